This is an optimization exercise on Yosys and OpenROAD, whose aim is small area, a short achievable clock period and few clock cycles, not a production implementation. Where RTL was checked, it was by simulation tests only, not by an equivalence proof against the original. The runs stand in the order in which they began. Some may have run side by side, so a run need not build on the results above it, and the first need not be the original design. Some runs may be left out. An edit can pass the tests and still lose a function that they never use. For runs 4, 9 to 12, 15 and 24, only the layout was checked, not whether the RTL still works.

## design.v

```verilog
`default_nettype none
package ucode_pkg;
    localparam int INSTR_W = 32;
    localparam int REG_AW  = 4;   
    localparam int DATA_W  = 32;
    localparam int IMM_W   = 16;
    localparam int OPC_W   = 7;   
    localparam logic [OPC_W-1:0] OP_MOV  = 7'b0000000;  
    localparam logic [OPC_W-1:0] OP_ADD  = 7'b0110001;  
    localparam logic [OPC_W-1:0] OP_SUB  = 7'b0110010;  
    localparam logic [OPC_W-1:0] OP_MULI = 7'b0111000;  
    localparam logic [OPC_W-1:0] OP_NOP  = 7'b1100100;
    typedef struct packed {
        logic [OPC_W-1:0]                    opcode;
        logic [REG_AW-1:0]                   rd;
        logic [REG_AW-1:0]                   rs1;
        logic [REG_AW-1:0]                   rs2;
        logic [INSTR_W-OPC_W-3*REG_AW-1:0]   spare;  
    } instr_alu_t;
    typedef struct packed {
        logic [OPC_W-1:0]  opcode;
        logic [REG_AW-1:0] rd;
        logic [REG_AW-1:0] rs1;    
        logic              pad;
        logic [IMM_W-1:0]  imm;
    } instr_imm_t;
    typedef union packed {
        instr_alu_t alu;
        instr_imm_t imm;
    } instr_word_u;
endpackage
`default_nettype wire
`timescale 1ns/100ps
`default_nettype none
module mul_sequencer (
    input  logic                   clk,
    input  logic                   rst,
    input  logic                   in_valid,
    output logic                   in_ready,
    input  ucode_pkg::instr_word_u in_instr,
    output logic                   uop_valid,
    input  logic                   uop_ready,
    output ucode_pkg::instr_word_u uop_instr
);
    localparam logic [1:0] S_IDLE  = 2'd0;  
    localparam logic [1:0] S_CLEAR = 2'd1;  
    localparam logic [1:0] S_MOVE  = 2'd2;  
    localparam logic [1:0] S_ADD   = 2'd3;  
    logic [1:0]                      state;
    logic [ucode_pkg::IMM_W-1:0]     count;    
    logic [ucode_pkg::REG_AW-1:0]    mul_rd;   
    logic [ucode_pkg::REG_AW-1:0]    mul_rs;   
    logic                            run;      
    logic                            out_free;
    logic                            last_uop;
    logic                            take;
    logic                            is_muli;
    logic                            imm_zero;
    function automatic logic [ucode_pkg::INSTR_W-1:0] mk_alu(
        input logic [ucode_pkg::OPC_W-1:0]  op,
        input logic [ucode_pkg::REG_AW-1:0] rd,
        input logic [ucode_pkg::REG_AW-1:0] rs1,
        input logic [ucode_pkg::REG_AW-1:0] rs2
    );
        mk_alu = {op, rd, rs1, rs2, 13'h0};
    endfunction
    function automatic logic [ucode_pkg::INSTR_W-1:0] mk_mov0(
        input logic [ucode_pkg::REG_AW-1:0] rd
    );
        mk_mov0 = {ucode_pkg::OP_MOV, rd, 4'h0, 1'b0, 16'h0};
    endfunction
    assign out_free = !uop_valid || uop_ready;           
    assign last_uop = (state == S_CLEAR) ||
                      (state == S_ADD && count == ucode_pkg::IMM_W'(1));
    assign in_ready = run && out_free && (state == S_IDLE || last_uop);
    assign take     = in_valid && in_ready;
    assign is_muli  = in_instr.imm.opcode == ucode_pkg::OP_MULI;
    assign imm_zero = in_instr.imm.imm == '0;
    always_ff @(posedge clk or posedge rst) begin
        if (rst) begin
            run       <= 1'b0;
            state     <= S_IDLE;
            count     <= '0;
            uop_valid <= 1'b0;
        end else begin
            run <= 1'b1;
            if (take) begin
                uop_valid <= 1'b1;                       
                if (!is_muli) begin
                    state <= S_IDLE;
                end else if (imm_zero) begin
                    state <= S_CLEAR;
                end else begin
                    state <= S_MOVE;
                    count <= in_instr.imm.imm;           
                end
            end else if (uop_valid && uop_ready) begin
                case (state)
                    S_MOVE: state <= S_ADD;              
                    S_ADD: begin
                        if (count == ucode_pkg::IMM_W'(1)) begin
                            state     <= S_IDLE;         
                            uop_valid <= 1'b0;
                        end else begin
                            count <= count - 1'b1;
                        end
                    end
                    default: begin                       
                        state     <= S_IDLE;
                        uop_valid <= 1'b0;
                    end
                endcase
            end
        end
    end
    always_ff @(posedge clk) begin
        if (take) begin
            mul_rd <= in_instr.imm.rd;
            mul_rs <= in_instr.imm.rs1;
            if (!is_muli) begin
                uop_instr <= in_instr;                   
            end else if (imm_zero) begin
                uop_instr <= mk_alu(ucode_pkg::OP_SUB, in_instr.imm.rd,
                                    in_instr.imm.rd, in_instr.imm.rd);
            end else begin
                uop_instr <= mk_mov0(in_instr.imm.rd);
            end
        end else if (uop_valid && uop_ready && state == S_MOVE) begin
            uop_instr <= mk_alu(ucode_pkg::OP_ADD, mul_rd, mul_rd, mul_rs);
        end
    end
endmodule
`default_nettype wire
`timescale 1ns/100ps
`default_nettype none
module uop_fifo #(
    parameter int FIFO_DEPTH = 4   
) (
    input  logic                          clk,
    input  logic                          rst,
    input  logic                          wr_valid,
    output logic                          wr_ready,
    input  logic [ucode_pkg::INSTR_W-1:0] wr_data,
    output logic                          rd_valid,
    input  logic                          rd_ready,
    output logic [ucode_pkg::INSTR_W-1:0] rd_data
);
    localparam int AW = $clog2(FIFO_DEPTH);
    logic [ucode_pkg::INSTR_W-1:0] mem [FIFO_DEPTH];
    logic [AW:0]                   wr_ptr;    
    logic [AW:0]                   rd_ptr;
    logic                          full;
    logic                          empty;
    logic                          do_wr;
    logic                          do_rd;
    assign empty = wr_ptr == rd_ptr;
    assign full  = (wr_ptr[AW] != rd_ptr[AW]) && (wr_ptr[AW-1:0] == rd_ptr[AW-1:0]);
    assign rd_valid = !empty;
    assign wr_ready = !full || rd_ready;                 
    assign rd_data  = mem[rd_ptr[AW-1:0]];
    assign do_wr    = wr_valid && wr_ready;
    assign do_rd    = rd_valid && rd_ready;
    always_ff @(posedge clk or posedge rst) begin
        if (rst) begin
            wr_ptr <= '0;
            rd_ptr <= '0;
        end else begin
            if (do_wr) begin
                wr_ptr <= wr_ptr + 1'b1;
            end
            if (do_rd) begin
                rd_ptr <= rd_ptr + 1'b1;
            end
        end
    end
    always_ff @(posedge clk) begin
        if (do_wr) begin
            mem[wr_ptr[AW-1:0]] <= wr_data;
        end
    end
endmodule
`default_nettype wire
`timescale 1ns/100ps
`default_nettype none
module exec_unit (
    input  logic                         clk,
    input  logic                         rst,
    input  logic                         ex_valid,
    output logic                         ex_ready,
    input  ucode_pkg::instr_word_u       ex_instr,
    output logic                         wb_valid,
    input  logic                         wb_ready,
    output logic [ucode_pkg::REG_AW-1:0] wb_reg,
    output logic [ucode_pkg::DATA_W-1:0] wb_data
);
    localparam int NREG = 2 ** ucode_pkg::REG_AW;
    logic [ucode_pkg::DATA_W-1:0] rf [NREG];
    logic                         accept;
    logic                         do_wr;     
    logic [ucode_pkg::REG_AW-1:0] dst;
    logic [ucode_pkg::DATA_W-1:0] result;
    assign ex_ready = !wb_valid || wb_ready;             
    assign accept   = ex_valid && ex_ready;
    always_comb begin
        do_wr  = 1'b0;
        dst    = ex_instr.alu.rd;                        
        result = '0;
        case (ex_instr.alu.opcode)
            ucode_pkg::OP_MOV: begin
                do_wr  = 1'b1;
                result = ucode_pkg::DATA_W'(ex_instr.imm.imm);  
            end
            ucode_pkg::OP_ADD: begin
                do_wr  = 1'b1;
                result = rf[ex_instr.alu.rs1] + rf[ex_instr.alu.rs2];
            end
            ucode_pkg::OP_SUB: begin
                do_wr  = 1'b1;
                result = rf[ex_instr.alu.rs1] - rf[ex_instr.alu.rs2];  
            end
            default: begin
                do_wr = 1'b0;                            
            end
        endcase
    end
    always_ff @(posedge clk or posedge rst) begin
        if (rst) begin
            for (int i = 0; i < NREG; i++) begin
                rf[i] <= '0;
            end
            wb_valid <= 1'b0;
        end else begin
            if (wb_ready) begin
                wb_valid <= 1'b0;                        
            end
            if (accept && do_wr) begin
                rf[dst]  <= result;
                wb_valid <= 1'b1;
            end
        end
    end
    always_ff @(posedge clk) begin
        if (accept && do_wr) begin
            wb_reg  <= dst;
            wb_data <= result;
        end
    end
endmodule
`default_nettype wire
`timescale 1ns/100ps
`default_nettype none
module ucode_core #(
    parameter int FIFO_DEPTH = 4
) (
    input  logic                         clk,
    input  logic                         rst,
    input  logic                         in_valid,
    output logic                         in_ready,
    input  logic [ucode_pkg::INSTR_W-1:0] in_instr,
    output logic                         wb_valid,
    input  logic                         wb_ready,
    output logic [ucode_pkg::REG_AW-1:0] wb_reg,
    output logic [ucode_pkg::DATA_W-1:0] wb_data
);
    logic                   uop_valid;
    logic                   uop_ready;
    ucode_pkg::instr_word_u uop_instr;
    logic                   ex_valid;
    logic                   ex_ready;
    ucode_pkg::instr_word_u ex_instr;
    mul_sequencer mul_sequencer_i (
        .clk       (clk),
        .rst       (rst),
        .in_valid  (in_valid),
        .in_ready  (in_ready),
        .in_instr  (in_instr),
        .uop_valid (uop_valid),
        .uop_ready (uop_ready),
        .uop_instr (uop_instr)
    );
    uop_fifo #(
        .FIFO_DEPTH (FIFO_DEPTH)
    ) uop_fifo_i (
        .clk      (clk),
        .rst      (rst),
        .wr_valid (uop_valid),
        .wr_ready (uop_ready),
        .wr_data  (uop_instr),       
        .rd_valid (ex_valid),
        .rd_ready (ex_ready),
        .rd_data  (ex_instr)
    );
    exec_unit exec_unit_i (
        .clk      (clk),
        .rst      (rst),
        .ex_valid (ex_valid),
        .ex_ready (ex_ready),
        .ex_instr (ex_instr),
        .wb_valid (wb_valid),
        .wb_ready (wb_ready),
        .wb_reg   (wb_reg),
        .wb_data  (wb_data)
    );
endmodule
`default_nettype wire
```

## constraint.sdc

```tcl
create_clock -name core_clock -period 8.5 [get_ports {clk}]
set_input_delay 1.7000 -clock core_clock [delete_from_list [all_inputs] [get_ports {clk}]]
set_output_delay 1.7000 -clock core_clock [all_outputs]
set_load 0.01 [all_outputs]
```

## config.mk

```make
export PLATFORM = sky130hd
export DESIGN_NAME = ucode_core
export DESIGN_NICKNAME = ucode_core
export VERILOG_FILES = /design/flow/design.v
export SDC_FILE = /design/flow/constraint.sdc
export NUM_CORES = 4
export LEC_CHECK = 0
export CAP_MARGIN = 20
export CORE_MARGIN = 2
export CORE_UTILIZATION = 40
export SLEW_MARGIN = 20
```

## run.sh

```bash
#!/bin/bash
# synth_recipe.tcl (not shown) runs the flow's synth.tcl, then flattens the netlist and writes it again
# the make line also repeats each setting of config.mk as NAME=value (left out here)
make -C /OpenROAD-flow-scripts/flow DESIGN_CONFIG=/design/flow/config.mk WORK_HOME=/design/flow/orfs CLKGATE_MAP_FILE= SYNTH_SCRIPT=/design/flow/synth_recipe.tcl finish
```

==> qor.yml, run 1 <==
outcome: "no timing/DRC/antenna violations"
groute.layer.met1.usage_pct: 42.5
fmaxAchievable_mhz: 128
die_area_mm2: 0.0965
yosys-top-cells-area: "sky130_fd_sc_hd__dfrtp_1 (36%), sky130_fd_sc_hd__edfxtp_1 (16%), sky130_fd_sc_hd__o21ai_0 (4.8%)"
drt-initial-drc-count: 5031
syn-num-nets: 3711
die_height_um: 311
gpl.final_weighted_congestion: 1.02
clkLatencyLatePin_ps: 700
synthDominantCellAreaShare_pct: 35.8
critical_path.max_stage_delay_ps: 930
synth-edff-count: 204
synth_area_per_cell_um2: 10.4
grt_use_met3_pct: 8.88
port-buffer-count: 73
final_core_util_pct: 46.4
post_cts_hold_buffer_count: 0
clock_sinks: 743
synth_sequential_area_ratio_pct: 52.1
cp-start-kind: "flip-flop"
first_global_vias: 31100
grt_remaining_overflow: 0
netlist_instances: 3635
finClkSkew_ps: 45.9
grt_start_max_net_pins: 171
timing.final.crit_share_pct: 92.0
worst-setup-path-type: "flip-flop to flip-flop"
worstPathMaxFanout: 25
die_w_um: 311
ys.flop_type: "sky130_fd_sc_hd__dfrtp_1"
clock-root-buffer: "sky130_fd_sc_hd__clkbuf_16"
clock_tree_from_tritoncts: "built"
placeableCoreArea_mm2: 0.0933
clkTransAtPathRegs_ps: 60
critical_path.cell_chain: "mux4_4 -> nor2b_1 -> buf_4 -> a221oi_1 -> nor3_1 -> a211o_1 -> a2111oi_4 -> nand4_1 -> o31ai_1 -> xor2_1 -> ha_1 -> nand3_1 -> or2_2 -> nor2_1 -> o211ai_1 -> a31oi_1 -> o21ai_0 -> a211oi_1 -> a41o_1 -> a31oi_1 -> xnor3_2 -> o21ai_0"
antenna_found_initial: 4
cts_setup_buffers: 0
gr-usage-met2_pct: 47.2
detailroute.via_count: 32600
starting_density_pct: 40.3
syn2layout_area_growth_pct: 15.1
final_layout_size_suffix_gt1_share_pct: 15.7
most-common-layout-cells: "sky130_fd_sc_hd__dfrtp_1 (537), sky130_fd_sc_hd__nand2_1 (449), sky130_fd_sc_hd__o21ai_0 (364)"
ys_async_sr_fraction_pct: 72.5
hold_depth: 1
ctsHtreeMaxLevel: 3
timing.final.setup_violations: 0
timing.critical_path.required_ps: 9040
max-slew-margin-rel_pct: 20.1
layout.cells.most_common: "sky130_fd_sc_hd__dfrtp_1"
detailedPlacementHpwl_um: 101000
cts_buffers: 84
final-hold-violation-count: 0
gr-max-usage-layer: "met2"
routed_wire_length_per_instance_um: 31.6
max_flop_register: "exec_unit_i.rf"
ys.warnings.count: 4
yosys.area.top_type: "sky130_fd_sc_hd__dfrtp_1"
routed_via_density: 6.53
final_net_count: 3751
post_synth_num_cell_types: 95
reg2reg_depth: 22
drv.max_cap_violation_count: 0
crit_path_end_kind: "flip-flop"
drtAntennaViolNets: 0
io_pins: 74
rows: 112
grt_setup_unrepaired: "false"
worst-slew-pin-transition_ps: 1170
grt_pass1_wl_um: 227000
cp_data_arrival_time_ps: 8360
detailedRoute.firstPassIterationCount: 9
worstHoldPathType: "flip-flop to flip-flop"
synth.ff_latch_count: 743
period_needed_ps: 7820
slew_violations: 0
drt_drc_violations_left: 0
largest_reg_flops: 512
crit_path_top_delay_cell: "sky130_fd_sc_hd__mux4_4"
detail_route.wirelength_um: 158000
cts_max_path_buffers: 3
post_synthesis_cell_area_mm2: 0.0376
grt_util_all_layers_pct: 32.1
ctsResizeCount: 0
==> synthesized netlist by cell type, types with 10 or more instances <==
cell type and instances:
sky130_fd_sc_hd__inv_1 59, sky130_fd_sc_hd__nor3b_1 24, sky130_fd_sc_hd__a21o_1 16, sky130_fd_sc_hd__and2_1 15, sky130_fd_sc_hd__a22oi_1 152, sky130_fd_sc_hd__xor2_1 25
sky130_fd_sc_hd__nand3b_1 11, sky130_fd_sc_hd__dfrtp_1 539, sky130_fd_sc_hd__nor2b_1 36, sky130_fd_sc_hd__a32oi_1 39, sky130_fd_sc_hd__o2bb2ai_1 10, sky130_fd_sc_hd__nor3_1 43
sky130_fd_sc_hd__buf_2 33, sky130_fd_sc_hd__nor2_1 221, sky130_fd_sc_hd__buf_1 21, sky130_fd_sc_hd__ha_1 39, sky130_fd_sc_hd__a222oi_1 24, sky130_fd_sc_hd__mux2_2 138
sky130_fd_sc_hd__a21oi_1 221, sky130_fd_sc_hd__nand4_1 24, sky130_fd_sc_hd__nand3_1 51, sky130_fd_sc_hd__clkbuf_1 231, sky130_fd_sc_hd__nand2_1 459, sky130_fd_sc_hd__o21ai_0 364
sky130_fd_sc_hd__a211oi_1 12, sky130_fd_sc_hd__o22ai_1 27, sky130_fd_sc_hd__mux4_2 33, sky130_fd_sc_hd__buf_6 12, sky130_fd_sc_hd__o22a_1 16, sky130_fd_sc_hd__nor4_1 11
sky130_fd_sc_hd__a22o_1 67, sky130_fd_sc_hd__a41oi_1 18, sky130_fd_sc_hd__o21a_1 12, sky130_fd_sc_hd__edfxtp_1 204, sky130_fd_sc_hd__nand2b_1 15, sky130_fd_sc_hd__a31oi_1 25
sky130_fd_sc_hd__mux2i_1 44, sky130_fd_sc_hd__o32a_1 12, sky130_fd_sc_hd__or2_2 13, sky130_fd_sc_hd__and3_1 46, sky130_fd_sc_hd__a221oi_1 89, sky130_fd_sc_hd__xnor2_1 29
==> layout make-up <==
type | instances | area [um^2]
fill | 8729 | 50000
sequential | 743 | 19600
multi-input combinational | 2532 | 16900
clock buffer | 115 | 2390
timing repair buffer | 253 | 2160
tap | 1254 | 1570
clock inverter | 41 | 493
inverter | 61 | 233
antenna | 1 | 2.50
==> critical path, delay by kind of cell (launching register included) <==
| family | cells | cell delay (ps) |
|---|---|---|
| adder cells (fa/ha/maj) | 1 | 410 |
| buffers and inverters | 1 | 300 |
| XOR/XNOR | 2 | 690 |
| AND/OR/NAND/NOR | 6 | 1380 |
| AO/OA/AOI/OAI | 11 | 3410 |
| multiplexers | 1 | 930 |
| flip-flops | 1 | 520 |
==> per-stage QoR <==
| step | instances | setup TNS, ps | cell area [um^2] | worst slack [ps] | hold slack (ps) |
|---|---|---|---|---|---|
| floorplan | 3635 | -285660 | 37600 | -530 | 450 |
| global placement | 4843 | 0 | 40400 | 921 | 468 |
| detailed placement | 4843 | 0 | 40400 | 875 | 480 |
| CTS | 4999 | 0 | 43300 | 834 | 493 |
| global route | 4999 | 0 | 43300 | 289 | 508 |
| finish | 5000 | 0 | 43300 | 684 | 492 |
==> cell families after synthesis <==
family,synth area share (%)
multiplexers,7.52
XOR/XNOR,1.32
flip-flops,52.1
adder cells (fa/ha/maj),1.35
AND/OR/NAND/NOR,12.8
AO/OA/AOI/OAI,21.0
other,0.00997
buffers and inverters,3.96
==> layer usage <==
metal / wire (um) / share of wire [%] / vias to the layer above
li1: - / - / 13700
met1: 61100 / 39 / 16000
met2: 67400 / 43 / 2329
met3: 18900 / 12 / 638
met4: 10700 / 6.8 / 8
met5: 61 / 0.039 / -
==> path summary, 6_finish.rpt <==
path                                                  startpoint  slack [ps]                            endpoint
worst min register to register  uop_fifo_i.wr_ptr[2]$_DFFE_PP0P_         490    uop_fifo_i.wr_ptr[2]$_DFFE_PP0P_
max in group asynchronous                                    rst        5130  exec_unit_i.rf[11][18]$_DFFE_PP0P_
worst min-delay path            uop_fifo_i.wr_ptr[2]$_DFFE_PP0P_         490    uop_fifo_i.wr_ptr[2]$_DFFE_PP0P_
worst max register to register  uop_fifo_i.rd_ptr[0]$_DFFE_PP0P_         680   exec_unit_i.rf[9][31]$_DFFE_PP0P_
min in group asynchronous                                    rst        1450    exec_unit_i.rf[7][2]$_DFFE_PP0P_
worst max-delay path            uop_fifo_i.rd_ptr[0]$_DFFE_PP0P_         680   exec_unit_i.rf[9][31]$_DFFE_PP0P_
Testbench counts, summed over its fixed seeds: cycles 8,659.
Power of run 1 is not shown: the default activity estimate is doubtful for this run.
==> inputs of run 2 (changes only) <==
==> design.v (replaced) <==
`default_nettype none
package ucode_pkg;
    localparam int INSTR_W = 32;
    localparam int REG_AW  = 4;   
    localparam int DATA_W  = 32;
    localparam int IMM_W   = 16;
    localparam int OPC_W   = 7;   
    localparam logic [OPC_W-1:0] OP_MOV  = 7'b0000000;  
    localparam logic [OPC_W-1:0] OP_ADD  = 7'b0110001;  
    localparam logic [OPC_W-1:0] OP_SUB  = 7'b0110010;  
    localparam logic [OPC_W-1:0] OP_MULI = 7'b0111000;  
    localparam logic [OPC_W-1:0] OP_NOP  = 7'b1100100;
    typedef struct packed {
        logic [OPC_W-1:0]                    opcode;
        logic [REG_AW-1:0]                   rd;
        logic [REG_AW-1:0]                   rs1;
        logic [REG_AW-1:0]                   rs2;
        logic [INSTR_W-OPC_W-3*REG_AW-1:0]   spare;  
    } instr_alu_t;
    typedef struct packed {
        logic [OPC_W-1:0]  opcode;
        logic [REG_AW-1:0] rd;
        logic [REG_AW-1:0] rs1;    
        logic              pad;
        logic [IMM_W-1:0]  imm;
    } instr_imm_t;
    typedef union packed {
        instr_alu_t alu;
        instr_imm_t imm;
    } instr_word_u;
endpackage
`default_nettype wire
`timescale 1ns/100ps
`default_nettype none
module ucode_core (
    input  logic                          clk,
    input  logic                          rst,
    input  logic                          in_valid,
    output logic                          in_ready,
    input  logic [ucode_pkg::INSTR_W-1:0] in_instr,
    output logic                          wb_valid,
    input  logic                          wb_ready,
    output logic [ucode_pkg::REG_AW-1:0]  wb_reg,
    output logic [ucode_pkg::DATA_W-1:0]  wb_data
);
    logic [6:0]  in_op;
    logic        dec_mov, dec_sub, dec_muli, dec_real;
    logic [3:0]  dec_rd, dec_ra, dec_rb;
    logic [15:0] dec_imm;
    assign in_op = in_instr[31:25];
    always_comb begin
        dec_mov  = 1'b0;
        dec_sub  = 1'b0;
        dec_muli = 1'b0;
        dec_real = 1'b0;
        dec_rd   = in_instr[24:21];
        dec_ra   = in_instr[20:17];
        dec_rb   = in_instr[16:13];
        dec_imm  = in_instr[15:0];
        case (in_op)
            ucode_pkg::OP_MOV: begin
                dec_real = 1'b1;
                dec_mov  = 1'b1;
            end
            ucode_pkg::OP_ADD: dec_real = 1'b1;
            ucode_pkg::OP_SUB: begin
                dec_real = 1'b1;
                dec_sub  = 1'b1;
            end
            ucode_pkg::OP_MULI: begin
                dec_real = 1'b1;
                if (in_instr[15:0] == 16'h0) begin
                    dec_mov = 1'b1;                      
                end else begin
                    dec_muli = 1'b1;                     
                    dec_ra   = in_instr[24:21];
                    dec_rb   = in_instr[20:17];
                end
            end
            default: dec_real = 1'b0;                    
        endcase
    end
    logic        skv;
    logic        sk_mov, sk_sub, sk_muli;
    logic [3:0]  sk_rd, sk_ra, sk_rb;
    logic [15:0] sk_imm;
    logic        irv;
    logic        ir_mov, ir_sub, ir_muli;
    logic [3:0]  ir_rd, ir_ra, ir_rb;
    logic [15:0] ir_imm;                                 
    logic        ir_ph;                                  
    logic        take;
    logic        ir_free;
    logic        d_issue;
    logic        d_last;
    logic        e_fire;
    assign in_ready = !skv;
    assign take     = in_valid && !skv;
    logic        ev;
    logic [3:0]  e_rd;
    logic [31:0] e_a, e_b;
    logic        e_fa, e_fb;                             
    logic        e_sub;
    assign e_fire  = ev && (!wb_valid || wb_ready);
    assign d_issue = irv && (!ev || e_fire);
    assign d_last  = !ir_muli || (ir_ph && ir_imm == 16'd1);
    assign ir_free = !irv || (d_issue && d_last);
    always_ff @(posedge clk or posedge rst) begin
        if (rst) begin
            skv   <= 1'b0;
            irv   <= 1'b0;
            ir_ph <= 1'b0;
        end else begin
            if (ir_free) begin
                ir_ph <= 1'b0;
                if (skv) begin
                    irv <= 1'b1;
                    skv <= 1'b0;
                end else begin
                    irv <= take && dec_real;
                end
            end else begin
                if (take && dec_real) skv <= 1'b1;
                if (d_issue) ir_ph <= 1'b1;
            end
        end
    end
    always_ff @(posedge clk) begin
        if (!skv && !ir_free) begin
            sk_mov  <= dec_mov;
            sk_sub  <= dec_sub;
            sk_muli <= dec_muli;
            sk_rd   <= dec_rd;
            sk_ra   <= dec_ra;
            sk_rb   <= dec_rb;
            sk_imm  <= dec_imm;
        end
        if (ir_free) begin
            if (skv) begin
                ir_mov  <= sk_mov;
                ir_sub  <= sk_sub;
                ir_muli <= sk_muli;
                ir_rd   <= sk_rd;
                ir_ra   <= sk_ra;
                ir_rb   <= sk_rb;
                ir_imm  <= sk_imm;
            end else begin
                ir_mov  <= dec_mov;
                ir_sub  <= dec_sub;
                ir_muli <= dec_muli;
                ir_rd   <= dec_rd;
                ir_ra   <= dec_ra;
                ir_rb   <= dec_rb;
                ir_imm  <= dec_imm;
            end
        end else if (d_issue && ir_ph) begin
            ir_imm <= ir_imm - 16'd1;                    
        end
    end
    logic [31:0] rf [16];
    logic [15:0] rv;                                     
    logic [31:0] rd_a, rd_b;
    logic        u_mov;
    logic [31:0] e_res;
    logic [31:0] op_a, op_b;
    assign rd_a  = rv[ir_ra] ? rf[ir_ra] : 32'h0;
    assign rd_b  = rv[ir_rb] ? rf[ir_rb] : 32'h0;
    assign u_mov = ir_mov || (ir_muli && !ir_ph);
    always_ff @(posedge clk or posedge rst) begin
        if (rst) begin
            ev       <= 1'b0;
            rv       <= '0;
            wb_valid <= 1'b0;
        end else begin
            if (d_issue) begin
                ev <= 1'b1;
            end else if (e_fire) begin
                ev <= 1'b0;
            end
            if (wb_ready) begin
                wb_valid <= 1'b0;
            end
            if (e_fire) begin
                rv[e_rd] <= 1'b1;
                wb_valid <= 1'b1;
            end
        end
    end
    always_ff @(posedge clk) begin
        if (d_issue) begin
            e_rd  <= ir_rd;
            e_sub <= ir_sub;
            e_a   <= u_mov ? (ir_muli ? 32'h0 : {16'h0, ir_imm}) : rd_a;
            e_b   <= u_mov ? 32'h0 : rd_b;
            e_fa  <= !u_mov && ev && e_rd == ir_ra;
            e_fb  <= !u_mov && ev && e_rd == ir_rb;
        end
    end
    assign op_a  = e_fa ? wb_data : e_a;
    assign op_b  = e_fb ? wb_data : e_b;
    assign e_res = e_sub ? op_a - op_b : op_a + op_b;
    always_ff @(posedge clk) begin
        if (e_fire) begin
            rf[e_rd] <= e_res;
            wb_reg   <= e_rd;
            wb_data  <= e_res;
        end
    end
endmodule
`default_nettype wire
==> qor.yml, run 2 <==
detailedPlacementHpwl_um: 54400  # -46%
final_net_count: 2065  # -45%
crit_top_cell: "sky130_fd_sc_hd__ha_1"
gpl.final_weighted_congestion: 0.906  # -11%
multi_input_comb_area_mm2: 0.0129  # -23%
clkLatencyLatePin_ps: 630  # -70 ps
final_cell_count_no_fill: 3186  # -36%
starting_density_pct: 40.3  # about the same
most_repeated_cell_in_the_gate_level_netlist_after_synthesis: "sky130_fd_sc_hd__edfxtp_1"
syn2layout_area_growth_pct: 13.7
drv.max_cap_violation_count: 0  # unchanged
critical_path.max_stage_delay_ps: 680  # -250 ps
place.detailed.instances: 3057  # -37%
drtAntennaViolNets: 0  # unchanged
critical_path.cell_chain: "buf_4 -> mux2i_1 -> ha_1 -> o221ai_1 -> nor4_1 -> and3_1 -> and2_1 -> a21oi_1 -> xor2_1 -> ha_1 -> nand2_1 -> or4b_2 -> o211ai_1 -> a211oi_1 -> xnor2_2"
detail_route.wirelength_um: 95200  # -40%
worstReg2RegStart: "e_fb$_DFFE_PP_"
fin_worst_hold_slack_ps: 397  # -95.4 ps
finClkSkew_ps: 33.2  # -12.6 ps
die_w_um: 297  # -4.4%
max-slew-margin-rel_pct: 10.8  # -9.3 points
placeableCoreArea_mm2: 0.0851  # -8.8%
grt_pass1_wl_um: 139000  # -39%
crit_start: "e_fb$_DFFE_PP_"
synth.ff_latch_count: 706  # -5.0%
cp-start-kind: "flip-flop"
grt_remaining_overflow: 0  # unchanged
drt-initial-drc-count: 2065  # -59%
post_synthesis_cell_area_mm2: 0.0343  # -8.7%
crit_path_top_delay_cell: "sky130_fd_sc_hd__or4b_2"
rows: 107  # -4.5%
crit_path_end_kind: "flip-flop"
ff_latch_area_mm2: 0.0211  # +7.4%
grt_setup_unrepaired: "false"
yosys-top-cells-area: "sky130_fd_sc_hd__edfxtp_1 (60%), sky130_fd_sc_hd__mux4_2 (22%), sky130_fd_sc_hd__mux2_2 (1.9%)"
antenna_found_initial: 0  # -4
drt_drc_violations_left: 0  # unchanged
ys_async_sr_fraction_pct: 2.97  # -70 points
worstPathMaxFanout: 78  # +210%
timing.final.setup_violations: 0  # unchanged
routed_wire_length_per_instance_um: 29.9  # -5.5%
synth_area_per_cell_um2: 17.9  # +73%
post_synth_most_frequent_cells: "sky130_fd_sc_hd__edfxtp_1 (681), sky130_fd_sc_hd__mux4_2 (330), sky130_fd_sc_hd__clkbuf_1 (77)"
layout.cells.most_common: "sky130_fd_sc_hd__edfxtp_1"
largest_reg_flops: 512  # unchanged
netlist_instances: 1923  # -47%
worst_hold_startpoint: "ir_rd[0]$_DFFE_PN_"
die_height_um: 297  # -4.4%
detailedRoute.firstPassIterationCount: 5  # -4
die_area_mm2: 0.0882  # -8.6%
final-hold-violation-count: 0  # unchanged
max_flop_register: "rf"
period_needed_ps: 6150  # -1660 ps
synthDominantCellAreaShare_pct: 59.5  # +24 points
grt_start_max_net_pins: 134  # -22%
synth-edff-count: 681  # +230%
io_pins: 74  # unchanged
worst-setup-path-type: "flip-flop to flip-flop"
slew_violations: 0  # unchanged
cp_data_arrival_time_ps: 6460  # -1900 ps
post_cts_hold_buffer_count: 0  # unchanged
fillerInstances: 7258  # -17%
ys.flop_type: "sky130_fd_sc_hd__edfxtp_1"
cts_max_path_buffers: 3  # unchanged
totalNegativeSetupSlack_ps: 0  # unchanged
ys.warnings.count: 1  # -3
clkTransAtPathRegs_ps: 60  # about the same
worstHoldPathType: "flip-flop to flip-flop"
cts_buffers: 73  # -13%
ctsResizeCount: 0  # unchanged
worst-slew-pin-transition_ps: 1340  # +164 ps
port-buffer-count: 73  # unchanged
timing.critical_path.required_ps: 8810  # -230 ps
ctsHtreeMaxLevel: 3  # unchanged
clock_tree_from_tritoncts: "built"
num_antenna_cells: 0  # -1
grt_util_all_layers_pct: 21.6  # -11 points
syn-num-nets: 1999  # -46%
final_layout_size_suffix_gt1_share_pct: 28.8  # +13 points
detailroute.via_count: 19700  # -40%
fmaxAchievable_mhz: 163  # +27%
first_global_vias: 20500  # -34%
routed_via_density: 6.17  # -5.5%
clock-root-buffer: "sky130_fd_sc_hd__clkbuf_16"
timing.final.crit_share_pct: 72.4  # -20 points
synth_sequential_area_ratio_pct: 61.3  # +9.2 points
outcome: "no timing/DRC/antenna violations"
post_synth_num_cell_types: 66  # -31%
yosys.area.top_type: "sky130_fd_sc_hd__edfxtp_1"
final_core_util_pct: 45.9  # -0.55 points
cts_setup_buffers: 0  # unchanged
clock_sinks: 706  # -5.0%
most-common-layout-cells: "sky130_fd_sc_hd__edfxtp_1 (681), sky130_fd_sc_hd__mux4_2 (330), sky130_fd_sc_hd__clkbuf_16 (74)"
run 2: final timing paths:
path	to	slack, ps	depth (start not counted)
max in group asynchronous	rv[15]$_DFFE_PP0P_	6340	2
worst max-delay path	rf[8][26]$_DFFE_PP_	2350	15
worst min register to register	e_rd[0]$_DFFE_PP_	400	0
min in group asynchronous	ev$_DFFE_PP0P_	1570	2
worst max register to register	rf[8][26]$_DFFE_PP_	2350	15
worst min-delay path	e_rd[0]$_DFFE_PP_	400	0
run 2: cell families (layout without fill, tap and decap cells):
logic type      count (synthesis)  in the layout  share of synthesized area, %
buf+inv                       145            264                          1.69
compound gates                209            209                          4.14
mux                           419            419                          24.4
flops                         706            706                          61.3
xor+xnor                       81             81                          2.07
fa+ha+maj                      40             40                          1.48
simple gates                  323            323                          4.87
run 2: per-stage QoR:
| stage | setup WS (ps) | area, um^2 |
|---|---|---|
| 2_1_floorplan | 2150 | 34300 |
| 3_3_place_gp | 2260 | 36500 |
| 3_5_place_dp | 2060 | 36500 |
| 4_1_cts | 2040 | 39000 |
| 5_1_grt | 1880 | 39100 |
| 6_report | 2350 | 39100 |
run 2: area by class of cell:
cell class                 count  share of cell area (%)
clock buffer                  84                    4.84
clock inverter                44                    1.42
inverter                      23                   0.221
multi-input combinational   1072                    33.1
sequential                   706                    53.9
tap                         1144                    3.66
timing repair buffer         113                    2.79
run 2: worst max-delay path, delay by kind of cell, from the launching register on:
| kind | cells | cell delay [ps] |
|---|---|---|
| simple gates | 5 | 1970 |
| fa+ha+maj | 2 | 660 |
| mux | 1 | 310 |
| buf+inv | 1 | 640 |
| compound gates | 4 | 970 |
| flops | 1 | 450 |
| xor+xnor | 2 | 820 |
run 2: per-layer routing:
metal | part of all wire, % | up-vias | global-route usage (%)
met2 | 49 | 780 | 35.8
met1 | 40 | 10600 | 29.1
li1 | - | 8152 | -
met4 | 2.9 | 0 | 7.07
met5 | 0 | - | 0
met3 | 7.3 | 148 | 3.65
Testbench counts for the RTL of run 2, summed over its fixed seeds: cycles 8,520.
Power of run 2 is not shown: the default activity estimate is doubtful for this run.
==> inputs of run 3 (changes only) <==
--- a/config.mk
+++ b/config.mk
@@ -8,4 +8,5 @@
 export CAP_MARGIN = 20
 export CORE_MARGIN = 2
-export CORE_UTILIZATION = 40
+export CORE_UTILIZATION = 65
+export SETUP_SLACK_MARGIN = 5
 export SLEW_MARGIN = 20
==> qor.yml, run 3 <==
outcome: "no timing/DRC/antenna violations"
max-slew-margin-rel_pct: 28.4  # +18 points
worstReg2RegStart: "e_fb$_DFFE_PP_"
detailedPlacementHpwl_um: 54100  # -0.58%
hold_end: "e_rd[1]$_DFFE_PP_"
clock-root-buffer: "sky130_fd_sc_hd__clkbuf_16"
drt-initial-drc-count: 3093  # +50%
clock_sinks: 706  # unchanged
routed_via_density: 7.62  # +23%
drtAntennaViolNets: 0  # unchanged
critical_path.cell_chain: "buf_6 -> buf_16 -> or4b_4 -> a222oi_1 -> buf_4 -> nand4_1 -> nor2_4 -> buf_6 -> a31oi_4 -> xor2_2 -> ha_4 -> a21o_1 -> o21bai_4 -> or3_1 -> a211oi_2 -> nor2_2 -> nand2b_4 -> xor2_4 -> buf_12"
starting_density_pct: 65.5  # +25 points
largest_reg_flops: 512  # unchanged
layout.cells.most_common: "sky130_fd_sc_hd__edfxtp_1"
post_synthesis_cell_area_mm2: 0.0343  # unchanged
ys.warnings.count: 1  # unchanged
worst_hold_startpoint: "ir_rd[1]$_DFFE_PN_"
final_layout_size_suffix_gt1_share_pct: 39.5  # +11 points
syn2layout_area_growth_pct: 21.3
detailroute.via_count: 21800  # +11%
crit_start: "e_fb$_DFFE_PP_"
clkLatencyLatePin_ps: 650  # +20 ps
ctsHtreeMaxLevel: 3  # unchanged
post_cts_hold_buffer_count: 0  # unchanged
io_pins: 74  # unchanged
most-common-layout-cells: "sky130_fd_sc_hd__edfxtp_1 (681), sky130_fd_sc_hd__mux4_2 (330), sky130_fd_sc_hd__clkbuf_16 (83)"
final_net_count: 2201  # +6.6%
worst-slew-pin-transition_ps: 1070  # -264 ps
rows: 84  # -21%
die_height_um: 234  # -21%
syn-num-nets: 1999  # unchanged
reg2reg_depth: 19  # +4
crit_path_top_delay_cell: "sky130_fd_sc_hd__or4b_4"
num_antenna_cells: 0  # unchanged
cts_buffers: 73  # unchanged
grt_util_all_layers_pct: 37.4  # +16 points
crit_top_cell: "sky130_fd_sc_hd__buf_6"
final-hold-violation-count: 0  # unchanged
ys_async_sr_fraction_pct: 2.97  # unchanged
clock_tree_from_tritoncts: "built"
timing.final.crit_share_pct: 53.7  # -19 points
hold_depth: 0  # unchanged
synth-edff-count: 681  # unchanged
die_area_mm2: 0.0547  # -38%
synth_area_per_cell_um2: 17.9  # unchanged
worstHoldPathType: "flip-flop to flip-flop"
cts_max_path_buffers: 3  # unchanged
yosys.area.top_type: "sky130_fd_sc_hd__edfxtp_1"
grt_setup_unrepaired: "true"
first_global_vias: 21000  # +2.3%
critical_path.max_stage_delay_ps: 470  # -210 ps
netlist_instances: 1923  # unchanged
place.detailed.instances: 2596  # -15%
period_needed_ps: 4570  # -1580 ps
cp_data_arrival_time_ps: 4940  # -1520 ps
crit_path_end_kind: "flip-flop"
slew_violations: 0  # unchanged
grt_remaining_overflow: 0  # unchanged
worst-setup-path-type: "flip-flop to flip-flop"
drv.max_cap_violation_count: 0  # unchanged
fillerInstances: 2575  # -65%
final.setup.worst_slack_ps: 3930  # +1580 ps
synth_sequential_area_ratio_pct: 61.3  # unchanged
totalNegativeSetupSlack_ps: 0  # unchanged
cp-start-kind: "flip-flop"
final_cell_count_no_fill: 2864  # -10%
post_synth_most_frequent_cells: "sky130_fd_sc_hd__edfxtp_1 (681), sky130_fd_sc_hd__mux4_2 (330), sky130_fd_sc_hd__clkbuf_1 (77)"
finClkSkew_ps: 36.3  # +3.03 ps
antenna_found_initial: 4  # +4
yosys-top-cells-area: "sky130_fd_sc_hd__edfxtp_1 (60%), sky130_fd_sc_hd__mux4_2 (22%), sky130_fd_sc_hd__mux2_2 (1.9%)"
synth.ff_latch_count: 706  # unchanged
grt_start_max_net_pins: 134  # unchanged
placeableCoreArea_mm2: 0.0524  # -38%
detail_route.wirelength_um: 105000  # +9.8%
crit-reg2reg-capture: "rf[3][27]$_DFFE_PP_"
synthDominantCellAreaShare_pct: 59.5  # unchanged
detailedRoute.firstPassIterationCount: 6  # +1
die_w_um: 234  # -21%
timing.final.setup_violations: 0  # unchanged
drt_drc_violations_left: 0  # unchanged
max_flop_register: "rf"
ys.flop_type: "sky130_fd_sc_hd__edfxtp_1"
timing.reg2reg.setup_slack_ps: 3930  # +1580 ps
gpl.final_weighted_congestion: 0.942  # +3.9%
fmaxAchievable_mhz: 219  # +35%
timing.critical_path.required_ps: 8870  # +60 ps
grt_pass1_wl_um: 143000  # +2.9%
port-buffer-count: 73  # unchanged
routed_wire_length_per_instance_um: 36.5  # +22%
dp_slack_ps: 2910  # +844 ps
worstPathMaxFanout: 17  # -78%
most_repeated_cell_in_the_gate_level_netlist_after_synthesis: "sky130_fd_sc_hd__edfxtp_1"
post_synth_num_cell_types: 66  # unchanged
clkTransAtPathRegs_ps: 70  # about the same
[run 3: cell counts after synthesis]
No cell type changed its count.
[run 3: worst max-delay path, delay by kind of cell (launching register included)]
family	cells	cell delay, ps
AO/OA/AOI/OAI	5	1100
XOR/XNOR	2	350
adder cells (fa/ha/maj)	1	190
buffers and inverters	5	730
AND/OR/NAND/NOR	6	1500
flip-flops	1	420
[run 3: logic make-up (layout without fill, tap and decap cells)]
family | Yosys count | in the layout | share of synthesized area [%]
simple gates | 323 | 324 | 4.87
flops | 706 | 706 | 61.3
buf+inv | 145 | 396 | 1.69
mux | 419 | 419 | 24.4
compound gates | 209 | 209 | 4.14
xor+xnor | 81 | 82 | 2.07
fa+ha+maj | 40 | 40 | 1.48
[run 3: metal layers]
layer | GRT usage [%] | up-vias | wire (um)
met5 | 0 | - | 0
met4 | 14.7 | 0 | 4780
met3 | 9.78 | 286 | 14200
met2 | 55.8 | 1731 | 48400
met1 | 53.8 | 11400 | 37100
li1 | - | 8445 | -
[run 3: area by class of cell]
type | instances | area [um^2] | share of cell area (%)
clock buffer | 88 | 1890 | 4.54
timing repair inverter | 1 | 8.76 | 0.0210
timing repair buffer | 246 | 3080 | 7.39
inverter | 23 | 103 | 0.246
clock inverter | 38 | 420 | 1.01
tap | 688 | 861 | 2.07
sequential | 706 | 21100 | 50.6
multi-input combinational | 1074 | 14200 | 34.2
[run 3: worst max path at each step]
stage | slack (ps) | depth (start not counted) | to
floorplan | 3690 | 21 | rf[0][26]$_DFFE_PP_
detailed placement | 2910 | 14 | rf[0][26]$_DFFE_PP_
global placement | 2980 | 14 | rf[0][26]$_DFFE_PP_
global route | 3830 | 19 | wb_data[27]$_DFFE_PP_
CTS | 4200 | 19 | wb_data[27]$_DFFE_PP_
finish | 3930 | 19 | rf[3][27]$_DFFE_PP_
[run 3: stage by stage]
| step | cell area, um^2 | utilization (%) | hold slack, ps |
|---|---|---|---|
| CTS | 40700 | 77.7 | 418 |
| detailed placement | 36400 | 69.5 | 410 |
| global route | 41700 | 79.4 | 436 |
| floorplan | 35000 | - | 400 |
| finish | 41700 | 79.4 | 418 |
| global placement | 36400 | 69.4 | 408 |
[run 3: repair_timing]
item,4_1_cts,5_1_grt
endpoints found under the setup margin,835,797
pin swaps,60,39
gates cloned,9,12
setup buffers,85,36
resized for setup,147,74
Power of run 3 is not shown: the default activity estimate is doubtful for this run.
==> inputs of run 4 (changes only) <==
--- a/design.v
+++ b/design.v
@@ -100,5 +100,4 @@
     logic [3:0]  e_rd;
     logic [31:0] e_a, e_b;
-    logic        e_fa, e_fb;                             
     logic        e_sub;
     assign e_fire  = ev && (!wb_valid || wb_ready);
@@ -162,9 +161,14 @@
     logic [31:0] rd_a, rd_b;
     logic        u_mov;
+    logic        fw_a, fw_b;                             
     logic [31:0] e_res;
-    logic [31:0] op_a, op_b;
+    logic [31:0] nx_a, nx_b;
     assign rd_a  = rv[ir_ra] ? rf[ir_ra] : 32'h0;
     assign rd_b  = rv[ir_rb] ? rf[ir_rb] : 32'h0;
     assign u_mov = ir_mov || (ir_muli && !ir_ph);
+    assign fw_a  = ev && e_rd == ir_ra;                  
+    assign fw_b  = ev && e_rd == ir_rb;
+    assign nx_a  = u_mov ? (ir_muli ? 32'h0 : {16'h0, ir_imm}) : (fw_a ? e_res : rd_a);
+    assign nx_b  = u_mov ? 32'h0 : ((fw_b ? e_res : rd_b) ^ {32{ir_sub}});
     always_ff @(posedge clk or posedge rst) begin
         if (rst) begin
@@ -190,14 +194,33 @@
         if (d_issue) begin
             e_rd  <= ir_rd;
-            e_sub <= ir_sub;
-            e_a   <= u_mov ? (ir_muli ? 32'h0 : {16'h0, ir_imm}) : rd_a;
-            e_b   <= u_mov ? 32'h0 : rd_b;
-            e_fa  <= !u_mov && ev && e_rd == ir_ra;
-            e_fb  <= !u_mov && ev && e_rd == ir_rb;
-        end
-    end
-    assign op_a  = e_fa ? wb_data : e_a;
-    assign op_b  = e_fb ? wb_data : e_b;
-    assign e_res = e_sub ? op_a - op_b : op_a + op_b;
+            e_sub <= ir_sub && !u_mov;
+            e_a   <= nx_a;
+            e_b   <= nx_b;                               
+        end
+    end
+    logic [31:0] pg_g, pg_p;
+    logic [31:0] gg [6];
+    logic [31:0] pp [6];
+    logic [32:0] cy;
+    assign pg_g = e_a & e_b;
+    assign pg_p = e_a ^ e_b;
+    always_comb begin
+        gg[0] = pg_g;
+        pp[0] = pg_p;
+        gg[0][0] = pg_g[0] | (pg_p[0] & e_sub);          
+        for (int l = 0; l < 5; l++) begin
+            gg[l+1] = gg[l];
+            pp[l+1] = pp[l];
+            for (int i = 0; i < 32; i++) begin
+                if ((i >> l) & 1) begin
+                    gg[l+1][i] = gg[l][i] | (pp[l][i] & gg[l][((i >> l) << l) - 1]);
+                    pp[l+1][i] = pp[l][i] & pp[l][((i >> l) << l) - 1];
+                end
+            end
+        end
+        cy[0] = e_sub;
+        for (int i = 0; i < 32; i++) cy[i+1] = gg[5][i];
+    end
+    assign e_res = pg_p ^ cy[31:0];
     always_ff @(posedge clk) begin
         if (e_fire) begin
==> qor.yml, run 4 <==
die_height_um: 231  # -1.3%
die_w_um: 231  # -1.3%
finClkSkew_ps: 19.8  # -16.5 ps
routed_wire_length_per_instance_um: 31.2  # -15%
syn-num-nets: 1919  # -4.0%
first_global_vias: 19400  # -7.5%
grt_util_all_layers_pct: 32.1  # -5.3 points
layout.cells.most_common: "sky130_fd_sc_hd__edfxtp_1"
gpl.final_weighted_congestion: 0.847  # -10%
crit-reg2reg-capture: "e_b[16]$_SDFFCE_PN0P_"
timing.final.setup_violations: 0  # unchanged
clkLatencyLatePin_ps: 610  # -40 ps
fmaxAchievable_mhz: 289  # +32%
clock_tree_from_tritoncts: "built"
placeableCoreArea_mm2: 0.0511  # -2.6%
ys_async_sr_fraction_pct: 2.97  # -0.0084 points
hold_depth: 0  # unchanged
place.detailed.instances: 2525  # -2.7%
max-slew-margin-rel_pct: 33.1  # +4.7 points
largest_reg_flops: 512  # unchanged
timing.reg2reg.setup_slack_ps: 5040  # +1110 ps
cp_data_arrival_time_ps: 3800  # -1140 ps
final_core_util_pct: 74.7  # -4.7 points
worst-slew-pin-transition_ps: 1000  # -70.7 ps
grt_start_max_net_pins: 108  # -19%
final_cell_count_no_fill: 2680  # -6.4%
worst-setup-path-type: "flip-flop to flip-flop"
antenna_found_initial: 1  # -3
reg2reg_depth: 12  # -7
cts_max_path_buffers: 3  # unchanged
synth.ff_latch_count: 708  # +0.28%
synth_sequential_area_ratio_pct: 63.0  # +1.7 points
ys.flop_type: "sky130_fd_sc_hd__edfxtp_1"
starting_density_pct: 65.5  # about the same
dp_slack_ps: 4040  # +1130 ps
detailroute.via_count: 19100  # -12%
drtAntennaViolNets: 0  # unchanged
hold_end: "e_rd[3]$_DFFE_PP_"
drt-initial-drc-count: 2400  # -22%
clock_sinks: 708  # +0.28%
synthDominantCellAreaShare_pct: 60.9  # +1.4 points
synth-edff-count: 679  # -0.29%
final_net_count: 2028  # -7.9%
synth_area_per_cell_um2: 18.2  # +1.8%
grt_remaining_overflow: 0  # unchanged
ys.warnings.count: 3  # +2
timing.critical_path.required_ps: 8840  # -30 ps
rows: 83  # -1.2%
port-buffer-count: 73  # unchanged
crit_path_end_kind: "flip-flop"
grt_pass1_wl_um: 123000  # -14%
outcome: "no timing/DRC/antenna violations"
routed_via_density: 7.13  # -6.4%
timing.final.crit_share_pct: 40.7  # -13 points
grt_setup_unrepaired: "true"
netlist_instances: 1841  # -4.3%
post_synthesis_cell_area_mm2: 0.0335  # -2.6%
totalNegativeSetupSlack_ps: 0  # unchanged
final-hold-violation-count: 0  # unchanged
drt_drc_violations_left: 0  # unchanged
detailedRoute.firstPassIterationCount: 5  # -1
slew_violations: 0  # unchanged
syn2layout_area_growth_pct: 14.1
ctsHtreeMaxLevel: 3  # unchanged
drv.max_cap_violation_count: 0  # unchanged
cts_buffers: 72  # -1.4%
num_antenna_cells: 0  # unchanged
yosys.area.top_type: "sky130_fd_sc_hd__edfxtp_1"
yosys-top-cells-area: "sky130_fd_sc_hd__edfxtp_1 (61%), sky130_fd_sc_hd__mux4_2 (22%), sky130_fd_sc_hd__dfrtp_1 (1.6%)"
worstHoldPathType: "flip-flop to flip-flop"
worstReg2RegStart: "e_a[0]$_DFFE_PP_"
clkTransAtPathRegs_ps: 60  # about the same
final.setup.worst_slack_ps: 5040  # +1110 ps
detail_route.wirelength_um: 83600  # -20%
io_pins: 74  # unchanged
worstPathMaxFanout: 6  # -11
max_flop_register: "rf"
most_repeated_cell_in_the_gate_level_netlist_after_synthesis: "sky130_fd_sc_hd__edfxtp_1"
clock-root-buffer: "sky130_fd_sc_hd__clkbuf_16"
final_layout_size_suffix_gt1_share_pct: 29.9  # -9.6 points
period_needed_ps: 3460  # -1110 ps
worst_hold_startpoint: "ir_rd[3]$_DFFE_PN_"
post_synth_most_frequent_cells: "sky130_fd_sc_hd__edfxtp_1 (679), sky130_fd_sc_hd__mux4_2 (330), sky130_fd_sc_hd__inv_1 (76)"
most-common-layout-cells: "sky130_fd_sc_hd__edfxtp_1 (679), sky130_fd_sc_hd__mux4_2 (330), sky130_fd_sc_hd__clkbuf_16 (76)"
detailedPlacementHpwl_um: 46700  # -14%
cp-start-kind: "flip-flop"
post_synth_num_cell_types: 71  # +7.6%
die_area_mm2: 0.0533  # -2.5%
[run 4: layout make-up]
class	count	area [um^2]
clock buffer	92	1940
clock inverter	32	413
fill	2975	12900
inverter	78	310
multi-input combinational	945	12100
sequential	708	21100
tap	680	851
timing repair buffer	145	1480
[run 4: repair_timing]
action | 4_1_cts | 5_1_grt
gates resized for setup | 29 | 35
pin swaps | 6 | 4
setup buffers | 12 | 17
hold buffers | 0 | 0
gates cloned | 1 | 1
endpoints found under the setup margin | 348 | 526
[run 4: cells by family after synthesis]
family,share of synthesized area (%)
AND/OR/NAND/NOR,3.98
AO/OA/AOI/OAI,3.62
multiplexers,23.7
flip-flops,63.0
adder cells (fa/ha/maj),1.71
XOR/XNOR,1.81
buffers and inverters,2.22
[run 4: worst max path at each step]
stage,start,endpoint,slack (ps),depth (start not counted)
floorplan,wb_ready,rf[12][0]$_DFFE_PP_,4840,5
global placement,in_instr[8],flip-flop,4080,9
detailed placement,in_instr[8],flip-flop,4040,9
CTS,e_a[0]$_DFFE_PP_,e_a[22]$_SDFFCE_PN0P_,4840,12
global route,e_a[0]$_DFFE_PP_,e_b[20]$_SDFFCE_PN0P_,4900,15
finish,e_a[0]$_DFFE_PP_,e_b[16]$_SDFFCE_PN0P_,5040,12
[run 4: critical path, cell delays in order, from the launching register on]
cell and delay (ps):
sky130_fd_sc_hd__edfxtp_1 410, sky130_fd_sc_hd__fa_1 440, sky130_fd_sc_hd__inv_1 90, sky130_fd_sc_hd__fa_2 210, sky130_fd_sc_hd__nand2b_4 130, sky130_fd_sc_hd__a21o_1 200, sky130_fd_sc_hd__a21oi_4 110, sky130_fd_sc_hd__or3_4 440
sky130_fd_sc_hd__a31oi_4 220, sky130_fd_sc_hd__fa_2 500, sky130_fd_sc_hd__o22ai_1 230, sky130_fd_sc_hd__xnor2_1 150, sky130_fd_sc_hd__nor2_1 60
[run 4: stage by stage]
stage | instance area, um^2 | hold WS [ps]
3_3_place_gp | 35200 | 402
6_report | 38200 | 417
5_1_grt | 38200 | 424
2_1_floorplan | 33600 | 400
4_1_cts | 37900 | 418
3_5_place_dp | 35200 | 405
[run 4: routing by layer]
metal	vias to the layer above	global-route usage [%]	part of all wire, %
met5	-	0	0.011
li1	7833	-	-
met4	2	10.1	2.7
met1	9954	46.7	39
met2	1149	49.2	48
met3	162	7.63	11
Power of run 4 is not shown: the default activity estimate is doubtful for this run.
==> inputs of run 5 (changes only) <==
--- a/design.v
+++ b/design.v
@@ -164,6 +164,12 @@
     logic [31:0] e_res;
     logic [31:0] nx_a, nx_b;
-    assign rd_a  = rv[ir_ra] ? rf[ir_ra] : 32'h0;
-    assign rd_b  = rv[ir_rb] ? rf[ir_rb] : 32'h0;
+    always_comb begin
+        rd_a = '0;
+        rd_b = '0;
+        for (int i = 0; i < 16; i++) begin
+            rd_a = rd_a | (rf[i] & {32{rv[i] && ir_ra == 4'(i)}});
+            rd_b = rd_b | (rf[i] & {32{rv[i] && ir_rb == 4'(i)}});
+        end
+    end
     assign u_mov = ir_mov || (ir_muli && !ir_ph);
     assign fw_a  = ev && e_rd == ir_ra;                  
==> qor.yml, run 5 <==
outcome: "no timing/DRC/antenna violations"
netlist_instances: 2303  # +25%
ys.warnings.count: 3  # unchanged
timing.critical_path.required_ps: 8760  # -80 ps
post_synth_num_cell_types: 78  # +9.9%
clkTransAtPathRegs_ps: 60  # about the same
worst-setup-path-type: "input pin to flip-flop"
die_height_um: 223  # -3.3%
clock-root-buffer: "sky130_fd_sc_hd__clkbuf_16"
routed_wire_length_per_instance_um: 36.0  # +16%
yosys.area.top_type: "sky130_fd_sc_hd__edfxtp_1"
largest_reg_flops: 512  # unchanged
grt_setup_unrepaired: "true"
starting_density_pct: 65.6  # +0.15 points
drt_drc_violations_left: 0  # unchanged
synth-edff-count: 679  # unchanged
fin_worst_hold_slack_ps: 422  # +4.84 ps
detailedPlacementHpwl_um: 57200  # +22%
clkLatencyLatePin_ps: 630  # +20 ps
slew_violations: 0  # unchanged
critical_path.max_stage_delay_ps: 470  # -30 ps
synthDominantCellAreaShare_pct: 65.2  # +4.3 points
worstHoldPathType: "flip-flop to flip-flop"
final_layout_size_suffix_gt1_share_pct: 13.5  # -16 points
finClkSkew_ps: 31.1  # +11.3 ps
hold_depth: 0  # unchanged
grt_util_all_layers_pct: 43.9  # +12 points
routed_via_density: 7.87  # +10%
worst-slew-pin-transition_ps: 1130  # +125 ps
crit_path_top_delay_cell: "sky130_fd_sc_hd__clkdlybuf4s50_1"
yosys-top-cells-area: "sky130_fd_sc_hd__edfxtp_1 (65%), sky130_fd_sc_hd__a22oi_1 (8.4%), sky130_fd_sc_hd__a22o_1 (2.4%)"
synth_sequential_area_ratio_pct: 66.9  # +3.9 points
rows: 80  # -3.6%
most-common-layout-cells: "sky130_fd_sc_hd__edfxtp_1 (679), sky130_fd_sc_hd__a22oi_1 (348), sky130_fd_sc_hd__nand2_1 (191)"
synth_area_per_cell_um2: 13.6  # -25%
totalNegativeSetupSlack_ps: 0  # unchanged
synth.ff_latch_count: 700  # -1.1%
layout.cells.most_common: "sky130_fd_sc_hd__edfxtp_1"
period_needed_ps: 3470  # +4.91 ps
gpl.final_weighted_congestion: 0.926  # +9.3%
design_area_mm2: 0.0357  # -6.6%
crit_path_end_kind: "flip-flop"
ys_async_sr_fraction_pct: 3.00  # +0.034 points
die_area_mm2: 0.0499  # -6.4%
timing.final.setup_violations: 0  # unchanged
syn2layout_area_growth_pct: 14.0  # about the same
worstPathMaxFanout: 32  # +26
detail_route.wirelength_um: 110000  # +31%
ctsHtreeMaxLevel: 3  # unchanged
fillerInstances: 2931  # -1.5%
final_core_util_pct: 74.8  # +0.099 points
clock_sinks: 700  # -1.1%
die_w_um: 223  # -3.3%
grt_pass1_wl_um: 155000  # +26%
post_synth_most_frequent_cells: "sky130_fd_sc_hd__edfxtp_1 (679), sky130_fd_sc_hd__a22oi_1 (348), sky130_fd_sc_hd__nand2_1 (193)"
drv.max_cap_violation_count: 0  # unchanged
max_flop_register: "rf"
syn-num-nets: 2381  # +24%
cp-start-kind: "input pin"
first_global_vias: 23200  # +19%
critical_path.cell_chain: "clkdlybuf4s50_1 -> nand2b_1 -> nand2_2 -> clkinv_8 -> nand3_2 -> nor2_4 -> clkbuf_8"
detailedRoute.firstPassIterationCount: 7  # +2
grt_start_max_net_pins: 70  # -35%
grt_remaining_overflow: 0  # unchanged
fmaxAchievable_mhz: 288  # -0.14%
detailroute.via_count: 23900  # +25%
io_pins: 74  # unchanged
max-slew-margin-rel_pct: 24.8  # -8.4 points
timing.final.crit_share_pct: 40.8  # +0.058 points
placeableCoreArea_mm2: 0.0476  # -6.7%
cp_data_arrival_time_ps: 3730  # -70 ps
reg2reg_depth: 9  # -3
clock_tree_from_tritoncts: "built"
post_synthesis_cell_area_mm2: 0.0313  # -6.5%
path_delay_family: "buffers and inverters"
critical_path_buf_inv_count: 3  # +2
final-hold-violation-count: 0  # unchanged
most_repeated_cell_in_the_gate_level_netlist_after_synthesis: "sky130_fd_sc_hd__edfxtp_1"
drt-initial-drc-count: 5041  # +110%
antenna_found_initial: 1  # unchanged
placedInstanceArea_mm2: 0.0328  # -6.7%
ys.flop_type: "sky130_fd_sc_hd__edfxtp_1"
cts_buffers: 71  # -1.4%
cts_max_path_buffers: 3  # unchanged
worst-path-stages: 7  # -5
final_net_count: 2448  # +21%
drtAntennaViolNets: 0  # unchanged
port-buffer-count: 73  # unchanged
-- run 5: changes by cell type after synthesis, moves of 13 or more --
cell,delta
sky130_fd_sc_hd__a22oi_1,+348
sky130_fd_sc_hd__mux4_2,-330
sky130_fd_sc_hd__nand2_1,+123
sky130_fd_sc_hd__clkbuf_1,+83
sky130_fd_sc_hd__a22o_1,+82
sky130_fd_sc_hd__a221oi_1,+80
sky130_fd_sc_hd__inv_1,-46
sky130_fd_sc_hd__nor2_1,+38
sky130_fd_sc_hd__nand4_1,+33
sky130_fd_sc_hd__o21ai_0,+30
sky130_fd_sc_hd__nor4_1,+27
sky130_fd_sc_hd__buf_2,-26
sky130_fd_sc_hd__o22ai_1,-20
sky130_fd_sc_hd__and3_1,+13
-- run 5: final timing paths --
path,start,end,slack (ps)
max in group asynchronous,rst,rv[7]$_DFFE_PP0P_,6360
min in group asynchronous,rst,rv[8]$_DFFE_PP0P_,1580
min reg2reg,ir_rd[2]$_DFFE_PN_,e_rd[2]$_DFFE_PP_,420
min,ir_rd[2]$_DFFE_PN_,e_rd[2]$_DFFE_PP_,420
max reg2reg,ir_rb[2]$_DFFE_PN_,e_b[1]$_SDFFCE_PN0P_,5040
max,wb_ready,rf[15][19]$_DFFE_PP_,5030
-- run 5: logic make-up after synthesis --
logic type	after synthesis	synth area share, %
AO/OA/AOI/OAI	700	16.9
XOR/XNOR	63	1.76
AND/OR/NAND/NOR	551	8.45
flip-flops	700	66.9
buffers and inverters	203	2.67
multiplexers	44	1.47
adder cells (fa/ha/maj)	42	1.82
-- run 5: layer usage --
| metal | global-route usage, % | vias up | part of all wire [%] |
|---|---|---|---|
| li1 | - | 9353 | - |
| met1 | 58.3 | 11400 | 33 |
| met2 | 64.7 | 2530 | 43 |
| met3 | 13.9 | 661 | 17 |
| met4 | 25.3 | 0 | 7.5 |
| met5 | 0 | - | 0 |
-- run 5: final cells by class --
cell class	instances	area, um^2	share of cell area [%]
Timing Repair inverter	1	8.76	0.0246
Clock inverter	39	490	1.38
Clock buffer	90	1880	5.27
Multi-Input combinational cell	1400	9930	27.9
Tap cell	615	769	2.16
Inverter	35	155	0.435
Timing Repair Buffer	161	1500	4.22
Antenna cell	1	2.50	0.00702
Sequential cell	700	20900	58.7
-- run 5: repair_timing --
item                                    in CTS  in global routing
pin swaps                                    5                  8
endpoints found under the setup margin     610                392
hold buffers                                 0                  0
gates cloned                                 1                  0
setup buffers                               13                  5
gates resized for setup                     33                 31
-- run 5: per-stage QoR --
| step | std cells | worst slack, ps |
|---|---|---|
| floorplan | 2303 | 4950 |
| global placement | 2892 | 4020 |
| detailed placement | 2893 | 3980 |
| CTS | 3036 | 4980 |
| global route | 3041 | 4960 |
| finish | 3042 | 5030 |
Testbench counts for the RTL of run 5, summed over its fixed seeds: cycles 8,520.
Power of run 5 is not shown: the default activity estimate is doubtful for this run.
==> inputs of run 6 (changes only) <==
--- a/design.v
+++ b/design.v
@@ -46,6 +46,4 @@
     logic [6:0]  in_op;
     logic        dec_mov, dec_sub, dec_muli, dec_real;
-    logic [3:0]  dec_rd, dec_ra, dec_rb;
-    logic [15:0] dec_imm;
     assign in_op = in_instr[31:25];
     always_comb begin
@@ -54,8 +52,4 @@
         dec_muli = 1'b0;
         dec_real = 1'b0;
-        dec_rd   = in_instr[24:21];
-        dec_ra   = in_instr[20:17];
-        dec_rb   = in_instr[16:13];
-        dec_imm  = in_instr[15:0];
         case (in_op)
             ucode_pkg::OP_MOV: begin
@@ -71,9 +65,7 @@
                 dec_real = 1'b1;
                 if (in_instr[15:0] == 16'h0) begin
-                    dec_mov = 1'b1;                      
+                    dec_mov  = 1'b1;                     
                 end else begin
                     dec_muli = 1'b1;                     
-                    dec_ra   = in_instr[24:21];
-                    dec_rb   = in_instr[20:17];
                 end
             end
@@ -83,11 +75,13 @@
     logic        skv;
     logic        sk_mov, sk_sub, sk_muli;
-    logic [3:0]  sk_rd, sk_ra, sk_rb;
-    logic [15:0] sk_imm;
+    logic [24:0] sk_w;
     logic        irv;
     logic        ir_mov, ir_sub, ir_muli;
+    logic [24:0] ir_w;                                   
+    logic        ir_ph;                                  
     logic [3:0]  ir_rd, ir_ra, ir_rb;
-    logic [15:0] ir_imm;                                 
-    logic        ir_ph;                                  
+    assign ir_rd = ir_w[24:21];
+    assign ir_ra = ir_w[20:17];                          
+    assign ir_rb = ir_w[16:13];                          
     logic        take;
     logic        ir_free;
@@ -103,5 +97,5 @@
     assign e_fire  = ev && (!wb_valid || wb_ready);
     assign d_issue = irv && (!ev || e_fire);
-    assign d_last  = !ir_muli || (ir_ph && ir_imm == 16'd1);
+    assign d_last  = !ir_muli || (ir_ph && ir_w[15:0] == 16'd1);
     assign ir_free = !irv || (d_issue && d_last);
     always_ff @(posedge clk or posedge rst) begin
@@ -130,8 +124,5 @@
             sk_sub  <= dec_sub;
             sk_muli <= dec_muli;
-            sk_rd   <= dec_rd;
-            sk_ra   <= dec_ra;
-            sk_rb   <= dec_rb;
-            sk_imm  <= dec_imm;
+            sk_w    <= in_instr[24:0];
         end
         if (ir_free) begin
@@ -140,19 +131,13 @@
                 ir_sub  <= sk_sub;
                 ir_muli <= sk_muli;
-                ir_rd   <= sk_rd;
-                ir_ra   <= sk_ra;
-                ir_rb   <= sk_rb;
-                ir_imm  <= sk_imm;
+                ir_w    <= sk_w;
             end else begin
                 ir_mov  <= dec_mov;
                 ir_sub  <= dec_sub;
                 ir_muli <= dec_muli;
-                ir_rd   <= dec_rd;
-                ir_ra   <= dec_ra;
-                ir_rb   <= dec_rb;
-                ir_imm  <= dec_imm;
+                ir_w    <= in_instr[24:0];
             end
         end else if (d_issue && ir_ph) begin
-            ir_imm <= ir_imm - 16'd1;                    
+            ir_w[15:0] <= ir_w[15:0] - 16'd1;            
         end
     end
@@ -174,6 +159,6 @@
     assign u_mov = ir_mov || (ir_muli && !ir_ph);
     assign fw_a  = ev && e_rd == ir_ra;                  
-    assign fw_b  = ev && e_rd == ir_rb;
-    assign nx_a  = u_mov ? (ir_muli ? 32'h0 : {16'h0, ir_imm}) : (fw_a ? e_res : rd_a);
+    assign fw_b  = ir_muli || (ev && e_rd == ir_rb);
+    assign nx_a  = u_mov ? (ir_muli ? 32'h0 : {16'h0, ir_w[15:0]}) : (fw_a ? e_res : rd_a);
     assign nx_b  = u_mov ? 32'h0 : ((fw_b ? e_res : rd_b) ^ {32{ir_sub}});
     always_ff @(posedge clk or posedge rst) begin
--- a/config.mk
+++ b/config.mk
@@ -9,4 +9,6 @@
 export CORE_MARGIN = 2
 export CORE_UTILIZATION = 65
+export CTS_BUF_LIST = sky130_fd_sc_hd__clkbuf_4 sky130_fd_sc_hd__clkbuf_8
+export CTS_CLUSTER_SIZE = 30
 export SETUP_SLACK_MARGIN = 5
 export SLEW_MARGIN = 20
==> qor.yml, run 6 <==
antenna_found_initial: 6  # +5
ctsHtreeMaxLevel: 3  # unchanged
netlist_instances: 2245  # -2.5%
synth_area_per_cell_um2: 13.7  # +0.90%
worst-setup-path-type: "flip-flop to flip-flop"
ys_async_sr_fraction_pct: 3.03  # +0.026 points
final.setup.worst_slack_ps: 4970  # -58.6 ps
final_layout_size_suffix_gt1_share_pct: 15.8  # +2.3 points
worstHoldPathType: "flip-flop to flip-flop"
syn2layout_area_growth_pct: 14.1  # about the same
placeableCoreArea_mm2: 0.0467  # -2.1%
slew_violations: 0  # unchanged
clock-root-buffer: "sky130_fd_sc_hd__clkbuf_8"
ys.warnings.count: 3  # unchanged
synthDominantCellAreaShare_pct: 65.7  # +0.50 points
rows: 79  # -1.3%
final_cell_count_no_fill: 3065  # +0.76%
gpl.final_weighted_congestion: 0.967  # +4.4%
port-buffer-count: 73  # unchanged
max_flop_register: "rf"
max-slew-margin-rel_pct: 26.7  # +1.9 points
dp_slack_ps: 3780  # -204 ps
outcome: "no timing/DRC/antenna violations"
grt_remaining_overflow: 0  # unchanged
clock_sinks: 694  # -0.86%
detail_route.wirelength_um: 108000  # -1.7%
detailedPlacementHpwl_um: 59300  # +3.6%
post_synth_num_cell_types: 74  # -5.1%
yosys.area.top_type: "sky130_fd_sc_hd__edfxtp_1"
cp_data_arrival_time_ps: 3950  # +220 ps
io_pins: 74  # unchanged
synth-edff-count: 673  # -0.88%
layout.cells.most_common: "sky130_fd_sc_hd__edfxtp_1"
drv.max_cap_violation_count: 0  # unchanged
period_needed_ps: 3530  # +58.6 ps
clkTransAtPathRegs_ps: 60  # about the same
grt_start_max_net_pins: 58  # -17%
synth_sequential_area_ratio_pct: 67.4  # +0.53 points
crit_path_end_kind: "flip-flop"
most_repeated_cell_in_the_gate_level_netlist_after_synthesis: "sky130_fd_sc_hd__edfxtp_1"
fmaxAchievable_mhz: 284  # -1.7%
die_area_mm2: 0.0491  # -1.6%
drt_drc_violations_left: 0  # unchanged
drt-initial-drc-count: 5157  # +2.3%
cts_max_path_buffers: 3  # unchanged
grt_util_all_layers_pct: 43.5  # -0.38 points
post_synthesis_cell_area_mm2: 0.0308  # -1.6%
timing.critical_path.required_ps: 8930  # +170 ps
final_net_count: 2442  # -0.25%
synth.ff_latch_count: 694  # -0.86%
post_synth_most_frequent_cells: "sky130_fd_sc_hd__edfxtp_1 (673), sky130_fd_sc_hd__a22oi_1 (326), sky130_fd_sc_hd__nand2_1 (169)"
yosys-top-cells-area: "sky130_fd_sc_hd__edfxtp_1 (66%), sky130_fd_sc_hd__a22oi_1 (8.0%), sky130_fd_sc_hd__a22o_1 (2.7%)"
cp-start-kind: "flip-flop"
first_global_vias: 23200  # -0.069%
worst-slew-pin-transition_ps: 1100  # -32.3 ps
routed_via_density: 7.79  # -0.98%
clkLatencyLatePin_ps: 720  # +90 ps
ys.flop_type: "sky130_fd_sc_hd__edfxtp_1"
timing.final.setup_violations: 0  # unchanged
die_height_um: 222  # -0.81%
worstPathMaxFanout: 18  # -44%
most-common-layout-cells: "sky130_fd_sc_hd__edfxtp_1 (673), sky130_fd_sc_hd__a22oi_1 (326), sky130_fd_sc_hd__nand2_1 (167)"
clock_tree_from_tritoncts: "built"
detailedRoute.firstPassIterationCount: 10  # +3
timing.final.crit_share_pct: 41.5  # +0.69 points
die_w_um: 222  # -0.81%
cts_buffers: 106  # +49%
drtAntennaViolNets: 0  # unchanged
starting_density_pct: 65.9  # +0.29 points
grt_pass1_wl_um: 154000  # -1.1%
largest_reg_flops: 512  # unchanged
routed_wire_length_per_instance_um: 35.1  # -2.5%
finClkSkew_ps: 39.6  # +8.47 ps
totalNegativeSetupSlack_ps: 0  # unchanged
final-hold-violation-count: 0  # unchanged
grt_setup_unrepaired: "true"
syn-num-nets: 2323  # -2.4%
place.detailed.instances: 2833  # -2.1%
detailroute.via_count: 23900  # -0.23%
## run 6: area by class of cell
cell class / count / area (um^2)
clock buffers: 144 / 1780
diodes: 5 / 12.5
repair buffers: 176 / 1620
fillers: 2988 / 11600
clock inverters: 53 / 313
multi-input cells: 1357 / 9740
inverters: 29 / 125
well taps: 607 / 759
flip-flops and latches: 694 / 20700
## run 6: cells by family after synthesis
family	after synthesis	synth area share (%)
flops	694	67.4
compound gates	691	17.0
simple gates	518	8.10
xor+xnor	67	1.93
mux	36	1.23
buf+inv	197	2.48
fa+ha+maj	42	1.85
## run 6: final timing paths
kind / start / endpoint / slack (ps) / cells past startpoint
setup / recovery: ir_w[15]$_DFFE_PP_ / e_b[0]$_SDFFCE_PN0P_ / 4970 / 9
hold / removal: ir_w[24]$_DFFE_PN_ / e_rd[3]$_DFFE_PP_ / 420 / 0
setup reg to reg: ir_w[15]$_DFFE_PP_ / e_b[0]$_SDFFCE_PN0P_ / 4970 / 9
hold reg to reg: ir_w[24]$_DFFE_PN_ / e_rd[3]$_DFFE_PP_ / 420 / 0
max in group asynchronous: rst / rv[7]$_DFFE_PP0P_ / 6390 / 2
min in group asynchronous: rst / ir_ph$_DFFE_PP0P_ / 1530 / 2
## run 6: timing repair
action                                 4_1_cts  5_1_grt
hold buffers                                 0        0
resized for setup                           27       19
endpoints found under the hold margin        0        0
setup endpoints to repair                  482      378
setup buffers                               14       13
pin swaps                                    9        5
gates cloned                                 3        0
## run 6: through the flow
step / hold slack, ps / cell area, um^2 / utilization [%]
after floorplan: 400 / 30900 / -
after CTS: 426 / 34900 / 74.7
after global routing: 429 / 35100 / 75.2
final: 424 / 35100 / 75.2
after detailed placement: 405 / 32400 / 69.5
after global placement: 402 / 32400 / 69.4
## run 6: routing by layer
metal / vias up / GRT usage (%) / wire (um)
met5: - / 0.391 / 8
met4: 2 / 29.7 / 9320
met3: 715 / 14.2 / 18200
met2: 2623 / 62.7 / 45100
met1: 11200 / 56.8 / 35000
li1: 9297 / - / -
## run 6: critical path: stages (launching register included)
cell and delay (ps):
sky130_fd_sc_hd__edfxtp_1 540, sky130_fd_sc_hd__nor2_1 360, sky130_fd_sc_hd__and3_2 730, sky130_fd_sc_hd__buf_4 500, sky130_fd_sc_hd__a22oi_1 130, sky130_fd_sc_hd__nand2_1 110
sky130_fd_sc_hd__nor4_1 50, sky130_fd_sc_hd__o21ai_0 450, sky130_fd_sc_hd__xnor2_1 290, sky130_fd_sc_hd__nor2_1 80
Testbench counts for the RTL of run 6, summed over its fixed seeds: cycles 8,520.
Power of run 6 is not shown: the default activity estimate is doubtful for this run.
==> inputs of run 7 (changes only) <==
--- a/config.mk
+++ b/config.mk
@@ -8,7 +8,5 @@
 export CAP_MARGIN = 20
 export CORE_MARGIN = 2
-export CORE_UTILIZATION = 65
-export CTS_BUF_LIST = sky130_fd_sc_hd__clkbuf_4 sky130_fd_sc_hd__clkbuf_8
-export CTS_CLUSTER_SIZE = 30
+export CORE_UTILIZATION = 55
 export SETUP_SLACK_MARGIN = 5
 export SLEW_MARGIN = 20
==> qor.yml, run 7 <==
outcome: "no timing/DRC/antenna violations"
most-common-layout-cells: "sky130_fd_sc_hd__edfxtp_1 (673), sky130_fd_sc_hd__a22oi_1 (326), sky130_fd_sc_hd__nand2_1 (166)"
grt_remaining_overflow: 0  # unchanged
grt_setup_unrepaired: "false"
synth_sequential_area_ratio_pct: 67.4  # unchanged
yosys.area.top_type: "sky130_fd_sc_hd__edfxtp_1"
worstPathMaxFanout: 20  # +2
timing.final.setup_violations: 0  # unchanged
clock_sinks: 694  # unchanged
syn2layout_area_growth_pct: 14.9
final_layout_size_suffix_gt1_share_pct: 13.4  # -2.4 points
max_flop_register: "rf"
clkLatencyLatePin_ps: 630  # -90 ps
die_w_um: 240  # +8.6%
max-slew-margin-rel_pct: 20.8  # -5.8 points
ys.warnings.count: 3  # unchanged
num_antenna_cells: 0  # -5
period_needed_ps: 3500  # -28.5 ps
io_pins: 74  # unchanged
grt_util_all_layers_pct: 38.0  # -5.5 points
critical_path.cell_chain: "clkdlybuf4s50_1 -> nand2b_1 -> nand2_4 -> bufinv_16 -> nand2_8 -> nor3_4 -> buf_6"
synth_area_per_cell_um2: 13.7  # unchanged
gpl.final_weighted_congestion: 0.937  # -3.1%
totalNegativeSetupSlack_ps: 0  # unchanged
routed_wire_length_per_instance_um: 35.0  # -0.40%
timing.final.crit_share_pct: 41.1  # -0.34 points
critical_path.max_stage_delay_ps: 520  # -210 ps
netlist_instances: 2245  # unchanged
rows: 86  # +8.9%
crit_path_top_delay_cell: "sky130_fd_sc_hd__clkdlybuf4s50_1"
slew_violations: 0  # unchanged
yosys-top-cells-area: "sky130_fd_sc_hd__edfxtp_1 (66%), sky130_fd_sc_hd__a22oi_1 (8.0%), sky130_fd_sc_hd__a22o_1 (2.7%)"
worst-setup-path-type: "input pin to flip-flop"
cp-start-kind: "input pin"
synth-edff-count: 673  # unchanged
final_net_count: 2402  # -1.6%
detailedRoute.firstPassIterationCount: 7  # -3
grt_start_max_net_pins: 58  # unchanged
worstHoldPathType: "flip-flop to flip-flop"
final-hold-violation-count: 0  # unchanged
routed_via_density: 7.25  # -7.0%
cts_buffers: 72  # -32%
finClkSkew_ps: 27.2  # -12.4 ps
largest_reg_flops: 512  # unchanged
layout.cells.most_common: "sky130_fd_sc_hd__edfxtp_1"
synth.ff_latch_count: 694  # unchanged
antenna_found_initial: 1  # -5
port-buffer-count: 73  # unchanged
timing.critical_path.required_ps: 8790  # -140 ps
design_area_mm2: 0.0354  # +0.76%
detailedPlacementHpwl_um: 60800  # +2.5%
ys.flop_type: "sky130_fd_sc_hd__edfxtp_1"
cp_data_arrival_time_ps: 3790  # -160 ps
die_area_mm2: 0.0578  # +18%
grt_pass1_wl_um: 154000  # +0.38%
drv.max_cap_violation_count: 0  # unchanged
starting_density_pct: 55.7  # -10 points
drtAntennaViolNets: 0  # unchanged
detailroute.via_count: 22700  # -5.1%
fmaxAchievable_mhz: 286  # +0.81%
crit_path_end_kind: "flip-flop"
path_delay_family: "buffers and inverters"
clock_tree_from_tritoncts: "built"
post_synth_most_frequent_cells: "sky130_fd_sc_hd__edfxtp_1 (673), sky130_fd_sc_hd__a22oi_1 (326), sky130_fd_sc_hd__nand2_1 (169)"
detail_route.wirelength_um: 109000  # +1.6%
clkTransAtPathRegs_ps: 60  # about the same
clock-root-buffer: "sky130_fd_sc_hd__clkbuf_16"
post_synthesis_cell_area_mm2: 0.0308  # unchanged
ctsHtreeMaxLevel: 3  # unchanged
placeableCoreArea_mm2: 0.0552  # +18%
critical_path_buf_inv_count: 3  # +2
ys_async_sr_fraction_pct: 3.03  # unchanged
synthDominantCellAreaShare_pct: 65.7  # unchanged
post_synth_num_cell_types: 74  # unchanged
syn-num-nets: 2323  # unchanged
drt-initial-drc-count: 4025  # -22%
die_height_um: 240  # +8.6%
drt_drc_violations_left: 0  # unchanged
most_repeated_cell_in_the_gate_level_netlist_after_synthesis: "sky130_fd_sc_hd__edfxtp_1"
first_global_vias: 22200  # -4.3%
cts_max_path_buffers: 3  # unchanged
placedInstanceArea_mm2: 0.0326  # +0.57%
worst-slew-pin-transition_ps: 1180  # +82.4 ps
## run 7: cell counts after synthesis
Identical to the previous run, type by type.
## run 7: per-stage QoR
stage	hold slack (ps)	cells	utilization [%]	setup slack, ps
2_1_floorplan	400	2245	-	4790
3_3_place_gp	405	2978	59.1	3800
3_5_place_dp	405	2978	59.1	3810
4_1_cts	414	3115	63.7	4900
5_1_grt	421	3127	64.0	4990
6_report	414	3127	64.0	5000
## run 7: final cells by class
type	instances	area, um^2
Inverter	29	139
Fill cell	4098	19800
Sequential cell	694	20700
Tap cell	748	936
Timing Repair Buffer	169	1590
Timing Repair inverter	2	17.5
Multi-Input combinational cell	1356	9640
Clock inverter	49	424
Clock buffer	80	1870
## run 7: final timing paths
kind / start / endpoint / slack (ps) / cells past startpoint
setup / recovery: wb_ready / rf[7][31]$_DFFE_PP_ / 5000 / 7
hold / removal: ir_w[21]$_DFFE_PN_ / e_rd[0]$_DFFE_PP_ / 410 / 0
setup reg to reg: ir_w[14]$_DFFE_PP_ / e_b[2]$_SDFFCE_PN0P_ / 5010 / 9
hold reg to reg: ir_w[21]$_DFFE_PN_ / e_rd[0]$_DFFE_PP_ / 410 / 0
max in group asynchronous: rst / rv[13]$_DFFE_PP0P_ / 6280 / 2
min in group asynchronous: rst / rv[11]$_DFFE_PP0P_ / 1640 / 2
## run 7: per-layer routing
metal | global-route usage [%] | vias up | wire (um)
met2 | 54.9 | 2032 | 46800
met3 | 10.4 | 427 | 15200
met1 | 50.8 | 11000 | 39300
met4 | 24.4 | 0 | 8220
met5 | 0 | - | 0
li1 | - | 9193 | -
## run 7: cell families after synthesis
group,share of synthesized area [%]
AO/OA/AOI/OAI,17.0
XOR/XNOR,1.93
adder cells (fa/ha/maj),1.85
buffers and inverters,2.48
flip-flops,67.4
multiplexers,1.23
AND/OR/NAND/NOR,8.10
## run 7: repair_timing
item	4_1_cts	5_1_grt
pin swaps	7	6
resized for setup	39	24
gates cloned	1	3
setup endpoints to repair	514	425
hold buffers	0	0
setup buffers	7	8
Power of run 7 is not shown: the default activity estimate is doubtful for this run.
==> inputs of run 8 (changes only) <==
--- a/design.v
+++ b/design.v
@@ -153,13 +153,13 @@
         rd_b = '0;
         for (int i = 0; i < 16; i++) begin
-            rd_a = rd_a | (rf[i] & {32{rv[i] && ir_ra == 4'(i)}});
-            rd_b = rd_b | (rf[i] & {32{rv[i] && ir_rb == 4'(i)}});
+            rd_a = rd_a | (rf[i] & {32{rv[i] && ir_ra == 4'(i) && !fw_a && !u_mov}});
+            rd_b = rd_b | (rf[i] & {32{rv[i] && ir_rb == 4'(i) && !fw_b && !u_mov}});
         end
     end
     assign u_mov = ir_mov || (ir_muli && !ir_ph);
-    assign fw_a  = ev && e_rd == ir_ra;                  
-    assign fw_b  = ir_muli || (ev && e_rd == ir_rb);
-    assign nx_a  = u_mov ? (ir_muli ? 32'h0 : {16'h0, ir_w[15:0]}) : (fw_a ? e_res : rd_a);
-    assign nx_b  = u_mov ? 32'h0 : ((fw_b ? e_res : rd_b) ^ {32{ir_sub}});
+    assign fw_a  = !u_mov && ev && e_rd == ir_ra;        
+    assign fw_b  = !u_mov && (ir_muli || (ev && e_rd == ir_rb));
+    assign nx_a  = (e_res & {32{fw_a}}) | rd_a | {16'h0, ir_w[15:0] & {16{ir_mov}}};
+    assign nx_b  = ((e_res & {32{fw_b}}) | rd_b) ^ {32{ir_sub}};
     always_ff @(posedge clk or posedge rst) begin
         if (rst) begin
==> qor.yml, run 8 <==
worstReg2RegStart: "e_a[0]$_DFFE_PP_"
routed_via_density: 7.68  # +6.0%
layout.cells.most_common: "sky130_fd_sc_hd__edfxtp_1"
routed_wire_length_per_instance_um: 38.0  # +8.6%
gpl.final_weighted_congestion: 0.910  # -2.9%
rows: 85  # -1.2%
detailedRoute.firstPassIterationCount: 10  # +3
ys.warnings.count: 3  # unchanged
finClkSkew_ps: 19.4  # -7.79 ps
worstHoldPathType: "flip-flop to flip-flop"
most_repeated_cell_in_the_gate_level_netlist_after_synthesis: "sky130_fd_sc_hd__edfxtp_1"
clock-root-buffer: "sky130_fd_sc_hd__clkbuf_16"
post_synthesis_cell_area_mm2: 0.0303  # -1.6%
reg2reg_depth: 15  # +6
grt_util_all_layers_pct: 39.1  # +1.1 points
grt_setup_unrepaired: "true"
fmaxAchievable_mhz: 281  # -1.7%
synthDominantCellAreaShare_pct: 66.8  # +1.1 points
period_needed_ps: 3560  # +62.3 ps
crit_start: "e_a[0]$_DFFE_PP_"
cp-start-kind: "flip-flop"
yosys.area.top_type: "sky130_fd_sc_hd__edfxtp_1"
final-hold-violation-count: 0  # unchanged
drt-initial-drc-count: 4962  # +23%
worst-setup-path-type: "flip-flop to flip-flop"
first_global_vias: 21500  # -2.9%
drt_drc_violations_left: 0  # unchanged
detailroute.via_count: 22600  # -0.14%
worstPathMaxFanout: 5  # -75%
cp_data_arrival_time_ps: 3890  # +100 ps
ys_async_sr_fraction_pct: 3.03  # unchanged
cts_max_path_buffers: 3  # unchanged
totalNegativeSetupSlack_ps: 0  # unchanged
netlist_instances: 2062  # -8.2%
synth_area_per_cell_um2: 14.7  # +7.1%
ys.flop_type: "sky130_fd_sc_hd__edfxtp_1"
largest_reg_flops: 512  # unchanged
clock_sinks: 694  # unchanged
placeableCoreArea_mm2: 0.0541  # -1.9%
worst-slew-pin-transition_ps: 939  # -240 ps
worst_hold_startpoint: "ir_w[23]$_DFFE_PN_"
clock_tree_from_tritoncts: "built"
drtAntennaViolNets: 0  # unchanged
synth.ff_latch_count: 694  # unchanged
post_cts_hold_buffer_count: 0  # unchanged
ctsHtreeMaxLevel: 3  # unchanged
synth_sequential_area_ratio_pct: 68.5  # +1.1 points
crit_path_end_kind: "flip-flop"
post_synth_most_frequent_cells: "sky130_fd_sc_hd__edfxtp_1 (673), sky130_fd_sc_hd__a22oi_1 (286), sky130_fd_sc_hd__a222oi_1 (112)"
syn2layout_area_growth_pct: 16.5
synth-edff-count: 673  # unchanged
grt_start_max_net_pins: 70  # +21%
port-buffer-count: 73  # unchanged
most-common-layout-cells: "sky130_fd_sc_hd__edfxtp_1 (673), sky130_fd_sc_hd__a22oi_1 (286), sky130_fd_sc_hd__a222oi_1 (112)"
antenna_found_initial: 0  # -1
final_layout_size_suffix_gt1_share_pct: 16.0  # +2.6 points
max_flop_register: "rf"
final_net_count: 2272  # -5.4%
max-slew-margin-rel_pct: 37.3  # +17 points
num_antenna_cells: 0  # unchanged
fillerInstances: 3885  # -5.2%
timing.final.crit_share_pct: 41.9  # +0.73 points
clkTransAtPathRegs_ps: 70  # about the same
grt_remaining_overflow: 0  # unchanged
timing.final.setup_violations: 0  # unchanged
die_height_um: 239  # -0.80%
io_pins: 74  # unchanged
clkLatencyLatePin_ps: 630  # about the same
die_w_um: 239  # -0.80%
slew_violations: 0  # unchanged
hold_depth: 0  # unchanged
drv.max_cap_violation_count: 0  # unchanged
timing.critical_path.required_ps: 8830  # +40 ps
starting_density_pct: 55.9  # +0.17 points
detail_route.wirelength_um: 112000  # +2.3%
outcome: "no timing/DRC/antenna violations"
syn-num-nets: 2140  # -7.9%
detailedPlacementHpwl_um: 54500  # -10%
post_synth_num_cell_types: 75  # +1.4%
grt_pass1_wl_um: 155000  # +0.80%
die_area_mm2: 0.0569  # -1.6%
yosys-top-cells-area: "sky130_fd_sc_hd__edfxtp_1 (67%), sky130_fd_sc_hd__a22oi_1 (7.1%), sky130_fd_sc_hd__a222oi_1 (3.7%)"
cts_buffers: 73  # +1.4%
run 8: cell types whose count changed after synthesis, moves of 22 or more:
cell,change
sky130_fd_sc_hd__a222oi_1,+112
sky130_fd_sc_hd__a22o_1,-71
sky130_fd_sc_hd__nand2_1,-68
sky130_fd_sc_hd__a221oi_1,-64
sky130_fd_sc_hd__clkbuf_1,-62
sky130_fd_sc_hd__nand4_1,+41
sky130_fd_sc_hd__o21ai_0,-41
sky130_fd_sc_hd__a22oi_1,-40
sky130_fd_sc_hd__buf_2,+39
sky130_fd_sc_hd__nor4_1,-28
sky130_fd_sc_hd__nor2_1,-22
sky130_fd_sc_hd__nor3_1,-22
run 8: layout make-up:
| cell class | count | area (um^2) | area share, % |
|---|---|---|---|
| clock buffer | 83 | 1910 | 5.40 |
| clock inverter | 47 | 422 | 1.20 |
| inverter | 32 | 154 | 0.436 |
| multi-input combinational | 1198 | 9380 | 26.6 |
| sequential | 694 | 20700 | 58.8 |
| tap | 696 | 871 | 2.47 |
| timing repair buffer | 195 | 1800 | 5.10 |
run 8: cells by family after synthesis:
group           count (synthesis)  synth area share, %
compound gates                608                 16.1
xor+xnor                       78                 2.26
fa+ha+maj                      42                 1.89
buf+inv                       171                 2.44
flops                         694                 68.5
mux                            35                 1.22
simple gates                  434                 7.61
run 8: timing repair:
item / CTS / global route
gates cloned: 0 / 1
pin swaps: 13 / 12
gates resized for setup: 46 / 48
setup buffers: 23 / 26
endpoints found under the setup margin: 560 / 396
run 8: worst max-delay path, stage by stage (launching register included):
cell and delay (ps):
sky130_fd_sc_hd__edfxtp_1 400, sky130_fd_sc_hd__inv_2 80, sky130_fd_sc_hd__fa_2 230, sky130_fd_sc_hd__inv_2 50, sky130_fd_sc_hd__fa_2 400, sky130_fd_sc_hd__a211oi_2 240, sky130_fd_sc_hd__o21a_2 220, sky130_fd_sc_hd__o21bai_4 90
sky130_fd_sc_hd__a311oi_4 300, sky130_fd_sc_hd__buf_12 180, sky130_fd_sc_hd__fa_2 470, sky130_fd_sc_hd__buf_4 160, sky130_fd_sc_hd__o21ai_2 130, sky130_fd_sc_hd__a221oi_2 50, sky130_fd_sc_hd__nand4_1 170, sky130_fd_sc_hd__xor2_1 100
run 8: stage by stage:
step           std cells  instance area [um^2]  hold WS (ps)  utilization (%)  setup WS (ps)
6_report            2945                 35300           422             65.1           4940
5_1_grt             2945                 35300           443             65.1           4800
4_1_cts             2917                 34800           422             64.3           4950
3_5_place_dp        2764                 32100           407             59.3           3740
3_3_place_gp        2764                 32100           406             59.3           3800
2_1_floorplan       2062                 30400           400                -           5010
run 8: final timing paths:
path / to / slack (ps)
setup / recovery: e_b[16]$_DFFE_PP_ / 4940
min in group asynchronous: rv[6]$_DFFE_PP0P_ / 1590
max in group asynchronous: rv[11]$_DFFE_PP0P_ / 6330
setup reg to reg: e_b[16]$_DFFE_PP_ / 4940
hold / removal: e_rd[2]$_DFFE_PP_ / 420
hold reg to reg: e_rd[2]$_DFFE_PP_ / 420
run 8: metal layers:
layer	share of wire (%)	routed length [um]	up-vias	GRT usage (%)
met5	0	0	-	0
met4	5.5	6190	0	18.7
met3	16	17900	466	12.1
met2	43	47600	2278	56.4
met1	36	40200	11000	54.3
li1	-	-	8861	-
Testbench counts for the RTL of run 8, summed over its fixed seeds: cycles 8,520.
Power of run 8 is not shown: the default activity estimate is doubtful for this run.
==> inputs of run 9 (changes only) <==
--- a/design.v
+++ b/design.v
@@ -147,4 +147,5 @@
     logic        u_mov;
     logic        fw_a, fw_b;                             
+    logic        fw_wa, fw_wb;                           
     logic [31:0] e_res;
     logic [31:0] nx_a, nx_b;
@@ -153,6 +154,6 @@
         rd_b = '0;
         for (int i = 0; i < 16; i++) begin
-            rd_a = rd_a | (rf[i] & {32{rv[i] && ir_ra == 4'(i) && !fw_a && !u_mov}});
-            rd_b = rd_b | (rf[i] & {32{rv[i] && ir_rb == 4'(i) && !fw_b && !u_mov}});
+            rd_a = rd_a | (rf[i] & {32{rv[i] && ir_ra == 4'(i) && !fw_a && !fw_wa && !u_mov}});
+            rd_b = rd_b | (rf[i] & {32{rv[i] && ir_rb == 4'(i) && !fw_b && !fw_wb && !u_mov}});
         end
     end
@@ -160,6 +161,9 @@
     assign fw_a  = !u_mov && ev && e_rd == ir_ra;        
     assign fw_b  = !u_mov && (ir_muli || (ev && e_rd == ir_rb));
-    assign nx_a  = (e_res & {32{fw_a}}) | rd_a | {16'h0, ir_w[15:0] & {16{ir_mov}}};
-    assign nx_b  = ((e_res & {32{fw_b}}) | rd_b) ^ {32{ir_sub}};
+    assign fw_wa = !u_mov && !fw_a && wb_valid && wb_reg == ir_ra;
+    assign fw_wb = !u_mov && !fw_b && wb_valid && wb_reg == ir_rb;
+    assign nx_a  = (e_res & {32{fw_a}}) | (wb_data & {32{fw_wa}}) | rd_a |
+                   {16'h0, ir_w[15:0] & {16{ir_mov}}};
+    assign nx_b  = ((e_res & {32{fw_b}}) | (wb_data & {32{fw_wb}}) | rd_b) ^ {32{ir_sub}};
     always_ff @(posedge clk or posedge rst) begin
         if (rst) begin
@@ -176,6 +180,8 @@
                 wb_valid <= 1'b0;
             end
+            if (wb_valid) begin
+                rv[wb_reg] <= 1'b1;
+            end
             if (e_fire) begin
-                rv[e_rd] <= 1'b1;
                 wb_valid <= 1'b1;
             end
@@ -216,7 +222,11 @@
     always_ff @(posedge clk) begin
         if (e_fire) begin
-            rf[e_rd] <= e_res;
-            wb_reg   <= e_rd;
-            wb_data  <= e_res;
+            wb_reg  <= e_rd;
+            wb_data <= e_res;
+        end
+    end
+    always_ff @(posedge clk) begin
+        if (wb_valid) begin
+            rf[wb_reg] <= wb_data;
         end
     end
==> flow/run.sh (new file) <==
#!/bin/bash
# Standard ORFS layout; repair_timing aims for extra setup slack
set -euo pipefail
bash standard.sh finish SETUP_SLACK_MARGIN=5.6 > standard.log 2>&1
==> standard.sh (new file) <==
#!/bin/bash
# synth_recipe.tcl (not shown) runs the flow's synth.tcl, then flattens the netlist and writes it again
# the make line also repeats each setting of config.mk as NAME=value (left out here)
make -C /OpenROAD-flow-scripts/flow DESIGN_CONFIG=/design/flow/config.mk WORK_HOME=/design/flow/orfs CLKGATE_MAP_FILE= SYNTH_SCRIPT=/design/flow/synth_recipe.tcl "${@:-finish}"
--- a/config.mk
+++ b/config.mk
@@ -9,4 +9,3 @@
 export CORE_MARGIN = 2
 export CORE_UTILIZATION = 55
-export SETUP_SLACK_MARGIN = 5
 export SLEW_MARGIN = 20
removed: run.sh
==> qor.yml, run 9 <==
timing.reg2reg.setup_slack_ps: 4840  # -100 ps
outcome: "no timing/DRC/antenna violations"
grt_remaining_overflow: 0  # unchanged
clock_sinks: 694  # unchanged
worstReg2RegStart: "e_a[0]$_DFFE_PP_"
detailroute.via_count: 25400  # +12%
slew_violations: 0  # unchanged
drt_drc_violations_left: 0  # unchanged
ys.warnings.count: 3  # unchanged
crit-reg2reg-capture: "e_a[17]$_DFFE_PP_"
layout.cells.most_common: "sky130_fd_sc_hd__edfxtp_1"
starting_density_pct: 55.5  # -0.41 points
critical_path_buf_inv_count: 2  # -2
syn-num-nets: 2209  # +3.2%
fin_worst_hold_slack_ps: 438  # +15.7 ps
post_synthesis_cell_area_mm2: 0.0312  # +3.2%
dp_slack_ps: 4400  # +660 ps
max_flop_register: "rf"
path_delay_family: "compound AO/OA/AOI/OAI gates"
grt_setup_unrepaired: "true"
fmaxAchievable_mhz: 273  # -2.8%
clock_tree_from_tritoncts: "built"
timing.final.crit_share_pct: 43.1  # +1.2 points
worst-path-stages: 15  # unchanged
synth_sequential_area_ratio_pct: 66.4  # -2.1 points
synthDominantCellAreaShare_pct: 64.7  # -2.1 points
post_synth_most_frequent_cells: "sky130_fd_sc_hd__edfxtp_1 (673), sky130_fd_sc_hd__a22oi_1 (237), sky130_fd_sc_hd__a221oi_1 (100)"
period_needed_ps: 3660  # +101 ps
io_pins: 74  # unchanged
final_layout_size_suffix_gt1_share_pct: 28.9  # +13 points
drt-initial-drc-count: 5370  # +8.2%
grt_util_all_layers_pct: 43.4  # +4.3 points
detail_route.wirelength_um: 132000  # +18%
finClkSkew_ps: 23.9  # +4.56 ps
gpl.final_weighted_congestion: 0.882  # -3.1%
grt_start_max_net_pins: 50  # -29%
drv.max_cap_violation_count: 0  # unchanged
timing.critical_path.required_ps: 8860  # +30 ps
synth-edff-count: 673  # unchanged
timing.final.setup_violations: 0  # unchanged
totalNegativeSetupSlack_ps: 0  # unchanged
crit_start: "e_a[0]$_DFFE_PP_"
yosys.area.top_type: "sky130_fd_sc_hd__edfxtp_1"
placeableCoreArea_mm2: 0.0563  # +4.0%
die_area_mm2: 0.0587  # +3.1%
die_w_um: 242  # +1.6%
final.setup.worst_slack_ps: 4840  # -101 ps
worst-slew-pin-transition_ps: 1020  # +85.4 ps
detailedRoute.firstPassIterationCount: 17  # +7
synth.ff_latch_count: 694  # unchanged
final_net_count: 2558  # +13%
cp_data_arrival_time_ps: 4020  # +130 ps
cts_max_path_buffers: 3  # unchanged
yosys-top-cells-area: "sky130_fd_sc_hd__edfxtp_1 (65%), sky130_fd_sc_hd__a22oi_1 (5.7%), sky130_fd_sc_hd__a222oi_1 (3.0%)"
ys.flop_type: "sky130_fd_sc_hd__edfxtp_1"
routed_wire_length_per_instance_um: 40.2  # +5.7%
crit_top_cell: "sky130_fd_sc_hd__fa_2"
first_global_vias: 24300  # +13%
clkLatencyLatePin_ps: 640  # about the same
cts_buffers: 73  # unchanged
cp-start-kind: "flip-flop"
rows: 87  # +2.4%
final-hold-violation-count: 0  # unchanged
worst-setup-path-type: "flip-flop to flip-flop"
critical_path.max_stage_delay_ps: 400  # -70 ps
synth_area_per_cell_um2: 14.7  # -0.14%
placedInstanceArea_mm2: 0.0330  # +2.8%
max-slew-margin-rel_pct: 31.7  # -5.6 points
worstHoldPathType: "flip-flop to flip-flop"
netlist_instances: 2131  # +3.3%
syn2layout_area_growth_pct: 27.2
post_synth_num_cell_types: 79  # +5.3%
ys_async_sr_fraction_pct: 3.03  # unchanged
reg2reg_depth: 15  # unchanged
largest_reg_flops: 512  # unchanged
detailedPlacementHpwl_um: 59300  # +8.7%
drtAntennaViolNets: 0  # unchanged
design_area_mm2: 0.0397  # +13%
crit_end: "e_a[17]$_DFFE_PP_"
die_height_um: 242  # +1.6%
critical_path.cell_chain: "inv_2 -> fa_2 -> inv_2 -> fa_2 -> a211oi_4 -> o21ai_4 -> a21o_4 -> a211oi_4 -> fa_2 -> xnor2_2 -> a222oi_1 -> nand2_1 -> a221oi_2 -> and3_1 -> nand3_1"
routed_via_density: 7.70  # +0.21%
crit_path_top_delay_cell: "sky130_fd_sc_hd__fa_2"
port-buffer-count: 73  # unchanged
antenna_found_initial: 3  # +3
clkTransAtPathRegs_ps: 60  # about the same
most-common-layout-cells: "sky130_fd_sc_hd__edfxtp_1 (673), sky130_fd_sc_hd__a22oi_1 (234), sky130_fd_sc_hd__buf_4 (208)"
most_repeated_cell_in_the_gate_level_netlist_after_synthesis: "sky130_fd_sc_hd__edfxtp_1"
clock-root-buffer: "sky130_fd_sc_hd__clkbuf_16"
crit_path_end_kind: "flip-flop"
ctsHtreeMaxLevel: 3  # unchanged
grt_pass1_wl_um: 178000  # +15%
worstPathMaxFanout: 3  # -2
## run 9: cell count changes in the layout (fill, tap and decap cells not counted), sizes merged, moves of 15 or more
cell	change
buf	+253
a221oi	+73
a22oi	-49
a22o	+46
clkdlybuf4s50	-38
nand3	+23
a222oi	-19
nand4	-16
clkinv	-15
## run 9: worst min-delay path by stage
stage                  startpoint           endpoint  cells past startpoint
2_1_floorplan  ir_w[21]$_DFFE_PN_  e_rd[0]$_DFFE_PP_                      0
3_3_place_gp   ir_w[24]$_DFFE_PN_  e_rd[3]$_DFFE_PP_                      0
3_5_place_dp   ir_w[23]$_DFFE_PN_  e_rd[2]$_DFFE_PP_                      0
4_1_cts        ir_w[24]$_DFFE_PN_  e_rd[3]$_DFFE_PP_                      0
5_1_grt        ir_w[24]$_DFFE_PN_  e_rd[3]$_DFFE_PP_                      0
6_report       ir_w[23]$_DFFE_PN_  e_rd[2]$_DFFE_PP_                      0
## run 9: cell type report
class / count / area [um^2]
flip-flops and latches: 694 / 20700
diodes: 4 / 10.0
well taps: 756 / 946
multi-input cells: 1266 / 10900
repair buffers: 418 / 4600
clock buffers: 89 / 1990
fillers: 3774 / 16500
clock inverters: 40 / 477
inverters: 27 / 101
## run 9: kinds of logic after synthesis
group / count (synthesis) / share of synthesized area (%)
DFF: 694 / 66.4
AOI/OAI and AO/OA: 655 / 17.3
and+or+nand+nor: 444 / 8.08
buffers and inverters: 175 / 2.78
xor gates and xnor gates: 88 / 2.49
adders and majority gates: 42 / 1.83
muxes: 33 / 1.11
## run 9: timing repair
item	CTS	global route
setup endpoints to repair	276	182
hold buffers	0	0
setup buffers	191	64
gates resized for setup	413	78
cloned	20	8
pin swaps	109	79
## run 9: layer usage
metal	routed length, um	GRT usage [%]	part of all wire, %
met2	56700	63.8	43
met1	42800	54.6	32
met5	29	0	0.022
met4	11400	30.2	8.6
met3	21500	14.1	16
## run 9: metrics by stage
step / util, % / std cells
floorplan: - / 2131
global placement: 58.6 / 2878
detailed placement: 58.7 / 2878
CTS: 68.7 / 3218
global route: 70.6 / 3291
finish: 70.6 / 3294
Power of run 9 is not shown: the default activity estimate is doubtful for this run.
==> inputs of run 10 (changes only) <==
==> run.sh (new file) <==
#!/bin/bash
# synth_recipe.tcl (not shown) runs the flow's synth.tcl, then flattens the netlist and writes it again
# the make line also repeats each setting of config.mk as NAME=value (left out here)
make -C /OpenROAD-flow-scripts/flow DESIGN_CONFIG=/design/flow/config.mk WORK_HOME=/design/flow/orfs CLKGATE_MAP_FILE= SYNTH_SCRIPT=/design/flow/synth_recipe.tcl finish
--- a/config.mk
+++ b/config.mk
@@ -9,3 +9,4 @@
 export CORE_MARGIN = 2
 export CORE_UTILIZATION = 55
+export SETUP_SLACK_MARGIN = 5
 export SLEW_MARGIN = 20
removed: flow/run.sh
removed: standard.sh
==> qor.yml, run 10 <==
detailroute.via_count: 23700  # -6.4%
period_needed_ps: 3700  # +41.2 ps
netlist_instances: 2131  # unchanged
max-slew-margin-rel_pct: 33.0  # +1.3 points
drv.max_cap_violation_count: 0  # unchanged
cp_data_arrival_time_ps: 4020  # about the same
drt-initial-drc-count: 4978  # -7.3%
yosys-top-cells-area: "sky130_fd_sc_hd__edfxtp_1 (65%), sky130_fd_sc_hd__a22oi_1 (5.7%), sky130_fd_sc_hd__a222oi_1 (3.0%)"
final_net_count: 2379  # -7.0%
placeableCoreArea_mm2: 0.0563  # unchanged
gpl.final_weighted_congestion: 0.905  # +2.6%
timing.final.setup_violations: 0  # unchanged
max_flop_register: "rf"
starting_density_pct: 55.5  # unchanged
clkTransAtPathRegs_ps: 60  # about the same
worstReg2RegStart: "e_sub$_DFFE_PP_"
final_layout_size_suffix_gt1_share_pct: 19.0  # -9.9 points
synth.ff_latch_count: 694  # unchanged
routed_wire_length_per_instance_um: 37.5  # -6.6%
grt_setup_unrepaired: "true"
post_synth_num_cell_types: 79  # unchanged
synthDominantCellAreaShare_pct: 64.7  # unchanged
gr-usage-met2_pct: 59.1  # -4.7 points
syn2layout_area_growth_pct: 17.0
clock_sinks: 694  # unchanged
groute.layer.met1.usage_pct: 50.5  # -4.1 points
worst_hold_startpoint: "ir_w[21]$_DFFE_PN_"
most-common-layout-cells: "sky130_fd_sc_hd__edfxtp_1 (673), sky130_fd_sc_hd__a22oi_1 (237), sky130_fd_sc_hd__buf_4 (150)"
fmaxAchievable_mhz: 270  # -1.1%
timing.critical_path.required_ps: 8820  # -40 ps
drtAntennaViolNets: 0  # unchanged
reg2reg_depth: 14  # -1
cp-start-kind: "flip-flop"
detailedRoute.firstPassIterationCount: 12  # -5
detail_route.wirelength_um: 117000  # -12%
cts_buffers: 72  # -1.4%
ys.warnings.count: 3  # unchanged
worst-setup-path-type: "flip-flop to flip-flop"
io_pins: 74  # unchanged
final-hold-violation-count: 0  # unchanged
outcome: "no timing/DRC/antenna violations"
grt_start_max_net_pins: 71  # +42%
slew_violations: 0  # unchanged
clkLatencyLatePin_ps: 630  # about the same
crit_path_end_kind: "flip-flop"
post_synth_most_frequent_cells: "sky130_fd_sc_hd__edfxtp_1 (673), sky130_fd_sc_hd__a22oi_1 (237), sky130_fd_sc_hd__a221oi_1 (100)"
grt_util_all_layers_pct: 39.1  # -4.2 points
syn-num-nets: 2209  # unchanged
ys.flop_type: "sky130_fd_sc_hd__edfxtp_1"
grt_remaining_overflow: 0  # unchanged
grt_pass1_wl_um: 163000  # -8.6%
totalNegativeSetupSlack_ps: 0  # unchanged
layout.cells.most_common: "sky130_fd_sc_hd__edfxtp_1"
die_area_mm2: 0.0587  # unchanged
synth_sequential_area_ratio_pct: 66.4  # unchanged
worst-slew-pin-transition_ps: 1000  # -21.5 ps
ctsHtreeMaxLevel: 3  # unchanged
crit_start: "e_sub$_DFFE_PP_"
routed_via_density: 7.62  # -1.0%
hold_depth: 0  # unchanged
worstHoldPathType: "flip-flop to flip-flop"
ys_async_sr_fraction_pct: 3.03  # unchanged
port-buffer-count: 73  # unchanged
cts_max_path_buffers: 3  # unchanged
die_w_um: 242  # unchanged
timing.final.crit_share_pct: 43.6  # +0.48 points
clock_tree_from_tritoncts: "built"
antenna_found_initial: 1  # -2
gr-max-usage-layer: "met2"
largest_reg_flops: 512  # unchanged
grt_use_met3_pct: 13.0  # -1.1 points
yosys.area.top_type: "sky130_fd_sc_hd__edfxtp_1"
drt_drc_violations_left: 0  # unchanged
clock-root-buffer: "sky130_fd_sc_hd__clkbuf_16"
synth-edff-count: 673  # unchanged
finClkSkew_ps: 23.6  # -0.379 ps
synth_area_per_cell_um2: 14.7  # unchanged
post_synthesis_cell_area_mm2: 0.0312  # unchanged
first_global_vias: 23000  # -5.6%
worstPathMaxFanout: 4  # +1
rows: 87  # unchanged
fillerInstances: 4161  # +10%
detailedPlacementHpwl_um: 58300  # -1.6%
most_repeated_cell_in_the_gate_level_netlist_after_synthesis: "sky130_fd_sc_hd__edfxtp_1"
die_height_um: 242  # unchanged
## run 10: cell count changes in the layout (fill, tap and decap cells not counted), moves of 5 or more
cell	delta
sky130_fd_sc_hd__xnor2_2	-7
sky130_fd_sc_hd__buf_2	-25
sky130_fd_sc_hd__clkdlybuf4s50_1	+36
sky130_fd_sc_hd__buf_6	-57
sky130_fd_sc_hd__nor3_1	+5
sky130_fd_sc_hd__buf_12	-47
sky130_fd_sc_hd__buf_4	-58
sky130_fd_sc_hd__a221oi_2	-19
sky130_fd_sc_hd__clkinv_1	+13
sky130_fd_sc_hd__xnor2_1	+8
sky130_fd_sc_hd__a221oi_1	+19
sky130_fd_sc_hd__clkbuf_16	-9
sky130_fd_sc_hd__buf_16	-16
## run 10: metrics by stage
| step | util, % | setup WS (ps) | hold slack, ps | std cells | area [um^2] |
|---|---|---|---|---|---|
| 6_report | 64.9 | 4800 | 436 | 3113 | 36500 |
| 5_1_grt | 64.9 | 4580 | 451 | 3112 | 36500 |
| 4_1_cts | 64.0 | 4870 | 438 | 3078 | 36000 |
| 3_5_place_dp | 58.4 | 4000 | 418 | 2874 | 32900 |
| 3_3_place_gp | 58.4 | 4070 | 412 | 2874 | 32900 |
| 2_1_floorplan | - | 5020 | 400 | 2131 | 31200 |
## run 10: repair_timing
action                                 in CTS  in global routing
gates resized for setup                    61                 52
setup endpoints to repair                 150                 69
setup buffers                              74                 34
hold buffers                                0                  0
gates cloned                                1                  0
endpoints found under the hold margin       0                  0
pin swaps                                  41                 52
## run 10: kinds of logic (layout without fill, tap and decap cells)
logic type	after synthesis	after routing	share of synthesized area (%)
flip-flops	694	694	66.4
XOR/XNOR	88	88	2.49
adder cells (fa/ha/maj)	42	42	1.83
multiplexers	33	33	1.11
buffers and inverters	175	399	2.78
AO/OA/AOI/OAI	655	656	17.3
AND/OR/NAND/NOR	444	444	8.08
other	0	1	0
## run 10: layout make-up
| class | count | area, um^2 | share of cell area (%) |
|---|---|---|---|
| Sequential cell | 694 | 20700 | 56.8 |
| Multi-Input combinational cell | 1263 | 10300 | 28.2 |
| Timing Repair Buffer | 243 | 2120 | 5.80 |
| Clock buffer | 81 | 1880 | 5.14 |
| Tap cell | 756 | 946 | 2.59 |
| Clock inverter | 48 | 432 | 1.18 |
| Inverter | 27 | 101 | 0.277 |
| Antenna cell | 1 | 2.50 | 0.00685 |
## run 10: path summary, 6_finish.rpt
check                                        to  slack (ps)
setup reg to reg              e_b[15]$_DFFE_PP_        4800
min in group asynchronous  wb_valid$_DFFE_PP0P_        1570
hold reg to reg               e_rd[0]$_DFFE_PP_         440
max in group asynchronous  wb_valid$_DFFE_PP0P_        6320
hold / removal                e_rd[0]$_DFFE_PP_         440
setup / recovery              e_b[15]$_DFFE_PP_        4800
## run 10: critical path: stages (launching register included)
cell,delay (ps)
sky130_fd_sc_hd__edfxtp_1,400
sky130_fd_sc_hd__inv_2,80
sky130_fd_sc_hd__fa_2,220
sky130_fd_sc_hd__inv_2,50
sky130_fd_sc_hd__fa_2,400
sky130_fd_sc_hd__a211oi_4,260
sky130_fd_sc_hd__o21ai_2,130
sky130_fd_sc_hd__buf_6,160
sky130_fd_sc_hd__a2111oi_1,500
sky130_fd_sc_hd__o21bai_2,190
sky130_fd_sc_hd__a21o_1,230
sky130_fd_sc_hd__a21oi_1,210
sky130_fd_sc_hd__xnor2_1,250
sky130_fd_sc_hd__a211oi_2,140
sky130_fd_sc_hd__xnor2_1,170
## run 10: layer usage
metal | vias up | part of all wire, %
li1 | 9282 | -
met1 | 11500 | 34
met2 | 2396 | 44
met3 | 574 | 15
met4 | 0 | 6.6
met5 | - | 0
Power of run 10 is not shown: the default activity estimate is doubtful for this run.
==> inputs of run 11 (changes only) <==
--- a/design.v
+++ b/design.v
@@ -64,9 +64,5 @@
             ucode_pkg::OP_MULI: begin
                 dec_real = 1'b1;
-                if (in_instr[15:0] == 16'h0) begin
-                    dec_mov  = 1'b1;                     
-                end else begin
-                    dec_muli = 1'b1;                     
-                end
+                dec_muli = 1'b1;                         
             end
             default: dec_real = 1'b0;                    
@@ -97,5 +93,5 @@
     assign e_fire  = ev && (!wb_valid || wb_ready);
     assign d_issue = irv && (!ev || e_fire);
-    assign d_last  = !ir_muli || (ir_ph && ir_w[15:0] == 16'd1);
+    assign d_last  = !ir_muli || (ir_ph ? ir_w[15:0] == 16'd1 : ir_w[15:0] == 16'd0);
     assign ir_free = !irv || (d_issue && d_last);
     always_ff @(posedge clk or posedge rst) begin
@@ -147,5 +143,4 @@
     logic        u_mov;
     logic        fw_a, fw_b;                             
-    logic        fw_wa, fw_wb;                           
     logic [31:0] e_res;
     logic [31:0] nx_a, nx_b;
@@ -154,6 +149,6 @@
         rd_b = '0;
         for (int i = 0; i < 16; i++) begin
-            rd_a = rd_a | (rf[i] & {32{rv[i] && ir_ra == 4'(i) && !fw_a && !fw_wa && !u_mov}});
-            rd_b = rd_b | (rf[i] & {32{rv[i] && ir_rb == 4'(i) && !fw_b && !fw_wb && !u_mov}});
+            rd_a = rd_a | (rf[i] & {32{rv[i] && ir_ra == 4'(i) && !fw_a && !u_mov}});
+            rd_b = rd_b | (rf[i] & {32{rv[i] && ir_rb == 4'(i) && !fw_b && !u_mov}});
         end
     end
@@ -161,9 +156,6 @@
     assign fw_a  = !u_mov && ev && e_rd == ir_ra;        
     assign fw_b  = !u_mov && (ir_muli || (ev && e_rd == ir_rb));
-    assign fw_wa = !u_mov && !fw_a && wb_valid && wb_reg == ir_ra;
-    assign fw_wb = !u_mov && !fw_b && wb_valid && wb_reg == ir_rb;
-    assign nx_a  = (e_res & {32{fw_a}}) | (wb_data & {32{fw_wa}}) | rd_a |
-                   {16'h0, ir_w[15:0] & {16{ir_mov}}};
-    assign nx_b  = ((e_res & {32{fw_b}}) | (wb_data & {32{fw_wb}}) | rd_b) ^ {32{ir_sub}};
+    assign nx_a  = fw_a ? e_res : (rd_a | {16'h0, ir_w[15:0] & {16{ir_mov}}});
+    assign nx_b  = fw_b ? (e_res ^ {32{ir_sub}}) : (rd_b ^ {32{ir_sub}});
     always_ff @(posedge clk or posedge rst) begin
         if (rst) begin
@@ -180,8 +172,6 @@
                 wb_valid <= 1'b0;
             end
-            if (wb_valid) begin
-                rv[wb_reg] <= 1'b1;
-            end
             if (e_fire) begin
+                rv[e_rd] <= 1'b1;
                 wb_valid <= 1'b1;
             end
@@ -199,5 +189,5 @@
     logic [31:0] gg [6];
     logic [31:0] pp [6];
-    logic [32:0] cy;
+    logic [31:0] cy0, cy1;                               
     assign pg_g = e_a & e_b;
     assign pg_p = e_a ^ e_b;
@@ -205,5 +195,4 @@
         gg[0] = pg_g;
         pp[0] = pg_p;
-        gg[0][0] = pg_g[0] | (pg_p[0] & e_sub);          
         for (int l = 0; l < 5; l++) begin
             gg[l+1] = gg[l];
@@ -216,17 +205,13 @@
             end
         end
-        cy[0] = e_sub;
-        for (int i = 0; i < 32; i++) cy[i+1] = gg[5][i];
-    end
-    assign e_res = pg_p ^ cy[31:0];
+    end
+    assign cy0   = {gg[5][30:0], 1'b0};
+    assign cy1   = cy0 | {pp[5][30:0], 1'b1};
+    assign e_res = e_sub ? (pg_p ^ cy1) : (pg_p ^ cy0);
     always_ff @(posedge clk) begin
         if (e_fire) begin
-            wb_reg  <= e_rd;
-            wb_data <= e_res;
-        end
-    end
-    always_ff @(posedge clk) begin
-        if (wb_valid) begin
-            rf[wb_reg] <= wb_data;
+            rf[e_rd] <= e_res;
+            wb_reg   <= e_rd;
+            wb_data  <= e_res;
         end
     end
==> flow/run.sh (new file) <==
#!/bin/bash
# Standard ORFS layout; repair_timing aims for extra setup slack
set -euo pipefail
bash standard.sh finish SETUP_SLACK_MARGIN=5.6 > standard.log 2>&1
==> standard.sh (new file) <==
#!/bin/bash
# synth_recipe.tcl (not shown) runs the flow's synth.tcl, then flattens the netlist and writes it again
# the make line also repeats each setting of config.mk as NAME=value (left out here)
make -C /OpenROAD-flow-scripts/flow DESIGN_CONFIG=/design/flow/config.mk WORK_HOME=/design/flow/orfs CLKGATE_MAP_FILE= SYNTH_SCRIPT=/design/flow/synth_recipe.tcl "${@:-finish}"
--- a/config.mk
+++ b/config.mk
@@ -8,5 +8,4 @@
 export CAP_MARGIN = 20
 export CORE_MARGIN = 2
-export CORE_UTILIZATION = 55
-export SETUP_SLACK_MARGIN = 5
+export CORE_UTILIZATION = 50
 export SLEW_MARGIN = 20
removed: run.sh
==> qor.yml, run 11 <==
gpl.final_weighted_congestion: 0.918  # +1.4%
grt_setup_unrepaired: "true"
netlist_instances: 2034  # -4.6%
drtAntennaViolNets: 0  # unchanged
synth-edff-count: 673  # unchanged
crit_path_end_kind: "flip-flop"
grt_start_max_net_pins: 51  # -28%
starting_density_pct: 50.6  # -4.9 points
synthDominantCellAreaShare_pct: 66.3  # +1.6 points
most-common-layout-cells: "sky130_fd_sc_hd__edfxtp_1 (673), sky130_fd_sc_hd__buf_4 (162), sky130_fd_sc_hd__a22oi_1 (138)"
post_synth_most_frequent_cells: "sky130_fd_sc_hd__edfxtp_1 (673), sky130_fd_sc_hd__a22oi_1 (140), sky130_fd_sc_hd__a222oi_1 (122)"
design_area_mm2: 0.0394  # +7.9%
placedInstanceArea_mm2: 0.0324  # -1.3%
synth_area_per_cell_um2: 15.0  # +2.2%
final.setup.worst_slack_ps: 5210  # +415 ps
outcome: "no timing/DRC/antenna violations"
rows: 90  # +3.4%
ys_async_sr_fraction_pct: 3.03  # unchanged
die_height_um: 251  # +3.5%
drt_drc_violations_left: 0  # unchanged
worstHoldPathType: "flip-flop to flip-flop"
port-buffer-count: 73  # unchanged
timing.reg2reg.setup_slack_ps: 5210  # +420 ps
clock_tree_from_tritoncts: "built"
ys.warnings.count: 3  # unchanged
final_layout_size_suffix_gt1_share_pct: 30.4  # +11 points
synth_sequential_area_ratio_pct: 68.1  # +1.7 points
detailedPlacementHpwl_um: 59900  # +2.7%
cts_buffers: 72  # unchanged
worst-slew-pin-transition_ps: 1140  # +141 ps
io_pins: 74  # unchanged
die_w_um: 251  # +3.5%
drv.max_cap_violation_count: 0  # unchanged
largest_reg_flops: 512  # unchanged
synth.ff_latch_count: 694  # unchanged
routed_via_density: 7.60  # -0.26%
final-hold-violation-count: 0  # unchanged
final_net_count: 2471  # +3.9%
post_cts_hold_buffer_count: 0  # unchanged
max-slew-margin-rel_pct: 23.7  # -9.3 points
timing.final.setup_violations: 0  # unchanged
ctsHtreeMaxLevel: 3  # unchanged
drt-initial-drc-count: 6224  # +25%
ys.flop_type: "sky130_fd_sc_hd__edfxtp_1"
most_repeated_cell_in_the_gate_level_netlist_after_synthesis: "sky130_fd_sc_hd__edfxtp_1"
fmaxAchievable_mhz: 304  # +13%
timing.final.crit_share_pct: 38.7  # -4.9 points
yosys-top-cells-area: "sky130_fd_sc_hd__edfxtp_1 (66%), sky130_fd_sc_hd__a222oi_1 (4.0%), sky130_fd_sc_hd__a22oi_1 (3.5%)"
totalNegativeSetupSlack_ps: 0  # unchanged
clkLatencyLatePin_ps: 630  # about the same
first_global_vias: 23600  # +2.6%
detailroute.via_count: 24600  # +3.7%
cp-start-kind: "flip-flop"
placeableCoreArea_mm2: 0.0602  # +7.1%
syn-num-nets: 2110  # -4.5%
max_flop_register: "rf"
grt_remaining_overflow: 0  # unchanged
timing.critical_path.required_ps: 8830  # about the same
cp_data_arrival_time_ps: 3620  # -400 ps
post_synthesis_cell_area_mm2: 0.0305  # -2.5%
detail_route.wirelength_um: 124000  # +6.1%
die_area_mm2: 0.0629  # +7.2%
period_needed_ps: 3290  # -415 ps
syn2layout_area_growth_pct: 29.5
yosys.area.top_type: "sky130_fd_sc_hd__edfxtp_1"
worstPathMaxFanout: 5  # +1
final_cell_count_no_fill: 3237  # +4.0%
grt_pass1_wl_um: 169000  # +3.4%
detailedRoute.firstPassIterationCount: 10  # -2
finClkSkew_ps: 27.5  # +3.95 ps
fillerInstances: 4187  # +0.62%
dp_slack_ps: 3390  # -607 ps
worst-setup-path-type: "flip-flop to flip-flop"
slew_violations: 0  # unchanged
routed_wire_length_per_instance_um: 38.3  # +2.1%
clkTransAtPathRegs_ps: 60  # about the same
antenna_found_initial: 4  # +3
cts_max_path_buffers: 3  # unchanged
clock-root-buffer: "sky130_fd_sc_hd__clkbuf_16"
clock_sinks: 694  # unchanged
grt_util_all_layers_pct: 37.9  # -1.2 points
place.detailed.instances: 2822  # -1.8%
layout.cells.most_common: "sky130_fd_sc_hd__edfxtp_1"
post_synth_num_cell_types: 83  # +5.1%
-- run 11: cell count changes after synthesis, moves of 15 or more --
cell,change
sky130_fd_sc_hd__a222oi_1,+29
sky130_fd_sc_hd__o22a_1,+15
sky130_fd_sc_hd__a22o_1,-17
sky130_fd_sc_hd__a221oi_1,-31
sky130_fd_sc_hd__a22oi_1,-97
sky130_fd_sc_hd__a221o_1,+41
-- run 11: cells by family after synthesis --
kind of cell	Yosys count	synth area share (%)
flops	694	68.1
compound gates	633	17.6
simple gates	402	6.93
buf+inv	162	2.70
xor+xnor	79	2.27
fa+ha+maj	40	1.64
mux	24	0.830
-- run 11: layout make-up --
cell class / instances / area (um^2) / share of cell area [%]
diodes: 3 / 7.51 / 0.0190
clock buffers: 94 / 2020 / 5.12
clock inverters: 37 / 313 / 0.793
inverters: 23 / 114 / 0.289
multi-input cells: 1194 / 10600 / 27.0
flip-flops and latches: 694 / 20700 / 52.6
well taps: 782 / 978 / 2.48
repair buffers: 410 / 4630 / 11.7
-- run 11: metal layers --
metal	wire length (um)	track usage, %	vias to the layer above	part of all wire, %
li1	-	-	9399	-
met1	42100	49.5	12000	34
met2	52300	54.7	2653	42
met3	20900	13.3	601	17
met4	8580	22.9	8	6.9
met5	53	0	-	0.043
-- run 11: critical path: stages (launching register included) --
cell                        delay (ps)
sky130_fd_sc_hd__edfxtp_1          380
sky130_fd_sc_hd__inv_2              60
sky130_fd_sc_hd__ha_4              270
sky130_fd_sc_hd__a21oi_4            70
sky130_fd_sc_hd__nand3b_1          210
sky130_fd_sc_hd__buf_12            170
sky130_fd_sc_hd__a2111oi_4         350
sky130_fd_sc_hd__buf_6             180
sky130_fd_sc_hd__o31ai_4            70
sky130_fd_sc_hd__buf_12            170
sky130_fd_sc_hd__a311oi_4          210
sky130_fd_sc_hd__buf_6             170
sky130_fd_sc_hd__o21ai_4            90
sky130_fd_sc_hd__a21oi_4           240
sky130_fd_sc_hd__o22ai_2           160
sky130_fd_sc_hd__xnor2_1           180
-- run 11: final timing paths --
kind,start,to,cells past startpoint
setup / recovery,e_b[0]$_DFFE_PP_,e_b[30]$_DFFE_PP_,15
hold / removal,ir_w[21]$_DFFE_PN_,e_rd[0]$_DFFE_PP_,0
setup reg to reg,e_b[0]$_DFFE_PP_,e_b[30]$_DFFE_PP_,15
hold reg to reg,ir_w[21]$_DFFE_PN_,e_rd[0]$_DFFE_PP_,0
max in group asynchronous,rst,rv[13]$_DFFE_PP0P_,2
min in group asynchronous,rst,rv[0]$_DFFE_PP0P_,2
-- run 11: timing repair --
| action | CTS | global route |
|---|---|---|
| setup buffers | 167 | 75 |
| endpoints found under the hold margin | 0 | 0 |
| pin swaps | 98 | 103 |
| cloned | 27 | 12 |
| setup endpoints to repair | 1139 | 453 |
| resized for setup | 438 | 163 |
-- run 11: per-stage QoR --
stage / utilization, % / hold WS (ps)
6_report: 65.5 / 422
5_1_grt: 65.4 / 443
4_1_cts: 62.8 / 427
3_5_place_dp: 53.8 / 414
3_3_place_gp: 53.8 / 403
2_1_floorplan: - / 400
Power of run 11 is not shown: the default activity estimate is doubtful for this run.
==> inputs of run 12 (changes only) <==
--- a/design.v
+++ b/design.v
@@ -143,4 +143,5 @@
     logic        u_mov;
     logic        fw_a, fw_b;                             
+    logic        fw_wa, fw_wb;                           
     logic [31:0] e_res;
     logic [31:0] nx_a, nx_b;
@@ -149,6 +150,6 @@
         rd_b = '0;
         for (int i = 0; i < 16; i++) begin
-            rd_a = rd_a | (rf[i] & {32{rv[i] && ir_ra == 4'(i) && !fw_a && !u_mov}});
-            rd_b = rd_b | (rf[i] & {32{rv[i] && ir_rb == 4'(i) && !fw_b && !u_mov}});
+            rd_a = rd_a | (rf[i] & {32{rv[i] && ir_ra == 4'(i) && !fw_a && !fw_wa && !u_mov}});
+            rd_b = rd_b | (rf[i] & {32{rv[i] && ir_rb == 4'(i) && !fw_b && !fw_wb && !u_mov}});
         end
     end
@@ -156,6 +157,10 @@
     assign fw_a  = !u_mov && ev && e_rd == ir_ra;        
     assign fw_b  = !u_mov && (ir_muli || (ev && e_rd == ir_rb));
-    assign nx_a  = fw_a ? e_res : (rd_a | {16'h0, ir_w[15:0] & {16{ir_mov}}});
-    assign nx_b  = fw_b ? (e_res ^ {32{ir_sub}}) : (rd_b ^ {32{ir_sub}});
+    assign fw_wa = !u_mov && !fw_a && wb_valid && wb_reg == ir_ra;
+    assign fw_wb = !u_mov && !fw_b && wb_valid && wb_reg == ir_rb;
+    assign nx_a  = fw_a ? e_res
+                        : ((wb_data & {32{fw_wa}}) | rd_a | {16'h0, ir_w[15:0] & {16{ir_mov}}});
+    assign nx_b  = fw_b ? (e_res ^ {32{ir_sub}})
+                        : (((wb_data & {32{fw_wb}}) | rd_b) ^ {32{ir_sub}});
     always_ff @(posedge clk or posedge rst) begin
         if (rst) begin
@@ -172,6 +177,8 @@
                 wb_valid <= 1'b0;
             end
+            if (wb_valid) begin
+                rv[wb_reg] <= 1'b1;
+            end
             if (e_fire) begin
-                rv[e_rd] <= 1'b1;
                 wb_valid <= 1'b1;
             end
@@ -211,7 +218,11 @@
     always_ff @(posedge clk) begin
         if (e_fire) begin
-            rf[e_rd] <= e_res;
-            wb_reg   <= e_rd;
-            wb_data  <= e_res;
+            wb_reg  <= e_rd;
+            wb_data <= e_res;
+        end
+    end
+    always_ff @(posedge clk) begin
+        if (wb_valid) begin
+            rf[wb_reg] <= wb_data;
         end
     end
==> qor.yml, run 12 <==
reg2reg_depth: 12  # -3
rows: 91  # +1.1%
antenna_found_initial: 4  # unchanged
synth-edff-count: 673  # unchanged
syn2layout_area_growth_pct: 28.7
final_net_count: 2637  # +6.7%
timing.final.setup_violations: 0  # unchanged
detailedPlacementHpwl_um: 66400  # +11%
clkTransAtPathRegs_ps: 60  # about the same
grt_pass1_wl_um: 179000  # +6.4%
routed_wire_length_per_instance_um: 39.4  # +2.8%
worstReg2RegStart: "ir_w[14]$_DFFE_PP_"
final_layout_size_suffix_gt1_share_pct: 29.9  # -0.57 points
die_height_um: 254  # +1.2%
worst-setup-path-type: "flip-flop to flip-flop"
port-buffer-count: 73  # unchanged
cp_data_arrival_time_ps: 3580  # -40 ps
synth.ff_latch_count: 694  # unchanged
most-common-layout-cells: "sky130_fd_sc_hd__edfxtp_1 (673), sky130_fd_sc_hd__a22oi_1 (223), sky130_fd_sc_hd__buf_4 (214)"
fmaxAchievable_mhz: 310  # +1.9%
outcome: "no timing/DRC/antenna violations"
cts_buffers: 73  # +1.4%
timing.critical_path.required_ps: 8850  # +20 ps
yosys.area.top_type: "sky130_fd_sc_hd__edfxtp_1"
final.setup.worst_slack_ps: 5280  # +62.6 ps
worst-slew-pin-transition_ps: 978  # -166 ps
max-slew-margin-rel_pct: 34.8  # +11 points
grt_remaining_overflow: 0  # unchanged
yosys-top-cells-area: "sky130_fd_sc_hd__edfxtp_1 (65%), sky130_fd_sc_hd__a22oi_1 (6.5%), sky130_fd_sc_hd__a221oi_1 (2.9%)"
grt_util_all_layers_pct: 40.1  # +2.1 points
dp_slack_ps: 4240  # +852 ps
final-hold-violation-count: 0  # unchanged
detailedRoute.firstPassIterationCount: 10  # unchanged
drt_drc_violations_left: 0  # unchanged
drtAntennaViolNets: 0  # unchanged
routed_via_density: 7.68  # +1.0%
hold_end: "e_rd[3]$_DFFE_PP_"
worstPathMaxFanout: 19  # +14
cp-start-kind: "flip-flop"
clock-root-buffer: "sky130_fd_sc_hd__clkbuf_16"
starting_density_pct: 50.6  # about the same
worst_hold_startpoint: "ir_w[24]$_DFFE_PN_"
totalNegativeSetupSlack_ps: 0  # unchanged
die_w_um: 254  # +1.2%
synthDominantCellAreaShare_pct: 64.7  # -1.6 points
synth_sequential_area_ratio_pct: 66.4  # -1.6 points
synth_area_per_cell_um2: 14.0  # -6.3%
drt-initial-drc-count: 6140  # -1.3%
slew_violations: 0  # unchanged
die_area_mm2: 0.0644  # +2.4%
timing.final.crit_share_pct: 37.9  # -0.74 points
final_cell_count_no_fill: 3458  # +6.8%
clock_sinks: 694  # unchanged
max_flop_register: "rf"
crit_path_end_kind: "flip-flop"
most_repeated_cell_in_the_gate_level_netlist_after_synthesis: "sky130_fd_sc_hd__edfxtp_1"
drv.max_cap_violation_count: 0  # unchanged
layout.cells.most_common: "sky130_fd_sc_hd__edfxtp_1"
placeableCoreArea_mm2: 0.0617  # +2.4%
fillerInstances: 4424  # +5.7%
detailroute.via_count: 26600  # +7.9%
netlist_instances: 2224  # +9.3%
ctsHtreeMaxLevel: 3  # unchanged
multi_input_comb_area_mm2: 0.0115  # +7.9%
finClkSkew_ps: 29.0  # +1.50 ps
timing.reg2reg.setup_slack_ps: 5280  # +60 ps
ff_latch_area_mm2: 0.0207  # about the same
post_cts_hold_buffer_count: 0  # unchanged
place.detailed.instances: 3046  # +7.9%
post_synth_num_cell_types: 70  # -16%
detail_route.wirelength_um: 136000  # +9.8%
syn-num-nets: 2300  # +9.0%
io_pins: 74  # unchanged
crit-reg2reg-capture: "e_b[19]$_DFFE_PP_"
largest_reg_flops: 512  # unchanged
gpl.final_weighted_congestion: 0.958  # +4.4%
clock_tree_from_tritoncts: "built"
first_global_vias: 25000  # +5.9%
cts_max_path_buffers: 3  # unchanged
clkLatencyLatePin_ps: 650  # +20 ps
ys.flop_type: "sky130_fd_sc_hd__edfxtp_1"
grt_start_max_net_pins: 51  # unchanged
post_synth_most_frequent_cells: "sky130_fd_sc_hd__edfxtp_1 (673), sky130_fd_sc_hd__a22oi_1 (269), sky130_fd_sc_hd__a221oi_1 (104)"
grt_setup_unrepaired: "true"
hold_depth: 0  # unchanged
period_needed_ps: 3220  # -62.6 ps
ys.warnings.count: 3  # unchanged
ys_async_sr_fraction_pct: 3.03  # unchanged
post_synthesis_cell_area_mm2: 0.0312  # +2.5%
worstHoldPathType: "flip-flop to flip-flop"
-- run 12: repair_timing --
item                       4_1_cts  5_1_grt
setup buffers                  171       76
pin swaps                      101       97
setup endpoints to repair      248      169
cloned                          16       14
gates resized for setup        469      179
-- run 12: worst max-delay path by stage --
stage	start	end	depth (start not counted)
finish	ir_w[14]$_DFFE_PP_	e_b[19]$_DFFE_PP_	12
CTS	wb_data[12]$_DFFE_PP_	wb_data[12]	1
global route	e_rd[1]$_DFFE_PP_	e_b[26]$_DFFE_PP_	12
global placement	e_a[2]$_DFFE_PP_	e_b[30]$_DFFE_PP_	10
detailed placement	e_a[2]$_DFFE_PP_	e_b[30]$_DFFE_PP_	10
floorplan	wb_ready	e_a[0]$_DFFE_PP_	2
-- run 12: final cells by class --
cell class / count / share of cell area (%)
timing repair buffer: 414 / 11.1
multi-input combinational: 1354 / 28.6
antenna: 5 / 0.0311
clock buffer: 93 / 4.94
sequential: 694 / 51.6
clock inverter: 37 / 0.869
inverter: 24 / 0.237
tap: 837 / 2.61
-- run 12: per-layer routing --
metal,share of wire (%),routed length [um],GRT usage (%)
met5,0,0,0.463
met4,7.6,10400,22.3
met1,33,45300,51.7
met3,18,24000,15.8
met2,41,56500,57.7
-- run 12: cell families (layout without fill, tap and decap cells) --
group	Yosys count	count (layout)	synth area share (%)
buffers and inverters	180	568	2.50
and+or+nand+nor	465	468	7.94
xor gates and xnor gates	94	94	2.64
adders and majority gates	40	40	1.60
other	0	5	0
AOI/OAI and AO/OA	723	724	17.9
DFF	694	694	66.4
muxes	28	28	0.946
-- run 12: per-stage QoR --
stage	hold WS [ps]	utilization, %	instance area, um^2
CTS	426	62.2	38400
global placement	402	53.5	33000
detailed placement	412	53.5	33000
finish	422	65.1	40200
floorplan	400	-	31300
global route	426	65.1	40200
-- run 12: critical path, stage by stage, from the launching register on --
cell                       delay (ps)
sky130_fd_sc_hd__edfxtp_1         440
sky130_fd_sc_hd__buf_6            160
sky130_fd_sc_hd__buf_12           130
sky130_fd_sc_hd__buf_4            180
sky130_fd_sc_hd__nor2b_1          440
sky130_fd_sc_hd__nand3_1          260
sky130_fd_sc_hd__nor3_4           340
sky130_fd_sc_hd__buf_6            350
sky130_fd_sc_hd__a222oi_1         180
sky130_fd_sc_hd__nand3_1          140
sky130_fd_sc_hd__nor3_2            60
sky130_fd_sc_hd__nor2_1           170
sky130_fd_sc_hd__xor2_1            90
Power of run 12 is not shown: the default activity estimate is doubtful for this run.
==> inputs of run 13 (changes only) <==
==> design.v: back to that of run 8 <==
--- a/config.mk
+++ b/config.mk
@@ -8,4 +8,4 @@
 export CAP_MARGIN = 20
 export CORE_MARGIN = 2
-export CORE_UTILIZATION = 50
+export CORE_UTILIZATION = 55
 export SLEW_MARGIN = 20
==> qor.yml, run 13 <==
outcome: "no timing/DRC/antenna violations"
post_cts_hold_buffer_count: 0  # unchanged
layout.cells.most_common: "sky130_fd_sc_hd__edfxtp_1"
final_layout_size_suffix_gt1_share_pct: 27.7  # -2.2 points
drv.max_cap_violation_count: 0  # unchanged
io_pins: 74  # unchanged
clkTransAtPathRegs_ps: 60  # about the same
timing.final.crit_share_pct: 42.0  # +4.1 points
slew_violations: 0  # unchanged
clock-root-buffer: "sky130_fd_sc_hd__clkbuf_16"
ys.flop_type: "sky130_fd_sc_hd__edfxtp_1"
most-common-layout-cells: "sky130_fd_sc_hd__edfxtp_1 (673), sky130_fd_sc_hd__a22oi_1 (284), sky130_fd_sc_hd__a222oi_1 (112)"
clock_sinks: 694  # unchanged
routed_wire_length_per_instance_um: 39.2  # -0.35%
starting_density_pct: 55.9  # +5.3 points
die_height_um: 239  # -6.0%
fillerInstances: 3408  # -23%
synth.ff_latch_count: 694  # unchanged
grt_util_all_layers_pct: 42.0  # +2.0 points
timing.critical_path.required_ps: 8860  # about the same
syn2layout_area_growth_pct: 28.9
totalNegativeSetupSlack_ps: 0  # unchanged
placeableCoreArea_mm2: 0.0541  # -12%
synthDominantCellAreaShare_pct: 66.8  # +2.0 points
grt_start_max_net_pins: 51  # unchanged
netlist_instances: 2062  # -7.3%
cts_buffers: 72  # -1.4%
crit_path_end_kind: "flip-flop"
grt_remaining_overflow: 0  # unchanged
fmaxAchievable_mhz: 280  # -9.8%
first_global_vias: 23100  # -7.7%
die_w_um: 239  # -6.0%
drt_drc_violations_left: 0  # unchanged
die_area_mm2: 0.0569  # -12%
detailedPlacementHpwl_um: 54300  # -18%
detail_route.wirelength_um: 123000  # -9.7%
multi_input_comb_area_mm2: 0.0104  # -9.8%
grt_setup_unrepaired: "true"
worstPathMaxFanout: 3  # -16
ys.warnings.count: 3  # unchanged
cp-start-kind: "flip-flop"
drtAntennaViolNets: 0  # unchanged
ctsHtreeMaxLevel: 3  # unchanged
yosys-top-cells-area: "sky130_fd_sc_hd__edfxtp_1 (67%), sky130_fd_sc_hd__a22oi_1 (7.1%), sky130_fd_sc_hd__a222oi_1 (3.7%)"
detailedRoute.firstPassIterationCount: 15  # +5
detailroute.via_count: 24300  # -8.5%
worstHoldPathType: "flip-flop to flip-flop"
finClkSkew_ps: 21.8  # -7.23 ps
worst-setup-path-type: "flip-flop to flip-flop"
drt-initial-drc-count: 5637  # -8.2%
rows: 85  # -6.6%
antenna_found_initial: 3  # -1
port-buffer-count: 73  # unchanged
max-slew-margin-rel_pct: 37.0  # +2.2 points
cp_data_arrival_time_ps: 3930  # +350 ps
final-hold-violation-count: 0  # unchanged
synth_sequential_area_ratio_pct: 68.5  # +2.1 points
timing.final.setup_violations: 0  # unchanged
clock_tree_from_tritoncts: "built"
yosys.area.top_type: "sky130_fd_sc_hd__edfxtp_1"
cts_max_path_buffers: 3  # unchanged
grt_pass1_wl_um: 167000  # -7.0%
syn-num-nets: 2140  # -7.0%
clkLatencyLatePin_ps: 620  # -30 ps
fin_worst_hold_slack_ps: 422  # +0.543 ps
ys_async_sr_fraction_pct: 3.03  # unchanged
post_synth_most_frequent_cells: "sky130_fd_sc_hd__edfxtp_1 (673), sky130_fd_sc_hd__a22oi_1 (286), sky130_fd_sc_hd__a222oi_1 (112)"
largest_reg_flops: 512  # unchanged
synth-edff-count: 673  # unchanged
most_repeated_cell_in_the_gate_level_netlist_after_synthesis: "sky130_fd_sc_hd__edfxtp_1"
gpl.final_weighted_congestion: 0.921  # -3.9%
post_synth_num_cell_types: 75  # +7.1%
synth_area_per_cell_um2: 14.7  # +4.6%
max_flop_register: "rf"
post_synthesis_cell_area_mm2: 0.0303  # -3.1%
ff_latch_area_mm2: 0.0207  # about the same
worst-slew-pin-transition_ps: 945  # -33.4 ps
final_net_count: 2457  # -6.8%
routed_via_density: 7.75  # +0.91%
period_needed_ps: 3570  # +350 ps
[run 13: cell types whose count changed in the layout (fill, tap and decap cells not counted), sizes merged, moves of 15 or more]
cell and change:
a222oi +82, a221oi -75, buf -50, nand3 -45, a22o -38, a221o -27
o22a -24, a21oi -22, o22ai -20, a22oi +17, a211oi +15
[run 13: final timing paths]
path / startpoint / end / slack [ps] / cells after the start
min in group asynchronous: rst / rv[13]$_DFFE_PP0P_ / 1600 / 2
min reg2reg: ir_w[22]$_DFFE_PN_ / e_rd[1]$_DFFE_PP_ / 420 / 0
max in group asynchronous: rst / wb_valid$_DFFE_PP0P_ / 6270 / 2
max reg2reg: e_a[0]$_DFFE_PP_ / e_a[31]$_DFFE_PP_ / 4930 / 17
min: ir_w[22]$_DFFE_PN_ / e_rd[1]$_DFFE_PP_ / 420 / 0
max: e_a[0]$_DFFE_PP_ / e_a[31]$_DFFE_PP_ / 4930 / 17
[run 13: final cells by class]
type | count | share of cell area, %
Multi-Input combinational cell | 1204 | 26.6
Timing Repair inverter | 3 | 0.112
Clock buffer | 85 | 4.91
Tap cell | 696 | 2.23
Sequential cell | 694 | 53.2
Antenna cell | 3 | 0.0193
Timing Repair Buffer | 372 | 11.5
Clock inverter | 46 | 1.07
Inverter | 32 | 0.417
[run 13: per-stage QoR]
stage / utilization [%] / setup slack, ps / std cells / cell area, um^2
3_3_place_gp: 59.8 / 4260 / 2749 / 32300
4_1_cts: 69.5 / 4900 / 3062 / 37600
2_1_floorplan: - / 5090 / 2062 / 30800
6_report: 72.0 / 4930 / 3135 / 39000
5_1_grt: 72.0 / 4820 / 3132 / 39000
3_5_place_dp: 59.8 / 4240 / 2749 / 32300
[run 13: logic make-up after synthesis]
group	Yosys count	share of synthesized area, %
multiplexers	35	1.22
XOR/XNOR	78	2.26
AO/OA/AOI/OAI	608	16.1
buffers and inverters	171	2.44
adder cells (fa/ha/maj)	42	1.89
flip-flops	694	68.5
AND/OR/NAND/NOR	434	7.61
[run 13: critical path, cell delays in order (launching register included)]
cell                       delay [ps]
sky130_fd_sc_hd__edfxtp_1         380
sky130_fd_sc_hd__inv_2             70
sky130_fd_sc_hd__fa_2             200
sky130_fd_sc_hd__inv_2             40
sky130_fd_sc_hd__fa_2             380
sky130_fd_sc_hd__a211oi_4         290
sky130_fd_sc_hd__o21a_4           200
sky130_fd_sc_hd__buf_4            120
sky130_fd_sc_hd__buf_6             80
sky130_fd_sc_hd__buf_6             80
sky130_fd_sc_hd__nor2_4            50
sky130_fd_sc_hd__o41ai_4          220
sky130_fd_sc_hd__buf_6            190
sky130_fd_sc_hd__nand2_8           90
sky130_fd_sc_hd__a31o_4           300
sky130_fd_sc_hd__mux2i_4          220
sky130_fd_sc_hd__nand2_4          120
sky130_fd_sc_hd__a211o_1          280
[run 13: what timing repair did]
item	in CTS	in global routing
pin swaps	87	90
hold endpoints to repair	0	0
setup buffers	153	53
cloned	29	17
setup endpoints to repair	1087	580
gates resized for setup	433	132
[run 13: metal layers]
metal | up-vias | GRT usage [%] | wire (um)
li1 | 9261 | - | -
met1 | 11700 | 55.6 | 42600
met2 | 2576 | 60.9 | 51600
met3 | 714 | 15.2 | 19700
met4 | 8 | 22.4 | 9040
met5 | - | 0.779 | 60
Testbench counts for the RTL of run 13, summed over its fixed seeds: cycles 8,520.
Power of run 13 is not shown: the default activity estimate is doubtful for this run.
==> inputs of run 14 (changes only) <==
--- a/design.v
+++ b/design.v
@@ -153,13 +153,13 @@
         rd_b = '0;
         for (int i = 0; i < 16; i++) begin
-            rd_a = rd_a | (rf[i] & {32{rv[i] && ir_ra == 4'(i) && !fw_a && !u_mov}});
-            rd_b = rd_b | (rf[i] & {32{rv[i] && ir_rb == 4'(i) && !fw_b && !u_mov}});
+            rd_a = rd_a | (rf[i] & {32{rv[i] && ir_ra == 4'(i)}});
+            rd_b = rd_b | (rf[i] & {32{rv[i] && ir_rb == 4'(i)}});
         end
     end
     assign u_mov = ir_mov || (ir_muli && !ir_ph);
-    assign fw_a  = !u_mov && ev && e_rd == ir_ra;        
-    assign fw_b  = !u_mov && (ir_muli || (ev && e_rd == ir_rb));
-    assign nx_a  = (e_res & {32{fw_a}}) | rd_a | {16'h0, ir_w[15:0] & {16{ir_mov}}};
-    assign nx_b  = ((e_res & {32{fw_b}}) | rd_b) ^ {32{ir_sub}};
+    assign fw_a  = ev && e_rd == ir_ra;                  
+    assign fw_b  = ir_muli || (ev && e_rd == ir_rb);
+    assign nx_a  = u_mov ? (ir_muli ? 32'h0 : {16'h0, ir_w[15:0]}) : (fw_a ? e_res : rd_a);
+    assign nx_b  = u_mov ? 32'h0 : ((fw_b ? e_res : rd_b) ^ {32{ir_sub}});
     always_ff @(posedge clk or posedge rst) begin
         if (rst) begin
==> qor.yml, run 14 <==
drt_drc_violations_left: 0  # unchanged
routed_via_density: 7.32  # -5.6%
cp_data_arrival_time_ps: 3530  # -400 ps
max_flop_register: "rf"
place.detailed.instances: 2964  # +7.8%
path_delay_family: "compound AO/OA/AOI/OAI gates"
port-buffer-count: 73  # unchanged
crit-reg2reg-capture: "e_a[31]$_SDFFCE_PN0P_"
most_repeated_cell_in_the_gate_level_netlist_after_synthesis: "sky130_fd_sc_hd__edfxtp_1"
crit_path_end_kind: "flip-flop"
final_net_count: 2508  # +2.1%
yosys.area.top_type: "sky130_fd_sc_hd__edfxtp_1"
hold_end: "e_rd[2]$_DFFE_PP_"
critical_path_buf_inv_count: 3  # -3
ys_async_sr_fraction_pct: 3.03  # unchanged
clkLatencyLatePin_ps: 620  # about the same
drtAntennaViolNets: 0  # unchanged
clkTransAtPathRegs_ps: 60  # about the same
ctsHtreeMaxLevel: 3  # unchanged
ys.warnings.count: 3  # unchanged
detailedPlacementHpwl_um: 58000  # +6.8%
clock_sinks: 694  # unchanged
yosys-top-cells-area: "sky130_fd_sc_hd__edfxtp_1 (66%), sky130_fd_sc_hd__a22oi_1 (8.0%), sky130_fd_sc_hd__a22o_1 (2.7%)"
syn2layout_area_growth_pct: 22.5
max-slew-margin-rel_pct: 36.9  # -0.065 points
post_synth_num_cell_types: 74  # -1.3%
drt-initial-drc-count: 4489  # -20%
critical_path.max_stage_delay_ps: 360  # -20 ps
design_area_mm2: 0.0377  # -3.4%
fmaxAchievable_mhz: 315  # +13%
cts_max_path_buffers: 3  # unchanged
clock_tree_from_tritoncts: "built"
crit_start: "e_b[0]$_SDFFCE_PN0P_"
reg2reg_depth: 14  # -3
rows: 86  # +1.2%
detailroute.via_count: 23700  # -2.6%
io_pins: 74  # unchanged
final_layout_size_suffix_gt1_share_pct: 22.0  # -5.7 points
grt_util_all_layers_pct: 39.7  # -2.3 points
slew_violations: 0  # unchanged
synth_xor_xnor_area_share_pct: 1.93  # -0.33 points
first_global_vias: 22900  # -0.80%
outcome: "no timing/DRC/antenna violations"
timing.final.setup_violations: 0  # unchanged
worst-setup-path-type: "flip-flop to flip-flop"
cp-start-kind: "flip-flop"
drv.max_cap_violation_count: 0  # unchanged
timing.critical_path.required_ps: 8860  # about the same
worstHoldPathType: "flip-flop to flip-flop"
worstPathMaxFanout: 5  # +2
gpl.final_weighted_congestion: 0.884  # -4.0%
layout.cells.most_common: "sky130_fd_sc_hd__edfxtp_1"
worst_hold_startpoint: "ir_w[23]$_DFFE_PN_"
dp_slack_ps: 4120  # -119 ps
finClkSkew_ps: 24.5  # +2.75 ps
worstReg2RegStart: "e_b[0]$_SDFFCE_PN0P_"
totalNegativeSetupSlack_ps: 0  # unchanged
synthDominantCellAreaShare_pct: 65.7  # -1.1 points
num_antenna_cells: 0  # -3
detailedRoute.firstPassIterationCount: 7  # -8
syn-num-nets: 2323  # +8.6%
most-common-layout-cells: "sky130_fd_sc_hd__edfxtp_1 (673), sky130_fd_sc_hd__a22oi_1 (326), sky130_fd_sc_hd__nand2_1 (164)"
grt_pass1_wl_um: 161000  # -3.8%
netlist_instances: 2245  # +8.9%
fillerInstances: 3878  # +14%
clock-root-buffer: "sky130_fd_sc_hd__clkbuf_16"
largest_reg_flops: 512  # unchanged
final.setup.worst_slack_ps: 5330  # +399 ps
grt_setup_unrepaired: "true"
ys.flop_type: "sky130_fd_sc_hd__edfxtp_1"
timing.reg2reg.setup_slack_ps: 5330  # +400 ps
muxShareOfSynthArea_pct: 1.23  # +0.013 points
synth_sequential_area_ratio_pct: 67.4  # -1.1 points
die_w_um: 240  # +0.81%
final-hold-violation-count: 0  # unchanged
synth_compound_gate_area_share_pct: 17.0  # +0.93 points
synth.ff_latch_count: 694  # unchanged
post_synthesis_cell_area_mm2: 0.0308  # +1.7%
detail_route.wirelength_um: 116000  # -5.5%
grt_remaining_overflow: 0  # unchanged
die_height_um: 240  # +0.81%
main_combinational_cell_family_by_area_after_synthesis: "compound AO/OA/AOI/OAI gates"
die_area_mm2: 0.0578  # +1.6%
grt_start_max_net_pins: 58  # +14%
placeableCoreArea_mm2: 0.0552  # +2.0%
period_needed_ps: 3170  # -399 ps
hold_depth: 0  # unchanged
synth_fa_ha_area_share_pct: 1.85  # -0.031 points
starting_density_pct: 55.7  # -0.17 points
timing.final.crit_share_pct: 37.3  # -4.7 points
crit_path_top_delay_cell: "sky130_fd_sc_hd__edfxtp_1"
synth_area_per_cell_um2: 13.7  # -6.6%
synth-edff-count: 673  # unchanged
antenna_found_initial: 0  # -3
final_cell_count_no_fill: 3235  # +3.2%
worst-slew-pin-transition_ps: 945  # -0.0722 ps
post_synth_most_frequent_cells: "sky130_fd_sc_hd__edfxtp_1 (673), sky130_fd_sc_hd__a22oi_1 (326), sky130_fd_sc_hd__nand2_1 (169)"
routed_wire_length_per_instance_um: 35.9  # -8.4%
critical_path.cell_chain: "fa_2 -> inv_2 -> fa_2 -> nand2b_4 -> a21oi_4 -> o211ai_4 -> buf_12 -> a211oi_4 -> buf_6 -> nor2_4 -> o21ai_4 -> a21oi_4 -> xnor2_4 -> o221a_2"
placedInstanceArea_mm2: 0.0328  # +1.3%
cts_buffers: 73  # +1.4%
synth_simple_gate_area_share_pct: 8.10  # +0.49 points
[run 14: how the worst max path moves through the flow]
stage	to	slack [ps]	cells past startpoint
after global routing	e_a[26]$_SDFFCE_PN0P_	5240	11
final	e_a[31]$_SDFFCE_PN0P_	5330	14
after CTS	wb_data[30]$_DFFE_PP_	5350	13
after floorplan	rf[8][0]$_DFFE_PP_	5070	5
after detailed placement	rf[6][28]$_DFFE_PP_	4120	7
after global placement	rf[6][28]$_DFFE_PP_	4160	7
[run 14: cells by family after synthesis]
family / after synthesis
flops: 694
compound gates: 691
xor+xnor: 67
mux: 36
fa+ha+maj: 42
buf+inv: 197
simple gates: 518
[run 14: repair_timing]
item	CTS	global route
hold buffers	0	0
setup buffers	76	41
pin swaps	53	48
cloned	15	7
gates resized for setup	338	110
hold endpoints to repair	0	0
setup endpoints to repair	1110	839
[run 14: cell type report]
cell class / count / area [um^2] / share of cell area, %
inverters: 29 / 146 / 0.389
multi-input cells: 1364 / 10600 / 28.2
well taps: 748 / 936 / 2.48
repair inverters: 2 / 32.5 / 0.0864
clock inverters: 32 / 277 / 0.734
clock buffers: 100 / 2070 / 5.48
repair buffers: 266 / 2850 / 7.57
flip-flops and latches: 694 / 20700 / 55.0
[run 14: per-stage QoR]
stage | hold WS [ps] | util [%]
6_report | 417 | 68.2
5_1_grt | 421 | 68.2
4_1_cts | 419 | 66.5
3_5_place_dp | 405 | 59.4
3_3_place_gp | 405 | 59.3
2_1_floorplan | 400 | -
[run 14: layer usage]
metal,wire length (um),vias to the layer above,track usage [%]
li1,-,9422,-
met1,40600,11400,53.0
met2,50300,2257,57.9
met3,17200,584,11.2
met4,8200,0,24.2
met5,0,-,0
Testbench counts for the RTL of run 14, summed over its fixed seeds: cycles 8,520.
Power of run 14 is not shown: the default activity estimate is doubtful for this run.
==> inputs of run 15 (changes only) <==
--- a/design.v
+++ b/design.v
@@ -64,9 +64,5 @@
             ucode_pkg::OP_MULI: begin
                 dec_real = 1'b1;
-                if (in_instr[15:0] == 16'h0) begin
-                    dec_mov  = 1'b1;                     
-                end else begin
-                    dec_muli = 1'b1;                     
-                end
+                dec_muli = 1'b1;                         
             end
             default: dec_real = 1'b0;                    
@@ -96,6 +92,6 @@
     logic        e_sub;
     assign e_fire  = ev && (!wb_valid || wb_ready);
-    assign d_issue = irv && (!ev || e_fire);
-    assign d_last  = !ir_muli || (ir_ph && ir_w[15:0] == 16'd1);
+    assign d_issue = irv && (!ev || e_fire) && !(ir_sub && ev && e_rd == ir_w[16:13]);
+    assign d_last  = !ir_muli || (ir_ph ? ir_w[15:0] == 16'd1 : ir_w[15:0] == 16'd0);
     assign ir_free = !irv || (d_issue && d_last);
     always_ff @(posedge clk or posedge rst) begin
@@ -153,13 +149,13 @@
         rd_b = '0;
         for (int i = 0; i < 16; i++) begin
-            rd_a = rd_a | (rf[i] & {32{rv[i] && ir_ra == 4'(i)}});
-            rd_b = rd_b | (rf[i] & {32{rv[i] && ir_rb == 4'(i)}});
+            rd_a = rd_a | (rf[i] & {32{rv[i] && ir_ra == 4'(i) && !fw_a && !u_mov}});
+            rd_b = rd_b | (rf[i] & {32{rv[i] && ir_rb == 4'(i) && !fw_b && !u_mov}});
         end
     end
     assign u_mov = ir_mov || (ir_muli && !ir_ph);
-    assign fw_a  = ev && e_rd == ir_ra;                  
-    assign fw_b  = ir_muli || (ev && e_rd == ir_rb);
-    assign nx_a  = u_mov ? (ir_muli ? 32'h0 : {16'h0, ir_w[15:0]}) : (fw_a ? e_res : rd_a);
-    assign nx_b  = u_mov ? 32'h0 : ((fw_b ? e_res : rd_b) ^ {32{ir_sub}});
+    assign fw_a  = !u_mov && ev && e_rd == ir_ra;        
+    assign fw_b  = !u_mov && (ir_muli || (ev && e_rd == ir_rb));
+    assign nx_a  = fw_a ? e_res : (rd_a | {16'h0, ir_w[15:0] & {16{ir_mov}}});
+    assign nx_b  = fw_b ? e_res : (rd_b ^ {32{ir_sub}});
     always_ff @(posedge clk or posedge rst) begin
         if (rst) begin
@@ -193,5 +189,5 @@
     logic [31:0] gg [6];
     logic [31:0] pp [6];
-    logic [32:0] cy;
+    logic [31:0] cy0, cy1;                               
     assign pg_g = e_a & e_b;
     assign pg_p = e_a ^ e_b;
@@ -199,5 +195,4 @@
         gg[0] = pg_g;
         pp[0] = pg_p;
-        gg[0][0] = pg_g[0] | (pg_p[0] & e_sub);          
         for (int l = 0; l < 5; l++) begin
             gg[l+1] = gg[l];
@@ -210,8 +205,8 @@
             end
         end
-        cy[0] = e_sub;
-        for (int i = 0; i < 32; i++) cy[i+1] = gg[5][i];
-    end
-    assign e_res = pg_p ^ cy[31:0];
+    end
+    assign cy0   = {gg[5][30:0], 1'b0};
+    assign cy1   = cy0 | {pp[5][30:0], 1'b1};
+    assign e_res = e_sub ? (pg_p ^ cy1) : (pg_p ^ cy0);
     always_ff @(posedge clk) begin
         if (e_fire) begin
==> qor.yml, run 15 <==
rows: 87  # +1.2%
ff_latch_area_mm2: 0.0207  # about the same
fin_worst_hold_slack_ps: 417  # +0.210 ps
gpl.final_weighted_congestion: 0.914  # +3.4%
grt_start_max_net_pins: 53  # -8.6%
final_layout_size_suffix_gt1_share_pct: 35.4  # +13 points
syn-num-nets: 2245  # -3.4%
cp_data_arrival_time_ps: 3620  # +90 ps
routed_wire_length_per_instance_um: 39.7  # +10%
hold_depth: 0  # unchanged
grt_pass1_wl_um: 177000  # +10%
worstHoldPathType: "flip-flop to flip-flop"
die_area_mm2: 0.0583  # +0.87%
reg2reg_depth: 11  # -3
synthDominantCellAreaShare_pct: 65.1  # -0.57 points
drv.max_cap_violation_count: 0  # unchanged
grt_remaining_overflow: 0  # unchanged
timing.critical_path.required_ps: 8880  # +20 ps
routed_via_density: 7.68  # +5.0%
drt_drc_violations_left: 0  # unchanged
worst_hold_startpoint: "ir_w[24]$_DFFE_PN_"
crit_path_end_kind: "flip-flop"
timing.reg2reg.setup_slack_ps: 5260  # -70 ps
place.detailed.instances: 2942  # -0.74%
final_net_count: 2680  # +6.9%
clock_tree_from_tritoncts: "built"
slew_violations: 0  # unchanged
fillerInstances: 3470  # -11%
post_cts_hold_buffer_count: 0  # unchanged
timing.final.setup_violations: 0  # unchanged
ys.warnings.count: 3  # unchanged
yosys.area.top_type: "sky130_fd_sc_hd__edfxtp_1"
ctsHtreeMaxLevel: 3  # unchanged
most_repeated_cell_in_the_gate_level_netlist_after_synthesis: "sky130_fd_sc_hd__edfxtp_1"
cp-start-kind: "flip-flop"
worstReg2RegStart: "e_rd[3]$_DFFE_PP_"
synth-edff-count: 673  # unchanged
synth_sequential_area_ratio_pct: 66.8  # -0.59 points
starting_density_pct: 55.4  # -0.37 points
crit-reg2reg-capture: "e_b[10]$_DFFE_PP_"
detailedPlacementHpwl_um: 62200  # +7.4%
detail_route.wirelength_um: 136000  # +17%
post_synthesis_cell_area_mm2: 0.0310  # +0.88%
fmaxAchievable_mhz: 308  # -2.1%
clock_sinks: 694  # unchanged
worst-setup-path-type: "flip-flop to flip-flop"
post_synth_most_frequent_cells: "sky130_fd_sc_hd__edfxtp_1 (673), sky130_fd_sc_hd__a22oi_1 (191), sky130_fd_sc_hd__and3_1 (94)"
synth_area_per_cell_um2: 14.3  # +4.4%
largest_reg_flops: 512  # unchanged
die_height_um: 242  # +0.43%
drtAntennaViolNets: 0  # unchanged
final-hold-violation-count: 0  # unchanged
layout.cells.most_common: "sky130_fd_sc_hd__edfxtp_1"
cts_max_path_buffers: 3  # unchanged
period_needed_ps: 3240  # +68.1 ps
antenna_found_initial: 5  # +5
totalNegativeSetupSlack_ps: 0  # unchanged
clkLatencyLatePin_ps: 650  # +30 ps
max-slew-margin-rel_pct: 28.3  # -8.6 points
finClkSkew_ps: 38.4  # +13.9 ps
placeableCoreArea_mm2: 0.0561  # +1.6%
post_synth_num_cell_types: 81  # +9.5%
cts_buffers: 74  # +1.4%
grt_setup_unrepaired: "true"
detailroute.via_count: 26200  # +11%
outcome: "no timing/DRC/antenna violations"
most-common-layout-cells: "sky130_fd_sc_hd__edfxtp_1 (673), sky130_fd_sc_hd__buf_4 (226), sky130_fd_sc_hd__a22oi_1 (157)"
timing.final.crit_share_pct: 38.2  # +0.80 points
ys.flop_type: "sky130_fd_sc_hd__edfxtp_1"
syn2layout_area_growth_pct: 33.7
io_pins: 74  # unchanged
hold_end: "e_rd[3]$_DFFE_PP_"
worstPathMaxFanout: 8  # +3
clock-root-buffer: "sky130_fd_sc_hd__clkbuf_16"
die_w_um: 242  # +0.43%
yosys-top-cells-area: "sky130_fd_sc_hd__edfxtp_1 (65%), sky130_fd_sc_hd__a22oi_1 (4.6%), sky130_fd_sc_hd__a221oi_1 (2.5%)"
netlist_instances: 2169  # -3.4%
clkTransAtPathRegs_ps: 60  # about the same
synth.ff_latch_count: 694  # unchanged
ys_async_sr_fraction_pct: 3.03  # unchanged
grt_util_all_layers_pct: 42.9  # +3.2 points
detailedRoute.firstPassIterationCount: 9  # +2
drt-initial-drc-count: 5189  # +16%
multi_input_comb_area_mm2: 0.0120  # +13%
final_cell_count_no_fill: 3414  # +5.5%
worst-slew-pin-transition_ps: 1070  # +121 ps
port-buffer-count: 73  # unchanged
max_flop_register: "rf"
crit_start: "e_rd[3]$_DFFE_PP_"
first_global_vias: 24400  # +6.5%
## run 15: cell count changes in the layout (fill, tap and decap cells not counted), moves of 27 or more
cell                       before  now
sky130_fd_sc_hd__a221oi_1      93   34
sky130_fd_sc_hd__nand2_1      164   79
sky130_fd_sc_hd__and3_1         4   58
sky130_fd_sc_hd__a22oi_1      326  157
sky130_fd_sc_hd__buf_12        29   61
sky130_fd_sc_hd__a222oi_1       0   51
sky130_fd_sc_hd__a21oi_1       33   60
sky130_fd_sc_hd__a22oi_2        0   34
sky130_fd_sc_hd__buf_4         93  226
sky130_fd_sc_hd__a221o_1        1   44
sky130_fd_sc_hd__a22o_1        94   45
sky130_fd_sc_hd__buf_6         49   85
sky130_fd_sc_hd__a221oi_2       1   53
## run 15: worst max-delay path, cell delays in order (launching register included)
cell	delay [ps]
sky130_fd_sc_hd__edfxtp_1	510
sky130_fd_sc_hd__xor2_4	240
sky130_fd_sc_hd__buf_6	140
sky130_fd_sc_hd__o31a_1	370
sky130_fd_sc_hd__buf_12	180
sky130_fd_sc_hd__and2_4	190
sky130_fd_sc_hd__buf_16	160
sky130_fd_sc_hd__a22o_1	200
sky130_fd_sc_hd__a221oi_2	190
sky130_fd_sc_hd__nand4_1	190
sky130_fd_sc_hd__or3_1	390
sky130_fd_sc_hd__a31o_1	210
## run 15: metal layers
metal | up-vias | global-route usage [%] | wire length, um
met5 | - | 0 | 51
met4 | 2 | 24.8 | 11700
met3 | 803 | 15.6 | 23700
met2 | 2759 | 62.4 | 55500
met1 | 12800 | 55.8 | 44500
li1 | 9912 | - | -
## run 15: how the worst max path moves through the flow
stage | end | cells past startpoint
3_5_place_dp | rf[15][24]$_DFFE_PP_ | 6
3_3_place_gp | rf[15][30]$_DFFE_PP_ | 6
4_1_cts | e_b[26]$_DFFE_PP_ | 12
5_1_grt | e_b[29]$_DFFE_PP_ | 13
2_1_floorplan | rf[10][0]$_DFFE_PP_ | 5
6_report | e_b[10]$_DFFE_PP_ | 11
## run 15: timing repair
item                                    in CTS  in global routing
gates resized for setup                    569                227
setup buffers                              181                119
pin swaps                                  167                190
endpoints found under the setup margin    1099                645
cloned                                      31                 11
## run 15: metrics by stage
step | setup WS [ps] | instance area, um^2 | utilization, %
floorplan | 4960 | 31300 | -
global placement | 3330 | 33000 | 58.8
detailed placement | 3270 | 33000 | 58.9
CTS | 5280 | 39200 | 70.0
global route | 5190 | 41500 | 74.0
finish | 5260 | 41500 | 74.0
## run 15: logic make-up (layout without fill, tap and decap cells)
group | after synthesis | in the layout | share of synthesized area [%]
flops | 694 | 694 | 66.8
mux | 42 | 42 | 1.42
fa+ha+maj | 40 | 40 | 1.61
xor+xnor | 83 | 83 | 2.37
simple gates | 499 | 507 | 8.70
buf+inv | 174 | 644 | 2.62
other cells | 0 | 5 | 0
compound gates | 637 | 643 | 16.5
## run 15: layout make-up
class	instances	share of cell area, %
repair inverters	2	0.0362
flip-flops and latches	694	50.0
clock inverters	33	0.640
multi-input cells	1315	29.0
inverters	31	0.326
clock buffers	92	4.68
well taps	756	2.28
diodes	5	0.0302
repair buffers	486	13.0
Power of run 15 is not shown: the default activity estimate is doubtful for this run.
==> inputs of run 16 (changes only) <==
==> design.v: back to that of run 6 <==
==> flow/run.sh (replaced) <==
#!/bin/bash
# Standard ORFS layout; repair_timing aims for extra setup slack
set -euo pipefail
bash standard.sh finish SETUP_SLACK_MARGIN=5.8 > standard.log 2>&1
==> qor.yml, run 16 <==
final_core_util_pct: 70.7  # -3.3 points
placeableCoreArea_mm2: 0.0552  # -1.5%
synth_compound_gate_area_share_pct: 17.0  # +0.54 points
final_layout_size_suffix_gt1_share_pct: 26.0  # -9.3 points
muxShareOfSynthArea_pct: 1.23  # -0.19 points
clock-root-buffer: "sky130_fd_sc_hd__clkbuf_16"
detailedPlacementHpwl_um: 61000  # -1.9%
syn-num-nets: 2323  # +3.5%
worstReg2RegStart: "e_a[10]$_DFFE_PP_"
fillerInstances: 3651  # +5.2%
die_height_um: 240  # -0.43%
worst-slew-pin-transition_ps: 848  # -218 ps
largest_reg_flops: 512  # unchanged
cts_max_path_buffers: 3  # unchanged
drv.max_cap_violation_count: 0  # unchanged
placedInstanceArea_mm2: 0.0331  # +0.35%
starting_density_pct: 55.7  # +0.37 points
drtAntennaViolNets: 0  # unchanged
fmaxAchievable_mhz: 324  # +5.1%
post_synth_most_frequent_cells: "sky130_fd_sc_hd__edfxtp_1 (673), sky130_fd_sc_hd__a22oi_1 (326), sky130_fd_sc_hd__nand2_1 (169)"
io_pins: 74  # unchanged
worstPathMaxFanout: 8  # unchanged
yosys-top-cells-area: "sky130_fd_sc_hd__edfxtp_1 (66%), sky130_fd_sc_hd__a22oi_1 (8.0%), sky130_fd_sc_hd__a22o_1 (2.7%)"
cp-start-kind: "flip-flop"
grt_start_max_net_pins: 58  # +9.4%
synth_simple_gate_area_share_pct: 8.10  # -0.60 points
outcome: "no timing/DRC/antenna violations"
most_repeated_cell_in_the_gate_level_netlist_after_synthesis: "sky130_fd_sc_hd__edfxtp_1"
synth.ff_latch_count: 694  # unchanged
final-hold-violation-count: 0  # unchanged
yosys.area.top_type: "sky130_fd_sc_hd__edfxtp_1"
post_synthesis_cell_area_mm2: 0.0308  # -0.87%
grt_remaining_overflow: 0  # unchanged
synth_xor_xnor_area_share_pct: 1.93  # -0.43 points
first_global_vias: 23100  # -5.1%
synth_sequential_area_ratio_pct: 67.4  # +0.59 points
layout.cells.most_common: "sky130_fd_sc_hd__edfxtp_1"
clock_tree_from_tritoncts: "built"
rows: 86  # -1.1%
worstHoldPathType: "flip-flop to flip-flop"
ys_async_sr_fraction_pct: 3.03  # unchanged
ctsHtreeMaxLevel: 3  # unchanged
totalNegativeSetupSlack_ps: 0  # unchanged
most-common-layout-cells: "sky130_fd_sc_hd__edfxtp_1 (673), sky130_fd_sc_hd__a22oi_1 (324), sky130_fd_sc_hd__nand2_1 (164)"
netlist_instances: 2245  # +3.5%
detail_route.wirelength_um: 119000  # -12%
cp_data_arrival_time_ps: 3440  # -180 ps
timing.final.setup_violations: 0  # unchanged
drt_drc_violations_left: 0  # unchanged
finClkSkew_ps: 37.3  # -1.12 ps
grt_setup_unrepaired: "true"
die_area_mm2: 0.0578  # -0.86%
routed_wire_length_per_instance_um: 36.3  # -8.6%
hold_depth: 0  # unchanged
synth_fa_ha_area_share_pct: 1.85  # +0.24 points
synthDominantCellAreaShare_pct: 65.7  # +0.57 points
timing.reg2reg.setup_slack_ps: 5410  # +160 ps
crit-reg2reg-capture: "rf[4][29]$_DFFE_PP_"
ys.warnings.count: 3  # unchanged
post_synth_num_cell_types: 74  # -8.6%
crit_path_end_kind: "flip-flop"
synth_area_per_cell_um2: 13.7  # -4.2%
timing.critical_path.required_ps: 8860  # -20 ps
gpl.final_weighted_congestion: 0.925  # +1.3%
worst_hold_startpoint: "ir_w[23]$_DFFE_PN_"
grt_util_all_layers_pct: 40.3  # -2.6 points
routed_via_density: 7.33  # -4.7%
ys.flop_type: "sky130_fd_sc_hd__edfxtp_1"
max-slew-margin-rel_pct: 42.9  # +15 points
synth-edff-count: 673  # unchanged
slew_violations: 0  # unchanged
period_needed_ps: 3090  # -158 ps
hold_end: "e_rd[2]$_DFFE_PP_"
antenna_found_initial: 1  # -4
final_cell_count_no_fill: 3275  # -4.1%
design_area_mm2: 0.0390  # -6.0%
place.detailed.instances: 2962  # +0.68%
port-buffer-count: 73  # unchanged
drt-initial-drc-count: 4301  # -17%
detailroute.via_count: 24000  # -8.5%
final_net_count: 2545  # -5.0%
reg2reg_depth: 11  # unchanged
timing.final.crit_share_pct: 36.3  # -1.9 points
max_flop_register: "rf"
grt_pass1_wl_um: 162000  # -8.3%
clkTransAtPathRegs_ps: 60  # about the same
syn2layout_area_growth_pct: 26.8
clock_sinks: 694  # unchanged
worst-setup-path-type: "flip-flop to flip-flop"
clkLatencyLatePin_ps: 630  # -20 ps
main_combinational_cell_family_by_area_after_synthesis: "compound AO/OA/AOI/OAI gates"
detailedRoute.firstPassIterationCount: 9  # unchanged
cts_buffers: 73  # -1.4%
die_w_um: 240  # -0.43%
==> run 16: cell types whose count changed after synthesis, moves of 38 or more <==
cell                       previous run  this run
sky130_fd_sc_hd__a221o_1             44         1
sky130_fd_sc_hd__a222oi_1            51         0
sky130_fd_sc_hd__a22o_1              46        94
sky130_fd_sc_hd__a22oi_1            191       326
sky130_fd_sc_hd__and3_1              94        40
sky130_fd_sc_hd__buf_2               51         3
sky130_fd_sc_hd__clkbuf_1            67       151
sky130_fd_sc_hd__nand2_1             84       169
sky130_fd_sc_hd__o21ai_0             16        54
==> run 16: repair_timing <==
item,4_1_cts,5_1_grt
hold buffers,0,0
setup endpoints to repair,1143,852
gates resized for setup,405,152
pin swaps,73,72
setup buffers,103,44
gates cloned,18,13
==> run 16: through the flow <==
step           hold WS, ps  worst slack [ps]
6_report               423              5410
5_1_grt                439              5320
4_1_cts                419              5470
3_5_place_dp           409              4030
3_3_place_gp           401              4080
2_1_floorplan          400              5070
==> run 16: final cells by class <==
type	count	area [um^2]	share of cell area, %
Antenna cell	1	2.50	0.00642
Clock buffer	87	1890	4.84
Clock inverter	47	581	1.49
Inverter	29	146	0.375
Multi-Input combinational cell	1364	11100	28.5
Sequential cell	694	20700	53.2
Tap cell	748	936	2.40
Timing Repair Buffer	302	3560	9.12
Timing Repair inverter	3	48.8	0.125
==> run 16: cells by family (layout without fill, tap and decap cells) <==
kind of cell | after synthesis | after routing
XOR/XNOR | 67 | 73
other | 0 | 1
flip-flops | 694 | 694
adder cells (fa/ha/maj) | 42 | 42
buffers and inverters | 197 | 468
AND/OR/NAND/NOR | 518 | 522
AO/OA/AOI/OAI | 691 | 691
multiplexers | 36 | 36
==> run 16: critical path, cell delays in order (launching register included) <==
cell	delay, ps
sky130_fd_sc_hd__edfxtp_1	370
sky130_fd_sc_hd__ha_1	410
sky130_fd_sc_hd__o211ai_1	410
sky130_fd_sc_hd__nor4b_4	290
sky130_fd_sc_hd__buf_6	170
sky130_fd_sc_hd__a211oi_4	70
sky130_fd_sc_hd__buf_4	140
sky130_fd_sc_hd__or2_4	280
sky130_fd_sc_hd__a31oi_4	240
sky130_fd_sc_hd__xnor2_4	120
sky130_fd_sc_hd__buf_6	170
sky130_fd_sc_hd__clkbuf_16	170
==> run 16: worst max path at each step <==
| stage | startpoint | cells after the start | slack [ps] | end |
|---|---|---|---|---|
| 4_1_cts | e_a[0]$_DFFE_PP_ | 15 | 5470 | e_a[29]$_SDFFCE_PN0P_ |
| 5_1_grt | e_a[10]$_DFFE_PP_ | 10 | 5320 | e_b[25]$_SDFFCE_PN0P_ |
| 3_3_place_gp | wb_ready | 7 | 4080 | rf[4][30]$_DFFE_PP_ |
| 3_5_place_dp | wb_ready | 7 | 4030 | rf[4][31]$_DFFE_PP_ |
| 6_report | e_a[10]$_DFFE_PP_ | 11 | 5410 | rf[4][29]$_DFFE_PP_ |
| 2_1_floorplan | wb_ready | 5 | 5070 | rf[8][0]$_DFFE_PP_ |
==> run 16: layer usage <==
metal | global-route usage [%] | share of wire, %
met1 | 52.3 | 35
met2 | 60.0 | 44
met3 | 10.8 | 14
met4 | 25.8 | 7.7
met5 | 2.16 | 0.14
Testbench counts for the RTL of run 16, summed over its fixed seeds: cycles 8,520.
Power of run 16 is not shown: the default activity estimate is doubtful for this run.
==> inputs of run 17 (changes only) <==
==> flow/run.sh (replaced) <==
#!/bin/bash
# Standard ORFS layout; repair_timing aims for extra setup slack
set -euo pipefail
bash standard.sh finish SETUP_SLACK_MARGIN=5.4 > standard.log 2>&1
==> qor.yml, run 17 <==
grt_start_max_net_pins: 58  # unchanged
worstHoldPathType: "flip-flop to flip-flop"
most-common-layout-cells: "sky130_fd_sc_hd__edfxtp_1 (673), sky130_fd_sc_hd__a22oi_1 (326), sky130_fd_sc_hd__nand2_1 (166)"
yosys.area.top_type: "sky130_fd_sc_hd__edfxtp_1"
post_synthesis_cell_area_mm2: 0.0308  # unchanged
final_net_count: 2456  # -3.5%
die_area_mm2: 0.0578  # unchanged
final_layout_size_suffix_gt1_share_pct: 16.9  # -9.2 points
drt_drc_violations_left: 0  # unchanged
detailroute.via_count: 23700  # -1.4%
post_synth_num_cell_types: 74  # unchanged
drv.max_cap_violation_count: 0  # unchanged
syn2layout_area_growth_pct: 18.7
io_pins: 74  # unchanged
worstPathMaxFanout: 23  # +15
final.setup.worst_slack_ps: 5360  # -50.2 ps
place.detailed.instances: 2965  # +0.10%
crit_path_end_kind: "flip-flop"
rows: 86  # unchanged
crit-reg2reg-capture: "e_b[27]$_SDFFCE_PN0P_"
die_w_um: 240  # unchanged
cp-start-kind: "flip-flop"
detailedPlacementHpwl_um: 60500  # -0.85%
antenna_found_initial: 1  # unchanged
layout.cells.most_common: "sky130_fd_sc_hd__edfxtp_1"
synth_sequential_area_ratio_pct: 67.4  # unchanged
hold_depth: 0  # unchanged
final-hold-violation-count: 0  # unchanged
detail_route.wirelength_um: 114000  # -3.7%
period_needed_ps: 3140  # +50.2 ps
largest_reg_flops: 512  # unchanged
hold_end: "e_rd[1]$_DFFE_PP_"
cts_max_path_buffers: 3  # unchanged
synthDominantCellAreaShare_pct: 65.7  # unchanged
cts_buffers: 74  # +1.4%
drt-initial-drc-count: 4786  # +11%
dp_slack_ps: 3900  # -134 ps
ctsHtreeMaxLevel: 3  # unchanged
worst-setup-path-type: "flip-flop to flip-flop"
die_height_um: 240  # unchanged
worstReg2RegStart: "ir_w[15]$_DFFE_PP_"
detailedRoute.firstPassIterationCount: 13  # +4
syn-num-nets: 2323  # unchanged
finClkSkew_ps: 24.6  # -12.8 ps
timing.final.setup_violations: 0  # unchanged
ys.warnings.count: 3  # unchanged
port-buffer-count: 73  # unchanged
clock_tree_from_tritoncts: "built"
ys.flop_type: "sky130_fd_sc_hd__edfxtp_1"
timing.critical_path.required_ps: 8840  # -20 ps
reg2reg_depth: 10  # -1
post_synth_most_frequent_cells: "sky130_fd_sc_hd__edfxtp_1 (673), sky130_fd_sc_hd__a22oi_1 (326), sky130_fd_sc_hd__nand2_1 (169)"
clock-root-buffer: "sky130_fd_sc_hd__clkbuf_16"
max-slew-margin-rel_pct: 36.6  # -6.4 points
clkLatencyLatePin_ps: 620  # about the same
grt_remaining_overflow: 0  # unchanged
synth_area_per_cell_um2: 13.7  # unchanged
starting_density_pct: 55.7  # unchanged
final_cell_count_no_fill: 3181  # -2.9%
totalNegativeSetupSlack_ps: 0  # unchanged
grt_setup_unrepaired: "true"
routed_via_density: 7.44  # +1.5%
grt_util_all_layers_pct: 39.4  # -0.87 points
ys_async_sr_fraction_pct: 3.03  # unchanged
fmaxAchievable_mhz: 319  # -1.6%
netlist_instances: 2245  # unchanged
clkTransAtPathRegs_ps: 60  # about the same
clock_sinks: 694  # unchanged
gpl.final_weighted_congestion: 0.912  # -1.5%
worst_hold_startpoint: "ir_w[22]$_DFFE_PN_"
synth-edff-count: 673  # unchanged
timing.reg2reg.setup_slack_ps: 5360  # -50 ps
synth.ff_latch_count: 694  # unchanged
slew_violations: 0  # unchanged
timing.final.crit_share_pct: 36.9  # +0.59 points
grt_pass1_wl_um: 160000  # -1.5%
worst-slew-pin-transition_ps: 943  # +94.4 ps
yosys-top-cells-area: "sky130_fd_sc_hd__edfxtp_1 (66%), sky130_fd_sc_hd__a22oi_1 (8.0%), sky130_fd_sc_hd__a22o_1 (2.7%)"
drtAntennaViolNets: 0  # unchanged
first_global_vias: 22900  # -1.1%
outcome: "no timing/DRC/antenna violations"
placeableCoreArea_mm2: 0.0552  # unchanged
most_repeated_cell_in_the_gate_level_netlist_after_synthesis: "sky130_fd_sc_hd__edfxtp_1"
routed_wire_length_per_instance_um: 36.0  # -0.83%
max_flop_register: "rf"
cp_data_arrival_time_ps: 3470  # +30 ps
post_cts_hold_buffer_count: 0  # unchanged
run 17: layer usage:
layer | GRT usage [%] | vias up | share of wire [%]
li1 | - | 9319 | -
met1 | 53.4 | 11600 | 36
met2 | 58.1 | 2235 | 43
met3 | 11.5 | 541 | 15
met4 | 20.5 | 0 | 6.2
met5 | 0 | - | 0
run 17: timing repair:
item / in CTS / in global routing
setup buffers: 50 / 26
resized for setup: 137 / 66
endpoints found under the setup margin: 959 / 536
pin swaps: 21 / 19
cloned: 7 / 2
run 17: layout make-up:
type / count / area, um^2
Sequential cell: 694 / 20700
Fill cell: 3947 / 18700
Multi-Input combinational cell: 1358 / 10200
Timing Repair Buffer: 219 / 2140
Clock buffer: 93 / 2030
Tap cell: 748 / 936
Clock inverter: 37 / 304
Inverter: 29 / 146
Timing Repair inverter: 2 / 32.5
Antenna cell: 1 / 2.50
run 17: cells by family (layout without fill, tap and decap cells):
family,after synthesis,count (layout),synth area share (%)
flip-flops,694,694,67.4
AO/OA/AOI/OAI,691,691,17.0
other,0,1,0
buffers and inverters,197,380,2.48
multiplexers,36,36,1.23
adder cells (fa/ha/maj),42,42,1.85
AND/OR/NAND/NOR,518,520,8.10
XOR/XNOR,67,69,1.93
run 17: worst max-delay path by stage:
stage	end	depth (start not counted)	startpoint	slack, ps
after floorplan	rf[8][0]$_DFFE_PP_	5	wb_ready	5070
after global placement	rf[11][31]$_DFFE_PP_	7	wb_ready	3960
after detailed placement	rf[11][29]$_DFFE_PP_	7	wb_ready	3900
after CTS	e_b[31]$_SDFFCE_PN0P_	14	e_a[0]$_DFFE_PP_	5400
after global routing	e_b[27]$_SDFFCE_PN0P_	13	e_a[0]$_DFFE_PP_	5310
final	e_b[27]$_SDFFCE_PN0P_	10	ir_w[15]$_DFFE_PP_	5360
run 17: per-stage QoR:
stage / area [um^2] / hold WS, ps / util, %
2_1_floorplan: 31100 / 400 / -
3_3_place_gp: 32600 / 401 / 59.1
3_5_place_dp: 32700 / 405 / 59.2
4_1_cts: 36100 / 417 / 65.3
5_1_grt: 36500 / 422 / 66.2
6_report: 36500 / 416 / 66.2
run 17: worst max-delay path, stage by stage (launching register included):
cell                       delay (ps)
sky130_fd_sc_hd__edfxtp_1         500
sky130_fd_sc_hd__buf_4            190
sky130_fd_sc_hd__nor2b_1          250
sky130_fd_sc_hd__and3_2           500
sky130_fd_sc_hd__buf_6            450
sky130_fd_sc_hd__a221oi_1         150
sky130_fd_sc_hd__nand4_1          240
sky130_fd_sc_hd__o21ai_2           90
sky130_fd_sc_hd__a311oi_2         240
sky130_fd_sc_hd__xnor2_1          170
sky130_fd_sc_hd__nor2_1            60
Power of run 17 is not shown: the default activity estimate is doubtful for this run.
==> inputs of run 18 (changes only) <==
==> flow/run.sh (replaced) <==
#!/bin/bash
# Standard ORFS layout; repair_timing aims for extra setup slack
set -euo pipefail
bash standard.sh finish SETUP_SLACK_MARGIN=5.2 > standard.log 2>&1
==> qor.yml, run 18 <==
outcome: "no timing/DRC/antenna violations"
grt_remaining_overflow: 0  # unchanged
clock_tree_from_tritoncts: "built"
clock-root-buffer: "sky130_fd_sc_hd__clkbuf_16"
die_area_mm2: 0.0578  # unchanged
finClkSkew_ps: 18.4  # -6.15 ps
syn2layout_area_growth_pct: 16.5
timing.critical_path.required_ps: 8860  # +20 ps
timing.final.crit_share_pct: 38.9  # +2.0 points
grt_util_all_layers_pct: 38.3  # -1.2 points
routed_wire_length_per_instance_um: 35.1  # -2.6%
crit_top_cell: "sky130_fd_sc_hd__nor2_1"
netlist_instances: 2245  # unchanged
final-hold-violation-count: 0  # unchanged
layout.cells.most_common: "sky130_fd_sc_hd__edfxtp_1"
ys_async_sr_fraction_pct: 3.03  # unchanged
ctsHtreeMaxLevel: 3  # unchanged
cts_max_path_buffers: 3  # unchanged
worstHoldPathType: "flip-flop to flip-flop"
drt-initial-drc-count: 4101  # -14%
drv.max_cap_violation_count: 0  # unchanged
drt_drc_violations_left: 0  # unchanged
yosys-top-cells-area: "sky130_fd_sc_hd__edfxtp_1 (66%), sky130_fd_sc_hd__a22oi_1 (8.0%), sky130_fd_sc_hd__a22o_1 (2.7%)"
rows: 86  # unchanged
syn-num-nets: 2323  # unchanged
post_synthesis_cell_area_mm2: 0.0308  # unchanged
cp_data_arrival_time_ps: 3670  # +200 ps
detail_route.wirelength_um: 110000  # -3.7%
ys.warnings.count: 3  # unchanged
max-slew-margin-rel_pct: 30.3  # -6.3 points
detailroute.via_count: 23000  # -2.6%
ff_latch_area_mm2: 0.0207  # unchanged
synthDominantCellAreaShare_pct: 65.7  # unchanged
placeableCoreArea_mm2: 0.0552  # unchanged
critical_path.cell_chain: "nor2_1 -> and3_4 -> buf_4 -> a22oi_1 -> nand2_1 -> nor4_2 -> o21ai_0 -> xnor2_1 -> nor2_1"
die_height_um: 240  # unchanged
post_cts_hold_buffer_count: 0  # unchanged
grt_start_max_net_pins: 58  # unchanged
hold_depth: 0  # unchanged
synth.ff_latch_count: 694  # unchanged
clock_sinks: 694  # unchanged
detailedPlacementHpwl_um: 60400  # -0.20%
io_pins: 74  # unchanged
timing.reg2reg.setup_slack_ps: 5190  # -170 ps
grt_setup_unrepaired: "true"
hold_end: "e_rd[1]$_DFFE_PP_"
multi_input_comb_area_mm2: 0.00982  # -3.7%
slew_violations: 0  # unchanged
crit-reg2reg-capture: "e_b[3]$_SDFFCE_PN0P_"
ys.flop_type: "sky130_fd_sc_hd__edfxtp_1"
totalNegativeSetupSlack_ps: 0  # unchanged
drtAntennaViolNets: 0  # unchanged
synth_sequential_area_ratio_pct: 67.4  # unchanged
final_layout_size_suffix_gt1_share_pct: 14.7  # -2.2 points
cp-start-kind: "flip-flop"
synth-edff-count: 673  # unchanged
first_global_vias: 22100  # -3.2%
reg2reg_depth: 9  # -1
most_repeated_cell_in_the_gate_level_netlist_after_synthesis: "sky130_fd_sc_hd__edfxtp_1"
synth_area_per_cell_um2: 13.7  # unchanged
post_synth_num_cell_types: 74  # unchanged
cts_buffers: 74  # unchanged
max_flop_register: "rf"
yosys.area.top_type: "sky130_fd_sc_hd__edfxtp_1"
fmaxAchievable_mhz: 302  # -5.3%
most-common-layout-cells: "sky130_fd_sc_hd__edfxtp_1 (673), sky130_fd_sc_hd__a22oi_1 (326), sky130_fd_sc_hd__nand2_1 (166)"
routed_via_density: 7.33  # -1.5%
crit_path_top_delay_cell: "sky130_fd_sc_hd__edfxtp_1"
port-buffer-count: 73  # unchanged
fillerInstances: 4087  # +3.5%
post_synth_most_frequent_cells: "sky130_fd_sc_hd__edfxtp_1 (673), sky130_fd_sc_hd__a22oi_1 (326), sky130_fd_sc_hd__nand2_1 (169)"
period_needed_ps: 3310  # +174 ps
critical_path.max_stage_delay_ps: 540  # +40 ps
worst-slew-pin-transition_ps: 1040  # +95.3 ps
worst-setup-path-type: "flip-flop to flip-flop"
worstPathMaxFanout: 20  # -13%
final_net_count: 2413  # -1.8%
die_w_um: 240  # unchanged
worstReg2RegStart: "ir_w[14]$_DFFE_PP_"
clkTransAtPathRegs_ps: 60  # about the same
antenna_found_initial: 2  # +1
detailedRoute.firstPassIterationCount: 8  # -5
timing.final.setup_violations: 0  # unchanged
gpl.final_weighted_congestion: 0.945  # +3.7%
clkLatencyLatePin_ps: 630  # about the same
grt_pass1_wl_um: 155000  # -3.2%
starting_density_pct: 55.7  # unchanged
crit_start: "ir_w[14]$_DFFE_PP_"
crit_path_end_kind: "flip-flop"
worst_hold_startpoint: "ir_w[22]$_DFFE_PN_"
largest_reg_flops: 512  # unchanged
run 18: cell counts after synthesis:
No cell type changed its count.
run 18: kinds of logic (layout without fill, tap and decap cells):
group / Yosys count / count (layout) / share of synthesized area [%]
XOR/XNOR: 67 / 67 / 1.93
other: 0 / 1 / 0
AND/OR/NAND/NOR: 518 / 520 / 8.10
adder cells (fa/ha/maj): 42 / 42 / 1.85
AO/OA/AOI/OAI: 691 / 691 / 17.0
multiplexers: 36 / 36 / 1.23
buffers and inverters: 197 / 346 / 2.48
flip-flops: 694 / 694 / 67.4
run 18: worst max-delay path by stage:
stage | endpoint | cells past startpoint
2_1_floorplan | rf[8][0]$_DFFE_PP_ | 5
3_3_place_gp | rf[4][4]$_DFFE_PP_ | 7
3_5_place_dp | rf[4][28]$_DFFE_PP_ | 7
4_1_cts | e_a[26]$_SDFFCE_PN0P_ | 13
5_1_grt | e_b[9]$_SDFFCE_PN0P_ | 9
6_report | e_b[3]$_SDFFCE_PN0P_ | 9
run 18: final cells by class:
cell class	instances	share of cell area [%]
Sequential cell	694	57.9
Multi-Input combinational cell	1356	27.4
Clock buffer	83	5.35
Timing Repair Buffer	180	4.77
Tap cell	748	2.61
Clock inverter	54	1.57
Inverter	29	0.398
Antenna cell	1	0.00699
run 18: worst max-delay path: cells and delay by family, from the launching register on:
family                    cells  cell delay (ps)
and+or+nand+nor               5             1150
AOI/OAI and AO/OA             2              670
DFF                           1              540
buffers and inverters         1              460
xor gates and xnor gates      1              190
run 18: metrics by stage:
stage          util (%)  instances  hold WS (ps)  cell area (um^2)  setup WS (ps)
6_report           64.9       3145           422             35800           5190
5_1_grt            64.9       3144           423             35800           5150
4_1_cts            64.3       3132           424             35500           5190
3_5_place_dp       59.2       2981           410             32700           3780
3_3_place_gp       59.2       2981           409             32700           3810
2_1_floorplan         -       2245           400             31000           5070
run 18: routing by layer:
| layer | vias to the layer above | track usage (%) | wire [um] | part of all wire (%) |
|---|---|---|---|---|
| met5 | - | 0 | 16 | 0.015 |
| met4 | 2 | 25.0 | 8670 | 7.9 |
| met3 | 521 | 11.8 | 15200 | 14 |
| met2 | 2098 | 55.3 | 47100 | 43 |
| met1 | 11200 | 50.2 | 39300 | 36 |
| li1 | 9230 | - | - | - |
run 18: what timing repair did:
| item | 4_1_cts | 5_1_grt |
|---|---|---|
| cloned | 2 | 0 |
| endpoints found under the setup margin | 607 | 243 |
| resized for setup | 56 | 49 |
| pin swaps | 11 | 3 |
| setup buffers | 12 | 12 |
Power of run 18 is not shown: the default activity estimate is doubtful for this run.
==> inputs of run 19 (changes only) <==
==> flow/run.sh (replaced) <==
#!/bin/bash
# Standard ORFS layout; repair_timing aims for extra setup slack
set -euo pipefail
bash standard.sh finish SETUP_SLACK_MARGIN=5.4 > standard.log 2>&1
--- a/config.mk
+++ b/config.mk
@@ -10,2 +10,3 @@
 export CORE_UTILIZATION = 55
 export SLEW_MARGIN = 20
+export TNS_END_PERCENT = 5
==> qor.yml, run 19 <==
worstPathMaxFanout: 45  # +130%
cp-start-kind: "input pin"
max_flop_register: "rf"
final_net_count: 2436  # +0.95%
ctsHtreeMaxLevel: 3  # unchanged
post_synth_most_frequent_cells: "sky130_fd_sc_hd__edfxtp_1 (673), sky130_fd_sc_hd__a22oi_1 (326), sky130_fd_sc_hd__nand2_1 (169)"
detailedPlacementHpwl_um: 60200  # -0.33%
clock_sinks: 694  # unchanged
ys.warnings.count: 3  # unchanged
antenna_found_initial: 1  # -1
clock-root-buffer: "sky130_fd_sc_hd__clkbuf_16"
max-slew-margin-rel_pct: 41.3  # +11 points
grt_pass1_wl_um: 156000  # +1.0%
synth.ff_latch_count: 694  # unchanged
worst-setup-path-type: "input pin to flip-flop"
grt_util_all_layers_pct: 38.4  # +0.16 points
drt-initial-drc-count: 4210  # +2.7%
netlist_instances: 2245  # unchanged
syn-num-nets: 2323  # unchanged
synth_area_per_cell_um2: 13.7  # unchanged
die_w_um: 240  # unchanged
syn2layout_area_growth_pct: 17.1
timing.final.crit_share_pct: 38.9  # -0.075 points
final-hold-violation-count: 0  # unchanged
routed_via_density: 7.41  # +1.1%
worstHoldPathType: "flip-flop to flip-flop"
detailroute.via_count: 23400  # +1.7%
synthDominantCellAreaShare_pct: 65.7  # unchanged
detail_route.wirelength_um: 112000  # +1.3%
yosys.area.top_type: "sky130_fd_sc_hd__edfxtp_1"
synth_sequential_area_ratio_pct: 67.4  # unchanged
gr-max-usage-layer: "met2"
clkTransAtPathRegs_ps: 60  # about the same
final_core_util_pct: 65.3  # +0.38 points
finClkSkew_ps: 20.0  # +1.60 ps
most-common-layout-cells: "sky130_fd_sc_hd__edfxtp_1 (673), sky130_fd_sc_hd__a22oi_1 (326), sky130_fd_sc_hd__nand2_1 (165)"
drtAntennaViolNets: 0  # unchanged
drt_drc_violations_left: 0  # unchanged
period_needed_ps: 3300  # -6.36 ps
drv.max_cap_violation_count: 0  # unchanged
slew_violations: 0  # unchanged
die_area_mm2: 0.0578  # unchanged
cp_data_arrival_time_ps: 3540  # -130 ps
largest_reg_flops: 512  # unchanged
grt_use_met3_pct: 10.5  # -1.3 points
crit_path_end_kind: "flip-flop"
layout.cells.most_common: "sky130_fd_sc_hd__edfxtp_1"
outcome: "no timing/DRC/antenna violations"
grt_start_max_net_pins: 58  # unchanged
fmaxAchievable_mhz: 303  # +0.19%
port-buffer-count: 73  # unchanged
groute.layer.met1.usage_pct: 52.4  # +2.3 points
yosys-top-cells-area: "sky130_fd_sc_hd__edfxtp_1 (66%), sky130_fd_sc_hd__a22oi_1 (8.0%), sky130_fd_sc_hd__a22o_1 (2.7%)"
post_synth_num_cell_types: 74  # unchanged
grt_setup_unrepaired: "true"
detailedRoute.firstPassIterationCount: 9  # +1
timing.final.setup_violations: 0  # unchanged
starting_density_pct: 55.7  # unchanged
first_global_vias: 22600  # +1.8%
synth-edff-count: 673  # unchanged
clock_tree_from_tritoncts: "built"
post_cts_hold_buffer_count: 0  # unchanged
ys.flop_type: "sky130_fd_sc_hd__edfxtp_1"
post_synthesis_cell_area_mm2: 0.0308  # unchanged
placeableCoreArea_mm2: 0.0552  # unchanged
rows: 86  # unchanged
final_layout_size_suffix_gt1_share_pct: 15.6  # +0.93 points
totalNegativeSetupSlack_ps: 0  # unchanged
io_pins: 74  # unchanged
most_repeated_cell_in_the_gate_level_netlist_after_synthesis: "sky130_fd_sc_hd__edfxtp_1"
gr-usage-met2_pct: 56.8  # +1.5 points
gpl.final_weighted_congestion: 0.909  # -3.8%
worst-slew-pin-transition_ps: 880  # -159 ps
routed_wire_length_per_instance_um: 35.3  # +0.78%
ys_async_sr_fraction_pct: 3.03  # unchanged
fillerInstances: 4036  # -1.2%
cts_max_path_buffers: 3  # unchanged
timing.critical_path.required_ps: 8730  # -130 ps
die_height_um: 240  # unchanged
grt_remaining_overflow: 0  # unchanged
cts_buffers: 73  # -1.4%
clkLatencyLatePin_ps: 620  # about the same
run 19: cell count changes in the layout (fill, tap and decap cells not counted), sizes merged:
cell / delta
bufbuf: +1
and2: -1
buf: +24
clkdlybuf4s50: +1
clkinv: -8
clkbuf: +8
dlymetal6s2s: +1
dlygate4sd2: -1
inv: -2
bufinv: -3
clkinvlp: -3
run 19: cell type report:
type,count,area (um^2),area share [%]
timing repair buffer,205,1980,5.50
sequential,694,20700,57.5
clock buffer,92,2010,5.59
inverter,29,129,0.358
antenna,1,2.50,0.00694
multi-input combinational,1355,9860,27.4
clock inverter,38,372,1.03
tap,748,936,2.60
run 19: path summary, 6_finish.rpt:
| path | startpoint | endpoint | slack [ps] | cells past startpoint |
|---|---|---|---|---|
| setup / recovery | wb_ready | rf[1][31]$_DFFE_PP_ | 5200 | 5 |
| hold / removal | ir_w[23]$_DFFE_PN_ | e_rd[2]$_DFFE_PP_ | 420 | 0 |
| setup reg to reg | e_sub$_DFFE_PP_ | e_a[31]$_SDFFCE_PN0P_ | 5290 | 13 |
| hold reg to reg | ir_w[23]$_DFFE_PN_ | e_rd[2]$_DFFE_PP_ | 420 | 0 |
| max in group asynchronous | rst | rv[1]$_DFFE_PP0P_ | 6380 | 2 |
| min in group asynchronous | rst | skv$_DFFE_PP0P_ | 1580 | 2 |
run 19: logic make-up (layout without fill, tap and decap cells):
group                      Yosys count  after routing  synth area share (%)
AOI/OAI and AO/OA                  691            691                  17.0
adders and majority gates           42             42                  1.85
other                                0              1                     0
xor gates and xnor gates            67             67                  1.93
and+or+nand+nor                    518            519                  8.10
DFF                                694            694                  67.4
muxes                               36             36                  1.23
buffers and inverters              197            364                  2.48
run 19: layer usage:
| layer | share of wire (%) | up-vias |
|---|---|---|
| met4 | 6.0 | 2 |
| li1 | - | 9249 |
| met2 | 43 | 2231 |
| met1 | 36 | 11400 |
| met5 | 0.031 | - |
| met3 | 14 | 526 |
run 19: repair_timing:
| action | in CTS | in global routing |
|---|---|---|
| setup buffers | 19 | 31 |
| pin swaps | 16 | 24 |
| gates cloned | 2 | 0 |
| gates resized for setup | 58 | 66 |
| setup endpoints to repair | 969 | 754 |
run 19: worst max-delay path, stage by stage:
cell and delay, ps:
sky130_fd_sc_hd__clkdlybuf4s50_1 480, sky130_fd_sc_hd__nand2b_4 150, sky130_fd_sc_hd__nand2_4 80, sky130_fd_sc_hd__clkinv_8 280, sky130_fd_sc_hd__and3_4 740
run 19: stage by stage:
stage | setup slack (ps) | std cells | cell area (um^2) | hold WS, ps
2_1_floorplan | 5070 | 2245 | 31000 | 400
3_3_place_gp | 4040 | 2979 | 32700 | 404
3_5_place_dp | 3980 | 2979 | 32700 | 406
4_1_cts | 5190 | 3130 | 35500 | 422
5_1_grt | 5190 | 3161 | 36000 | 432
6_report | 5200 | 3162 | 36000 | 424
Power of run 19 is not shown: the default activity estimate is doubtful for this run.
==> inputs of run 20 (changes only) <==
--- a/config.mk
+++ b/config.mk
@@ -9,4 +9,6 @@
 export CORE_MARGIN = 2
 export CORE_UTILIZATION = 55
+export CTS_CLUSTER_DIAMETER = 60
+export CTS_CLUSTER_SIZE = 22
 export SLEW_MARGIN = 20
-export TNS_END_PERCENT = 5
+export TNS_END_PERCENT = 30
==> qor.yml, run 20 <==
outcome: "no timing/DRC/antenna violations"
post_synth_most_frequent_cells: "sky130_fd_sc_hd__edfxtp_1 (673), sky130_fd_sc_hd__a22oi_1 (326), sky130_fd_sc_hd__nand2_1 (169)"
rows: 86  # unchanged
syn2layout_area_growth_pct: 16.7
drt-initial-drc-count: 4416  # +4.9%
clkLatencyLatePin_ps: 650  # +30 ps
most_repeated_cell_in_the_gate_level_netlist_after_synthesis: "sky130_fd_sc_hd__edfxtp_1"
gr-max-usage-layer: "met2"
die_height_um: 240  # unchanged
synthDominantCellAreaShare_pct: 65.7  # unchanged
post_synth_num_cell_types: 74  # unchanged
fmaxAchievable_mhz: 301  # -0.60%
final_net_count: 2437  # +0.041%
detailroute.via_count: 23400  # -0.0085%
grt_setup_unrepaired: "true"
reg2reg_depth: 7  # -6
antenna_found_initial: 1  # unchanged
grt_util_all_layers_pct: 38.8  # +0.34 points
synth_sequential_area_ratio_pct: 67.4  # unchanged
drv.max_cap_violation_count: 0  # unchanged
finClkSkew_ps: 46.3  # +26.4 ps
crit_path_end_kind: "flip-flop"
netlist_instances: 2245  # unchanged
fillerInstances: 4051  # +0.37%
cp-start-kind: "flip-flop"
max_flop_register: "rf"
grt_remaining_overflow: 0  # unchanged
crit-reg2reg-capture: "e_a[0]$_DFFE_PP_"
timing.reg2reg.setup_slack_ps: 5180  # -110 ps
synth_area_per_cell_um2: 13.7  # unchanged
post_synthesis_cell_area_mm2: 0.0308  # unchanged
cts_max_path_buffers: 3  # unchanged
ctsHtreeMaxLevel: 2  # -1
clock_tree_from_tritoncts: "built"
worst-slew-pin-transition_ps: 941  # +61.8 ps
worstReg2RegStart: "ir_w[19]$_DFFE_PN_"
detailedRoute.firstPassIterationCount: 14  # +5
cp_data_arrival_time_ps: 3650  # +110 ps
worst-setup-path-type: "flip-flop to flip-flop"
final-hold-violation-count: 0  # unchanged
max-slew-margin-rel_pct: 36.8  # -4.5 points
yosys-top-cells-area: "sky130_fd_sc_hd__edfxtp_1 (66%), sky130_fd_sc_hd__a22oi_1 (8.0%), sky130_fd_sc_hd__a22o_1 (2.7%)"
period_needed_ps: 3320  # +20.0 ps
starting_density_pct: 55.7  # unchanged
die_area_mm2: 0.0578  # unchanged
routed_wire_length_per_instance_um: 36.7  # +3.9%
largest_reg_flops: 512  # unchanged
totalNegativeSetupSlack_ps: 0  # unchanged
timing.final.crit_share_pct: 39.1  # +0.24 points
placeableCoreArea_mm2: 0.0552  # unchanged
most-common-layout-cells: "sky130_fd_sc_hd__edfxtp_1 (673), sky130_fd_sc_hd__a22oi_1 (326), sky130_fd_sc_hd__nand2_1 (166)"
grt_use_met3_pct: 11.3  # +0.78 points
worst_hold_startpoint: "ir_w[23]$_DFFE_PN_"
routed_via_density: 7.45  # +0.53%
final_layout_size_suffix_gt1_share_pct: 16.5  # +0.86 points
worstPathMaxFanout: 19  # -58%
ys.flop_type: "sky130_fd_sc_hd__edfxtp_1"
die_w_um: 240  # unchanged
grt_pass1_wl_um: 157000  # +0.30%
io_pins: 74  # unchanged
grt_start_max_net_pins: 58  # unchanged
timing.critical_path.required_ps: 8830  # +100 ps
clkTransAtPathRegs_ps: 80  # +20 ps
port-buffer-count: 73  # unchanged
clock_sinks: 694  # unchanged
ys_async_sr_fraction_pct: 3.03  # unchanged
layout.cells.most_common: "sky130_fd_sc_hd__edfxtp_1"
hold_depth: 0  # unchanged
slew_violations: 0  # unchanged
synth-edff-count: 673  # unchanged
synth.ff_latch_count: 694  # unchanged
ys.warnings.count: 3  # unchanged
clock-root-buffer: "sky130_fd_sc_hd__clkbuf_16"
worstHoldPathType: "flip-flop to flip-flop"
gr-usage-met2_pct: 56.8  # about the same
groute.layer.met1.usage_pct: 52.2  # -0.24 points
syn-num-nets: 2323  # unchanged
first_global_vias: 22500  # -0.43%
drt_drc_violations_left: 0  # unchanged
drtAntennaViolNets: 0  # unchanged
timing.final.setup_violations: 0  # unchanged
num_antenna_cells: 0  # -1
yosys.area.top_type: "sky130_fd_sc_hd__edfxtp_1"
detail_route.wirelength_um: 115000  # +3.4%
gpl.final_weighted_congestion: 0.931  # +2.5%
hold_end: "e_rd[2]$_DFFE_PP_"
cts_buffers: 48  # -34%
detailedPlacementHpwl_um: 60700  # +0.91%
run 20: layer usage:
layer  share of wire [%]  routed length (um)
met5               0.011                  13
met4                 7.0                8120
met3                  15               17200
met2                  43               49300
met1                  35               40900
run 20: area by class of cell:
cell class / instances / area [um^2] / area share (%)
timing repair buffer: 226 / 2340 / 6.53
tap: 748 / 936 / 2.61
inverter: 29 / 143 / 0.397
clock buffer: 50 / 1230 / 3.43
clock inverter: 38 / 425 / 1.19
sequential: 694 / 20700 / 57.8
multi-input combinational: 1358 / 10100 / 28.0
timing repair inverter: 2 / 22.5 / 0.0628
run 20: worst max-delay path by stage:
| stage | from | endpoint | slack, ps | depth (start not counted) |
|---|---|---|---|---|
| floorplan | wb_ready | rf[8][0]$_DFFE_PP_ | 5070 | 5 |
| global placement | wb_ready | rf[12][29]$_DFFE_PP_ | 4150 | 7 |
| detailed placement | wb_ready | rf[12][16]$_DFFE_PP_ | 4110 | 7 |
| CTS | wb_ready | sk_w[2]$_DFFE_PP_ | 5230 | 6 |
| global route | e_b[0]$_SDFFCE_PN0P_ | e_b[8]$_SDFFCE_PN0P_ | 5250 | 13 |
| finish | ir_w[19]$_DFFE_PN_ | e_a[0]$_DFFE_PP_ | 5180 | 7 |
run 20: kinds of logic (layout without fill, tap and decap cells):
group | after synthesis | in the layout | share of synthesized area (%)
AND/OR/NAND/NOR | 518 | 522 | 8.10
flip-flops | 694 | 694 | 67.4
buffers and inverters | 197 | 345 | 2.48
adder cells (fa/ha/maj) | 42 | 42 | 1.85
multiplexers | 36 | 36 | 1.23
XOR/XNOR | 67 | 67 | 1.93
AO/OA/AOI/OAI | 691 | 691 | 17.0
run 20: what timing repair did:
item	4_1_cts	5_1_grt
endpoints found under the setup margin	950	667
pin swaps	21	17
gates cloned	2	9
setup buffers	40	29
gates resized for setup	103	121
hold buffers	0	0
run 20: metrics by stage:
step	hold slack [ps]	worst slack [ps]	utilization, %	cells	cell area, um^2
final	428	5180	65.0	3145	35900
after global routing	433	5250	65.0	3145	35900
after global placement	405	4150	59.1	2977	32600
after detailed placement	407	4110	59.1	2977	32600
after floorplan	400	5070	-	2245	31000
after CTS	431	5230	63.6	3107	35100
run 20: critical path, cell delays in order (launching register included):
cell and delay [ps]:
sky130_fd_sc_hd__edfxtp_1 470, sky130_fd_sc_hd__and2_1 240, sky130_fd_sc_hd__and3_2 430, sky130_fd_sc_hd__buf_4 390
sky130_fd_sc_hd__a221oi_1 350, sky130_fd_sc_hd__nand3_1 120, sky130_fd_sc_hd__nor3_1 770, sky130_fd_sc_hd__o21ai_0 220
Power of run 20 is not shown: the default activity estimate is doubtful for this run.
==> inputs of run 21 (changes only) <==
--- a/config.mk
+++ b/config.mk
@@ -9,6 +9,5 @@
 export CORE_MARGIN = 2
 export CORE_UTILIZATION = 55
-export CTS_CLUSTER_DIAMETER = 60
-export CTS_CLUSTER_SIZE = 22
+export CTS_CLUSTER_DIAMETER = 70
+export CTS_CLUSTER_SIZE = 28
 export SLEW_MARGIN = 20
-export TNS_END_PERCENT = 30
==> qor.yml, run 21 <==
port-buffer-count: 73  # unchanged
grt_util_all_layers_pct: 39.0  # +0.22 points
clock_tree_from_tritoncts: "built"
dp_slack_ps: 3900  # -213 ps
gpl.final_weighted_congestion: 0.912  # -2.1%
largest_reg_flops: 512  # unchanged
worst-setup-path-type: "flip-flop to flip-flop"
grt_setup_unrepaired: "true"
synthDominantCellAreaShare_pct: 65.7  # unchanged
io_pins: 74  # unchanged
totalNegativeSetupSlack_ps: 0  # unchanged
fmaxAchievable_mhz: 319  # +6.0%
die_w_um: 240  # unchanged
max-slew-margin-rel_pct: 32.0  # -4.8 points
final-hold-violation-count: 0  # unchanged
yosys.area.top_type: "sky130_fd_sc_hd__edfxtp_1"
final_layout_size_suffix_gt1_share_pct: 15.7  # -0.77 points
post_synth_most_frequent_cells: "sky130_fd_sc_hd__edfxtp_1 (673), sky130_fd_sc_hd__a22oi_1 (326), sky130_fd_sc_hd__nand2_1 (169)"
grt_start_max_net_pins: 58  # unchanged
ctsHtreeMaxLevel: 2  # unchanged
synth.ff_latch_count: 694  # unchanged
worstHoldPathType: "flip-flop to flip-flop"
crit_path_end_kind: "flip-flop"
cp-start-kind: "flip-flop"
fillerInstances: 4023  # -0.69%
clkLatencyLatePin_ps: 620  # -30 ps
first_global_vias: 22300  # -0.72%
worstPathMaxFanout: 24  # +5
detail_route.wirelength_um: 114000  # -1.7%
die_area_mm2: 0.0578  # unchanged
detailedPlacementHpwl_um: 60500  # -0.37%
synth_sequential_area_ratio_pct: 67.4  # unchanged
multi_input_comb_area_mm2: 0.0102  # +1.5%
period_needed_ps: 3140  # -187 ps
detailedRoute.firstPassIterationCount: 9  # -5
antenna_found_initial: 1  # unchanged
netlist_instances: 2245  # unchanged
post_synth_num_cell_types: 74  # unchanged
ys.warnings.count: 3  # unchanged
yosys-top-cells-area: "sky130_fd_sc_hd__edfxtp_1 (66%), sky130_fd_sc_hd__a22oi_1 (8.0%), sky130_fd_sc_hd__a22o_1 (2.7%)"
timing.final.crit_share_pct: 36.9  # -2.2 points
post_synthesis_cell_area_mm2: 0.0308  # unchanged
ys.flop_type: "sky130_fd_sc_hd__edfxtp_1"
ff_latch_area_mm2: 0.0207  # about the same
outcome: "no timing/DRC/antenna violations"
drt-initial-drc-count: 4646  # +5.2%
grt_pass1_wl_um: 158000  # +0.78%
slew_violations: 0  # unchanged
syn2layout_area_growth_pct: 15.8
max_flop_register: "rf"
rows: 86  # unchanged
cts_max_path_buffers: 3  # unchanged
most-common-layout-cells: "sky130_fd_sc_hd__edfxtp_1 (673), sky130_fd_sc_hd__a22oi_1 (326), sky130_fd_sc_hd__nand2_1 (166)"
detailroute.via_count: 23300  # -0.57%
routed_wire_length_per_instance_um: 36.4  # -0.78%
cts_buffers: 38  # -21%
timing.final.setup_violations: 0  # unchanged
grt_remaining_overflow: 0  # unchanged
worst-slew-pin-transition_ps: 1020  # +74.9 ps
routed_via_density: 7.47  # +0.32%
timing.critical_path.required_ps: 8830  # about the same
finClkSkew_ps: 20.9  # -25.4 ps
ys_async_sr_fraction_pct: 3.03  # unchanged
final_net_count: 2418  # -0.78%
clock-root-buffer: "sky130_fd_sc_hd__clkbuf_16"
drtAntennaViolNets: 0  # unchanged
most_repeated_cell_in_the_gate_level_netlist_after_synthesis: "sky130_fd_sc_hd__edfxtp_1"
die_height_um: 240  # unchanged
layout.cells.most_common: "sky130_fd_sc_hd__edfxtp_1"
syn-num-nets: 2323  # unchanged
final.setup.worst_slack_ps: 5360  # +187 ps
cp_data_arrival_time_ps: 3470  # -180 ps
starting_density_pct: 55.7  # unchanged
timing.reg2reg.setup_slack_ps: 5360  # +190 ps
clkTransAtPathRegs_ps: 90  # about the same
drt_drc_violations_left: 0  # unchanged
placeableCoreArea_mm2: 0.0552  # unchanged
drv.max_cap_violation_count: 0  # unchanged
clock_sinks: 694  # unchanged
synth_area_per_cell_um2: 13.7  # unchanged
synth-edff-count: 673  # unchanged
run 21: cell counts after synthesis:
No cell type changed its count.
run 21: critical path: stages, from the launching register on:
cell and delay, ps:
sky130_fd_sc_hd__edfxtp_1 550, sky130_fd_sc_hd__and2_1 270, sky130_fd_sc_hd__and3_2 360, sky130_fd_sc_hd__buf_6 300, sky130_fd_sc_hd__a22o_1 280, sky130_fd_sc_hd__a221oi_1 220, sky130_fd_sc_hd__nand4_1 240, sky130_fd_sc_hd__o21ai_1 230
sky130_fd_sc_hd__a311oi_2 80, sky130_fd_sc_hd__xnor2_1 240, sky130_fd_sc_hd__nor2_1 70
run 21: what timing repair did:
item                       in CTS  in global routing
hold buffers                    0                  0
resized for setup             147                 65
setup endpoints to repair     960                456
setup buffers                  56                 16
pin swaps                      22                 24
cloned                          7                  4
run 21: cells by family after synthesis:
group / synth area share (%)
AO/OA/AOI/OAI: 17.0
XOR/XNOR: 1.93
adder cells (fa/ha/maj): 1.85
buffers and inverters: 2.48
flip-flops: 67.4
multiplexers: 1.23
AND/OR/NAND/NOR: 8.10
run 21: metal layers:
layer / wire [um] / track usage (%) / part of all wire (%) / up-vias
met5: 0 / 0 / 0 / -
met4: 6650 / 18.4 / 5.9 / 0
met3: 16200 / 11.4 / 14 / 491
met2: 49800 / 57.9 / 44 / 2125
met1: 41000 / 53.1 / 36 / 11500
li1: - / - / - / 9203
run 21: stage by stage:
step	instances	area, um^2	utilization [%]	hold slack [ps]
after floorplan	2245	31100	-	400
after global placement	2965	32600	59.1	401
after detailed placement	2965	32700	59.2	405
after CTS	3096	35200	63.8	426
after global routing	3116	35600	64.5	431
final	3117	35600	64.5	425
run 21: worst paths after layout:
check / start / endpoint / depth (start not counted)
worst max-delay path: ir_w[13]$_DFFE_PP_ / e_b[27]$_SDFFCE_PN0P_ / 10
worst min-delay path: ir_w[24]$_DFFE_PN_ / e_rd[3]$_DFFE_PP_ / 0
worst max register to register: ir_w[13]$_DFFE_PP_ / e_b[27]$_SDFFCE_PN0P_ / 10
worst min register to register: ir_w[24]$_DFFE_PN_ / e_rd[3]$_DFFE_PP_ / 0
max in group asynchronous: rst / wb_valid$_DFFE_PP0P_ / 2
min in group asynchronous: rst / irv$_DFFE_PP0N_ / 2
run 21: final cells by class:
| class | count | area share, % |
|---|---|---|
| antenna | 1 | 0.00702 |
| multi-input combinational | 1359 | 28.6 |
| timing repair inverter | 2 | 0.0913 |
| clock inverter | 25 | 0.976 |
| sequential | 694 | 58.2 |
| tap | 748 | 2.63 |
| timing repair buffer | 216 | 6.15 |
| inverter | 29 | 0.411 |
| clock buffer | 43 | 2.90 |
Power of run 21 is not shown: the default activity estimate is doubtful for this run.
==> inputs of run 22 (changes only) <==
--- a/config.mk
+++ b/config.mk
@@ -9,5 +9,5 @@
 export CORE_MARGIN = 2
 export CORE_UTILIZATION = 55
-export CTS_CLUSTER_DIAMETER = 70
-export CTS_CLUSTER_SIZE = 28
+export CTS_CLUSTER_DIAMETER = 60
+export CTS_CLUSTER_SIZE = 22
 export SLEW_MARGIN = 20
==> qor.yml, run 22 <==
outcome: "no timing/DRC/antenna violations"
timing.final.crit_share_pct: 36.5  # -0.43 points
synth.ff_latch_count: 694  # unchanged
syn2layout_area_growth_pct: 16.7
reg2reg_depth: 9  # -1
drv.max_cap_violation_count: 0  # unchanged
placedInstanceArea_mm2: 0.0327  # unchanged
ys.warnings.count: 3  # unchanged
routed_wire_length_per_instance_um: 36.1  # -0.79%
totalNegativeSetupSlack_ps: 0  # unchanged
detailroute.via_count: 23400  # +0.34%
synth-edff-count: 673  # unchanged
main_combinational_cell_family_by_area_after_synthesis: "compound AO/OA/AOI/OAI gates"
max-slew-margin-rel_pct: 38.6  # +6.6 points
cp_data_arrival_time_ps: 3460  # about the same
final_cell_count_no_fill: 3136  # +0.61%
finClkSkew_ps: 38.2  # +17.3 ps
cts_buffers: 49  # +29%
first_global_vias: 22600  # +1.2%
synth_simple_gate_area_share_pct: 8.10  # unchanged
post_synthesis_cell_area_mm2: 0.0308  # unchanged
post_cts_hold_buffer_count: 0  # unchanged
period_needed_ps: 3100  # -36.5 ps
placeableCoreArea_mm2: 0.0552  # unchanged
drt-initial-drc-count: 4580  # -1.4%
detailedRoute.firstPassIterationCount: 10  # +1
largest_reg_flops: 512  # unchanged
netlist_instances: 2245  # unchanged
most-common-layout-cells: "sky130_fd_sc_hd__edfxtp_1 (673), sky130_fd_sc_hd__a22oi_1 (326), sky130_fd_sc_hd__nand2_1 (166)"
hold_end: "e_rd[0]$_DFFE_PP_"
design_area_mm2: 0.0359  # +0.74%
grt_start_max_net_pins: 58  # unchanged
crit_path_end_kind: "flip-flop"
grt_util_all_layers_pct: 39.0  # about the same
synth_xor_xnor_area_share_pct: 1.93  # unchanged
layout.cells.most_common: "sky130_fd_sc_hd__edfxtp_1"
syn-num-nets: 2323  # unchanged
die_height_um: 240  # unchanged
rows: 86  # unchanged
clock_tree_from_tritoncts: "built"
cts_max_path_buffers: 3  # unchanged
routed_via_density: 7.45  # -0.27%
ys_async_sr_fraction_pct: 3.03  # unchanged
ys.flop_type: "sky130_fd_sc_hd__edfxtp_1"
worst-slew-pin-transition_ps: 921  # -94.9 ps
timing.reg2reg.setup_slack_ps: 5400  # +40 ps
muxShareOfSynthArea_pct: 1.23  # unchanged
antenna_found_initial: 2  # +1
clkTransAtPathRegs_ps: 70  # -20 ps
fmaxAchievable_mhz: 323  # +1.2%
worstPathMaxFanout: 23  # -4.2%
grt_pass1_wl_um: 158000  # +0.30%
worst_hold_startpoint: "ir_w[21]$_DFFE_PN_"
die_area_mm2: 0.0578  # unchanged
synthDominantCellAreaShare_pct: 65.7  # unchanged
starting_density_pct: 55.7  # unchanged
detailedPlacementHpwl_um: 60500  # unchanged
grt_remaining_overflow: 0  # unchanged
yosys-top-cells-area: "sky130_fd_sc_hd__edfxtp_1 (66%), sky130_fd_sc_hd__a22oi_1 (8.0%), sky130_fd_sc_hd__a22o_1 (2.7%)"
drt_drc_violations_left: 0  # unchanged
synth_sequential_area_ratio_pct: 67.4  # unchanged
post_synth_num_cell_types: 74  # unchanged
detail_route.wirelength_um: 113000  # -0.19%
slew_violations: 0  # unchanged
timing.final.setup_violations: 0  # unchanged
cp-start-kind: "flip-flop"
clock_sinks: 694  # unchanged
worstReg2RegStart: "ir_w[15]$_DFFE_PP_"
clkLatencyLatePin_ps: 640  # +20 ps
synth_fa_ha_area_share_pct: 1.85  # unchanged
most_repeated_cell_in_the_gate_level_netlist_after_synthesis: "sky130_fd_sc_hd__edfxtp_1"
timing.critical_path.required_ps: 8860  # +30 ps
port-buffer-count: 73  # unchanged
place.detailed.instances: 2965  # unchanged
drtAntennaViolNets: 0  # unchanged
clock-root-buffer: "sky130_fd_sc_hd__clkbuf_16"
final-hold-violation-count: 0  # unchanged
ctsHtreeMaxLevel: 2  # unchanged
worst-setup-path-type: "flip-flop to flip-flop"
grt_setup_unrepaired: "true"
crit-reg2reg-capture: "e_b[27]$_SDFFCE_PN0P_"
gpl.final_weighted_congestion: 0.912  # unchanged
die_w_um: 240  # unchanged
io_pins: 74  # unchanged
num_antenna_cells: 0  # -1
synth_area_per_cell_um2: 13.7  # unchanged
final_net_count: 2431  # +0.54%
post_synth_most_frequent_cells: "sky130_fd_sc_hd__edfxtp_1 (673), sky130_fd_sc_hd__a22oi_1 (326), sky130_fd_sc_hd__nand2_1 (169)"
final_layout_size_suffix_gt1_share_pct: 16.3  # +0.58 points
yosys.area.top_type: "sky130_fd_sc_hd__edfxtp_1"
synth_compound_gate_area_share_pct: 17.0  # unchanged
hold_depth: 0  # unchanged
worstHoldPathType: "flip-flop to flip-flop"
max_flop_register: "rf"
[run 22: cell counts after synthesis]
No cell type changed its count.
[run 22: per-layer routing]
layer	up-vias	part of all wire (%)	track usage (%)	wire [um]
met5	-	0.011	0	13
met4	2	5.8	18.7	6600
met3	521	14	12.1	16100
met2	2123	43	57.9	49000
met1	11500	37	52.5	41600
li1	9244	-	-	-
[run 22: kinds of logic after synthesis]
family,Yosys count
buf+inv,197
mux,36
xor+xnor,67
flops,694
simple gates,518
compound gates,691
fa+ha+maj,42
[run 22: through the flow]
step | utilization, % | hold WS [ps] | worst slack, ps
floorplan | - | 400 | 5070
global placement | 59.1 | 401 | 3960
detailed placement | 59.2 | 405 | 3900
CTS | 64.2 | 422 | 5390
global route | 65.0 | 426 | 5280
finish | 65.0 | 420 | 5400
[run 22: worst max-delay path by stage]
stage	slack, ps	end	cells after the start	startpoint
after CTS	5390	e_a[31]$_SDFFCE_PN0P_	11	e_a[25]$_SDFFCE_PN0P_
after detailed placement	3900	rf[11][29]$_DFFE_PP_	7	wb_ready
after global routing	5280	e_a[28]$_SDFFCE_PN0P_	11	e_b[12]$_SDFFCE_PN0P_
after floorplan	5070	rf[8][0]$_DFFE_PP_	5	wb_ready
final	5400	e_b[27]$_SDFFCE_PN0P_	9	ir_w[15]$_DFFE_PP_
after global placement	3960	rf[11][31]$_DFFE_PP_	7	wb_ready
[run 22: what timing repair did]
action	CTS	global route
resized for setup	142	67
setup buffers	54	21
endpoints found under the setup margin	960	474
pin swaps	23	27
cloned	8	2
[run 22: area by class of cell]
cell class / instances / area, um^2
fill: 4014 / 19300
sequential: 694 / 20700
clock inverter: 34 / 378
inverter: 29 / 146
multi-input combinational: 1360 / 10200
timing repair buffer: 217 / 2180
clock buffer: 52 / 1280
timing repair inverter: 2 / 32.5
tap: 748 / 936
[run 22: worst max-delay path, stage by stage, from the launching register on]
cell and delay (ps):
sky130_fd_sc_hd__edfxtp_1 500, sky130_fd_sc_hd__nor2b_1 390, sky130_fd_sc_hd__and3_2 530, sky130_fd_sc_hd__buf_6 420, sky130_fd_sc_hd__a221oi_1 160, sky130_fd_sc_hd__nand4_1 210
sky130_fd_sc_hd__o21ai_2 80, sky130_fd_sc_hd__a311oi_2 290, sky130_fd_sc_hd__xnor2_1 170, sky130_fd_sc_hd__nor2_1 70
Power of run 22 is not shown: the default activity estimate is doubtful for this run.
==> inputs of run 23 (changes only) <==
--- a/config.mk
+++ b/config.mk
@@ -8,5 +8,5 @@
 export CAP_MARGIN = 20
 export CORE_MARGIN = 2
-export CORE_UTILIZATION = 55
+export CORE_UTILIZATION = 62
 export CTS_CLUSTER_DIAMETER = 60
 export CTS_CLUSTER_SIZE = 22
==> qor.yml, run 23 <==
detailroute.via_count: 23900  # +2.1%
final.setup.worst_slack_ps: 5260  # -143 ps
synth_area_per_cell_um2: 13.7  # unchanged
totalNegativeSetupSlack_ps: 0  # unchanged
yosys.area.top_type: "sky130_fd_sc_hd__edfxtp_1"
port-buffer-count: 73  # unchanged
cts_max_path_buffers: 3  # unchanged
die_height_um: 227  # -5.7%
routed_via_density: 7.78  # +4.5%
timing.final.crit_share_pct: 38.1  # +1.7 points
detail_route.wirelength_um: 113000  # -0.21%
drt-initial-drc-count: 5111  # +12%
first_global_vias: 23100  # +2.2%
drv.max_cap_violation_count: 0  # unchanged
worstPathMaxFanout: 32  # +39%
cp_data_arrival_time_ps: 3610  # +150 ps
timing.reg2reg.setup_slack_ps: 5260  # -140 ps
grt_util_all_layers_pct: 44.1  # +5.1 points
die_w_um: 227  # -5.7%
met2RoutedLength_um: 47500  # -3.1%
maxUsedRoutingLayer: "met4"
fin_worst_hold_slack_ps: 427  # +7.19 ps
clkLatencyLatePin_ps: 630  # about the same
cp-start-kind: "flip-flop"
period_needed_ps: 3240  # +143 ps
grt_pass1_wl_um: 158000  # -0.16%
synthDominantCellAreaShare_pct: 65.7  # unchanged
ctsHtreeMaxLevel: 2  # unchanged
post_synth_most_frequent_cells: "sky130_fd_sc_hd__edfxtp_1 (673), sky130_fd_sc_hd__a22oi_1 (326), sky130_fd_sc_hd__nand2_1 (169)"
slew_violations: 0  # unchanged
detailedRoute.firstPassIterationCount: 9  # -1
worst-setup-path-type: "flip-flop to flip-flop"
ys.flop_type: "sky130_fd_sc_hd__edfxtp_1"
clock_sinks: 694  # unchanged
final-hold-violation-count: 0  # unchanged
ys_async_sr_fraction_pct: 3.03  # unchanged
multi_input_comb_area_mm2: 0.0104  # +1.5%
antenna_found_initial: 1  # -1
detailroute.wirelength.met3_um: 18400  # +14%
final_cell_count_no_fill: 3064  # -2.3%
netlist_instances: 2245  # unchanged
post_synthesis_cell_area_mm2: 0.0308  # unchanged
largest_reg_flops: 512  # unchanged
syn-num-nets: 2323  # unchanged
final_net_count: 2441  # +0.41%
clkTransAtPathRegs_ps: 90  # +20 ps
final_layout_size_suffix_gt1_share_pct: 17.5  # +1.2 points
yosys-top-cells-area: "sky130_fd_sc_hd__edfxtp_1 (66%), sky130_fd_sc_hd__a22oi_1 (8.0%), sky130_fd_sc_hd__a22o_1 (2.7%)"
ff_latch_area_mm2: 0.0207  # unchanged
grt_start_max_net_pins: 58  # unchanged
place.detailed.instances: 2882  # -2.8%
cts_buffers: 47  # -4.1%
finClkSkew_ps: 29.6  # -8.58 ps
routed_wire_length_per_instance_um: 36.9  # +2.1%
post_synth_num_cell_types: 74  # unchanged
layout.cells.most_common: "sky130_fd_sc_hd__edfxtp_1"
drt_drc_violations_left: 0  # unchanged
dp_slack_ps: 3890  # -8.83 ps
timing.critical_path.required_ps: 8870  # about the same
clock-root-buffer: "sky130_fd_sc_hd__clkbuf_16"
syn2layout_area_growth_pct: 16.9
ys.warnings.count: 3  # unchanged
worst-slew-pin-transition_ps: 1170  # +250 ps
fmaxAchievable_mhz: 308  # -4.4%
io_pins: 74  # unchanged
most-common-layout-cells: "sky130_fd_sc_hd__edfxtp_1 (673), sky130_fd_sc_hd__a22oi_1 (326), sky130_fd_sc_hd__nand2_1 (165)"
die_area_mm2: 0.0514  # -11%
synth_sequential_area_ratio_pct: 67.4  # unchanged
max-slew-margin-rel_pct: 21.3  # -17 points
max_flop_register: "rf"
rows: 81  # -5.8%
worstHoldPathType: "flip-flop to flip-flop"
drtAntennaViolNets: 0  # unchanged
timing.final.setup_violations: 0  # unchanged
clock_tree_from_tritoncts: "built"
fillerInstances: 3166  # -21%
grt_remaining_overflow: 0  # unchanged
synth-edff-count: 673  # unchanged
synth.ff_latch_count: 694  # unchanged
gpl.final_weighted_congestion: 0.909  # -0.33%
outcome: "no timing/DRC/antenna violations"
post_cts_hold_buffer_count: 0  # unchanged
most_repeated_cell_in_the_gate_level_netlist_after_synthesis: "sky130_fd_sc_hd__edfxtp_1"
placeableCoreArea_mm2: 0.0490  # -11%
wirelength_met1_um: 38500  # -7.5%
starting_density_pct: 62.8  # +7.1 points
crit_path_end_kind: "flip-flop"
detailedPlacementHpwl_um: 56600  # -6.4%
grt_setup_unrepaired: "true"
## run 23: layer usage
metal / global-route usage, % / vias to the layer above
li1: - / 9274
met1: 59.3 / 11500
met2: 63.3 / 2508
met3: 13.3 / 597
met4: 26.8 / 0
met5: 0.880 / -
## run 23: layout make-up
cell class                      instances  share of cell area [%]
Tap cell                              664                    2.31
Antenna cell                            4                  0.0278
Sequential cell                       694                    57.7
Timing Repair inverter                  2                  0.0905
Clock inverter                         32                    1.18
Clock buffer                           50                    3.42
Multi-Input combinational cell       1363                    28.8
Timing Repair Buffer                  226                    6.08
Inverter                               29                   0.407
## run 23: stage by stage
| step | util, % | cell area [um^2] |
|---|---|---|
| 2_1_floorplan | - | 31100 |
| 4_1_cts | 72.0 | 35300 |
| 6_report | 73.5 | 36000 |
| 5_1_grt | 73.4 | 35900 |
| 3_3_place_gp | 66.5 | 32500 |
| 3_5_place_dp | 66.5 | 32500 |
## run 23: logic make-up after synthesis
family | count (synthesis) | share of synthesized area, %
XOR/XNOR | 67 | 1.93
buffers and inverters | 197 | 2.48
adder cells (fa/ha/maj) | 42 | 1.85
multiplexers | 36 | 1.23
AO/OA/AOI/OAI | 691 | 17.0
AND/OR/NAND/NOR | 518 | 8.10
flip-flops | 694 | 67.4
## run 23: what timing repair did
item                       CTS  global route
cloned                       9             4
pin swaps                   20            32
hold endpoints to repair     0             0
gates resized for setup    133            78
setup endpoints to repair  960           458
setup buffers               48            35
## run 23: worst max-delay path, cell delays in order (launching register included)
cell                       delay, ps
sky130_fd_sc_hd__edfxtp_1        510
sky130_fd_sc_hd__nor2b_1         230
sky130_fd_sc_hd__and3_2          220
sky130_fd_sc_hd__buf_4           340
sky130_fd_sc_hd__a22oi_1         260
sky130_fd_sc_hd__nand2_1          90
sky130_fd_sc_hd__nor4_1          520
sky130_fd_sc_hd__o21ai_0         190
sky130_fd_sc_hd__xnor2_1         170
sky130_fd_sc_hd__nor2_1          380
## run 23: path summary, 6_finish.rpt
path | startpoint | to | cells past startpoint
min in group asynchronous | rst | ir_ph$_DFFE_PP0P_ | 2
max in group asynchronous | rst | wb_valid$_DFFE_PP0P_ | 2
worst min register to register | ir_w[21]$_DFFE_PN_ | e_rd[0]$_DFFE_PP_ | 0
worst max-delay path | ir_w[13]$_DFFE_PP_ | e_b[2]$_SDFFCE_PN0P_ | 9
worst max register to register | ir_w[13]$_DFFE_PP_ | e_b[2]$_SDFFCE_PN0P_ | 9
worst min-delay path | ir_w[21]$_DFFE_PN_ | e_rd[0]$_DFFE_PP_ | 0
Power of run 23 is not shown: the default activity estimate is doubtful for this run.
==> inputs of run 24 (changes only) <==
--- a/design.v
+++ b/design.v
@@ -193,5 +193,5 @@
     logic [31:0] gg [6];
     logic [31:0] pp [6];
-    logic [32:0] cy;
+    logic [31:0] cy0, cy1;                               
     assign pg_g = e_a & e_b;
     assign pg_p = e_a ^ e_b;
@@ -199,5 +199,4 @@
         gg[0] = pg_g;
         pp[0] = pg_p;
-        gg[0][0] = pg_g[0] | (pg_p[0] & e_sub);          
         for (int l = 0; l < 5; l++) begin
             gg[l+1] = gg[l];
@@ -210,8 +209,8 @@
             end
         end
-        cy[0] = e_sub;
-        for (int i = 0; i < 32; i++) cy[i+1] = gg[5][i];
-    end
-    assign e_res = pg_p ^ cy[31:0];
+    end
+    assign cy0   = {gg[5][30:0], 1'b0};
+    assign cy1   = cy0 | {pp[5][30:0], 1'b1};
+    assign e_res = e_sub ? (pg_p ^ cy1) : (pg_p ^ cy0);
     always_ff @(posedge clk) begin
         if (e_fire) begin
--- a/config.mk
+++ b/config.mk
@@ -8,5 +8,5 @@
 export CAP_MARGIN = 20
 export CORE_MARGIN = 2
-export CORE_UTILIZATION = 62
+export CORE_UTILIZATION = 55
 export CTS_CLUSTER_DIAMETER = 60
 export CTS_CLUSTER_SIZE = 22
==> qor.yml, run 24 <==
synth.ff_latch_count: 694  # unchanged
ctsHtreeMaxLevel: 2  # unchanged
drt-initial-drc-count: 4155  # -19%
ys.warnings.count: 3  # unchanged
first_global_vias: 22600  # -1.8%
max_flop_register: "rf"
most-common-layout-cells: "sky130_fd_sc_hd__edfxtp_1 (673), sky130_fd_sc_hd__a22oi_1 (320), sky130_fd_sc_hd__nand2_1 (177)"
fillerInstances: 4079  # +29%
worstReg2RegStart: "ir_w[19]$_DFFE_PN_"
antenna_found_initial: 0  # -1
detailedRoute.firstPassIterationCount: 12  # +3
period_needed_ps: 3200  # -41.4 ps
grt_pass1_wl_um: 159000  # +0.53%
worstHoldPathType: "flip-flop to flip-flop"
crit_path_top_delay_cell: "sky130_fd_sc_hd__and2_4"
syn2layout_area_growth_pct: 16.2
clock_tree_from_tritoncts: "built"
cts_buffers: 50  # +6.4%
hold_depth: 0  # unchanged
detailroute.via_count: 23500  # -1.5%
timing.final.setup_violations: 0  # unchanged
slew_violations: 0  # unchanged
cts_max_path_buffers: 3  # unchanged
timing.reg2reg.setup_slack_ps: 5400  # +140 ps
layout.cells.most_common: "sky130_fd_sc_hd__edfxtp_1"
drv.max_cap_violation_count: 0  # unchanged
synthDominantCellAreaShare_pct: 65.3  # -0.43 points
num_antenna_cells: 0  # -4
syn-num-nets: 2359  # +1.5%
crit_start: "wb_ready"
die_height_um: 241  # +6.4%
place.detailed.instances: 3013  # +4.5%
clkLatencyLatePin_ps: 650  # +20 ps
worstPathMaxFanout: 32  # unchanged
ys.flop_type: "sky130_fd_sc_hd__edfxtp_1"
totalNegativeSetupSlack_ps: 0  # unchanged
drt_drc_violations_left: 0  # unchanged
path_delay_family: "simple AND/OR/NAND/NOR gates"
post_synth_num_cell_types: 75  # +1.4%
clock_sinks: 694  # unchanged
final-hold-violation-count: 0  # unchanged
timing.critical_path.required_ps: 8740  # -130 ps
critical_path.cell_chain: "clkdlybuf4s50_1 -> nand2b_4 -> nand2_8 -> nor3b_4 -> and2_4"
max-slew-margin-rel_pct: 34.0  # +13 points
cp-start-kind: "input pin"
fin_worst_hold_slack_ps: 424  # -3.45 ps
worst-slew-pin-transition_ps: 986  # -186 ps
port-buffer-count: 73  # unchanged
outcome: "no timing/DRC/antenna violations"
clkTransAtPathRegs_ps: 80  # about the same
io_pins: 74  # unchanged
clock-root-buffer: "sky130_fd_sc_hd__clkbuf_16"
cp_data_arrival_time_ps: 3440  # -170 ps
most_repeated_cell_in_the_gate_level_netlist_after_synthesis: "sky130_fd_sc_hd__edfxtp_1"
post_synthesis_cell_area_mm2: 0.0310  # +0.65%
finClkSkew_ps: 43.0  # +13.3 ps
drtAntennaViolNets: 0  # unchanged
synth_sequential_area_ratio_pct: 67.0  # -0.44 points
routed_wire_length_per_instance_um: 36.0  # -2.5%
final_cell_count_no_fill: 3173  # +3.6%
gpl.final_weighted_congestion: 0.927  # +2.0%
routed_via_density: 7.40  # -4.9%
reg2reg_depth: 8  # -1
crit_path_end_kind: "flip-flop"
critical_path_buf_inv_count: 1  # unchanged
final_core_util_pct: 64.9  # -8.5 points
crit_end: "rf[5][4]$_DFFE_PP_"
grt_setup_unrepaired: "true"
fmaxAchievable_mhz: 312  # +1.3%
crit-reg2reg-capture: "e_a[9]$_DFFE_PP_"
starting_density_pct: 55.9  # -7.0 points
die_w_um: 241  # +6.4%
grt_remaining_overflow: 0  # unchanged
grt_util_all_layers_pct: 39.0  # -5.1 points
placeableCoreArea_mm2: 0.0554  # +13%
timing.final.crit_share_pct: 37.7  # -0.49 points
ys_async_sr_fraction_pct: 3.03  # unchanged
synth-edff-count: 673  # unchanged
yosys.area.top_type: "sky130_fd_sc_hd__edfxtp_1"
final_layout_size_suffix_gt1_share_pct: 16.7  # -0.83 points
worst-path-stages: 5  # -4
detail_route.wirelength_um: 114000  # +0.97%
post_synth_most_frequent_cells: "sky130_fd_sc_hd__edfxtp_1 (673), sky130_fd_sc_hd__a22oi_1 (320), sky130_fd_sc_hd__nand2_1 (180)"
synth_area_per_cell_um2: 13.6  # -1.1%
largest_reg_flops: 512  # unchanged
rows: 86  # +6.2%
detailedPlacementHpwl_um: 59700  # +5.4%
yosys-top-cells-area: "sky130_fd_sc_hd__edfxtp_1 (65%), sky130_fd_sc_hd__a22oi_1 (7.8%), sky130_fd_sc_hd__a221oi_1 (2.7%)"
grt_start_max_net_pins: 61  # +5.2%
final_net_count: 2462  # +0.86%
die_area_mm2: 0.0582  # +13%
critical_path.max_stage_delay_ps: 650  # +130 ps
netlist_instances: 2284  # +1.7%
worst-setup-path-type: "input pin to flip-flop"
## run 24: cell families after synthesis
logic type / count (synthesis) / synth area share [%]
muxes: 36 / 1.22
adders and majority gates: 39 / 1.58
and+or+nand+nor: 552 / 8.51
DFF: 694 / 67.0
AOI/OAI and AO/OA: 705 / 17.3
xor gates and xnor gates: 69 / 1.98
buffers and inverters: 189 / 2.41
## run 24: per-layer routing
layer  part of all wire (%)  GRT usage [%]
met3                     14           9.92
met5                      0              0
met4                    8.4           27.1
met1                     36           51.8
met2                     42           56.4
## run 24: repair_timing
item                                    4_1_cts  5_1_grt
endpoints found under the setup margin      683      322
gates resized for setup                     123       80
hold buffers                                  0        0
cloned                                        7        3
pin swaps                                    12       16
setup buffers                                29       30
## run 24: area by class of cell
| class | instances | area, um^2 | area share [%] |
|---|---|---|---|
| inverter | 20 | 104 | 0.289 |
| timing repair inverter | 2 | 32.5 | 0.0904 |
| timing repair buffer | 213 | 2050 | 5.71 |
| clock inverter | 36 | 424 | 1.18 |
| multi-input combinational | 1406 | 10400 | 28.8 |
| sequential | 694 | 20700 | 57.6 |
| clock buffer | 54 | 1330 | 3.70 |
| tap | 748 | 936 | 2.60 |
## run 24: worst min path at each step
stage                  startpoint           endpoint  slack, ps
6_report       ir_w[21]$_DFFE_PN_  e_rd[0]$_DFFE_PP_        420
5_1_grt        ir_w[23]$_DFFE_PN_  e_rd[2]$_DFFE_PP_        430
4_1_cts        ir_w[21]$_DFFE_PN_  e_rd[0]$_DFFE_PP_        430
3_5_place_dp   ir_w[21]$_DFFE_PN_  e_rd[0]$_DFFE_PP_        410
3_3_place_gp   ir_w[23]$_DFFE_PN_  e_rd[2]$_DFFE_PP_        400
2_1_floorplan  ir_w[21]$_DFFE_PN_  e_rd[0]$_DFFE_PP_        400
## run 24: through the flow
| stage | cell area, um^2 | setup slack, ps |
|---|---|---|
| final | 36000 | 5300 |
| after global routing | 36000 | 5260 |
| after CTS | 35300 | 5340 |
| after detailed placement | 32800 | 3820 |
| after global placement | 32800 | 3850 |
| after floorplan | 31100 | 5100 |
## run 24: worst reg2reg max path: cells and delay by family (launching register included)
family	cells	cell delay (ps)
flip-flops	1	450
buffers and inverters	1	350
AND/OR/NAND/NOR	3	940
AO/OA/AOI/OAI	4	1100
Power of run 24 is not shown: the default activity estimate is doubtful for this run.
==> inputs of run 25 (changes only) <==
--- a/design.v
+++ b/design.v
@@ -193,5 +193,5 @@
     logic [31:0] gg [6];
     logic [31:0] pp [6];
-    logic [31:0] cy0, cy1;                               
+    logic [32:0] cy;
     assign pg_g = e_a & e_b;
     assign pg_p = e_a ^ e_b;
@@ -199,4 +199,5 @@
         gg[0] = pg_g;
         pp[0] = pg_p;
+        gg[0][0] = pg_g[0] | (pg_p[0] & e_sub);          
         for (int l = 0; l < 5; l++) begin
             gg[l+1] = gg[l];
@@ -209,8 +210,8 @@
             end
         end
-    end
-    assign cy0   = {gg[5][30:0], 1'b0};
-    assign cy1   = cy0 | {pp[5][30:0], 1'b1};
-    assign e_res = e_sub ? (pg_p ^ cy1) : (pg_p ^ cy0);
+        cy[0] = e_sub;
+        for (int i = 0; i < 32; i++) cy[i+1] = gg[5][i];
+    end
+    assign e_res = pg_p ^ cy[31:0];
     always_ff @(posedge clk) begin
         if (e_fire) begin
==> flow/run.sh (replaced) <==
#!/bin/bash
# Standard ORFS layout; repair_timing aims for extra setup slack
set -euo pipefail
bash standard.sh finish SETUP_SLACK_MARGIN=5.5 > standard.log 2>&1
==> qor.yml, run 25 <==
grt_remaining_overflow: 0  # unchanged
timing.final.crit_share_pct: 36.6  # -1.0 points
final_net_count: 2463  # +0.041%
io_pins: 74  # unchanged
crit-reg2reg-capture: "e_b[25]$_SDFFCE_PN0P_"
synth-edff-count: 673  # unchanged
first_global_vias: 22700  # +0.38%
worst-setup-path-type: "flip-flop to flip-flop"
max_flop_register: "rf"
most-common-layout-cells: "sky130_fd_sc_hd__edfxtp_1 (673), sky130_fd_sc_hd__a22oi_1 (326), sky130_fd_sc_hd__nand2_1 (164)"
cp_data_arrival_time_ps: 3460  # +20 ps
clkTransAtPathRegs_ps: 80  # about the same
die_area_mm2: 0.0578  # -0.64%
layout.cells.most_common: "sky130_fd_sc_hd__edfxtp_1"
die_height_um: 240  # -0.32%
synth_sequential_area_ratio_pct: 67.4  # +0.44 points
syn2layout_area_growth_pct: 18.6
yosys-top-cells-area: "sky130_fd_sc_hd__edfxtp_1 (66%), sky130_fd_sc_hd__a22oi_1 (8.0%), sky130_fd_sc_hd__a22o_1 (2.7%)"
timing.reg2reg.setup_slack_ps: 5390  # about the same
drt-initial-drc-count: 4946  # +19%
detailedPlacementHpwl_um: 61500  # +3.0%
outcome: "no timing/DRC/antenna violations"
syn-num-nets: 2323  # -1.5%
totalNegativeSetupSlack_ps: 0  # unchanged
clock-root-buffer: "sky130_fd_sc_hd__clkbuf_16"
largest_reg_flops: 512  # unchanged
period_needed_ps: 3110  # -86.3 ps
worst-slew-pin-transition_ps: 927  # -59.0 ps
fillerInstances: 4019  # -1.5%
detailedRoute.firstPassIterationCount: 7  # -5
synth_area_per_cell_um2: 13.7  # +1.1%
finClkSkew_ps: 42.4  # -0.594 ps
starting_density_pct: 55.7  # -0.15 points
die_w_um: 240  # -0.32%
fin_worst_hold_slack_ps: 431  # +6.99 ps
crit_path_end_kind: "flip-flop"
synthDominantCellAreaShare_pct: 65.7  # +0.43 points
clock_tree_from_tritoncts: "built"
post_synth_num_cell_types: 74  # -1.3%
drtAntennaViolNets: 0  # unchanged
detailroute.via_count: 23500  # +0.23%
final_core_util_pct: 66.1  # +1.2 points
multi_input_comb_area_mm2: 0.0104  # +0.59%
fmaxAchievable_mhz: 321  # +2.8%
post_synth_most_frequent_cells: "sky130_fd_sc_hd__edfxtp_1 (673), sky130_fd_sc_hd__a22oi_1 (326), sky130_fd_sc_hd__nand2_1 (169)"
grt_setup_unrepaired: "true"
crit_start: "e_a[0]$_DFFE_PP_"
grt_start_max_net_pins: 58  # -4.9%
routed_via_density: 7.44  # +0.42%
final.setup.worst_slack_ps: 5390  # +86.3 ps
clkLatencyLatePin_ps: 640  # about the same
timing.final.setup_violations: 0  # unchanged
grt_pass1_wl_um: 162000  # +1.7%
ys.flop_type: "sky130_fd_sc_hd__edfxtp_1"
max-slew-margin-rel_pct: 37.6  # +3.7 points
ff_latch_area_mm2: 0.0207  # unchanged
drt_drc_violations_left: 0  # unchanged
ctsHtreeMaxLevel: 2  # unchanged
clock_sinks: 694  # unchanged
antenna_found_initial: 3  # +3
rows: 86  # unchanged
detail_route.wirelength_um: 116000  # +1.6%
ys_async_sr_fraction_pct: 3.03  # unchanged
worstPathMaxFanout: 5  # -84%
gpl.final_weighted_congestion: 0.932  # +0.53%
reg2reg_depth: 14  # +6
synth.ff_latch_count: 694  # unchanged
yosys.area.top_type: "sky130_fd_sc_hd__edfxtp_1"
worst_hold_startpoint: "ir_w[23]$_DFFE_PN_"
hold_depth: 0  # unchanged
final_layout_size_suffix_gt1_share_pct: 18.6  # +1.9 points
worstReg2RegStart: "e_a[0]$_DFFE_PP_"
slew_violations: 0  # unchanged
routed_wire_length_per_instance_um: 36.6  # +1.8%
post_synthesis_cell_area_mm2: 0.0308  # -0.65%
grt_util_all_layers_pct: 40.0  # +1.0 points
placeableCoreArea_mm2: 0.0552  # -0.39%
netlist_instances: 2245  # -1.7%
port-buffer-count: 73  # unchanged
cp-start-kind: "flip-flop"
drv.max_cap_violation_count: 0  # unchanged
cts_buffers: 48  # -4.0%
final-hold-violation-count: 0  # unchanged
crit_end: "e_b[25]$_SDFFCE_PN0P_"
ys.warnings.count: 3  # unchanged
worstHoldPathType: "flip-flop to flip-flop"
dp_slack_ps: 3840  # +20.4 ps
timing.critical_path.required_ps: 8840  # +100 ps
cts_max_path_buffers: 3  # unchanged
most_repeated_cell_in_the_gate_level_netlist_after_synthesis: "sky130_fd_sc_hd__edfxtp_1"
run 25: cell count changes in the layout (fill, tap and decap cells not counted), moves of 12 or more:
cell / change
sky130_fd_sc_hd__dlygate4sd2_1: -21
sky130_fd_sc_hd__nor2_1: -20
sky130_fd_sc_hd__xor2_1: -15
sky130_fd_sc_hd__clkdlybuf4s15_1: +14
sky130_fd_sc_hd__nand2_1: -13
sky130_fd_sc_hd__o21ai_0: -13
sky130_fd_sc_hd__a21oi_1: -12
sky130_fd_sc_hd__buf_8: +12
run 25: logic make-up after synthesis:
kind of cell	Yosys count	synth area share [%]
and+or+nand+nor	518	8.10
adders and majority gates	42	1.85
muxes	36	1.23
AOI/OAI and AO/OA	691	17.0
DFF	694	67.4
xor gates and xnor gates	67	1.93
buffers and inverters	197	2.48
run 25: through the flow:
step / instances / cell area (um^2)
after detailed placement: 2969 / 32700
after floorplan: 2245 / 31100
after CTS: 3130 / 35900
final: 3167 / 36500
after global placement: 2969 / 32700
after global routing: 3165 / 36500
run 25: critical path: stages (launching register included):
cell and delay [ps]:
sky130_fd_sc_hd__edfxtp_1 410, sky130_fd_sc_hd__fa_2 400, sky130_fd_sc_hd__inv_2 60, sky130_fd_sc_hd__fa_2 210
sky130_fd_sc_hd__nand2b_4 140, sky130_fd_sc_hd__a21oi_4 80, sky130_fd_sc_hd__o211ai_4 190, sky130_fd_sc_hd__buf_12 160
sky130_fd_sc_hd__a211oi_4 60, sky130_fd_sc_hd__buf_6 140, sky130_fd_sc_hd__or3_4 350, sky130_fd_sc_hd__buf_4 160
sky130_fd_sc_hd__xor2_4 220, sky130_fd_sc_hd__a21oi_2 100, sky130_fd_sc_hd__mux2i_1 140
run 25: per-layer routing:
layer | GRT usage (%) | routed length (um)
met1 | 54.0 | 41000
met2 | 57.6 | 49400
met3 | 12.2 | 17600
met5 | 0 | 33
met4 | 22.9 | 7940
run 25: how the worst min path moves through the flow:
stage | to | slack, ps
finish | e_rd[2]$_DFFE_PP_ | 430
global route | e_rd[2]$_DFFE_PP_ | 440
CTS | e_rd[3]$_DFFE_PP_ | 430
detailed placement | e_rd[3]$_DFFE_PP_ | 410
global placement | e_rd[2]$_DFFE_PP_ | 400
floorplan | e_rd[0]$_DFFE_PP_ | 400
run 25: timing repair:
| action | in CTS | in global routing |
|---|---|---|
| setup buffers | 68 | 31 |
| hold buffers | 0 | 0 |
| setup endpoints to repair | 1040 | 359 |
| gates cloned | 11 | 4 |
| gates resized for setup | 233 | 74 |
| pin swaps | 46 | 35 |
run 25: final cells by class:
type	count	share of cell area [%]
clock inverters	31	1.05
repair buffers	250	7.14
inverters	29	0.391
repair inverters	2	0.0891
diodes	2	0.0137
multi-input cells	1360	28.6
well taps	748	2.56
clock buffers	51	3.38
flip-flops and latches	694	56.8
Testbench counts for the RTL of run 25, summed over its fixed seeds: cycles 8,520.
Power of run 25 is not shown: the default activity estimate is doubtful for this run.
==> inputs of run 26 (changes only) <==
==> flow/run.sh (replaced) <==
#!/bin/bash
# Standard ORFS layout; repair_timing aims for extra setup slack
set -euo pipefail
bash standard.sh finish SETUP_SLACK_MARGIN=5.4 > standard.log 2>&1
--- a/config.mk
+++ b/config.mk
@@ -8,5 +8,5 @@
 export CAP_MARGIN = 20
 export CORE_MARGIN = 2
-export CORE_UTILIZATION = 55
+export CORE_UTILIZATION = 50
 export CTS_CLUSTER_DIAMETER = 60
 export CTS_CLUSTER_SIZE = 22
==> qor.yml, run 26 <==
post_synth_num_cell_types: 74  # unchanged
detailedPlacementHpwl_um: 57500  # -6.4%
max-slew-margin-rel_pct: 23.0  # -15 points
cts_buffers: 48  # unchanged
final-hold-violation-count: 0  # unchanged
synth_area_per_cell_um2: 13.7  # unchanged
clock_sinks: 694  # unchanged
yosys.area.top_type: "sky130_fd_sc_hd__edfxtp_1"
ctsHtreeMaxLevel: 2  # unchanged
layout.cells.most_common: "sky130_fd_sc_hd__edfxtp_1"
cp_data_arrival_time_ps: 3590  # +130 ps
period_needed_ps: 3210  # +98.6 ps
syn2layout_area_growth_pct: 17.3
grt_util_all_layers_pct: 34.8  # -5.2 points
crit_path_top_delay_cell: "sky130_fd_sc_hd__fa_2"
critical_path_buf_inv_count: 5  # +1
finClkSkew_ps: 34.3  # -8.12 ps
synth.ff_latch_count: 694  # unchanged
post_cts_hold_buffer_count: 0  # unchanged
worst-setup-path-type: "flip-flop to flip-flop"
first_global_vias: 22600  # -0.62%
clock-root-buffer: "sky130_fd_sc_hd__clkbuf_16"
netlist_instances: 2245  # unchanged
worstHoldPathType: "flip-flop to flip-flop"
io_pins: 74  # unchanged
final_net_count: 2439  # -0.97%
most-common-layout-cells: "sky130_fd_sc_hd__edfxtp_1 (673), sky130_fd_sc_hd__a22oi_1 (326), sky130_fd_sc_hd__nand2_1 (165)"
largest_reg_flops: 512  # unchanged
critical_path.max_stage_delay_ps: 390  # -20 ps
drtAntennaViolNets: 0  # unchanged
die_w_um: 252  # +4.8%
design_area_mm2: 0.0361  # -1.1%
routed_via_density: 7.23  # -2.8%
max_flop_register: "rf"
starting_density_pct: 50.8  # -5.0 points
fmaxAchievable_mhz: 311  # -3.1%
ys.flop_type: "sky130_fd_sc_hd__edfxtp_1"
placeableCoreArea_mm2: 0.0606  # +9.8%
drt-initial-drc-count: 4527  # -8.5%
crit_path_end_kind: "flip-flop"
drv.max_cap_violation_count: 0  # unchanged
worstPathMaxFanout: 18  # +13
clkTransAtPathRegs_ps: 80  # about the same
drt_drc_violations_left: 0  # unchanged
critical_path.cell_chain: "fa_2 -> inv_2 -> fa_2 -> nand2b_4 -> a21oi_4 -> o211ai_4 -> buf_12 -> a211oi_4 -> or2_4 -> buf_4 -> a21boi_2 -> xnor2_1 -> buf_6 -> buf_12"
outcome: "no timing/DRC/antenna violations"
ys.warnings.count: 3  # unchanged
grt_setup_unrepaired: "true"
gpl.final_weighted_congestion: 0.881  # -5.4%
timing.critical_path.required_ps: 8880  # +40 ps
synth-edff-count: 673  # unchanged
final_layout_size_suffix_gt1_share_pct: 17.5  # -1.1 points
grt_pass1_wl_um: 158000  # -2.3%
final_core_util_pct: 59.6  # -6.5 points
path_delay_family: "compound AO/OA/AOI/OAI gates"
clock_tree_from_tritoncts: "built"
placedInstanceArea_mm2: 0.0327  # about the same
antenna_found_initial: 4  # +1
timing.final.crit_share_pct: 37.8  # +1.2 points
ys_async_sr_fraction_pct: 3.03  # unchanged
worst-slew-pin-transition_ps: 1150  # +225 ps
post_synthesis_cell_area_mm2: 0.0308  # unchanged
die_area_mm2: 0.0635  # +9.8%
clkLatencyLatePin_ps: 640  # about the same
synthDominantCellAreaShare_pct: 65.7  # unchanged
slew_violations: 0  # unchanged
cts_max_path_buffers: 3  # unchanged
detailedRoute.firstPassIterationCount: 7  # unchanged
detailroute.via_count: 23000  # -2.4%
most_repeated_cell_in_the_gate_level_netlist_after_synthesis: "sky130_fd_sc_hd__edfxtp_1"
syn-num-nets: 2323  # unchanged
fin_worst_hold_slack_ps: 423  # -7.60 ps
routed_wire_length_per_instance_um: 35.4  # -3.5%
cp-start-kind: "flip-flop"
grt_remaining_overflow: 0  # unchanged
post_synth_most_frequent_cells: "sky130_fd_sc_hd__edfxtp_1 (673), sky130_fd_sc_hd__a22oi_1 (326), sky130_fd_sc_hd__nand2_1 (169)"
die_height_um: 252  # +4.8%
port-buffer-count: 73  # unchanged
rows: 90  # +4.7%
synth_sequential_area_ratio_pct: 67.4  # unchanged
yosys-top-cells-area: "sky130_fd_sc_hd__edfxtp_1 (66%), sky130_fd_sc_hd__a22oi_1 (8.0%), sky130_fd_sc_hd__a22o_1 (2.7%)"
grt_start_max_net_pins: 58  # unchanged
timing.final.setup_violations: 0  # unchanged
totalNegativeSetupSlack_ps: 0  # unchanged
detail_route.wirelength_um: 112000  # -3.1%
-- run 26: cell counts after synthesis --
No cell type changed its count.
-- run 26: per-stage QoR --
stage / instances / worst slack, ps
global placement: 3001 / 4030
CTS: 3146 / 5260
floorplan: 2245 / 5070
global route: 3179 / 5230
finish: 3180 / 5290
detailed placement: 3001 / 3980
-- run 26: cell type report --
class / instances / area (um^2)
flip-flops and latches: 694 / 20700
repair buffers: 227 / 2310
well taps: 782 / 978
repair inverters: 2 / 27.5
fillers: 4676 / 24500
clock buffers: 52 / 1240
clock inverters: 32 / 350
multi-input cells: 1359 / 10300
inverters: 29 / 145
diodes: 3 / 7.51
-- run 26: final timing paths --
kind | start | to | slack, ps | depth (start not counted)
setup / recovery | e_sub$_DFFE_PP_ | wb_data[28]$_DFFE_PP_ | 5290 | 14
min in group asynchronous | rst | ev$_DFFE_PP0P_ | 1560 | 2
hold / removal | ir_w[21]$_DFFE_PN_ | e_rd[0]$_DFFE_PP_ | 420 | 0
max in group asynchronous | rst | rv[10]$_DFFE_PP0P_ | 6360 | 2
setup reg to reg | e_sub$_DFFE_PP_ | wb_data[28]$_DFFE_PP_ | 5290 | 14
hold reg to reg | ir_w[21]$_DFFE_PN_ | e_rd[0]$_DFFE_PP_ | 420 | 0
-- run 26: cells by family after synthesis --
logic type	count (synthesis)	share of synthesized area, %
flops	694	67.4
compound gates	691	17.0
simple gates	518	8.10
buf+inv	197	2.48
xor+xnor	67	1.93
fa+ha+maj	42	1.85
mux	36	1.23
-- run 26: repair_timing --
| item | CTS | global route |
|---|---|---|
| setup endpoints to repair | 1027 | 387 |
| setup buffers | 52 | 29 |
| cloned | 9 | 2 |
| pin swaps | 29 | 41 |
| gates resized for setup | 189 | 69 |
-- run 26: metal layers --
metal	wire, um	vias to the layer above	share of wire [%]	track usage (%)
met5	12	-	0.011	0
met4	6780	2	6.0	16.9
met3	15200	468	14	9.08
met2	49300	1984	44	52.7
met1	41100	11300	37	47.1
li1	-	9244	-	-
Power of run 26 is not shown: the default activity estimate is doubtful for this run.
==> inputs of run 27 (changes only) <==
--- a/config.mk
+++ b/config.mk
@@ -8,6 +8,7 @@
 export CAP_MARGIN = 20
 export CORE_MARGIN = 2
-export CORE_UTILIZATION = 50
-export CTS_CLUSTER_DIAMETER = 60
-export CTS_CLUSTER_SIZE = 22
+export CORE_UTILIZATION = 55
+export CTS_BUF_LIST = sky130_fd_sc_hd__clkbuf_8
+export CTS_CLUSTER_DIAMETER = 50
+export CTS_CLUSTER_SIZE = 12
 export SLEW_MARGIN = 20
==> qor.yml, run 27 <==
outcome: "no timing/DRC/antenna violations"
io_pins: 74  # unchanged
final-hold-violation-count: 0  # unchanged
drv.max_cap_violation_count: 0  # unchanged
grt_setup_unrepaired: "true"
post_synth_num_cell_types: 74  # unchanged
cts_buffers: 75  # +56%
port-buffer-count: 73  # unchanged
synth-edff-count: 673  # unchanged
post_cts_hold_buffer_count: 0  # unchanged
fmaxAchievable_mhz: 314  # +0.76%
totalNegativeSetupSlack_ps: 0  # unchanged
clock-root-buffer: "sky130_fd_sc_hd__clkbuf_8"
synth_sequential_area_ratio_pct: 67.4  # unchanged
clkTransAtPathRegs_ps: 90  # about the same
design_area_mm2: 0.0355  # -1.5%
routed_wire_length_per_instance_um: 36.1  # +2.1%
ys.warnings.count: 3  # unchanged
syn2layout_area_growth_pct: 15.5
syn-num-nets: 2323  # unchanged
synthDominantCellAreaShare_pct: 65.7  # unchanged
period_needed_ps: 3190  # -24.3 ps
worstPathMaxFanout: 23  # +5
yosys-top-cells-area: "sky130_fd_sc_hd__edfxtp_1 (66%), sky130_fd_sc_hd__a22oi_1 (8.0%), sky130_fd_sc_hd__a22o_1 (2.7%)"
clkLatencyLatePin_ps: 700  # +60 ps
detailroute.via_count: 23400  # +1.8%
final_core_util_pct: 64.4  # +4.8 points
ctsHtreeMaxLevel: 3  # +1
cp_data_arrival_time_ps: 3610  # +20 ps
layout.cells.most_common: "sky130_fd_sc_hd__edfxtp_1"
first_global_vias: 22700  # +0.40%
grt_remaining_overflow: 0  # unchanged
detailedPlacementHpwl_um: 60500  # +5.2%
post_synthesis_cell_area_mm2: 0.0308  # unchanged
max-slew-margin-rel_pct: 39.3  # +16 points
synth.ff_latch_count: 694  # unchanged
synth_area_per_cell_um2: 13.7  # unchanged
fillerInstances: 4061  # -13%
worst-setup-path-type: "flip-flop to flip-flop"
gpl.final_weighted_congestion: 0.912  # +3.5%
grt_start_max_net_pins: 58  # unchanged
most_repeated_cell_in_the_gate_level_netlist_after_synthesis: "sky130_fd_sc_hd__edfxtp_1"
rows: 86  # -4.4%
ys_async_sr_fraction_pct: 3.03  # unchanged
clock_tree_from_tritoncts: "built"
max_flop_register: "rf"
detailedRoute.firstPassIterationCount: 11  # +4
final_net_count: 2449  # +0.41%
placeableCoreArea_mm2: 0.0552  # -8.9%
die_height_um: 240  # -4.6%
slew_violations: 0  # unchanged
die_w_um: 240  # -4.6%
placedInstanceArea_mm2: 0.0327  # -0.17%
drt_drc_violations_left: 0  # unchanged
detail_route.wirelength_um: 114000  # +1.3%
post_synth_most_frequent_cells: "sky130_fd_sc_hd__edfxtp_1 (673), sky130_fd_sc_hd__a22oi_1 (326), sky130_fd_sc_hd__nand2_1 (169)"
drt-initial-drc-count: 4789  # +5.8%
drtAntennaViolNets: 0  # unchanged
yosys.area.top_type: "sky130_fd_sc_hd__edfxtp_1"
worst-slew-pin-transition_ps: 911  # -241 ps
starting_density_pct: 55.7  # +5.0 points
ys.flop_type: "sky130_fd_sc_hd__edfxtp_1"
die_area_mm2: 0.0578  # -9.0%
antenna_found_initial: 2  # -2
largest_reg_flops: 512  # unchanged
grt_util_all_layers_pct: 38.8  # +4.0 points
most-common-layout-cells: "sky130_fd_sc_hd__edfxtp_1 (673), sky130_fd_sc_hd__a22oi_1 (326), sky130_fd_sc_hd__nand2_1 (166)"
finClkSkew_ps: 34.1  # -0.139 ps
timing.final.crit_share_pct: 37.5  # -0.29 points
worstHoldPathType: "flip-flop to flip-flop"
crit_path_end_kind: "flip-flop"
netlist_instances: 2245  # unchanged
clock_sinks: 694  # unchanged
cts_max_path_buffers: 3  # unchanged
timing.final.setup_violations: 0  # unchanged
routed_via_density: 7.42  # +2.6%
final_layout_size_suffix_gt1_share_pct: 17.0  # -0.54 points
grt_pass1_wl_um: 158000  # -0.15%
cp-start-kind: "flip-flop"
timing.critical_path.required_ps: 8920  # +40 ps
## run 27: logic make-up after synthesis
kind of cell,synth area share (%)
AO/OA/AOI/OAI,17.0
AND/OR/NAND/NOR,8.10
XOR/XNOR,1.93
multiplexers,1.23
buffers and inverters,2.48
adder cells (fa/ha/maj),1.85
flip-flops,67.4
## run 27: path summary, 6_finish.rpt
| path | from | to | slack (ps) | cells past startpoint |
|---|---|---|---|---|
| max reg2reg | ir_w[13]$_DFFE_PP_ | e_b[0]$_SDFFCE_PN0P_ | 5310 | 9 |
| min reg2reg | ir_w[24]$_DFFE_PN_ | e_rd[3]$_DFFE_PP_ | 430 | 0 |
| min in group asynchronous | rst | ir_ph$_DFFE_PP0P_ | 1540 | 2 |
| max | ir_w[13]$_DFFE_PP_ | e_b[0]$_SDFFCE_PN0P_ | 5310 | 9 |
| min | ir_w[24]$_DFFE_PN_ | e_rd[3]$_DFFE_PP_ | 430 | 0 |
| max in group asynchronous | rst | wb_valid$_DFFE_PP0P_ | 6350 | 2 |
## run 27: cell type report
type | instances | area [um^2] | share of cell area, %
Antenna cell | 1 | 2.50 | 0.00704
Clock inverter | 36 | 309 | 0.870
Sequential cell | 694 | 20700 | 58.4
Timing Repair inverter | 2 | 22.5 | 0.0634
Multi-Input combinational cell | 1356 | 10200 | 28.6
Tap cell | 748 | 936 | 2.63
Inverter | 29 | 146 | 0.412
Clock buffer | 77 | 1060 | 2.98
Timing Repair Buffer | 213 | 2140 | 6.03
## run 27: metal layers
| layer | up-vias | global-route usage [%] | part of all wire (%) |
|---|---|---|---|
| met1 | 11400 | 52.6 | 36 |
| met2 | 2244 | 57.7 | 43 |
| met3 | 534 | 11.4 | 15 |
| met4 | 0 | 18.6 | 5.9 |
| li1 | 9243 | - | - |
| met5 | - | 0 | 0 |
## run 27: per-stage QoR
step	std cells	hold slack (ps)	setup slack [ps]
6_report	3156	426	5310
3_5_place_dp	2965	405	3900
5_1_grt	3156	436	5340
4_1_cts	3133	429	5370
2_1_floorplan	2245	400	5070
3_3_place_gp	2965	401	3960
## run 27: repair_timing
action | 4_1_cts | 5_1_grt
setup buffers | 52 | 19
hold endpoints to repair | 0 | 0
pin swaps | 22 | 24
endpoints found under the setup margin | 931 | 441
resized for setup | 161 | 85
gates cloned | 3 | 3
## run 27: worst max-delay path: stages, from the launching register on
cell and delay (ps):
sky130_fd_sc_hd__edfxtp_1 550, sky130_fd_sc_hd__nor2b_1 260, sky130_fd_sc_hd__and3_2 390, sky130_fd_sc_hd__buf_6 310, sky130_fd_sc_hd__a22oi_1 200, sky130_fd_sc_hd__nand2_1 70, sky130_fd_sc_hd__nor4_1 400, sky130_fd_sc_hd__o21ai_0 210
sky130_fd_sc_hd__xnor2_2 450, sky130_fd_sc_hd__nor2_1 80
Power of run 27 is not shown: the default activity estimate is doubtful for this run.
==> inputs of run 28 (changes only) <==
--- a/config.mk
+++ b/config.mk
@@ -11,4 +11,4 @@
 export CTS_BUF_LIST = sky130_fd_sc_hd__clkbuf_8
 export CTS_CLUSTER_DIAMETER = 50
-export CTS_CLUSTER_SIZE = 12
+export CTS_CLUSTER_SIZE = 16
 export SLEW_MARGIN = 20
==> qor.yml, run 28 <==
grt_remaining_overflow: 0  # unchanged
period_needed_ps: 3130  # -55.8 ps
drt_drc_violations_left: 0  # unchanged
ys.warnings.count: 3  # unchanged
drt-initial-drc-count: 4876  # +1.8%
first_global_vias: 22700  # +0.18%
starting_density_pct: 55.7  # unchanged
post_synthesis_cell_area_mm2: 0.0308  # unchanged
max_flop_register: "rf"
fillerInstances: 4093  # +0.79%
cts_buffers: 71  # -5.3%
gpl.final_weighted_congestion: 0.912  # unchanged
die_height_um: 240  # unchanged
worstHoldPathType: "flip-flop to flip-flop"
ys_async_sr_fraction_pct: 3.03  # unchanged
die_area_mm2: 0.0578  # unchanged
rows: 86  # unchanged
placeableCoreArea_mm2: 0.0552  # unchanged
post_cts_hold_buffer_count: 0  # unchanged
syn-num-nets: 2323  # unchanged
final_layout_size_suffix_gt1_share_pct: 17.6  # +0.69 points
fmaxAchievable_mhz: 319  # +1.8%
synth-edff-count: 673  # unchanged
clock-root-buffer: "sky130_fd_sc_hd__clkbuf_8"
post_synth_num_cell_types: 74  # unchanged
outcome: "no timing/DRC/antenna violations"
grt_util_all_layers_pct: 39.0  # +0.15 points
grt_setup_unrepaired: "true"
yosys.area.top_type: "sky130_fd_sc_hd__edfxtp_1"
drtAntennaViolNets: 0  # unchanged
timing.final.crit_share_pct: 36.9  # -0.66 points
timing.final.setup_violations: 0  # unchanged
worst-slew-pin-transition_ps: 946  # +35.9 ps
detailroute.via_count: 23400  # -0.060%
final-hold-violation-count: 0  # unchanged
post_synth_most_frequent_cells: "sky130_fd_sc_hd__edfxtp_1 (673), sky130_fd_sc_hd__a22oi_1 (326), sky130_fd_sc_hd__nand2_1 (169)"
yosys-top-cells-area: "sky130_fd_sc_hd__edfxtp_1 (66%), sky130_fd_sc_hd__a22oi_1 (8.0%), sky130_fd_sc_hd__a22o_1 (2.7%)"
slew_violations: 0  # unchanged
netlist_instances: 2245  # unchanged
clkLatencyLatePin_ps: 710  # about the same
timing.critical_path.required_ps: 8920  # about the same
worst-setup-path-type: "flip-flop to flip-flop"
port-buffer-count: 73  # unchanged
grt_pass1_wl_um: 158000  # +0.28%
cp_data_arrival_time_ps: 3560  # -50 ps
synth.ff_latch_count: 694  # unchanged
worstPathMaxFanout: 23  # unchanged
cp-start-kind: "flip-flop"
routed_wire_length_per_instance_um: 35.6  # -1.3%
synth_area_per_cell_um2: 13.7  # unchanged
drv.max_cap_violation_count: 0  # unchanged
syn2layout_area_growth_pct: 15.4  # about the same
most_repeated_cell_in_the_gate_level_netlist_after_synthesis: "sky130_fd_sc_hd__edfxtp_1"
most-common-layout-cells: "sky130_fd_sc_hd__edfxtp_1 (673), sky130_fd_sc_hd__a22oi_1 (326), sky130_fd_sc_hd__nand2_1 (166)"
detailedRoute.firstPassIterationCount: 12  # +1
clkTransAtPathRegs_ps: 90  # about the same
routed_via_density: 7.38  # -0.53%
totalNegativeSetupSlack_ps: 0  # unchanged
clock_sinks: 694  # unchanged
antenna_found_initial: 3  # +1
final_net_count: 2443  # -0.24%
synthDominantCellAreaShare_pct: 65.7  # unchanged
cts_max_path_buffers: 3  # unchanged
crit_path_end_kind: "flip-flop"
synth_sequential_area_ratio_pct: 67.4  # unchanged
grt_start_max_net_pins: 58  # unchanged
clock_tree_from_tritoncts: "built"
detail_route.wirelength_um: 113000  # -0.88%
fin_worst_hold_slack_ps: 424  # -1.46 ps
layout.cells.most_common: "sky130_fd_sc_hd__edfxtp_1"
reg2reg_depth: 9  # unchanged
max-slew-margin-rel_pct: 36.9  # -2.4 points
hold_depth: 0  # unchanged
die_w_um: 240  # unchanged
finClkSkew_ps: 39.9  # +5.75 ps
io_pins: 74  # unchanged
largest_reg_flops: 512  # unchanged
ctsHtreeMaxLevel: 3  # unchanged
detailedPlacementHpwl_um: 60500  # unchanged
ys.flop_type: "sky130_fd_sc_hd__edfxtp_1"
[run 28: cell counts after synthesis]
Identical to the previous run, type by type.
[run 28: area by class of cell]
class	count	area, um^2	area share [%]
clock inverter	54	445	1.25
sequential	694	20700	58.4
multi-input combinational	1357	10200	28.6
timing repair buffer	212	2040	5.74
antenna	2	5.00	0.0141
inverter	29	146	0.412
tap	748	936	2.64
clock buffer	75	1030	2.91
[run 28: worst max-delay path, cell delays in order, from the launching register on]
cell                       delay, ps
sky130_fd_sc_hd__edfxtp_1        540
sky130_fd_sc_hd__and2_1          270
sky130_fd_sc_hd__and3_2          390
sky130_fd_sc_hd__buf_6           310
sky130_fd_sc_hd__a22oi_1         220
sky130_fd_sc_hd__nand2_1          70
sky130_fd_sc_hd__nor4_1          360
sky130_fd_sc_hd__o21ai_0         220
sky130_fd_sc_hd__xnor2_2         400
sky130_fd_sc_hd__nor2_1           80
[run 28: per-layer routing]
metal / vias to the layer above / GRT usage (%) / wire length (um) / part of all wire [%]
met5: - / 0 / 66 / 0.058
met4: 2 / 18.4 / 6530 / 5.8
met3: 509 / 12.0 / 16100 / 14
met2: 2150 / 58.0 / 49200 / 44
met1: 11500 / 52.4 / 41100 / 36
li1: 9271 / - / - / -
[run 28: through the flow]
stage          utilization, %  instance area [um^2]  std cells  worst slack [ps]
2_1_floorplan               -                 31100       2245              5070
3_3_place_gp             59.1                 32600       2965              3960
3_5_place_dp             59.2                 32700       2965              3900
4_1_cts                  63.8                 35200       3156              5330
5_1_grt                  64.3                 35500       3170              5270
6_report                 64.3                 35500       3171              5370
[run 28: final timing paths]
check,slack (ps),from,endpoint
max reg2reg,5370,ir_w[13]$_DFFE_PP_,e_b[0]$_SDFFCE_PN0P_
max in group asynchronous,6370,rst,wb_valid$_DFFE_PP0P_
max,5370,ir_w[13]$_DFFE_PP_,e_b[0]$_SDFFCE_PN0P_
min in group asynchronous,1530,rst,ir_ph$_DFFE_PP0P_
min reg2reg,420,ir_w[24]$_DFFE_PN_,e_rd[3]$_DFFE_PP_
min,420,ir_w[24]$_DFFE_PN_,e_rd[3]$_DFFE_PP_
[run 28: cells by family (layout without fill, tap and decap cells)]
family | after synthesis | count (layout) | share of synthesized area (%)
compound gates | 691 | 691 | 17.0
xor+xnor | 67 | 69 | 1.93
fa+ha+maj | 42 | 42 | 1.85
buf+inv | 197 | 370 | 2.48
flops | 694 | 694 | 67.4
mux | 36 | 36 | 1.23
other cells | 0 | 2 | 0
simple gates | 518 | 519 | 8.10
[run 28: repair_timing]
action                     CTS  global route
pin swaps                   24            22
gates resized for setup    172            75
setup buffers               59            12
gates cloned                 3             1
setup endpoints to repair  929           418
Power of run 28 is not shown: the default activity estimate is doubtful for this run.
==> inputs of run 29 (changes only) <==
==> flow/run.sh (replaced) <==
#!/bin/bash
# Standard ORFS layout; repair_timing aims for extra setup slack
set -euo pipefail
bash standard.sh finish SETUP_SLACK_MARGIN=5.5 > standard.log 2>&1
==> qor.yml, run 29 <==
outcome: "no timing/DRC/antenna violations"
grt_util_all_layers_pct: 39.8  # +0.83 points
dp_slack_ps: 3840  # -51.8 ps
timing.critical_path.required_ps: 8930  # about the same
place.detailed.instances: 2969  # +0.13%
critical_path_buf_inv_count: 1  # unchanged
most_repeated_cell_in_the_gate_level_netlist_after_synthesis: "sky130_fd_sc_hd__edfxtp_1"
clock_tree_from_tritoncts: "built"
detailedRoute.firstPassIterationCount: 7  # -5
ctsHtreeMaxLevel: 3  # unchanged
final_cell_count_no_fill: 3196  # +0.79%
path_delay_family: "simple AND/OR/NAND/NOR gates"
worst-slew-pin-transition_ps: 873  # -73.6 ps
slew_violations: 0  # unchanged
ys.flop_type: "sky130_fd_sc_hd__edfxtp_1"
synth-edff-count: 673  # unchanged
placeableCoreArea_mm2: 0.0552  # unchanged
cp-start-kind: "flip-flop"
rows: 86  # unchanged
cts_max_path_buffers: 3  # unchanged
worstHoldPathType: "flip-flop to flip-flop"
timing.reg2reg.setup_slack_ps: 5370  # about the same
synth_sequential_area_ratio_pct: 67.4  # unchanged
port-buffer-count: 73  # unchanged
worst-setup-path-type: "flip-flop to flip-flop"
max-slew-margin-rel_pct: 41.7  # +4.8 points
final.setup.worst_slack_ps: 5370  # +5.76 ps
final_layout_size_suffix_gt1_share_pct: 20.5  # +2.9 points
ys_async_sr_fraction_pct: 3.03  # unchanged
grt_start_max_net_pins: 58  # unchanged
post_synth_num_cell_types: 74  # unchanged
clock-root-buffer: "sky130_fd_sc_hd__clkbuf_8"
final_net_count: 2470  # +1.1%
clkLatencyLatePin_ps: 710  # about the same
drt-initial-drc-count: 4774  # -2.1%
die_height_um: 240  # unchanged
die_area_mm2: 0.0578  # unchanged
period_needed_ps: 3130  # -5.76 ps
grt_remaining_overflow: 0  # unchanged
netlist_instances: 2245  # unchanged
drtAntennaViolNets: 0  # unchanged
layout.cells.most_common: "sky130_fd_sc_hd__edfxtp_1"
cp_data_arrival_time_ps: 3560  # about the same
finClkSkew_ps: 41.0  # +1.07 ps
critical_path.max_stage_delay_ps: 550  # about the same
yosys.area.top_type: "sky130_fd_sc_hd__edfxtp_1"
starting_density_pct: 55.7  # unchanged
die_w_um: 240  # unchanged
detailedPlacementHpwl_um: 61500  # +1.6%
routed_wire_length_per_instance_um: 36.3  # +1.9%
fillerInstances: 4088  # -0.12%
totalNegativeSetupSlack_ps: 0  # unchanged
post_synthesis_cell_area_mm2: 0.0308  # unchanged
critical_path.cell_chain: "and2_1 -> and3_2 -> buf_6 -> a22oi_1 -> nand2_1 -> nor4_1 -> o21ai_0 -> xnor2_1 -> nor2_1"
detail_route.wirelength_um: 116000  # +2.7%
synth_area_per_cell_um2: 13.7  # unchanged
syn2layout_area_growth_pct: 17.3
clock_sinks: 694  # unchanged
detailroute.via_count: 23500  # +0.41%
routed_via_density: 7.35  # -0.38%
syn-num-nets: 2323  # unchanged
clkTransAtPathRegs_ps: 90  # about the same
antenna_found_initial: 2  # -1
timing.final.setup_violations: 0  # unchanged
ys.warnings.count: 3  # unchanged
final-hold-violation-count: 0  # unchanged
grt_setup_unrepaired: "true"
synth.ff_latch_count: 694  # unchanged
worstPathMaxFanout: 24  # +4.3%
crit_path_top_delay_cell: "sky130_fd_sc_hd__edfxtp_1"
grt_pass1_wl_um: 160000  # +1.5%
drt_drc_violations_left: 0  # unchanged
reg2reg_depth: 9  # unchanged
crit_path_end_kind: "flip-flop"
io_pins: 74  # unchanged
worst-path-stages: 9  # unchanged
hold_depth: 0  # unchanged
gpl.final_weighted_congestion: 0.932  # +2.2%
fmaxAchievable_mhz: 320  # +0.18%
first_global_vias: 22800  # +0.25%
timing.final.crit_share_pct: 36.8  # -0.068 points
drv.max_cap_violation_count: 0  # unchanged
max_flop_register: "rf"
largest_reg_flops: 512  # unchanged
final_core_util_pct: 65.3  # +1.0 points
synthDominantCellAreaShare_pct: 65.7  # unchanged
cts_buffers: 71  # unchanged
yosys-top-cells-area: "sky130_fd_sc_hd__edfxtp_1 (66%), sky130_fd_sc_hd__a22oi_1 (8.0%), sky130_fd_sc_hd__a22o_1 (2.7%)"
most-common-layout-cells: "sky130_fd_sc_hd__edfxtp_1 (673), sky130_fd_sc_hd__a22oi_1 (326), sky130_fd_sc_hd__nand2_1 (163)"
post_synth_most_frequent_cells: "sky130_fd_sc_hd__edfxtp_1 (673), sky130_fd_sc_hd__a22oi_1 (326), sky130_fd_sc_hd__nand2_1 (169)"
==> run 29: cell counts after synthesis <==
Identical to the previous run, type by type.
==> run 29: metrics by stage <==
stage / hold slack, ps / area [um^2]
2_1_floorplan: 400 / 31100
3_3_place_gp: 403 / 32700
3_5_place_dp: 408 / 32700
4_1_cts: 432 / 35600
5_1_grt: 444 / 36100
6_report: 433 / 36100
==> run 29: repair_timing <==
item / CTS / global route
resized for setup: 322 / 54
hold buffers: 0 / 0
pin swaps: 37 / 31
gates cloned: 7 / 3
setup buffers: 65 / 23
setup endpoints to repair: 953 / 626
==> run 29: metal layers <==
layer,global-route usage [%],up-vias,share of wire [%]
li1,-,9315,-
met1,53.6,11300,36
met2,57.2,2278,42
met3,12.2,566,15
met4,23.4,2,7.2
met5,0,-,0.012
==> run 29: cell families (layout without fill, tap and decap cells) <==
group                    Yosys count  in the layout  share of synthesized area, %
AO/OA/AOI/OAI                    691            691                          17.0
XOR/XNOR                          67             71                          1.93
adder cells (fa/ha/maj)           42             42                          1.85
buffers and inverters            197            391                          2.48
flip-flops                       694            694                          67.4
multiplexers                      36             36                          1.23
other                              0              2                             0
AND/OR/NAND/NOR                  518            521                          8.10
==> run 29: path summary, 6_finish.rpt <==
| check | startpoint | endpoint |
|---|---|---|
| worst max-delay path | ir_w[14]$_DFFE_PP_ | e_b[3]$_SDFFCE_PN0P_ |
| worst min register to register | ir_w[24]$_DFFE_PN_ | e_rd[3]$_DFFE_PP_ |
| max in group asynchronous | rst | wb_valid$_DFFE_PP0P_ |
| min in group asynchronous | rst | rv[5]$_DFFE_PP0P_ |
| worst min-delay path | ir_w[24]$_DFFE_PN_ | e_rd[3]$_DFFE_PP_ |
| worst max register to register | ir_w[14]$_DFFE_PP_ | e_b[3]$_SDFFCE_PN0P_ |
==> run 29: final cells by class <==
| cell class | instances | area (um^2) | area share [%] |
|---|---|---|---|
| clock inverter | 52 | 554 | 1.54 |
| timing repair buffer | 233 | 2230 | 6.20 |
| sequential | 694 | 20700 | 57.5 |
| antenna | 2 | 5.00 | 0.0139 |
| timing repair inverter | 2 | 22.5 | 0.0624 |
| clock buffer | 75 | 1030 | 2.86 |
| multi-input combinational | 1361 | 10400 | 28.9 |
| inverter | 29 | 143 | 0.395 |
| tap | 748 | 936 | 2.59 |
==> run 29: worst reg2reg max path, delay by kind of cell, from the launching register on <==
family,cells,cell delay [ps]
XOR/XNOR,1,480
flip-flops,1,550
buffers and inverters,1,290
AND/OR/NAND/NOR,5,1060
AO/OA/AOI/OAI,2,490
Power of run 29 is not shown: the default activity estimate is doubtful for this run.
==> inputs of run 30 (changes only) <==
==> flow/run.sh (replaced) <==
#!/bin/bash
# Standard ORFS layout; repair_timing aims for extra setup slack
set -euo pipefail
bash standard.sh finish SETUP_SLACK_MARGIN=5.4 > standard.log 2>&1
--- a/config.mk
+++ b/config.mk
@@ -11,4 +11,4 @@
 export CTS_BUF_LIST = sky130_fd_sc_hd__clkbuf_8
 export CTS_CLUSTER_DIAMETER = 50
-export CTS_CLUSTER_SIZE = 16
+export CTS_CLUSTER_SIZE = 20
 export SLEW_MARGIN = 20
==> qor.yml, run 30 <==
routed_wire_length_per_instance_um: 35.7  # -1.6%
die_w_um: 240  # unchanged
ys.flop_type: "sky130_fd_sc_hd__edfxtp_1"
grt_util_all_layers_pct: 39.0  # -0.79 points
grt_setup_unrepaired: "true"
clock-root-buffer: "sky130_fd_sc_hd__clkbuf_8"
worstHoldPathType: "flip-flop to flip-flop"
cp-start-kind: "flip-flop"
fmaxAchievable_mhz: 316  # -1.1%
cp_data_arrival_time_ps: 3570  # about the same
die_height_um: 240  # unchanged
timing.critical_path.required_ps: 8910  # -20 ps
cts_max_path_buffers: 3  # unchanged
post_synthesis_cell_area_mm2: 0.0308  # unchanged
starting_density_pct: 55.7  # unchanged
antenna_found_initial: 2  # unchanged
synth_area_per_cell_um2: 13.7  # unchanged
timing.final.setup_violations: 0  # unchanged
rows: 86  # unchanged
ys_async_sr_fraction_pct: 3.03  # unchanged
drt_drc_violations_left: 0  # unchanged
ys.warnings.count: 3  # unchanged
crit_path_end_kind: "flip-flop"
syn2layout_area_growth_pct: 15.5
synth-edff-count: 673  # unchanged
clkTransAtPathRegs_ps: 90  # about the same
max-slew-margin-rel_pct: 38.4  # -3.4 points
place.detailed.instances: 2965  # -0.13%
worstPathMaxFanout: 24  # unchanged
grt_remaining_overflow: 0  # unchanged
die_area_mm2: 0.0578  # unchanged
timing.final.crit_share_pct: 37.2  # +0.40 points
detailedPlacementHpwl_um: 60500  # -1.6%
yosys-top-cells-area: "sky130_fd_sc_hd__edfxtp_1 (66%), sky130_fd_sc_hd__a22oi_1 (8.0%), sky130_fd_sc_hd__a22o_1 (2.7%)"
ctsHtreeMaxLevel: 3  # unchanged
synth.ff_latch_count: 694  # unchanged
placedInstanceArea_mm2: 0.0327  # -0.18%
post_synth_most_frequent_cells: "sky130_fd_sc_hd__edfxtp_1 (673), sky130_fd_sc_hd__a22oi_1 (326), sky130_fd_sc_hd__nand2_1 (169)"
clkLatencyLatePin_ps: 710  # about the same
detailedRoute.firstPassIterationCount: 8  # +1
clock_sinks: 694  # unchanged
port-buffer-count: 73  # unchanged
clock_tree_from_tritoncts: "built"
design_area_mm2: 0.0355  # -1.5%
final-hold-violation-count: 0  # unchanged
totalNegativeSetupSlack_ps: 0  # unchanged
most-common-layout-cells: "sky130_fd_sc_hd__edfxtp_1 (673), sky130_fd_sc_hd__a22oi_1 (326), sky130_fd_sc_hd__nand2_1 (166)"
yosys.area.top_type: "sky130_fd_sc_hd__edfxtp_1"
syn-num-nets: 2323  # unchanged
layout.cells.most_common: "sky130_fd_sc_hd__edfxtp_1"
final_net_count: 2438  # -1.3%
finClkSkew_ps: 44.8  # +3.82 ps
detail_route.wirelength_um: 113000  # -2.7%
outcome: "no timing/DRC/antenna violations"
routed_via_density: 7.42  # +0.96%
cts_buffers: 67  # -5.6%
detailroute.via_count: 23400  # -0.17%
synthDominantCellAreaShare_pct: 65.7  # unchanged
drv.max_cap_violation_count: 0  # unchanged
largest_reg_flops: 512  # unchanged
grt_pass1_wl_um: 158000  # -1.3%
period_needed_ps: 3160  # +34.0 ps
max_flop_register: "rf"
final_cell_count_no_fill: 3160  # -1.1%
netlist_instances: 2245  # unchanged
io_pins: 74  # unchanged
slew_violations: 0  # unchanged
most_repeated_cell_in_the_gate_level_netlist_after_synthesis: "sky130_fd_sc_hd__edfxtp_1"
post_synth_num_cell_types: 74  # unchanged
post_cts_hold_buffer_count: 0  # unchanged
grt_start_max_net_pins: 58  # unchanged
first_global_vias: 22600  # -0.95%
final_core_util_pct: 64.4  # -0.97 points
drtAntennaViolNets: 0  # unchanged
synth_sequential_area_ratio_pct: 67.4  # unchanged
worst-setup-path-type: "flip-flop to flip-flop"
worst-slew-pin-transition_ps: 925  # +51.8 ps
placeableCoreArea_mm2: 0.0552  # unchanged
final_layout_size_suffix_gt1_share_pct: 17.5  # -3.0 points
gpl.final_weighted_congestion: 0.912  # -2.2%
drt-initial-drc-count: 4738  # -0.75%
-- run 30: worst max-delay path, stage by stage (launching register included) --
cell	delay, ps
sky130_fd_sc_hd__edfxtp_1	520
sky130_fd_sc_hd__nor2b_1	360
sky130_fd_sc_hd__and3_2	460
sky130_fd_sc_hd__buf_6	440
sky130_fd_sc_hd__a22o_1	220
sky130_fd_sc_hd__a221oi_1	50
sky130_fd_sc_hd__nand4_1	180
sky130_fd_sc_hd__o21ai_1	100
sky130_fd_sc_hd__a311oi_2	300
sky130_fd_sc_hd__xnor2_1	170
sky130_fd_sc_hd__nor2_1	70
-- run 30: routing by layer --
metal	wire length [um]	vias to the layer above	track usage, %
met3	16300	514	11.8
met1	40800	11500	52.8
met4	6480	4	18.5
li1	-	9257	-
met2	49200	2139	57.9
met5	30	-	0
-- run 30: area by class of cell --
class,count,area [um^2]
Fill cell,4072,19700
Tap cell,748,936
Inverter,29,146
Timing Repair inverter,1,16.3
Sequential cell,694,20700
Clock inverter,51,548
Clock buffer,69,950
Timing Repair Buffer,211,2080
Multi-Input combinational cell,1356,10100
Antenna cell,1,2.50
-- run 30: stage by stage --
step	setup slack, ps	hold slack [ps]
after global placement	3960	401
final	5340	425
after CTS	5350	428
after detailed placement	3900	405
after floorplan	5070	400
after global routing	5280	433
-- run 30: logic make-up (layout without fill, tap and decap cells) --
group	Yosys count	in the layout	synth area share (%)
DFF	694	694	67.4
AOI/OAI and AO/OA	691	691	17.0
and+or+nand+nor	518	518	8.10
buffers and inverters	197	361	2.48
xor gates and xnor gates	67	69	1.93
adders and majority gates	42	42	1.85
muxes	36	36	1.23
other	0	1	0
-- run 30: worst paths after layout --
check | slack (ps) | cells past startpoint | from | to
worst max-delay path | 5340 | 10 | ir_w[15]$_DFFE_PP_ | e_b[27]$_SDFFCE_PN0P_
worst min-delay path | 420 | 0 | ir_w[24]$_DFFE_PN_ | e_rd[3]$_DFFE_PP_
worst max register to register | 5340 | 10 | ir_w[15]$_DFFE_PP_ | e_b[27]$_SDFFCE_PN0P_
worst min register to register | 420 | 0 | ir_w[24]$_DFFE_PN_ | e_rd[3]$_DFFE_PP_
max in group asynchronous | 6350 | 2 | rst | wb_valid$_DFFE_PP0P_
min in group asynchronous | 1540 | 2 | rst | irv$_DFFE_PP0N_
-- run 30: what timing repair did --
item,CTS,global route
resized for setup,164,66
cloned,5,1
setup buffers,56,12
pin swaps,23,29
setup endpoints to repair,931,316
Power of run 30 is not shown: the default activity estimate is doubtful for this run.
==> inputs of run 31 (changes only) <==
--- a/config.mk
+++ b/config.mk
@@ -10,5 +10,5 @@
 export CORE_UTILIZATION = 55
 export CTS_BUF_LIST = sky130_fd_sc_hd__clkbuf_8
-export CTS_CLUSTER_DIAMETER = 50
-export CTS_CLUSTER_SIZE = 20
+export CTS_CLUSTER_DIAMETER = 60
+export CTS_CLUSTER_SIZE = 16
 export SLEW_MARGIN = 20
==> qor.yml, run 31 <==
timing.critical_path.required_ps: 6800  # -2110 ps
drt-initial-drc-count: 4787  # +1.0%
routed_via_density: 7.44  # +0.34%
antenna_found_initial: 2  # unchanged
drv.max_cap_violation_count: 0  # unchanged
worstPathMaxFanout: 2  # -92%
gpl.final_weighted_congestion: 0.912  # unchanged
synthDominantCellAreaShare_pct: 65.7  # unchanged
drt_drc_violations_left: 0  # unchanged
post_synth_most_frequent_cells: "sky130_fd_sc_hd__edfxtp_1 (673), sky130_fd_sc_hd__a22oi_1 (326), sky130_fd_sc_hd__nand2_1 (169)"
detailedRoute.firstPassIterationCount: 9  # +1
cts_max_path_buffers: 3  # unchanged
syn-num-nets: 2323  # unchanged
detail_route.wirelength_um: 113000  # -0.11%
die_area_mm2: 0.0578  # unchanged
most_repeated_cell_in_the_gate_level_netlist_after_synthesis: "sky130_fd_sc_hd__edfxtp_1"
final-hold-violation-count: 0  # unchanged
synth-edff-count: 673  # unchanged
crit_path_end_kind: "primary output"
placedInstanceArea_mm2: 0.0327  # unchanged
drtAntennaViolNets: 0  # unchanged
detailroute.wirelength.met3_um: 16200  # -0.37%
maxUsedRoutingLayer: "met4"
grt_pass1_wl_um: 157000  # -0.86%
worst-setup-path-type: "flip-flop to primary output"
worstHoldPathType: "flip-flop to flip-flop"
clock-root-buffer: "sky130_fd_sc_hd__clkbuf_8"
grt_util_all_layers_pct: 38.6  # -0.42 points
max_flop_register: "rf"
detailedPlacementHpwl_um: 60500  # unchanged
timing.reg2reg.setup_slack_ps: 5370  # +30 ps
slew_violations: 0  # unchanged
period_needed_ps: 3140  # -25.0 ps
fillerInstances: 4105  # +0.81%
hold_depth: 0  # unchanged
final_net_count: 2427  # -0.45%
detailroute.via_count: 23300  # -0.61%
ys.flop_type: "sky130_fd_sc_hd__edfxtp_1"
clkTransAtPathRegs_ps: 100  # about the same
outcome: "no timing/DRC/antenna violations"
hold_end: "e_rd[3]$_DFFE_PP_"
finClkSkew_ps: 35.9  # -8.89 ps
ys.warnings.count: 3  # unchanged
grt_start_max_net_pins: 58  # unchanged
placeableCoreArea_mm2: 0.0552  # unchanged
yosys-top-cells-area: "sky130_fd_sc_hd__edfxtp_1 (66%), sky130_fd_sc_hd__a22oi_1 (8.0%), sky130_fd_sc_hd__a22o_1 (2.7%)"
final_core_util_pct: 63.7  # -0.67 points
synth_sequential_area_ratio_pct: 67.4  # unchanged
post_cts_hold_buffer_count: 0  # unchanged
most-common-layout-cells: "sky130_fd_sc_hd__edfxtp_1 (673), sky130_fd_sc_hd__a22oi_1 (326), sky130_fd_sc_hd__nand2_1 (166)"
post_synthesis_cell_area_mm2: 0.0308  # unchanged
design_area_mm2: 0.0352  # -1.0%
syn2layout_area_growth_pct: 14.3
worst_hold_startpoint: "ir_w[24]$_DFFE_PN_"
crit-reg2reg-capture: "e_b[27]$_SDFFCE_PN0P_"
met2RoutedLength_um: 48900  # -0.64%
layout.cells.most_common: "sky130_fd_sc_hd__edfxtp_1"
totalNegativeSetupSlack_ps: 0  # unchanged
netlist_instances: 2245  # unchanged
largest_reg_flops: 512  # unchanged
port-buffer-count: 73  # unchanged
clock_tree_from_tritoncts: "built"
worst-slew-pin-transition_ps: 932  # +7.54 ps
ff_latch_area_mm2: 0.0207  # unchanged
final_layout_size_suffix_gt1_share_pct: 16.2  # -1.3 points
rows: 86  # unchanged
cts_buffers: 54  # -19%
yosys.area.top_type: "sky130_fd_sc_hd__edfxtp_1"
final.setup.worst_slack_ps: 5360  # +25.0 ps
io_pins: 74  # unchanged
grt_setup_unrepaired: "true"
clkLatencyLatePin_ps: 730  # +20 ps
die_height_um: 240  # unchanged
reg2reg_depth: 9  # -1
clock_sinks: 694  # unchanged
starting_density_pct: 55.7  # unchanged
timing.final.crit_share_pct: 36.9  # -0.29 points
max-slew-margin-rel_pct: 37.9  # -0.50 points
synth.ff_latch_count: 694  # unchanged
post_synth_num_cell_types: 74  # unchanged
synth_area_per_cell_um2: 13.7  # unchanged
wirelength_met1_um: 40700  # -0.36%
first_global_vias: 22500  # -0.18%
ctsHtreeMaxLevel: 2  # -1
multi_input_comb_area_mm2: 0.0102  # +0.59%
worstReg2RegStart: "ir_w[14]$_DFFE_PP_"
timing.final.setup_violations: 0  # unchanged
die_w_um: 240  # unchanged
cp-start-kind: "flip-flop"
dp_slack_ps: 3900  # unchanged
fmaxAchievable_mhz: 319  # +0.80%
routed_wire_length_per_instance_um: 36.0  # +0.85%
grt_remaining_overflow: 0  # unchanged
cp_data_arrival_time_ps: 1440  # -2130 ps
ys_async_sr_fraction_pct: 3.03  # unchanged
run 31: cell counts after synthesis:
No cell type changed its count.
run 31: logic make-up after synthesis:
family | after synthesis | share of synthesized area [%]
buf+inv | 197 | 2.48
xor+xnor | 67 | 1.93
simple gates | 518 | 8.10
fa+ha+maj | 42 | 1.85
compound gates | 691 | 17.0
flops | 694 | 67.4
mux | 36 | 1.23
run 31: how the worst max path moves through the flow:
stage	start	endpoint	slack, ps	depth (start not counted)
after detailed placement	wb_ready	rf[11][29]$_DFFE_PP_	3900	7
after floorplan	wb_ready	rf[8][0]$_DFFE_PP_	5070	5
after global routing	e_b[0]$_SDFFCE_PN0P_	e_a[31]$_SDFFCE_PN0P_	5300	14
after global placement	wb_ready	rf[11][31]$_DFFE_PP_	3960	7
final	skv$_DFFE_PP0P_	in_ready	5360	3
after CTS	skv$_DFFE_PP0P_	in_ready	5330	3
run 31: routing by layer:
metal  vias up  global-route usage [%]
met5         -                       0
met4         0                    19.3
met3       543                    10.7
met2      2195                    57.5
met1     11400                    52.3
li1       9194                       -
run 31: timing repair:
item,in CTS,in global routing
setup buffers,50,20
cloned,3,3
pin swaps,22,28
gates resized for setup,175,85
setup endpoints to repair,916,491
run 31: cell type report:
cell class | count | area share, %
flip-flops and latches | 694 | 59.0
well taps | 748 | 2.66
repair buffers | 212 | 5.97
inverters | 29 | 0.416
diodes | 2 | 0.0142
clock inverters | 30 | 0.751
repair inverters | 1 | 0.0320
multi-input cells | 1357 | 29.0
clock buffers | 57 | 2.23
run 31: through the flow:
step	std cells	hold slack, ps
finish	3130	427
global route	3129	434
CTS	3105	429
detailed placement	2965	405
global placement	2965	401
floorplan	2245	400
run 31: worst max-delay path, stage by stage (launching register included):
cell and delay (ps):
sky130_fd_sc_hd__dfrtp_1 400, sky130_fd_sc_hd__buf_12 120, sky130_fd_sc_hd__clkinvlp_4 80, sky130_fd_sc_hd__buf_6 130
Power of run 31 is not shown: the default activity estimate is doubtful for this run.

## what the ideal ports hide
How much do the figures lean on ideal ports? The routed layouts below were timed once more, with nothing changed but the port constraints.
Step 1 (the two cells are an assumption about what drives the block):
set clk [get_ports {clk}]
set_driving_cell -lib_cell sky130_fd_sc_hd__clkbuf_16 $clk
set_driving_cell -lib_cell sky130_fd_sc_hd__buf_2 [delete_from_list [all_inputs] $clk]
Step 2, shift: input delay + t, output delay - t, t = (earliest + latest rising clock arrival at the registers) / 2. This alone moves slack from input paths to output paths.
Three values: ideal ports, drivers, drivers and shift; two values: the first two.
| run | t (ns) | setup WS [ns] | clock arrival spread, ns | worst slew at a driven data input, ns | cell pins on the clock port's net |
|---|---|---|---|---|---|
| run 1 | 0.751 | 0.684 / 0.684 / 0.684 | 0.046 / 0.046 | 0.04 | 1 |
| run 2 | 0.682 | 2.349 / 2.349 / 2.349 | 0.034 / 0.033 | 0.04 | 1 |
| run 3 | 0.691 | 3.932 / 3.932 / 3.932 | 0.036 / 0.037 | 0.04 | 1 |
| run 4 | 0.662 | 5.037 / 5.037 / 4.447 | 0.021 / 0.020 | 0.06 | 1 |
| run 5 | 0.672 | 5.032 / 5.036 / 4.364 | 0.031 / 0.031 | 0.06 | 1 |
| run 6 | 0.763 | 4.974 / 4.974 / 4.272 | 0.040 / 0.040 | 0.05 | 1 |
| run 7 | 0.678 | 5.002 / 5.010 / 4.364 | 0.029 / 0.029 | 0.04 | 1 |
| run 8 | 0.677 | 4.940 / 4.940 / 4.439 | 0.022 / 0.022 | 0.04 | 1 |
| run 9 | 0.695 | 4.839 / 4.839 / 4.839 | 0.025 / 0.025 | 0.03 | 1 |
| run 10 | 0.680 | 4.798 / 4.798 / 4.469 | 0.027 / 0.027 | 0.03 | 1 |
| run 11 | 0.677 | 5.213 / 5.213 / 5.031 | 0.029 / 0.029 | 0.06 | 1 |
| run 12 | 0.699 | 5.276 / 5.276 / 5.065 | 0.030 / 0.030 | 0.04 | 1 |
| run 13 | 0.671 | 4.926 / 4.926 / 4.860 | 0.024 / 0.023 | 0.05 | 1 |
| run 14 | 0.669 | 5.325 / 5.325 / 5.037 | 0.025 / 0.025 | 0.04 | 1 |
| run 15 | 0.699 | 5.257 / 5.257 / 4.958 | 0.042 / 0.042 | 0.03 | 1 |
| run 16 | 0.668 | 5.415 / 5.415 / 5.116 | 0.039 / 0.039 | 0.06 | 1 |
| run 17 | 0.675 | 5.364 / 5.356 / 4.803 | 0.025 / 0.025 | 0.05 | 1 |
| run 18 | 0.677 | 5.191 / 5.183 / 4.583 | 0.019 / 0.019 | 0.05 | 1 |
| run 19 | 0.669 | 5.197 / 5.198 / 4.564 | 0.021 / 0.021 | 0.04 | 1 |
| run 20 | 0.690 | 5.177 / 5.177 / 4.706 | 0.046 / 0.047 | 0.04 | 1 |
| run 21 | 0.672 | 5.364 / 5.354 / 4.725 | 0.022 / 0.022 | 0.05 | 1 |
| run 22 | 0.680 | 5.400 / 5.342 / 4.739 | 0.040 / 0.039 | 0.05 | 1 |
| run 23 | 0.680 | 5.258 / 5.258 / 4.812 | 0.032 / 0.033 | 0.04 | 1 |
| run 24 | 0.687 | 5.299 / 5.338 / 4.651 | 0.046 / 0.046 | 0.04 | 1 |
| run 25 | 0.678 | 5.385 / 5.385 / 4.782 | 0.043 / 0.043 | 0.06 | 1 |
| run 26 | 0.689 | 5.287 / 5.287 / 4.725 | 0.037 / 0.037 | 0.05 | 1 |
| run 27 | 0.754 | 5.311 / 5.311 / 4.687 | 0.035 / 0.034 | 0.05 | 1 |
| run 28 | 0.748 | 5.367 / 5.350 / 4.642 | 0.041 / 0.041 | 0.05 | 1 |
| run 29 | 0.750 | 5.373 / 5.369 / 4.775 | 0.041 / 0.041 | 0.07 | 1 |
| run 30 | 0.752 | 5.339 / 5.337 / 4.656 | 0.045 / 0.045 | 0.05 | 1 |
| run 31 | 0.769 | 5.364 / 5.307 / 4.664 | 0.043 / 0.042 | 0.05 | 1 |
After both steps setup and hold are still met in every run listed. The setup slack of run 28, which loses most, moves by -0.017 ns with the drivers and by -0.725 ns with both steps.
